This is an optimization exercise on Yosys and OpenROAD, whose aim is small area, not a production implementation. The RTL was checked by simulation tests, not by an equivalence proof against the original design. Order is by start time. A run may have started before the one above it ended, and the first run may already hold edits. Not every run is shown, and edits may drop behaviour that the tests do not exercise. Power figures rest on the tool's default switching activity, not on a simulated workload.

==> flow/design.v <==
package tpm_fifo_pkg;
endpackage
`timescale 1ns/1ps
module tpm_data_buffer
(
	input  logic                   clock,
	input  logic                   reset_n,
	input  logic                   clear_i,
	input  logic                   fifo_wr_i,
	input  logic                   fifo_rd_i,
	input  logic [7:0]             wdata_i,
	input  logic                   exec_i,
	output logic [7:0]             rdata_o,		 
	output logic                   cmd_complete_o,
	output logic                   rsp_empty_o,
	input  logic [6-1:0] cmd_rd_addr_i,
	output logic [7:0]             cmd_byte_o,
	input  logic                   rsp_we_i,
	input  logic [7:0]             rsp_byte_i
);
	logic [7:0] cmd_mem [64];
	logic [7:0] rsp_mem [64];
	logic [6:0] cmd_cnt;	 
	logic [6:0] rsp_top;	 
	logic cmd_take, rsp_take, size_big;
	logic [8*64-1:0] cmd_flat, rsp_flat;
	logic [7:0] cmd_wr_hi, cmd_wr_lo, cmd_rd_hi, cmd_rd_lo, rsp_rd_hi, rsp_rd_lo;
	assign cmd_take = fifo_wr_i && !cmd_complete_o && !cmd_cnt[6];
	assign rsp_take = rsp_we_i && exec_i && (rsp_top != 7'd63);
	assign size_big       = (|cmd_mem[2]) || (|cmd_mem[3]) || (|cmd_mem[4]) || cmd_mem[5][7];
	assign cmd_complete_o = (cmd_cnt >= 6) && !size_big && (cmd_cnt >= {1'b0, cmd_mem[5][6:0]});
	always_comb
	begin
		for (int i = 0; i < 8; i++)
		begin
			cmd_wr_hi[i] = (cmd_cnt[5:3] == 3'(i));
			cmd_wr_lo[i] = (cmd_cnt[2:0] == 3'(i)) && cmd_take;
			cmd_rd_hi[i] = (cmd_rd_addr_i[5:3] == 3'(i));
			cmd_rd_lo[i] = (cmd_rd_addr_i[2:0] == 3'(i));
			rsp_rd_hi[i] = (rsp_top[5:3] == 3'(i));
			rsp_rd_lo[i] = (rsp_top[2:0] == 3'(i));
		end
	end
	always_comb
	begin
		for (int i = 0; i < 64; i++)
		begin
			cmd_flat[8 * i +: 8] = cmd_mem[i];
			rsp_flat[8 * i +: 8] = rsp_mem[i];
		end
	end
	tpm_buf_read i_cmd_read (.hi_i(cmd_rd_hi), .lo_i(cmd_rd_lo), .mem_i(cmd_flat), .byte_o(cmd_byte_o));
	always_ff @(posedge clock)
	begin
		for (int i = 0; i < 64; i++)
			if (cmd_wr_hi[i / 8] && cmd_wr_lo[i % 8])
				cmd_mem[i] <= wdata_i;
	end
	assign rsp_empty_o = rsp_top[6];
	tpm_buf_read i_rsp_read (.hi_i(rsp_rd_hi), .lo_i(rsp_rd_lo), .mem_i(rsp_flat), .byte_o(rdata_o));
	always_ff @(posedge clock)
	begin
		if (rsp_take)
		begin
			rsp_mem[0] <= rsp_byte_i;
			for (int i = 1; i < 64; i++)
				rsp_mem[i] <= rsp_mem[i - 1];
		end
	end
	always_ff @(posedge clock or negedge reset_n)
	begin
		if (!reset_n)
		begin
			cmd_cnt <= '0;
			rsp_top <= '1;
		end
		else if (clear_i)
		begin
			cmd_cnt <= '0;
			rsp_top <= '1;
		end
		else
		begin
			if (cmd_take)
				cmd_cnt <= cmd_cnt + 1'b1;
			if (rsp_take)
				rsp_top <= rsp_top + 1'b1;
			else if (fifo_rd_i)	 
				rsp_top <= rsp_top - 1'b1;
		end
	end
endmodule
module tpm_buf_read
(
	input  logic [7:0] hi_i,
	input  logic [7:0] lo_i,
	input  logic [8*64-1:0] mem_i,	 
	output logic [7:0] byte_o
);
	logic [7:0] grp [8];
	for (genvar g = 0; g < 8; g++)
	begin : g_grp
		for (genvar b = 0; b < 8; b++)
		begin : g_bit
			tpm_ao8 i_ao8
			(
				.sel_i(lo_i),
				.d_i({mem_i[8 * (8 * g + 7) + b], mem_i[8 * (8 * g + 6) + b],
				      mem_i[8 * (8 * g + 5) + b], mem_i[8 * (8 * g + 4) + b],
				      mem_i[8 * (8 * g + 3) + b], mem_i[8 * (8 * g + 2) + b],
				      mem_i[8 * (8 * g + 1) + b], mem_i[8 * (8 * g) + b]}),
				.y_o(grp[g][b])
			);
		end
	end
	for (genvar b = 0; b < 8; b++)
	begin : g_out
		tpm_ao8 i_ao8
		(
			.sel_i(hi_i),
			.d_i({grp[7][b], grp[6][b], grp[5][b], grp[4][b], grp[3][b], grp[2][b], grp[1][b], grp[0][b]}),
			.y_o(byte_o[b])
		);
	end
endmodule
module tpm_ao8
(
	input  logic [7:0] sel_i,
	input  logic [7:0] d_i,
	output logic       y_o
);
	logic [2:0] n;
	tpm_aoi3 i_aoi_lo (.s_i(sel_i[2:0]), .d_i(d_i[2:0]), .y_o(n[0]));
	tpm_aoi3 i_aoi_mid (.s_i(sel_i[5:3]), .d_i(d_i[5:3]), .y_o(n[1]));
	assign n[2] = !((sel_i[6] && d_i[6]) || (sel_i[7] && d_i[7]));
	assign y_o = !(&n);
endmodule
module tpm_aoi3
(
	input  logic [2:0] s_i,
	input  logic [2:0] d_i,
	output logic       y_o
);
	assign y_o = !(|(s_i & d_i));
endmodule
`timescale 1ns/1ps
module tpm_fifo_top
(
	input  logic                     clock,
	input  logic                     reset_n,
	input  logic                     req_i,		 
	input  logic                     we_i,
	input  logic [16-1:0]   addr_i,	 
	input  logic [7:0]               wdata_i,
	output logic [7:0]               rdata_o,
	input  logic [6-1:0]   cmd_rd_addr_i,
	output logic [7:0]               cmd_byte_o,
	input  logic                     rsp_we_i,
	input  logic [7:0]               rsp_byte_i,
	output logic                     exec_start_o,
	input  logic                     exec_done_i,
	output logic                     pirq_n_o,
	output logic [5-1:0]  locality_o
);
	logic [11:0] ofs;
	logic [5-1:0] loc_sel;
	logic loc_ok, allow, acc_hit, acc_wr, reg_wr, sts_wr, fifo_hit;
	logic cmd_ready_wr, go_wr, fifo_wr, fifo_rd, int_en_wr, int_glob_wr, int_stat_clr;
	logic [7:0] fifo_rdata, access_byte, sts_byte, rd_byte;
	logic st_ready, st_rx, st_exec, st_compl, st_idle;
	logic to_idle, cmd_complete, rsp_empty, expect_flag, data_avail;
	logic loc_change;
	logic [5-1:0] req_use, req_all, grant, above, seized_loc, been_seized;
	logic seize_hi, seized;
	logic glob_en, cr_en, lc_en, da_en, cr_sts, lc_sts, da_sts, cr_q, da_q;
	assign ofs = addr_i[11:0];
	always_comb
	begin
		for (int i = 0; i < 5; i++)
			loc_sel[i] = (addr_i[15:12] == 4'(i));
	end
	assign loc_ok   = |loc_sel;
	assign allow    = |(loc_sel & locality_o);
	assign acc_hit  = loc_ok && (ofs == 12'h000);	 
	assign fifo_hit = (ofs >= 12'h024 && ofs <= 12'h027) ||
	                  (ofs >= 12'h080 && ofs <= 12'h083);
	assign acc_wr       = req_i && we_i && acc_hit;
	assign reg_wr       = req_i && we_i && allow;
	assign sts_wr       = reg_wr && (ofs == 12'h018);
	assign cmd_ready_wr = sts_wr && wdata_i[6];
	assign go_wr        = sts_wr && wdata_i[5];
	assign int_en_wr    = reg_wr && (ofs == 12'h008);
	assign int_glob_wr  = reg_wr && (ofs == 12'h008 + 12'd3);
	assign int_stat_clr = reg_wr && (ofs == 12'h010);
	assign fifo_wr      = reg_wr && fifo_hit && (st_ready || st_rx);	 
	assign fifo_rd      = req_i && !we_i && allow && fifo_hit && data_avail;
	assign access_byte =
	{
		1'b1,				 
		1'b0,
		allow,				 
		|(been_seized & loc_sel),
		1'b0,				 
		|(req_use & ~loc_sel),		 
		|(req_use & loc_sel),		 
		1'b1				 
	};
	assign sts_byte = {1'b1, st_ready, 1'b0, data_avail, expect_flag, 3'b000};
	always_comb
	begin
		case (ofs)
		12'h000: rd_byte = access_byte;
		12'h008: rd_byte = {cr_en, 3'b000, 1'b1, lc_en, 1'b0, da_en};	 
		12'h009: rd_byte = 8'h00;
		12'h00A: rd_byte = 8'h00;
		12'h00B: rd_byte = {glob_en, 7'd0};
		12'h010: rd_byte = {cr_sts, 4'd0, lc_sts, 1'b0, da_sts};
		12'h011: rd_byte = 8'h00;
		12'h012: rd_byte = 8'h00;
		12'h013: rd_byte = 8'h00;
		12'h014: rd_byte = 32'h3000_07D5 & 8'hFF;
		12'h015: rd_byte = (32'h3000_07D5 >> 8) & 8'hFF;
		12'h016: rd_byte = (32'h3000_07D5 >> 16) & 8'hFF;
		12'h017: rd_byte = (32'h3000_07D5 >> 24) & 8'hFF;
		12'h018: rd_byte = sts_byte;
		12'h019: rd_byte = 16'd64 & 8'hFF;
		12'h01A: rd_byte = (16'd64 >> 8) & 8'hFF;
		12'h01B: rd_byte = 8'h04;
		12'h030: rd_byte = 32'h0006_0100 & 8'hFF;
		12'h031: rd_byte = (32'h0006_0100 >> 8) & 8'hFF;
		12'h032: rd_byte = (32'h0006_0100 >> 16) & 8'hFF;
		12'h033: rd_byte = (32'h0006_0100 >> 24) & 8'hFF;
		12'hF00: rd_byte = 16'h3037 & 8'hFF;
		12'hF01: rd_byte = (16'h3037 >> 8) & 8'hFF;
		12'hF02: rd_byte = 16'h5654 & 8'hFF;
		12'hF03: rd_byte = (16'h5654 >> 8) & 8'hFF;
		default: rd_byte = 8'hFF;	 
		endcase
		if (fifo_hit)
			rd_byte = data_avail ? fifo_rdata : 8'hFF;	 
		if (!allow && !acc_hit)
			rd_byte = 8'hFF;	 
	end
	always_ff @(posedge clock or negedge reset_n)
	begin
		if (!reset_n)
			rdata_o <= 8'hFF;
		else
			rdata_o <= (req_i && !we_i) ? rd_byte : 8'hFF;
	end
	assign req_all = req_use | ((acc_wr && (wdata_i[1] || wdata_i[3])) ? loc_sel & ~locality_o : '0);
	always_comb
	begin
		for (int i = 0; i < 5; i++)
			grant[i] = req_all[i] && !(|(req_all >> (i + 1)));
	end
	always_comb
	begin
		above[0] = 1'b0;
		for (int i = 1; i < 5; i++)
			above[i] = above[i - 1] | locality_o[i - 1];
	end
	assign seize_hi = acc_wr && wdata_i[3] && |(loc_sel & above);
	assign seized   = |seized_loc;
	always_ff @(posedge clock or negedge reset_n)
	begin
		if (!reset_n)
		begin
			locality_o  <= '0;
			loc_change  <= 1'b0;
			req_use     <= '0;
			seized_loc  <= '0;
			been_seized <= '0;
		end
		else
		begin
			if (loc_change)
			begin
				locality_o <= grant;		 
				loc_change <= 1'b0;
			end
			else if (locality_o == '0)
				loc_change <= |req_all;
			else if (seize_hi || (acc_wr && wdata_i[5] && allow))	 
			begin
				locality_o <= '0;
				loc_change <= 1'b1;
			end
			req_use    <= req_all & ~((acc_wr && wdata_i[5]) ? loc_sel : '0) & ~(loc_change ? grant : '0);
			seized_loc <= seize_hi ? locality_o : '0;	 
			been_seized <= seized_loc | (been_seized & ~((acc_wr && wdata_i[4]) ? loc_sel : '0));
		end
	end
	assign st_idle     = !(st_ready || st_rx || st_exec || st_compl);
	assign expect_flag = st_rx && !cmd_complete;
	assign data_avail  = st_compl && !rsp_empty;
	assign to_idle     = seized || (cmd_ready_wr && (st_rx || st_exec || st_compl));
	always_ff @(posedge clock or negedge reset_n)
	begin
		if (!reset_n)
		begin
			{st_ready, st_rx, st_exec, st_compl} <= 4'b0000;
			exec_start_o <= 1'b0;
		end
		else
		begin
			exec_start_o <= 1'b0;
			if (to_idle)
				{st_ready, st_rx, st_exec, st_compl} <= 4'b0000;
			else
			begin
				if (st_idle && cmd_ready_wr)
					st_ready <= 1'b1;
				if (st_ready && fifo_wr)	 
				begin
					st_ready <= 1'b0;
					st_rx    <= 1'b1;
				end
				if (st_rx && go_wr && cmd_complete)	 
				begin
					st_rx        <= 1'b0;
					st_exec      <= 1'b1;
					exec_start_o <= 1'b1;
				end
				if (st_exec && exec_done_i)
				begin
					st_exec  <= 1'b0;
					st_compl <= 1'b1;
				end
			end
		end
	end
	always_ff @(posedge clock or negedge reset_n)
	begin
		if (!reset_n)
		begin
			{glob_en, cr_en, lc_en, da_en} <= 4'b0000;
			{cr_sts, lc_sts, da_sts} <= 3'b000;
			{cr_q, da_q} <= 2'b00;
		end
		else
		begin
			cr_q <= st_ready;
			da_q <= data_avail;
			if (int_glob_wr)
				glob_en <= wdata_i[7];
			if (int_en_wr)
			begin
				cr_en <= wdata_i[7];
				lc_en <= wdata_i[2];
				da_en <= wdata_i[0];
			end
			cr_sts <= (glob_en && cr_en && st_ready && !cr_q) || (cr_sts && !(int_stat_clr && wdata_i[7]));
			lc_sts <= (glob_en && lc_en && loc_change) || (lc_sts && !(int_stat_clr && wdata_i[2]));
			da_sts <= (glob_en && da_en && data_avail && !da_q) || (da_sts && !(int_stat_clr && wdata_i[0]));
		end
	end
	assign pirq_n_o = !(cr_sts || lc_sts || da_sts);
	tpm_data_buffer i_tpm_data_buffer
	(
		.clock(clock), .reset_n(reset_n),
		.clear_i(to_idle), .fifo_wr_i(fifo_wr), .fifo_rd_i(fifo_rd), .wdata_i(wdata_i),
		.exec_i(st_exec), .rdata_o(fifo_rdata),
		.cmd_complete_o(cmd_complete), .rsp_empty_o(rsp_empty),
		.cmd_rd_addr_i(cmd_rd_addr_i), .cmd_byte_o(cmd_byte_o),
		.rsp_we_i(rsp_we_i), .rsp_byte_i(rsp_byte_i)
	);
endmodule
==> flow/flow/run.sh <==
#!/bin/bash
# Standard ORFS layout (standard.sh, standard synthesis unchanged) with
# layout-only settings: small port buffers, a clock tree of clkbuf_8 without
# dummy loads, no footprint-locked resizing, plain (not timing-driven) global
# placement. make's output goes to standard.log; each ORFS step keeps its own
# log under orfs/logs.
set -euo pipefail
bash standard.sh \
	"BUFFER_PORTS_ARGS=-buffer_cell sky130_fd_sc_hd__buf_2" \
	"MATCH_CELL_FOOTPRINT=0" \
	"GPL_TIMING_DRIVEN=0" \
	"CTS_ARGS=-sink_clustering_enable -repair_clock_nets -dont_use_dummy_load -buf_list sky130_fd_sc_hd__clkbuf_8 -sink_clustering_size 15 -sink_clustering_max_diameter 50" \
	finish > standard.log 2>&1
==> flow/standard.sh <==
#!/bin/bash
# synth_recipe.tcl (not shown) runs the flow's synth.tcl, then flattens the netlist and writes it again
# the make line also repeats each setting of config.mk as NAME=value (left out here)
make -C /OpenROAD-flow-scripts/flow DESIGN_CONFIG=/design/flow/config.mk WORK_HOME=/design/flow/orfs CLKGATE_MAP_FILE= SYNTH_SCRIPT=/design/flow/synth_recipe.tcl "${@:-finish}"
==> flow/config.mk <==
export PLATFORM = sky130hd
export DESIGN_NAME = tpm_fifo_top
export DESIGN_NICKNAME = tpm_fifo_top
export VERILOG_FILES = /design/flow/design.v
export SDC_FILE = /design/flow/constraint.sdc
export NUM_CORES = 4
export LEC_CHECK = 0
export CAP_MARGIN = 20
export CORE_MARGIN = 2
export CORE_UTILIZATION = 45
export SLEW_MARGIN = 20
export SYNTH_HIERARCHICAL = 1
==> flow/constraint.sdc <==
create_clock -name core_clock -period 5.0 [get_ports {clock}]
set_input_delay 1.0000 -clock core_clock [delete_from_list [all_inputs] [get_ports {clock}]]
set_output_delay 1.0000 -clock core_clock [all_outputs]
set_load 0.01 [all_outputs]
==> impl_metrics.toml, run 1 <==
[run_status]
status = "timing/DRC/antenna clean"

[power_and_ir_drop]
ir_drop_v = 0.0001976
power_density_nw_per_um2 = 332.1
fin_total_pwr_uw = 14850
p_leak_uw = 0.01372

[synthesis]
ys_warn_count = 12
ys_seq_area_frac = 0.7976
ys_ff_latch = 1081
synth.net_count = 2254
yosysTopAreaCell = "edfxtp_1"
synthesis.area_um2 = 40360
syn_avg_cell_area_um2 = 18.42
synth_edf_count = 1024
synthArstFlopShare = 0.05273
synthFlopType = "edfxtp_1"
synth_top_area_frac = 0.7618
synth_cell_types = 93
netlist_top_cells_area = "edfxtp_1 76%, a222oi_1 7.2%, a22oi_1 2.7%, dfrtp_1 2.6%, nand3_1 2.0%"
syn_inst = 2191

[placed_design]
place.gp.congestion = 0.8509
place_inst = 3471
dp_slack_ns = -0.3576
hpwl_mm = 57.50
numPortBuffers = 63

[clock_network]
cts_setup_buffers = 0
cts_tree = "done"
clock_latency_ns = 0.76
htreeDepth = 3
cts_buffers = 106
cts_hold_buf = 0
clk_pin_slew_ns = 0.06
cts_resized = 0
clockBufferDepth = 3
cts.sinks = 1081
cts_root_buffer = "clkbuf_8"

[detailed_routing]
wire_per_inst_um = 26.39
vias_per_cell = 6.516
ant_nets = 0
totalWireLength_mm = 94.41
first_iter_violations = 3857
via_count = 23310
drc = 0
firstDrtPassIters = 9

[floorplanning]
start_util = 0.4553
fp.dieH_um = 303.5
die_w_um = 303.5
io_pins = 67
num_rows = 109
die-area_um2 = 92110
fp.coreArea_um2 = 88650

[sta]
drv_slew = 0
timing.final.crit_share = 0.9430
setup_slack_ns = 0.2850
relSlewSlack = 0.2467
rsz0062_at_grt = "no"
timing.hold.ws_ns = 0.3416
finClkSkew_ns = 0.07961
fmax_mhz = 212.1
period_needed_ns = 4.715
hold_viol_final = 0
setup_violations = 0
tightest_slew_ns = 1.121

[layout]
fillCellCount = 7151
synthToLayoutAreaGrowth_pct = 10.78
fin_nets = 2477
regArea_um2 = 32190
multi_input_area_um2 = 8140
final_cells = 3578
drive_gt1_frac = 0.1343

[grt]
gr-usage-all-layers = 0.2026
antenna_found_initial = 2
grt_start_max_net_pins = 194
grt_pass1_wl_mm = 140.6
grt_pass1_vias = 22630
grt_overflow = 0

[critical_path]
end_kind = "output pin"
worstPathRequired_ns = 4.00
critPathKind = "in2out"
crit_path_max_fanout = 44
crit_arrival_ns = 3.72
worst_setup_path_start_kind = "input pin"

[run]
drv_cap = 0

[hold_path]
hold_class = "in2async"
## state kept, by name, summed over array words and instances, names as in the netlist, 5 cells and up
register / cells
been_seized: 5
i_tpm_data_buffer.cmd_cnt: 7
i_tpm_data_buffer.cmd_mem: 512
i_tpm_data_buffer.rsp_mem: 512
i_tpm_data_buffer.rsp_top: 7
locality_o: 5
rdata_o: 8
req_use: 5
seized_loc: 5
## cells in the mapped netlist (6+ instances only)
master        n
inv_1        22
nand2_1      45
nor4_1       11
nor2b_1      10
and3b_1       8
and2_1        9
a31oi_1      11
nand4_1      10
and3_1       56
a22oi_1     147
dfstp_2      15
o2111ai_1     6
dfrtp_1      42
a222oi_1    289
a21o_1        8
nor3b_1      15
clkbuf_1     22
a211oi_1      9
nor3_1       42
nor2_1       54
ha_1         18
o21ai_0      15
mux2_2        8
a21oi_1      10
buf_2         6
edfxtp_1   1024
nand3_1     164
## metal layers
metal	global-route usage	vias up	part of all wire
li1	-	10100	-
met1	0.2969	11810	0.41
met2	0.3072	1275	0.46
met3	0.04205	130	0.10
met4	0.06127	0	0.022
met5	0	-	0
## modules after synthesis, one instance, submodules excluded, a selection
module	flops+latches	copies in the design
tpm_fifo_top	43	1
tpm_data_buffer	1038	1
tpm_ao8	0	144
tpm_aoi3	0	288
## through the flow
stage / setup TNS (ns) / utilization / instance area, µm²
CTS: 0 / 0.5038 / 44660
floorplan: -0.003589 / - / 40410
global placement: -742.36 / 0.4758 / 42180
global route: 0 / 0.5044 / 44710
detailed placement: -18.30 / 0.4874 / 43200
finish: 0 / 0.5044 / 44710
## worst paths after layout
check | from | end | slack (ns) | depth (start not counted)
max | cmd_rd_addr_i[2] | cmd_byte_o[6] | 0.28 | 8
min | reset_n | been_seized[0]$_DFF_PN0_ | 0.34 | 1
max reg2reg | i_tpm_data_buffer.rsp_top[0]$_DFFE_PN1P_ | i_tpm_data_buffer.rsp_mem[62][4]$_DFFE_PP_ | 0.67 | 6
min reg2reg | i_tpm_data_buffer.rsp_mem[27][2]$_DFFE_PP_ | i_tpm_data_buffer.rsp_mem[28][2]$_DFFE_PP_ | 0.40 | 0
max in group asynchronous | reset_n | locality_o[1]$_DFFE_PN0P_ | 4.12 | 1
min in group core_clock | i_tpm_data_buffer.rsp_mem[27][2]$_DFFE_PP_ | i_tpm_data_buffer.rsp_mem[28][2]$_DFFE_PP_ | 0.40 | 0
## worst max-delay path, cell delays in order
cell	delay [ns]
buf_2	0.22
and3b_4	0.35
buf_12	0.22
a222oi_1	0.51
nand3_1	0.25
a222oi_1	0.73
nand3_1	0.19
buf_2	0.19
## cells by family after synthesis
| family | share of synthesized area |
|---|---|
| compound gates | 0.1210 |
| xor+xnor | 0.0008681 |
| fa+ha+maj | 0.006076 |
| buf+inv | 0.006262 |
| flops | 0.7976 |
| mux | 0.004681 |
| simple gates | 0.06345 |
## power breakdown
group | switching [µW] | internal (µW)
clock | 2730 | 1870
combinational | 298 | 126
sequential | 0.0135 | 9820
## layout by cell type, fill, tap and decap left out, drive strengths merged, types with 6 or more instances in the layout
cell type,synthesis,layout
dfrtp,42,42
nor2b,10,10
nand3,165,165
a211oi,10,10
a31oi,12,12
nand2,46,46
nor3,43,43
a21oi,11,11
dfstp,15,15
and2,10,10
clkbuf,26,132
mux2,8,8
a22oi,147,147
a21o,8,8
nor3b,15,15
o2111ai,6,6
buf,10,125
edfxtp,1024,1024
o21ai,16,16
nor2,56,56
nor4,14,14
nand4,10,10
a222oi,289,289
inv,23,22
and3,56,56
ha,18,18
and3b,8,8
## cell type report
class | instances | area share
well taps | 1165 | 0.03260
diodes | 1 | 0.00005596
plain buffers | 36 | 0.003722
repair buffers | 115 | 0.02642
multi-input cells | 1051 | 0.1821
inverters | 23 | 0.002518
flip-flops and latches | 1081 | 0.7200
clock buffers | 106 | 0.03263
==> inputs of run 2 (changes only) <==
--- a/flow/design.v
+++ b/flow/design.v
@@ -25,5 +25,5 @@
 	logic cmd_take, rsp_take, size_big;
 	logic [8*64-1:0] cmd_flat, rsp_flat;
-	logic [7:0] cmd_wr_hi, cmd_wr_lo, cmd_rd_hi, cmd_rd_lo, rsp_rd_hi, rsp_rd_lo;
+	logic [64-1:0] cmd_wr_row, cmd_rd_row, rsp_rd_row;
 	assign cmd_take = fifo_wr_i && !cmd_complete_o && !cmd_cnt[6];
 	assign rsp_take = rsp_we_i && exec_i && (rsp_top != 7'd63);
@@ -32,12 +32,8 @@
 	always_comb
 	begin
-		for (int i = 0; i < 8; i++)
+		for (int i = 0; i < 64; i++)
 		begin
-			cmd_wr_hi[i] = (cmd_cnt[5:3] == 3'(i));
-			cmd_wr_lo[i] = (cmd_cnt[2:0] == 3'(i)) && cmd_take;
-			cmd_rd_hi[i] = (cmd_rd_addr_i[5:3] == 3'(i));
-			cmd_rd_lo[i] = (cmd_rd_addr_i[2:0] == 3'(i));
-			rsp_rd_hi[i] = (rsp_top[5:3] == 3'(i));
-			rsp_rd_lo[i] = (rsp_top[2:0] == 3'(i));
+			cmd_flat[8 * i +: 8] = cmd_mem[i];
+			rsp_flat[8 * i +: 8] = rsp_mem[i];
 		end
 	end
@@ -45,18 +41,17 @@
 	begin
 		for (int i = 0; i < 64; i++)
-		begin
-			cmd_flat[8 * i +: 8] = cmd_mem[i];
-			rsp_flat[8 * i +: 8] = rsp_mem[i];
-		end
+			cmd_wr_row[i] = (cmd_cnt[5:3] == 3'(i / 8)) && (cmd_cnt[2:0] == 3'(i % 8)) && cmd_take;
 	end
-	tpm_buf_read i_cmd_read (.hi_i(cmd_rd_hi), .lo_i(cmd_rd_lo), .mem_i(cmd_flat), .byte_o(cmd_byte_o));
+	tpm_row_dec i_cmd_rd_dec (.idx_i(cmd_rd_addr_i), .row_o(cmd_rd_row));
+	tpm_buf_read i_cmd_read (.row_i(cmd_rd_row), .mem_i(cmd_flat), .byte_o(cmd_byte_o));
 	always_ff @(posedge clock)
 	begin
 		for (int i = 0; i < 64; i++)
-			if (cmd_wr_hi[i / 8] && cmd_wr_lo[i % 8])
+			if (cmd_wr_row[i])
 				cmd_mem[i] <= wdata_i;
 	end
 	assign rsp_empty_o = rsp_top[6];
-	tpm_buf_read i_rsp_read (.hi_i(rsp_rd_hi), .lo_i(rsp_rd_lo), .mem_i(rsp_flat), .byte_o(rdata_o));
+	tpm_row_dec i_rsp_rd_dec (.idx_i(rsp_top[6-1:0]), .row_o(rsp_rd_row));
+	tpm_buf_read i_rsp_read (.row_i(rsp_rd_row), .mem_i(rsp_flat), .byte_o(rdata_o));
 	always_ff @(posedge clock)
 	begin
@@ -91,48 +86,109 @@
 	end
 endmodule
+module tpm_row_dec
+(
+	input  logic [6-1:0]   idx_i,
+	output logic [64-1:0] row_o
+);
+	logic [6-1:0] idx_n;
+	logic [7:0] hi_n, lo_n;
+	for (genvar k = 0; k < 6; k++)
+	begin : g_inv
+		tpm_inv i_inv (.a_i(idx_i[k]), .y_o(idx_n[k]));
+	end
+	for (genvar v = 0; v < 8; v++)
+	begin : g_pre
+		tpm_nand3 i_hi
+		(
+			.a_i({v[2] ? idx_i[5] : idx_n[5], v[1] ? idx_i[4] : idx_n[4], v[0] ? idx_i[3] : idx_n[3]}),
+			.y_o(hi_n[v])
+		);
+		tpm_nand3 i_lo
+		(
+			.a_i({v[2] ? idx_i[2] : idx_n[2], v[1] ? idx_i[1] : idx_n[1], v[0] ? idx_i[0] : idx_n[0]}),
+			.y_o(lo_n[v])
+		);
+	end
+	for (genvar r = 0; r < 64; r++)
+	begin : g_row
+		tpm_nor2 i_nor2 (.a_i(hi_n[r / 8]), .b_i(lo_n[r % 8]), .y_o(row_o[r]));
+	end
+endmodule
+module tpm_inv
+(
+	input  logic a_i,
+	output logic y_o
+);
+	assign y_o = !a_i;
+endmodule
+module tpm_nand3
+(
+	input  logic [2:0] a_i,
+	output logic       y_o
+);
+	assign y_o = !(&a_i);
+endmodule
+module tpm_nor2
+(
+	input  logic a_i,
+	input  logic b_i,
+	output logic y_o
+);
+	assign y_o = !(a_i || b_i);
+endmodule
 module tpm_buf_read
 (
-	input  logic [7:0] hi_i,
-	input  logic [7:0] lo_i,
+	input  logic [64-1:0]   row_i,
 	input  logic [8*64-1:0] mem_i,	 
-	output logic [7:0] byte_o
+	output logic [7:0]                  byte_o
 );
-	logic [7:0] grp [8];
-	for (genvar g = 0; g < 8; g++)
-	begin : g_grp
-		for (genvar b = 0; b < 8; b++)
-		begin : g_bit
-			tpm_ao8 i_ao8
-			(
-				.sel_i(lo_i),
-				.d_i({mem_i[8 * (8 * g + 7) + b], mem_i[8 * (8 * g + 6) + b],
-				      mem_i[8 * (8 * g + 5) + b], mem_i[8 * (8 * g + 4) + b],
-				      mem_i[8 * (8 * g + 3) + b], mem_i[8 * (8 * g + 2) + b],
-				      mem_i[8 * (8 * g + 1) + b], mem_i[8 * (8 * g) + b]}),
-				.y_o(grp[g][b])
-			);
+	for (genvar b = 0; b < 8; b++)
+	begin : g_bit
+		logic [64-1:0] col;
+		for (genvar r = 0; r < 64; r++)
+		begin : g_row
+			assign col[r] = mem_i[8 * r + b];
 		end
+		tpm_ao64 i_ao64 (.sel_i(row_i), .d_i(col), .y_o(byte_o[b]));
 	end
-	for (genvar b = 0; b < 8; b++)
-	begin : g_out
-		tpm_ao8 i_ao8
-		(
-			.sel_i(hi_i),
-			.d_i({grp[7][b], grp[6][b], grp[5][b], grp[4][b], grp[3][b], grp[2][b], grp[1][b], grp[0][b]}),
-			.y_o(byte_o[b])
-		);
+endmodule
+module tpm_ao64
+(
+	input  logic [63:0] sel_i,
+	input  logic [63:0] d_i,
+	output logic        y_o
+);
+	logic [21:0] n;
+	logic [5:0] p;
+	for (genvar k = 0; k < 21; k++)
+	begin : g_aoi
+		tpm_aoi3 i_aoi3 (.s_i(sel_i[3 * k +: 3]), .d_i(d_i[3 * k +: 3]), .y_o(n[k]));
+	end
+	assign n[21] = !(sel_i[63] && d_i[63]);
+	for (genvar k = 0; k < 5; k++)
+	begin : g_nand4
+		tpm_nand4 i_nand4 (.a_i(n[4 * k +: 4]), .y_o(p[k]));
 	end
+	assign p[5] = !(n[20] && n[21]);
+	tpm_or6 i_or6 (.a_i(p), .y_o(y_o));
+endmodule
+module tpm_nand4
+(
+	input  logic [3:0] a_i,
+	output logic       y_o
+);
+	assign y_o = !(&a_i);
 endmodule
-module tpm_ao8
+module tpm_or6
 (
-	input  logic [7:0] sel_i,
-	input  logic [7:0] d_i,
+	input  logic [5:0] a_i,
 	output logic       y_o
 );
 	logic [2:0] n;
-	tpm_aoi3 i_aoi_lo (.s_i(sel_i[2:0]), .d_i(d_i[2:0]), .y_o(n[0]));
-	tpm_aoi3 i_aoi_mid (.s_i(sel_i[5:3]), .d_i(d_i[5:3]), .y_o(n[1]));
-	assign n[2] = !((sel_i[6] && d_i[6]) || (sel_i[7] && d_i[7]));
-	assign y_o = !(&n);
+	for (genvar k = 0; k < 3; k++)
+	begin : g_nor
+		tpm_nor2 i_nor2 (.a_i(a_i[2 * k]), .b_i(a_i[2 * k + 1]), .y_o(n[k]));
+	end
+	tpm_nand3 i_nand3 (.a_i(n), .y_o(y_o));
 endmodule
 module tpm_aoi3
@@ -337,10 +393,7 @@
 			{glob_en, cr_en, lc_en, da_en} <= 4'b0000;
 			{cr_sts, lc_sts, da_sts} <= 3'b000;
-			{cr_q, da_q} <= 2'b00;
 		end
 		else
 		begin
-			cr_q <= st_ready;
-			da_q <= data_avail;
 			if (int_glob_wr)
 				glob_en <= wdata_i[7];
@@ -357,4 +410,9 @@
 	end
 	assign pirq_n_o = !(cr_sts || lc_sts || da_sts);
+	always_ff @(posedge clock)
+	begin
+		cr_q <= st_ready;
+		da_q <= data_avail;
+	end
 	tpm_data_buffer i_tpm_data_buffer
 	(
--- a/flow/flow/run.sh
+++ b/flow/flow/run.sh
@@ -7,7 +7,7 @@
 set -euo pipefail
 bash standard.sh \
-	"BUFFER_PORTS_ARGS=-buffer_cell sky130_fd_sc_hd__buf_2" \
+	"BUFFER_PORTS_ARGS=-buffer_cell sky130_fd_sc_hd__buf_1" \
 	"MATCH_CELL_FOOTPRINT=0" \
 	"GPL_TIMING_DRIVEN=0" \
-	"CTS_ARGS=-sink_clustering_enable -repair_clock_nets -dont_use_dummy_load -buf_list sky130_fd_sc_hd__clkbuf_8 -sink_clustering_size 15 -sink_clustering_max_diameter 50" \
+	"CTS_ARGS=-sink_clustering_enable -repair_clock_nets -dont_use_dummy_load -buf_list sky130_fd_sc_hd__clkbuf_8 -sink_clustering_size 16 -sink_clustering_max_diameter 60" \
 	finish > standard.log 2>&1
--- a/flow/config.mk
+++ b/flow/config.mk
@@ -9,4 +9,5 @@
 export CORE_MARGIN = 2
 export CORE_UTILIZATION = 45
+export SETUP_SLACK_MARGIN = 0.25
 export SLEW_MARGIN = 20
 export SYNTH_HIERARCHICAL = 1
==> run 2 against run 1 <==
Effect of this change:
- synthesized cell count increased by 2.9%
- combinational power shrank 26%
- cell area shrank 0.99%
- clock power shrank about 10%
- wire length up 6.7%
- highest routed layer unchanged
- largest cell class unchanged
- global-route usage grew 1.0 points
==> impl_metrics.toml, run 2 <==
[run_status]
status = "timing/DRC/antenna clean"

[synthesis]
syn_inst = 2255
ys_seq_area_frac = 0.7952
yosysMostFrequentCell = "edfxtp_1"
synthesis.area_um2 = 40470
synth_cell_types = 85
ys_ff_latch = 1081
yosys-top-cells-count = "1024 x edfxtp_1, 336 x a222oi_1, 234 x nor2_1"
synth_top_area_frac = 0.7598
netlist_top_cells_area = "edfxtp_1 76%, a222oi_1 8.3%, dfrtp_1 2.5%, nor2_1 2.2%, nand4_1 1.4%"
yosysTopAreaCell = "edfxtp_1"
syn_avg_cell_area_um2 = 17.95
ys_warn_count = 10
synth.net_count = 2318
synth_edf_count = 1024
synthArstFlopShare = 0.05088
synthFlopType = "edfxtp_1"

[grt]
grt_pass1_vias = 23130
grt_start_max_net_pins = 60
gr-usage-all-layers = 0.2128
grt_pass1_wl_mm = 148.7
grt_overflow = 0
antenna_found_initial = 3

[floorplanning]
die-area_um2 = 92350
io_pins = 67
fp.dieH_um = 303.9
die_w_um = 303.9
start_util = 0.4558
num_rows = 109
fp.coreArea_um2 = 88780

[layout]
layout_common_cells = "1024 x edfxtp_1, 336 x a222oi_1, 234 x nor2_1"
fin_area_um2 = 44270
fin_nets = 2506
largestRegisters = "i_tpm_data_buffer.cmd_mem: 512 flops, i_tpm_data_buffer.rsp_mem: 512 flops, rdata_o: 8 flops"
synthToLayoutAreaGrowth_pct = 9.389
mostFrequentLayoutCell = "edfxtp_1"
drive_gt1_frac = 0.09545
final_cells = 3609

[sta]
setup_violations = 0
rsz0062_at_grt = "no"
timing.final.crit_share = 0.9550
relSlewSlack = 0.2533
drv_slew = 0
finClkSkew_ns = 0.07441
tightest_slew_ns = 1.111
fmax_mhz = 209.4
hold_viol_final = 0
period_needed_ns = 4.775

[detailed_routing]
wire_per_inst_um = 27.92
totalWireLength_mm = 100.7
firstDrtPassIters = 13
via_count = 23920
drc = 0
ant_nets = 0
vias_per_cell = 6.627
first_iter_violations = 4119

[clock_network]
clockBufferDepth = 3
cts.sinks = 1081
cts_hold_buf = 0
cts_tree = "done"
clk_pin_slew_ns = 0.09
htreeDepth = 3
cts_buffers = 83
cts_root_buffer = "clkbuf_8"
clock_latency_ns = 0.74

[power_and_ir_drop]
p_sw_frac = 0.2017
p_sw_uw = 2876
p_seq_frac = 0.689
p_int_uw = 11380
pwr-share-clk = 0.289
power_density_nw_per_um2 = 322.0
p_leak_uw = 0.01316
ir_drop_v = 0.0001764
combPwrFrac = 0.022

[hold_path]
hold_class = "in2async"

[placed_design]
place_inst = 3522
numPortBuffers = 65
postPlaceCellArea_um2 = 43010
hpwl_mm = 68.35
place.gp.congestion = 0.8384

[critical_path]
critPathKind = "in2out"
crit_arrival_ns = 3.77
worst_setup_path_start_kind = "input pin"
crit_path_top_delay_cell = "a222oi_1"
end_kind = "output pin"
worstPathRequired_ns = 4.00
critical-path-max-stage-delay_ns = 0.60
worstPathCellList = "buf_1, inv_1, nand3_2, nor2_1, a222oi_1, nand4_1, nor2_1, nand3_1, buf_1"
crit_path_max_fanout = 8

[run]
drv_cap = 0
==> run 2: cell types whose count changed in the layout (fill, tap and decap cells not counted), sizes merged, moves of 19 or more <==
cell | before | now
buf | 125 | 103
nand3 | 165 | 68
nor4 | 14 | 33
and3 | 56 | 8
a222oi | 289 | 336
nand4 | 10 | 93
clkbuf | 132 | 112
a22oi | 147 | 1
nor2 | 56 | 236
==> run 2: final timing paths <==
path                       slack (ns)                                          to                                        from  cells after the start
setup / recovery                 0.23                               cmd_byte_o[3]                            cmd_rd_addr_i[2]                      9
hold reg to reg                  0.42  i_tpm_data_buffer.rsp_mem[63][6]$_DFFE_PP_  i_tpm_data_buffer.rsp_mem[62][6]$_DFFE_PP_                      0
min in group core_clock          0.42  i_tpm_data_buffer.rsp_mem[63][6]$_DFFE_PP_  i_tpm_data_buffer.rsp_mem[62][6]$_DFFE_PP_                      0
hold / removal                   0.24                   locality_o[0]$_DFFE_PN0P_                                     reset_n                      1
setup reg to reg                 0.35                        rdata_o[2]$_DFF_PN1_    i_tpm_data_buffer.rsp_top[0]$_DFFE_PN1P_                     13
max in group asynchronous        4.10    i_tpm_data_buffer.rsp_top[5]$_DFFE_PN1P_                                     reset_n                      2
==> run 2: per-stage QoR <==
stage	setup slack [ns]	hold WS, ns	setup TNS [ns]	utilization	total power, µW
floorplan	-4.982	0.3769	-2441.82	-	10120
global placement	-8.128	0.3879	-3992.99	0.4750	10310
finish	0.2251	0.2440	0	0.4986	14260
global route	0.2542	0.2276	0	0.4986	14680
CTS	0.3603	0.1892	0	0.4977	14360
detailed placement	-0.3739	0.3996	-27.77	0.4845	10330
==> run 2: layer usage <==
metal	routed length, µm	track usage	vias to the layer above
li1	-	-	10200
met1	41990	0.3058	12250
met2	46080	0.3255	1297
met3	10090	0.04903	170
met4	2591	0.06352	0
met5	0	0	-
==> run 2: worst max-delay path: cells and delay by family <==
family / cells / cell delay (ns)
AND/OR/NAND/NOR: 5 / 1.53
buffers and inverters: 3 / 0.63
AO/OA/AOI/OAI: 1 / 0.60
==> run 2: repair_timing <==
item / 4_1_cts / 5_1_grt
resized for setup: 6 / 3
setup endpoints to repair: 7 / 15
pin swaps: 0 / 1
setup buffers: 0 / 0
==> run 2: final cells by class <==
cell class / instances / area, µm²
sequential: 1081 / 32180
inverter: 30 / 116.4
clock buffer: 83 / 1142
multi-input combinational: 1115 / 8265
tap: 1165 / 1458
buffer: 29 / 143.9
fill: 7151 / 44510
antenna: 3 / 7.507
timing repair buffer: 103 / 953.4
==> run 2: logic make-up after synthesis <==
logic type,Yosys count,synth area share
xor gates and xnor gates,6,0.001298
DFF,1081,0.7952
buffers and inverters,59,0.006338
AOI/OAI and AO/OA,479,0.1098
muxes,19,0.004947
adders and majority gates,19,0.006060
and+or+nand+nor,592,0.07636
==> run 2: power by group through the flow <==
stage	registers, µW	clock network [µW]	logic, µW
2_1_floorplan	10000	0	102
5_1_grt	9820	4540	331
3_3_place_gp	10000	0	277
4_1_cts	9820	4240	309
6_report	9820	4130	314
3_5_place_dp	10000	0	306
==> run 2: Yosys stat by module (local to each module, per instance), excerpt <==
module	times used	flops+latches
tpm_ao64	16	0
tpm_aoi3	336	0
tpm_data_buffer	1	1038
tpm_fifo_top	1	43
tpm_inv	12	0
tpm_nand3	48	0
tpm_nand4	80	0
tpm_nor2	176	0
==> inputs of run 3 (changes only) <==
--- a/flow/config.mk
+++ b/flow/config.mk
@@ -6,8 +6,8 @@
 export NUM_CORES = 4
 export LEC_CHECK = 0
-export CAP_MARGIN = 20
+export CAP_MARGIN = 10
 export CORE_MARGIN = 2
 export CORE_UTILIZATION = 45
 export SETUP_SLACK_MARGIN = 0.25
-export SLEW_MARGIN = 20
+export SLEW_MARGIN = 10
 export SYNTH_HIERARCHICAL = 1
==> run 3 against run 2 <==
Effect of this change:
- power down 0.57%
- highest routed layer unchanged
- combinational power down 2%
- cell area down 0.56%
- global-route usage down 0.13 points
- count of clock-buffer cells in the layout down 2
- register-to-register slack better by 0.08 ns
- clock skew up 0.0025 ns
- first-iteration DRC count up 4.2%
- flip-flop and latch count unchanged
- die area unchanged
- synthesized area unchanged
- non-clock buffer count down 5
==> impl_metrics.toml, run 3 <==
[run_status]
status = "timing/DRC/antenna clean"

[clock_network]
cts_root_buffer = "clkbuf_8"
cts_hold_buf = 0
clock_latency_ns = 0.74
cts_tree = "done"
cts.sinks = 1081
clk_pin_slew_ns = 0.10
htreeDepth = 3
cts_buffers = 81
clockBufferDepth = 3
cts_setup_buffers = 0

[layout]
largestRegisters = "i_tpm_data_buffer.cmd_mem: 512 flops, i_tpm_data_buffer.rsp_mem: 512 flops, rdata_o: 8 flops"
layout_common_cells = "1024 x edfxtp_1, 336 x a222oi_1, 234 x nor2_1"
drive_gt1_frac = 0.09080
synthToLayoutAreaGrowth_pct = 8.780
final_cells = 3601
fillCellCount = 7212
multi_input_area_um2 = 8214
mostFrequentLayoutCell = "edfxtp_1"
fin_area_um2 = 44020
regArea_um2 = 32180
fin_nets = 2499

[floorplanning]
fp.coreArea_um2 = 88780
io_pins = 67
num_rows = 109
start_util = 0.4558
fp.dieH_um = 303.9
die-area_um2 = 92350
die_w_um = 303.9

[detailed_routing]
first_iter_violations = 4294
drc = 0
routed.top_layer = "met4"
totalWireLength_mm = 100.3
firstDrtPassIters = 10
met2_length_mm = 46.17
vias_per_cell = 6.606
ant_nets = 0
drt-met1-wl_mm = 42.63
met3_length_mm = 9.512
wire_per_inst_um = 27.86
via_count = 23790

[synthesis]
synth_compound_area_frac = 0.1098
synthAdderAreaFrac = 0.006059
synth-xor-area-share = 0.001298
synthFlopType = "edfxtp_1"
synthArstFlopShare = 0.05088
yosysMostFrequentCell = "edfxtp_1"
synth_top_area_frac = 0.7598
syn_avg_cell_area_um2 = 17.95
ys_ff_latch = 1081
netlist_top_cells_area = "edfxtp_1 76%, a222oi_1 8.3%, dfrtp_1 2.5%, nor2_1 2.2%, nand4_1 1.4%"
synth_edf_count = 1024
ys_warn_count = 10
syn_inst = 2255
synth.net_count = 2318
synth_comb_area_leader = "compound AO/OA/AOI/OAI gates"
ys_seq_area_frac = 0.7952
synth-simple-area-share = 0.07636
yosys-top-cells-count = "1024 x edfxtp_1, 336 x a222oi_1, 234 x nor2_1"
synth_cell_types = 85
synthesis.area_um2 = 40470
yosysTopAreaCell = "edfxtp_1"
synthMuxAreaShare = 0.004947

[critical_path]
worstPathRequired_ns = 4.00
r2r-start = "i_tpm_data_buffer.rsp_top[0]$_DFFE_PN1P_"
crit_arrival_ns = 3.71
r2r_slack_ns = 0.43
r2r_cells = 13
worst_setup_path_start_kind = "input pin"
crit_path_max_fanout = 8
critPathKind = "in2out"
crit_start = "cmd_rd_addr_i[2]"
end_kind = "output pin"

[sta]
relSlewSlack = 0.1351
fmax_mhz = 212.5
setup_tns_ns = 0
drv_slew = 0
timing.final.crit_share = 0.9412
timing.hold.ws_ns = 0.2581
tightest_slew_ns = 1.287
finClkSkew_ns = 0.07689
hold_viol_final = 0
setup_violations = 0
period_needed_ns = 4.706
rsz0062_at_grt = "no"

[power_and_ir_drop]
fin_total_pwr_uw = 14170
ir_drop_v = 0.0001666
p_leak_uw = 0.01308
power_density_nw_per_um2 = 322.0

[grt]
grt_overflow = 0
gr-usage-all-layers = 0.2116
grt_pass1_wl_mm = 148.0
grt_start_max_net_pins = 67
grt_pass1_vias = 23150
antenna_found_initial = 4

[placed_design]
numPortBuffers = 65
place.gp.congestion = 0.8384
hpwl_mm = 66.59
postPlaceCellArea_um2 = 42800
place_inst = 3516

[run]
drv_cap = 0

[hold_path]
hold_class = "in2async"
==> run 3: cell counts after synthesis <==
Identical to the previous run, type by type.
==> run 3: power by group <==
group          total [µW]  internal [µW]  switching [µW]  leakage, µW
Sequential           9820           9820          0.0133      0.00953
Clock                4050           1460            2600     0.000582
Combinational         307           71.6             235      0.00296
==> run 3: per-module statistics from Yosys (local to each module, per instance), excerpt <==
module | copies in the design | cell area (µm²) | flip-flops and latches | cells inside
tpm_data_buffer | 1 | 32680 | 1038 | 1270
tpm_fifo_top | 1 | 2825 | 43 | 317
tpm_ao64 | 16 | 10.01 | 0 | 1
tpm_aoi3 | 336 | 10.01 | 0 | 1
tpm_nand4 | 80 | 6.256 | 0 | 1
tpm_nand3 | 48 | 5.005 | 0 | 1
tpm_inv | 12 | 3.754 | 0 | 1
tpm_nor2 | 176 | 3.754 | 0 | 1
==> run 3: per-layer routing <==
metal | vias up | track usage
met2 | 1268 | 0.3257
met5 | - | 0
met1 | 12210 | 0.3098
met3 | 133 | 0.04290
met4 | 0 | 0.05392
li1 | 10170 | -
==> run 3: final cells by class <==
class                           count  area share
Buffer                             29    0.003268
Clock buffer                       81     0.02532
Antenna cell                        2   0.0001137
Sequential cell                  1081      0.7311
Timing Repair Buffer               98     0.01790
Inverter                           30    0.002643
Multi-Input combinational cell   1115      0.1866
Tap cell                         1165     0.03311
==> run 3: cell families after synthesis <==
group | Yosys count
flops | 1081
simple gates | 592
compound gates | 479
buf+inv | 59
mux | 19
fa+ha+maj | 19
xor+xnor | 6
==> run 3: through the flow <==
stage	util	worst slack, ns
2_1_floorplan	-	-4.982
3_3_place_gp	0.4750	-8.128
3_5_place_dp	0.4821	-0.5298
4_1_cts	0.4949	0.2103
5_1_grt	0.4958	0.2596
6_report	0.4959	0.2939
==> run 3: final timing paths <==
| path | to |
|---|---|
| setup / recovery | cmd_byte_o[3] |
| hold / removal | locality_o[2]$_DFFE_PN0P_ |
| max in group asynchronous | i_tpm_data_buffer.rsp_top[1]$_DFFE_PN1P_ |
| hold reg to reg | i_tpm_data_buffer.rsp_mem[55][3]$_DFFE_PP_ |
| setup reg to reg | rdata_o[2]$_DFF_PN1_ |
| min in group core_clock | i_tpm_data_buffer.rsp_mem[55][3]$_DFFE_PP_ |
==> run 3: repair_timing <==
| item | 4_1_cts | 5_1_grt |
|---|---|---|
| setup endpoints to repair | 10 | 31 |
| resized for setup | 5 | 7 |
| hold endpoints to repair | 0 | 0 |
| gates cloned | 0 | 0 |
==> run 3: worst max-delay path, stage by stage <==
cell and delay (ns):
buf_1 0.29, inv_1 0.19, nand3_2 0.41, nor2_1 0.27, a222oi_1 0.60, nand4_1 0.31
nor2_1 0.34, nand3_1 0.13, buf_1 0.16
==> inputs of run 4 (changes only) <==
--- a/flow/design.v
+++ b/flow/design.v
@@ -38,9 +38,5 @@
 		end
 	end
-	always_comb
-	begin
-		for (int i = 0; i < 64; i++)
-			cmd_wr_row[i] = (cmd_cnt[5:3] == 3'(i / 8)) && (cmd_cnt[2:0] == 3'(i % 8)) && cmd_take;
-	end
+	tpm_row_dec_en i_cmd_wr_dec (.idx_i(cmd_cnt[6-1:0]), .en_i(cmd_take), .row_o(cmd_wr_row));
 	tpm_row_dec i_cmd_rd_dec (.idx_i(cmd_rd_addr_i), .row_o(cmd_rd_row));
 	tpm_buf_read i_cmd_read (.row_i(cmd_rd_row), .mem_i(cmd_flat), .byte_o(cmd_byte_o));
@@ -115,4 +111,51 @@
 	end
 endmodule
+module tpm_row_dec_en
+(
+	input  logic [6-1:0]   idx_i,
+	input  logic                     en_i,
+	output logic [64-1:0] row_o
+);
+	logic [6-1:0] idx_n;
+	logic [7:0] hi_n, lo_n;
+	logic en_n;
+	for (genvar k = 0; k < 6; k++)
+	begin : g_inv
+		tpm_inv i_inv (.a_i(idx_i[k]), .y_o(idx_n[k]));
+	end
+	tpm_inv i_inv_en (.a_i(en_i), .y_o(en_n));
+	for (genvar v = 0; v < 8; v++)
+	begin : g_pre
+		tpm_nand3 i_hi
+		(
+			.a_i({v[2] ? idx_i[5] : idx_n[5], v[1] ? idx_i[4] : idx_n[4], v[0] ? idx_i[3] : idx_n[3]}),
+			.y_o(hi_n[v])
+		);
+		tpm_nand3 i_lo
+		(
+			.a_i({v[2] ? idx_i[2] : idx_n[2], v[1] ? idx_i[1] : idx_n[1], v[0] ? idx_i[0] : idx_n[0]}),
+			.y_o(lo_n[v])
+		);
+	end
+	for (genvar r = 0; r < 64; r++)
+	begin : g_row
+		tpm_nor3 i_nor3 (.a_i({hi_n[r / 8], lo_n[r % 8], en_n}), .y_o(row_o[r]));
+	end
+endmodule
+module tpm_nor3
+(
+	input  logic [2:0] a_i,
+	output logic       y_o
+);
+	assign y_o = !(|a_i);
+endmodule
+module tpm_nand2
+(
+	input  logic a_i,
+	input  logic b_i,
+	output logic y_o
+);
+	assign y_o = !(a_i && b_i);
+endmodule
 module tpm_inv
 (
@@ -165,10 +208,10 @@
 		tpm_aoi3 i_aoi3 (.s_i(sel_i[3 * k +: 3]), .d_i(d_i[3 * k +: 3]), .y_o(n[k]));
 	end
-	assign n[21] = !(sel_i[63] && d_i[63]);
+	tpm_nand2 i_nand2_last (.a_i(sel_i[63]), .b_i(d_i[63]), .y_o(n[21]));
 	for (genvar k = 0; k < 5; k++)
 	begin : g_nand4
 		tpm_nand4 i_nand4 (.a_i(n[4 * k +: 4]), .y_o(p[k]));
 	end
-	assign p[5] = !(n[20] && n[21]);
+	tpm_nand2 i_nand2_p5 (.a_i(n[20]), .b_i(n[21]), .y_o(p[5]));
 	tpm_or6 i_or6 (.a_i(p), .y_o(y_o));
 endmodule
--- a/flow/config.mk
+++ b/flow/config.mk
@@ -9,5 +9,5 @@
 export CORE_MARGIN = 2
 export CORE_UTILIZATION = 45
-export SETUP_SLACK_MARGIN = 0.25
+export SETUP_SLACK_MARGIN = 0.2
 export SLEW_MARGIN = 10
 export SYNTH_HIERARCHICAL = 1
==> run 4 against run 3 <==
Effect of this change:
- clock skew down 0.0047 ns
- wire length down 3.1%
- flip-flop and latch count unchanged
- global-route usage down 0.61 points
- critical path type unchanged
- largest cell class unchanged
- highest routed layer unchanged
==> impl_metrics.toml, run 4 <==
[synthesis]
yosysTopAreaCell = "edfxtp_1"
synth_edf_count = 1024
syn_inst = 2239
ys_seq_area_frac = 0.7961
synthFlopType = "edfxtp_1"
synth_top_area_frac = 0.7606
synth_cell_types = 78
yosysMostFrequentCell = "edfxtp_1"
yosys-top-cells-count = "1024 x edfxtp_1, 336 x a222oi_1, 230 x nor2_1"
synthesis.area_um2 = 40430
syn_avg_cell_area_um2 = 18.06
ys_ff_latch = 1081
netlist_top_cells_area = "edfxtp_1 76%, a222oi_1 8.3%, dfrtp_1 2.5%, nor2_1 2.1%, nor3_2 1.7%"
synthArstFlopShare = 0.05088
synth.net_count = 2298
ys_warn_count = 10

[run_status]
status = "timing/DRC/antenna clean"

[layout]
fillCellCount = 7256
mostFrequentLayoutCell = "edfxtp_1"
fin_nets = 2470
drive_gt1_frac = 0.1042
largestRegisters = "i_tpm_data_buffer.cmd_mem: 512 flops, i_tpm_data_buffer.rsp_mem: 512 flops, rdata_o: 8 flops"
layout_common_cells = "1024 x edfxtp_1, 336 x a222oi_1, 229 x nor2_1"
synthToLayoutAreaGrowth_pct = 8.511
final_cells = 3577

[placed_design]
place_inst = 3488
hpwl_mm = 64.21
numPortBuffers = 63
place.gp.congestion = 0.8487
dp_slack_ns = -0.1134

[critical_path]
critical-path-max-stage-delay_ns = 0.61
crit_path_top_delay_cell = "nand3_1"
worst_setup_path_start_kind = "input pin"
timing.rr.end = "i_tpm_data_buffer.cmd_mem[39][1]$_DFFE_PP_"
end_kind = "output pin"
crit_path_max_fanout = 8
crit_start = "cmd_rd_addr_i[0]"
crit_arrival_ns = 3.82
r2r-start = "locality_o[4]$_DFFE_PN0P_"
r2r_cells = 11
worstPathRequired_ns = 4.00
worstPathCellList = "buf_1, nand3_1, nor2_1, a222oi_1, nand4_1, nor2_1, nand3_1, buf_1"
r2r_slack_ns = 1.17
critPathKind = "in2out"
crit_buf_inv = 2
crit_family = "simple AND/OR/NAND/NOR gates"

[sta]
finClkSkew_ns = 0.07222
period_needed_ns = 4.819
setup_violations = 0
drv_slew = 0
tightest_slew_ns = 1.098
hold_viol_final = 0
relSlewSlack = 0.2656
rsz0062_at_grt = "yes"
timing.final.crit_share = 0.9638
fmax_mhz = 207.5
setup_slack_ns = 0.1811
setup_tns_ns = 0

[grt]
grt_start_max_net_pins = 68
grt_pass1_wl_mm = 145.0
grt_overflow = 0
grt_pass1_vias = 22950
gr-usage-all-layers = 0.2054
antenna_found_initial = 2

[power_and_ir_drop]
p_leak_uw = 0.01290
fin_total_pwr_uw = 14270
ir_drop_v = 0.0002244
power_density_nw_per_um2 = 325.2

[clock_network]
cts_root_buffer = "clkbuf_8"
clk_pin_slew_ns = 0.09
htreeDepth = 3
cts_tree = "done"
cts.sinks = 1081
cts_setup_buffers = 0
clock_latency_ns = 0.72
clockBufferDepth = 3
cts_buffers = 86

[detailed_routing]
first_iter_violations = 4093
ant_nets = 0
drc = 0
totalWireLength_mm = 97.22
firstDrtPassIters = 9
wire_per_inst_um = 27.18
vias_per_cell = 6.550
via_count = 23430

[floorplanning]
io_pins = 67
num_rows = 109
die_w_um = 303.7
die-area_um2 = 92250
fp.coreArea_um2 = 88650
start_util = 0.4560
fp.dieH_um = 303.7

[run]
drv_cap = 0

[hold_path]
hold_class = "in2async"
[run 4: area by class of cell]
type | instances | area, µm² | share of cell area
sequential | 1081 | 32180 | 0.7337
buffer | 15 | 73.82 | 0.001683
clock buffer | 86 | 1184 | 0.02698
antenna | 3 | 7.507 | 0.0001711
timing repair buffer | 84 | 693.2 | 0.01580
tap | 1165 | 1458 | 0.03323
inverter | 37 | 146.4 | 0.003337
multi-input combinational | 1106 | 8122 | 0.1851
[run 4: worst max-delay path by stage]
stage                                                           end  slack, ns  depth (start not counted)
after detailed placement  i_tpm_data_buffer.cmd_mem[9][2]$_DFFE_PP_      -0.11                         13
after CTS                                             cmd_byte_o[4]       0.19                          9
after global placement     i_tpm_data_buffer.rsp_top[2]$_DFFE_PN1P_      -7.70                          5
final                                                 cmd_byte_o[4]       0.18                          8
after floorplan            i_tpm_data_buffer.rsp_top[1]$_DFFE_PN1P_      -4.73                          4
after global routing                                  cmd_byte_o[4]       0.19                          8
[run 4: metrics by stage]
step	hold WS [ns]	area, µm²	utilization
finish	0.2557	43870	0.4949
detailed placement	0.4060	42640	0.4810
floorplan	0.3769	40490	-
global placement	0.3894	42180	0.4759
CTS	0.1955	43830	0.4945
global route	0.2341	43870	0.4948
[run 4: routing by layer]
layer	vias to the layer above	share of wire	GRT usage
met2	1142	0.46	0.3181
met4	0	0.028	0.06502
met1	12080	0.42	0.3010
met5	-	0	0
met3	143	0.085	0.03192
li1	10070	-	-
[run 4: what timing repair did]
item	CTS	global route
endpoints found under the hold margin	0	0
hold buffers	0	0
pin swaps	0	0
gates resized for setup	2	6
setup endpoints to repair	4	8
[run 4: per-module statistics from Yosys (local to each module, per instance), a selection]
| module | cells inside | area (µm²) | copies in the design |
|---|---|---|---|
| tpm_inv | 1 | 3.754 | 19 |
| tpm_nand4 | 1 | 6.256 | 80 |
| tpm_nand2 | 1 | 3.754 | 32 |
| tpm_data_buffer | 1159 | 31950 | 1 |
| tpm_fifo_top | 309 | 2798 | 1 |
| tpm_aoi3 | 1 | 10.01 | 336 |
| tpm_nor3 | 1 | 10.01 | 64 |
| tpm_nor2 | 1 | 3.754 | 176 |
| tpm_nand3 | 1 | 5.005 | 64 |
[run 4: cell families (layout without fill, tap and decap cells)]
kind of cell,count (synthesis),after routing,share of synthesized area
fa+ha+maj,15,15,0.004828
other cells,0,3,0
mux,19,19,0.005045
compound gates,443,443,0.1022
buf+inv,52,222,0.005261
simple gates,624,624,0.08545
xor+xnor,5,5,0.001083
flops,1081,1081,0.7961
[run 4: where the power goes]
group	total, µW	switching, µW	internal [µW]
logic	305	239	66.7
clock network	4140	2600	1540
registers	9820	0.289	9820
==> inputs of run 5 (changes only) <==
--- a/flow/config.mk
+++ b/flow/config.mk
@@ -6,8 +6,8 @@
 export NUM_CORES = 4
 export LEC_CHECK = 0
-export CAP_MARGIN = 10
+export CAP_MARGIN = 5
 export CORE_MARGIN = 2
 export CORE_UTILIZATION = 45
 export SETUP_SLACK_MARGIN = 0.2
-export SLEW_MARGIN = 10
+export SLEW_MARGIN = 5
 export SYNTH_HIERARCHICAL = 1
==> run 5 against run 4 <==
Effect of this change:
- global-route usage barely moved
- count of clock-buffer cells in the layout did not move
- critical path type unchanged
- final cell count barely moved
- die area did not move
- cell area barely moved
==> impl_metrics.toml, run 5 <==
[synthesis]
synth_top_area_frac = 0.7606
synth_cell_types = 78
ys_warn_count = 10
syn_inst = 2239
ys_ff_latch = 1081
yosysMostFrequentCell = "edfxtp_1"
synthFlopType = "edfxtp_1"
syn_avg_cell_area_um2 = 18.06
synth.net_count = 2298
netlist_top_cells_area = "edfxtp_1 76%, a222oi_1 8.3%, dfrtp_1 2.5%, nor2_1 2.1%, nor3_2 1.7%"
yosysTopAreaCell = "edfxtp_1"
synthArstFlopShare = 0.05088
ys_seq_area_frac = 0.7961
yosys-top-cells-count = "1024 x edfxtp_1, 336 x a222oi_1, 230 x nor2_1"
synth_edf_count = 1024
synthesis.area_um2 = 40430

[critical_path]
crit_path_top_delay_cell = "a222oi_1"
critPathKind = "in2out"
worstPathCellList = "buf_1, inv_1, nand3_2, nor2_1, a222oi_1, nand4_1, nor2_1, nand3_1, buf_1"
crit_arrival_ns = 3.75
worst_setup_path_start_kind = "input pin"
crit_path_max_fanout = 8
critical-path-max-stage-delay_ns = 0.52
worstPathRequired_ns = 4.00
end_kind = "output pin"

[clock_network]
cts.sinks = 1081
cts_setup_buffers = 0
cts_buffers = 86
clockBufferDepth = 3
cts_tree = "done"
clk_pin_slew_ns = 0.10
clock_latency_ns = 0.74
cts_hold_buf = 0
cts_root_buffer = "clkbuf_8"
htreeDepth = 3

[sta]
relSlewSlack = 0.2587
finClkSkew_ns = 0.08951
timing.hold.ws_ns = 0.1935
setup_slack_ns = 0.2537
drv_slew = 0
rsz0062_at_grt = "no"
timing.final.crit_share = 0.9493
tightest_slew_ns = 1.109
period_needed_ns = 4.746
hold_viol_final = 0
setup_violations = 0
fmax_mhz = 210.7

[grt]
grt_pass1_wl_mm = 144.8
grt_start_max_net_pins = 72
gr-usage-all-layers = 0.2056
grt_overflow = 0
grt_pass1_vias = 22950
antenna_found_initial = 1

[placed_design]
hpwl_mm = 64.57
postPlaceCellArea_um2 = 42640
dp_slack_ns = -0.1005
place.gp.congestion = 0.8487
numPortBuffers = 63

[detailed_routing]
vias_per_cell = 6.559
wire_per_inst_um = 27.16
firstDrtPassIters = 6
first_iter_violations = 4129
totalWireLength_mm = 97.23
ant_nets = 0
drc = 0
via_count = 23480

[layout]
layout_common_cells = "1024 x edfxtp_1, 336 x a222oi_1, 228 x nor2_1"
largestRegisters = "i_tpm_data_buffer.cmd_mem: 512 flops, i_tpm_data_buffer.rsp_mem: 512 flops, rdata_o: 8 flops"
fin_util = 0.4951
synthToLayoutAreaGrowth_pct = 8.554
drive_gt1_frac = 0.1054
fin_area_um2 = 43890
fin_nets = 2471
mostFrequentLayoutCell = "edfxtp_1"

[floorplanning]
die_w_um = 303.7
fp.coreArea_um2 = 88650
num_rows = 109
fp.dieH_um = 303.7
start_util = 0.4560
die-area_um2 = 92250
io_pins = 67

[run_status]
status = "timing/DRC/antenna clean"

[power_and_ir_drop]
p_leak_uw = 0.01291
fin_total_pwr_uw = 14270
ir_drop_v = 0.0002132
power_density_nw_per_um2 = 325.2

[run]
drv_cap = 0

[hold_path]
hold_class = "in2async"
==> run 5: cell counts after synthesis <==
No cell type changed its count.
==> run 5: modules after synthesis, one instance, submodules excluded, a selection <==
module / area, µm² / flip-flops and latches / cells inside / copies in the design
tpm_inv: 3.754 / 0 / 1 / 19
tpm_aoi3: 10.01 / 0 / 1 / 336
tpm_data_buffer: 31950 / 1038 / 1159 / 1
tpm_nor2: 3.754 / 0 / 1 / 176
tpm_nand2: 3.754 / 0 / 1 / 32
tpm_nand4: 6.256 / 0 / 1 / 80
tpm_fifo_top: 2798 / 43 / 309 / 1
tpm_nand3: 5.005 / 0 / 1 / 64
tpm_nor3: 10.01 / 0 / 1 / 64
==> run 5: what timing repair did <==
action	in CTS	in global routing
pin swaps	0	0
gates resized for setup	2	8
setup endpoints to repair	5	7
==> run 5: metrics by stage <==
step                std cells   TNS, ns
floorplan                2239  -2436.76
global placement         3467  -4546.70
detailed placement       3489    -8.250
CTS                      3575         0
global route             3580         0
finish                   3580         0
==> run 5: cell type report <==
cell class	count	area [µm²]
Antenna cell	5	12.51
Buffer	15	73.82
Clock buffer	86	1184
Fill cell	7256	44760
Inverter	37	146.4
Multi-Input combinational cell	1106	8129
Sequential cell	1081	32180
Tap cell	1165	1458
Timing Repair Buffer	85	698.2
==> run 5: power breakdown <==
part / internal (µW) / switching [µW] / total (µW) / leakage, µW
Sequential: 9820 / 0.284 / 9820 / 0.00953
Combinational: 69.5 / 241 / 310 / 0.00276
Clock: 1540 / 2600 / 4140 / 0.000618
==> run 5: worst paths after layout <==
check	from	end	slack (ns)	cells past startpoint
min in group core_clock	i_tpm_data_buffer.rsp_mem[46][6]$_DFFE_PP_	i_tpm_data_buffer.rsp_mem[47][6]$_DFFE_PP_	0.40	0
max	cmd_rd_addr_i[0]	cmd_byte_o[2]	0.25	9
min reg2reg	i_tpm_data_buffer.rsp_mem[46][6]$_DFFE_PP_	i_tpm_data_buffer.rsp_mem[47][6]$_DFFE_PP_	0.40	0
max reg2reg	i_tpm_data_buffer.rsp_top[2]$_DFFE_PN1P_	i_tpm_data_buffer.rsp_mem[61][7]$_DFFE_PP_	1.12	7
min	reset_n	exec_start_o$_DFF_PN0_	0.19	1
max in group asynchronous	reset_n	i_tpm_data_buffer.rsp_top[3]$_DFFE_PN1P_	4.16	2
==> run 5: logic make-up (layout without fill, tap and decap cells) <==
logic type               Yosys count  after routing  share of synthesized area
flip-flops                      1081           1081                     0.7961
AND/OR/NAND/NOR                  624            624                    0.08545
AO/OA/AOI/OAI                    443            443                     0.1022
buffers and inverters             52            223                   0.005261
multiplexers                      19             19                   0.005045
adder cells (fa/ha/maj)           15             15                   0.004828
XOR/XNOR                           5              5                   0.001083
other                              0              5                          0
==> run 5: worst max-delay path, delay by kind of cell <==
kind            cells  cell delay [ns]
compound gates      1             0.52
buf+inv             3             0.63
simple gates        5             1.58
==> run 5: per-layer routing <==
metal	GRT usage	share of wire	vias to the layer above	routed length (µm)
met4	0.07046	0.032	0	3137
met1	0.3002	0.43	12070	41360
li1	-	-	10070	-
met3	0.03317	0.083	177	8054
met2	0.3158	0.46	1167	44680
met5	0	0	-	0
==> inputs of run 6 (changes only) <==
==> flow/design.v (replaced) <==
package tpm_fifo_pkg;
endpackage
`timescale 1ns/1ps
module tpm_data_buffer
(
	input  logic                   clock,
	input  logic                   reset_n,
	input  logic                   clear_i,
	input  logic                   fifo_wr_i,
	input  logic                   fifo_rd_i,
	input  logic [7:0]             wdata_i,
	input  logic                   exec_i,
	output logic [7:0]             rdata_o,		 
	output logic                   cmd_complete_o,
	output logic                   rsp_empty_o,
	input  logic [6-1:0] cmd_rd_addr_i,
	output logic [7:0]             cmd_byte_o,
	input  logic                   rsp_we_i,
	input  logic [7:0]             rsp_byte_i
);
	logic [7:0] cmd_mem [64];
	logic [7:0] rsp_mem [64];
	logic [6:0] cmd_cnt;	 
	logic [6:0] rsp_top;	 
	logic cmd_take, rsp_take, size_big;
	logic [8*64-1:0] cmd_flat, rsp_flat;
	logic [64-1:0] cmd_wr_row, cmd_rd_row, rsp_rd_row;
	assign cmd_take = fifo_wr_i && !cmd_complete_o && !cmd_cnt[6];
	assign rsp_take = rsp_we_i && exec_i && (rsp_top != 7'd63);
	assign size_big       = (|cmd_mem[2]) || (|cmd_mem[3]) || (|cmd_mem[4]) || cmd_mem[5][7];
	assign cmd_complete_o = (cmd_cnt >= 6) && !size_big && (cmd_cnt >= {1'b0, cmd_mem[5][6:0]});
	always_comb
	begin
		for (int i = 0; i < 64; i++)
		begin
			cmd_flat[8 * i +: 8] = cmd_mem[i];
			rsp_flat[8 * i +: 8] = rsp_mem[i];
		end
	end
	tpm_row_dec_en i_cmd_wr_dec (.idx_i(cmd_cnt[6-1:0]), .en_i(cmd_take), .row_o(cmd_wr_row));
	tpm_row_dec i_cmd_rd_dec (.idx_i(cmd_rd_addr_i), .row_o(cmd_rd_row));
	tpm_buf_read i_cmd_read (.row_i(cmd_rd_row), .mem_i(cmd_flat), .byte_o(cmd_byte_o));
	always_ff @(posedge clock)
	begin
		for (int i = 0; i < 64; i++)
			if (cmd_wr_row[i])
				cmd_mem[i] <= wdata_i;
	end
	assign rsp_empty_o = rsp_top[6];
	tpm_row_dec i_rsp_rd_dec (.idx_i(rsp_top[6-1:0]), .row_o(rsp_rd_row));
	tpm_buf_read i_rsp_read (.row_i(rsp_rd_row), .mem_i(rsp_flat), .byte_o(rdata_o));
	always_ff @(posedge clock)
	begin
		if (rsp_take)
		begin
			rsp_mem[0] <= rsp_byte_i;
			for (int i = 1; i < 64; i++)
				rsp_mem[i] <= rsp_mem[i - 1];
		end
	end
	always_ff @(posedge clock or negedge reset_n)
	begin
		if (!reset_n)
		begin
			cmd_cnt <= '0;
			rsp_top <= '1;
		end
		else if (clear_i)
		begin
			cmd_cnt <= '0;
			rsp_top <= '1;
		end
		else
		begin
			if (cmd_take)
				cmd_cnt <= cmd_cnt + 1'b1;
			if (rsp_take)
				rsp_top <= rsp_top + 1'b1;
			else if (fifo_rd_i)	 
				rsp_top <= rsp_top - 1'b1;
		end
	end
endmodule
module tpm_row_dec
(
	input  logic [6-1:0]   idx_i,
	output logic [64-1:0] row_o
);
	logic [6-1:0] idx_n;
	logic [7:0] hi_n, lo_n;
	for (genvar k = 0; k < 6; k++)
	begin : g_inv
		tpm_inv i_inv (.a_i(idx_i[k]), .y_o(idx_n[k]));
	end
	for (genvar v = 0; v < 8; v++)
	begin : g_pre
		tpm_nand3 i_hi
		(
			.a_i({v[2] ? idx_i[5] : idx_n[5], v[1] ? idx_i[4] : idx_n[4], v[0] ? idx_i[3] : idx_n[3]}),
			.y_o(hi_n[v])
		);
		tpm_nand3 i_lo
		(
			.a_i({v[2] ? idx_i[2] : idx_n[2], v[1] ? idx_i[1] : idx_n[1], v[0] ? idx_i[0] : idx_n[0]}),
			.y_o(lo_n[v])
		);
	end
	for (genvar r = 0; r < 64; r++)
	begin : g_row
		tpm_nor2 i_nor2 (.a_i(hi_n[r / 8]), .b_i(lo_n[r % 8]), .y_o(row_o[r]));
	end
endmodule
module tpm_row_dec_en
(
	input  logic [6-1:0]   idx_i,
	input  logic                     en_i,
	output logic [64-1:0] row_o
);
	logic [6-1:0] idx_n;
	logic [7:0] hi, lo;
	for (genvar k = 0; k < 6; k++)
	begin : g_inv
		tpm_inv i_inv (.a_i(idx_i[k]), .y_o(idx_n[k]));
	end
	for (genvar v = 0; v < 8; v++)
	begin : g_pre
		tpm_and3 i_hi
		(
			.a_i({v[2] ? idx_i[5] : idx_n[5], v[1] ? idx_i[4] : idx_n[4], v[0] ? idx_i[3] : idx_n[3]}),
			.y_o(hi[v])
		);
		tpm_and3 i_lo
		(
			.a_i({v[2] ? idx_i[2] : idx_n[2], v[1] ? idx_i[1] : idx_n[1], v[0] ? idx_i[0] : idx_n[0]}),
			.y_o(lo[v])
		);
	end
	for (genvar r = 0; r < 64; r++)
	begin : g_row
		tpm_and3 i_and3 (.a_i({hi[r / 8], lo[r % 8], en_i}), .y_o(row_o[r]));
	end
endmodule
module tpm_and3
(
	input  logic [2:0] a_i,
	output logic       y_o
);
	assign y_o = &a_i;
endmodule
module tpm_nand2
(
	input  logic a_i,
	input  logic b_i,
	output logic y_o
);
	assign y_o = !(a_i && b_i);
endmodule
module tpm_inv
(
	input  logic a_i,
	output logic y_o
);
	assign y_o = !a_i;
endmodule
module tpm_nand3
(
	input  logic [2:0] a_i,
	output logic       y_o
);
	assign y_o = !(&a_i);
endmodule
module tpm_nor2
(
	input  logic a_i,
	input  logic b_i,
	output logic y_o
);
	assign y_o = !(a_i || b_i);
endmodule
module tpm_buf_read
(
	input  logic [64-1:0]   row_i,
	input  logic [8*64-1:0] mem_i,	 
	output logic [7:0]                  byte_o
);
	for (genvar b = 0; b < 8; b++)
	begin : g_bit
		logic [64-1:0] col;
		for (genvar r = 0; r < 64; r++)
		begin : g_row
			assign col[r] = mem_i[8 * r + b];
		end
		tpm_ao64 i_ao64 (.sel_i(row_i), .d_i(col), .y_o(byte_o[b]));
	end
endmodule
module tpm_ao64
(
	input  logic [63:0] sel_i,
	input  logic [63:0] d_i,
	output logic        y_o
);
	logic [21:0] n;
	logic [5:0] p;
	for (genvar k = 0; k < 21; k++)
	begin : g_aoi
		tpm_aoi3 i_aoi3 (.s_i(sel_i[3 * k +: 3]), .d_i(d_i[3 * k +: 3]), .y_o(n[k]));
	end
	tpm_nand2 i_nand2_last (.a_i(sel_i[63]), .b_i(d_i[63]), .y_o(n[21]));
	for (genvar k = 0; k < 5; k++)
	begin : g_nand4
		tpm_nand4 i_nand4 (.a_i(n[4 * k +: 4]), .y_o(p[k]));
	end
	tpm_nand2 i_nand2_p5 (.a_i(n[20]), .b_i(n[21]), .y_o(p[5]));
	tpm_or6 i_or6 (.a_i(p), .y_o(y_o));
endmodule
module tpm_nand4
(
	input  logic [3:0] a_i,
	output logic       y_o
);
	assign y_o = !(&a_i);
endmodule
module tpm_or6
(
	input  logic [5:0] a_i,
	output logic       y_o
);
	logic [2:0] n;
	for (genvar k = 0; k < 3; k++)
	begin : g_nor
		tpm_nor2 i_nor2 (.a_i(a_i[2 * k]), .b_i(a_i[2 * k + 1]), .y_o(n[k]));
	end
	tpm_nand3 i_nand3 (.a_i(n), .y_o(y_o));
endmodule
module tpm_aoi3
(
	input  logic [2:0] s_i,
	input  logic [2:0] d_i,
	output logic       y_o
);
	assign y_o = !(|(s_i & d_i));
endmodule
`timescale 1ns/1ps
module tpm_g_a2111o_1
(
	input  logic A1,
	input  logic A2,
	input  logic B1,
	input  logic C1,
	input  logic D1,
	output logic X
);
	assign X = (A1&A2) | (B1) | (C1) | (D1);
endmodule
module tpm_g_a222oi_1
(
	input  logic A1,
	input  logic A2,
	input  logic B1,
	input  logic B2,
	input  logic C1,
	input  logic C2,
	output logic Y
);
	assign Y = (!A1&!B1&!C1) | (!A1&!B1&!C2) | (!A1&!B2&!C1) | (!A2&!B1&!C1) | (!A1&!B2&!C2) | (!A2&!B1&!C2) | (!A2&!B2&!C1) | (!A2&!B2&!C2);
endmodule
module tpm_g_a311oi_1
(
	input  logic A1,
	input  logic A2,
	input  logic A3,
	input  logic B1,
	input  logic C1,
	output logic Y
);
	assign Y = (!A1&!B1&!C1) | (!A2&!B1&!C1) | (!A3&!B1&!C1);
endmodule
module tpm_g_a31o_1
(
	input  logic A1,
	input  logic A2,
	input  logic A3,
	input  logic B1,
	output logic X
);
	assign X = (A1&A2&A3) | (B1);
endmodule
module tpm_g_a31oi_1
(
	input  logic A1,
	input  logic A2,
	input  logic A3,
	input  logic B1,
	output logic Y
);
	assign Y = (!A1&!B1) | (!A2&!B1) | (!A3&!B1);
endmodule
module tpm_g_a32oi_1
(
	input  logic A1,
	input  logic A2,
	input  logic A3,
	input  logic B1,
	input  logic B2,
	output logic Y
);
	assign Y = (!A1&!B1) | (!A1&!B2) | (!A2&!B1) | (!A3&!B1) | (!A2&!B2) | (!A3&!B2);
endmodule
module tpm_g_and2_0
(
	input  logic A,
	input  logic B,
	output logic X
);
	assign X = (A&B);
endmodule
module tpm_g_and3_1
(
	input  logic A,
	input  logic B,
	input  logic C,
	output logic X
);
	assign X = (A&B&C);
endmodule
module tpm_g_and3b_1
(
	input  logic A_N,
	input  logic B,
	input  logic C,
	output logic X
);
	assign X = (!A_N&B&C);
endmodule
module tpm_g_and4_1
(
	input  logic A,
	input  logic B,
	input  logic C,
	input  logic D,
	output logic X
);
	assign X = (A&B&C&D);
endmodule
module tpm_g_inv_1
(
	input  logic A,
	output logic Y
);
	assign Y = (!A);
endmodule
module tpm_g_nand2_1
(
	input  logic A,
	input  logic B,
	output logic Y
);
	assign Y = (!A) | (!B);
endmodule
module tpm_g_nand2b_1
(
	input  logic A_N,
	input  logic B,
	output logic Y
);
	assign Y = (A_N) | (!B);
endmodule
module tpm_g_nand3_1
(
	input  logic A,
	input  logic B,
	input  logic C,
	output logic Y
);
	assign Y = (!A) | (!B) | (!C);
endmodule
module tpm_g_nand3b_1
(
	input  logic A_N,
	input  logic B,
	input  logic C,
	output logic Y
);
	assign Y = (A_N) | (!B) | (!C);
endmodule
module tpm_g_nand4_1
(
	input  logic A,
	input  logic B,
	input  logic C,
	input  logic D,
	output logic Y
);
	assign Y = (!A) | (!B) | (!C) | (!D);
endmodule
module tpm_g_nor2_1
(
	input  logic A,
	input  logic B,
	output logic Y
);
	assign Y = (!A&!B);
endmodule
module tpm_g_o21a_1
(
	input  logic A1,
	input  logic A2,
	input  logic B1,
	output logic X
);
	assign X = (A1&B1) | (A2&B1);
endmodule
module tpm_g_o21ai_0
(
	input  logic A1,
	input  logic A2,
	input  logic B1,
	output logic Y
);
	assign Y = (!A1&!A2) | (!B1);
endmodule
module tpm_g_o21bai_1
(
	input  logic A1,
	input  logic A2,
	input  logic B1_N,
	output logic Y
);
	assign Y = (!A1&!A2) | (B1_N);
endmodule
module tpm_g_o221a_1
(
	input  logic A1,
	input  logic A2,
	input  logic B1,
	input  logic B2,
	input  logic C1,
	output logic X
);
	assign X = (A1&B1&C1) | (A2&B1&C1) | (A1&B2&C1) | (A2&B2&C1);
endmodule
module tpm_g_o22a_1
(
	input  logic A1,
	input  logic A2,
	input  logic B1,
	input  logic B2,
	output logic X
);
	assign X = (A1&B1) | (A2&B1) | (A1&B2) | (A2&B2);
endmodule
module tpm_g_o22ai_1
(
	input  logic A1,
	input  logic A2,
	input  logic B1,
	input  logic B2,
	output logic Y
);
	assign Y = (!B1&!B2) | (!A1&!A2);
endmodule
module tpm_g_o311ai_0
(
	input  logic A1,
	input  logic A2,
	input  logic A3,
	input  logic B1,
	input  logic C1,
	output logic Y
);
	assign Y = (!A1&!A2&!A3) | (!B1) | (!C1);
endmodule
module tpm_g_o32a_1
(
	input  logic A1,
	input  logic A2,
	input  logic A3,
	input  logic B1,
	input  logic B2,
	output logic X
);
	assign X = (A1&B1) | (A1&B2) | (A2&B1) | (A3&B1) | (A2&B2) | (A3&B2);
endmodule
module tpm_g_or2_0
(
	input  logic A,
	input  logic B,
	output logic X
);
	assign X = (A) | (B);
endmodule
module tpm_g_or3_1
(
	input  logic A,
	input  logic B,
	input  logic C,
	output logic X
);
	assign X = (A) | (B) | (C);
endmodule
module tpm_g_or4_1
(
	input  logic A,
	input  logic B,
	input  logic C,
	input  logic D,
	output logic X
);
	assign X = (A) | (B) | (C) | (D);
endmodule
`timescale 1ns/1ps
module tpm_fifo_top(clock, reset_n, req_i, we_i, addr_i, wdata_i, rdata_o, cmd_rd_addr_i, cmd_byte_o, rsp_we_i, rsp_byte_i, exec_start_o, exec_done_i, pirq_n_o, locality_o);
	input clock;
	wire clock;
	input reset_n;
	wire reset_n;
	input req_i;
	wire req_i;
	input we_i;
	wire we_i;
	input [15:0] addr_i;
	wire [15:0] addr_i;
	input [7:0] wdata_i;
	wire [7:0] wdata_i;
	output [7:0] rdata_o;
	wire [7:0] rdata_o;
	input [5:0] cmd_rd_addr_i;
	wire [5:0] cmd_rd_addr_i;
	output [7:0] cmd_byte_o;
	wire [7:0] cmd_byte_o;
	input rsp_we_i;
	wire rsp_we_i;
	input [7:0] rsp_byte_i;
	wire [7:0] rsp_byte_i;
	output exec_start_o;
	wire exec_start_o;
	input exec_done_i;
	wire exec_done_i;
	output pirq_n_o;
	wire pirq_n_o;
	output [4:0] locality_o;
	wire [4:0] locality_o;
	wire [4:0] _000_;
	wire _001_;
	wire _002_;
	wire _003_;
	wire _004_;
	wire _005_;
	wire [7:0] _006_;
	wire [4:0] _007_;
	wire [4:0] _008_;
	wire _009_;
	wire _010_;
	wire _011_;
	wire _012_;
	wire _013_;
	wire _014_;
	wire _015_;
	wire _016_;
	wire _017_;
	wire _018_;
	wire _019_;
	wire _020_;
	wire _021_;
	wire _022_;
	wire _023_;
	wire _024_;
	wire _025_;
	wire _026_;
	wire _027_;
	wire _028_;
	wire _029_;
	wire _030_;
	wire _031_;
	wire _032_;
	wire _033_;
	wire _034_;
	wire _035_;
	wire _036_;
	wire _037_;
	wire _038_;
	wire _039_;
	wire _040_;
	wire _041_;
	wire _042_;
	wire _043_;
	wire _044_;
	wire _045_;
	wire _046_;
	wire _047_;
	wire _048_;
	wire _049_;
	wire _050_;
	wire _051_;
	wire _052_;
	wire _053_;
	wire _054_;
	wire _055_;
	wire _056_;
	wire _057_;
	wire _058_;
	wire _059_;
	wire _060_;
	wire _061_;
	wire _062_;
	wire _063_;
	wire _064_;
	wire _065_;
	wire _066_;
	wire _067_;
	wire _068_;
	wire _069_;
	wire _070_;
	wire _071_;
	wire _072_;
	wire _073_;
	wire _074_;
	wire _075_;
	wire _076_;
	wire _077_;
	wire _078_;
	wire _079_;
	wire _080_;
	wire _081_;
	wire _082_;
	wire _083_;
	wire _084_;
	wire _085_;
	wire _086_;
	wire _087_;
	wire _088_;
	wire _089_;
	wire _090_;
	wire _091_;
	wire _092_;
	wire _093_;
	wire _094_;
	wire _095_;
	wire _096_;
	wire _097_;
	wire _098_;
	wire _099_;
	wire _100_;
	wire _101_;
	wire _102_;
	wire _103_;
	wire _104_;
	wire _105_;
	wire _106_;
	wire _107_;
	wire _108_;
	wire _109_;
	wire _110_;
	wire _111_;
	wire _112_;
	wire _113_;
	wire _114_;
	wire _115_;
	wire _116_;
	wire _117_;
	wire _118_;
	wire _119_;
	wire _120_;
	wire _121_;
	wire _122_;
	wire _123_;
	wire _124_;
	wire _125_;
	wire _126_;
	wire _127_;
	wire _128_;
	wire _129_;
	wire _130_;
	wire _131_;
	wire _132_;
	wire _133_;
	wire _134_;
	wire _135_;
	wire _136_;
	wire _137_;
	wire _138_;
	wire _139_;
	wire _140_;
	wire _141_;
	wire _142_;
	wire _143_;
	wire _144_;
	wire _145_;
	wire _146_;
	wire _147_;
	wire _148_;
	wire _149_;
	wire _150_;
	wire _151_;
	wire _152_;
	wire _153_;
	wire _154_;
	wire _155_;
	wire _156_;
	wire _157_;
	wire _158_;
	wire _159_;
	wire _160_;
	wire _161_;
	wire _162_;
	wire _163_;
	wire _164_;
	wire _165_;
	wire _166_;
	wire _167_;
	wire _168_;
	wire _169_;
	wire _170_;
	wire _171_;
	wire _172_;
	wire _173_;
	wire _174_;
	wire _175_;
	wire _176_;
	wire _177_;
	wire _178_;
	wire _179_;
	wire _180_;
	wire _181_;
	wire _182_;
	wire _183_;
	wire _184_;
	wire _185_;
	wire _186_;
	wire _187_;
	wire _188_;
	wire _189_;
	wire _190_;
	wire _191_;
	wire _192_;
	wire _193_;
	wire _194_;
	wire _195_;
	wire _196_;
	wire _197_;
	wire _198_;
	wire _199_;
	wire _200_;
	wire _201_;
	wire _202_;
	wire _203_;
	wire _204_;
	wire _205_;
	wire _206_;
	wire _207_;
	wire _208_;
	wire _209_;
	wire _210_;
	wire _211_;
	wire _212_;
	wire _213_;
	wire _214_;
	wire _215_;
	wire _216_;
	wire _217_;
	wire _218_;
	wire _219_;
	wire _220_;
	wire _221_;
	wire _222_;
	wire _223_;
	wire _224_;
	wire _225_;
	wire _226_;
	wire _227_;
	wire _228_;
	wire _229_;
	wire _230_;
	wire _231_;
	wire _232_;
	wire _233_;
	wire _234_;
	wire _235_;
	wire _236_;
	wire _237_;
	wire _238_;
	wire _239_;
	wire _240_;
	wire _241_;
	wire _242_;
	wire _243_;
	wire _244_;
	wire _245_;
	wire [4:0] been_seized;
	wire cmd_complete;
	wire cr_en;
	wire cr_q;
	wire cr_sts;
	wire da_en;
	wire da_q;
	wire da_sts;
	wire data_avail;
	wire fifo_rd;
	wire [7:0] fifo_rdata;
	wire fifo_wr;
	wire glob_en;
	wire lc_en;
	wire lc_sts;
	wire loc_change;
	wire [4:0] req_use;
	wire rsp_empty;
	wire [4:0] seized_loc;
	wire st_compl;
	wire st_exec;
	wire st_ready;
	wire st_rx;
	wire to_idle;
	logic r_cr_q, r_da_q, r_cr_sts, r_lc_sts, r_da_sts, r_exec_start_o, r_loc_change, r_req_use_0, r_req_use_1, r_req_use_2, r_req_use_3, r_req_use_4, r_seized_loc_0, r_seized_loc_1, r_seized_loc_2, r_seized_loc_3, r_seized_loc_4, r_been_seized_0, r_been_seized_1, r_been_seized_2, r_been_seized_3, r_been_seized_4, r_rdata_o_0, r_rdata_o_1, r_rdata_o_2, r_rdata_o_3, r_rdata_o_4, r_rdata_o_5, r_rdata_o_6, r_rdata_o_7, r_cr_en, r_da_en, r_st_ready, r_st_rx, r_st_exec, r_st_compl, r_locality_o_0, r_locality_o_1, r_locality_o_2, r_locality_o_3, r_locality_o_4, r_glob_en, r_lc_en;
	tpm_g_inv_1 g_1 (.A(addr_i[12]), .Y(_022_));
	tpm_g_inv_1 g_2 (.A(addr_i[1]), .Y(_023_));
	tpm_g_inv_1 g_3 (.A(addr_i[0]), .Y(_024_));
	tpm_g_inv_1 g_4 (.A(addr_i[3]), .Y(_025_));
	tpm_g_inv_1 g_5 (.A(addr_i[2]), .Y(_026_));
	tpm_g_inv_1 g_6 (.A(addr_i[4]), .Y(_027_));
	tpm_g_inv_1 g_7 (.A(addr_i[5]), .Y(_028_));
	tpm_g_inv_1 g_8 (.A(req_use[3]), .Y(_029_));
	tpm_g_inv_1 g_9 (.A(locality_o[4]), .Y(_030_));
	tpm_g_inv_1 g_10 (.A(req_use[4]), .Y(_031_));
	tpm_g_inv_1 g_11 (.A(loc_change), .Y(_032_));
	tpm_g_inv_1 g_12 (.A(locality_o[2]), .Y(_033_));
	tpm_g_inv_1 g_13 (.A(req_use[2]), .Y(_034_));
	tpm_g_inv_1 g_14 (.A(locality_o[1]), .Y(_035_));
	tpm_g_inv_1 g_15 (.A(req_use[1]), .Y(_036_));
	tpm_g_inv_1 g_16 (.A(req_use[0]), .Y(_037_));
	tpm_g_inv_1 g_17 (.A(locality_o[0]), .Y(_038_));
	tpm_g_inv_1 g_18 (.A(been_seized[3]), .Y(_039_));
	tpm_g_inv_1 g_19 (.A(been_seized[2]), .Y(_040_));
	tpm_g_inv_1 g_20 (.A(been_seized[1]), .Y(_041_));
	tpm_g_inv_1 g_21 (.A(been_seized[0]), .Y(_042_));
	tpm_g_inv_1 g_22 (.A(seized_loc[0]), .Y(_043_));
	tpm_g_inv_1 g_23 (.A(locality_o[3]), .Y(_044_));
	tpm_g_inv_1 g_24 (.A(st_compl), .Y(_045_));
	tpm_g_inv_1 g_25 (.A(been_seized[4]), .Y(_046_));
	tpm_g_inv_1 g_26 (.A(st_rx), .Y(_047_));
	tpm_g_inv_1 g_27 (.A(lc_sts), .Y(_048_));
	tpm_g_inv_1 g_28 (.A(st_exec), .Y(_049_));
	tpm_g_inv_1 g_29 (.A(wdata_i[0]), .Y(_050_));
	tpm_g_inv_1 g_30 (.A(wdata_i[2]), .Y(_051_));
	tpm_g_inv_1 g_31 (.A(wdata_i[7]), .Y(_052_));
	tpm_g_nor2_1 g_32 (.A(addr_i[15]), .B(addr_i[14]), .Y(_053_));
	tpm_g_inv_1 g_33 (.A(_053_), .Y(_054_));
	tpm_g_nor2_1 g_34 (.A(_022_), .B(_054_), .Y(_055_));
	tpm_g_nand2_1 g_35 (.A(addr_i[13]), .B(_055_), .Y(_056_));
	tpm_g_inv_1 g_36 (.A(_056_), .Y(_057_));
	tpm_g_or4_1 g_37 (.A(addr_i[8]), .B(addr_i[11]), .C(addr_i[9]), .D(addr_i[10]), .X(_058_));
	tpm_g_inv_1 g_38 (.A(_058_), .Y(_059_));
	tpm_g_nor2_1 g_39 (.A(addr_i[6]), .B(addr_i[7]), .Y(_060_));
	tpm_g_and2_0 g_40 (.A(_028_), .B(_060_), .X(_061_));
	tpm_g_and3_1 g_41 (.A(_027_), .B(_061_), .C(_059_), .X(_062_));
	tpm_g_nor2_1 g_42 (.A(addr_i[3]), .B(addr_i[2]), .Y(_063_));
	tpm_g_nor2_1 g_43 (.A(addr_i[1]), .B(addr_i[0]), .Y(_064_));
	tpm_g_inv_1 g_44 (.A(_064_), .Y(_065_));
	tpm_g_nand3_1 g_45 (.A(_063_), .B(_064_), .C(_062_), .Y(_066_));
	tpm_g_nor2_1 g_46 (.A(addr_i[13]), .B(addr_i[12]), .Y(_067_));
	tpm_g_nand2_1 g_47 (.A(addr_i[14]), .B(_067_), .Y(_068_));
	tpm_g_nor2_1 g_48 (.A(addr_i[15]), .B(_068_), .Y(_069_));
	tpm_g_inv_1 g_49 (.A(_069_), .Y(_070_));
	tpm_g_nor2_1 g_50 (.A(_053_), .B(_069_), .Y(_071_));
	tpm_g_nor2_1 g_51 (.A(_066_), .B(_071_), .Y(_072_));
	tpm_g_nand3_1 g_52 (.A(we_i), .B(req_i), .C(_072_), .Y(_073_));
	tpm_g_inv_1 g_53 (.A(_073_), .Y(_074_));
	tpm_g_nand2_1 g_54 (.A(wdata_i[4]), .B(_074_), .Y(_075_));
	tpm_g_nor2_1 g_55 (.A(_056_), .B(_075_), .Y(_076_));
	tpm_g_o21bai_1 g_56 (.A1(_039_), .A2(_076_), .B1_N(seized_loc[3]), .Y(_000_[3]));
	tpm_g_nand3_1 g_57 (.A(addr_i[13]), .B(_053_), .C(_022_), .Y(_077_));
	tpm_g_inv_1 g_58 (.A(_077_), .Y(_078_));
	tpm_g_nor2_1 g_59 (.A(_075_), .B(_077_), .Y(_079_));
	tpm_g_o21bai_1 g_60 (.A1(_040_), .A2(_079_), .B1_N(seized_loc[2]), .Y(_000_[2]));
	tpm_g_or3_1 g_61 (.A(_022_), .B(_054_), .C(addr_i[13]), .X(_080_));
	tpm_g_inv_1 g_62 (.A(_080_), .Y(_081_));
	tpm_g_nor2_1 g_63 (.A(_075_), .B(_080_), .Y(_082_));
	tpm_g_o21bai_1 g_64 (.A1(_041_), .A2(_082_), .B1_N(seized_loc[1]), .Y(_000_[1]));
	tpm_g_nand2_1 g_65 (.A(_053_), .B(_067_), .Y(_083_));
	tpm_g_inv_1 g_66 (.A(_083_), .Y(_084_));
	tpm_g_nor2_1 g_67 (.A(_075_), .B(_083_), .Y(_085_));
	tpm_g_o21ai_0 g_68 (.A1(_042_), .A2(_085_), .B1(_043_), .Y(_000_[0]));
	tpm_g_o21ai_0 g_69 (.A1(addr_i[13]), .A2(locality_o[0]), .B1(_055_), .Y(_086_));
	tpm_g_a31o_1 g_70 (.A1(_035_), .A2(_038_), .A3(_033_), .B1(_086_), .X(_087_));
	tpm_g_o21ai_0 g_71 (.A1(locality_o[1]), .A2(locality_o[0]), .B1(_078_), .Y(_088_));
	tpm_g_nand3_1 g_72 (.A(_087_), .B(_088_), .C(_070_), .Y(_089_));
	tpm_g_nand4_1 g_73 (.A(_035_), .B(_038_), .C(_033_), .D(_044_), .Y(_090_));
	tpm_g_nand4_1 g_74 (.A(wdata_i[3]), .B(_090_), .C(_089_), .D(_074_), .Y(_091_));
	tpm_g_nor2_1 g_75 (.A(_044_), .B(_091_), .Y(_008_[3]));
	tpm_g_nor2_1 g_76 (.A(_033_), .B(_091_), .Y(_008_[2]));
	tpm_g_nor2_1 g_77 (.A(_035_), .B(_091_), .Y(_008_[1]));
	tpm_g_nor2_1 g_78 (.A(_038_), .B(_091_), .Y(_008_[0]));
	tpm_g_nor2_1 g_79 (.A(wdata_i[1]), .B(wdata_i[3]), .Y(_092_));
	tpm_g_nor2_1 g_80 (.A(_073_), .B(_092_), .Y(_093_));
	tpm_g_nand3_1 g_81 (.A(_030_), .B(_069_), .C(_093_), .Y(_094_));
	tpm_g_nand2_1 g_82 (.A(_031_), .B(_094_), .Y(_095_));
	tpm_g_nor2_1 g_83 (.A(_032_), .B(_095_), .Y(_096_));
	tpm_g_inv_1 g_84 (.A(_096_), .Y(_097_));
	tpm_g_nand2_1 g_85 (.A(wdata_i[5]), .B(_074_), .Y(_098_));
	tpm_g_a31oi_1 g_86 (.A1(_044_), .A2(_057_), .A3(_093_), .B1(req_use[3]), .Y(_099_));
	tpm_g_o21ai_0 g_87 (.A1(_056_), .A2(_098_), .B1(_097_), .Y(_100_));
	tpm_g_nor2_1 g_88 (.A(_099_), .B(_100_), .Y(_007_[3]));
	tpm_g_nand3_1 g_89 (.A(_033_), .B(_078_), .C(_093_), .Y(_101_));
	tpm_g_nand2_1 g_90 (.A(_034_), .B(_101_), .Y(_102_));
	tpm_g_nand3_1 g_91 (.A(_031_), .B(_094_), .C(_099_), .Y(_103_));
	tpm_g_nand3_1 g_92 (.A(_099_), .B(_102_), .C(_096_), .Y(_104_));
	tpm_g_nand2_1 g_93 (.A(_102_), .B(_104_), .Y(_105_));
	tpm_g_a31oi_1 g_94 (.A1(wdata_i[5]), .A2(_074_), .A3(_078_), .B1(_105_), .Y(_007_[2]));
	tpm_g_nor2_1 g_95 (.A(_102_), .B(_103_), .Y(_106_));
	tpm_g_nand2_1 g_96 (.A(loc_change), .B(_106_), .Y(_107_));
	tpm_g_a31oi_1 g_97 (.A1(_035_), .A2(_081_), .A3(_093_), .B1(req_use[1]), .Y(_108_));
	tpm_g_o21ai_0 g_98 (.A1(_080_), .A2(_098_), .B1(_107_), .Y(_109_));
	tpm_g_nor2_1 g_99 (.A(_108_), .B(_109_), .Y(_007_[1]));
	tpm_g_nand3_1 g_100 (.A(loc_change), .B(_106_), .C(_108_), .Y(_110_));
	tpm_g_inv_1 g_101 (.A(_110_), .Y(_111_));
	tpm_g_a31oi_1 g_102 (.A1(_038_), .A2(_084_), .A3(_093_), .B1(req_use[0]), .Y(_112_));
	tpm_g_a311oi_1 g_103 (.A1(wdata_i[5]), .A2(_074_), .A3(_084_), .B1(_112_), .C1(_111_), .Y(_007_[0]));
	tpm_g_nor2_1 g_104 (.A(_045_), .B(rsp_empty), .Y(data_avail));
	tpm_g_inv_1 g_105 (.A(data_avail), .Y(_113_));
	tpm_g_and3_1 g_106 (.A(addr_i[4]), .B(_061_), .C(_059_), .X(_114_));
	tpm_g_nor2_1 g_107 (.A(_027_), .B(_028_), .Y(_115_));
	tpm_g_nand4_1 g_108 (.A(_060_), .B(_115_), .C(_063_), .D(_059_), .Y(_116_));
	tpm_g_nor2_1 g_109 (.A(_023_), .B(addr_i[0]), .Y(_117_));
	tpm_g_or3_1 g_110 (.A(_023_), .B(addr_i[0]), .C(_116_), .X(_118_));
	tpm_g_nor2_1 g_111 (.A(_025_), .B(addr_i[2]), .Y(_119_));
	tpm_g_nand4_1 g_112 (.A(addr_i[1]), .B(addr_i[0]), .C(_119_), .D(_114_), .Y(_120_));
	tpm_g_and4_1 g_113 (.A(addr_i[8]), .B(addr_i[11]), .C(addr_i[9]), .D(addr_i[10]), .X(_121_));
	tpm_g_nand4_1 g_114 (.A(_027_), .B(_061_), .C(_063_), .D(_121_), .Y(_122_));
	tpm_g_nand3_1 g_115 (.A(addr_i[2]), .B(_114_), .C(_025_), .Y(_123_));
	tpm_g_or3_1 g_116 (.A(_023_), .B(_024_), .C(_123_), .X(_124_));
	tpm_g_and2_0 g_117 (.A(_122_), .B(_124_), .X(_125_));
	tpm_g_a32oi_1 g_118 (.A1(addr_i[0]), .A2(addr_i[3]), .A3(addr_i[4]), .B1(_024_), .B2(addr_i[5]), .Y(_126_));
	tpm_g_nor2_1 g_119 (.A(_023_), .B(_126_), .Y(_127_));
	tpm_g_o21ai_0 g_120 (.A1(addr_i[3]), .A2(_064_), .B1(_028_), .Y(_128_));
	tpm_g_nand2_1 g_121 (.A(_059_), .B(_060_), .Y(_129_));
	tpm_g_o21ai_0 g_122 (.A1(addr_i[2]), .A2(addr_i[5]), .B1(addr_i[3]), .Y(_130_));
	tpm_g_o21ai_0 g_123 (.A1(_026_), .A2(_117_), .B1(_130_), .Y(_131_));
	tpm_g_nand4_1 g_124 (.A(_023_), .B(addr_i[0]), .C(_114_), .D(_119_), .Y(_132_));
	tpm_g_nand3_1 g_125 (.A(_064_), .B(_119_), .C(_114_), .Y(_133_));
	tpm_g_nand4_1 g_126 (.A(addr_i[1]), .B(addr_i[0]), .C(_119_), .D(_062_), .Y(_134_));
	tpm_g_inv_1 g_127 (.A(_134_), .Y(_135_));
	tpm_g_nand3_1 g_128 (.A(_063_), .B(_064_), .C(_114_), .Y(_136_));
	tpm_g_inv_1 g_129 (.A(_136_), .Y(_137_));
	tpm_g_nand3_1 g_130 (.A(_064_), .B(_119_), .C(_062_), .Y(_138_));
	tpm_g_inv_1 g_131 (.A(_138_), .Y(_139_));
	tpm_g_a2111o_1 g_132 (.A1(_027_), .A2(_128_), .B1(_129_), .C1(_131_), .D1(_127_), .X(_140_));
	tpm_g_nor2_1 g_133 (.A(addr_i[1]), .B(_123_), .Y(_141_));
	tpm_g_inv_1 g_134 (.A(_141_), .Y(_142_));
	tpm_g_nand3_1 g_135 (.A(_120_), .B(_142_), .C(_118_), .Y(_143_));
	tpm_g_nand3b_1 g_136 (.A_N(_143_), .B(_140_), .C(_125_), .Y(_144_));
	tpm_g_o21a_1 g_137 (.A1(_065_), .A2(_123_), .B1(_144_), .X(_145_));
	tpm_g_nand4_1 g_138 (.A(_114_), .B(_119_), .C(_064_), .D(st_ready), .Y(_146_));
	tpm_g_nor2_1 g_139 (.A(_023_), .B(_122_), .Y(_147_));
	tpm_g_inv_1 g_140 (.A(_147_), .Y(_148_));
	tpm_g_nand4_1 g_141 (.A(_132_), .B(_148_), .C(_146_), .D(_145_), .Y(_149_));
	tpm_g_and3b_1 g_142 (.A_N(addr_i[6]), .B(_027_), .C(_025_), .X(_150_));
	tpm_g_o21bai_1 g_143 (.A1(_026_), .A2(_028_), .B1_N(addr_i[7]), .Y(_151_));
	tpm_g_o21ai_0 g_144 (.A1(addr_i[2]), .A2(addr_i[5]), .B1(addr_i[7]), .Y(_152_));
	tpm_g_nand4_1 g_145 (.A(_059_), .B(_150_), .C(_151_), .D(_152_), .Y(_153_));
	tpm_g_nand2_1 g_146 (.A(_149_), .B(_153_), .Y(_154_));
	tpm_g_a222oi_1 g_147 (.A1(locality_o[3]), .A2(_057_), .B1(locality_o[1]), .B2(_081_), .C1(locality_o[2]), .C2(_078_), .Y(_155_));
	tpm_g_o221a_1 g_148 (.A1(_030_), .A2(_070_), .B1(_038_), .B2(_083_), .C1(_155_), .X(_156_));
	tpm_g_inv_1 g_149 (.A(_156_), .Y(_157_));
	tpm_g_o21ai_0 g_150 (.A1(_066_), .A2(_071_), .B1(_156_), .Y(_158_));
	tpm_g_nand2b_1 g_151 (.A_N(we_i), .B(req_i), .Y(_159_));
	tpm_g_nand2b_1 g_152 (.A_N(_159_), .B(_153_), .Y(_160_));
	tpm_g_nor2_1 g_153 (.A(_113_), .B(_159_), .Y(_161_));
	tpm_g_inv_1 g_154 (.A(_161_), .Y(_162_));
	tpm_g_o21ai_0 g_155 (.A1(fifo_rdata[6]), .A2(_162_), .B1(_160_), .Y(_163_));
	tpm_g_nand3_1 g_156 (.A(_158_), .B(_163_), .C(_154_), .Y(_006_[6]));
	tpm_g_or2_0 g_157 (.A(_066_), .B(_156_), .X(_164_));
	tpm_g_or2_0 g_158 (.A(addr_i[1]), .B(_122_), .X(_165_));
	tpm_g_nand4_1 g_159 (.A(_164_), .B(_165_), .C(_144_), .D(_124_), .Y(_166_));
	tpm_g_nand2_1 g_160 (.A(_153_), .B(_166_), .Y(_167_));
	tpm_g_o21ai_0 g_161 (.A1(fifo_rdata[5]), .A2(_162_), .B1(_160_), .Y(_168_));
	tpm_g_nand3_1 g_162 (.A(_158_), .B(_168_), .C(_167_), .Y(_006_[5]));
	tpm_g_o22a_1 g_163 (.A1(_039_), .A2(_056_), .B1(_041_), .B2(_080_), .X(_169_));
	tpm_g_nand2_1 g_164 (.A(been_seized[0]), .B(_084_), .Y(_170_));
	tpm_g_o22a_1 g_165 (.A1(_040_), .A2(_077_), .B1(_046_), .B2(_070_), .X(_171_));
	tpm_g_a31oi_1 g_166 (.A1(_170_), .A2(_171_), .A3(_169_), .B1(_066_), .Y(_172_));
	tpm_g_nor2_1 g_167 (.A(_113_), .B(_133_), .Y(_173_));
	tpm_g_nor2_1 g_168 (.A(_172_), .B(_173_), .Y(_174_));
	tpm_g_nand3_1 g_169 (.A(_125_), .B(_145_), .C(_174_), .Y(_175_));
	tpm_g_nand2_1 g_170 (.A(_153_), .B(_175_), .Y(_176_));
	tpm_g_o21ai_0 g_171 (.A1(fifo_rdata[4]), .A2(_162_), .B1(_160_), .Y(_177_));
	tpm_g_nand3_1 g_172 (.A(_158_), .B(_177_), .C(_176_), .Y(_006_[4]));
	tpm_g_o311ai_0 g_173 (.A1(cmd_complete), .A2(_047_), .A3(_133_), .B1(_138_), .C1(_144_), .Y(_178_));
	tpm_g_nand2_1 g_174 (.A(_153_), .B(_178_), .Y(_179_));
	tpm_g_o21ai_0 g_175 (.A1(fifo_rdata[3]), .A2(_162_), .B1(_160_), .Y(_180_));
	tpm_g_nand3_1 g_176 (.A(_158_), .B(_180_), .C(_179_), .Y(_006_[3]));
	tpm_g_o21ai_0 g_177 (.A1(_065_), .A2(_122_), .B1(_144_), .Y(_181_));
	tpm_g_o22a_1 g_178 (.A1(_029_), .A2(_057_), .B1(_036_), .B2(_081_), .X(_182_));
	tpm_g_o22a_1 g_179 (.A1(_037_), .A2(_084_), .B1(_034_), .B2(_078_), .X(_183_));
	tpm_g_nand2_1 g_180 (.A(req_use[4]), .B(_070_), .Y(_184_));
	tpm_g_a31oi_1 g_181 (.A1(_183_), .A2(_184_), .A3(_182_), .B1(_066_), .Y(_185_));
	tpm_g_o21ai_0 g_182 (.A1(_048_), .A2(_136_), .B1(_148_), .Y(_186_));
	tpm_g_a2111o_1 g_183 (.A1(lc_en), .A2(_139_), .B1(_186_), .C1(_143_), .D1(_185_), .X(_187_));
	tpm_g_o21ai_0 g_184 (.A1(_181_), .A2(_187_), .B1(_153_), .Y(_188_));
	tpm_g_o21ai_0 g_185 (.A1(fifo_rdata[2]), .A2(_162_), .B1(_160_), .Y(_189_));
	tpm_g_nand3_1 g_186 (.A(_158_), .B(_189_), .C(_188_), .Y(_006_[2]));
	tpm_g_o21ai_0 g_187 (.A1(_141_), .A2(_147_), .B1(addr_i[0]), .Y(_190_));
	tpm_g_o22a_1 g_188 (.A1(_029_), .A2(_056_), .B1(_036_), .B2(_080_), .X(_191_));
	tpm_g_nand2_1 g_189 (.A(req_use[2]), .B(_078_), .Y(_192_));
	tpm_g_o22a_1 g_190 (.A1(_031_), .A2(_070_), .B1(_037_), .B2(_083_), .X(_193_));
	tpm_g_a31o_1 g_191 (.A1(_192_), .A2(_193_), .A3(_191_), .B1(_066_), .X(_194_));
	tpm_g_nand3_1 g_192 (.A(_118_), .B(_194_), .C(_190_), .Y(_195_));
	tpm_g_o21ai_0 g_193 (.A1(_181_), .A2(_195_), .B1(_153_), .Y(_196_));
	tpm_g_o21ai_0 g_194 (.A1(fifo_rdata[1]), .A2(_162_), .B1(_160_), .Y(_197_));
	tpm_g_nand3_1 g_195 (.A(_158_), .B(_196_), .C(_197_), .Y(_006_[1]));
	tpm_g_nand2_1 g_196 (.A(da_en), .B(_139_), .Y(_198_));
	tpm_g_nand2_1 g_197 (.A(da_sts), .B(_137_), .Y(_199_));
	tpm_g_o311ai_0 g_198 (.A1(addr_i[1]), .A2(_024_), .A3(_116_), .B1(_199_), .C1(_198_), .Y(_200_));
	tpm_g_nor2_1 g_199 (.A(_181_), .B(_200_), .Y(_201_));
	tpm_g_nand3_1 g_200 (.A(_066_), .B(_142_), .C(_201_), .Y(_202_));
	tpm_g_nand2_1 g_201 (.A(_153_), .B(_202_), .Y(_203_));
	tpm_g_o21ai_0 g_202 (.A1(fifo_rdata[0]), .A2(_162_), .B1(_160_), .Y(_204_));
	tpm_g_nand3_1 g_203 (.A(_158_), .B(_204_), .C(_203_), .Y(_006_[0]));
	tpm_g_nand3_1 g_204 (.A(we_i), .B(req_i), .C(_157_), .Y(_205_));
	tpm_g_nor2_1 g_205 (.A(_133_), .B(_205_), .Y(_206_));
	tpm_g_and2_0 g_206 (.A(wdata_i[6]), .B(_206_), .X(_207_));
	tpm_g_nand3_1 g_207 (.A(_047_), .B(_049_), .C(_045_), .Y(_208_));
	tpm_g_nand2_1 g_208 (.A(_207_), .B(_208_), .Y(_209_));
	tpm_g_nor2_1 g_209 (.A(seized_loc[3]), .B(seized_loc[2]), .Y(_210_));
	tpm_g_nor2_1 g_210 (.A(seized_loc[1]), .B(seized_loc[4]), .Y(_211_));
	tpm_g_nand4_1 g_211 (.A(_043_), .B(_211_), .C(_210_), .D(_209_), .Y(to_idle));
	tpm_g_inv_1 g_212 (.A(to_idle), .Y(_212_));
	tpm_g_o21ai_0 g_213 (.A1(_098_), .A2(_156_), .B1(_091_), .Y(_213_));
	tpm_g_nor2_1 g_214 (.A(_030_), .B(_213_), .Y(_214_));
	tpm_g_nor2_1 g_215 (.A(loc_change), .B(_214_), .Y(_215_));
	tpm_g_a31oi_1 g_216 (.A1(_108_), .A2(_112_), .A3(_106_), .B1(_090_), .Y(_216_));
	tpm_g_o21a_1 g_217 (.A1(_213_), .A2(_216_), .B1(_215_), .X(_005_));
	tpm_g_nand4_1 g_218 (.A(wdata_i[5]), .B(cmd_complete), .C(st_rx), .D(_206_), .Y(_217_));
	tpm_g_nor2_1 g_219 (.A(to_idle), .B(_217_), .Y(_003_));
	tpm_g_or2_0 g_220 (.A(_153_), .B(_205_), .X(_218_));
	tpm_g_nand2b_1 g_221 (.A_N(_218_), .B(st_ready), .Y(_219_));
	tpm_g_o21ai_0 g_222 (.A1(_047_), .A2(_218_), .B1(_219_), .Y(fifo_wr));
	tpm_g_or3_1 g_223 (.A(lc_sts), .B(cr_sts), .C(da_sts), .X(_220_));
	tpm_g_inv_1 g_224 (.A(_220_), .Y(pirq_n_o));
	tpm_g_or2_0 g_225 (.A(_136_), .B(_205_), .X(_221_));
	tpm_g_o21ai_0 g_226 (.A1(_050_), .A2(_221_), .B1(da_sts), .Y(_222_));
	tpm_g_nand3_1 g_227 (.A(glob_en), .B(data_avail), .C(da_en), .Y(_223_));
	tpm_g_o21ai_0 g_228 (.A1(da_q), .A2(_223_), .B1(_222_), .Y(_002_));
	tpm_g_nor2_1 g_229 (.A(_051_), .B(_221_), .Y(_224_));
	tpm_g_nand3_1 g_230 (.A(lc_en), .B(glob_en), .C(loc_change), .Y(_225_));
	tpm_g_o21ai_0 g_231 (.A1(_048_), .A2(_224_), .B1(_225_), .Y(_004_));
	tpm_g_o21ai_0 g_232 (.A1(_052_), .A2(_221_), .B1(cr_sts), .Y(_226_));
	tpm_g_nand3_1 g_233 (.A(glob_en), .B(cr_en), .C(st_ready), .Y(_227_));
	tpm_g_o21ai_0 g_234 (.A1(cr_q), .A2(_227_), .B1(_226_), .Y(_001_));
	tpm_g_nor2_1 g_235 (.A(_070_), .B(_075_), .Y(_228_));
	tpm_g_o21bai_1 g_236 (.A1(_046_), .A2(_228_), .B1_N(seized_loc[4]), .Y(_000_[4]));
	tpm_g_nor2_1 g_237 (.A(_030_), .B(_091_), .Y(_008_[4]));
	tpm_g_nand2_1 g_238 (.A(_032_), .B(_095_), .Y(_229_));
	tpm_g_a31oi_1 g_239 (.A1(wdata_i[5]), .A2(_074_), .A3(_069_), .B1(_229_), .Y(_007_[4]));
	tpm_g_a222oi_1 g_240 (.A1(cr_en), .A2(_139_), .B1(glob_en), .B2(_135_), .C1(cr_sts), .C2(_137_), .Y(_230_));
	tpm_g_nand4_1 g_241 (.A(_066_), .B(_133_), .C(_230_), .D(_145_), .Y(_231_));
	tpm_g_nand2_1 g_242 (.A(_153_), .B(_231_), .Y(_232_));
	tpm_g_o21ai_0 g_243 (.A1(fifo_rdata[7]), .A2(_162_), .B1(_160_), .Y(_233_));
	tpm_g_nand3_1 g_244 (.A(_158_), .B(_233_), .C(_232_), .Y(_006_[7]));
	tpm_g_and3b_1 g_245 (.A_N(_153_), .B(_161_), .C(_157_), .X(fifo_rd));
	tpm_g_o21ai_0 g_246 (.A1(st_ready), .A2(_207_), .B1(_219_), .Y(_234_));
	tpm_g_nor2_1 g_247 (.A(to_idle), .B(_234_), .Y(_009_));
	tpm_g_nor2_1 g_248 (.A(_134_), .B(_205_), .Y(_235_));
	tpm_g_o32a_1 g_249 (.A1(_134_), .A2(_205_), .A3(wdata_i[7]), .B1(glob_en), .B2(_235_), .X(_010_));
	tpm_g_nand2_1 g_250 (.A(_047_), .B(_219_), .Y(_236_));
	tpm_g_and3_1 g_251 (.A(_212_), .B(_236_), .C(_217_), .X(_011_));
	tpm_g_nand2_1 g_252 (.A(_049_), .B(_217_), .Y(_237_));
	tpm_g_nand2_1 g_253 (.A(st_exec), .B(exec_done_i), .Y(_238_));
	tpm_g_and3_1 g_254 (.A(_212_), .B(_238_), .C(_237_), .X(_012_));
	tpm_g_nor2_1 g_255 (.A(_138_), .B(_205_), .Y(_239_));
	tpm_g_inv_1 g_256 (.A(_239_), .Y(_240_));
	tpm_g_nand2_1 g_257 (.A(lc_en), .B(_240_), .Y(_241_));
	tpm_g_o21ai_0 g_258 (.A1(_051_), .A2(_240_), .B1(_241_), .Y(_013_));
	tpm_g_and2_0 g_259 (.A(_045_), .B(_238_), .X(_242_));
	tpm_g_nor2_1 g_260 (.A(to_idle), .B(_242_), .Y(_014_));
	tpm_g_nand2_1 g_261 (.A(cr_en), .B(_240_), .Y(_243_));
	tpm_g_o21ai_0 g_262 (.A1(_052_), .A2(_240_), .B1(_243_), .Y(_015_));
	tpm_g_nand2_1 g_263 (.A(da_en), .B(_240_), .Y(_244_));
	tpm_g_o21ai_0 g_264 (.A1(_050_), .A2(_240_), .B1(_244_), .Y(_016_));
	tpm_g_or2_0 g_265 (.A(loc_change), .B(_213_), .X(_245_));
	tpm_g_o22ai_1 g_266 (.A1(_097_), .A2(_099_), .B1(_044_), .B2(_245_), .Y(_017_));
	tpm_g_o21ai_0 g_267 (.A1(_033_), .A2(_245_), .B1(_104_), .Y(_018_));
	tpm_g_nor2_1 g_268 (.A(_096_), .B(_215_), .Y(_019_));
	tpm_g_o22ai_1 g_269 (.A1(_107_), .A2(_108_), .B1(_035_), .B2(_245_), .Y(_020_));
	tpm_g_o22ai_1 g_270 (.A1(_110_), .A2(_112_), .B1(_038_), .B2(_245_), .Y(_021_));
	tpm_data_buffer i_tpm_data_buffer (.clear_i(to_idle), .clock(clock), .cmd_byte_o(cmd_byte_o), .cmd_complete_o(cmd_complete), .cmd_rd_addr_i(cmd_rd_addr_i), .exec_i(st_exec), .fifo_rd_i(fifo_rd), .fifo_wr_i(fifo_wr), .rdata_o(fifo_rdata), .reset_n(reset_n), .rsp_byte_i(rsp_byte_i), .rsp_empty_o(rsp_empty), .rsp_we_i(rsp_we_i), .wdata_i(wdata_i));
	always_ff @(posedge clock)
		r_cr_q <= st_ready;
	assign cr_q = r_cr_q;
	always_ff @(posedge clock)
		r_da_q <= data_avail;
	assign da_q = r_da_q;
	always_ff @(posedge clock or negedge reset_n)
		if (!reset_n)
			r_cr_sts <= 1'b0;
		else
			r_cr_sts <= _001_;
	assign cr_sts = r_cr_sts;
	always_ff @(posedge clock or negedge reset_n)
		if (!reset_n)
			r_lc_sts <= 1'b0;
		else
			r_lc_sts <= _004_;
	assign lc_sts = r_lc_sts;
	always_ff @(posedge clock or negedge reset_n)
		if (!reset_n)
			r_da_sts <= 1'b0;
		else
			r_da_sts <= _002_;
	assign da_sts = r_da_sts;
	always_ff @(posedge clock or negedge reset_n)
		if (!reset_n)
			r_exec_start_o <= 1'b0;
		else
			r_exec_start_o <= _003_;
	assign exec_start_o = r_exec_start_o;
	always_ff @(posedge clock or negedge reset_n)
		if (!reset_n)
			r_loc_change <= 1'b0;
		else
			r_loc_change <= _005_;
	assign loc_change = r_loc_change;
	always_ff @(posedge clock or negedge reset_n)
		if (!reset_n)
			r_req_use_0 <= 1'b0;
		else
			r_req_use_0 <= _007_[0];
	assign req_use[0] = r_req_use_0;
	always_ff @(posedge clock or negedge reset_n)
		if (!reset_n)
			r_req_use_1 <= 1'b0;
		else
			r_req_use_1 <= _007_[1];
	assign req_use[1] = r_req_use_1;
	always_ff @(posedge clock or negedge reset_n)
		if (!reset_n)
			r_req_use_2 <= 1'b0;
		else
			r_req_use_2 <= _007_[2];
	assign req_use[2] = r_req_use_2;
	always_ff @(posedge clock or negedge reset_n)
		if (!reset_n)
			r_req_use_3 <= 1'b0;
		else
			r_req_use_3 <= _007_[3];
	assign req_use[3] = r_req_use_3;
	always_ff @(posedge clock or negedge reset_n)
		if (!reset_n)
			r_req_use_4 <= 1'b0;
		else
			r_req_use_4 <= _007_[4];
	assign req_use[4] = r_req_use_4;
	always_ff @(posedge clock or negedge reset_n)
		if (!reset_n)
			r_seized_loc_0 <= 1'b0;
		else
			r_seized_loc_0 <= _008_[0];
	assign seized_loc[0] = r_seized_loc_0;
	always_ff @(posedge clock or negedge reset_n)
		if (!reset_n)
			r_seized_loc_1 <= 1'b0;
		else
			r_seized_loc_1 <= _008_[1];
	assign seized_loc[1] = r_seized_loc_1;
	always_ff @(posedge clock or negedge reset_n)
		if (!reset_n)
			r_seized_loc_2 <= 1'b0;
		else
			r_seized_loc_2 <= _008_[2];
	assign seized_loc[2] = r_seized_loc_2;
	always_ff @(posedge clock or negedge reset_n)
		if (!reset_n)
			r_seized_loc_3 <= 1'b0;
		else
			r_seized_loc_3 <= _008_[3];
	assign seized_loc[3] = r_seized_loc_3;
	always_ff @(posedge clock or negedge reset_n)
		if (!reset_n)
			r_seized_loc_4 <= 1'b0;
		else
			r_seized_loc_4 <= _008_[4];
	assign seized_loc[4] = r_seized_loc_4;
	always_ff @(posedge clock or negedge reset_n)
		if (!reset_n)
			r_been_seized_0 <= 1'b0;
		else
			r_been_seized_0 <= _000_[0];
	assign been_seized[0] = r_been_seized_0;
	always_ff @(posedge clock or negedge reset_n)
		if (!reset_n)
			r_been_seized_1 <= 1'b0;
		else
			r_been_seized_1 <= _000_[1];
	assign been_seized[1] = r_been_seized_1;
	always_ff @(posedge clock or negedge reset_n)
		if (!reset_n)
			r_been_seized_2 <= 1'b0;
		else
			r_been_seized_2 <= _000_[2];
	assign been_seized[2] = r_been_seized_2;
	always_ff @(posedge clock or negedge reset_n)
		if (!reset_n)
			r_been_seized_3 <= 1'b0;
		else
			r_been_seized_3 <= _000_[3];
	assign been_seized[3] = r_been_seized_3;
	always_ff @(posedge clock or negedge reset_n)
		if (!reset_n)
			r_been_seized_4 <= 1'b0;
		else
			r_been_seized_4 <= _000_[4];
	assign been_seized[4] = r_been_seized_4;
	always_ff @(posedge clock or negedge reset_n)
		if (!reset_n)
			r_rdata_o_0 <= 1'b1;
		else
			r_rdata_o_0 <= _006_[0];
	assign rdata_o[0] = r_rdata_o_0;
	always_ff @(posedge clock or negedge reset_n)
		if (!reset_n)
			r_rdata_o_1 <= 1'b1;
		else
			r_rdata_o_1 <= _006_[1];
	assign rdata_o[1] = r_rdata_o_1;
	always_ff @(posedge clock or negedge reset_n)
		if (!reset_n)
			r_rdata_o_2 <= 1'b1;
		else
			r_rdata_o_2 <= _006_[2];
	assign rdata_o[2] = r_rdata_o_2;
	always_ff @(posedge clock or negedge reset_n)
		if (!reset_n)
			r_rdata_o_3 <= 1'b1;
		else
			r_rdata_o_3 <= _006_[3];
	assign rdata_o[3] = r_rdata_o_3;
	always_ff @(posedge clock or negedge reset_n)
		if (!reset_n)
			r_rdata_o_4 <= 1'b1;
		else
			r_rdata_o_4 <= _006_[4];
	assign rdata_o[4] = r_rdata_o_4;
	always_ff @(posedge clock or negedge reset_n)
		if (!reset_n)
			r_rdata_o_5 <= 1'b1;
		else
			r_rdata_o_5 <= _006_[5];
	assign rdata_o[5] = r_rdata_o_5;
	always_ff @(posedge clock or negedge reset_n)
		if (!reset_n)
			r_rdata_o_6 <= 1'b1;
		else
			r_rdata_o_6 <= _006_[6];
	assign rdata_o[6] = r_rdata_o_6;
	always_ff @(posedge clock or negedge reset_n)
		if (!reset_n)
			r_rdata_o_7 <= 1'b1;
		else
			r_rdata_o_7 <= _006_[7];
	assign rdata_o[7] = r_rdata_o_7;
	always_ff @(posedge clock or negedge reset_n)
		if (!reset_n)
			r_cr_en <= 1'b0;
		else
			r_cr_en <= _015_;
	assign cr_en = r_cr_en;
	always_ff @(posedge clock or negedge reset_n)
		if (!reset_n)
			r_da_en <= 1'b0;
		else
			r_da_en <= _016_;
	assign da_en = r_da_en;
	always_ff @(posedge clock or negedge reset_n)
		if (!reset_n)
			r_st_ready <= 1'b0;
		else
			r_st_ready <= _009_;
	assign st_ready = r_st_ready;
	always_ff @(posedge clock or negedge reset_n)
		if (!reset_n)
			r_st_rx <= 1'b0;
		else
			r_st_rx <= _011_;
	assign st_rx = r_st_rx;
	always_ff @(posedge clock or negedge reset_n)
		if (!reset_n)
			r_st_exec <= 1'b0;
		else
			r_st_exec <= _012_;
	assign st_exec = r_st_exec;
	always_ff @(posedge clock or negedge reset_n)
		if (!reset_n)
			r_st_compl <= 1'b0;
		else
			r_st_compl <= _014_;
	assign st_compl = r_st_compl;
	always_ff @(posedge clock or negedge reset_n)
		if (!reset_n)
			r_locality_o_0 <= 1'b0;
		else
			r_locality_o_0 <= _021_;
	assign locality_o[0] = r_locality_o_0;
	always_ff @(posedge clock or negedge reset_n)
		if (!reset_n)
			r_locality_o_1 <= 1'b0;
		else
			r_locality_o_1 <= _020_;
	assign locality_o[1] = r_locality_o_1;
	always_ff @(posedge clock or negedge reset_n)
		if (!reset_n)
			r_locality_o_2 <= 1'b0;
		else
			r_locality_o_2 <= _018_;
	assign locality_o[2] = r_locality_o_2;
	always_ff @(posedge clock or negedge reset_n)
		if (!reset_n)
			r_locality_o_3 <= 1'b0;
		else
			r_locality_o_3 <= _017_;
	assign locality_o[3] = r_locality_o_3;
	always_ff @(posedge clock or negedge reset_n)
		if (!reset_n)
			r_locality_o_4 <= 1'b0;
		else
			r_locality_o_4 <= _019_;
	assign locality_o[4] = r_locality_o_4;
	always_ff @(posedge clock or negedge reset_n)
		if (!reset_n)
			r_glob_en <= 1'b0;
		else
			r_glob_en <= _010_;
	assign glob_en = r_glob_en;
	always_ff @(posedge clock or negedge reset_n)
		if (!reset_n)
			r_lc_en <= 1'b0;
		else
			r_lc_en <= _013_;
	assign lc_en = r_lc_en;
endmodule
--- a/flow/config.mk
+++ b/flow/config.mk
@@ -6,8 +6,8 @@
 export NUM_CORES = 4
 export LEC_CHECK = 0
-export CAP_MARGIN = 5
+export CAP_MARGIN = 10
 export CORE_MARGIN = 2
 export CORE_UTILIZATION = 45
 export SETUP_SLACK_MARGIN = 0.2
-export SLEW_MARGIN = 5
+export SLEW_MARGIN = 10
 export SYNTH_HIERARCHICAL = 1
==> run 6 against run 5 <==
Effect of this change:
- still clean
- worst setup slack improved by 0.029 ns
- non-clock buffer count is 2 higher
- flip-flop and latch count stayed put
- wire length decreased by 0.85%
- cell area decreased by 1.4%
- final cell count up 0.28%
- register-to-register slack improved by 0.03 ns
- combinational power decreased by 8.7%
- worst hold slack improved by 0.074 ns
- clock skew grew 0.00087 ns
- fmax up 0.62%
==> impl_metrics.toml, run 6 <==
[layout]
layout_common_cells = "1024 x edfxtp_1, 338 x a222oi_1, 234 x nor2_1"
fillCellCount = 7323
multi_input_area_um2 = 7307
largestRegisters = "i_tpm_data_buffer.cmd_mem: 512 flops, i_tpm_data_buffer.rsp_mem: 512 flops"
mostFrequentLayoutCell = "edfxtp_1"
synthToLayoutAreaGrowth_pct = 8.514
regArea_um2 = 32180
fin_nets = 2484
drive_gt1_frac = 0.06562

[detailed_routing]
totalWireLength_mm = 96.41
wire_per_inst_um = 26.85
ant_nets = 0
drc = 0
vias_per_cell = 6.506
first_iter_violations = 4346
via_count = 23360
firstDrtPassIters = 7

[sta]
fmax_mhz = 212.0
finClkSkew_ns = 0.09039
setup_violations = 0
tightest_slew_ns = 0.9966
drv_slew = 0
setup_tns_ns = 0
relSlewSlack = 0.3344
rsz0062_at_grt = "no"
period_needed_ns = 4.717
timing.final.crit_share = 0.9434
hold_viol_final = 0
setup_slack_ns = 0.2829

[power_and_ir_drop]
power_density_nw_per_um2 = 329.8
ir_drop_v = 0.0001979
p_leak_uw = 0.01336
fin_total_pwr_uw = 14270

[critical_path]
r2r_cells = 11
worstPathRequired_ns = 4.00
r2r_slack_ns = 1.15
crit_start = "cmd_rd_addr_i[0]"
crit_path_end = "cmd_byte_o[6]"
critical-path-max-stage-delay_ns = 0.60
crit_path_top_delay_cell = "nand3_1"
crit_arrival_ns = 3.72
worst_setup_path_start_kind = "input pin"
r2r-start = "r_locality_o_0$_DFF_PN0_"
timing.rr.end = "i_tpm_data_buffer.cmd_mem[55][4]$_DFFE_PP_"
critPathKind = "in2out"
cp_num_cells = 8
end_kind = "output pin"
worstPathCellList = "buf_1, nand3_1, nor2_1, a222oi_1, nand4_1, nor2_1, nand3_1, buf_1"
crit_path_max_fanout = 8
crit_buf_inv = 2
crit_family = "simple AND/OR/NAND/NOR gates"

[grt]
grt_pass1_vias = 22490
grt_start_max_net_pins = 68
gr-usage-all-layers = 0.2084
grt_pass1_wl_mm = 141.8
antenna_found_initial = 4
grt_overflow = 0

[clock_network]
cts_buffers = 86
htreeDepth = 3
cts_root_buffer = "clkbuf_8"
clockBufferDepth = 3
clock_latency_ns = 0.71
cts_tree = "done"
cts.sinks = 1081
clk_pin_slew_ns = 0.08

[synthesis]
yosysTopAreaCell = "edfxtp_1"
ys_seq_area_frac = 0.8073
ys_warn_count = 10
ys_ff_latch = 1081
syn_inst = 2249
synth_top_area_frac = 0.7713
synthArstFlopShare = 0.05088
syn_avg_cell_area_um2 = 17.73
synth_cell_types = 55
netlist_top_cells_area = "edfxtp_1 77%, a222oi_1 8.5%, dfrtp_1 2.5%, nor2_1 2.2%, nand4_1 1.5%"
synthFlopType = "edfxtp_1"
synth.net_count = 2308
yosysMostFrequentCell = "edfxtp_1"
synth_edf_count = 1024
synthesis.area_um2 = 39870
yosys-top-cells-count = "1024 x edfxtp_1, 338 x a222oi_1, 234 x nor2_1"

[floorplanning]
fp.dieH_um = 301.7
io_pins = 67
start_util = 0.4525
fp.coreArea_um2 = 88100
die-area_um2 = 90990
num_rows = 109
die_w_um = 301.7

[placed_design]
place.gp.congestion = 0.8925
hpwl_mm = 63.09
numPortBuffers = 66
dp_slack_ns = -0.3241

[hold_path]
hold_class = "in2async"

[run]
drv_cap = 0

[run_status]
status = "timing/DRC/antenna clean"
[run 6: cell count changes in the layout (fill, tap and decap cells not counted), sizes merged, moves of 7 or more]
cell,change
a21o,-7
a21oi,-15
and3,+78
inv,+49
mux2,-11
mux2i,-7
nand4,+14
nor2b,-14
nor3,-79
nor4,-14
o21ai,+27
o221ai,-8
[run 6: logic make-up after synthesis]
family / count (synthesis) / share of synthesized area
xor+xnor: 8 / 0.001758
mux: 1 / 0.0002511
simple gates: 606 / 0.07410
flops: 1081 / 0.8073
fa+ha+maj: 15 / 0.004896
compound gates: 438 / 0.1011
buf+inv: 100 / 0.01064
[run 6: repair_timing]
action / in CTS / in global routing
setup buffers: 0 / 0
hold buffers: 0 / 0
resized for setup: 0 / 7
setup endpoints to repair: 0 / 296
[run 6: cell type report]
class	count	area share
Sequential cell	1081	0.7439
Multi-Input combinational cell	1069	0.1689
Tap cell	1165	0.03369
Clock buffer	86	0.02736
Timing Repair Buffer	87	0.01611
Inverter	85	0.007462
Buffer	15	0.002429
Antenna cell	2	0.0001157
[run 6: how the worst min path moves through the flow]
stage,start,slack [ns],endpoint,depth (start not counted)
2_1_floorplan,r_cr_q$_DFF_P_,0.38,r_cr_sts$_DFF_PN0_,1
3_3_place_gp,r_cr_q$_DFF_P_,0.39,r_cr_sts$_DFF_PN0_,1
3_5_place_dp,r_cr_q$_DFF_P_,0.39,r_cr_sts$_DFF_PN0_,1
4_1_cts,reset_n,0.22,r_been_seized_0$_DFF_PN0_,1
5_1_grt,reset_n,0.27,r_locality_o_0$_DFF_PN0_,1
6_report,reset_n,0.27,r_been_seized_0$_DFF_PN0_,1
[run 6: metal layers]
layer  part of all wire  vias up  track usage
li1                   -     9985            -
met1               0.41    11890       0.2965
met2               0.46     1293       0.3242
met3              0.093      188      0.03962
met4              0.032        0      0.07155
met5                  0        -            0
[run 6: Yosys stat by module (local to each module, per instance), a selection]
module | cells | copies in the design | cell area, µm²
tpm_aoi3 | 1 | 336 | 10.01
tpm_g_a222oi_1 | 1 | 2 | 10.01
tpm_g_a31o_1 | 1 | 2 | 8.758
tpm_g_and2_0 | 1 | 4 | 6.256
tpm_g_and4_1 | 1 | 1 | 8.758
tpm_g_nand3_1 | 1 | 30 | 5.005
tpm_g_o311ai_0 | 1 | 2 | 8.758
tpm_g_or3_1 | 1 | 4 | 6.256
[run 6: power breakdown]
group	internal, µW	switching, µW	total (µW)
Sequential	9820	0.199	9820
Combinational	60.7	222	283
Clock	1540	2630	4170
[run 6: metrics by stage]
| step | cells | utilization | area [µm²] | hold slack, ns |
|---|---|---|---|---|
| after floorplan | 2249 | - | 39870 | 0.3759 |
| after global placement | 3480 | 0.4719 | 41580 | 0.3872 |
| after detailed placement | 3501 | 0.4770 | 42030 | 0.3927 |
| after CTS | 3587 | 0.4905 | 43210 | 0.2181 |
| after global routing | 3590 | 0.4911 | 43260 | 0.2707 |
| final | 3590 | 0.4911 | 43260 | 0.2670 |
==> inputs of run 7 (changes only) <==
==> flow/flow/run.sh (replaced) <==
#!/bin/bash
# Standard ORFS layout (standard.sh, standard synthesis unchanged) with
# layout-only settings: small port buffers, a clock tree of clkbuf_8 (clusters of 18 sinks) without
# dummy loads, no footprint-locked resizing, plain (not timing-driven) global
# placement. make's output goes to standard.log; each ORFS step keeps its own
# log under orfs/logs.
set -euo pipefail
bash standard.sh \
	"BUFFER_PORTS_ARGS=-buffer_cell sky130_fd_sc_hd__buf_1" \
	"MATCH_CELL_FOOTPRINT=0" \
	"GPL_TIMING_DRIVEN=0" \
	"CTS_ARGS=-sink_clustering_enable -repair_clock_nets -dont_use_dummy_load -buf_list sky130_fd_sc_hd__clkbuf_8 -sink_clustering_size 18 -sink_clustering_max_diameter 70" \
	finish > standard.log 2>&1
==> run 7 against run 6 <==
Effect of this change:
- still clean on timing, DRC and antenna
- critical path depth grew 1
- synthesized cell count is the same
- flip-flop and latch count is the same
- synthesized area is the same
- sequential power is essentially flat
- power shrank 2.0%
- register-to-register slack is essentially flat
- count of clock-buffer cells in the layout shrank 13
==> impl_metrics.toml, run 7 <==
[synthesis]
yosys-top-cells-count = "1024 x edfxtp_1, 338 x a222oi_1, 234 x nor2_1"
netlist_top_cells_area = "edfxtp_1 77%, a222oi_1 8.5%, dfrtp_1 2.5%, nor2_1 2.2%, nand4_1 1.5%"
synthFlopType = "edfxtp_1"
synthesis.area_um2 = 39870
synth_top_area_frac = 0.7713
synth_cell_types = 55
ys_warn_count = 10
yosysMostFrequentCell = "edfxtp_1"
ys_seq_area_frac = 0.8073
syn_avg_cell_area_um2 = 17.73
yosysTopAreaCell = "edfxtp_1"
syn_inst = 2249
synth.net_count = 2308
synthArstFlopShare = 0.05088
ys_ff_latch = 1081
synth_edf_count = 1024

[detailed_routing]
via_count = 23280
wire_per_inst_um = 26.88
totalWireLength_mm = 96.14
first_iter_violations = 4655
firstDrtPassIters = 8
vias_per_cell = 6.507
drc = 0
ant_nets = 0

[clock_network]
clk_pin_slew_ns = 0.10
cts_root_buffer = "clkbuf_8"
clock_latency_ns = 0.73
clockBufferDepth = 3
cts_buffers = 73
cts_tree = "done"
cts.sinks = 1081
cts_hold_buf = 0
htreeDepth = 3

[layout]
fin_area_um2 = 43050
drive_gt1_frac = 0.05809
mostFrequentLayoutCell = "edfxtp_1"
synthToLayoutAreaGrowth_pct = 7.990
largestRegisters = "i_tpm_data_buffer.cmd_mem: 512 flops, i_tpm_data_buffer.rsp_mem: 512 flops"
fin_nets = 2471
layout_common_cells = "1024 x edfxtp_1, 338 x a222oi_1, 234 x nor2_1"

[sta]
rsz0062_at_grt = "yes"
setup_tns_ns = 0
relSlewSlack = 0.3703
setup_slack_ns = 0.1622
drv_slew = 0
fmax_mhz = 206.7
hold_viol_final = 0
timing.hold.ws_ns = 0.2504
tightest_slew_ns = 0.9446
setup_violations = 0
period_needed_ns = 4.838
timing.final.crit_share = 0.9676
finClkSkew_ns = 0.1241

[critical_path]
worstPathRequired_ns = 4.00
crit_path_end = "cmd_byte_o[6]"
crit_family = "simple AND/OR/NAND/NOR gates"
crit_start = "cmd_rd_addr_i[0]"
critPathKind = "in2out"
r2r_cells = 11
timing.rr.end = "i_tpm_data_buffer.cmd_mem[47][5]$_DFFE_PP_"
crit_path_max_fanout = 8
crit_buf_inv = 3
end_kind = "output pin"
r2r-start = "r_locality_o_0$_DFF_PN0_"
crit_path_top_delay_cell = "nand3_1"
worstPathCellList = "buf_1, inv_1, nand3_1, nor2_1, a222oi_1, nand4_1, nor2_1, nand3_1, buf_1"
cp_num_cells = 9
r2r_slack_ns = 1.14
worst_setup_path_start_kind = "input pin"
critical-path-max-stage-delay_ns = 0.62
crit_arrival_ns = 3.84

[floorplanning]
start_util = 0.4525
fp.coreArea_um2 = 88100
die-area_um2 = 90990
die_w_um = 301.7
num_rows = 109
fp.dieH_um = 301.7
io_pins = 67

[placed_design]
dp_slack_ns = -0.3241
numPortBuffers = 66
hpwl_mm = 63.09
postPlaceCellArea_um2 = 42030
place.gp.congestion = 0.8925

[grt]
grt_start_max_net_pins = 68
gr-usage-all-layers = 0.2077
antenna_found_initial = 4
grt_overflow = 0
grt_pass1_vias = 22380
grt_pass1_wl_mm = 141.4

[power_and_ir_drop]
p_leak_uw = 0.01326
power_density_nw_per_um2 = 324.8
ir_drop_v = 0.0002175
fin_total_pwr_uw = 13980

[run]
drv_cap = 0

[hold_path]
hold_class = "in2async"

[run_status]
status = "timing/DRC/antenna clean"
run 7: changes by cell type in the layout (fill, tap and decap cells not counted):
cell / delta
clkbuf_8: -13
nand3_1: +6
nand3_2: -6
run 7: final cells by class:
cell class              count  area [µm²]
flip-flops and latches   1081       32180
fillers                  7362       45050
diodes                      2       5.005
multi-input cells        1069        7277
inverters                  85       322.8
repair buffers             87       696.9
well taps                1165        1458
clock buffers              73        1005
plain buffers              15       105.1
run 7: Yosys stat by module, one instance, submodules excluded, excerpt:
module / flops+latches / cells inside
tpm_g_a32oi_1: 0 / 1
tpm_g_a31o_1: 0 / 1
tpm_g_or4_1: 0 / 1
tpm_nor2: 0 / 1
tpm_aoi3: 0 / 1
tpm_g_and3_1: 0 / 1
tpm_g_nand4_1: 0 / 1
tpm_inv: 0 / 1
tpm_g_or3_1: 0 / 1
tpm_g_o21ai_0: 0 / 1
run 7: cells by family after synthesis:
group | after synthesis | share of synthesized area
flops | 1081 | 0.8073
simple gates | 606 | 0.07410
compound gates | 438 | 0.1011
buf+inv | 100 | 0.01064
fa+ha+maj | 15 | 0.004896
xor+xnor | 8 | 0.001758
mux | 1 | 0.0002511
run 7: report_power, final:
| group | internal (µW) | switching (µW) |
|---|---|---|
| Sequential | 9820 | 0.197 |
| Clock | 1320 | 2560 |
| Combinational | 60.2 | 222 |
| Total | 11200 | 2790 |
run 7: per-stage QoR:
| step | cells | utilization |
|---|---|---|
| 3_3_place_gp | 3480 | 0.4719 |
| 6_report | 3577 | 0.4887 |
| 2_1_floorplan | 2249 | - |
| 4_1_cts | 3574 | 0.4884 |
| 5_1_grt | 3577 | 0.4887 |
| 3_5_place_dp | 3501 | 0.4770 |
run 7: worst min path at each step:
stage,startpoint,slack (ns),to,depth (start not counted)
floorplan,r_cr_q$_DFF_P_,0.38,r_cr_sts$_DFF_PN0_,1
global placement,r_cr_q$_DFF_P_,0.39,r_cr_sts$_DFF_PN0_,1
detailed placement,r_cr_q$_DFF_P_,0.39,r_cr_sts$_DFF_PN0_,1
CTS,reset_n,0.21,r_locality_o_4$_DFF_PN0_,1
global route,reset_n,0.26,r_locality_o_0$_DFF_PN0_,1
finish,reset_n,0.25,r_locality_o_0$_DFF_PN0_,1
run 7: metal layers:
metal	vias up	wire length, µm	track usage
met4	0	2512	0.06271
met5	-	0	0
met1	11850	39480	0.2969
met3	161	9151	0.04013
li1	9949	-	-
met2	1319	45000	0.3249
run 7: repair_timing:
item | in CTS | in global routing
setup buffers | 0 | 0
endpoints found under the setup margin | 0 | 371
gates resized for setup | 0 | 1
==> inputs of run 8 (changes only) <==
==> flow/design.v (replaced) <==
package tpm_fifo_pkg;
endpackage
`timescale 1ns/1ps
module tpm_data_buffer
(
	input  logic                   clock,
	input  logic                   reset_n,
	input  logic                   clear_i,
	input  logic                   fifo_wr_i,
	input  logic                   fifo_rd_i,
	input  logic [7:0]             wdata_i,
	input  logic                   exec_i,
	output logic [7:0]             rdata_o,		 
	output logic                   cmd_complete_o,
	output logic                   rsp_empty_o,
	input  logic [6-1:0] cmd_rd_addr_i,
	output logic [7:0]             cmd_byte_o,
	input  logic                   rsp_we_i,
	input  logic [7:0]             rsp_byte_i
);
	logic [7:0] cmd_mem [64];
	logic [7:0] rsp_mem [64];
	logic [6:0] cmd_cnt;	 
	logic [6:0] rsp_top;	 
	logic cmd_take, rsp_take, size_big;
	logic [8*64-1:0] cmd_flat, rsp_flat;
	logic [64-1:0] cmd_wr_row, cmd_rd_row, rsp_rd_row;
	assign cmd_take = fifo_wr_i && !cmd_complete_o && !cmd_cnt[6];
	assign rsp_take = rsp_we_i && exec_i && (rsp_top != 7'd63);
	assign size_big       = (|cmd_mem[2]) || (|cmd_mem[3]) || (|cmd_mem[4]) || cmd_mem[5][7];
	assign cmd_complete_o = (cmd_cnt >= 6) && !size_big && (cmd_cnt >= {1'b0, cmd_mem[5][6:0]});
	always_comb
	begin
		for (int i = 0; i < 64; i++)
		begin
			cmd_flat[8 * i +: 8] = cmd_mem[i];
			rsp_flat[8 * i +: 8] = rsp_mem[i];
		end
	end
	tpm_row_dec_en i_cmd_wr_dec (.idx_i(cmd_cnt[6-1:0]), .en_i(cmd_take), .row_o(cmd_wr_row));
	tpm_row_dec i_cmd_rd_dec (.idx_i(cmd_rd_addr_i), .row_o(cmd_rd_row));
	tpm_buf_read i_cmd_read (.row_i(cmd_rd_row), .mem_i(cmd_flat), .byte_o(cmd_byte_o));
	always_ff @(posedge clock)
	begin
		for (int i = 0; i < 64; i++)
			if (cmd_wr_row[i])
				cmd_mem[i] <= wdata_i;
	end
	assign rsp_empty_o = rsp_top[6];
	tpm_row_dec i_rsp_rd_dec (.idx_i(rsp_top[6-1:0]), .row_o(rsp_rd_row));
	tpm_buf_read i_rsp_read (.row_i(rsp_rd_row), .mem_i(rsp_flat), .byte_o(rdata_o));
	always_ff @(posedge clock)
	begin
		if (rsp_take)
		begin
			rsp_mem[0] <= rsp_byte_i;
			for (int i = 1; i < 64; i++)
				rsp_mem[i] <= rsp_mem[i - 1];
		end
	end
	always_ff @(posedge clock or negedge reset_n)
	begin
		if (!reset_n)
		begin
			cmd_cnt <= '0;
			rsp_top <= '1;
		end
		else if (clear_i)
		begin
			cmd_cnt <= '0;
			rsp_top <= '1;
		end
		else
		begin
			if (cmd_take)
				cmd_cnt <= cmd_cnt + 1'b1;
			if (rsp_take)
				rsp_top <= rsp_top + 1'b1;
			else if (fifo_rd_i)	 
				rsp_top <= rsp_top - 1'b1;
		end
	end
endmodule
module tpm_row_dec
(
	input  logic [6-1:0]   idx_i,
	output logic [64-1:0] row_o
);
	logic [6-1:0] idx_n;
	logic [7:0] hi_n, lo_n;
	for (genvar k = 0; k < 6; k++)
	begin : g_inv
		tpm_inv i_inv (.a_i(idx_i[k]), .y_o(idx_n[k]));
	end
	for (genvar v = 0; v < 8; v++)
	begin : g_pre
		tpm_nand3 i_hi
		(
			.a_i({v[2] ? idx_i[5] : idx_n[5], v[1] ? idx_i[4] : idx_n[4], v[0] ? idx_i[3] : idx_n[3]}),
			.y_o(hi_n[v])
		);
		tpm_nand3 i_lo
		(
			.a_i({v[2] ? idx_i[2] : idx_n[2], v[1] ? idx_i[1] : idx_n[1], v[0] ? idx_i[0] : idx_n[0]}),
			.y_o(lo_n[v])
		);
	end
	for (genvar r = 0; r < 64; r++)
	begin : g_row
		tpm_nor2 i_nor2 (.a_i(hi_n[r / 8]), .b_i(lo_n[r % 8]), .y_o(row_o[r]));
	end
endmodule
module tpm_row_dec_en
(
	input  logic [6-1:0]   idx_i,
	input  logic                     en_i,
	output logic [64-1:0] row_o
);
	logic [6-1:0] idx_n;
	logic [7:0] hi, lo;
	for (genvar k = 0; k < 6; k++)
	begin : g_inv
		tpm_inv i_inv (.a_i(idx_i[k]), .y_o(idx_n[k]));
	end
	for (genvar v = 0; v < 8; v++)
	begin : g_pre
		tpm_and3 i_hi
		(
			.a_i({v[2] ? idx_i[5] : idx_n[5], v[1] ? idx_i[4] : idx_n[4], v[0] ? idx_i[3] : idx_n[3]}),
			.y_o(hi[v])
		);
		tpm_and3 i_lo
		(
			.a_i({v[2] ? idx_i[2] : idx_n[2], v[1] ? idx_i[1] : idx_n[1], v[0] ? idx_i[0] : idx_n[0]}),
			.y_o(lo[v])
		);
	end
	for (genvar r = 0; r < 64; r++)
	begin : g_row
		tpm_and3 i_and3 (.a_i({hi[r / 8], lo[r % 8], en_i}), .y_o(row_o[r]));
	end
endmodule
module tpm_and3
(
	input  logic [2:0] a_i,
	output logic       y_o
);
	assign y_o = &a_i;
endmodule
module tpm_nand2
(
	input  logic a_i,
	input  logic b_i,
	output logic y_o
);
	assign y_o = !(a_i && b_i);
endmodule
module tpm_inv
(
	input  logic a_i,
	output logic y_o
);
	assign y_o = !a_i;
endmodule
module tpm_nand3
(
	input  logic [2:0] a_i,
	output logic       y_o
);
	assign y_o = !(&a_i);
endmodule
module tpm_nor2
(
	input  logic a_i,
	input  logic b_i,
	output logic y_o
);
	assign y_o = !(a_i || b_i);
endmodule
module tpm_buf_read
(
	input  logic [64-1:0]   row_i,
	input  logic [8*64-1:0] mem_i,	 
	output logic [7:0]                  byte_o
);
	for (genvar b = 0; b < 8; b++)
	begin : g_bit
		logic [64-1:0] col;
		for (genvar r = 0; r < 64; r++)
		begin : g_row
			assign col[r] = mem_i[8 * r + b];
		end
		tpm_ao64 i_ao64 (.sel_i(row_i), .d_i(col), .y_o(byte_o[b]));
	end
endmodule
module tpm_ao64
(
	input  logic [63:0] sel_i,
	input  logic [63:0] d_i,
	output logic        y_o
);
	logic [21:0] n;
	logic [5:0] p;
	for (genvar k = 0; k < 21; k++)
	begin : g_aoi
		tpm_aoi3 i_aoi3 (.s_i(sel_i[3 * k +: 3]), .d_i(d_i[3 * k +: 3]), .y_o(n[k]));
	end
	tpm_nand2 i_nand2_last (.a_i(sel_i[63]), .b_i(d_i[63]), .y_o(n[21]));
	for (genvar k = 0; k < 5; k++)
	begin : g_nand4
		tpm_nand4 i_nand4 (.a_i(n[4 * k +: 4]), .y_o(p[k]));
	end
	tpm_nand2 i_nand2_p5 (.a_i(n[20]), .b_i(n[21]), .y_o(p[5]));
	tpm_or6 i_or6 (.a_i(p), .y_o(y_o));
endmodule
module tpm_nand4
(
	input  logic [3:0] a_i,
	output logic       y_o
);
	assign y_o = !(&a_i);
endmodule
module tpm_or6
(
	input  logic [5:0] a_i,
	output logic       y_o
);
	logic [2:0] n;
	for (genvar k = 0; k < 3; k++)
	begin : g_nor
		tpm_nor2 i_nor2 (.a_i(a_i[2 * k]), .b_i(a_i[2 * k + 1]), .y_o(n[k]));
	end
	tpm_nand3 i_nand3 (.a_i(n), .y_o(y_o));
endmodule
module tpm_aoi3
(
	input  logic [2:0] s_i,
	input  logic [2:0] d_i,
	output logic       y_o
);
	assign y_o = !(|(s_i & d_i));
endmodule
`timescale 1ns/1ps
module tpm_g_a2111o_1
(
	input  logic A1,
	input  logic A2,
	input  logic B1,
	input  logic C1,
	input  logic D1,
	output logic X
);
	assign X = (A1&A2) | (B1) | (C1) | (D1);
endmodule
module tpm_g_a211o_1
(
	input  logic A1,
	input  logic A2,
	input  logic B1,
	input  logic C1,
	output logic X
);
	assign X = (A1&A2) | (B1) | (C1);
endmodule
module tpm_g_a221o_1
(
	input  logic A1,
	input  logic A2,
	input  logic B1,
	input  logic B2,
	input  logic C1,
	output logic X
);
	assign X = (B1&B2) | (A1&A2) | (C1);
endmodule
module tpm_g_a222oi_1
(
	input  logic A1,
	input  logic A2,
	input  logic B1,
	input  logic B2,
	input  logic C1,
	input  logic C2,
	output logic Y
);
	assign Y = (!A1&!B1&!C1) | (!A1&!B1&!C2) | (!A1&!B2&!C1) | (!A2&!B1&!C1) | (!A1&!B2&!C2) | (!A2&!B1&!C2) | (!A2&!B2&!C1) | (!A2&!B2&!C2);
endmodule
module tpm_g_a311oi_1
(
	input  logic A1,
	input  logic A2,
	input  logic A3,
	input  logic B1,
	input  logic C1,
	output logic Y
);
	assign Y = (!A1&!B1&!C1) | (!A2&!B1&!C1) | (!A3&!B1&!C1);
endmodule
module tpm_g_a31oi_1
(
	input  logic A1,
	input  logic A2,
	input  logic A3,
	input  logic B1,
	output logic Y
);
	assign Y = (!A1&!B1) | (!A2&!B1) | (!A3&!B1);
endmodule
module tpm_g_and2_0
(
	input  logic A,
	input  logic B,
	output logic X
);
	assign X = (A&B);
endmodule
module tpm_g_and3_1
(
	input  logic A,
	input  logic B,
	input  logic C,
	output logic X
);
	assign X = (A&B&C);
endmodule
module tpm_g_and3b_1
(
	input  logic A_N,
	input  logic B,
	input  logic C,
	output logic X
);
	assign X = (!A_N&B&C);
endmodule
module tpm_g_inv_1
(
	input  logic A,
	output logic Y
);
	assign Y = (!A);
endmodule
module tpm_g_nand2_1
(
	input  logic A,
	input  logic B,
	output logic Y
);
	assign Y = (!A) | (!B);
endmodule
module tpm_g_nand2b_1
(
	input  logic A_N,
	input  logic B,
	output logic Y
);
	assign Y = (A_N) | (!B);
endmodule
module tpm_g_nand3_1
(
	input  logic A,
	input  logic B,
	input  logic C,
	output logic Y
);
	assign Y = (!A) | (!B) | (!C);
endmodule
module tpm_g_nand4_1
(
	input  logic A,
	input  logic B,
	input  logic C,
	input  logic D,
	output logic Y
);
	assign Y = (!A) | (!B) | (!C) | (!D);
endmodule
module tpm_g_nor2_1
(
	input  logic A,
	input  logic B,
	output logic Y
);
	assign Y = (!A&!B);
endmodule
module tpm_g_o211a_1
(
	input  logic A1,
	input  logic A2,
	input  logic B1,
	input  logic C1,
	output logic X
);
	assign X = (A1&B1&C1) | (A2&B1&C1);
endmodule
module tpm_g_o21ai_0
(
	input  logic A1,
	input  logic A2,
	input  logic B1,
	output logic Y
);
	assign Y = (!A1&!A2) | (!B1);
endmodule
module tpm_g_o221a_1
(
	input  logic A1,
	input  logic A2,
	input  logic B1,
	input  logic B2,
	input  logic C1,
	output logic X
);
	assign X = (A1&B1&C1) | (A2&B1&C1) | (A1&B2&C1) | (A2&B2&C1);
endmodule
module tpm_g_o22a_1
(
	input  logic A1,
	input  logic A2,
	input  logic B1,
	input  logic B2,
	output logic X
);
	assign X = (A1&B1) | (A2&B1) | (A1&B2) | (A2&B2);
endmodule
module tpm_g_o22ai_1
(
	input  logic A1,
	input  logic A2,
	input  logic B1,
	input  logic B2,
	output logic Y
);
	assign Y = (!B1&!B2) | (!A1&!A2);
endmodule
module tpm_g_o311ai_0
(
	input  logic A1,
	input  logic A2,
	input  logic A3,
	input  logic B1,
	input  logic C1,
	output logic Y
);
	assign Y = (!A1&!A2&!A3) | (!B1) | (!C1);
endmodule
module tpm_g_or2_0
(
	input  logic A,
	input  logic B,
	output logic X
);
	assign X = (A) | (B);
endmodule
module tpm_g_or3_1
(
	input  logic A,
	input  logic B,
	input  logic C,
	output logic X
);
	assign X = (A) | (B) | (C);
endmodule
module tpm_g_or4_1
(
	input  logic A,
	input  logic B,
	input  logic C,
	input  logic D,
	output logic X
);
	assign X = (A) | (B) | (C) | (D);
endmodule
`timescale 1ns/1ps
module tpm_fifo_top(clock, reset_n, req_i, we_i, addr_i, wdata_i, rdata_o, cmd_rd_addr_i, cmd_byte_o, rsp_we_i, rsp_byte_i, exec_start_o, exec_done_i, pirq_n_o, locality_o);
	input clock;
	wire clock;
	input reset_n;
	wire reset_n;
	input req_i;
	wire req_i;
	input we_i;
	wire we_i;
	input [15:0] addr_i;
	wire [15:0] addr_i;
	input [7:0] wdata_i;
	wire [7:0] wdata_i;
	output [7:0] rdata_o;
	wire [7:0] rdata_o;
	input [5:0] cmd_rd_addr_i;
	wire [5:0] cmd_rd_addr_i;
	output [7:0] cmd_byte_o;
	wire [7:0] cmd_byte_o;
	input rsp_we_i;
	wire rsp_we_i;
	input [7:0] rsp_byte_i;
	wire [7:0] rsp_byte_i;
	output exec_start_o;
	wire exec_start_o;
	input exec_done_i;
	wire exec_done_i;
	output pirq_n_o;
	wire pirq_n_o;
	output [4:0] locality_o;
	wire [4:0] locality_o;
	wire [4:0] _000_;
	wire _001_;
	wire _002_;
	wire _003_;
	wire _004_;
	wire _005_;
	wire [7:0] _006_;
	wire [4:0] _007_;
	wire _008_;
	wire _009_;
	wire _010_;
	wire _011_;
	wire _012_;
	wire _013_;
	wire _014_;
	wire _015_;
	wire _016_;
	wire _017_;
	wire _018_;
	wire _019_;
	wire _020_;
	wire _021_;
	wire _022_;
	wire _023_;
	wire _024_;
	wire _025_;
	wire _026_;
	wire _027_;
	wire _028_;
	wire _029_;
	wire _030_;
	wire _031_;
	wire _032_;
	wire _033_;
	wire _034_;
	wire _035_;
	wire _036_;
	wire _037_;
	wire _038_;
	wire _039_;
	wire _040_;
	wire _041_;
	wire _042_;
	wire _043_;
	wire _044_;
	wire _045_;
	wire _046_;
	wire _047_;
	wire _048_;
	wire _049_;
	wire _050_;
	wire _051_;
	wire _052_;
	wire _053_;
	wire _054_;
	wire _055_;
	wire _056_;
	wire _057_;
	wire _058_;
	wire _059_;
	wire _060_;
	wire _061_;
	wire _062_;
	wire _063_;
	wire _064_;
	wire _065_;
	wire _066_;
	wire _067_;
	wire _068_;
	wire _069_;
	wire _070_;
	wire _071_;
	wire _072_;
	wire _073_;
	wire _074_;
	wire _075_;
	wire _076_;
	wire _077_;
	wire _078_;
	wire _079_;
	wire _080_;
	wire _081_;
	wire _082_;
	wire _083_;
	wire _084_;
	wire _085_;
	wire _086_;
	wire _087_;
	wire _088_;
	wire _089_;
	wire _090_;
	wire _091_;
	wire _092_;
	wire _093_;
	wire _094_;
	wire _095_;
	wire _096_;
	wire _097_;
	wire _098_;
	wire _099_;
	wire _100_;
	wire _101_;
	wire _102_;
	wire _103_;
	wire _104_;
	wire _105_;
	wire _106_;
	wire _107_;
	wire _108_;
	wire _109_;
	wire _110_;
	wire _111_;
	wire _112_;
	wire _113_;
	wire _114_;
	wire _115_;
	wire _116_;
	wire _117_;
	wire _118_;
	wire _119_;
	wire _120_;
	wire _121_;
	wire _122_;
	wire _123_;
	wire _124_;
	wire _125_;
	wire _126_;
	wire _127_;
	wire _128_;
	wire _129_;
	wire _130_;
	wire _131_;
	wire _132_;
	wire _133_;
	wire _134_;
	wire _135_;
	wire _136_;
	wire _137_;
	wire _138_;
	wire _139_;
	wire _140_;
	wire _141_;
	wire _142_;
	wire _143_;
	wire _144_;
	wire _145_;
	wire _146_;
	wire _147_;
	wire _148_;
	wire _149_;
	wire _150_;
	wire _151_;
	wire _152_;
	wire _153_;
	wire _154_;
	wire _155_;
	wire _156_;
	wire _157_;
	wire _158_;
	wire _159_;
	wire _160_;
	wire _161_;
	wire _162_;
	wire _163_;
	wire _164_;
	wire _165_;
	wire _166_;
	wire _167_;
	wire _168_;
	wire _169_;
	wire _170_;
	wire _171_;
	wire _172_;
	wire _173_;
	wire _174_;
	wire _175_;
	wire _176_;
	wire _177_;
	wire _178_;
	wire _179_;
	wire _180_;
	wire _181_;
	wire _182_;
	wire _183_;
	wire _184_;
	wire _185_;
	wire _186_;
	wire _187_;
	wire _188_;
	wire _189_;
	wire _190_;
	wire _191_;
	wire _192_;
	wire _193_;
	wire _194_;
	wire _195_;
	wire _196_;
	wire _197_;
	wire _198_;
	wire _199_;
	wire _200_;
	wire _201_;
	wire _202_;
	wire _203_;
	wire _204_;
	wire _205_;
	wire _206_;
	wire _207_;
	wire _208_;
	wire _209_;
	wire _210_;
	wire _211_;
	wire _212_;
	wire _213_;
	wire _214_;
	wire _215_;
	wire _216_;
	wire _217_;
	wire _218_;
	wire _219_;
	wire _220_;
	wire _221_;
	wire _222_;
	wire _223_;
	wire _224_;
	wire _225_;
	wire _226_;
	wire _227_;
	wire _228_;
	wire _229_;
	wire _230_;
	wire _231_;
	wire _232_;
	wire _233_;
	wire _234_;
	wire _235_;
	wire _236_;
	wire _237_;
	wire _238_;
	wire _239_;
	wire _240_;
	wire _241_;
	wire _242_;
	wire _243_;
	wire _244_;
	wire _245_;
	wire [4:0] been_seized;
	wire cmd_complete;
	wire cr_en;
	wire cr_q;
	wire cr_sts;
	wire da_en;
	wire da_q;
	wire da_sts;
	wire data_avail;
	wire fifo_rd;
	wire [7:0] fifo_rdata;
	wire fifo_wr;
	wire glob_en;
	wire lc_en;
	wire lc_sts;
	wire loc_change;
	wire [4:0] owner;
	wire [4:0] req_use;
	wire rsp_empty;
	wire seize_hi;
	wire seized;
	wire st_compl;
	wire st_exec;
	wire st_ready;
	wire st_rx;
	wire to_idle;
	logic r_cr_q, r_da_q, r_cr_sts, r_lc_sts, r_da_sts, r_exec_start_o, r_loc_change, r_req_use_0, r_req_use_1, r_req_use_2, r_req_use_3, r_req_use_4, r_been_seized_0, r_been_seized_1, r_been_seized_2, r_been_seized_3, r_been_seized_4, r_seized, r_rdata_o_0, r_rdata_o_1, r_rdata_o_2, r_rdata_o_3, r_rdata_o_4, r_rdata_o_5, r_rdata_o_6, r_rdata_o_7, r_owner_0, r_owner_1, r_owner_2, r_owner_3, r_owner_4, r_cr_en, r_da_en, r_st_ready, r_st_rx, r_st_exec, r_st_compl, r_glob_en, r_lc_en;
	tpm_g_inv_1 g_1 (.A(we_i), .Y(_021_));
	tpm_g_inv_1 g_2 (.A(addr_i[1]), .Y(_022_));
	tpm_g_inv_1 g_3 (.A(addr_i[0]), .Y(_023_));
	tpm_g_inv_1 g_4 (.A(addr_i[2]), .Y(_024_));
	tpm_g_inv_1 g_5 (.A(addr_i[4]), .Y(_025_));
	tpm_g_inv_1 g_6 (.A(addr_i[5]), .Y(_026_));
	tpm_g_inv_1 g_7 (.A(seized), .Y(_027_));
	tpm_g_inv_1 g_8 (.A(owner[2]), .Y(_028_));
	tpm_g_inv_1 g_9 (.A(owner[1]), .Y(_029_));
	tpm_g_inv_1 g_10 (.A(owner[0]), .Y(_030_));
	tpm_g_inv_1 g_11 (.A(req_use[3]), .Y(_031_));
	tpm_g_inv_1 g_12 (.A(owner[4]), .Y(_032_));
	tpm_g_inv_1 g_13 (.A(loc_change), .Y(_033_));
	tpm_g_inv_1 g_14 (.A(req_use[4]), .Y(_034_));
	tpm_g_inv_1 g_15 (.A(req_use[2]), .Y(_035_));
	tpm_g_inv_1 g_16 (.A(st_compl), .Y(_036_));
	tpm_g_inv_1 g_17 (.A(owner[3]), .Y(_037_));
	tpm_g_inv_1 g_18 (.A(st_rx), .Y(_038_));
	tpm_g_inv_1 g_19 (.A(lc_sts), .Y(_039_));
	tpm_g_inv_1 g_20 (.A(lc_en), .Y(_040_));
	tpm_g_inv_1 g_21 (.A(da_sts), .Y(_041_));
	tpm_g_inv_1 g_22 (.A(da_en), .Y(_042_));
	tpm_g_inv_1 g_23 (.A(cr_sts), .Y(_043_));
	tpm_g_inv_1 g_24 (.A(glob_en), .Y(_044_));
	tpm_g_inv_1 g_25 (.A(wdata_i[0]), .Y(_045_));
	tpm_g_inv_1 g_26 (.A(wdata_i[2]), .Y(_046_));
	tpm_g_inv_1 g_27 (.A(wdata_i[7]), .Y(_047_));
	tpm_g_nor2_1 g_28 (.A(addr_i[14]), .B(addr_i[15]), .Y(_048_));
	tpm_g_nand2_1 g_29 (.A(addr_i[13]), .B(_048_), .Y(_049_));
	tpm_g_nand3_1 g_30 (.A(addr_i[13]), .B(_048_), .C(addr_i[12]), .Y(_050_));
	tpm_g_inv_1 g_31 (.A(_050_), .Y(_051_));
	tpm_g_nor2_1 g_32 (.A(addr_i[3]), .B(addr_i[2]), .Y(_052_));
	tpm_g_nor2_1 g_33 (.A(addr_i[1]), .B(addr_i[0]), .Y(_053_));
	tpm_g_inv_1 g_34 (.A(_053_), .Y(_054_));
	tpm_g_or4_1 g_35 (.A(addr_i[8]), .B(addr_i[10]), .C(addr_i[9]), .D(addr_i[11]), .X(_055_));
	tpm_g_nor2_1 g_36 (.A(addr_i[6]), .B(addr_i[7]), .Y(_056_));
	tpm_g_nand2_1 g_37 (.A(_026_), .B(_056_), .Y(_057_));
	tpm_g_nor2_1 g_38 (.A(_055_), .B(_057_), .Y(_058_));
	tpm_g_and2_0 g_39 (.A(_025_), .B(_058_), .X(_059_));
	tpm_g_nand3_1 g_40 (.A(_052_), .B(_053_), .C(_059_), .Y(_060_));
	tpm_g_inv_1 g_41 (.A(_060_), .Y(_061_));
	tpm_g_nor2_1 g_42 (.A(addr_i[13]), .B(addr_i[12]), .Y(_062_));
	tpm_g_nand2_1 g_43 (.A(addr_i[14]), .B(_062_), .Y(_063_));
	tpm_g_nor2_1 g_44 (.A(addr_i[15]), .B(_063_), .Y(_064_));
	tpm_g_inv_1 g_45 (.A(_064_), .Y(_065_));
	tpm_g_nor2_1 g_46 (.A(_048_), .B(_064_), .Y(_066_));
	tpm_g_nor2_1 g_47 (.A(_060_), .B(_066_), .Y(_067_));
	tpm_g_nand3_1 g_48 (.A(we_i), .B(req_i), .C(_067_), .Y(_068_));
	tpm_g_inv_1 g_49 (.A(_068_), .Y(_069_));
	tpm_g_nand2_1 g_50 (.A(wdata_i[4]), .B(_069_), .Y(_070_));
	tpm_g_o21ai_0 g_51 (.A1(_050_), .A2(_070_), .B1(been_seized[3]), .Y(_071_));
	tpm_g_o21ai_0 g_52 (.A1(_027_), .A2(_037_), .B1(_071_), .Y(_000_[3]));
	tpm_g_nor2_1 g_53 (.A(addr_i[12]), .B(_049_), .Y(_072_));
	tpm_g_inv_1 g_54 (.A(_072_), .Y(_073_));
	tpm_g_o21ai_0 g_55 (.A1(_070_), .A2(_073_), .B1(been_seized[2]), .Y(_074_));
	tpm_g_o21ai_0 g_56 (.A1(_027_), .A2(_028_), .B1(_074_), .Y(_000_[2]));
	tpm_g_nand2_1 g_57 (.A(addr_i[12]), .B(_048_), .Y(_075_));
	tpm_g_nor2_1 g_58 (.A(addr_i[13]), .B(_075_), .Y(_076_));
	tpm_g_inv_1 g_59 (.A(_076_), .Y(_077_));
	tpm_g_o21ai_0 g_60 (.A1(_070_), .A2(_077_), .B1(been_seized[1]), .Y(_078_));
	tpm_g_o21ai_0 g_61 (.A1(_027_), .A2(_029_), .B1(_078_), .Y(_000_[1]));
	tpm_g_nand2_1 g_62 (.A(_048_), .B(_062_), .Y(_079_));
	tpm_g_inv_1 g_63 (.A(_079_), .Y(_080_));
	tpm_g_o21ai_0 g_64 (.A1(_070_), .A2(_079_), .B1(been_seized[0]), .Y(_081_));
	tpm_g_o21ai_0 g_65 (.A1(_027_), .A2(_030_), .B1(_081_), .Y(_000_[0]));
	tpm_g_nor2_1 g_66 (.A(loc_change), .B(_037_), .Y(locality_o[3]));
	tpm_g_inv_1 g_67 (.A(locality_o[3]), .Y(_082_));
	tpm_g_nor2_1 g_68 (.A(_032_), .B(loc_change), .Y(locality_o[4]));
	tpm_g_inv_1 g_69 (.A(locality_o[4]), .Y(_083_));
	tpm_g_nor2_1 g_70 (.A(wdata_i[1]), .B(wdata_i[3]), .Y(_084_));
	tpm_g_nor2_1 g_71 (.A(_068_), .B(_084_), .Y(_085_));
	tpm_g_nand3_1 g_72 (.A(_064_), .B(_083_), .C(_085_), .Y(_086_));
	tpm_g_nand2_1 g_73 (.A(_034_), .B(_086_), .Y(_087_));
	tpm_g_nor2_1 g_74 (.A(_033_), .B(_087_), .Y(_088_));
	tpm_g_inv_1 g_75 (.A(_088_), .Y(_089_));
	tpm_g_a31oi_1 g_76 (.A1(_051_), .A2(_082_), .A3(_085_), .B1(req_use[3]), .Y(_090_));
	tpm_g_nand2_1 g_77 (.A(wdata_i[5]), .B(_069_), .Y(_091_));
	tpm_g_o21ai_0 g_78 (.A1(_050_), .A2(_091_), .B1(_089_), .Y(_092_));
	tpm_g_nor2_1 g_79 (.A(_090_), .B(_092_), .Y(_007_[3]));
	tpm_g_nor2_1 g_80 (.A(_028_), .B(loc_change), .Y(locality_o[2]));
	tpm_g_inv_1 g_81 (.A(locality_o[2]), .Y(_093_));
	tpm_g_nand3_1 g_82 (.A(_072_), .B(_093_), .C(_085_), .Y(_094_));
	tpm_g_nand2_1 g_83 (.A(_035_), .B(_094_), .Y(_095_));
	tpm_g_nand3_1 g_84 (.A(_034_), .B(_086_), .C(_090_), .Y(_096_));
	tpm_g_nand3_1 g_85 (.A(_090_), .B(_095_), .C(_088_), .Y(_097_));
	tpm_g_nand2_1 g_86 (.A(_095_), .B(_097_), .Y(_098_));
	tpm_g_a31oi_1 g_87 (.A1(wdata_i[5]), .A2(_069_), .A3(_072_), .B1(_098_), .Y(_007_[2]));
	tpm_g_nor2_1 g_88 (.A(_029_), .B(loc_change), .Y(locality_o[1]));
	tpm_g_inv_1 g_89 (.A(locality_o[1]), .Y(_099_));
	tpm_g_nor2_1 g_90 (.A(_095_), .B(_096_), .Y(_100_));
	tpm_g_nand2_1 g_91 (.A(loc_change), .B(_100_), .Y(_101_));
	tpm_g_inv_1 g_92 (.A(_101_), .Y(_102_));
	tpm_g_a31oi_1 g_93 (.A1(_076_), .A2(_099_), .A3(_085_), .B1(req_use[1]), .Y(_103_));
	tpm_g_a311oi_1 g_94 (.A1(wdata_i[5]), .A2(_069_), .A3(_076_), .B1(_103_), .C1(_102_), .Y(_007_[1]));
	tpm_g_nor2_1 g_95 (.A(_030_), .B(loc_change), .Y(locality_o[0]));
	tpm_g_inv_1 g_96 (.A(locality_o[0]), .Y(_104_));
	tpm_g_nand2_1 g_97 (.A(_102_), .B(_103_), .Y(_105_));
	tpm_g_a31oi_1 g_98 (.A1(_080_), .A2(_104_), .A3(_085_), .B1(req_use[0]), .Y(_106_));
	tpm_g_inv_1 g_99 (.A(_106_), .Y(_107_));
	tpm_g_o211a_1 g_100 (.A1(_079_), .A2(_091_), .B1(_107_), .C1(_105_), .X(_007_[0]));
	tpm_g_nor2_1 g_101 (.A(_036_), .B(rsp_empty), .Y(data_avail));
	tpm_g_o22ai_1 g_102 (.A1(addr_i[5]), .A2(addr_i[7]), .B1(addr_i[2]), .B2(_026_), .Y(_108_));
	tpm_g_or4_1 g_103 (.A(addr_i[3]), .B(addr_i[4]), .C(addr_i[6]), .D(_055_), .X(_109_));
	tpm_g_a211o_1 g_104 (.A1(addr_i[2]), .A2(addr_i[7]), .B1(_108_), .C1(_109_), .X(_110_));
	tpm_g_nor2_1 g_105 (.A(addr_i[3]), .B(_025_), .Y(_111_));
	tpm_g_nand4_1 g_106 (.A(addr_i[4]), .B(addr_i[5]), .C(_056_), .D(_052_), .Y(_112_));
	tpm_g_nor2_1 g_107 (.A(_055_), .B(_112_), .Y(_113_));
	tpm_g_inv_1 g_108 (.A(_113_), .Y(_114_));
	tpm_g_a31oi_1 g_109 (.A1(_022_), .A2(addr_i[0]), .A3(_113_), .B1(_061_), .Y(_115_));
	tpm_g_nand3_1 g_110 (.A(_025_), .B(addr_i[9]), .C(_052_), .Y(_116_));
	tpm_g_nor2_1 g_111 (.A(_057_), .B(_116_), .Y(_117_));
	tpm_g_nand4_1 g_112 (.A(addr_i[8]), .B(addr_i[11]), .C(addr_i[10]), .D(_117_), .Y(_118_));
	tpm_g_inv_1 g_113 (.A(_118_), .Y(_119_));
	tpm_g_nor2_1 g_114 (.A(_022_), .B(_023_), .Y(_120_));
	tpm_g_inv_1 g_115 (.A(_120_), .Y(_121_));
	tpm_g_nand3_1 g_116 (.A(addr_i[2]), .B(_111_), .C(_058_), .Y(_122_));
	tpm_g_nor2_1 g_117 (.A(_121_), .B(_122_), .Y(_123_));
	tpm_g_nor2_1 g_118 (.A(_119_), .B(_123_), .Y(_124_));
	tpm_g_and2_0 g_119 (.A(addr_i[3]), .B(_024_), .X(_125_));
	tpm_g_nor2_1 g_120 (.A(addr_i[1]), .B(_025_), .Y(_126_));
	tpm_g_nand3_1 g_121 (.A(_125_), .B(_126_), .C(_058_), .Y(_127_));
	tpm_g_o211a_1 g_122 (.A1(_023_), .A2(_024_), .B1(_054_), .C1(_111_), .X(_128_));
	tpm_g_nor2_1 g_123 (.A(_053_), .B(_120_), .Y(_129_));
	tpm_g_nand2_1 g_124 (.A(_125_), .B(_129_), .Y(_130_));
	tpm_g_nor2_1 g_125 (.A(_126_), .B(_130_), .Y(_131_));
	tpm_g_o21ai_0 g_126 (.A1(_128_), .A2(_131_), .B1(_058_), .Y(_132_));
	tpm_g_nand4_1 g_127 (.A(_127_), .B(_132_), .C(_124_), .D(_115_), .Y(_133_));
	tpm_g_nand3_1 g_128 (.A(addr_i[1]), .B(_023_), .C(_113_), .Y(_134_));
	tpm_g_nand4_1 g_129 (.A(addr_i[4]), .B(_058_), .C(_120_), .D(_125_), .Y(_135_));
	tpm_g_nor2_1 g_130 (.A(addr_i[1]), .B(_122_), .Y(_136_));
	tpm_g_inv_1 g_131 (.A(_136_), .Y(_137_));
	tpm_g_nand3_1 g_132 (.A(_135_), .B(_137_), .C(_134_), .Y(_138_));
	tpm_g_nand4_1 g_133 (.A(_052_), .B(_053_), .C(addr_i[4]), .D(_058_), .Y(_139_));
	tpm_g_nand3_1 g_134 (.A(_053_), .B(_125_), .C(_059_), .Y(_140_));
	tpm_g_nand2_1 g_135 (.A(_139_), .B(_140_), .Y(_141_));
	tpm_g_nand3_1 g_136 (.A(_120_), .B(_125_), .C(_059_), .Y(_142_));
	tpm_g_o21ai_0 g_137 (.A1(_114_), .A2(_129_), .B1(_142_), .Y(_143_));
	tpm_g_or4_1 g_138 (.A(_141_), .B(_143_), .C(_138_), .D(_133_), .X(_144_));
	tpm_g_inv_1 g_139 (.A(_144_), .Y(_145_));
	tpm_g_o21ai_0 g_140 (.A1(addr_i[0]), .A2(_137_), .B1(_144_), .Y(_146_));
	tpm_g_nor2_1 g_141 (.A(_022_), .B(_118_), .Y(_147_));
	tpm_g_nor2_1 g_142 (.A(addr_i[0]), .B(st_ready), .Y(_148_));
	tpm_g_o22ai_1 g_143 (.A1(_022_), .A2(_118_), .B1(_127_), .B2(_148_), .Y(_149_));
	tpm_g_o21ai_0 g_144 (.A1(_146_), .A2(_149_), .B1(_110_), .Y(_150_));
	tpm_g_a222oi_1 g_145 (.A1(_072_), .A2(locality_o[2]), .B1(_051_), .B2(locality_o[3]), .C1(_080_), .C2(locality_o[0]), .Y(_151_));
	tpm_g_o221a_1 g_146 (.A1(_077_), .A2(_099_), .B1(_065_), .B2(_083_), .C1(_151_), .X(_152_));
	tpm_g_inv_1 g_147 (.A(_152_), .Y(_153_));
	tpm_g_o21ai_0 g_148 (.A1(_060_), .A2(_066_), .B1(_152_), .Y(_154_));
	tpm_g_nand3_1 g_149 (.A(_021_), .B(req_i), .C(_110_), .Y(_155_));
	tpm_g_nand3_1 g_150 (.A(_021_), .B(req_i), .C(data_avail), .Y(_156_));
	tpm_g_o21ai_0 g_151 (.A1(fifo_rdata[6]), .A2(_156_), .B1(_155_), .Y(_157_));
	tpm_g_nand3_1 g_152 (.A(_154_), .B(_157_), .C(_150_), .Y(_006_[6]));
	tpm_g_a221o_1 g_153 (.A1(_022_), .A2(_119_), .B1(_061_), .B2(_153_), .C1(_123_), .X(_158_));
	tpm_g_o21ai_0 g_154 (.A1(_145_), .A2(_158_), .B1(_110_), .Y(_159_));
	tpm_g_o21ai_0 g_155 (.A1(fifo_rdata[5]), .A2(_156_), .B1(_155_), .Y(_160_));
	tpm_g_nand3_1 g_156 (.A(_154_), .B(_160_), .C(_159_), .Y(_006_[5]));
	tpm_g_nand2_1 g_157 (.A(been_seized[3]), .B(_051_), .Y(_161_));
	tpm_g_nand2_1 g_158 (.A(been_seized[2]), .B(_072_), .Y(_162_));
	tpm_g_a222oi_1 g_159 (.A1(been_seized[4]), .A2(_064_), .B1(been_seized[0]), .B2(_080_), .C1(been_seized[1]), .C2(_076_), .Y(_163_));
	tpm_g_nand3_1 g_160 (.A(_161_), .B(_162_), .C(_163_), .Y(_164_));
	tpm_g_nand2_1 g_161 (.A(_061_), .B(_164_), .Y(_165_));
	tpm_g_nor2_1 g_162 (.A(addr_i[0]), .B(_127_), .Y(_166_));
	tpm_g_inv_1 g_163 (.A(_166_), .Y(_167_));
	tpm_g_nand2_1 g_164 (.A(data_avail), .B(_166_), .Y(_168_));
	tpm_g_nand3_1 g_165 (.A(_165_), .B(_168_), .C(_124_), .Y(_169_));
	tpm_g_o21ai_0 g_166 (.A1(_146_), .A2(_169_), .B1(_110_), .Y(_170_));
	tpm_g_o21ai_0 g_167 (.A1(fifo_rdata[4]), .A2(_156_), .B1(_155_), .Y(_171_));
	tpm_g_nand3_1 g_168 (.A(_154_), .B(_171_), .C(_170_), .Y(_006_[4]));
	tpm_g_o311ai_0 g_169 (.A1(cmd_complete), .A2(_038_), .A3(_167_), .B1(_140_), .C1(_144_), .Y(_172_));
	tpm_g_nand2_1 g_170 (.A(_110_), .B(_172_), .Y(_173_));
	tpm_g_o21ai_0 g_171 (.A1(fifo_rdata[3]), .A2(_156_), .B1(_155_), .Y(_174_));
	tpm_g_nand3_1 g_172 (.A(_154_), .B(_174_), .C(_173_), .Y(_006_[3]));
	tpm_g_a222oi_1 g_173 (.A1(req_use[0]), .A2(_079_), .B1(req_use[4]), .B2(_065_), .C1(req_use[1]), .C2(_077_), .Y(_175_));
	tpm_g_o221a_1 g_174 (.A1(_031_), .A2(_051_), .B1(_035_), .B2(_072_), .C1(_175_), .X(_176_));
	tpm_g_nor2_1 g_175 (.A(_060_), .B(_176_), .Y(_177_));
	tpm_g_nor2_1 g_176 (.A(_138_), .B(_177_), .Y(_178_));
	tpm_g_o21ai_0 g_177 (.A1(addr_i[1]), .A2(_023_), .B1(_119_), .Y(_179_));
	tpm_g_o221a_1 g_178 (.A1(_039_), .A2(_139_), .B1(_040_), .B2(_140_), .C1(_179_), .X(_180_));
	tpm_g_nand3_1 g_179 (.A(_144_), .B(_180_), .C(_178_), .Y(_181_));
	tpm_g_nand2_1 g_180 (.A(_110_), .B(_181_), .Y(_182_));
	tpm_g_o21ai_0 g_181 (.A1(fifo_rdata[2]), .A2(_156_), .B1(_155_), .Y(_183_));
	tpm_g_nand3_1 g_182 (.A(_154_), .B(_183_), .C(_182_), .Y(_006_[2]));
	tpm_g_nor2_1 g_183 (.A(_136_), .B(_147_), .Y(_184_));
	tpm_g_nor2_1 g_184 (.A(_023_), .B(_184_), .Y(_185_));
	tpm_g_o22ai_1 g_185 (.A1(_031_), .A2(_050_), .B1(_035_), .B2(_073_), .Y(_186_));
	tpm_g_a222oi_1 g_186 (.A1(req_use[1]), .A2(_076_), .B1(req_use[0]), .B2(_080_), .C1(req_use[4]), .C2(_064_), .Y(_187_));
	tpm_g_inv_1 g_187 (.A(_187_), .Y(_188_));
	tpm_g_o21ai_0 g_188 (.A1(_186_), .A2(_188_), .B1(_061_), .Y(_189_));
	tpm_g_nor2_1 g_189 (.A(_054_), .B(_118_), .Y(_190_));
	tpm_g_nor2_1 g_190 (.A(_185_), .B(_190_), .Y(_191_));
	tpm_g_nand4_1 g_191 (.A(_134_), .B(_189_), .C(_144_), .D(_191_), .Y(_192_));
	tpm_g_nand2_1 g_192 (.A(_110_), .B(_192_), .Y(_193_));
	tpm_g_o21ai_0 g_193 (.A1(fifo_rdata[1]), .A2(_156_), .B1(_155_), .Y(_194_));
	tpm_g_nand3_1 g_194 (.A(_154_), .B(_194_), .C(_193_), .Y(_006_[1]));
	tpm_g_nor2_1 g_195 (.A(_136_), .B(_190_), .Y(_195_));
	tpm_g_o22a_1 g_196 (.A1(_041_), .A2(_139_), .B1(_042_), .B2(_140_), .X(_196_));
	tpm_g_nand3_1 g_197 (.A(_115_), .B(_195_), .C(_196_), .Y(_197_));
	tpm_g_o21ai_0 g_198 (.A1(_145_), .A2(_197_), .B1(_110_), .Y(_198_));
	tpm_g_o21ai_0 g_199 (.A1(fifo_rdata[0]), .A2(_156_), .B1(_155_), .Y(_199_));
	tpm_g_nand3_1 g_200 (.A(_154_), .B(_199_), .C(_198_), .Y(_006_[0]));
	tpm_g_and3b_1 g_201 (.A_N(st_exec), .B(_038_), .C(_036_), .X(_200_));
	tpm_g_nand3_1 g_202 (.A(we_i), .B(req_i), .C(_153_), .Y(_201_));
	tpm_g_or3_1 g_203 (.A(addr_i[0]), .B(_127_), .C(_201_), .X(_202_));
	tpm_g_nand2b_1 g_204 (.A_N(_202_), .B(wdata_i[6]), .Y(_203_));
	tpm_g_o21ai_0 g_205 (.A1(_200_), .A2(_203_), .B1(_027_), .Y(to_idle));
	tpm_g_inv_1 g_206 (.A(to_idle), .Y(_204_));
	tpm_g_nor2_1 g_207 (.A(owner[1]), .B(owner[3]), .Y(_205_));
	tpm_g_nand4_1 g_208 (.A(_028_), .B(_032_), .C(_030_), .D(_205_), .Y(_206_));
	tpm_g_nor2_1 g_209 (.A(_107_), .B(_206_), .Y(_207_));
	tpm_g_nand3_1 g_210 (.A(wdata_i[5]), .B(_069_), .C(_153_), .Y(_208_));
	tpm_g_o21ai_0 g_211 (.A1(locality_o[1]), .A2(locality_o[0]), .B1(_072_), .Y(_209_));
	tpm_g_nand2_1 g_212 (.A(_076_), .B(locality_o[0]), .Y(_210_));
	tpm_g_nand4_1 g_213 (.A(_050_), .B(_065_), .C(_209_), .D(_210_), .Y(_211_));
	tpm_g_a2111o_1 g_214 (.A1(_064_), .A2(locality_o[3]), .B1(locality_o[1]), .C1(locality_o[0]), .D1(locality_o[2]), .X(_212_));
	tpm_g_nand4_1 g_215 (.A(wdata_i[3]), .B(_212_), .C(_211_), .D(_069_), .Y(_213_));
	tpm_g_inv_1 g_216 (.A(_213_), .Y(seize_hi));
	tpm_g_nand3_1 g_217 (.A(_206_), .B(_213_), .C(_208_), .Y(_214_));
	tpm_g_nand2_1 g_218 (.A(_033_), .B(_214_), .Y(_215_));
	tpm_g_a31oi_1 g_219 (.A1(_103_), .A2(_207_), .A3(_100_), .B1(_215_), .Y(_005_));
	tpm_g_nand3_1 g_220 (.A(cmd_complete), .B(st_rx), .C(wdata_i[5]), .Y(_216_));
	tpm_g_nor2_1 g_221 (.A(_202_), .B(_216_), .Y(_217_));
	tpm_g_inv_1 g_222 (.A(_217_), .Y(_218_));
	tpm_g_nor2_1 g_223 (.A(to_idle), .B(_218_), .Y(_003_));
	tpm_g_or2_0 g_224 (.A(_110_), .B(_201_), .X(_219_));
	tpm_g_nand2b_1 g_225 (.A_N(_219_), .B(st_ready), .Y(_220_));
	tpm_g_o21ai_0 g_226 (.A1(_038_), .A2(_219_), .B1(_220_), .Y(fifo_wr));
	tpm_g_and3_1 g_227 (.A(_039_), .B(_043_), .C(_041_), .X(pirq_n_o));
	tpm_g_or2_0 g_228 (.A(_139_), .B(_201_), .X(_221_));
	tpm_g_o21ai_0 g_229 (.A1(_045_), .A2(_221_), .B1(da_sts), .Y(_222_));
	tpm_g_nand3_1 g_230 (.A(glob_en), .B(data_avail), .C(da_en), .Y(_223_));
	tpm_g_o21ai_0 g_231 (.A1(da_q), .A2(_223_), .B1(_222_), .Y(_002_));
	tpm_g_nor2_1 g_232 (.A(_046_), .B(_221_), .Y(_224_));
	tpm_g_nand3_1 g_233 (.A(lc_en), .B(glob_en), .C(loc_change), .Y(_225_));
	tpm_g_o21ai_0 g_234 (.A1(_039_), .A2(_224_), .B1(_225_), .Y(_004_));
	tpm_g_o21ai_0 g_235 (.A1(_047_), .A2(_221_), .B1(cr_sts), .Y(_226_));
	tpm_g_nand3_1 g_236 (.A(glob_en), .B(cr_en), .C(st_ready), .Y(_227_));
	tpm_g_o21ai_0 g_237 (.A1(cr_q), .A2(_227_), .B1(_226_), .Y(_001_));
	tpm_g_o21ai_0 g_238 (.A1(_065_), .A2(_070_), .B1(been_seized[4]), .Y(_228_));
	tpm_g_o21ai_0 g_239 (.A1(_027_), .A2(_032_), .B1(_228_), .Y(_000_[4]));
	tpm_g_o211a_1 g_240 (.A1(_065_), .A2(_091_), .B1(_033_), .C1(_087_), .X(_007_[4]));
	tpm_g_o22a_1 g_241 (.A1(_044_), .A2(_142_), .B1(_043_), .B2(_139_), .X(_229_));
	tpm_g_nand4_1 g_242 (.A(_053_), .B(_125_), .C(_059_), .D(cr_en), .Y(_230_));
	tpm_g_nand4_1 g_243 (.A(_060_), .B(_167_), .C(_230_), .D(_229_), .Y(_231_));
	tpm_g_o21ai_0 g_244 (.A1(_146_), .A2(_231_), .B1(_110_), .Y(_232_));
	tpm_g_o21ai_0 g_245 (.A1(fifo_rdata[7]), .A2(_156_), .B1(_155_), .Y(_233_));
	tpm_g_nand3_1 g_246 (.A(_154_), .B(_233_), .C(_232_), .Y(_006_[7]));
	tpm_g_or3_1 g_247 (.A(_110_), .B(_156_), .C(_152_), .X(_234_));
	tpm_g_inv_1 g_248 (.A(_234_), .Y(fifo_rd));
	tpm_g_nand2_1 g_249 (.A(_038_), .B(_220_), .Y(_235_));
	tpm_g_and3_1 g_250 (.A(_218_), .B(_235_), .C(_204_), .X(_008_));
	tpm_g_nand2_1 g_251 (.A(st_exec), .B(exec_done_i), .Y(_236_));
	tpm_g_o21ai_0 g_252 (.A1(st_exec), .A2(_217_), .B1(_236_), .Y(_237_));
	tpm_g_nor2_1 g_253 (.A(to_idle), .B(_237_), .Y(_009_));
	tpm_g_nor2_1 g_254 (.A(_142_), .B(_201_), .Y(_238_));
	tpm_g_nand2_1 g_255 (.A(wdata_i[7]), .B(_238_), .Y(_239_));
	tpm_g_o21ai_0 g_256 (.A1(_044_), .A2(_238_), .B1(_239_), .Y(_010_));
	tpm_g_nor2_1 g_257 (.A(_140_), .B(_201_), .Y(_240_));
	tpm_g_inv_1 g_258 (.A(_240_), .Y(_241_));
	tpm_g_nand2_1 g_259 (.A(cr_en), .B(_241_), .Y(_242_));
	tpm_g_o21ai_0 g_260 (.A1(_047_), .A2(_241_), .B1(_242_), .Y(_011_));
	tpm_g_o22ai_1 g_261 (.A1(_040_), .A2(_240_), .B1(_046_), .B2(_241_), .Y(_012_));
	tpm_g_and2_0 g_262 (.A(_036_), .B(_236_), .X(_243_));
	tpm_g_nor2_1 g_263 (.A(to_idle), .B(_243_), .Y(_013_));
	tpm_g_o22ai_1 g_264 (.A1(_042_), .A2(_240_), .B1(_045_), .B2(_241_), .Y(_014_));
	tpm_g_o21ai_0 g_265 (.A1(_089_), .A2(_090_), .B1(_082_), .Y(_015_));
	tpm_g_nand2_1 g_266 (.A(_093_), .B(_097_), .Y(_016_));
	tpm_g_o21ai_0 g_267 (.A1(_101_), .A2(_103_), .B1(_099_), .Y(_017_));
	tpm_g_nand2_1 g_268 (.A(loc_change), .B(_087_), .Y(_244_));
	tpm_g_nand2_1 g_269 (.A(_083_), .B(_244_), .Y(_018_));
	tpm_g_o21ai_0 g_270 (.A1(_105_), .A2(_106_), .B1(_104_), .Y(_019_));
	tpm_g_nand2b_1 g_271 (.A_N(st_ready), .B(_203_), .Y(_245_));
	tpm_g_and3_1 g_272 (.A(_204_), .B(_245_), .C(_220_), .X(_020_));
	tpm_data_buffer i_tpm_data_buffer (.clear_i(to_idle), .clock(clock), .cmd_byte_o(cmd_byte_o), .cmd_complete_o(cmd_complete), .cmd_rd_addr_i(cmd_rd_addr_i), .exec_i(st_exec), .fifo_rd_i(fifo_rd), .fifo_wr_i(fifo_wr), .rdata_o(fifo_rdata), .reset_n(reset_n), .rsp_byte_i(rsp_byte_i), .rsp_empty_o(rsp_empty), .rsp_we_i(rsp_we_i), .wdata_i(wdata_i));
	always_ff @(posedge clock)
		r_cr_q <= st_ready;
	assign cr_q = r_cr_q;
	always_ff @(posedge clock)
		r_da_q <= data_avail;
	assign da_q = r_da_q;
	always_ff @(posedge clock or negedge reset_n)
		if (!reset_n)
			r_cr_sts <= 1'b0;
		else
			r_cr_sts <= _001_;
	assign cr_sts = r_cr_sts;
	always_ff @(posedge clock or negedge reset_n)
		if (!reset_n)
			r_lc_sts <= 1'b0;
		else
			r_lc_sts <= _004_;
	assign lc_sts = r_lc_sts;
	always_ff @(posedge clock or negedge reset_n)
		if (!reset_n)
			r_da_sts <= 1'b0;
		else
			r_da_sts <= _002_;
	assign da_sts = r_da_sts;
	always_ff @(posedge clock or negedge reset_n)
		if (!reset_n)
			r_exec_start_o <= 1'b0;
		else
			r_exec_start_o <= _003_;
	assign exec_start_o = r_exec_start_o;
	always_ff @(posedge clock or negedge reset_n)
		if (!reset_n)
			r_loc_change <= 1'b0;
		else
			r_loc_change <= _005_;
	assign loc_change = r_loc_change;
	always_ff @(posedge clock or negedge reset_n)
		if (!reset_n)
			r_req_use_0 <= 1'b0;
		else
			r_req_use_0 <= _007_[0];
	assign req_use[0] = r_req_use_0;
	always_ff @(posedge clock or negedge reset_n)
		if (!reset_n)
			r_req_use_1 <= 1'b0;
		else
			r_req_use_1 <= _007_[1];
	assign req_use[1] = r_req_use_1;
	always_ff @(posedge clock or negedge reset_n)
		if (!reset_n)
			r_req_use_2 <= 1'b0;
		else
			r_req_use_2 <= _007_[2];
	assign req_use[2] = r_req_use_2;
	always_ff @(posedge clock or negedge reset_n)
		if (!reset_n)
			r_req_use_3 <= 1'b0;
		else
			r_req_use_3 <= _007_[3];
	assign req_use[3] = r_req_use_3;
	always_ff @(posedge clock or negedge reset_n)
		if (!reset_n)
			r_req_use_4 <= 1'b0;
		else
			r_req_use_4 <= _007_[4];
	assign req_use[4] = r_req_use_4;
	always_ff @(posedge clock or negedge reset_n)
		if (!reset_n)
			r_been_seized_0 <= 1'b0;
		else
			r_been_seized_0 <= _000_[0];
	assign been_seized[0] = r_been_seized_0;
	always_ff @(posedge clock or negedge reset_n)
		if (!reset_n)
			r_been_seized_1 <= 1'b0;
		else
			r_been_seized_1 <= _000_[1];
	assign been_seized[1] = r_been_seized_1;
	always_ff @(posedge clock or negedge reset_n)
		if (!reset_n)
			r_been_seized_2 <= 1'b0;
		else
			r_been_seized_2 <= _000_[2];
	assign been_seized[2] = r_been_seized_2;
	always_ff @(posedge clock or negedge reset_n)
		if (!reset_n)
			r_been_seized_3 <= 1'b0;
		else
			r_been_seized_3 <= _000_[3];
	assign been_seized[3] = r_been_seized_3;
	always_ff @(posedge clock or negedge reset_n)
		if (!reset_n)
			r_been_seized_4 <= 1'b0;
		else
			r_been_seized_4 <= _000_[4];
	assign been_seized[4] = r_been_seized_4;
	always_ff @(posedge clock or negedge reset_n)
		if (!reset_n)
			r_seized <= 1'b0;
		else
			r_seized <= seize_hi;
	assign seized = r_seized;
	always_ff @(posedge clock or negedge reset_n)
		if (!reset_n)
			r_rdata_o_0 <= 1'b1;
		else
			r_rdata_o_0 <= _006_[0];
	assign rdata_o[0] = r_rdata_o_0;
	always_ff @(posedge clock or negedge reset_n)
		if (!reset_n)
			r_rdata_o_1 <= 1'b1;
		else
			r_rdata_o_1 <= _006_[1];
	assign rdata_o[1] = r_rdata_o_1;
	always_ff @(posedge clock or negedge reset_n)
		if (!reset_n)
			r_rdata_o_2 <= 1'b1;
		else
			r_rdata_o_2 <= _006_[2];
	assign rdata_o[2] = r_rdata_o_2;
	always_ff @(posedge clock or negedge reset_n)
		if (!reset_n)
			r_rdata_o_3 <= 1'b1;
		else
			r_rdata_o_3 <= _006_[3];
	assign rdata_o[3] = r_rdata_o_3;
	always_ff @(posedge clock or negedge reset_n)
		if (!reset_n)
			r_rdata_o_4 <= 1'b1;
		else
			r_rdata_o_4 <= _006_[4];
	assign rdata_o[4] = r_rdata_o_4;
	always_ff @(posedge clock or negedge reset_n)
		if (!reset_n)
			r_rdata_o_5 <= 1'b1;
		else
			r_rdata_o_5 <= _006_[5];
	assign rdata_o[5] = r_rdata_o_5;
	always_ff @(posedge clock or negedge reset_n)
		if (!reset_n)
			r_rdata_o_6 <= 1'b1;
		else
			r_rdata_o_6 <= _006_[6];
	assign rdata_o[6] = r_rdata_o_6;
	always_ff @(posedge clock or negedge reset_n)
		if (!reset_n)
			r_rdata_o_7 <= 1'b1;
		else
			r_rdata_o_7 <= _006_[7];
	assign rdata_o[7] = r_rdata_o_7;
	always_ff @(posedge clock or negedge reset_n)
		if (!reset_n)
			r_owner_0 <= 1'b0;
		else
			r_owner_0 <= _019_;
	assign owner[0] = r_owner_0;
	always_ff @(posedge clock or negedge reset_n)
		if (!reset_n)
			r_owner_1 <= 1'b0;
		else
			r_owner_1 <= _017_;
	assign owner[1] = r_owner_1;
	always_ff @(posedge clock or negedge reset_n)
		if (!reset_n)
			r_owner_2 <= 1'b0;
		else
			r_owner_2 <= _016_;
	assign owner[2] = r_owner_2;
	always_ff @(posedge clock or negedge reset_n)
		if (!reset_n)
			r_owner_3 <= 1'b0;
		else
			r_owner_3 <= _015_;
	assign owner[3] = r_owner_3;
	always_ff @(posedge clock or negedge reset_n)
		if (!reset_n)
			r_owner_4 <= 1'b0;
		else
			r_owner_4 <= _018_;
	assign owner[4] = r_owner_4;
	always_ff @(posedge clock or negedge reset_n)
		if (!reset_n)
			r_cr_en <= 1'b0;
		else
			r_cr_en <= _011_;
	assign cr_en = r_cr_en;
	always_ff @(posedge clock or negedge reset_n)
		if (!reset_n)
			r_da_en <= 1'b0;
		else
			r_da_en <= _014_;
	assign da_en = r_da_en;
	always_ff @(posedge clock or negedge reset_n)
		if (!reset_n)
			r_st_ready <= 1'b0;
		else
			r_st_ready <= _020_;
	assign st_ready = r_st_ready;
	always_ff @(posedge clock or negedge reset_n)
		if (!reset_n)
			r_st_rx <= 1'b0;
		else
			r_st_rx <= _008_;
	assign st_rx = r_st_rx;
	always_ff @(posedge clock or negedge reset_n)
		if (!reset_n)
			r_st_exec <= 1'b0;
		else
			r_st_exec <= _009_;
	assign st_exec = r_st_exec;
	always_ff @(posedge clock or negedge reset_n)
		if (!reset_n)
			r_st_compl <= 1'b0;
		else
			r_st_compl <= _013_;
	assign st_compl = r_st_compl;
	always_ff @(posedge clock or negedge reset_n)
		if (!reset_n)
			r_glob_en <= 1'b0;
		else
			r_glob_en <= _010_;
	assign glob_en = r_glob_en;
	always_ff @(posedge clock or negedge reset_n)
		if (!reset_n)
			r_lc_en <= 1'b0;
		else
			r_lc_en <= _012_;
	assign lc_en = r_lc_en;
endmodule
==> run 8 against run 7 <==
Effect of this change:
- sequential share of layout area shrank 0.078 points
- global-route usage is 0.10 points lower
- power fell by 0.46%
- worst hold slack worse by 0.043 ns
- synthesized cell count down 0.31%
- wire length is 0.95% lower
- critical path depth stayed put
- worst setup slack improved by 0.058 ns
==> impl_metrics.toml, run 8 <==
[power_and_ir_drop]
combPwrFrac = 0.020
pwr-share-clk = 0.277
p_sw_uw = 2784
ir_drop_v = 0.0002517
fin_total_pwr_uw = 13920
p_leak_uw = 0.01322
power_density_nw_per_um2 = 323.9
p_int_uw = 11130
p_seq_frac = 0.703
p_sw_frac = 0.2000

[clock_network]
cts_tree = "done"
htreeDepth = 3
clock_latency_ns = 0.68
cts.sinks = 1077
cts_buffers = 71
clockBufferDepth = 3
clk_pin_slew_ns = 0.11
cts_root_buffer = "clkbuf_8"

[sta]
hold_viol_final = 0
timing.final.crit_share = 0.9559
tightest_slew_ns = 0.9682
drv_slew = 0
setup_tns_ns = 0
finClkSkew_ns = 0.1066
period_needed_ns = 4.779
relSlewSlack = 0.3506
fmax_mhz = 209.2
setup_violations = 0
rsz0062_at_grt = "no"

[run]
drv_cap = 0

[detailed_routing]
totalWireLength_mm = 95.22
first_iter_violations = 3973
drc = 0
vias_per_cell = 6.444
firstDrtPassIters = 9
via_count = 22980
wire_per_inst_um = 26.70
ant_nets = 0

[synthesis]
ys_warn_count = 10
synth.net_count = 2301
synth_cell_types = 51
synthFlopType = "edfxtp_1"
synthArstFlopShare = 0.04735
yosysMostFrequentCell = "edfxtp_1"
synth_top_area_frac = 0.7745
yosys-top-cells-count = "1024 x edfxtp_1, 340 x a222oi_1, 237 x nor2_1"
synthesis.area_um2 = 39700
netlist_top_cells_area = "edfxtp_1 77%, a222oi_1 8.6%, dfrtp_1 2.3%, nor2_1 2.2%, nand4_1 1.5%"
synth_edf_count = 1024
ys_seq_area_frac = 0.8081
syn_avg_cell_area_um2 = 17.71
ys_ff_latch = 1077
yosysTopAreaCell = "edfxtp_1"
syn_inst = 2242

[critical_path]
worstPathCellList = "buf_1, inv_1, nand3_1, nor2_1, a222oi_1, nand4_1, nor2_1, nand3_1, buf_1"
critPathKind = "in2out"
worst_setup_path_start_kind = "input pin"
worstPathRequired_ns = 4.00
r2r-start = "r_loc_change$_DFF_PN0_"
crit_path_max_fanout = 8
r2r_cells = 13
crit_start = "cmd_rd_addr_i[2]"
end_kind = "output pin"
timing.rr.end = "i_tpm_data_buffer.cmd_mem[57][4]$_DFFE_PP_"
critical-path-max-stage-delay_ns = 0.51
crit_path_top_delay_cell = "a222oi_1"
crit_arrival_ns = 3.78
r2r_slack_ns = 0.78

[floorplanning]
fp.dieH_um = 301.0
io_pins = 67
die-area_um2 = 90620
start_util = 0.4555
die_w_um = 301.0
num_rows = 108
fp.coreArea_um2 = 87160

[layout]
regArea_um2 = 32080
fillCellCount = 7176
drive_gt1_frac = 0.05941
synthToLayoutAreaGrowth_pct = 8.219
layout_common_cells = "1024 x edfxtp_1, 340 x a222oi_1, 237 x nor2_1"
mostFrequentLayoutCell = "edfxtp_1"
fin_nets = 2468
largestRegisters = "i_tpm_data_buffer.cmd_mem: 512 flops, i_tpm_data_buffer.rsp_mem: 512 flops"
multi_input_area_um2 = 7257

[run_status]
status = "timing/DRC/antenna clean"

[grt]
grt_pass1_vias = 22480
met1_usage = 0.2997
antenna_found_initial = 2
grt_overflow = 0
use_met3 = 0.03131
grt_start_max_net_pins = 67
grtUsageMet2 = 0.3255
grt.busiest_layer = "met2"
grt_pass1_wl_mm = 141.4
gr-usage-all-layers = 0.2067

[hold_path]
hold_class = "in2async"

[placed_design]
hpwl_mm = 63.65
place.gp.congestion = 0.9133
numPortBuffers = 66
run 8: cell count changes after synthesis, moves of 4 or more:
cell	change
buf_4	-5
dfrtp_1	-4
nand3_1	+5
o21ai_1	+9
o21bai_1	-5
o22a_1	-4
run 8: worst max-delay path by stage:
stage | endpoint | slack (ns) | depth (start not counted)
4_1_cts | cmd_byte_o[2] | 0.22 | 9
6_report | cmd_byte_o[7] | 0.22 | 9
5_1_grt | cmd_byte_o[2] | 0.21 | 9
3_5_place_dp | i_tpm_data_buffer.cmd_mem[54][2]$_DFFE_PP_ | -0.43 | 15
3_3_place_gp | i_tpm_data_buffer.rsp_top[2]$_DFFE_PN1P_ | -8.08 | 5
2_1_floorplan | i_tpm_data_buffer.rsp_top[1]$_DFFE_PN1P_ | -5.08 | 4
run 8: final cells by class:
cell class | instances | area share
multi-input cells | 1068 | 0.1689
clock buffers | 71 | 0.02274
well taps | 1155 | 0.03364
plain buffers | 10 | 0.001573
inverters | 88 | 0.007775
diodes | 4 | 0.0002330
flip-flops and latches | 1077 | 0.7468
repair buffers | 93 | 0.01838
run 8: layer usage:
metal | routed length (µm) | vias up
met1 | 39960 | 11740
met3 | 8138 | 153
met2 | 44500 | 1130
li1 | - | 9959
met5 | 0 | -
met4 | 2622 | 0
run 8: per-stage QoR:
stage / cells / hold slack [ns] / setup slack [ns] / cell area, µm² / utilization
CTS: 3559 / 0.1537 / 0.2171 / 42900 / 0.4922
global route: 3565 / 0.1959 / 0.2088 / 42960 / 0.4929
floorplan: 2242 / 0.3759 / -5.082 / 39710 / -
detailed placement: 3488 / 0.3925 / -0.4346 / 41930 / 0.4810
finish: 3566 / 0.2077 / 0.2206 / 42970 / 0.4930
global placement: 3463 / 0.3837 / -8.076 / 41400 / 0.4750
run 8: cell families after synthesis:
family | Yosys count | share of synthesized area
AOI/OAI and AO/OA | 439 | 0.1013
xor gates and xnor gates | 8 | 0.001765
adders and majority gates | 15 | 0.004916
buffers and inverters | 98 | 0.01002
DFF | 1077 | 0.8081
muxes | 1 | 0.0002521
and+or+nand+nor | 604 | 0.07359
run 8: per-module statistics from Yosys, one instance, submodules excluded, a selection:
module,cells,cell area (µm²)
tpm_g_or4_1,1,7.507
tpm_g_or3_1,1,6.256
tpm_g_or2_0,1,6.256
tpm_g_o221a_1,1,11.26
tpm_g_a211o_1,1,8.758
tpm_g_nand2_1,1,3.754
tpm_g_a31oi_1,1,6.256
run 8: critical path: cells and delay by family:
family / cells / cell delay (ns)
and+or+nand+nor: 5 / 1.65
buffers and inverters: 3 / 0.60
AOI/OAI and AO/OA: 1 / 0.51
run 8: timing repair:
item | in CTS | in global routing
gates resized for setup | 0 | 6
hold buffers | 0 | 0
setup buffers | 0 | 2
endpoints found under the setup margin | 0 | 517
run 8: power groups by stage:
| stage | clock network [µW] | logic (µW) | registers [µW] |
|---|---|---|---|
| global route | 4260 | 303 | 9790 |
| finish | 3850 | 284 | 9780 |
| CTS | 3970 | 281 | 9780 |
| global placement | 0 | 254 | 10000 |
| detailed placement | 0 | 281 | 9990 |
| floorplan | 0 | 87.1 | 9990 |
==> inputs of run 9 (changes only) <==
--- a/flow/config.mk
+++ b/flow/config.mk
@@ -8,5 +8,5 @@
 export CAP_MARGIN = 10
 export CORE_MARGIN = 2
-export CORE_UTILIZATION = 45
+export CORE_UTILIZATION = 55
 export SETUP_SLACK_MARGIN = 0.2
 export SLEW_MARGIN = 10
==> run 9 against run 8 <==
Effect of this change:
- still clean on timing, DRC and antenna
- register-to-register slack gained 0.09 ns
- sequential share of layout area grew 0.50 points
- via count shrank 0.36%
- largest cell class unchanged
==> impl_metrics.toml, run 9 <==
[layout]
layout_common_cells = "1024 x edfxtp_1, 340 x a222oi_1, 237 x nor2_1"
largestRegisters = "i_tpm_data_buffer.cmd_mem: 512 flops, i_tpm_data_buffer.rsp_mem: 512 flops"
drive_gt1_frac = 0.05738
mostFrequentLayoutCell = "edfxtp_1"
fin_area_um2 = 42680
fin_nets = 2466
final_cells = 3357
synthToLayoutAreaGrowth_pct = 7.497
fillCellCount = 5257

[clock_network]
cts_tree = "done"
cts.sinks = 1077
htreeDepth = 3
clk_pin_slew_ns = 0.11
clock_latency_ns = 0.68
cts_buffers = 71
clockBufferDepth = 3
cts_root_buffer = "clkbuf_8"
cts_hold_buf = 0
cts_setup_buffers = 0

[floorplanning]
fp.coreArea_um2 = 71490
die-area_um2 = 74350
fp.dieH_um = 272.7
die_w_um = 272.7
io_pins = 67
num_rows = 98
start_util = 0.5554

[critical_path]
crit_path_max_fanout = 8
worstPathRequired_ns = 4.00
r2r-start = "r_loc_change$_DFF_PN0_"
r2r_slack_ns = 0.87
end_kind = "output pin"
critPathKind = "in2out"
timing.rr.end = "i_tpm_data_buffer.cmd_mem[52][0]$_DFFE_PP_"
crit_arrival_ns = 3.74
worst_setup_path_start_kind = "input pin"
r2r_cells = 12

[sta]
drv_slew = 0
period_needed_ns = 4.737
setup_tns_ns = 0
hold_viol_final = 0
fmax_mhz = 211.1
timing.final.crit_share = 0.9473
rsz0062_at_grt = "no"
timing.hold.ws_ns = 0.2572
setup_violations = 0
setup_slack_ns = 0.2634
finClkSkew_ns = 0.06495
relSlewSlack = 0.3523
tightest_slew_ns = 0.9680

[synthesis]
synth_cell_types = 51
synth.net_count = 2301
synthFlopType = "edfxtp_1"
synth_edf_count = 1024
synthesis.area_um2 = 39700
ys_seq_area_frac = 0.8081
syn_avg_cell_area_um2 = 17.71
yosysTopAreaCell = "edfxtp_1"
netlist_top_cells_area = "edfxtp_1 77%, a222oi_1 8.6%, dfrtp_1 2.3%, nor2_1 2.2%, nand4_1 1.5%"
ys_warn_count = 10
ys_ff_latch = 1077
yosys-top-cells-count = "1024 x edfxtp_1, 340 x a222oi_1, 237 x nor2_1"
syn_inst = 2242
synth_top_area_frac = 0.7745
synthArstFlopShare = 0.04735
yosysMostFrequentCell = "edfxtp_1"

[placed_design]
place.gp.congestion = 0.8961
place_inst = 3284
numPortBuffers = 66
dp_slack_ns = -0.02412
postPlaceCellArea_um2 = 41690
hpwl_mm = 62.31

[detailed_routing]
first_iter_violations = 3932
totalWireLength_mm = 93.09
via_count = 22900
ant_nets = 0
wire_per_inst_um = 27.73
vias_per_cell = 6.821
drc = 0
firstDrtPassIters = 10

[grt]
grt_overflow = 0
grt_start_max_net_pins = 45
grt_pass1_vias = 22380
gr-usage-all-layers = 0.2479
antenna_found_initial = 3
grt_pass1_wl_mm = 138.1

[run]
drv_cap = 0

[hold_path]
hold_class = "in2async"

[power_and_ir_drop]
power_density_nw_per_um2 = 325.5
p_leak_uw = 0.01322
ir_drop_v = 0.0002235

[run_status]
status = "timing/DRC/antenna clean"
==> run 9: cell counts after synthesis <==
No cell type changed its count.
==> run 9: per-layer routing <==
metal / vias up / share of wire / track usage
li1: 9948 / - / -
met1: 11740 / 0.41 / 0.3499
met2: 1058 / 0.48 / 0.4006
met3: 152 / 0.076 / 0.03629
met4: 2 / 0.030 / 0.08502
met5: - / 0.00013 / 0
==> run 9: worst max path at each step <==
| stage | from | endpoint | slack, ns | cells after the start |
|---|---|---|---|---|
| floorplan | rsp_we_i | i_tpm_data_buffer.rsp_top[1]$_DFFE_PN1P_ | -5.08 | 4 |
| global placement | rsp_we_i | i_tpm_data_buffer.rsp_top[1]$_DFFE_PN1P_ | -8.02 | 5 |
| detailed placement | addr_i[10] | i_tpm_data_buffer.cmd_mem[34][7]$_DFFE_PP_ | -0.02 | 11 |
| CTS | cmd_rd_addr_i[0] | cmd_byte_o[6] | 0.25 | 9 |
| global route | cmd_rd_addr_i[1] | cmd_byte_o[3] | 0.21 | 9 |
| finish | cmd_rd_addr_i[2] | cmd_byte_o[7] | 0.26 | 9 |
==> run 9: kinds of logic (layout without fill, tap and decap cells) <==
kind of cell	Yosys count	in the layout	share of synthesized area
xor+xnor	8	8	0.001765
other cells	0	2	0
mux	1	1	0.0002521
simple gates	604	604	0.07359
flops	1077	1077	0.8081
fa+ha+maj	15	15	0.004916
compound gates	439	439	0.1013
buf+inv	98	261	0.01002
==> run 9: final cells by class <==
class | instances | area [µm²] | area share
multi-input combinational | 1067 | 7229 | 0.1694
antenna | 2 | 5.005 | 0.0001173
timing repair buffer | 92 | 792.0 | 0.01856
sequential | 1077 | 32080 | 0.7518
tap | 950 | 1189 | 0.02785
inverter | 88 | 334.1 | 0.007828
clock buffer | 71 | 977.2 | 0.02290
buffer | 10 | 67.56 | 0.001583
==> run 9: modules after synthesis, one instance, submodules excluded, a selection <==
module / copies in the design / flip-flops and latches / cells inside / area (µm²)
tpm_g_and3_1: 3 / 0 / 1 / 6.256
tpm_g_a221o_1: 1 / 0 / 1 / 10.01
tpm_nand2: 32 / 0 / 1 / 3.754
tpm_g_o21ai_0: 44 / 0 / 1 / 5.005
tpm_g_o211a_1: 3 / 0 / 1 / 10.01
tpm_aoi3: 336 / 0 / 1 / 10.01
==> run 9: worst max-delay path, cell delays in order <==
cell and delay (ns):
buf_1 0.21, inv_1 0.13, nand3_1 0.58, nor2_1 0.34, a222oi_1 0.57, nand4_1 0.25
nor2_1 0.31, nand3_1 0.17, buf_1 0.16
==> run 9: metrics by stage <==
| step | power [µW] | util |
|---|---|---|
| after CTS | 14020 | 0.5968 |
| final | 13890 | 0.5970 |
| after detailed placement | 10260 | 0.5831 |
| after global routing | 14340 | 0.5970 |
| after global placement | 10250 | 0.5755 |
| after floorplan | 10080 | - |
==> run 9: power by group <==
part | internal, µW | switching [µW]
Sequential | 9780 | 0.146
Combinational | 63.9 | 212
Clock | 1290 | 2550
Total | 11100 | 2760
==> run 9: repair_timing <==
action | 4_1_cts | 5_1_grt
endpoints found under the setup margin | 0 | 7
hold endpoints to repair | 0 | 0
resized for setup | 0 | 2
## Run 10: large edit since run 9, in outline
flow/design.v: 1279 -> 5835 lines; modules unchanged: 36
  tpm_data_buffer: edited, 80 -> 4564 lines, shown in part
  tpm_g_a22o_1: new, 10 lines
  tpm_g_a32oi_1: new, 11 lines
  tpm_g_and4_1: new, 10 lines
  tpm_g_and4b_1: new, 10 lines
  tpm_g_o21a_1: new, 9 lines
  tpm_g_o21bai_1: new, 9 lines
  tpm_g_xor2_1: new, 8 lines
  tpm_fifo_top: edited, 806 -> 810 lines
  code outside the modules changed too, not shown
==> module tpm_data_buffer, changes in run 10, first 49 of 4642 lines <==
@@ -1,80 +1,4564 @@
-module tpm_data_buffer
-(
-	input  logic                   clock,
-	input  logic                   reset_n,
-	input  logic                   clear_i,
-	input  logic                   fifo_wr_i,
-	input  logic                   fifo_rd_i,
-	input  logic [7:0]             wdata_i,
-	input  logic                   exec_i,
-	output logic [7:0]             rdata_o,		 
-	output logic                   cmd_complete_o,
-	output logic                   rsp_empty_o,
-	input  logic [6-1:0] cmd_rd_addr_i,
-	output logic [7:0]             cmd_byte_o,
-	input  logic                   rsp_we_i,
-	input  logic [7:0]             rsp_byte_i
-);
-	logic [7:0] cmd_mem [64];
-	logic [7:0] rsp_mem [64];
-	logic [6:0] cmd_cnt;	 
-	logic [6:0] rsp_top;	 
-	logic cmd_take, rsp_take, size_big;
-	logic [8*64-1:0] cmd_flat, rsp_flat;
-	logic [64-1:0] cmd_wr_row, cmd_rd_row, rsp_rd_row;
-	assign cmd_take = fifo_wr_i && !cmd_complete_o && !cmd_cnt[6];
-	assign rsp_take = rsp_we_i && exec_i && (rsp_top != 7'd63);
-	assign size_big       = (|cmd_mem[2]) || (|cmd_mem[3]) || (|cmd_mem[4]) || cmd_mem[5][7];
-	assign cmd_complete_o = (cmd_cnt >= 6) && !size_big && (cmd_cnt >= {1'b0, cmd_mem[5][6:0]});
-	always_comb
-	begin
-		for (int i = 0; i < 64; i++)
-		begin
-			cmd_flat[8 * i +: 8] = cmd_mem[i];
-			rsp_flat[8 * i +: 8] = rsp_mem[i];
-		end
-	end
-	tpm_row_dec_en i_cmd_wr_dec (.idx_i(cmd_cnt[6-1:0]), .en_i(cmd_take), .row_o(cmd_wr_row));
+module tpm_data_buffer(clock, reset_n, clear_i, fifo_wr_i, fifo_rd_i, wdata_i, exec_i, rdata_o, cmd_complete_o, rsp_empty_o, cmd_rd_addr_i, cmd_byte_o, rsp_we_i, rsp_byte_i);
+	input clock;
+	wire clock;
+	input reset_n;
+	wire reset_n;
+	input clear_i;
+	wire clear_i;
+	input fifo_wr_i;
+	wire fifo_wr_i;
+	input fifo_rd_i;
+	wire fifo_rd_i;
==> module tpm_g_a22o_1 as of run 10 <==
module tpm_g_a22o_1
(
	input  logic A1,
	input  logic A2,
	input  logic B1,
	input  logic B2,
	output logic X
);
	assign X = (B1&B2) | (A1&A2);
endmodule
==> module tpm_g_a32oi_1 as of run 10 <==
module tpm_g_a32oi_1
(
	input  logic A1,
	input  logic A2,
	input  logic A3,
	input  logic B1,
	input  logic B2,
	output logic Y
);
	assign Y = (!A1&!B1) | (!A1&!B2) | (!A2&!B1) | (!A3&!B1) | (!A2&!B2) | (!A3&!B2);
endmodule
==> module tpm_g_and4_1 as of run 10 <==
module tpm_g_and4_1
(
	input  logic A,
	input  logic B,
	input  logic C,
	input  logic D,
	output logic X
);
	assign X = (A&B&C&D);
endmodule
==> module tpm_g_and4b_1 as of run 10 <==
module tpm_g_and4b_1
(
	input  logic A_N,
	input  logic B,
	input  logic C,
	input  logic D,
	output logic X
);
	assign X = (!A_N&B&C&D);
endmodule
==> module tpm_g_o21a_1 as of run 10 <==
module tpm_g_o21a_1
(
	input  logic A1,
	input  logic A2,
	input  logic B1,
	output logic X
);
	assign X = (A1&B1) | (A2&B1);
endmodule
==> module tpm_g_o21bai_1 as of run 10 <==
module tpm_g_o21bai_1
(
	input  logic A1,
	input  logic A2,
	input  logic B1_N,
	output logic Y
);
	assign Y = (!A1&!A2) | (B1_N);
endmodule
==> module tpm_g_xor2_1 as of run 10 <==
module tpm_g_xor2_1
(
	input  logic A,
	input  logic B,
	output logic X
);
	assign X = (A&!B) | (!A&B);
endmodule
==> module tpm_fifo_top, changes in run 10 <==
@@ -302,8 +302,12 @@
 	wire st_rx;
 	wire to_idle;
-	logic r_cr_q, r_da_q, r_cr_sts, r_lc_sts, r_da_sts, r_exec_start_o, r_loc_change, r_req_use_0, r_req_use_1, r_req_use_2, r_req_use_3, r_req_use_4, r_been_seized_0, r_been_seized_1, r_been_seized_2, r_been_seized_3, r_been_seized_4, r_seized, r_rdata_o_0, r_rdata_o_1, r_rdata_o_2, r_rdata_o_3, r_rdata_o_4, r_rdata_o_5, r_rdata_o_6, r_rdata_o_7, r_owner_0, r_owner_1, r_owner_2, r_owner_3, r_owner_4, r_cr_en, r_da_en, r_st_ready, r_st_rx, r_st_exec, r_st_compl, r_glob_en, r_lc_en;
+	logic r_cr_q, r_da_q, r_cr_sts, r_lc_sts, r_da_sts, r_exec_start_o, r_loc_change, r_req_use_0;
+	logic r_req_use_1, r_req_use_2, r_req_use_3, r_req_use_4, r_been_seized_0, r_been_seized_1, r_been_seized_2, r_been_seized_3;
+	logic r_been_seized_4, r_seized, r_rdata_o_0, r_rdata_o_1, r_rdata_o_2, r_rdata_o_3, r_rdata_o_4, r_rdata_o_5;
+	logic r_rdata_o_6, r_rdata_o_7, r_owner_0, r_owner_1, r_owner_2, r_owner_3, r_owner_4, r_cr_en;
+	logic r_da_en, r_st_ready, r_st_rx, r_st_exec, r_st_compl, r_glob_en, r_lc_en;
 	tpm_g_inv_1 g_1 (.A(we_i), .Y(_021_));
-	tpm_g_inv_1 g_2 (.A(addr_i[1]), .Y(_022_));
-	tpm_g_inv_1 g_3 (.A(addr_i[0]), .Y(_023_));
+	tpm_g_inv_1 g_2 (.A(addr_i[0]), .Y(_022_));
+	tpm_g_inv_1 g_3 (.A(addr_i[1]), .Y(_023_));
 	tpm_g_inv_1 g_4 (.A(addr_i[2]), .Y(_024_));
 	tpm_g_inv_1 g_5 (.A(addr_i[4]), .Y(_025_));
@@ -335,8 +339,8 @@
 	tpm_g_inv_1 g_31 (.A(_050_), .Y(_051_));
 	tpm_g_nor2_1 g_32 (.A(addr_i[3]), .B(addr_i[2]), .Y(_052_));
-	tpm_g_nor2_1 g_33 (.A(addr_i[1]), .B(addr_i[0]), .Y(_053_));
+	tpm_g_nor2_1 g_33 (.A(addr_i[0]), .B(addr_i[1]), .Y(_053_));
 	tpm_g_inv_1 g_34 (.A(_053_), .Y(_054_));
 	tpm_g_or4_1 g_35 (.A(addr_i[8]), .B(addr_i[10]), .C(addr_i[9]), .D(addr_i[11]), .X(_055_));
-	tpm_g_nor2_1 g_36 (.A(addr_i[6]), .B(addr_i[7]), .Y(_056_));
+	tpm_g_nor2_1 g_36 (.A(addr_i[7]), .B(addr_i[6]), .Y(_056_));
 	tpm_g_nand2_1 g_37 (.A(_026_), .B(_056_), .Y(_057_));
 	tpm_g_nor2_1 g_38 (.A(_055_), .B(_057_), .Y(_058_));
@@ -411,5 +415,5 @@
 	tpm_g_nor2_1 g_107 (.A(_055_), .B(_112_), .Y(_113_));
 	tpm_g_inv_1 g_108 (.A(_113_), .Y(_114_));
-	tpm_g_a31oi_1 g_109 (.A1(_022_), .A2(addr_i[0]), .A3(_113_), .B1(_061_), .Y(_115_));
+	tpm_g_a31oi_1 g_109 (.A1(addr_i[0]), .A2(_023_), .A3(_113_), .B1(_061_), .Y(_115_));
 	tpm_g_nand3_1 g_110 (.A(_025_), .B(addr_i[9]), .C(_052_), .Y(_116_));
 	tpm_g_nor2_1 g_111 (.A(_057_), .B(_116_), .Y(_117_));
@@ -424,5 +428,5 @@
 	tpm_g_nor2_1 g_120 (.A(addr_i[1]), .B(_025_), .Y(_126_));
 	tpm_g_nand3_1 g_121 (.A(_125_), .B(_126_), .C(_058_), .Y(_127_));
-	tpm_g_o211a_1 g_122 (.A1(_023_), .A2(_024_), .B1(_054_), .C1(_111_), .X(_128_));
+	tpm_g_o211a_1 g_122 (.A1(_022_), .A2(_024_), .B1(_054_), .C1(_111_), .X(_128_));
 	tpm_g_nor2_1 g_123 (.A(_053_), .B(_120_), .Y(_129_));
 	tpm_g_nand2_1 g_124 (.A(_125_), .B(_129_), .Y(_130_));
@@ -430,5 +434,5 @@
 	tpm_g_o21ai_0 g_126 (.A1(_128_), .A2(_131_), .B1(_058_), .Y(_132_));
 	tpm_g_nand4_1 g_127 (.A(_127_), .B(_132_), .C(_124_), .D(_115_), .Y(_133_));
-	tpm_g_nand3_1 g_128 (.A(addr_i[1]), .B(_023_), .C(_113_), .Y(_134_));
+	tpm_g_nand3_1 g_128 (.A(_022_), .B(addr_i[1]), .C(_113_), .Y(_134_));
 	tpm_g_nand4_1 g_129 (.A(addr_i[4]), .B(_058_), .C(_120_), .D(_125_), .Y(_135_));
 	tpm_g_nor2_1 g_130 (.A(addr_i[1]), .B(_122_), .Y(_136_));
@@ -443,7 +447,7 @@
 	tpm_g_inv_1 g_139 (.A(_144_), .Y(_145_));
 	tpm_g_o21ai_0 g_140 (.A1(addr_i[0]), .A2(_137_), .B1(_144_), .Y(_146_));
-	tpm_g_nor2_1 g_141 (.A(_022_), .B(_118_), .Y(_147_));
-	tpm_g_nor2_1 g_142 (.A(addr_i[0]), .B(st_ready), .Y(_148_));
-	tpm_g_o22ai_1 g_143 (.A1(_022_), .A2(_118_), .B1(_127_), .B2(_148_), .Y(_149_));
+	tpm_g_nor2_1 g_141 (.A(addr_i[0]), .B(st_ready), .Y(_147_));
+	tpm_g_nor2_1 g_142 (.A(_023_), .B(_118_), .Y(_148_));
+	tpm_g_o22ai_1 g_143 (.A1(_127_), .A2(_147_), .B1(_023_), .B2(_118_), .Y(_149_));
 	tpm_g_o21ai_0 g_144 (.A1(_146_), .A2(_149_), .B1(_110_), .Y(_150_));
 	tpm_g_a222oi_1 g_145 (.A1(_072_), .A2(locality_o[2]), .B1(_051_), .B2(locality_o[3]), .C1(_080_), .C2(locality_o[0]), .Y(_151_));
@@ -455,5 +459,5 @@
 	tpm_g_o21ai_0 g_151 (.A1(fifo_rdata[6]), .A2(_156_), .B1(_155_), .Y(_157_));
 	tpm_g_nand3_1 g_152 (.A(_154_), .B(_157_), .C(_150_), .Y(_006_[6]));
-	tpm_g_a221o_1 g_153 (.A1(_022_), .A2(_119_), .B1(_061_), .B2(_153_), .C1(_123_), .X(_158_));
+	tpm_g_a221o_1 g_153 (.A1(_023_), .A2(_119_), .B1(_061_), .B2(_153_), .C1(_123_), .X(_158_));
 	tpm_g_o21ai_0 g_154 (.A1(_145_), .A2(_158_), .B1(_110_), .Y(_159_));
 	tpm_g_o21ai_0 g_155 (.A1(fifo_rdata[5]), .A2(_156_), .B1(_155_), .Y(_160_));
@@ -475,16 +479,16 @@
 	tpm_g_o21ai_0 g_171 (.A1(fifo_rdata[3]), .A2(_156_), .B1(_155_), .Y(_174_));
 	tpm_g_nand3_1 g_172 (.A(_154_), .B(_174_), .C(_173_), .Y(_006_[3]));
-	tpm_g_a222oi_1 g_173 (.A1(req_use[0]), .A2(_079_), .B1(req_use[4]), .B2(_065_), .C1(req_use[1]), .C2(_077_), .Y(_175_));
+	tpm_g_a222oi_1 g_173 (.A1(req_use[0]), .A2(_079_), .B1(req_use[1]), .B2(_077_), .C1(req_use[4]), .C2(_065_), .Y(_175_));
 	tpm_g_o221a_1 g_174 (.A1(_031_), .A2(_051_), .B1(_035_), .B2(_072_), .C1(_175_), .X(_176_));
 	tpm_g_nor2_1 g_175 (.A(_060_), .B(_176_), .Y(_177_));
 	tpm_g_nor2_1 g_176 (.A(_138_), .B(_177_), .Y(_178_));
-	tpm_g_o21ai_0 g_177 (.A1(addr_i[1]), .A2(_023_), .B1(_119_), .Y(_179_));
-	tpm_g_o221a_1 g_178 (.A1(_039_), .A2(_139_), .B1(_040_), .B2(_140_), .C1(_179_), .X(_180_));
+	tpm_g_o21ai_0 g_177 (.A1(_022_), .A2(addr_i[1]), .B1(_119_), .Y(_179_));
+	tpm_g_o221a_1 g_178 (.A1(_040_), .A2(_140_), .B1(_039_), .B2(_139_), .C1(_179_), .X(_180_));
 	tpm_g_nand3_1 g_179 (.A(_144_), .B(_180_), .C(_178_), .Y(_181_));
 	tpm_g_nand2_1 g_180 (.A(_110_), .B(_181_), .Y(_182_));
 	tpm_g_o21ai_0 g_181 (.A1(fifo_rdata[2]), .A2(_156_), .B1(_155_), .Y(_183_));
 	tpm_g_nand3_1 g_182 (.A(_154_), .B(_183_), .C(_182_), .Y(_006_[2]));
-	tpm_g_nor2_1 g_183 (.A(_136_), .B(_147_), .Y(_184_));
-	tpm_g_nor2_1 g_184 (.A(_023_), .B(_184_), .Y(_185_));
+	tpm_g_nor2_1 g_183 (.A(_136_), .B(_148_), .Y(_184_));
+	tpm_g_nor2_1 g_184 (.A(_022_), .B(_184_), .Y(_185_));
 	tpm_g_o22ai_1 g_185 (.A1(_031_), .A2(_050_), .B1(_035_), .B2(_073_), .Y(_186_));
 	tpm_g_a222oi_1 g_186 (.A1(req_use[1]), .A2(_076_), .B1(req_use[0]), .B2(_080_), .C1(req_use[4]), .C2(_064_), .Y(_187_));
@@ -543,5 +547,5 @@
 	tpm_g_o21ai_0 g_239 (.A1(_027_), .A2(_032_), .B1(_228_), .Y(_000_[4]));
 	tpm_g_o211a_1 g_240 (.A1(_065_), .A2(_091_), .B1(_033_), .C1(_087_), .X(_007_[4]));
-	tpm_g_o22a_1 g_241 (.A1(_044_), .A2(_142_), .B1(_043_), .B2(_139_), .X(_229_));
+	tpm_g_o22a_1 g_241 (.A1(_043_), .A2(_139_), .B1(_044_), .B2(_142_), .X(_229_));
 	tpm_g_nand4_1 g_242 (.A(_053_), .B(_125_), .C(_059_), .D(cr_en), .Y(_230_));
 	tpm_g_nand4_1 g_243 (.A(_060_), .B(_167_), .C(_230_), .D(_229_), .Y(_231_));
@@ -570,7 +574,7 @@
 	tpm_g_nand2_1 g_266 (.A(_093_), .B(_097_), .Y(_016_));
 	tpm_g_o21ai_0 g_267 (.A1(_101_), .A2(_103_), .B1(_099_), .Y(_017_));
-	tpm_g_nand2_1 g_268 (.A(loc_change), .B(_087_), .Y(_244_));
-	tpm_g_nand2_1 g_269 (.A(_083_), .B(_244_), .Y(_018_));
-	tpm_g_o21ai_0 g_270 (.A1(_105_), .A2(_106_), .B1(_104_), .Y(_019_));
+	tpm_g_o21ai_0 g_268 (.A1(_105_), .A2(_106_), .B1(_104_), .Y(_018_));
+	tpm_g_nand2_1 g_269 (.A(loc_change), .B(_087_), .Y(_244_));
+	tpm_g_nand2_1 g_270 (.A(_083_), .B(_244_), .Y(_019_));
 	tpm_g_nand2b_1 g_271 (.A_N(st_ready), .B(_203_), .Y(_245_));
 	tpm_g_and3_1 g_272 (.A(_204_), .B(_245_), .C(_220_), .X(_020_));
@@ -730,5 +734,5 @@
 			r_owner_0 <= 1'b0;
 		else
-			r_owner_0 <= _019_;
+			r_owner_0 <= _018_;
 	assign owner[0] = r_owner_0;
 	always_ff @(posedge clock or negedge reset_n)
@@ -754,5 +758,5 @@
 			r_owner_4 <= 1'b0;
 		else
-			r_owner_4 <= _018_;
+			r_owner_4 <= _019_;
 	assign owner[4] = r_owner_4;
 	always_ff @(posedge clock or negedge reset_n)
==> run 10 against run 9 <==
Effect of this change:
- fmax decreased by 0.18%
- synthesized area down 0.50%
- worst hold slack got worse by 0.032 ns
- largest cell class unchanged
==> impl_metrics.toml, run 10 <==
[run_status]
status = "timing/DRC/antenna clean"

[critical_path]
r2r_cells = 11
cp_num_cells = 9
crit_start = "cmd_rd_addr_i[0]"
crit_buf_inv = 3
crit_family = "simple AND/OR/NAND/NOR gates"
worstPathCellList = "buf_1, inv_1, nand3_2, nor2_1, a222oi_1, nand4_1, nor2_1, nand3_1, buf_1"
crit_path_max_fanout = 8
critical-path-max-stage-delay_ns = 0.64
crit_path_top_delay_cell = "a222oi_1"
worst_setup_path_start_kind = "input pin"
r2r_slack_ns = 0.96
critPathKind = "in2out"
end_kind = "output pin"
timing.rr.end = "i_tpm_data_buffer.r_cmd_flat_371$_DFFE_PP_"
worstPathRequired_ns = 4.00
r2r-start = "r_loc_change$_DFF_PN0_"
crit_path_end = "cmd_byte_o[6]"
crit_arrival_ns = 3.75

[grt]
grt_overflow = 0
grt_pass1_vias = 21810
antenna_found_initial = 7
gr-usage-all-layers = 0.2517
grt_start_max_net_pins = 70
grt_pass1_wl_mm = 138.9

[layout]
mostFrequentLayoutCell = "edfxtp_1"
layout_common_cells = "1024 x edfxtp_1, 340 x a222oi_1, 248 x nor2_1"
synthToLayoutAreaGrowth_pct = 7.769
drive_gt1_frac = 0.06091
fin_nets = 2443
final_cells = 3351

[synthesis]
yosysMostFrequentCell = "edfxtp_1"
synth.net_count = 2277
syn_avg_cell_area_um2 = 17.69
synthesis.area_um2 = 39500
ys_ff_latch = 1077
synth_cell_types = 36
synth_edf_count = 1024
yosys-top-cells-count = "1024 x edfxtp_1, 340 x a222oi_1, 251 x nor2_1"
synthFlopType = "edfxtp_1"
yosysTopAreaCell = "edfxtp_1"
synthArstFlopShare = 0.04735
syn_inst = 2233
netlist_top_cells_area = "edfxtp_1 78%, a222oi_1 8.6%, nor2_1 2.4%, dfrtp_1 2.3%, nand4_1 1.5%"
ys_seq_area_frac = 0.8122
ys_warn_count = 8
synth_top_area_frac = 0.7784

[detailed_routing]
vias_per_cell = 6.855
totalWireLength_mm = 94.44
drt-met1-wl_mm = 41.05
firstDrtPassIters = 9
first_iter_violations = 4311
drc = 0
routed.top_layer = "met4"
wire_per_inst_um = 28.18
via_count = 22970
met2_length_mm = 42.23
met3_length_mm = 9.343
ant_nets = 0

[power_and_ir_drop]
p_seq_frac = 0.703
power_density_nw_per_um2 = 326.7
pwr-share-clk = 0.275
ir_drop_v = 0.0002255
p_leak_uw = 0.01314
p_int_uw = 11130
fin_total_pwr_uw = 13910
p_sw_frac = 0.1995
p_sw_uw = 2775
combPwrFrac = 0.021

[sta]
timing.hold.ws_ns = 0.2254
tightest_slew_ns = 0.8670
period_needed_ns = 4.745
rsz0062_at_grt = "no"
relSlewSlack = 0.4181
drv_slew = 0
setup_violations = 0
setup_slack_ns = 0.2547
finClkSkew_ns = 0.06856
hold_viol_final = 0
timing.final.crit_share = 0.9491
fmax_mhz = 210.7

[floorplanning]
start_util = 0.5545
num_rows = 98
io_pins = 67
fp.dieH_um = 272.0
die-area_um2 = 73990
die_w_um = 272.0
fp.coreArea_um2 = 71240

[placed_design]
numPortBuffers = 66
place.gp.congestion = 0.8892
place_inst = 3274
hpwl_mm = 62.61
dp_slack_ns = -0.2014

[clock_network]
htreeDepth = 3
clock_latency_ns = 0.68
cts_buffers = 71
cts.sinks = 1077
cts_tree = "done"
clockBufferDepth = 3
cts_root_buffer = "clkbuf_8"
clk_pin_slew_ns = 0.11

[hold_path]
hold_class = "in2async"

[run]
drv_cap = 0
-- run 10: cell count changes after synthesis, moves of 6 or more --
cell     change
a21oi_1     -13
ha_1        -14
inv_1        +8
nor2_1      +14
nor4_1       -6
o21ai_0      -7
o21ai_1     +11
o22a_1       +6
o22ai_1      +6
-- run 10: power groups by stage --
stage | combinational, µW | clock [µW] | sequential [µW]
2_1_floorplan | 87.0 | 0 | 9990
3_3_place_gp | 261 | 0 | 10000
3_5_place_dp | 289 | 0 | 9990
4_1_cts | 290 | 3970 | 9780
5_1_grt | 313 | 4240 | 9780
6_report | 294 | 3830 | 9780
-- run 10: final cells by class --
class	count	area, µm²
sequential	1077	32080
fill	5282	28670
multi-input combinational	1053	7089
tap	950	1189
clock buffer	71	977.2
timing repair buffer	92	799.5
inverter	96	364.1
buffer	8	60.06
antenna	4	10.01
-- run 10: through the flow --
step	setup TNS [ns]	area, µm²	utilization
floorplan	-2324.52	39530	-
global placement	-4329.60	40970	0.5751
detailed placement	-15.22	41520	0.5828
CTS	0	42520	0.5969
global route	0	42570	0.5976
finish	0	42570	0.5976
-- run 10: worst reg2reg max path, cell delays in order (launching register included) --
cell and delay [ns]:
dfrtp_1 0.52, nor2_1 0.36, inv_1 0.13, o221a_1 0.33, inv_1 0.19, nand3_1 0.18, or2_1 0.29, nand2b_1 0.18
o21ai_1 0.11, nand2b_1 0.23, nor2_2 0.62, and3_1 0.54
-- run 10: what timing repair did --
action                     CTS  global route
gates resized for setup      5             5
pin swaps                    0             2
cloned                       0             1
setup buffers                0             1
setup endpoints to repair    2            10
hold buffers                 0             0
-- run 10: worst min path at each step --
stage / startpoint / endpoint / cells past startpoint
4_1_cts: reset_n / r_loc_change$_DFF_PN0_ / 1
5_1_grt: reset_n / r_loc_change$_DFF_PN0_ / 1
3_5_place_dp: r_da_q$_DFF_P_ / r_da_sts$_DFF_PN0_ / 1
3_3_place_gp: r_cr_q$_DFF_P_ / r_cr_sts$_DFF_PN0_ / 1
2_1_floorplan: r_cr_q$_DFF_P_ / r_cr_sts$_DFF_PN0_ / 1
6_report: reset_n / r_loc_change$_DFF_PN0_ / 1
-- run 10: logic make-up after synthesis --
kind of cell | share of synthesized area
XOR/XNOR | 0.0002217
flip-flops | 0.8122
AND/OR/NAND/NOR | 0.07380
buffers and inverters | 0.01064
AO/OA/AOI/OAI | 0.1032
-- run 10: per-module statistics from Yosys, one instance, submodules excluded, a selection --
module | cell area [µm²] | times used
tpm_data_buffer | 31110 | 1
tpm_g_a2111o_1 | 11.26 | 1
tpm_g_o221a_1 | 11.26 | 5
tpm_g_a311oi_1 | 8.758 | 1
tpm_g_o21bai_1 | 7.507 | 1
tpm_g_or2_0 | 6.256 | 4
tpm_g_and2_0 | 6.256 | 3
tpm_g_nand2b_1 | 6.256 | 4
tpm_g_nand2_1 | 3.754 | 37
tpm_g_inv_1 | 3.754 | 78
-- run 10: routing by layer --
layer / GRT usage / up-vias
li1: - / 9923
met1: 0.3930 / 11710
met2: 0.3670 / 1214
met3: 0.05422 / 127
met4: 0.05784 / 0
met5: 0 / -
==> inputs of run 11 (changes only) <==
==> flow/flow/run.sh (replaced) <==
#!/bin/bash
# The standard layout (standard.sh; the standard synthesis unchanged) with
# layout-only settings: buf_1 port buffers; a clock tree of clkbuf_8 in
# clusters of up to 18 sinks, without dummy loads; resizing not locked to the
# cell footprint; global placement not timing-driven. make's output goes to
# standard.log here; each ORFS step keeps its own log under orfs/logs.
set -euo pipefail
bash standard.sh \
	"BUFFER_PORTS_ARGS=-buffer_cell sky130_fd_sc_hd__buf_1" \
	"MATCH_CELL_FOOTPRINT=0" \
	"GPL_TIMING_DRIVEN=0" \
	"CTS_ARGS=-sink_clustering_enable -repair_clock_nets -dont_use_dummy_load -buf_list sky130_fd_sc_hd__clkbuf_8 -sink_clustering_size 18 -sink_clustering_max_diameter 70" \
	finish > standard.log 2>&1
==> run 11 against run 10 <==
Effect of this change:
- count of clock-buffer cells in the layout unchanged
- clock skew unchanged
- sequential power about the same
- die area did not move
- highest routed layer unchanged
==> impl_metrics.toml, run 11 <==
[run_status]
status = "timing/DRC/antenna clean"

[synthesis]
synth_top_area_frac = 0.7784
synth_cell_types = 36
yosys-top-cells-count = "1024 x edfxtp_1, 340 x a222oi_1, 251 x nor2_1"
synth-xor-area-share = 0.0002217
ys_warn_count = 8
synthArstFlopShare = 0.04735
netlist_top_cells_area = "edfxtp_1 78%, a222oi_1 8.6%, nor2_1 2.4%, dfrtp_1 2.3%, nand4_1 1.5%"
synthFlopType = "edfxtp_1"
synth_compound_area_frac = 0.1032
synth_comb_area_leader = "compound AO/OA/AOI/OAI gates"
synthMuxAreaShare = 0
syn_inst = 2233
yosysTopAreaCell = "edfxtp_1"
synthesis.area_um2 = 39500
synth-simple-area-share = 0.07380
yosysMostFrequentCell = "edfxtp_1"
synth_edf_count = 1024
ys_ff_latch = 1077
synth.net_count = 2277
ys_seq_area_frac = 0.8122
syn_avg_cell_area_um2 = 17.69
synthAdderAreaFrac = 0

[floorplanning]
num_rows = 98
fp.dieH_um = 272.0
die-area_um2 = 73990
die_w_um = 272.0
fp.coreArea_um2 = 71240
io_pins = 67
start_util = 0.5545

[layout]
synthToLayoutAreaGrowth_pct = 7.769
fin_nets = 2443
fin_util = 0.5976
drive_gt1_frac = 0.06091
layout_common_cells = "1024 x edfxtp_1, 340 x a222oi_1, 248 x nor2_1"
mostFrequentLayoutCell = "edfxtp_1"

[grt]
gr-usage-all-layers = 0.2517
grt_start_max_net_pins = 70
antenna_found_initial = 7
grt_overflow = 0
grt_pass1_vias = 21810
grt_pass1_wl_mm = 138.9

[clock_network]
clk_pin_slew_ns = 0.11
cts_buffers = 71
htreeDepth = 3
cts.sinks = 1077
cts_tree = "done"
clock_latency_ns = 0.68
cts_root_buffer = "clkbuf_8"
clockBufferDepth = 3

[critical_path]
crit_path_max_fanout = 8
end_kind = "output pin"
crit_arrival_ns = 3.75
worst_setup_path_start_kind = "input pin"
worstPathRequired_ns = 4.00
crit_family = "simple AND/OR/NAND/NOR gates"
worstPathCellList = "buf_1, inv_1, nand3_2, nor2_1, a222oi_1, nand4_1, nor2_1, nand3_1, buf_1"
crit_path_top_delay_cell = "a222oi_1"
critPathKind = "in2out"
crit_buf_inv = 3
critical-path-max-stage-delay_ns = 0.64

[hold_path]
hold_class = "in2async"

[detailed_routing]
firstDrtPassIters = 9
wire_per_inst_um = 28.18
totalWireLength_mm = 94.44
first_iter_violations = 4311
vias_per_cell = 6.855
via_count = 22970
ant_nets = 0
drc = 0

[placed_design]
hpwl_mm = 62.61
numPortBuffers = 66
place.gp.congestion = 0.8892

[sta]
drv_slew = 0
period_needed_ns = 4.745
finClkSkew_ns = 0.06856
relSlewSlack = 0.4181
setup_violations = 0
timing.hold.ws_ns = 0.2254
setup_tns_ns = 0
tightest_slew_ns = 0.8670
timing.final.crit_share = 0.9491
fmax_mhz = 210.7
hold_viol_final = 0
rsz0062_at_grt = "no"

[run]
drv_cap = 0

[power_and_ir_drop]
p_leak_uw = 0.01314
ir_drop_v = 0.0002255
power_density_nw_per_um2 = 326.7
run 11: cell counts in the layout (fill, tap and decap cells not counted):
Identical to the previous run, type by type.
run 11: cell families (layout without fill, tap and decap cells):
| logic type | count (synthesis) | after routing |
|---|---|---|
| flip-flops | 1077 | 1077 |
| AND/OR/NAND/NOR | 608 | 609 |
| AO/OA/AOI/OAI | 443 | 443 |
| buffers and inverters | 104 | 267 |
| XOR/XNOR | 1 | 1 |
| other | 0 | 4 |
run 11: layer usage:
layer,track usage,routed length (µm),up-vias
met2,0.3670,42230,1214
li1,-,-,9923
met1,0.3930,41050,11710
met3,0.05422,9343,127
met5,0,0,-
met4,0.05784,1814,0
run 11: path summary, 6_finish.rpt:
check	slack, ns	end	startpoint	cells past startpoint
setup / recovery	0.25	cmd_byte_o[6]	cmd_rd_addr_i[0]	9
hold / removal	0.23	r_loc_change$_DFF_PN0_	reset_n	1
setup reg to reg	0.96	i_tpm_data_buffer.r_cmd_flat_371$_DFFE_PP_	r_loc_change$_DFF_PN0_	11
hold reg to reg	0.37	i_tpm_data_buffer.r_rsp_flat_29$_DFFE_PP_	i_tpm_data_buffer.r_rsp_flat_21$_DFFE_PP_	0
max in group asynchronous	4.12	r_rdata_o_4$_DFF_PN1_	reset_n	2
min in group core_clock	0.37	i_tpm_data_buffer.r_rsp_flat_29$_DFFE_PP_	i_tpm_data_buffer.r_rsp_flat_21$_DFFE_PP_	0
run 11: worst reg2reg max path: stages (launching register included):
cell      delay (ns)
dfrtp_1         0.52
nor2_1          0.36
inv_1           0.13
o221a_1         0.33
inv_1           0.19
nand3_1         0.18
or2_1           0.29
nand2b_1        0.18
o21ai_1         0.11
nand2b_1        0.23
nor2_2          0.62
and3_1          0.54
run 11: layout make-up:
| class | instances | area [µm²] |
|---|---|---|
| sequential | 1077 | 32080 |
| clock buffer | 71 | 977.2 |
| multi-input combinational | 1053 | 7089 |
| timing repair buffer | 92 | 799.5 |
| tap | 950 | 1189 |
| antenna | 4 | 10.01 |
| buffer | 8 | 60.06 |
| fill | 5282 | 28670 |
| inverter | 96 | 364.1 |
run 11: through the flow:
step	std cells	total power, µW	cell area, µm²	setup WS [ns]
finish	3351	13910	42570	0.2547
global route	3351	14340	42570	0.2098
detailed placement	3274	10280	41520	-0.2014
global placement	3249	10260	40970	-8.728
floorplan	2233	10080	39530	-5.845
CTS	3345	14050	42520	0.1875
run 11: power breakdown:
part           switching [µW]  internal, µW
Clock                    2550          1280
Sequential              0.115          9780
Combinational             228          65.7
Total                    2780         11100
run 11: repair_timing:
item                                    in CTS  in global routing
cloned                                       0                  1
pin swaps                                    0                  2
gates resized for setup                      5                  5
hold buffers                                 0                  0
endpoints found under the setup margin       2                 10
setup buffers                                0                  1
run 11: per-module statistics from Yosys, one instance, submodules excluded, a selection:
module          cells inside  area (µm²)  flops+latches
tpm_fifo_top              47        1036             39
tpm_g_a311oi_1             1       8.758              0
tpm_g_a31oi_1              1       6.256              0
tpm_g_o22ai_1              1       6.256              0
tpm_g_o21ai_0              1       5.005              0
tpm_g_nor2_1               1       3.754              0
==> inputs of run 12 (changes only) <==
--- a/flow/config.mk
+++ b/flow/config.mk
@@ -8,5 +8,5 @@
 export CAP_MARGIN = 10
 export CORE_MARGIN = 2
-export CORE_UTILIZATION = 55
+export CORE_UTILIZATION = 70
 export SETUP_SLACK_MARGIN = 0.2
 export SLEW_MARGIN = 10
==> run 12 against run 11 <==
Effect of this change:
- still clean on timing, DRC and antenna
- clock power is 2% lower
- clock skew is 0.0041 ns lower
- cell area is 0.83% lower
- synthesized cell count stayed put
- first-iteration DRC count is 5.1% higher
- critical path type unchanged
- largest cell class unchanged
==> impl_metrics.toml, run 12 <==
[layout]
final_cells = 3151
drive_gt1_frac = 0.05853
fillCellCount = 3266
synthToLayoutAreaGrowth_pct = 6.870
multi_input_area_um2 = 7066
mostFrequentLayoutCell = "edfxtp_1"
layout_common_cells = "1024 x edfxtp_1, 340 x a222oi_1, 249 x nor2_1"
fin_nets = 2438
regArea_um2 = 32080

[critical_path]
crit_arrival_ns = 3.78
crit_path_max_fanout = 8
r2r-start = "r_loc_change$_DFF_PN0_"
r2r_cells = 12
crit_start = "cmd_rd_addr_i[0]"
crit_path_end = "cmd_byte_o[2]"
worst_setup_path_start_kind = "input pin"
critPathKind = "in2out"
r2r_slack_ns = 0.99
end_kind = "output pin"
worstPathCellList = "buf_1, nand3_1, nor2_1, a222oi_1, nand4_1, nor2_1, nand3_1, buf_1"
crit_path_top_delay_cell = "nand3_1"
cp_num_cells = 8
worstPathRequired_ns = 4.00
timing.rr.end = "i_tpm_data_buffer.r_cmd_flat_473$_DFFE_PP_"
crit_buf_inv = 2
crit_family = "simple AND/OR/NAND/NOR gates"
critical-path-max-stage-delay_ns = 0.67

[grt]
grt_start_max_net_pins = 47
grt_pass1_vias = 22180
antenna_found_initial = 1
gr-usage-all-layers = 0.3062
grt_pass1_wl_mm = 134.6
grt_overflow = 0

[synthesis]
synth-simple-area-share = 0.07380
synth.net_count = 2277
syn_inst = 2233
netlist_top_cells_area = "edfxtp_1 78%, a222oi_1 8.6%, nor2_1 2.4%, dfrtp_1 2.3%, nand4_1 1.5%"
synth_compound_area_frac = 0.1032
ys_seq_area_frac = 0.8122
yosys-top-cells-count = "1024 x edfxtp_1, 340 x a222oi_1, 251 x nor2_1"
yosysTopAreaCell = "edfxtp_1"
ys_ff_latch = 1077
synth_edf_count = 1024
syn_avg_cell_area_um2 = 17.69
synthAdderAreaFrac = 0
synthMuxAreaShare = 0
synthesis.area_um2 = 39500
synthArstFlopShare = 0.04735
synthFlopType = "edfxtp_1"
yosysMostFrequentCell = "edfxtp_1"
synth_top_area_frac = 0.7784
synth-xor-area-share = 0.0002217
ys_warn_count = 8
synth_cell_types = 36
synth_comb_area_leader = "compound AO/OA/AOI/OAI gates"

[clock_network]
cts_root_buffer = "clkbuf_8"
clockBufferDepth = 3
clock_latency_ns = 0.69
cts_resized = 0
cts_buffers = 70
cts_setup_buffers = 0
htreeDepth = 3
cts_tree = "done"
cts_hold_buf = 0
clk_pin_slew_ns = 0.09
cts.sinks = 1077

[detailed_routing]
first_iter_violations = 4532
drc = 0
vias_per_cell = 7.326
wire_per_inst_um = 28.47
firstDrtPassIters = 9
totalWireLength_mm = 89.72
met3_length_mm = 11.51
ant_nets = 0
met2_length_mm = 40.55
via_count = 23090
drt-met1-wl_mm = 35.52
routed.top_layer = "met4"

[floorplanning]
num_rows = 87
io_pins = 67
fp.dieH_um = 241.6
start_util = 0.7047
die-area_um2 = 58350
die_w_um = 241.6
fp.coreArea_um2 = 56060

[power_and_ir_drop]
p_leak_uw = 0.01309
power_density_nw_per_um2 = 327.1
ir_drop_v = 0.0002699

[sta]
rsz0062_at_grt = "no"
setup_violations = 0
period_needed_ns = 4.785
tightest_slew_ns = 1.122
finClkSkew_ns = 0.06450
hold_viol_final = 0
setup_slack_ns = 0.2151
relSlewSlack = 0.2494
timing.final.crit_share = 0.9570
fmax_mhz = 209.0
drv_slew = 0

[placed_design]
numPortBuffers = 66
place.gp.congestion = 0.8973
hpwl_mm = 59.26
place_inst = 3078
dp_slack_ns = -0.06014

[run_status]
status = "timing/DRC/antenna clean"

[run]
drv_cap = 0

[hold_path]
hold_class = "in2async"
-- run 12: cell counts after synthesis --
No cell type changed its count.
-- run 12: cell type report --
| cell class | instances | area share |
|---|---|---|
| Antenna cell | 3 | 0.0001778 |
| Buffer | 8 | 0.001423 |
| Clock buffer | 70 | 0.02282 |
| Inverter | 96 | 0.008624 |
| Multi-Input combinational cell | 1052 | 0.1674 |
| Sequential cell | 1077 | 0.7600 |
| Tap cell | 756 | 0.02241 |
| Timing Repair Buffer | 89 | 0.01722 |
-- run 12: how the worst min path moves through the flow --
stage / slack, ns / startpoint / depth (start not counted) / endpoint
2_1_floorplan: 0.38 / r_cr_q$_DFF_P_ / 1 / r_cr_sts$_DFF_PN0_
3_3_place_gp: 0.39 / r_cr_q$_DFF_P_ / 1 / r_cr_sts$_DFF_PN0_
3_5_place_dp: 0.40 / r_cr_q$_DFF_P_ / 1 / r_cr_sts$_DFF_PN0_
4_1_cts: 0.22 / reset_n / 1 / r_owner_0$_DFF_PN0_
5_1_grt: 0.25 / reset_n / 1 / r_owner_0$_DFF_PN0_
6_report: 0.26 / reset_n / 1 / r_req_use_2$_DFF_PN0_
-- run 12: per-stage QoR --
stage / util / total power [µW] / TNS, ns / cell area, µm² / hold slack (ns)
2_1_floorplan: - / 10080 / -2324.52 / 39530 / 0.3759
3_3_place_gp: 0.7265 / 10240 / -4089.07 / 40730 / 0.3856
3_5_place_dp: 0.7351 / 10260 / -1.587 / 41210 / 0.3966
4_1_cts: 0.7523 / 13860 / 0 / 42180 / 0.2197
5_1_grt: 0.7530 / 14190 / 0 / 42210 / 0.2549
6_report: 0.7531 / 13810 / 0 / 42220 / 0.2582
-- run 12: per-module statistics from Yosys, one instance, submodules excluded, a selection --
module | flip-flops and latches | cells | area, µm² | times used
tpm_g_xor2_1 | 0 | 1 | 8.758 | 1
tpm_g_a222oi_1 | 0 | 1 | 10.01 | 4
tpm_g_o21ai_0 | 0 | 1 | 5.005 | 55
tpm_g_o311ai_0 | 0 | 1 | 8.758 | 1
tpm_nand4 | 0 | 1 | 6.256 | 80
tpm_g_or2_0 | 0 | 1 | 6.256 | 4
-- run 12: routing by layer --
| layer | vias to the layer above | GRT usage |
|---|---|---|
| met2 | 1478 | 0.4454 |
| met4 | 0 | 0.09006 |
| met1 | 11540 | 0.4691 |
| met3 | 155 | 0.07858 |
| met5 | - | 0 |
| li1 | 9910 | - |
-- run 12: worst register-to-register path: stages (launching register included) --
cell	delay, ns
dfrtp_1	0.52
nor2_1	0.43
a222oi_1	0.19
o221a_1	0.22
inv_1	0.16
nand3_1	0.19
or2_1	0.29
nand2b_1	0.17
o21ai_1	0.10
nand2b_1	0.12
nor2_4	0.50
buf_12	0.28
and3_1	0.52
-- run 12: cells by family (layout without fill, tap and decap cells) --
group,after synthesis,after routing
flip-flops,1077,1077
AND/OR/NAND/NOR,608,608
other,0,3
XOR/XNOR,1,1
buffers and inverters,104,263
AO/OA/AOI/OAI,443,443
-- run 12: power breakdown --
group / switching (µW) / internal (µW) / leakage [µW]
Combinational: 215 / 65.0 / 0.00318
Sequential: 0.141 / 9780 / 0.00941
Clock: 2480 / 1270 / 0.000503
Total: 2690 / 11100 / 0.0131
==> inputs of run 13 (changes only) <==
--- a/flow/design.v
+++ b/flow/design.v
@@ -278,20 +278,4 @@
 	wire _0085_;
 	wire _0086_;
-	wire _0087_;
-	wire _0088_;
-	wire _0089_;
-	wire _0090_;
-	wire _0091_;
-	wire _0092_;
-	wire _0093_;
-	wire _0094_;
-	wire _0095_;
-	wire _0096_;
-	wire _0097_;
-	wire _0098_;
-	wire _0099_;
-	wire _0100_;
-	wire _0101_;
-	wire _0102_;
 	wire [6:0] cmd_cnt;
 	wire [511:0] cmd_flat;
@@ -434,110 +418,94 @@
 	logic r_cmd_flat_283, r_cmd_flat_284, r_cmd_flat_285, r_cmd_flat_286, r_cmd_flat_287, r_cmd_flat_272;
 	assign rsp_top[6] = rsp_empty_o;
-	tpm_g_inv_1 g_1 (.A(cmd_cnt[0]), .Y(_0073_));
-	tpm_g_inv_1 g_2 (.A(cmd_cnt[1]), .Y(_0074_));
-	tpm_g_inv_1 g_3 (.A(cmd_cnt[4]), .Y(_0075_));
-	tpm_g_inv_1 g_4 (.A(cmd_cnt[5]), .Y(_0076_));
-	tpm_g_inv_1 g_5 (.A(cmd_cnt[2]), .Y(_0077_));
-	tpm_g_inv_1 g_6 (.A(cmd_cnt[3]), .Y(_0078_));
-	tpm_g_inv_1 g_7 (.A(clear_i), .Y(_0079_));
-	tpm_g_inv_1 g_8 (.A(rsp_top[0]), .Y(_0080_));
-	tpm_g_inv_1 g_9 (.A(rsp_top[1]), .Y(_0081_));
-	tpm_g_inv_1 g_10 (.A(rsp_top[2]), .Y(_0082_));
-	tpm_g_inv_1 g_11 (.A(rsp_top[3]), .Y(_0083_));
-	tpm_g_inv_1 g_12 (.A(rsp_top[4]), .Y(_0084_));
-	tpm_g_inv_1 g_13 (.A(rsp_top[5]), .Y(_0085_));
-	tpm_g_inv_1 g_14 (.A(rsp_empty_o), .Y(_0086_));
-	tpm_g_inv_1 g_15 (.A(cmd_cnt[6]), .Y(_0087_));
-	tpm_g_inv_1 g_16 (.A(cmd_flat[45]), .Y(_0088_));
-	tpm_g_inv_1 g_17 (.A(cmd_flat[44]), .Y(_0089_));
-	tpm_g_nand4_1 g_18 (.A(rsp_top[4]), .B(_0086_), .C(rsp_top[1]), .D(rsp_top[2]), .Y(_0090_));
-	tpm_g_or4_1 g_19 (.A(_0080_), .B(_0083_), .C(_0085_), .D(_0090_), .X(_0091_));
-	tpm_g_nand3_1 g_20 (.A(exec_i), .B(_0091_), .C(rsp_we_i), .Y(_0092_));
-	tpm_g_inv_1 g_21 (.A(_0092_), .Y(rsp_take));
-	tpm_g_a22o_1 g_22 (.A1(_0074_), .A2(cmd_flat[41]), .B1(_0073_), .B2(cmd_flat[40]), .X(_0093_));
-	tpm_g_o221a_1 g_23 (.A1(_0077_), .A2(cmd_flat[42]), .B1(_0074_), .B2(cmd_flat[41]), .C1(_0093_), .X(_0094_));
-	tpm_g_a22o_1 g_24 (.A1(_0077_), .A2(cmd_flat[42]), .B1(_0078_), .B2(cmd_flat[43]), .X(_0095_));
-	tpm_g_o22ai_1 g_25 (.A1(_0078_), .A2(cmd_flat[43]), .B1(_0075_), .B2(cmd_flat[44]), .Y(_0096_));
-	tpm_g_o21bai_1 g_26 (.A1(_0094_), .A2(_0095_), .B1_N(_0096_), .Y(_0097_));
-	tpm_g_o22a_1 g_27 (.A1(cmd_cnt[5]), .A2(_0088_), .B1(cmd_cnt[4]), .B2(_0089_), .X(_0098_));
-	tpm_g_nor2_1 g_28 (.A(_0087_), .B(cmd_flat[46]), .Y(_0099_));
-	tpm_g_a221o_1 g_29 (.A1(cmd_cnt[5]), .A2(_0088_), .B1(_0097_), .B2(_0098_), .C1(_0099_), .X(_0100_));
-	tpm_g_nor2_1 g_30 (.A(_0074_), .B(_0077_), .Y(_0101_));
-	tpm_g_nand3_1 g_31 (.A(_0075_), .B(_0078_), .C(_0076_), .Y(_0102_));
-	tpm_g_nor2_1 g_32 (.A(_0101_), .B(_0102_), .Y(_0014_));
-	tpm_g_o21ai_0 g_33 (.A1(cmd_flat[46]), .A2(_0014_), .B1(_0087_), .Y(_0015_));
-	tpm_g_nor2_1 g_34 (.A(cmd_flat[39]), .B(cmd_flat[47]), .Y(_0016_));
-	tpm_g_or4_1 g_35 (.A(cmd_flat[35]), .B(cmd_flat[34]), .C(cmd_flat[37]), .D(cmd_flat[36]), .X(_0017_));
-	tpm_g_or4_1 g_36 (.A(cmd_flat[31]), .B(cmd_flat[30]), .C(cmd_flat[33]), .D(cmd_flat[32]), .X(_0018_));
+	tpm_g_inv_1 g_1 (.A(cmd_cnt[0]), .Y(_0057_));
+	tpm_g_inv_1 g_2 (.A(cmd_cnt[1]), .Y(_0058_));
+	tpm_g_inv_1 g_3 (.A(cmd_cnt[4]), .Y(_0059_));
+	tpm_g_inv_1 g_4 (.A(cmd_cnt[5]), .Y(_0060_));
+	tpm_g_inv_1 g_5 (.A(cmd_cnt[2]), .Y(_0061_));
+	tpm_g_inv_1 g_6 (.A(cmd_cnt[3]), .Y(_0062_));
+	tpm_g_inv_1 g_7 (.A(clear_i), .Y(_0063_));
+	tpm_g_inv_1 g_8 (.A(rsp_top[0]), .Y(_0064_));
+	tpm_g_inv_1 g_9 (.A(rsp_top[2]), .Y(_0065_));
+	tpm_g_inv_1 g_10 (.A(rsp_top[4]), .Y(_0066_));
+	tpm_g_inv_1 g_11 (.A(rsp_empty_o), .Y(_0067_));
+	tpm_g_inv_1 g_12 (.A(cmd_cnt[6]), .Y(_0068_));
+	tpm_g_nand2_1 g_13 (.A(rsp_top[2]), .B(rsp_top[3]), .Y(_0069_));
+	tpm_g_nand2_1 g_14 (.A(rsp_top[4]), .B(rsp_top[5]), .Y(_0070_));
+	tpm_g_nand3_1 g_15 (.A(rsp_top[0]), .B(rsp_top[1]), .C(_0067_), .Y(_0071_));
+	tpm_g_o311ai_0 g_16 (.A1(_0069_), .A2(_0070_), .A3(_0071_), .B1(exec_i), .C1(rsp_we_i), .Y(_0072_));
+	tpm_g_inv_1 g_17 (.A(_0072_), .Y(rsp_take));
+	tpm_g_a22o_1 g_18 (.A1(_0058_), .A2(cmd_flat[41]), .B1(_0057_), .B2(cmd_flat[40]), .X(_0073_));
+	tpm_g_o22a_1 g_19 (.A1(_0061_), .A2(cmd_flat[42]), .B1(_0058_), .B2(cmd_flat[41]), .X(_0074_));
+	tpm_g_a222oi_1 g_20 (.A1(_0062_), .A2(cmd_flat[43]), .B1(_0061_), .B2(cmd_flat[42]), .C1(_0073_), .C2(_0074_), .Y(_0075_));
+	tpm_g_inv_1 g_21 (.A(_0075_), .Y(_0076_));
+	tpm_g_o22a_1 g_22 (.A1(_0062_), .A2(cmd_flat[43]), .B1(_0059_), .B2(cmd_flat[44]), .X(_0077_));
+	tpm_g_a222oi_1 g_23 (.A1(_0060_), .A2(cmd_flat[45]), .B1(_0059_), .B2(cmd_flat[44]), .C1(_0076_), .C2(_0077_), .Y(_0078_));
+	tpm_g_nor2_1 g_24 (.A(_0068_), .B(cmd_flat[46]), .Y(_0079_));
+	tpm_g_nor2_1 g_25 (.A(_0060_), .B(cmd_flat[45]), .Y(_0080_));
+	tpm_g_o2111a_1 g_26 (.A1(_0058_), .A2(_0061_), .B1(_0059_), .C1(_0060_), .D1(_0062_), .X(_0081_));
+	tpm_g_o21ai_0 g_27 (.A1(cmd_flat[46]), .A2(_0081_), .B1(_0068_), .Y(_0082_));
+	tpm_g_nor2_1 g_28 (.A(cmd_flat[39]), .B(cmd_flat[47]), .Y(_0083_));
+	tpm_g_or4_1 g_29 (.A(cmd_flat[35]), .B(cmd_flat[34]), .C(cmd_flat[37]), .D(cmd_flat[36]), .X(_0084_));
+	tpm_g_or4_1 g_30 (.A(cmd_flat[31]), .B(cmd_flat[30]), .C(cmd_flat[33]), .D(cmd_flat[32]), .X(_0085_));
+	tpm_g_nor2_1 g_31 (.A(_0084_), .B(_0085_), .Y(_0086_));
+	tpm_g_nor2_1 g_32 (.A(cmd_flat[17]), .B(cmd_flat[16]), .Y(_0014_));
+	tpm_g_nor2_1 g_33 (.A(cmd_flat[19]), .B(cmd_flat[18]), .Y(_0015_));
+	tpm_g_nor2_1 g_34 (.A(cmd_flat[21]), .B(cmd_flat[20]), .Y(_0016_));
+	tpm_g_or4_1 g_35 (.A(cmd_flat[27]), .B(cmd_flat[26]), .C(cmd_flat[29]), .D(cmd_flat[28]), .X(_0017_));
+	tpm_g_or4_1 g_36 (.A(cmd_flat[23]), .B(cmd_flat[22]), .C(cmd_flat[25]), .D(cmd_flat[24]), .X(_0018_));
 	tpm_g_nor2_1 g_37 (.A(_0017_), .B(_0018_), .Y(_0019_));
-	tpm_g_nor2_1 g_38 (.A(cmd_flat[17]), .B(cmd_flat[16]), .Y(_0020_));
-	tpm_g_nor2_1 g_39 (.A(cmd_flat[19]), .B(cmd_flat[18]), .Y(_0021_));
-	tpm_g_nor2_1 g_40 (.A(cmd_flat[21]), .B(cmd_flat[20]), .Y(_0022_));
-	tpm_g_or4_1 g_41 (.A(cmd_flat[27]), .B(cmd_flat[26]), .C(cmd_flat[29]), .D(cmd_flat[28]), .X(_0023_));
-	tpm_g_or4_1 g_42 (.A(cmd_flat[23]), .B(cmd_flat[22]), .C(cmd_flat[25]), .D(cmd_flat[24]), .X(_0024_));
-	tpm_g_nor2_1 g_43 (.A(_0023_), .B(_0024_), .Y(_0025_));
-	tpm_g_and4_1 g_44 (.A(_0021_), .B(_0022_), .C(_0020_), .D(_0025_), .X(_0026_));
-	tpm_g_and4b_1 g_45 (.A_N(cmd_flat[38]), .B(_0016_), .C(_0019_), .D(_0026_), .X(_0027_));
-	tpm_g_and3_1 g_46 (.A(_0015_), .B(_0027_), .C(_0100_), .X(cmd_complete_o));
-	tpm_g_nand2b_1 g_47 (.A_N(cmd_complete_o), .B(fifo_wr_i), .Y(_0028_));
-	tpm_g_nor2_1 g_48 (.A(cmd_cnt[6]), .B(_0028_), .Y(cmd_take));
-	tpm_g_inv_1 g_49 (.A(cmd_take), .Y(_0029_));
-	tpm_g_nand4_1 g_50 (.A(cmd_cnt[0]), .B(cmd_cnt[3]), .C(cmd_cnt[4]), .D(_0101_), .Y(_0030_));
-	tpm_g_nor2_1 g_51 (.A(_0029_), .B(_0030_), .Y(_0031_));
-	tpm_g_or2_0 g_52 (.A(_0076_), .B(_0030_), .X(_0032_));
-	tpm_g_o221a_1 g_53 (.A1(cmd_cnt[5]), .A2(_0031_), .B1(_0029_), .B2(_0032_), .C1(_0079_), .X(_0000_));
-	tpm_g_nor2_1 g_54 (.A(_0073_), .B(_0029_), .Y(_0033_));
-	tpm_g_nand2_1 g_55 (.A(cmd_cnt[1]), .B(_0033_), .Y(_0034_));
-	tpm_g_inv_1 g_56 (.A(_0034_), .Y(_0035_));
-	tpm_g_nor2_1 g_57 (.A(_0077_), .B(_0034_), .Y(_0036_));
-	tpm_g_nand2_1 g_58 (.A(cmd_cnt[3]), .B(_0036_), .Y(_0037_));
-	tpm_g_nand2_1 g_59 (.A(_0075_), .B(_0037_), .Y(_0038_));
-	tpm_g_nand2_1 g_60 (.A(_0079_), .B(_0038_), .Y(_0039_));
-	tpm_g_nor2_1 g_61 (.A(_0031_), .B(_0039_), .Y(_0001_));
-	tpm_g_o211a_1 g_62 (.A1(cmd_cnt[3]), .A2(_0036_), .B1(_0079_), .C1(_0037_), .X(_0002_));
-	tpm_g_o21ai_0 g_63 (.A1(cmd_cnt[2]), .A2(_0035_), .B1(_0079_), .Y(_0040_));
-	tpm_g_nor2_1 g_64 (.A(_0036_), .B(_0040_), .Y(_0003_));
-	tpm_g_o21ai_0 g_65 (.A1(cmd_cnt[1]), .A2(_0033_), .B1(_0079_), .Y(_0041_));
-	tpm_g_nor2_1 g_66 (.A(_0035_), .B(_0041_), .Y(_0004_));
-	tpm_g_o21ai_0 g_67 (.A1(cmd_cnt[0]), .A2(cmd_take), .B1(_0079_), .Y(_0042_));
-	tpm_g_nor2_1 g_68 (.A(_0033_), .B(_0042_), .Y(_0005_));
-	tpm_g_nor2_1 g_69 (.A(_0028_), .B(_0032_), .Y(_0043_));
-	tpm_g_nor2_1 g_70 (.A(cmd_cnt[6]), .B(_0043_), .Y(_0044_));
-	tpm_g_nor2_1 g_71 (.A(clear_i), .B(_0044_), .Y(_0006_));
-	tpm_g_or3_1 g_72 (.A(clear_i), .B(rsp_take), .C(fifo_rd_i), .X(_0045_));
-	tpm_g_inv_1 g_73 (.A(_0045_), .Y(_0046_));
-	tpm_g_nor2_1 g_74 (.A(_0085_), .B(rsp_take), .Y(_0047_));
-	tpm_g_nor2_1 g_75 (.A(rsp_top[5]), .B(_0092_), .Y(_0048_));
-	tpm_g_o22a_1 g_76 (.A1(_0084_), .A2(rsp_take), .B1(rsp_top[4]), .B2(_0092_), .X(_0049_));
-	tpm_g_o22a_1 g_77 (.A1(_0082_), .A2(rsp_take), .B1(rsp_top[2]), .B2(_0092_), .X(_0050_));
-	tpm_g_o22ai_1 g_78 (.A1(_0081_), .A2(rsp_take), .B1(rsp_top[1]), .B2(_0092_), .Y(_0051_));
-	tpm_g_o22ai_1 g_79 (.A1(_0081_), .A2(rsp_take), .B1(_0080_), .B2(_0051_), .Y(_0052_));
-	tpm_g_nand2_1 g_80 (.A(_0050_), .B(_0052_), .Y(_0053_));
-	tpm_g_o21ai_0 g_81 (.A1(_0082_), .A2(rsp_take), .B1(_0053_), .Y(_0054_));
-	tpm_g_o21ai_0 g_82 (.A1(rsp_top[3]), .A2(_0092_), .B1(_0054_), .Y(_0055_));
-	tpm_g_o21ai_0 g_83 (.A1(_0083_), .A2(rsp_take), .B1(_0055_), .Y(_0056_));
-	tpm_g_nand2_1 g_84 (.A(_0049_), .B(_0056_), .Y(_0057_));
-	tpm_g_o21ai_0 g_85 (.A1(_0084_), .A2(rsp_take), .B1(_0057_), .Y(_0058_));
-	tpm_g_nor2_1 g_86 (.A(_0047_), .B(_0058_), .Y(_0059_));
-	tpm_g_o22ai_1 g_87 (.A1(rsp_empty_o), .A2(rsp_take), .B1(_0086_), .B2(_0092_), .Y(_0060_));
-	tpm_g_o21ai_0 g_88 (.A1(_0048_), .A2(_0059_), .B1(_0060_), .Y(_0061_));
-	tpm_g_or3_1 g_89 (.A(_0048_), .B(_0059_), .C(_0060_), .X(_0062_));
-	tpm_g_nor2_1 g_90 (.A(clear_i), .B(_0046_), .Y(_0063_));
-	tpm_g_inv_1 g_91 (.A(_0063_), .Y(_0064_));
-	tpm_g_a32oi_1 g_92 (.A1(_0062_), .A2(_0063_), .A3(_0061_), .B1(_0086_), .B2(_0046_), .Y(_0007_));
-	tpm_g_o21ai_0 g_93 (.A1(rsp_top[5]), .A2(_0092_), .B1(_0059_), .Y(_0065_));
-	tpm_g_o21ai_0 g_94 (.A1(_0047_), .A2(_0048_), .B1(_0058_), .Y(_0066_));
-	tpm_g_a32oi_1 g_95 (.A1(_0063_), .A2(_0066_), .A3(_0065_), .B1(_0085_), .B2(_0046_), .Y(_0008_));
-	tpm_g_o21a_1 g_96 (.A1(_0049_), .A2(_0056_), .B1(_0057_), .X(_0067_));
-	tpm_g_o22a_1 g_97 (.A1(_0064_), .A2(_0067_), .B1(rsp_top[4]), .B2(_0045_), .X(_0009_));
-	tpm_g_o22ai_1 g_98 (.A1(rsp_top[3]), .A2(_0092_), .B1(_0083_), .B2(rsp_take), .Y(_0068_));
-	tpm_g_nand2_1 g_99 (.A(_0054_), .B(_0068_), .Y(_0069_));
-	tpm_g_or2_0 g_100 (.A(_0054_), .B(_0068_), .X(_0070_));
-	tpm_g_a32oi_1 g_101 (.A1(_0063_), .A2(_0070_), .A3(_0069_), .B1(_0083_), .B2(_0046_), .Y(_0010_));
-	tpm_g_o21a_1 g_102 (.A1(_0050_), .A2(_0052_), .B1(_0053_), .X(_0071_));
-	tpm_g_o22a_1 g_103 (.A1(_0064_), .A2(_0071_), .B1(rsp_top[2]), .B2(_0045_), .X(_0011_));
-	tpm_g_xor2_1 g_104 (.A(_0080_), .B(_0051_), .X(_0072_));
-	tpm_g_o22a_1 g_105 (.A1(_0064_), .A2(_0072_), .B1(rsp_top[1]), .B2(_0045_), .X(_0012_));
-	tpm_g_o22ai_1 g_106 (.A1(rsp_top[0]), .A2(_0046_), .B1(_0080_), .B2(_0063_), .Y(_0013_));
+	tpm_g_and4_1 g_38 (.A(_0015_), .B(_0016_), .C(_0014_), .D(_0019_), .X(_0020_));
+	tpm_g_and4b_1 g_39 (.A_N(cmd_flat[38]), .B(_0083_), .C(_0086_), .D(_0020_), .X(_0021_));
+	tpm_g_o311ai_0 g_40 (.A1(_0079_), .A2(_0080_), .A3(_0078_), .B1(_0082_), .C1(_0021_), .Y(_0022_));
+	tpm_g_inv_1 g_41 (.A(_0022_), .Y(cmd_complete_o));
+	tpm_g_nand3_1 g_42 (.A(_0068_), .B(fifo_wr_i), .C(_0022_), .Y(_0023_));
+	tpm_g_inv_1 g_43 (.A(_0023_), .Y(cmd_take));
+	tpm_g_nor2_1 g_44 (.A(_0057_), .B(_0023_), .Y(_0024_));
+	tpm_g_nand3_1 g_45 (.A(cmd_cnt[1]), .B(cmd_cnt[2]), .C(_0024_), .Y(_0025_));
+	tpm_g_nor2_1 g_46 (.A(_0062_), .B(_0025_), .Y(_0026_));
+	tpm_g_nand2_1 g_47 (.A(cmd_cnt[4]), .B(_0026_), .Y(_0027_));
+	tpm_g_nor2_1 g_48 (.A(_0060_), .B(_0027_), .Y(_0028_));
+	tpm_g_nand2_1 g_49 (.A(_0060_), .B(_0027_), .Y(_0029_));
+	tpm_g_nand2_1 g_50 (.A(_0063_), .B(_0029_), .Y(_0030_));
+	tpm_g_nor2_1 g_51 (.A(_0028_), .B(_0030_), .Y(_0000_));
+	tpm_g_o211a_1 g_52 (.A1(cmd_cnt[4]), .A2(_0026_), .B1(_0063_), .C1(_0027_), .X(_0001_));
+	tpm_g_nand2_1 g_53 (.A(_0062_), .B(_0025_), .Y(_0031_));
+	tpm_g_nand2_1 g_54 (.A(_0063_), .B(_0031_), .Y(_0032_));
+	tpm_g_nor2_1 g_55 (.A(_0026_), .B(_0032_), .Y(_0002_));
+	tpm_g_nand2_1 g_56 (.A(cmd_cnt[1]), .B(_0024_), .Y(_0033_));
+	tpm_g_nand2_1 g_57 (.A(_0061_), .B(_0033_), .Y(_0034_));
+	tpm_g_and3_1 g_58 (.A(_0063_), .B(_0034_), .C(_0025_), .X(_0003_));
+	tpm_g_o211a_1 g_59 (.A1(cmd_cnt[1]), .A2(_0024_), .B1(_0063_), .C1(_0033_), .X(_0004_));
+	tpm_g_o21ai_0 g_60 (.A1(cmd_cnt[0]), .A2(cmd_take), .B1(_0063_), .Y(_0035_));
+	tpm_g_nor2_1 g_61 (.A(_0024_), .B(_0035_), .Y(_0005_));
+	tpm_g_nor2_1 g_62 (.A(cmd_cnt[6]), .B(_0028_), .Y(_0036_));
+	tpm_g_nor2_1 g_63 (.A(clear_i), .B(_0036_), .Y(_0006_));
+	tpm_g_o21a_1 g_64 (.A1(rsp_top[4]), .A2(rsp_top[5]), .B1(_0070_), .X(_0037_));
+	tpm_g_nand3_1 g_65 (.A(_0064_), .B(fifo_rd_i), .C(_0072_), .Y(_0038_));
+	tpm_g_nor2_1 g_66 (.A(rsp_top[1]), .B(_0038_), .Y(_0039_));
+	tpm_g_nand3_1 g_67 (.A(rsp_top[0]), .B(rsp_top[1]), .C(rsp_take), .Y(_0040_));
+	tpm_g_inv_1 g_68 (.A(_0040_), .Y(_0041_));
+	tpm_g_o22ai_1 g_69 (.A1(_0065_), .A2(_0041_), .B1(rsp_top[2]), .B2(_0039_), .Y(_0042_));
+	tpm_g_or2_0 g_70 (.A(rsp_top[3]), .B(_0042_), .X(_0043_));
+	tpm_g_nor2_1 g_71 (.A(rsp_top[0]), .B(_0043_), .Y(_0044_));
+	tpm_g_nor2_1 g_72 (.A(_0069_), .B(_0040_), .Y(_0045_));
+	tpm_g_o22ai_1 g_73 (.A1(rsp_top[4]), .A2(_0044_), .B1(_0066_), .B2(_0045_), .Y(_0046_));
+	tpm_g_nor2_1 g_74 (.A(_0037_), .B(_0046_), .Y(_0047_));
+	tpm_g_nor2_1 g_75 (.A(_0067_), .B(_0047_), .Y(_0048_));
+	tpm_g_a211o_1 g_76 (.A1(_0067_), .A2(_0047_), .B1(clear_i), .C1(_0048_), .X(_0007_));
+	tpm_g_xor2_1 g_77 (.A(rsp_top[5]), .B(_0046_), .X(_0049_));
+	tpm_g_nand2_1 g_78 (.A(_0063_), .B(_0049_), .Y(_0008_));
+	tpm_g_nor2_1 g_79 (.A(_0044_), .B(_0045_), .Y(_0050_));
+	tpm_g_nor2_1 g_80 (.A(rsp_top[4]), .B(_0050_), .Y(_0051_));
+	tpm_g_a211o_1 g_81 (.A1(rsp_top[4]), .A2(_0050_), .B1(clear_i), .C1(_0051_), .X(_0009_));
+	tpm_g_nand2_1 g_82 (.A(rsp_top[3]), .B(_0042_), .Y(_0052_));
+	tpm_g_nand3_1 g_83 (.A(_0063_), .B(_0052_), .C(_0043_), .Y(_0010_));
+	tpm_g_o21ai_0 g_84 (.A1(_0039_), .A2(_0041_), .B1(_0065_), .Y(_0053_));
+	tpm_g_o311ai_0 g_85 (.A1(_0039_), .A2(_0041_), .A3(_0065_), .B1(_0063_), .C1(_0053_), .Y(_0011_));
+	tpm_g_o21a_1 g_86 (.A1(_0064_), .A2(_0072_), .B1(_0038_), .X(_0054_));
+	tpm_g_nor2_1 g_87 (.A(rsp_top[1]), .B(_0054_), .Y(_0055_));
+	tpm_g_a211o_1 g_88 (.A1(rsp_top[1]), .A2(_0054_), .B1(clear_i), .C1(_0055_), .X(_0012_));
+	tpm_g_o21ai_0 g_89 (.A1(fifo_rd_i), .A2(rsp_take), .B1(_0064_), .Y(_0056_));
+	tpm_g_o311ai_0 g_90 (.A1(fifo_rd_i), .A2(rsp_take), .A3(_0064_), .B1(_0063_), .C1(_0056_), .Y(_0013_));
 	tpm_row_dec i_cmd_rd_dec (.idx_i(cmd_rd_addr_i), .row_o(cmd_rd_row));
 	tpm_buf_read i_cmd_read (.byte_o(cmd_byte_o), .mem_i(cmd_flat), .row_i(cmd_rd_row));
@@ -4727,15 +4695,4 @@
 endmodule
 `timescale 1ns/1ps
-module tpm_g_a2111o_1
-(
-	input  logic A1,
-	input  logic A2,
-	input  logic B1,
-	input  logic C1,
-	input  logic D1,
-	output logic X
-);
-	assign X = (A1&A2) | (B1) | (C1) | (D1);
-endmodule
 module tpm_g_a211o_1
 (
@@ -4781,5 +4738,5 @@
 	assign X = (B1&B2) | (A1&A2);
 endmodule
-module tpm_g_a311oi_1
+module tpm_g_a31o_1
 (
 	input  logic A1,
@@ -4787,8 +4744,7 @@
 	input  logic A3,
 	input  logic B1,
-	input  logic C1,
-	output logic Y
+	output logic X
 );
-	assign Y = (!A1&!B1&!C1) | (!A2&!B1&!C1) | (!A3&!B1&!C1);
+	assign X = (A1&A2&A3) | (B1);
 endmodule
 module tpm_g_a31oi_1
@@ -4802,4 +4758,15 @@
 	assign Y = (!A1&!B1) | (!A2&!B1) | (!A3&!B1);
 endmodule
+module tpm_g_a32o_1
+(
+	input  logic A1,
+	input  logic A2,
+	input  logic A3,
+	input  logic B1,
+	input  logic B2,
+	output logic X
+);
+	assign X = (A1&A2&A3) | (B1&B2);
+endmodule
 module tpm_g_a32oi_1
 (
@@ -4901,4 +4868,14 @@
 	assign Y = (!A) | (!B) | (!C) | (!D);
 endmodule
+module tpm_g_nand4b_1
+(
+	input  logic A_N,
+	input  logic B,
+	input  logic C,
+	input  logic D,
+	output logic Y
+);
+	assign Y = (A_N) | (!B) | (!C) | (!D);
+endmodule
 module tpm_g_nor2_1
 (
@@ -4909,4 +4886,15 @@
 	assign Y = (!A&!B);
 endmodule
+module tpm_g_o2111a_1
+(
+	input  logic A1,
+	input  logic A2,
+	input  logic B1,
+	input  logic C1,
+	input  logic D1,
+	output logic X
+);
+	assign X = (A1&B1&C1&D1) | (A2&B1&C1&D1);
+endmodule
 module tpm_g_o211a_1
 (
@@ -4946,5 +4934,5 @@
 	assign Y = (!A1&!A2) | (B1_N);
 endmodule
-module tpm_g_o221a_1
+module tpm_g_o22a_1
 (
 	input  logic A1,
@@ -4952,10 +4940,9 @@
 	input  logic B1,
 	input  logic B2,
-	input  logic C1,
 	output logic X
 );
-	assign X = (A1&B1&C1) | (A2&B1&C1) | (A1&B2&C1) | (A2&B2&C1);
+	assign X = (A1&B1) | (A2&B1) | (A1&B2) | (A2&B2);
 endmodule
-module tpm_g_o22a_1
+module tpm_g_o22ai_1
 (
 	input  logic A1,
@@ -4963,17 +4950,18 @@
 	input  logic B1,
 	input  logic B2,
-	output logic X
+	output logic Y
 );
-	assign X = (A1&B1) | (A2&B1) | (A1&B2) | (A2&B2);
+	assign Y = (!B1&!B2) | (!A1&!A2);
 endmodule
-module tpm_g_o22ai_1
+module tpm_g_o311a_1
 (
 	input  logic A1,
 	input  logic A2,
+	input  logic A3,
 	input  logic B1,
-	input  logic B2,
-	output logic Y
+	input  logic C1,
+	output logic X
 );
-	assign Y = (!B1&!B2) | (!A1&!A2);
+	assign X = (A1&B1&C1) | (A2&B1&C1) | (A3&B1&C1);
 endmodule
 module tpm_g_o311ai_0
@@ -4988,4 +4976,15 @@
 	assign Y = (!A1&!A2&!A3) | (!B1) | (!C1);
 endmodule
+module tpm_g_o32a_1
+(
+	input  logic A1,
+	input  logic A2,
+	input  logic A3,
+	input  logic B1,
+	input  logic B2,
+	output logic X
+);
+	assign X = (A1&B1) | (A1&B2) | (A2&B1) | (A3&B1) | (A2&B2) | (A3&B2);
+endmodule
 module tpm_g_or2_0
 (
@@ -5269,36 +5268,4 @@
 	wire _212_;
 	wire _213_;
-	wire _214_;
-	wire _215_;
-	wire _216_;
-	wire _217_;
-	wire _218_;
-	wire _219_;
-	wire _220_;
-	wire _221_;
-	wire _222_;
-	wire _223_;
-	wire _224_;
-	wire _225_;
-	wire _226_;
-	wire _227_;
-	wire _228_;
-	wire _229_;
-	wire _230_;
-	wire _231_;
-	wire _232_;
-	wire _233_;
-	wire _234_;
-	wire _235_;
-	wire _236_;
-	wire _237_;
-	wire _238_;
-	wire _239_;
-	wire _240_;
-	wire _241_;
-	wire _242_;
-	wire _243_;
-	wire _244_;
-	wire _245_;
 	wire [4:0] been_seized;
 	wire cmd_complete;
@@ -5332,276 +5299,244 @@
 	logic r_rdata_o_6, r_rdata_o_7, r_owner_0, r_owner_1, r_owner_2, r_owner_3, r_owner_4, r_cr_en;
 	logic r_da_en, r_st_ready, r_st_rx, r_st_exec, r_st_compl, r_glob_en, r_lc_en;
-	tpm_g_inv_1 g_1 (.A(we_i), .Y(_021_));
-	tpm_g_inv_1 g_2 (.A(addr_i[0]), .Y(_022_));
-	tpm_g_inv_1 g_3 (.A(addr_i[1]), .Y(_023_));
-	tpm_g_inv_1 g_4 (.A(addr_i[2]), .Y(_024_));
-	tpm_g_inv_1 g_5 (.A(addr_i[4]), .Y(_025_));
-	tpm_g_inv_1 g_6 (.A(addr_i[5]), .Y(_026_));
-	tpm_g_inv_1 g_7 (.A(seized), .Y(_027_));
-	tpm_g_inv_1 g_8 (.A(owner[2]), .Y(_028_));
-	tpm_g_inv_1 g_9 (.A(owner[1]), .Y(_029_));
-	tpm_g_inv_1 g_10 (.A(owner[0]), .Y(_030_));
-	tpm_g_inv_1 g_11 (.A(req_use[3]), .Y(_031_));
-	tpm_g_inv_1 g_12 (.A(owner[4]), .Y(_032_));
-	tpm_g_inv_1 g_13 (.A(loc_change), .Y(_033_));
-	tpm_g_inv_1 g_14 (.A(req_use[4]), .Y(_034_));
-	tpm_g_inv_1 g_15 (.A(req_use[2]), .Y(_035_));
-	tpm_g_inv_1 g_16 (.A(st_compl), .Y(_036_));
-	tpm_g_inv_1 g_17 (.A(owner[3]), .Y(_037_));
-	tpm_g_inv_1 g_18 (.A(st_rx), .Y(_038_));
-	tpm_g_inv_1 g_19 (.A(lc_sts), .Y(_039_));
-	tpm_g_inv_1 g_20 (.A(lc_en), .Y(_040_));
-	tpm_g_inv_1 g_21 (.A(da_sts), .Y(_041_));
-	tpm_g_inv_1 g_22 (.A(da_en), .Y(_042_));
-	tpm_g_inv_1 g_23 (.A(cr_sts), .Y(_043_));
-	tpm_g_inv_1 g_24 (.A(glob_en), .Y(_044_));
-	tpm_g_inv_1 g_25 (.A(wdata_i[0]), .Y(_045_));
-	tpm_g_inv_1 g_26 (.A(wdata_i[2]), .Y(_046_));
-	tpm_g_inv_1 g_27 (.A(wdata_i[7]), .Y(_047_));
-	tpm_g_nor2_1 g_28 (.A(addr_i[14]), .B(addr_i[15]), .Y(_048_));
-	tpm_g_nand2_1 g_29 (.A(addr_i[13]), .B(_048_), .Y(_049_));
-	tpm_g_nand3_1 g_30 (.A(addr_i[13]), .B(_048_), .C(addr_i[12]), .Y(_050_));
+	tpm_g_inv_1 g_1 (.A(addr_i[13]), .Y(_021_));
+	tpm_g_inv_1 g_2 (.A(addr_i[12]), .Y(_022_));
+	tpm_g_inv_1 g_3 (.A(addr_i[0]), .Y(_023_));
+	tpm_g_inv_1 g_4 (.A(addr_i[1]), .Y(_024_));
+	tpm_g_inv_1 g_5 (.A(addr_i[3]), .Y(_025_));
+	tpm_g_inv_1 g_6 (.A(addr_i[2]), .Y(_026_));
+	tpm_g_inv_1 g_7 (.A(addr_i[4]), .Y(_027_));
+	tpm_g_inv_1 g_8 (.A(addr_i[7]), .Y(_028_));
+	tpm_g_inv_1 g_9 (.A(addr_i[6]), .Y(_029_));
+	tpm_g_inv_1 g_10 (.A(seized), .Y(_030_));
+	tpm_g_inv_1 g_11 (.A(owner[2]), .Y(_031_));
+	tpm_g_inv_1 g_12 (.A(owner[1]), .Y(_032_));
+	tpm_g_inv_1 g_13 (.A(owner[0]), .Y(_033_));
+	tpm_g_inv_1 g_14 (.A(owner[4]), .Y(_034_));
+	tpm_g_inv_1 g_15 (.A(loc_change), .Y(_035_));
+	tpm_g_inv_1 g_16 (.A(st_ready), .Y(_036_));
+	tpm_g_inv_1 g_17 (.A(st_compl), .Y(_037_));
+	tpm_g_inv_1 g_18 (.A(owner[3]), .Y(_038_));
+	tpm_g_inv_1 g_19 (.A(st_rx), .Y(_039_));
+	tpm_g_inv_1 g_20 (.A(da_en), .Y(_040_));
+	tpm_g_inv_1 g_21 (.A(glob_en), .Y(_041_));
+	tpm_g_inv_1 g_22 (.A(wdata_i[0]), .Y(_042_));
+	tpm_g_inv_1 g_23 (.A(wdata_i[2]), .Y(_043_));
+	tpm_g_inv_1 g_24 (.A(wdata_i[7]), .Y(_044_));
+	tpm_g_nor2_1 g_25 (.A(addr_i[14]), .B(addr_i[15]), .Y(_045_));
+	tpm_g_inv_1 g_26 (.A(_045_), .Y(_046_));
+	tpm_g_nor2_1 g_27 (.A(_021_), .B(_022_), .Y(_047_));
+	tpm_g_inv_1 g_28 (.A(_047_), .Y(_048_));
+	tpm_g_nand2_1 g_29 (.A(_045_), .B(_047_), .Y(_049_));
+	tpm_g_or4_1 g_30 (.A(addr_i[8]), .B(addr_i[10]), .C(addr_i[9]), .D(addr_i[11]), .X(_050_));
 	tpm_g_inv_1 g_31 (.A(_050_), .Y(_051_));
-	tpm_g_nor2_1 g_32 (.A(addr_i[3]), .B(addr_i[2]), .Y(_052_));
-	tpm_g_nor2_1 g_33 (.A(addr_i[0]), .B(addr_i[1]), .Y(_053_));
-	tpm_g_inv_1 g_34 (.A(_053_), .Y(_054_));
-	tpm_g_or4_1 g_35 (.A(addr_i[8]), .B(addr_i[10]), .C(addr_i[9]), .D(addr_i[11]), .X(_055_));
-	tpm_g_nor2_1 g_36 (.A(addr_i[7]), .B(addr_i[6]), .Y(_056_));
-	tpm_g_nand2_1 g_37 (.A(_026_), .B(_056_), .Y(_057_));
-	tpm_g_nor2_1 g_38 (.A(_055_), .B(_057_), .Y(_058_));
-	tpm_g_and2_0 g_39 (.A(_025_), .B(_058_), .X(_059_));
-	tpm_g_nand3_1 g_40 (.A(_052_), .B(_053_), .C(_059_), .Y(_060_));
+	tpm_g_nand3_1 g_32 (.A(_028_), .B(_029_), .C(_051_), .Y(_052_));
+	tpm_g_inv_1 g_33 (.A(_052_), .Y(_053_));
+	tpm_g_nor2_1 g_34 (.A(addr_i[0]), .B(addr_i[1]), .Y(_054_));
+	tpm_g_inv_1 g_35 (.A(_054_), .Y(_055_));
+	tpm_g_nor2_1 g_36 (.A(addr_i[2]), .B(addr_i[5]), .Y(_056_));
+	tpm_g_inv_1 g_37 (.A(_056_), .Y(_057_));
+	tpm_g_nand4_1 g_38 (.A(_025_), .B(_056_), .C(_054_), .D(_053_), .Y(_058_));
+	tpm_g_inv_1 g_39 (.A(_058_), .Y(_059_));
+	tpm_g_nor2_1 g_40 (.A(addr_i[4]), .B(_058_), .Y(_060_));
 	tpm_g_inv_1 g_41 (.A(_060_), .Y(_061_));
-	tpm_g_nor2_1 g_42 (.A(addr_i[13]), .B(addr_i[12]), .Y(_062_));
-	tpm_g_nand2_1 g_43 (.A(addr_i[14]), .B(_062_), .Y(_063_));
-	tpm_g_nor2_1 g_44 (.A(addr_i[15]), .B(_063_), .Y(_064_));
+	tpm_g_nand2_1 g_42 (.A(we_i), .B(req_i), .Y(_062_));
+	tpm_g_nor2_1 g_43 (.A(_061_), .B(_062_), .Y(_063_));
+	tpm_g_nand2_1 g_44 (.A(wdata_i[4]), .B(_063_), .Y(_064_));
 	tpm_g_inv_1 g_45 (.A(_064_), .Y(_065_));
-	tpm_g_nor2_1 g_46 (.A(_048_), .B(_064_), .Y(_066_));
-	tpm_g_nor2_1 g_47 (.A(_060_), .B(_066_), .Y(_067_));
-	tpm_g_nand3_1 g_48 (.A(we_i), .B(req_i), .C(_067_), .Y(_068_));
-	tpm_g_inv_1 g_49 (.A(_068_), .Y(_069_));
-	tpm_g_nand2_1 g_50 (.A(wdata_i[4]), .B(_069_), .Y(_070_));
-	tpm_g_o21ai_0 g_51 (.A1(_050_), .A2(_070_), .B1(been_seized[3]), .Y(_071_));
-	tpm_g_o21ai_0 g_52 (.A1(_027_), .A2(_037_), .B1(_071_), .Y(_000_[3]));
-	tpm_g_nor2_1 g_53 (.A(addr_i[12]), .B(_049_), .Y(_072_));
-	tpm_g_inv_1 g_54 (.A(_072_), .Y(_073_));
-	tpm_g_o21ai_0 g_55 (.A1(_070_), .A2(_073_), .B1(been_seized[2]), .Y(_074_));
-	tpm_g_o21ai_0 g_56 (.A1(_027_), .A2(_028_), .B1(_074_), .Y(_000_[2]));
-	tpm_g_nand2_1 g_57 (.A(addr_i[12]), .B(_048_), .Y(_075_));
-	tpm_g_nor2_1 g_58 (.A(addr_i[13]), .B(_075_), .Y(_076_));
-	tpm_g_inv_1 g_59 (.A(_076_), .Y(_077_));
-	tpm_g_o21ai_0 g_60 (.A1(_070_), .A2(_077_), .B1(been_seized[1]), .Y(_078_));
-	tpm_g_o21ai_0 g_61 (.A1(_027_), .A2(_029_), .B1(_078_), .Y(_000_[1]));
-	tpm_g_nand2_1 g_62 (.A(_048_), .B(_062_), .Y(_079_));
-	tpm_g_inv_1 g_63 (.A(_079_), .Y(_080_));
-	tpm_g_o21ai_0 g_64 (.A1(_070_), .A2(_079_), .B1(been_seized[0]), .Y(_081_));
-	tpm_g_o21ai_0 g_65 (.A1(_027_), .A2(_030_), .B1(_081_), .Y(_000_[0]));
-	tpm_g_nor2_1 g_66 (.A(loc_change), .B(_037_), .Y(locality_o[3]));
-	tpm_g_inv_1 g_67 (.A(locality_o[3]), .Y(_082_));
-	tpm_g_nor2_1 g_68 (.A(_032_), .B(loc_change), .Y(locality_o[4]));
-	tpm_g_inv_1 g_69 (.A(locality_o[4]), .Y(_083_));
-	tpm_g_nor2_1 g_70 (.A(wdata_i[1]), .B(wdata_i[3]), .Y(_084_));
-	tpm_g_nor2_1 g_71 (.A(_068_), .B(_084_), .Y(_085_));
-	tpm_g_nand3_1 g_72 (.A(_064_), .B(_083_), .C(_085_), .Y(_086_));
-	tpm_g_nand2_1 g_73 (.A(_034_), .B(_086_), .Y(_087_));
-	tpm_g_nor2_1 g_74 (.A(_033_), .B(_087_), .Y(_088_));
+	tpm_g_o21ai_0 g_46 (.A1(_049_), .A2(_064_), .B1(been_seized[3]), .Y(_066_));
+	tpm_g_o21ai_0 g_47 (.A1(_030_), .A2(_038_), .B1(_066_), .Y(_000_[3]));
+	tpm_g_nor2_1 g_48 (.A(_021_), .B(addr_i[12]), .Y(_067_));
+	tpm_g_inv_1 g_49 (.A(_067_), .Y(_068_));
+	tpm_g_nand3_1 g_50 (.A(_045_), .B(_067_), .C(_065_), .Y(_069_));
+	tpm_g_nand2_1 g_51 (.A(been_seized[2]), .B(_069_), .Y(_070_));
+	tpm_g_o21ai_0 g_52 (.A1(_030_), .A2(_031_), .B1(_070_), .Y(_000_[2]));
+	tpm_g_nor2_1 g_53 (.A(addr_i[13]), .B(_022_), .Y(_071_));
+	tpm_g_inv_1 g_54 (.A(_071_), .Y(_072_));
+	tpm_g_nand3_1 g_55 (.A(_045_), .B(_071_), .C(_065_), .Y(_073_));
+	tpm_g_nand2_1 g_56 (.A(been_seized[1]), .B(_073_), .Y(_074_));
+	tpm_g_o21ai_0 g_57 (.A1(_030_), .A2(_032_), .B1(_074_), .Y(_000_[1]));
+	tpm_g_nor2_1 g_58 (.A(addr_i[13]), .B(addr_i[12]), .Y(_075_));
+	tpm_g_nand2_1 g_59 (.A(_045_), .B(_075_), .Y(_076_));
+	tpm_g_inv_1 g_60 (.A(_076_), .Y(_077_));
+	tpm_g_o21ai_0 g_61 (.A1(_064_), .A2(_076_), .B1(been_seized[0]), .Y(_078_));
+	tpm_g_o21ai_0 g_62 (.A1(_030_), .A2(_033_), .B1(_078_), .Y(_000_[0]));
+	tpm_g_nor2_1 g_63 (.A(loc_change), .B(_038_), .Y(locality_o[3]));
+	tpm_g_nor2_1 g_64 (.A(_034_), .B(loc_change), .Y(locality_o[4]));
+	tpm_g_o21ai_0 g_65 (.A1(wdata_i[1]), .A2(wdata_i[3]), .B1(_063_), .Y(_079_));
+	tpm_g_nand2_1 g_66 (.A(addr_i[14]), .B(_075_), .Y(_080_));
+	tpm_g_nor2_1 g_67 (.A(addr_i[15]), .B(_080_), .Y(_081_));
+	tpm_g_inv_1 g_68 (.A(_081_), .Y(_082_));
+	tpm_g_o21bai_1 g_69 (.A1(_079_), .A2(_082_), .B1_N(req_use[4]), .Y(_083_));
+	tpm_g_or2_0 g_70 (.A(_035_), .B(_083_), .X(_084_));
+	tpm_g_nand2_1 g_71 (.A(wdata_i[5]), .B(_063_), .Y(_085_));
+	tpm_g_or3_1 g_72 (.A(_046_), .B(_048_), .C(locality_o[3]), .X(_086_));
+	tpm_g_nor2_1 g_73 (.A(_079_), .B(_086_), .Y(_087_));
+	tpm_g_nor2_1 g_74 (.A(req_use[3]), .B(_087_), .Y(_088_));
 	tpm_g_inv_1 g_75 (.A(_088_), .Y(_089_));
-	tpm_g_a31oi_1 g_76 (.A1(_051_), .A2(_082_), .A3(_085_), .B1(req_use[3]), .Y(_090_));
-	tpm_g_nand2_1 g_77 (.A(wdata_i[5]), .B(_069_), .Y(_091_));
-	tpm_g_o21ai_0 g_78 (.A1(_050_), .A2(_091_), .B1(_089_), .Y(_092_));
-	tpm_g_nor2_1 g_79 (.A(_090_), .B(_092_), .Y(_007_[3]));
-	tpm_g_nor2_1 g_80 (.A(_028_), .B(loc_change), .Y(locality_o[2]));
-	tpm_g_inv_1 g_81 (.A(locality_o[2]), .Y(_093_));
-	tpm_g_nand3_1 g_82 (.A(_072_), .B(_093_), .C(_085_), .Y(_094_));
-	tpm_g_nand2_1 g_83 (.A(_035_), .B(_094_), .Y(_095_));
-	tpm_g_nand3_1 g_84 (.A(_034_), .B(_086_), .C(_090_), .Y(_096_));
-	tpm_g_nand3_1 g_85 (.A(_090_), .B(_095_), .C(_088_), .Y(_097_));
-	tpm_g_nand2_1 g_86 (.A(_095_), .B(_097_), .Y(_098_));
-	tpm_g_a31oi_1 g_87 (.A1(wdata_i[5]), .A2(_069_), .A3(_072_), .B1(_098_), .Y(_007_[2]));
-	tpm_g_nor2_1 g_88 (.A(_029_), .B(loc_change), .Y(locality_o[1]));
-	tpm_g_inv_1 g_89 (.A(locality_o[1]), .Y(_099_));
-	tpm_g_nor2_1 g_90 (.A(_095_), .B(_096_), .Y(_100_));
-	tpm_g_nand2_1 g_91 (.A(loc_change), .B(_100_), .Y(_101_));
-	tpm_g_inv_1 g_92 (.A(_101_), .Y(_102_));
-	tpm_g_a31oi_1 g_93 (.A1(_076_), .A2(_099_), .A3(_085_), .B1(req_use[1]), .Y(_103_));
-	tpm_g_a311oi_1 g_94 (.A1(wdata_i[5]), .A2(_069_), .A3(_076_), .B1(_103_), .C1(_102_), .Y(_007_[1]));
-	tpm_g_nor2_1 g_95 (.A(_030_), .B(loc_change), .Y(locality_o[0]));
-	tpm_g_inv_1 g_96 (.A(locality_o[0]), .Y(_104_));
-	tpm_g_nand2_1 g_97 (.A(_102_), .B(_103_), .Y(_105_));
-	tpm_g_a31oi_1 g_98 (.A1(_080_), .A2(_104_), .A3(_085_), .B1(req_use[0]), .Y(_106_));
-	tpm_g_inv_1 g_99 (.A(_106_), .Y(_107_));
-	tpm_g_o211a_1 g_100 (.A1(_079_), .A2(_091_), .B1(_107_), .C1(_105_), .X(_007_[0]));
-	tpm_g_nor2_1 g_101 (.A(_036_), .B(rsp_empty), .Y(data_avail));
-	tpm_g_o22ai_1 g_102 (.A1(addr_i[5]), .A2(addr_i[7]), .B1(addr_i[2]), .B2(_026_), .Y(_108_));
-	tpm_g_or4_1 g_103 (.A(addr_i[3]), .B(addr_i[4]), .C(addr_i[6]), .D(_055_), .X(_109_));
-	tpm_g_a211o_1 g_104 (.A1(addr_i[2]), .A2(addr_i[7]), .B1(_108_), .C1(_109_), .X(_110_));
-	tpm_g_nor2_1 g_105 (.A(addr_i[3]), .B(_025_), .Y(_111_));
-	tpm_g_nand4_1 g_106 (.A(addr_i[4]), .B(addr_i[5]), .C(_056_), .D(_052_), .Y(_112_));
-	tpm_g_nor2_1 g_107 (.A(_055_), .B(_112_), .Y(_113_));
-	tpm_g_inv_1 g_108 (.A(_113_), .Y(_114_));
-	tpm_g_a31oi_1 g_109 (.A1(addr_i[0]), .A2(_023_), .A3(_113_), .B1(_061_), .Y(_115_));
-	tpm_g_nand3_1 g_110 (.A(_025_), .B(addr_i[9]), .C(_052_), .Y(_116_));
-	tpm_g_nor2_1 g_111 (.A(_057_), .B(_116_), .Y(_117_));
-	tpm_g_nand4_1 g_112 (.A(addr_i[8]), .B(addr_i[11]), .C(addr_i[10]), .D(_117_), .Y(_118_));
-	tpm_g_inv_1 g_113 (.A(_118_), .Y(_119_));
-	tpm_g_nor2_1 g_114 (.A(_022_), .B(_023_), .Y(_120_));
-	tpm_g_inv_1 g_115 (.A(_120_), .Y(_121_));
-	tpm_g_nand3_1 g_116 (.A(addr_i[2]), .B(_111_), .C(_058_), .Y(_122_));
-	tpm_g_nor2_1 g_117 (.A(_121_), .B(_122_), .Y(_123_));
-	tpm_g_nor2_1 g_118 (.A(_119_), .B(_123_), .Y(_124_));
-	tpm_g_and2_0 g_119 (.A(addr_i[3]), .B(_024_), .X(_125_));
-	tpm_g_nor2_1 g_120 (.A(addr_i[1]), .B(_025_), .Y(_126_));
-	tpm_g_nand3_1 g_121 (.A(_125_), .B(_126_), .C(_058_), .Y(_127_));
-	tpm_g_o211a_1 g_122 (.A1(_022_), .A2(_024_), .B1(_054_), .C1(_111_), .X(_128_));
-	tpm_g_nor2_1 g_123 (.A(_053_), .B(_120_), .Y(_129_));
-	tpm_g_nand2_1 g_124 (.A(_125_), .B(_129_), .Y(_130_));
-	tpm_g_nor2_1 g_125 (.A(_126_), .B(_130_), .Y(_131_));
-	tpm_g_o21ai_0 g_126 (.A1(_128_), .A2(_131_), .B1(_058_), .Y(_132_));
-	tpm_g_nand4_1 g_127 (.A(_127_), .B(_132_), .C(_124_), .D(_115_), .Y(_133_));
-	tpm_g_nand3_1 g_128 (.A(_022_), .B(addr_i[1]), .C(_113_), .Y(_134_));
-	tpm_g_nand4_1 g_129 (.A(addr_i[4]), .B(_058_), .C(_120_), .D(_125_), .Y(_135_));
-	tpm_g_nor2_1 g_130 (.A(addr_i[1]), .B(_122_), .Y(_136_));
-	tpm_g_inv_1 g_131 (.A(_136_), .Y(_137_));
-	tpm_g_nand3_1 g_132 (.A(_135_), .B(_137_), .C(_134_), .Y(_138_));
-	tpm_g_nand4_1 g_133 (.A(_052_), .B(_053_), .C(addr_i[4]), .D(_058_), .Y(_139_));
-	tpm_g_nand3_1 g_134 (.A(_053_), .B(_125_), .C(_059_), .Y(_140_));
-	tpm_g_nand2_1 g_135 (.A(_139_), .B(_140_), .Y(_141_));
-	tpm_g_nand3_1 g_136 (.A(_120_), .B(_125_), .C(_059_), .Y(_142_));
-	tpm_g_o21ai_0 g_137 (.A1(_114_), .A2(_129_), .B1(_142_), .Y(_143_));
-	tpm_g_or4_1 g_138 (.A(_141_), .B(_143_), .C(_138_), .D(_133_), .X(_144_));
-	tpm_g_inv_1 g_139 (.A(_144_), .Y(_145_));
-	tpm_g_o21ai_0 g_140 (.A1(addr_i[0]), .A2(_137_), .B1(_144_), .Y(_146_));
-	tpm_g_nor2_1 g_141 (.A(addr_i[0]), .B(st_ready), .Y(_147_));
-	tpm_g_nor2_1 g_142 (.A(_023_), .B(_118_), .Y(_148_));
-	tpm_g_o22ai_1 g_143 (.A1(_127_), .A2(_147_), .B1(_023_), .B2(_118_), .Y(_149_));
-	tpm_g_o21ai_0 g_144 (.A1(_146_), .A2(_149_), .B1(_110_), .Y(_150_));
-	tpm_g_a222oi_1 g_145 (.A1(_072_), .A2(locality_o[2]), .B1(_051_), .B2(locality_o[3]), .C1(_080_), .C2(locality_o[0]), .Y(_151_));
-	tpm_g_o221a_1 g_146 (.A1(_077_), .A2(_099_), .B1(_065_), .B2(_083_), .C1(_151_), .X(_152_));
-	tpm_g_inv_1 g_147 (.A(_152_), .Y(_153_));
-	tpm_g_o21ai_0 g_148 (.A1(_060_), .A2(_066_), .B1(_152_), .Y(_154_));
-	tpm_g_nand3_1 g_149 (.A(_021_), .B(req_i), .C(_110_), .Y(_155_));
-	tpm_g_nand3_1 g_150 (.A(_021_), .B(req_i), .C(data_avail), .Y(_156_));
-	tpm_g_o21ai_0 g_151 (.A1(fifo_rdata[6]), .A2(_156_), .B1(_155_), .Y(_157_));
-	tpm_g_nand3_1 g_152 (.A(_154_), .B(_157_), .C(_150_), .Y(_006_[6]));
-	tpm_g_a221o_1 g_153 (.A1(_023_), .A2(_119_), .B1(_061_), .B2(_153_), .C1(_123_), .X(_158_));
-	tpm_g_o21ai_0 g_154 (.A1(_145_), .A2(_158_), .B1(_110_), .Y(_159_));
-	tpm_g_o21ai_0 g_155 (.A1(fifo_rdata[5]), .A2(_156_), .B1(_155_), .Y(_160_));
-	tpm_g_nand3_1 g_156 (.A(_154_), .B(_160_), .C(_159_), .Y(_006_[5]));
-	tpm_g_nand2_1 g_157 (.A(been_seized[3]), .B(_051_), .Y(_161_));
-	tpm_g_nand2_1 g_158 (.A(been_seized[2]), .B(_072_), .Y(_162_));
-	tpm_g_a222oi_1 g_159 (.A1(been_seized[4]), .A2(_064_), .B1(been_seized[0]), .B2(_080_), .C1(been_seized[1]), .C2(_076_), .Y(_163_));
-	tpm_g_nand3_1 g_160 (.A(_161_), .B(_162_), .C(_163_), .Y(_164_));
-	tpm_g_nand2_1 g_161 (.A(_061_), .B(_164_), .Y(_165_));
-	tpm_g_nor2_1 g_162 (.A(addr_i[0]), .B(_127_), .Y(_166_));
-	tpm_g_inv_1 g_163 (.A(_166_), .Y(_167_));
-	tpm_g_nand2_1 g_164 (.A(data_avail), .B(_166_), .Y(_168_));
-	tpm_g_nand3_1 g_165 (.A(_165_), .B(_168_), .C(_124_), .Y(_169_));
-	tpm_g_o21ai_0 g_166 (.A1(_146_), .A2(_169_), .B1(_110_), .Y(_170_));
-	tpm_g_o21ai_0 g_167 (.A1(fifo_rdata[4]), .A2(_156_), .B1(_155_), .Y(_171_));
-	tpm_g_nand3_1 g_168 (.A(_154_), .B(_171_), .C(_170_), .Y(_006_[4]));
-	tpm_g_o311ai_0 g_169 (.A1(cmd_complete), .A2(_038_), .A3(_167_), .B1(_140_), .C1(_144_), .Y(_172_));
-	tpm_g_nand2_1 g_170 (.A(_110_), .B(_172_), .Y(_173_));
-	tpm_g_o21ai_0 g_171 (.A1(fifo_rdata[3]), .A2(_156_), .B1(_155_), .Y(_174_));
-	tpm_g_nand3_1 g_172 (.A(_154_), .B(_174_), .C(_173_), .Y(_006_[3]));
-	tpm_g_a222oi_1 g_173 (.A1(req_use[0]), .A2(_079_), .B1(req_use[1]), .B2(_077_), .C1(req_use[4]), .C2(_065_), .Y(_175_));
-	tpm_g_o221a_1 g_174 (.A1(_031_), .A2(_051_), .B1(_035_), .B2(_072_), .C1(_175_), .X(_176_));
-	tpm_g_nor2_1 g_175 (.A(_060_), .B(_176_), .Y(_177_));
-	tpm_g_nor2_1 g_176 (.A(_138_), .B(_177_), .Y(_178_));
-	tpm_g_o21ai_0 g_177 (.A1(_022_), .A2(addr_i[1]), .B1(_119_), .Y(_179_));
-	tpm_g_o221a_1 g_178 (.A1(_040_), .A2(_140_), .B1(_039_), .B2(_139_), .C1(_179_), .X(_180_));
-	tpm_g_nand3_1 g_179 (.A(_144_), .B(_180_), .C(_178_), .Y(_181_));
-	tpm_g_nand2_1 g_180 (.A(_110_), .B(_181_), .Y(_182_));
-	tpm_g_o21ai_0 g_181 (.A1(fifo_rdata[2]), .A2(_156_), .B1(_155_), .Y(_183_));
-	tpm_g_nand3_1 g_182 (.A(_154_), .B(_183_), .C(_182_), .Y(_006_[2]));
-	tpm_g_nor2_1 g_183 (.A(_136_), .B(_148_), .Y(_184_));
-	tpm_g_nor2_1 g_184 (.A(_022_), .B(_184_), .Y(_185_));
-	tpm_g_o22ai_1 g_185 (.A1(_031_), .A2(_050_), .B1(_035_), .B2(_073_), .Y(_186_));
-	tpm_g_a222oi_1 g_186 (.A1(req_use[1]), .A2(_076_), .B1(req_use[0]), .B2(_080_), .C1(req_use[4]), .C2(_064_), .Y(_187_));
-	tpm_g_inv_1 g_187 (.A(_187_), .Y(_188_));
-	tpm_g_o21ai_0 g_188 (.A1(_186_), .A2(_188_), .B1(_061_), .Y(_189_));
-	tpm_g_nor2_1 g_189 (.A(_054_), .B(_118_), .Y(_190_));
-	tpm_g_nor2_1 g_190 (.A(_185_), .B(_190_), .Y(_191_));
-	tpm_g_nand4_1 g_191 (.A(_134_), .B(_189_), .C(_144_), .D(_191_), .Y(_192_));
-	tpm_g_nand2_1 g_192 (.A(_110_), .B(_192_), .Y(_193_));
-	tpm_g_o21ai_0 g_193 (.A1(fifo_rdata[1]), .A2(_156_), .B1(_155_), .Y(_194_));
-	tpm_g_nand3_1 g_194 (.A(_154_), .B(_194_), .C(_193_), .Y(_006_[1]));
-	tpm_g_nor2_1 g_195 (.A(_136_), .B(_190_), .Y(_195_));
-	tpm_g_o22a_1 g_196 (.A1(_041_), .A2(_139_), .B1(_042_), .B2(_140_), .X(_196_));
-	tpm_g_nand3_1 g_197 (.A(_115_), .B(_195_), .C(_196_), .Y(_197_));
-	tpm_g_o21ai_0 g_198 (.A1(_145_), .A2(_197_), .B1(_110_), .Y(_198_));
-	tpm_g_o21ai_0 g_199 (.A1(fifo_rdata[0]), .A2(_156_), .B1(_155_), .Y(_199_));
-	tpm_g_nand3_1 g_200 (.A(_154_), .B(_199_), .C(_198_), .Y(_006_[0]));
-	tpm_g_and3b_1 g_201 (.A_N(st_exec), .B(_038_), .C(_036_), .X(_200_));
-	tpm_g_nand3_1 g_202 (.A(we_i), .B(req_i), .C(_153_), .Y(_201_));
-	tpm_g_or3_1 g_203 (.A(addr_i[0]), .B(_127_), .C(_201_), .X(_202_));
-	tpm_g_nand2b_1 g_204 (.A_N(_202_), .B(wdata_i[6]), .Y(_203_));
-	tpm_g_o21ai_0 g_205 (.A1(_200_), .A2(_203_), .B1(_027_), .Y(to_idle));
-	tpm_g_inv_1 g_206 (.A(to_idle), .Y(_204_));
-	tpm_g_nor2_1 g_207 (.A(owner[1]), .B(owner[3]), .Y(_205_));
-	tpm_g_nand4_1 g_208 (.A(_028_), .B(_032_), .C(_030_), .D(_205_), .Y(_206_));
-	tpm_g_nor2_1 g_209 (.A(_107_), .B(_206_), .Y(_207_));
-	tpm_g_nand3_1 g_210 (.A(wdata_i[5]), .B(_069_), .C(_153_), .Y(_208_));
-	tpm_g_o21ai_0 g_211 (.A1(locality_o[1]), .A2(locality_o[0]), .B1(_072_), .Y(_209_));
-	tpm_g_nand2_1 g_212 (.A(_076_), .B(locality_o[0]), .Y(_210_));
-	tpm_g_nand4_1 g_213 (.A(_050_), .B(_065_), .C(_209_), .D(_210_), .Y(_211_));
-	tpm_g_a2111o_1 g_214 (.A1(_064_), .A2(locality_o[3]), .B1(locality_o[1]), .C1(locality_o[0]), .D1(locality_o[2]), .X(_212_));
-	tpm_g_nand4_1 g_215 (.A(wdata_i[3]), .B(_212_), .C(_211_), .D(_069_), .Y(_213_));
-	tpm_g_inv_1 g_216 (.A(_213_), .Y(seize_hi));
-	tpm_g_nand3_1 g_217 (.A(_206_), .B(_213_), .C(_208_), .Y(_214_));
-	tpm_g_nand2_1 g_218 (.A(_033_), .B(_214_), .Y(_215_));
-	tpm_g_a31oi_1 g_219 (.A1(_103_), .A2(_207_), .A3(_100_), .B1(_215_), .Y(_005_));
-	tpm_g_nand3_1 g_220 (.A(cmd_complete), .B(st_rx), .C(wdata_i[5]), .Y(_216_));
-	tpm_g_nor2_1 g_221 (.A(_202_), .B(_216_), .Y(_217_));
-	tpm_g_inv_1 g_222 (.A(_217_), .Y(_218_));
-	tpm_g_nor2_1 g_223 (.A(to_idle), .B(_218_), .Y(_003_));
-	tpm_g_or2_0 g_224 (.A(_110_), .B(_201_), .X(_219_));
-	tpm_g_nand2b_1 g_225 (.A_N(_219_), .B(st_ready), .Y(_220_));
-	tpm_g_o21ai_0 g_226 (.A1(_038_), .A2(_219_), .B1(_220_), .Y(fifo_wr));
-	tpm_g_and3_1 g_227 (.A(_039_), .B(_043_), .C(_041_), .X(pirq_n_o));
-	tpm_g_or2_0 g_228 (.A(_139_), .B(_201_), .X(_221_));
-	tpm_g_o21ai_0 g_229 (.A1(_045_), .A2(_221_), .B1(da_sts), .Y(_222_));
-	tpm_g_nand3_1 g_230 (.A(glob_en), .B(data_avail), .C(da_en), .Y(_223_));
-	tpm_g_o21ai_0 g_231 (.A1(da_q), .A2(_223_), .B1(_222_), .Y(_002_));
-	tpm_g_nor2_1 g_232 (.A(_046_), .B(_221_), .Y(_224_));
-	tpm_g_nand3_1 g_233 (.A(lc_en), .B(glob_en), .C(loc_change), .Y(_225_));
-	tpm_g_o21ai_0 g_234 (.A1(_039_), .A2(_224_), .B1(_225_), .Y(_004_));
-	tpm_g_o21ai_0 g_235 (.A1(_047_), .A2(_221_), .B1(cr_sts), .Y(_226_));
-	tpm_g_nand3_1 g_236 (.A(glob_en), .B(cr_en), .C(st_ready), .Y(_227_));
-	tpm_g_o21ai_0 g_237 (.A1(cr_q), .A2(_227_), .B1(_226_), .Y(_001_));
-	tpm_g_o21ai_0 g_238 (.A1(_065_), .A2(_070_), .B1(been_seized[4]), .Y(_228_));
-	tpm_g_o21ai_0 g_239 (.A1(_027_), .A2(_032_), .B1(_228_), .Y(_000_[4]));
-	tpm_g_o211a_1 g_240 (.A1(_065_), .A2(_091_), .B1(_033_), .C1(_087_), .X(_007_[4]));
-	tpm_g_o22a_1 g_241 (.A1(_043_), .A2(_139_), .B1(_044_), .B2(_142_), .X(_229_));
-	tpm_g_nand4_1 g_242 (.A(_053_), .B(_125_), .C(_059_), .D(cr_en), .Y(_230_));
-	tpm_g_nand4_1 g_243 (.A(_060_), .B(_167_), .C(_230_), .D(_229_), .Y(_231_));
-	tpm_g_o21ai_0 g_244 (.A1(_146_), .A2(_231_), .B1(_110_), .Y(_232_));
-	tpm_g_o21ai_0 g_245 (.A1(fifo_rdata[7]), .A2(_156_), .B1(_155_), .Y(_233_));
-	tpm_g_nand3_1 g_246 (.A(_154_), .B(_233_), .C(_232_), .Y(_006_[7]));
-	tpm_g_or3_1 g_247 (.A(_110_), .B(_156_), .C(_152_), .X(_234_));
-	tpm_g_inv_1 g_248 (.A(_234_), .Y(fifo_rd));
-	tpm_g_nand2_1 g_249 (.A(_038_), .B(_220_), .Y(_235_));
-	tpm_g_and3_1 g_250 (.A(_218_), .B(_235_), .C(_204_), .X(_008_));
-	tpm_g_nand2_1 g_251 (.A(st_exec), .B(exec_done_i), .Y(_236_));
-	tpm_g_o21ai_0 g_252 (.A1(st_exec), .A2(_217_), .B1(_236_), .Y(_237_));
-	tpm_g_nor2_1 g_253 (.A(to_idle), .B(_237_), .Y(_009_));
-	tpm_g_nor2_1 g_254 (.A(_142_), .B(_201_), .Y(_238_));
-	tpm_g_nand2_1 g_255 (.A(wdata_i[7]), .B(_238_), .Y(_239_));
-	tpm_g_o21ai_0 g_256 (.A1(_044_), .A2(_238_), .B1(_239_), .Y(_010_));
-	tpm_g_nor2_1 g_257 (.A(_140_), .B(_201_), .Y(_240_));
-	tpm_g_inv_1 g_258 (.A(_240_), .Y(_241_));
-	tpm_g_nand2_1 g_259 (.A(cr_en), .B(_241_), .Y(_242_));
-	tpm_g_o21ai_0 g_260 (.A1(_047_), .A2(_241_), .B1(_242_), .Y(_011_));
-	tpm_g_o22ai_1 g_261 (.A1(_040_), .A2(_240_), .B1(_046_), .B2(_241_), .Y(_012_));
-	tpm_g_and2_0 g_262 (.A(_036_), .B(_236_), .X(_243_));
-	tpm_g_nor2_1 g_263 (.A(to_idle), .B(_243_), .Y(_013_));
-	tpm_g_o22ai_1 g_264 (.A1(_042_), .A2(_240_), .B1(_045_), .B2(_241_), .Y(_014_));
-	tpm_g_o21ai_0 g_265 (.A1(_089_), .A2(_090_), .B1(_082_), .Y(_015_));
-	tpm_g_nand2_1 g_266 (.A(_093_), .B(_097_), .Y(_016_));
-	tpm_g_o21ai_0 g_267 (.A1(_101_), .A2(_103_), .B1(_099_), .Y(_017_));
-	tpm_g_o21ai_0 g_268 (.A1(_105_), .A2(_106_), .B1(_104_), .Y(_018_));
-	tpm_g_nand2_1 g_269 (.A(loc_change), .B(_087_), .Y(_244_));
-	tpm_g_nand2_1 g_270 (.A(_083_), .B(_244_), .Y(_019_));
-	tpm_g_nand2b_1 g_271 (.A_N(st_ready), .B(_203_), .Y(_245_));
-	tpm_g_and3_1 g_272 (.A(_204_), .B(_245_), .C(_220_), .X(_020_));
+	tpm_g_o311a_1 g_76 (.A1(_046_), .A2(_048_), .A3(_085_), .B1(_089_), .C1(_084_), .X(_007_[3]));
+	tpm_g_nor2_1 g_77 (.A(_031_), .B(loc_change), .Y(locality_o[2]));
+	tpm_g_inv_1 g_78 (.A(locality_o[2]), .Y(_090_));
+	tpm_g_or2_0 g_79 (.A(_083_), .B(_089_), .X(_091_));
+	tpm_g_or2_0 g_80 (.A(_035_), .B(_091_), .X(_092_));
+	tpm_g_nor2_1 g_81 (.A(_046_), .B(_079_), .Y(_093_));
+	tpm_g_a31oi_1 g_82 (.A1(_067_), .A2(_090_), .A3(_093_), .B1(req_use[2]), .Y(_094_));
+	tpm_g_inv_1 g_83 (.A(_094_), .Y(_095_));
+	tpm_g_o311a_1 g_84 (.A1(_046_), .A2(_068_), .A3(_085_), .B1(_095_), .C1(_092_), .X(_007_[2]));
+	tpm_g_nor2_1 g_85 (.A(_032_), .B(loc_change), .Y(locality_o[1]));
+	tpm_g_inv_1 g_86 (.A(locality_o[1]), .Y(_096_));
+	tpm_g_or3_1 g_87 (.A(_035_), .B(_091_), .C(_095_), .X(_097_));
+	tpm_g_a31oi_1 g_88 (.A1(_071_), .A2(_096_), .A3(_093_), .B1(req_use[1]), .Y(_098_));
+	tpm_g_inv_1 g_89 (.A(_098_), .Y(_099_));
+	tpm_g_o311a_1 g_90 (.A1(_046_), .A2(_072_), .A3(_085_), .B1(_099_), .C1(_097_), .X(_007_[1]));
+	tpm_g_nor2_1 g_91 (.A(_033_), .B(loc_change), .Y(locality_o[0]));
+	tpm_g_nand2_1 g_92 (.A(_094_), .B(_098_), .Y(_100_));
+	tpm_g_or3_1 g_93 (.A(_035_), .B(_091_), .C(_100_), .X(_101_));
+	tpm_g_nor2_1 g_94 (.A(req_use[0]), .B(_093_), .Y(_102_));
+	tpm_g_inv_1 g_95 (.A(_102_), .Y(_103_));
+	tpm_g_o21ai_0 g_96 (.A1(_033_), .A2(loc_change), .B1(_075_), .Y(_104_));
+	tpm_g_nand2b_1 g_97 (.A_N(req_use[0]), .B(_104_), .Y(_105_));
+	tpm_g_nand3_1 g_98 (.A(_103_), .B(_105_), .C(_101_), .Y(_106_));
+	tpm_g_a31oi_1 g_99 (.A1(wdata_i[5]), .A2(_063_), .A3(_077_), .B1(_106_), .Y(_007_[0]));
+	tpm_g_nor2_1 g_100 (.A(_037_), .B(rsp_empty), .Y(data_avail));
+	tpm_g_inv_1 g_101 (.A(data_avail), .Y(_107_));
+	tpm_g_nor2_1 g_102 (.A(addr_i[3]), .B(addr_i[4]), .Y(_108_));
+	tpm_g_nand2_1 g_103 (.A(addr_i[2]), .B(addr_i[5]), .Y(_109_));
+	tpm_g_o22ai_1 g_104 (.A1(_028_), .A2(_057_), .B1(addr_i[7]), .B2(_109_), .Y(_110_));
+	tpm_g_nand4_1 g_105 (.A(_029_), .B(_108_), .C(_051_), .D(_110_), .Y(_111_));
+	tpm_g_nand2b_1 g_106 (.A_N(we_i), .B(req_i), .Y(_112_));
+	tpm_g_o21ai_0 g_107 (.A1(_068_), .A2(locality_o[2]), .B1(_045_), .Y(_113_));
+	tpm_g_o21ai_0 g_108 (.A1(_072_), .A2(locality_o[1]), .B1(_104_), .Y(_114_));
+	tpm_g_nor2_1 g_109 (.A(_113_), .B(_114_), .Y(_115_));
+	tpm_g_a32oi_1 g_110 (.A1(owner[4]), .A2(_035_), .A3(_081_), .B1(_086_), .B2(_115_), .Y(_116_));
+	tpm_g_inv_1 g_111 (.A(_116_), .Y(_117_));
+	tpm_g_or4_1 g_112 (.A(_107_), .B(_111_), .C(_112_), .D(_116_), .X(_118_));
+	tpm_g_inv_1 g_113 (.A(_118_), .Y(fifo_rd));
+	tpm_g_and4_1 g_114 (.A(_028_), .B(_029_), .C(_027_), .D(addr_i[9]), .X(_119_));
+	tpm_g_and4_1 g_115 (.A(addr_i[8]), .B(addr_i[10]), .C(addr_i[11]), .D(_119_), .X(_120_));
+	tpm_g_nand3_1 g_116 (.A(_025_), .B(_056_), .C(_120_), .Y(_121_));
+	tpm_g_nor2_1 g_117 (.A(_024_), .B(_121_), .Y(_122_));
+	tpm_g_nor2_1 g_118 (.A(_045_), .B(_081_), .Y(_123_));
+	tpm_g_nor2_1 g_119 (.A(_061_), .B(_123_), .Y(_124_));
+	tpm_g_o21bai_1 g_120 (.A1(_117_), .A2(_124_), .B1_N(_112_), .Y(_125_));
+	tpm_g_nand3_1 g_121 (.A(_025_), .B(addr_i[4]), .C(_109_), .Y(_126_));
+	tpm_g_nand3_1 g_122 (.A(addr_i[3]), .B(_056_), .C(_053_), .Y(_127_));
+	tpm_g_o21ai_0 g_123 (.A1(_052_), .A2(_126_), .B1(_127_), .Y(_128_));
+	tpm_g_inv_1 g_124 (.A(_128_), .Y(_129_));
+	tpm_g_a31oi_1 g_125 (.A1(_058_), .A2(_121_), .A3(_129_), .B1(_125_), .Y(_130_));
+	tpm_g_o21ai_0 g_126 (.A1(_026_), .A2(_055_), .B1(_130_), .Y(_131_));
+	tpm_g_nand2_1 g_127 (.A(_023_), .B(_036_), .Y(_132_));
+	tpm_g_nand3_1 g_128 (.A(_024_), .B(addr_i[4]), .C(_132_), .Y(_133_));
+	tpm_g_nor2_1 g_129 (.A(_127_), .B(_133_), .Y(_134_));
+	tpm_g_o32a_1 g_130 (.A1(_122_), .A2(_131_), .A3(_134_), .B1(fifo_rdata[6]), .B2(_118_), .X(_006_[6]));
+	tpm_g_nor2_1 g_131 (.A(_116_), .B(_122_), .Y(_135_));
+	tpm_g_or3_1 g_132 (.A(_107_), .B(_111_), .C(fifo_rdata[5]), .X(_136_));
+	tpm_g_nand2_1 g_133 (.A(addr_i[0]), .B(addr_i[1]), .Y(_137_));
+	tpm_g_o21ai_0 g_134 (.A1(_026_), .A2(_137_), .B1(_128_), .Y(_138_));
+	tpm_g_inv_1 g_135 (.A(_138_), .Y(_139_));
+	tpm_g_a31o_1 g_136 (.A1(_136_), .A2(_138_), .A3(_135_), .B1(_125_), .X(_006_[5]));
+	tpm_g_nand2_1 g_137 (.A(been_seized[4]), .B(_081_), .Y(_140_));
+	tpm_g_a222oi_1 g_138 (.A1(been_seized[2]), .A2(_067_), .B1(been_seized[1]), .B2(_071_), .C1(been_seized[3]), .C2(_047_), .Y(_141_));
+	tpm_g_and3_1 g_139 (.A(_060_), .B(_141_), .C(_140_), .X(_142_));
+	tpm_g_or3_1 g_140 (.A(addr_i[0]), .B(addr_i[1]), .C(_127_), .X(_143_));
+	tpm_g_nor2_1 g_141 (.A(_027_), .B(_143_), .Y(_144_));
+	tpm_g_a32oi_1 g_142 (.A1(been_seized[0]), .A2(_077_), .A3(_060_), .B1(data_avail), .B2(_144_), .Y(_145_));
+	tpm_g_o21ai_0 g_143 (.A1(_139_), .A2(_142_), .B1(_145_), .Y(_146_));
+	tpm_g_o22a_1 g_144 (.A1(fifo_rdata[4]), .A2(_118_), .B1(_131_), .B2(_146_), .X(_006_[4]));
+	tpm_g_nor2_1 g_145 (.A(cmd_complete), .B(_039_), .Y(_147_));
+	tpm_g_nor2_1 g_146 (.A(_027_), .B(_147_), .Y(_148_));
+	tpm_g_o21ai_0 g_147 (.A1(_143_), .A2(_148_), .B1(_130_), .Y(_149_));
+	tpm_g_o21a_1 g_148 (.A1(fifo_rdata[3]), .A2(_118_), .B1(_149_), .X(_006_[3]));
+	tpm_g_nor2_1 g_149 (.A(addr_i[4]), .B(_143_), .Y(_150_));
+	tpm_g_inv_1 g_150 (.A(_150_), .Y(_151_));
+	tpm_g_nand2_1 g_151 (.A(lc_sts), .B(_059_), .Y(_152_));
+	tpm_g_o21ai_0 g_152 (.A1(_127_), .A2(_137_), .B1(_152_), .Y(_153_));
+	tpm_g_a222oi_1 g_153 (.A1(req_use[1]), .A2(_072_), .B1(req_use[2]), .B2(_068_), .C1(req_use[3]), .C2(_048_), .Y(_154_));
+	tpm_g_nand2_1 g_154 (.A(req_use[4]), .B(_082_), .Y(_155_));
+	tpm_g_nand2_1 g_155 (.A(req_use[0]), .B(_076_), .Y(_156_));
+	tpm_g_and3_1 g_156 (.A(_154_), .B(_156_), .C(_155_), .X(_157_));
+	tpm_g_nor2_1 g_157 (.A(_023_), .B(addr_i[1]), .Y(_158_));
+	tpm_g_a32o_1 g_158 (.A1(_023_), .A2(addr_i[1]), .A3(addr_i[5]), .B1(addr_i[2]), .B2(_158_), .X(_159_));
+	tpm_g_nand3_1 g_159 (.A(_055_), .B(_137_), .C(_120_), .Y(_160_));
+	tpm_g_o21ai_0 g_160 (.A1(_120_), .A2(_159_), .B1(_160_), .Y(_161_));
+	tpm_g_o21ai_0 g_161 (.A1(_061_), .A2(_157_), .B1(_161_), .Y(_162_));
+	tpm_g_a221o_1 g_162 (.A1(lc_en), .A2(_150_), .B1(addr_i[4]), .B2(_153_), .C1(_162_), .X(_163_));
+	tpm_g_o32a_1 g_163 (.A1(_122_), .A2(_131_), .A3(_163_), .B1(fifo_rdata[2]), .B2(_118_), .X(_006_[2]));
+	tpm_g_nor2_1 g_164 (.A(fifo_rdata[1]), .B(_118_), .Y(_164_));
+	tpm_g_a222oi_1 g_165 (.A1(req_use[3]), .A2(_047_), .B1(req_use[1]), .B2(_071_), .C1(req_use[2]), .C2(_067_), .Y(_165_));
+	tpm_g_nand2_1 g_166 (.A(req_use[4]), .B(_081_), .Y(_166_));
+	tpm_g_nand2_1 g_167 (.A(req_use[0]), .B(_077_), .Y(_167_));
+	tpm_g_nand3_1 g_168 (.A(_165_), .B(_167_), .C(_166_), .Y(_168_));
+	tpm_g_nand2_1 g_169 (.A(_060_), .B(_168_), .Y(_169_));
+	tpm_g_a31oi_1 g_170 (.A1(_161_), .A2(_169_), .A3(_130_), .B1(_164_), .Y(_006_[1]));
+	tpm_g_a222oi_1 g_171 (.A1(_054_), .A2(_108_), .B1(_057_), .B2(_158_), .C1(da_sts), .C2(_059_), .Y(_170_));
+	tpm_g_o21ai_0 g_172 (.A1(_040_), .A2(_151_), .B1(_170_), .Y(_171_));
+	tpm_g_o22a_1 g_173 (.A1(fifo_rdata[0]), .A2(_118_), .B1(_131_), .B2(_171_), .X(_006_[0]));
+	tpm_g_and3b_1 g_174 (.A_N(st_exec), .B(_039_), .C(_037_), .X(_172_));
+	tpm_g_nor2_1 g_175 (.A(_062_), .B(_116_), .Y(_173_));
+	tpm_g_inv_1 g_176 (.A(_173_), .Y(_174_));
+	tpm_g_nand2_1 g_177 (.A(_144_), .B(_173_), .Y(_175_));
+	tpm_g_nand3_1 g_178 (.A(_144_), .B(_173_), .C(wdata_i[6]), .Y(_176_));
+	tpm_g_o21ai_0 g_179 (.A1(_172_), .A2(_176_), .B1(_030_), .Y(to_idle));
+	tpm_g_or3_1 g_180 (.A(_091_), .B(_103_), .C(_100_), .X(_177_));
+	tpm_g_nor2_1 g_181 (.A(owner[1]), .B(owner[0]), .Y(_178_));
+	tpm_g_nand3_1 g_182 (.A(_038_), .B(_178_), .C(_031_), .Y(_179_));
+	tpm_g_nand4b_1 g_183 (.A_N(_179_), .B(_035_), .C(_034_), .D(_177_), .Y(_180_));
+	tpm_g_nand3_1 g_184 (.A(wdata_i[5]), .B(_063_), .C(_117_), .Y(_181_));
+	tpm_g_o21ai_0 g_185 (.A1(_022_), .A2(_031_), .B1(_178_), .Y(_182_));
+	tpm_g_a221o_1 g_186 (.A1(addr_i[13]), .A2(_182_), .B1(addr_i[12]), .B2(owner[0]), .C1(_081_), .X(_183_));
+	tpm_g_and4b_1 g_187 (.A_N(_062_), .B(_035_), .C(wdata_i[3]), .D(_179_), .X(_184_));
+	tpm_g_nand3_1 g_188 (.A(_183_), .B(_184_), .C(_124_), .Y(_185_));
+	tpm_g_inv_1 g_189 (.A(_185_), .Y(seize_hi));
+	tpm_g_nand3_1 g_190 (.A(_181_), .B(_185_), .C(_180_), .Y(_005_));
+	tpm_g_nand3_1 g_191 (.A(cmd_complete), .B(st_rx), .C(wdata_i[5]), .Y(_186_));
+	tpm_g_nor2_1 g_192 (.A(_175_), .B(_186_), .Y(_187_));
+	tpm_g_inv_1 g_193 (.A(_187_), .Y(_188_));
+	tpm_g_nor2_1 g_194 (.A(to_idle), .B(_188_), .Y(_003_));
+	tpm_g_nor2_1 g_195 (.A(_111_), .B(_174_), .Y(_189_));
+	tpm_g_o21a_1 g_196 (.A1(st_ready), .A2(st_rx), .B1(_189_), .X(fifo_wr));
+	tpm_g_or3_1 g_197 (.A(lc_sts), .B(cr_sts), .C(da_sts), .X(_190_));
+	tpm_g_inv_1 g_198 (.A(_190_), .Y(pirq_n_o));
+	tpm_g_nand3_1 g_199 (.A(addr_i[4]), .B(_059_), .C(_173_), .Y(_191_));
+	tpm_g_o21ai_0 g_200 (.A1(_042_), .A2(_191_), .B1(da_sts), .Y(_192_));
+	tpm_g_or3_1 g_201 (.A(_040_), .B(_041_), .C(da_q), .X(_193_));
+	tpm_g_o21ai_0 g_202 (.A1(_107_), .A2(_193_), .B1(_192_), .Y(_002_));
+	tpm_g_o21a_1 g_203 (.A1(_043_), .A2(_191_), .B1(lc_sts), .X(_194_));
+	tpm_g_a31o_1 g_204 (.A1(loc_change), .A2(lc_en), .A3(glob_en), .B1(_194_), .X(_004_));
+	tpm_g_o21ai_0 g_205 (.A1(_044_), .A2(_191_), .B1(cr_sts), .Y(_195_));
+	tpm_g_nand3_1 g_206 (.A(glob_en), .B(cr_en), .C(st_ready), .Y(_196_));
+	tpm_g_o21ai_0 g_207 (.A1(cr_q), .A2(_196_), .B1(_195_), .Y(_001_));
+	tpm_g_o21ai_0 g_208 (.A1(_064_), .A2(_082_), .B1(been_seized[4]), .Y(_197_));
+	tpm_g_o21ai_0 g_209 (.A1(_030_), .A2(_034_), .B1(_197_), .Y(_000_[4]));
+	tpm_g_nand3_1 g_210 (.A(wdata_i[5]), .B(_063_), .C(_081_), .Y(_198_));
+	tpm_g_o2111a_1 g_211 (.A1(_034_), .A2(req_use[4]), .B1(_035_), .C1(_083_), .D1(_198_), .X(_007_[4]));
+	tpm_g_or3_1 g_212 (.A(_127_), .B(_137_), .C(addr_i[4]), .X(_199_));
+	tpm_g_nor2_1 g_213 (.A(_041_), .B(_199_), .Y(_200_));
+	tpm_g_o21ai_0 g_214 (.A1(_027_), .A2(cr_sts), .B1(_059_), .Y(_201_));
+	tpm_g_nor2_1 g_215 (.A(addr_i[4]), .B(cr_en), .Y(_202_));
+	tpm_g_o21ai_0 g_216 (.A1(_143_), .A2(_202_), .B1(_201_), .Y(_203_));
+	tpm_g_o32a_1 g_217 (.A1(_200_), .A2(_203_), .A3(_131_), .B1(fifo_rdata[7]), .B2(_118_), .X(_006_[7]));
+	tpm_g_o21ai_0 g_218 (.A1(st_rx), .A2(fifo_wr), .B1(_188_), .Y(_204_));
+	tpm_g_nor2_1 g_219 (.A(to_idle), .B(_204_), .Y(_008_));
+	tpm_g_nand2_1 g_220 (.A(st_exec), .B(exec_done_i), .Y(_205_));
+	tpm_g_o21ai_0 g_221 (.A1(st_exec), .A2(_187_), .B1(_205_), .Y(_206_));
+	tpm_g_nor2_1 g_222 (.A(to_idle), .B(_206_), .Y(_009_));
+	tpm_g_nor2_1 g_223 (.A(_174_), .B(_199_), .Y(_207_));
+	tpm_g_o32a_1 g_224 (.A1(_174_), .A2(_199_), .A3(wdata_i[7]), .B1(glob_en), .B2(_207_), .X(_010_));
+	tpm_g_nor2_1 g_225 (.A(_151_), .B(_174_), .Y(_208_));
+	tpm_g_inv_1 g_226 (.A(_208_), .Y(_209_));
+	tpm_g_nand2_1 g_227 (.A(cr_en), .B(_209_), .Y(_210_));
+	tpm_g_o21ai_0 g_228 (.A1(_044_), .A2(_209_), .B1(_210_), .Y(_011_));
+	tpm_g_nand2_1 g_229 (.A(lc_en), .B(_209_), .Y(_211_));
+	tpm_g_o21ai_0 g_230 (.A1(_043_), .A2(_209_), .B1(_211_), .Y(_012_));
+	tpm_g_and2_0 g_231 (.A(_037_), .B(_205_), .X(_212_));
+	tpm_g_nor2_1 g_232 (.A(to_idle), .B(_212_), .Y(_013_));
+	tpm_g_o22ai_1 g_233 (.A1(_040_), .A2(_208_), .B1(_042_), .B2(_209_), .Y(_014_));
+	tpm_g_o22ai_1 g_234 (.A1(loc_change), .A2(_038_), .B1(_084_), .B2(_088_), .Y(_015_));
+	tpm_g_o21ai_0 g_235 (.A1(_092_), .A2(_094_), .B1(_090_), .Y(_016_));
+	tpm_g_o21ai_0 g_236 (.A1(_097_), .A2(_098_), .B1(_096_), .Y(_017_));
+	tpm_g_o22ai_1 g_237 (.A1(_033_), .A2(loc_change), .B1(_101_), .B2(_102_), .Y(_018_));
+	tpm_g_o21a_1 g_238 (.A1(owner[4]), .A2(loc_change), .B1(_084_), .X(_019_));
+	tpm_g_o21a_1 g_239 (.A1(_036_), .A2(_189_), .B1(_176_), .X(_213_));
+	tpm_g_nor2_1 g_240 (.A(to_idle), .B(_213_), .Y(_020_));
 	tpm_data_buffer i_tpm_data_buffer (.clear_i(to_idle), .clock(clock), .cmd_byte_o(cmd_byte_o), .cmd_complete_o(cmd_complete), .cmd_rd_addr_i(cmd_rd_addr_i), .exec_i(st_exec), .fifo_rd_i(fifo_rd), .fifo_wr_i(fifo_wr), .rdata_o(fifo_rdata), .reset_n(reset_n), .rsp_byte_i(rsp_byte_i), .rsp_empty_o(rsp_empty), .rsp_we_i(rsp_we_i), .wdata_i(wdata_i));
 	always_ff @(posedge clock)
==> run 13 against run 12 <==
Effect of this change:
- sequential power about the same
- via count decreased by 1.4%
- count of clock-buffer cells in the layout unchanged
- utilization increased by 0.65 points
- highest routed layer is now met5
- clock skew decreased by 0.0088 ns
- non-clock buffer count increased by 1
- synthesized cell count decreased by 2.1%
- critical endpoint is now cmd_byte_o[5]
- largest power group unchanged
- worst setup slack got worse by 0.014 ns
==> impl_metrics.toml, run 13 <==
[synthesis]
yosys-top-cells-count = "1024 x edfxtp_1, 342 x a222oi_1, 246 x nor2_1"
yosysTopAreaCell = "edfxtp_1"
synthesis.area_um2 = 39300
netlist_top_cells_area = "edfxtp_1 78%, a222oi_1 8.7%, nor2_1 2.3%, dfrtp_1 2.3%, and3_1 1.3%"
synthArstFlopShare = 0.04735
ys_ff_latch = 1077
synth_edf_count = 1024
synth_cell_types = 39
syn_inst = 2185
synth.net_count = 2229
ys_seq_area_frac = 0.8163
ys_warn_count = 8
synth_top_area_frac = 0.7824
yosysMostFrequentCell = "edfxtp_1"
syn_avg_cell_area_um2 = 17.99
synthFlopType = "edfxtp_1"

[detailed_routing]
drc = 0
wire_per_inst_um = 28.28
firstDrtPassIters = 7
via_count = 22760
first_iter_violations = 4801
vias_per_cell = 7.345
ant_nets = 0
totalWireLength_mm = 87.65

[critical_path]
crit_family = "simple AND/OR/NAND/NOR gates"
crit_path_max_fanout = 8
worstPathCellList = "buf_1, inv_1, nand3_1, nor2_1, a222oi_1, nand4_1, nor2_1, nand3_1, buf_1"
crit_arrival_ns = 3.80
r2r_slack_ns = 1.41
crit_buf_inv = 3
critical-path-max-stage-delay_ns = 0.56
r2r-start = "r_loc_change$_DFF_PN0_"
end_kind = "output pin"
timing.rr.end = "i_tpm_data_buffer.r_cmd_flat_166$_DFFE_PP_"
worst_setup_path_start_kind = "input pin"
r2r_cells = 12
critPathKind = "in2out"
worstPathRequired_ns = 4.00
crit_path_top_delay_cell = "nand3_1"

[grt]
use_met3 = 0.07149
met1_usage = 0.4716
grt.busiest_layer = "met1"
gr-usage-all-layers = 0.3033
grt_pass1_vias = 21380
grt_start_max_net_pins = 49
grt_pass1_wl_mm = 129.7
grtUsageMet2 = 0.4462
antenna_found_initial = 4
grt_overflow = 0

[power_and_ir_drop]
ir_drop_v = 0.0003121
p_leak_uw = 0.01296
fin_total_pwr_uw = 13820
power_density_nw_per_um2 = 328.9

[clock_network]
cts_setup_buffers = 0
clk_pin_slew_ns = 0.11
htreeDepth = 3
clockBufferDepth = 3
cts_hold_buf = 0
cts_root_buffer = "clkbuf_8"
cts_tree = "done"
cts_buffers = 70
cts.sinks = 1077
clock_latency_ns = 0.68
cts_resized = 0

[hold_path]
hold_class = "in2async"

[floorplanning]
num_rows = 86
fp.coreArea_um2 = 55310
die_w_um = 241.0
io_pins = 67
start_util = 0.7106
die-area_um2 = 58060
fp.dieH_um = 241.0

[sta]
tightest_slew_ns = 0.8562
timing.hold.ws_ns = 0.2889
rsz0062_at_grt = "no"
relSlewSlack = 0.4271
timing.final.crit_share = 0.9598
period_needed_ns = 4.799
hold_viol_final = 0
drv_slew = 0
fmax_mhz = 208.4
setup_violations = 0
finClkSkew_ns = 0.05574
setup_slack_ns = 0.2012

[layout]
fin_area_um2 = 42010
regArea_um2 = 32080
layout_common_cells = "1024 x edfxtp_1, 342 x a222oi_1, 246 x nor2_1"
synthToLayoutAreaGrowth_pct = 6.895
fin_nets = 2391
mostFrequentLayoutCell = "edfxtp_1"
drive_gt1_frac = 0.05672
fillCellCount = 3235
multi_input_area_um2 = 6862

[run]
drv_cap = 0

[placed_design]
dp_slack_ns = 0.2210
postPlaceCellArea_um2 = 41010
numPortBuffers = 66
place.gp.congestion = 0.9496
hpwl_mm = 58.27

[run_status]
status = "timing/DRC/antenna clean"
==> run 13: worst max-delay path by stage <==
stage	slack (ns)	cells after the start	to	start
3_3_place_gp	-6.76	3	i_tpm_data_buffer.r_rsp_flat_400$_DFFE_PP_	rsp_we_i
3_5_place_dp	0.22	9	cmd_byte_o[5]	cmd_rd_addr_i[0]
6_report	0.20	9	cmd_byte_o[5]	cmd_rd_addr_i[1]
2_1_floorplan	-4.29	2	i_tpm_data_buffer.r_rsp_flat_0$_DFFE_PP_	rsp_we_i
5_1_grt	0.19	9	cmd_byte_o[3]	cmd_rd_addr_i[2]
4_1_cts	0.22	9	cmd_byte_o[5]	cmd_rd_addr_i[0]
==> run 13: per-layer routing <==
metal  routed length (µm)  vias to the layer above  part of all wire
met5                   26                        -           0.00030
met3                10390                      125              0.12
met1                35750                    11390              0.41
met4                 1802                        4             0.021
met2                39670                     1497              0.45
li1                     -                     9749                 -
==> run 13: through the flow <==
step	TNS (ns)	utilization	std cells
6_report	0	0.7596	3099
5_1_grt	0	0.7594	3094
2_1_floorplan	-2221.13	-	2185
3_3_place_gp	-3549.15	0.7324	2999
3_5_place_dp	0	0.7416	3023
4_1_cts	0	0.7590	3093
==> run 13: Yosys stat by module, one instance, submodules excluded, a selection <==
| module | cell area [µm²] | flops+latches |
|---|---|---|
| tpm_and3 | 6.256 | 0 |
| tpm_aoi3 | 10.01 | 0 |
| tpm_fifo_top | 1036 | 39 |
| tpm_g_a211o_1 | 8.758 | 0 |
| tpm_g_a22o_1 | 8.758 | 0 |
| tpm_g_a31oi_1 | 6.256 | 0 |
| tpm_g_a32o_1 | 10.01 | 0 |
| tpm_g_and2_0 | 6.256 | 0 |
| tpm_g_nand2_1 | 3.754 | 0 |
| tpm_g_nand4b_1 | 8.758 | 0 |
| tpm_g_o21a_1 | 7.507 | 0 |
| tpm_g_o22a_1 | 8.758 | 0 |
| tpm_g_o311ai_0 | 8.758 | 0 |
| tpm_g_o32a_1 | 10.01 | 0 |
| tpm_g_or4_1 | 7.507 | 0 |
| tpm_nand3 | 5.005 | 0 |
==> run 13: power breakdown <==
group	switching, µW	internal (µW)
logic	211	64.3
registers	0.170	9780
clock network	2490	1270
==> run 13: final cells by class <==
| type | instances | share of cell area |
|---|---|---|
| antenna | 6 | 0.0003574 |
| buffer | 8 | 0.001430 |
| clock buffer | 70 | 0.02293 |
| inverter | 89 | 0.008041 |
| multi-input combinational | 1011 | 0.1633 |
| sequential | 1077 | 0.7637 |
| tap | 748 | 0.02228 |
| timing repair buffer | 90 | 0.01796 |
==> run 13: cell families (layout without fill, tap and decap cells) <==
logic type / count (synthesis) / in the layout / share of synthesized area
DFF: 1077 / 1077 / 0.8163
AOI/OAI and AO/OA: 431 / 431 / 0.1027
buffers and inverters: 97 / 257 / 0.01003
other: 0 / 6 / 0
and+or+nand+nor: 579 / 579 / 0.07067
xor gates and xnor gates: 1 / 1 / 0.0002229

## what the ideal ports hide
In the flow no input, the clock included, has a driving cell. The finished layouts below were timed again as built, in two steps. Step 1 sets driving cells, clkbuf_16 on the clock port and buf_2 on the other inputs (assumed; they add their load-dependent delay and slew). Step 2 adds t to the input delays and takes it off the output delays; t is the mean of the earliest and latest rising clock arrival at the registers after step 1. Input paths then give back, and output paths get back, about the clock's delay inside the block. a / b / c = ideal ports / drivers / drivers and shift; a / b = the first two.
run | shift t [ns] | slack for setup (ns) | latest minus earliest clock arrival (ns) | worst slew at a driven data input, ns
run 1 | 0.780 | 0.285 / 0.238 / -0.113 | 0.080 / 0.080 | 0.12
run 2 | 0.760 | 0.225 / 0.198 / -0.493 | 0.076 / 0.076 | 0.15
run 3 | 0.766 | 0.294 / 0.265 / -0.434 | 0.078 / 0.079 | 0.14
run 4 | 0.756 | 0.181 / 0.159 / -0.123 | 0.084 / 0.084 | 0.04
run 5 | 0.753 | 0.254 / 0.228 / -0.064 | 0.112 / 0.112 | 0.05
run 6 | 0.742 | 0.283 / 0.262 / -0.269 | 0.117 / 0.117 | 0.11
run 7 | 0.730 | 0.162 / 0.139 / -0.225 | 0.127 / 0.127 | 0.11
run 8 | 0.712 | 0.221 / 0.189 / -0.184 | 0.133 / 0.133 | 0.11
run 9 | 0.723 | 0.263 / 0.240 / -0.112 | 0.080 / 0.080 | 0.08
run 10 | 0.722 | 0.255 / 0.233 / -0.111 | 0.084 / 0.084 | 0.10
run 11 | 0.722 | 0.255 / 0.233 / -0.111 | 0.084 / 0.084 | 0.10
run 12 | 0.724 | 0.215 / 0.186 / -0.089 | 0.065 / 0.065 | 0.04
run 13 | 0.718 | 0.201 / 0.176 / 0.176 | 0.067 / 0.066 | 0.07
Met with ideal ports but missed after step 2: setup timing in 12 of these runs. The setup slack of run 3, which loses most, moves by -0.029 ns with the drivers and by -0.728 ns with both steps.
